What follows belongs to an exercise in optimizing a design on an open flow for small area, a short achievable clock period and few clock cycles; a production flow would make more cautious choices. Where RTL was checked, it was by simulation tests only, not by an equivalence proof against the original. The runs stand in the order in which they began. Some may have run side by side, so a run need not build on the results above it, and the first need not be the original design. Some runs may be left out. An edit can pass the tests and still lose a function that they never use. The RTL of runs 2, 6, 15, 16, 18, 19, 24, 29, 30, 32, 33, 35, 36 and 41 was laid out without a check of its function. Power is estimated from default activity; no workload was simulated.

### flow/config.mk
export PLATFORM = sky130hd
export DESIGN_NAME = pcm_frame_to_s16_stereo_mono
export DESIGN_NICKNAME = pcm_frame_to_s16_stereo_mono
export VERILOG_FILES = /design/flow/design.v
export SDC_FILE = /design/flow/constraint.sdc
export NUM_CORES = 4
export LEC_CHECK = 0
export CAP_MARGIN = 20
export CORE_MARGIN = 2
export CORE_UTILIZATION = 40
export PLACE_DENSITY = 0.6
export SLEW_MARGIN = 20
### flow/run.sh
#!/bin/bash
# synth_recipe.tcl (not shown) runs the flow's synth.tcl, then flattens the netlist and writes it again
# the make line also repeats each setting of config.mk as NAME=value (left out here)
make -C /OpenROAD-flow-scripts/flow DESIGN_CONFIG=/design/flow/config.mk WORK_HOME=/design/flow/orfs CLKGATE_MAP_FILE= SYNTH_SCRIPT=/design/flow/synth_recipe.tcl finish
### flow/constraint.sdc
create_clock -name core_clock -period 6.5 [get_ports {clk_i}]
set_input_delay 1.3000 -clock core_clock [delete_from_list [all_inputs] [get_ports {clk_i}]]
set_output_delay 1.3000 -clock core_clock [all_outputs]
set_load 0.01 [all_outputs]
### flow/design.v
package pfs_pkg;
  localparam int unsigned SAMPLE_W = 32;
  localparam int unsigned PCM16_W  = 16;
  localparam int unsigned MONO_W   = 32;
  localparam int unsigned LVL_W    = 33;
  localparam int unsigned APB_AW = 3;
  localparam int unsigned APB_DW = 32;
  localparam int unsigned FMT_W  = 3;
  localparam logic REG_FORMAT = 1'b0;
  localparam logic REG_STEREO = 1'b1;
  localparam logic [FMT_W-1:0] FMT_FLOAT32 = 3'd0;
  localparam logic [FMT_W-1:0] FMT_PCM8    = 3'd1;
  localparam logic [FMT_W-1:0] FMT_PCM16   = 3'd2;
  localparam logic [FMT_W-1:0] FMT_PCM24   = 3'd3;
  localparam logic [FMT_W-1:0] FMT_PCM32   = 3'd4;
  localparam logic signed [LVL_W-1:0] LVL_ONE     = {2'b01, 31'b0};
  localparam logic signed [LVL_W-1:0] LVL_NEG_ONE = {2'b11, 31'b0};
  typedef logic signed [LVL_W-1:0] level_t;
endpackage
module pfs_lane (
  input  logic [pfs_pkg::SAMPLE_W-1:0] word_i,
  input  logic [pfs_pkg::FMT_W-1:0]    fmt_i,
  input  logic                zero_i,
  output pfs_pkg::level_t              level_o
);
  logic [7:0]  ex;
  logic [22:0] man;
  logic [7:0]  shamt;
  logic [30:0] frac;
  logic [31:0] fmag;
  pfs_pkg::level_t      flevel;
  always_comb begin
    ex    = word_i[30:23];
    man   = word_i[22:0];
    shamt = 8'd126 - ex;
    frac  = {1'b1, man, 7'b0};
    if (shamt >= 8'd31) begin
      fmag = '0;
    end else begin
      fmag = {1'b0, frac >> shamt[4:0]};
    end
    if (ex == 8'hFF && man != '0) begin
      flevel = '0;
    end else if (ex >= 8'd127) begin
      flevel = word_i[31] ? pfs_pkg::LVL_NEG_ONE : pfs_pkg::LVL_ONE;
    end else if (ex == 8'd0) begin
      flevel = '0;
    end else begin
      flevel = word_i[31] ? -$signed({1'b0, fmag}) : $signed({1'b0, fmag});
    end
  end
  always_comb begin
    level_o = '0;
    if (!zero_i) begin
      case (fmt_i)
        pfs_pkg::FMT_FLOAT32: level_o = flevel;
        pfs_pkg::FMT_PCM8:    level_o = $signed({~word_i[7], ~word_i[7], word_i[6:0], 24'b0});
        pfs_pkg::FMT_PCM16:   level_o = $signed({word_i[15], word_i[15:0], 16'b0});
        pfs_pkg::FMT_PCM24:   level_o = $signed({word_i[23], word_i[23:0], 8'b0});
        pfs_pkg::FMT_PCM32:   level_o = $signed({word_i[31], word_i});
        default:     level_o = '0;
      endcase
    end
  end
endmodule
module pfs_merge (
  input  pfs_pkg::level_t                    left_i,
  input  pfs_pkg::level_t                    right_i,
  output logic signed [pfs_pkg::PCM16_W-1:0] left_pcm16_o,
  output logic signed [pfs_pkg::PCM16_W-1:0] right_pcm16_o,
  output logic signed [pfs_pkg::MONO_W-1:0]  mono_o
);
  localparam int unsigned PW = pfs_pkg::LVL_W + 15;
  logic signed [PW-1:0] lx, rx, lp, rp, lb, rb;
  logic signed [pfs_pkg::LVL_W:0] sum, sumb;
  logic signed [pfs_pkg::LVL_W-1:0] avg;
  always_comb begin
    lx = PW'(left_i);
    rx = PW'(right_i);
    lp = (lx <<< 15) - lx;
    rp = (rx <<< 15) - rx;
    lb = lp + (lp[PW-1] ? PW'(32'h7FFF_FFFF) : '0);
    rb = rp + (rp[PW-1] ? PW'(32'h7FFF_FFFF) : '0);
    left_pcm16_o  = lb[46:31];
    right_pcm16_o = rb[46:31];
  end
  always_comb begin
    sum  = (pfs_pkg::LVL_W+1)'(left_i) + (pfs_pkg::LVL_W+1)'(right_i);
    sumb = sum + ((pfs_pkg::LVL_W+1)'(sum[pfs_pkg::LVL_W]));
    avg  = sumb[pfs_pkg::LVL_W:1];
    if (!avg[pfs_pkg::LVL_W-1] && avg[pfs_pkg::LVL_W-2]) begin
      mono_o = 32'sh7FFF_FFFF;
    end else begin
      mono_o = avg[pfs_pkg::MONO_W-1:0];
    end
  end
endmodule
module pcm_frame_to_s16_stereo_mono (
  input  logic                              clk_i,
  input  logic                              rst_ni,
  input  logic                              in_valid,
  output logic                              in_ready,
  input  logic [pfs_pkg::SAMPLE_W-1:0]      in_left_sample,
  input  logic [pfs_pkg::SAMPLE_W-1:0]      in_right_sample,
  input  logic                              in_silent,
  input  logic                              in_end_of_packet,
  output logic                              out_valid,
  input  logic                              out_ready,
  output logic signed [pfs_pkg::PCM16_W-1:0] out_left_pcm16,
  output logic signed [pfs_pkg::PCM16_W-1:0] out_right_pcm16,
  output logic signed [pfs_pkg::MONO_W-1:0]  out_mono_level,
  output logic                              out_last_of_packet,
  input  logic                              psel,
  input  logic                              penable,
  input  logic                              pwrite,
  input  logic [pfs_pkg::APB_AW-1:0]        paddr,
  input  logic [pfs_pkg::APB_DW-1:0]        pwdata,
  output logic [pfs_pkg::APB_DW-1:0]        prdata,
  output logic                              pready
);
  logic [pfs_pkg::FMT_W-1:0] fmt_q;
  logic             stereo_q;
  logic             v1_q, v2_q;
  logic             rdy1, rdy2;
  pfs_pkg::level_t  lvl_l_d, lvl_r_d, lvl_l_q, lvl_r_q;
  logic             last1_q, last2_q;
  logic [pfs_pkg::SAMPLE_W-1:0] right_word;
  logic signed [pfs_pkg::PCM16_W-1:0] l16_d, r16_d, l16_q, r16_q;
  logic signed [pfs_pkg::MONO_W-1:0]  mono_d, mono_q;
  assign pready = 1'b1;
  always_ff @(posedge clk_i or negedge rst_ni) begin
    if (!rst_ni) begin
      fmt_q    <= pfs_pkg::FMT_FLOAT32;
      stereo_q <= 1'b1;
    end else if (psel && penable && pwrite) begin
      case (paddr[2])
        pfs_pkg::REG_FORMAT: fmt_q    <= pwdata[pfs_pkg::FMT_W-1:0];
        pfs_pkg::REG_STEREO: stereo_q <= pwdata[0];
        default:    ;
      endcase
    end
  end
  always_comb begin
    case (paddr[2])
      pfs_pkg::REG_FORMAT: prdata = {{(pfs_pkg::APB_DW-pfs_pkg::FMT_W){1'b0}}, fmt_q};
      pfs_pkg::REG_STEREO: prdata = {{(pfs_pkg::APB_DW-1){1'b0}}, stereo_q};
      default:    prdata = '0;
    endcase
  end
  assign right_word = stereo_q ? in_right_sample : in_left_sample;
  pfs_lane u_lane_l (
    .word_i (in_left_sample),
    .fmt_i  (fmt_q),
    .zero_i (in_silent),
    .level_o(lvl_l_d)
  );
  pfs_lane u_lane_r (
    .word_i (right_word),
    .fmt_i  (fmt_q),
    .zero_i (in_silent),
    .level_o(lvl_r_d)
  );
  assign rdy2 = !v2_q || out_ready;
  assign rdy1 = !v1_q || rdy2;
  assign in_ready = rdy1;
  always_ff @(posedge clk_i or negedge rst_ni) begin
    if (!rst_ni) begin
      v1_q <= 1'b0;
      v2_q <= 1'b0;
    end else begin
      if (rdy1) v1_q <= in_valid;
      if (rdy2) v2_q <= v1_q;
    end
  end
  always_ff @(posedge clk_i) begin
    if (rdy1 && in_valid) begin
      lvl_l_q <= lvl_l_d;
      lvl_r_q <= lvl_r_d;
      last1_q <= in_end_of_packet;
    end
  end
  pfs_merge u_merge (
    .left_i       (lvl_l_q),
    .right_i      (lvl_r_q),
    .left_pcm16_o (l16_d),
    .right_pcm16_o(r16_d),
    .mono_o       (mono_d)
  );
  always_ff @(posedge clk_i) begin
    if (rdy2 && v1_q) begin
      l16_q   <= l16_d;
      r16_q   <= r16_d;
      mono_q  <= mono_d;
      last2_q <= last1_q;
    end
  end
  assign out_valid          = v2_q;
  assign out_left_pcm16     = l16_q;
  assign out_right_pcm16    = r16_q;
  assign out_mono_level     = mono_q;
  assign out_last_of_packet = last2_q;
endmodule
==> results of run 1 <==
## Yosys cell counts, types with 34 or more instances
cell type | instances | area [um2]
mux2_2 | 47 | 529
xor2_1 | 89 | 780
xnor2_1 | 124 | 1090
o21ai_0 | 143 | 716
ha_1 | 170 | 2130
buf_4 | 34 | 255
a21oi_1 | 222 | 1110
nor2_1 | 208 | 781
nand3_1 | 72 | 360
nand4_1 | 43 | 269
inv_1 | 79 | 297
clkbuf_1 | 111 | 417
a21o_1 | 85 | 638
edfxtp_1 | 132 | 3960
o22ai_1 | 37 | 231
mux2i_1 | 90 | 901
a22oi_1 | 37 | 278
mux4_2 | 45 | 1010
nand2_1 | 247 | 927
nor3_1 | 61 | 305
## sequential cells by signal (all words and copies together) (netlist names), 3 cells and up
name / flops
lvl_l_q: 33
lvl_r_q: 33
fmt_q: 3
l16_q: 16
mono_q: 32
r16_q: 16
## report_power, final
part / leakage (nW) / switching, mW / total, mW / internal [mW]
Clock: 0.310 / 0.384 / 1.10 / 0.714
Sequential: 1.35 / 0.153 / 1.38 / 1.23
Combinational: 8.01 / 2.71 / 4.67 / 1.96
Total: 9.67 / 3.25 / 7.15 / 3.90
## kinds of logic after synthesis
family / Yosys count
DFF: 138
adders and majority gates: 171
xor gates and xnor gates: 217
buffers and inverters: 262
and+or+nand+nor: 879
AOI/OAI and AO/OA: 819
muxes: 185
other: 2
## critical path, stage by stage (launching register included)
cell,delay (ps)
edfxtp_1,520
ha_1,380
nor4b_1,250
buf_4,180
nand3_1,70
o21a_1,220
a211o_1,350
a211oi_1,310
a21oi_1,140
nor2_1,220
a211oi_4,80
buf_12,190
ha_1,300
o21ai_0,80
nand2b_1,70
a211oi_1,70
o31a_1,310
nand4b_1,260
a2111oi_2,340
buf_4,180
o21ai_0,110
nor4_2,390
nand3_1,170
buf_4,180
nor4_1,260
xnor2_1,100
## final cells by class
| class | instances | area (um2) |
|---|---|---|
| clock buffers | 19 | 433 |
| clock inverters | 13 | 224 |
| fillers | 5292 | 28800 |
| inverters | 81 | 304 |
| multi-input cells | 2301 | 16500 |
| flip-flops and latches | 138 | 4120 |
| well taps | 696 | 871 |
| repair buffers | 271 | 2410 |
## routing by layer
layer	up-vias	share of wire [%]	GRT usage, %
li1	10400	-	-
met1	10200	44	36.5
met2	989	45	43.6
met3	177	7.2	4.49
met4	0	4.3	12.5
met5	-	0	0
## path summary, 6_finish.rpt
check	from	to	slack (ps)	cells past startpoint
worst max-delay path	lvl_r_q[0]	r16_q[14]	480	25
worst min-delay path	v1_q	v2_q	490	1
worst max register to register	lvl_r_q[0]	r16_q[14]	480	25
worst min register to register	v1_q	v2_q	490	1
max in group asynchronous	rst_ni	stereo_q	5150	1
min in group asynchronous	rst_ni	v1_q	1070	1
## per-stage QoR
step	area, um2	power, mW	TNS (ps)	setup slack, ps
floorplan	21800	4.54	0	375
global placement	24200	5.91	0	263
detailed placement	24200	5.98	0	209
CTS	24900	7.11	0	167
global route	24900	7.64	-21.6	-21.6
finish	24900	7.15	0	477
==> results.json, run 1 <==
{
  "run_status": "no timing/DRC/antenna violations",
  "netlist_instances": 2673,
  "postRouteAntennaNets": 0,
  "grt_max_degree": 68,
  "setup_violations": 0,
  "synth_xor_xnor_area_share_pct": 8.92,
  "cts_inserted_buffers": 17,
  "postSynth.asyncResetShare_pct": 4.35,
  "antenna-diode-count": 0,
  "cts_max_level": 4,
  "ir_worst_vdd_mv": 0.220,
  "post_cts.repair.setup_buffers": 0,
  "num_rows": 85,
  "synth_ff_type": "edfxtp_1",
  "worst_ep_required_time_ps": 6700,
  "vias_per_cell": 6.17,
  "period_share_pct": 92.7,
  "global_route.overflow_total": 0,
  "cts.clk_slew.worst_paths_ps": 70,
  "timing.fmax_ghz": 0.166,
  "synth_seq_area_share_pct": 19.0,
  "grt_usage_pct": 27.4,
  "synth_comb_area_leader": "compound AO/OA/AOI/OAI gates",
  "dp.cells": 3487,
  "vias": 21700,
  "critical_path_arrival_ps": 6220,
  "fin_worst_skew_ps": 16.1,
  "drc_errors": 0,
  "numClockSinks": 138,
  "synthMuxAreaShare_pct": 11.5,
  "post_synth_and_or_nand_nor_area_fraction_pct": 20.3,
  "initial_core_util_pct": 40.3,
  "core_region_area_um2": 53700,
  "antenna_found_initial": 0,
  "first_global_vias": 20400,
  "worstMarginPinSlew_ps": 938,
  "post-route-min-period_ps": 6020,
  "detail_route.wl_per_cell_um": 22.4,
  "setup.worst_path.end_class": "flip-flop",
  "ctsLongestPathBuffers": 2,
  "max_cap_viol": 0,
  "finalNonFillerCells": 3519,
  "dieHeight_um": 237,
  "critical_path_class": "flip-flop to flip-flop",
  "syn-mean-instance-area_um2": 8.10,
  "p_leak_nw": 9.67,
  "worstPathMaxFanout": 30,
  "most-common-layout-cells": "nand2_1 (247), a21oi_1 (222), nor2_1 (208)",
  "layout.core_utilization_pct": 46.3,
  "worst_skew_pair.late_latency_ps": 470,
  "drt_pre_antenna_iters": 7,
  "drt-initial-drc-count": 2348,
  "power_per_cell_area_nw_per_um2": 288,
  "global_placement_routability_congestion": 0.970,
  "ctsRootBufferMaster": "clkbuf_16",
  "synth_area_um2": 21600,
  "drt-total-wl_mm": 78.8,
  "hold_violations": 0,
  "yosys.cell_types.count": 101,
  "dieArea_um2": 56000,
  "worst_case_headroom_to_the_max_slew_limit_pct": 36.9,
  "dieWidth_um": 237,
  "port-buffer-count": 146,
  "grt_pass1_wl_mm": 119,
  "cts-hold-fix-buffers": 0,
  "ios": 208,
  "final_layout_size_suffix_gt1_share_pct": 10.8,
  "cts-resized-gates": 0,
  "placed_wire_length_estimate_after_detailed_placement_mm": 62.6,
  "cts_tree": "built",
  "timing.hold.worst.class": "flip-flop to flip-flop",
  "synth_enable_flop_cells": 132,
  "timing.final.max_slew_violations": 0,
  "setup.worst_path.start_class": "flip-flop",
  "final_nets": 3089,
  "yosys_warnings": 3,
  "layout_commonest_cell": "nand2_1",
  "synth_compound_gate_area_share_pct": 24.9,
  "post_synth_fa_ha_maj_area_fraction_pct": 9.92,
  "flops_latches_synth": 138,
  "finalHoldWorstSlack_ps": 495,
  "syn_to_final_growth_pct": 14.9
}
Testbench counts, summed over its fixed seeds: cycles 18,402.
==> run 2: changes to the inputs <==
==> flow/design.v (replaced) <==
package pfs_pkg;
  localparam int unsigned SAMPLE_W = 32;
  localparam int unsigned PCM16_W  = 16;
  localparam int unsigned MONO_W   = 32;
  localparam int unsigned LVL_W    = 33;
  localparam int unsigned APB_AW = 3;
  localparam int unsigned APB_DW = 32;
  localparam int unsigned FMT_W  = 3;
  localparam logic REG_FORMAT = 1'b0;
  localparam logic REG_STEREO = 1'b1;
  localparam logic [FMT_W-1:0] FMT_FLOAT32 = 3'd0;
  localparam logic [FMT_W-1:0] FMT_PCM8    = 3'd1;
  localparam logic [FMT_W-1:0] FMT_PCM16   = 3'd2;
  localparam logic [FMT_W-1:0] FMT_PCM24   = 3'd3;
  localparam logic [FMT_W-1:0] FMT_PCM32   = 3'd4;
  localparam logic signed [LVL_W-1:0] LVL_ONE     = {2'b01, 31'b0};
  localparam logic signed [LVL_W-1:0] LVL_NEG_ONE = {2'b11, 31'b0};
  typedef logic signed [LVL_W-1:0] level_t;
endpackage
module pfs_lane (
  input  logic [pfs_pkg::SAMPLE_W-1:0] word_i,
  input  logic [pfs_pkg::FMT_W-1:0]    fmt_i,
  input  logic                         zero_i,
  output pfs_pkg::level_t              level_o
);
  logic [7:0]  ex;
  logic        nan, big, inr;
  logic [31:0] fmag;
  logic [32:0] fsm;
  pfs_pkg::level_t flevel;
  always_comb begin
    ex   = word_i[30:23];
    nan  = (&ex) && (|word_i[22:0]);
    big  = ex[7] || (&ex[6:0]);
    inr  = (ex[7:5] == 3'b011);
    fmag = {1'b1, word_i[22:0], 8'b0} >> (~ex[4:0]);
    if (nan)      fsm = '0;
    else if (big) fsm = {2'b01, 31'b0};
    else if (inr) fsm = {1'b0, fmag};
    else          fsm = '0;
    flevel = word_i[31] ? -$signed(fsm) : $signed(fsm);
  end
  always_comb begin
    level_o = '0;
    if (!zero_i) begin
      case (fmt_i)
        pfs_pkg::FMT_FLOAT32: level_o = flevel;
        pfs_pkg::FMT_PCM8:    level_o = $signed({~word_i[7], ~word_i[7], word_i[6:0], 24'b0});
        pfs_pkg::FMT_PCM16:   level_o = $signed({word_i[15], word_i[15:0], 16'b0});
        pfs_pkg::FMT_PCM24:   level_o = $signed({word_i[23], word_i[23:0], 8'b0});
        pfs_pkg::FMT_PCM32:   level_o = $signed({word_i[31], word_i});
        default:              level_o = '0;
      endcase
    end
  end
endmodule
module pfs_s16 (
  input  pfs_pkg::level_t                    lvl_i,
  output logic signed [pfs_pkg::PCM16_W-1:0] pcm16_o
);
  logic signed [16:0] a;
  logic [15:0]        b;
  logic signed [18:0] d;
  logic               ok, inc;
  logic [15:0]        adj;
  always_comb begin
    a   = lvl_i[32:16];
    b   = lvl_i[15:0];
    d   = $signed({3'b0, b}) - $signed({a, 1'b0});
    ok  = (d >= 19'sd2) || (d == 19'sd1 && b <= 16'd32768) || (d == 19'sd0 && b == 16'd0);
    inc = (d >= 19'sd65538) || (d == 19'sd65537 && !b[15]);
    if (lvl_i[32]) adj = inc ? 16'd2 : 16'd1;
    else           adj = ok ? 16'd0 : 16'hFFFF;
    pcm16_o = a[15:0] + adj;
  end
endmodule
module pfs_merge (
  input  pfs_pkg::level_t                    left_i,
  input  pfs_pkg::level_t                    right_i,
  output logic signed [pfs_pkg::PCM16_W-1:0] left_pcm16_o,
  output logic signed [pfs_pkg::PCM16_W-1:0] right_pcm16_o,
  output logic signed [pfs_pkg::MONO_W-1:0]  mono_o
);
  logic signed [33:0] sum;
  logic signed [32:0] avg;
  pfs_s16 u_l (.lvl_i(left_i),  .pcm16_o(left_pcm16_o));
  pfs_s16 u_r (.lvl_i(right_i), .pcm16_o(right_pcm16_o));
  always_comb begin
    sum = 34'(left_i) + 34'(right_i);
    avg = 33'((sum + 34'(sum[33])) >>> 1);
    if (!avg[32] && avg[31]) mono_o = 32'sh7FFF_FFFF;
    else                     mono_o = avg[31:0];
  end
endmodule
module pcm_frame_to_s16_stereo_mono (
  input  logic                              clk_i,
  input  logic                              rst_ni,
  input  logic                              in_valid,
  output logic                              in_ready,
  input  logic [pfs_pkg::SAMPLE_W-1:0]      in_left_sample,
  input  logic [pfs_pkg::SAMPLE_W-1:0]      in_right_sample,
  input  logic                              in_silent,
  input  logic                              in_end_of_packet,
  output logic                              out_valid,
  input  logic                              out_ready,
  output logic signed [pfs_pkg::PCM16_W-1:0] out_left_pcm16,
  output logic signed [pfs_pkg::PCM16_W-1:0] out_right_pcm16,
  output logic signed [pfs_pkg::MONO_W-1:0]  out_mono_level,
  output logic                              out_last_of_packet,
  input  logic                              psel,
  input  logic                              penable,
  input  logic                              pwrite,
  input  logic [pfs_pkg::APB_AW-1:0]        paddr,
  input  logic [pfs_pkg::APB_DW-1:0]        pwdata,
  output logic [pfs_pkg::APB_DW-1:0]        prdata,
  output logic                              pready
);
  logic [pfs_pkg::FMT_W-1:0] fmt_q;
  logic             stereo_q;
  logic             v_q;
  pfs_pkg::level_t  lvl_l, lvl_r;
  logic [pfs_pkg::SAMPLE_W-1:0] right_word;
  pfs_pkg::level_t  lvl_l_q, lvl_r_q;
  logic             last_q;
  assign pready = 1'b1;
  always_ff @(posedge clk_i or negedge rst_ni) begin
    if (!rst_ni) begin
      fmt_q    <= pfs_pkg::FMT_FLOAT32;
      stereo_q <= 1'b1;
    end else if (psel && penable && pwrite) begin
      if (paddr[2]) stereo_q <= pwdata[0];
      else          fmt_q    <= pwdata[pfs_pkg::FMT_W-1:0];
    end
  end
  assign prdata = paddr[2] ? {{(pfs_pkg::APB_DW-1){1'b0}}, stereo_q}
                           : {{(pfs_pkg::APB_DW-pfs_pkg::FMT_W){1'b0}}, fmt_q};
  assign right_word = stereo_q ? in_right_sample : in_left_sample;
  pfs_lane u_lane_l (.word_i(in_left_sample), .fmt_i(fmt_q), .zero_i(in_silent), .level_o(lvl_l));
  pfs_lane u_lane_r (.word_i(right_word),     .fmt_i(fmt_q), .zero_i(in_silent), .level_o(lvl_r));
  assign in_ready = !v_q || out_ready;
  always_ff @(posedge clk_i or negedge rst_ni) begin
    if (!rst_ni) v_q <= 1'b0;
    else if (in_ready) v_q <= in_valid;
  end
  always_ff @(posedge clk_i) begin
    if (in_ready) begin
      lvl_l_q <= lvl_l;
      lvl_r_q <= lvl_r;
      last_q  <= in_end_of_packet;
    end
  end
  pfs_merge u_merge (
    .left_i       (lvl_l_q),
    .right_i      (lvl_r_q),
    .left_pcm16_o (out_left_pcm16),
    .right_pcm16_o(out_right_pcm16),
    .mono_o       (out_mono_level)
  );
  assign out_valid          = v_q;
  assign out_last_of_packet = last_q;
endmodule
==> results.json, run 2 <==
{
  "dieHeight_um": 205,
  "worst_case_headroom_to_the_max_slew_limit_pct": 29.1,
  "first_global_vias": 17800,
  "cts.clk_slew.worst_paths_ps": 60,
  "cp_common_cell": "o21ai_1",
  "delay_of_the_slowest_cell_on_the_worst_path_ps": 480,
  "largest_registers": "lvl_l_q: 33 flops, lvl_r_q: 33 flops, fmt_q: 3 flops",
  "postSynth.asyncResetShare_pct": 6.94,
  "final_layout_size_suffix_gt1_share_pct": 25.0,
  "flops_latches_synth": 72,
  "timing.hold.worst.class": "flip-flop to flip-flop",
  "netlist_instances": 2112,
  "timing.fmax_ghz": 0.149,
  "crit_path_cell_trace": "inv_1, ha_2, fa_2, nor2b_1, buf_4, o21a_1, o21a_1, buf_6, o311ai_4, nor2_1, a2111o_1, nor4_4, o21ai_1, o21ai_1, o21ai_1, o21ai_1, ha_2, inv_2, fa_2, or3_4, or4b_4, o41a_1, xnor2_2, buf_2",
  "worst_skew_pair.late_latency_ps": 340,
  "postRouteAntennaNets": 0,
  "ctsRootBufferMaster": "clkbuf_16",
  "run_status": "finished with violations",
  "postPlaceCellArea_um2": 19500,
  "ios": 208,
  "largest_area_contributor_in_the_synthesized_netlist": "edfxtp_1",
  "power.total_mw": 5.71,
  "detail_route.wl_per_cell_um": 22.9,
  "worstMarginPinSlew_ps": 1040,
  "p_leak_nw": 8.40,
  "numClockSinks": 72,
  "num_rows": 73,
  "antenna_found_initial": 0,
  "cts_tree": "built",
  "synth_area_um2": 16200,
  "hold_violations": 0,
  "timing.hold.worst.start": "fmt_q[0]",
  "core_region_area_um2": 39800,
  "fin_worst_skew_ps": 12.2,
  "dieWidth_um": 205,
  "global_placement_routability_congestion": 1.02,
  "pwr-share-seq_pct": 12.3,
  "vias_per_cell": 6.35,
  "worstPathMaxFanout": 3,
  "synthTopCellsByCount": "nor2_1 (188), nand2_1 (182), a21oi_1 (123), o21ai_0 (119), clkbuf_1 (93)",
  "final_nets": 2628,
  "sw_frac_of_total_pct": 49.6,
  "ctsLongestPathBuffers": 2,
  "drt_pre_antenna_iters": 10,
  "cp_slowest_cell": "or4b_4",
  "worst_ep_required_time_ps": 5200,
  "grt_max_degree": 69,
  "dp.cells": 2906,
  "synthTopCellsByArea": "edfxtp_1 (12%), mux2i_1 (5.7%), ha_1 (5.6%)",
  "initial_core_util_pct": 40.6,
  "synth_ff_type": "edfxtp_1",
  "post-route-min-period_ps": 6720,
  "p_clk_share_pct": 8.5,
  "drt-initial-drc-count": 2090,
  "combinationalPowerShare_pct": 79.2,
  "grt_pass1_wl_mm": 102,
  "yosys_warnings": 4,
  "vias": 18900,
  "setup_violations": 11,
  "ir_worst_vdd_mv": 0.140,
  "cts_inserted_buffers": 9,
  "grt_usage_pct": 31.3,
  "critical_path_class": "flip-flop to output port",
  "max_cap_viol": 0,
  "syn-mean-instance-area_um2": 7.65,
  "switchingPower_mw": 2.83,
  "crit-reg2reg-launch": "stereo_q",
  "setup.worst_path.end_class": "output port",
  "syn_to_final_growth_pct": 28.9,
  "critical_path_arrival_ps": 5420,
  "global_route.overflow_total": 0,
  "timing.final.ws_setup_ps": -217,
  "period_share_pct": 103,
  "dieArea_um2": 42000,
  "p_int_mw": 2.88,
  "yosysMostFrequentCell": "nor2_1",
  "placement.setup.worst_slack_ps": -854,
  "setup.worst_path.start_class": "flip-flop",
  "port-buffer-count": 146,
  "synth_enable_flop_cells": 67,
  "critical_path.startpoint": "lvl_r_q[1]",
  "synth_seq_area_share_pct": 13.2,
  "synth_top_area_share_pct": 12.5,
  "power_per_cell_area_nw_per_um2": 274,
  "rsz_0062_raised_after_global_routing": "true",
  "yosys.cell_types.count": 100,
  "antenna-diode-count": 0,
  "most-common-layout-cells": "buf_4 (300), nor2_1 (178), nand2_1 (176)",
  "final_area_um2": 20800,
  "timing.final.max_slew_violations": 0,
  "layout_commonest_cell": "buf_4",
  "placed_wire_length_estimate_after_detailed_placement_mm": 53.5,
  "finalNonFillerCells": 2973,
  "drc_errors": 0,
  "violatedChecks": "negative setup slack",
  "drt-total-wl_mm": 68.2,
  "cts_max_level": 3
}
run 2: power by group through the flow:
stage | logic [mW] | registers [mW] | clock network [mW]
6_report | 4.52 | 0.701 | 0.486
5_1_grt | 4.84 | 0.708 | 0.515
4_1_cts | 4.29 | 0.697 | 0.493
3_5_place_dp | 4.17 | 0.706 | 0
3_3_place_gp | 4.13 | 0.704 | 0
2_1_floorplan | 2.56 | 0.663 | 0
run 2: what timing repair did:
item | in CTS | in global routing
hold endpoints to repair | 0 | 0
setup buffers | 36 | 20
pin swaps | 78 | 67
resized for setup | 234 | 85
gates cloned | 2 | 0
setup endpoints to repair | 61 | 61
hold buffers | 0 | 0
run 2: cells by family (layout without fill, tap and decap cells):
logic type,Yosys count,in the layout,share of synthesized area (%)
flip-flops,72,72,13.2
AND/OR/NAND/NOR,755,755,23.5
XOR/XNOR,128,128,6.94
adder cells (fa/ha/maj),77,77,6.20
buffers and inverters,249,557,7.27
AO/OA/AOI/OAI,633,633,27.0
multiplexers,196,196,15.8
other,2,30,0.0465
run 2: final timing paths:
| path | end | slack [ps] | cells after the start |
|---|---|---|---|
| min | fmt_q[0] | 580 | 1 |
| min reg2reg | fmt_q[0] | 580 | 1 |
| max in group asynchronous | stereo_q | 4930 | 1 |
| min in group asynchronous | fmt_q[2] | 1250 | 1 |
| max reg2reg | lvl_r_q[19] | 980 | 12 |
| max | out_right_pcm16[10] | -220 | 24 |
run 2: layer usage:
layer,vias up,part of all wire [%],GRT usage [%]
li1,8650,-,-
met1,8910,40,40.1
met2,1080,46,51.0
met3,231,8.2,4.15
met4,0,6.0,16.8
met5,-,0,0
run 2: final cells by class:
type / count / area (um2)
fillers: 3909 / 19000
well taps: 525 / 657
inverters: 81 / 304
multi-input cells: 1819 / 13700
clock buffers: 9 / 225
flip-flops and latches: 72 / 2140
clock inverters: 7 / 71.3
repair buffers: 460 / 3730
run 2: stage by stage:
stage / setup TNS [ps] / util (%) / hold WS [ps]
final: -1160 / 52.3 / 583
after global routing: -9210 / 52.3 / 607
after CTS: -2020 / 51.1 / 579
after detailed placement: -11800 / 49.0 / 562
after global placement: -8550 / 49.0 / 541
after floorplan: 0 / - / 755
run 2: critical path, delay by kind of cell (launching register included):
family | cells | cell delay [ps]
compound gates | 9 | 1690
simple gates | 5 | 1270
fa+ha+maj | 4 | 980
buf+inv | 5 | 570
flops | 1 | 400
xor+xnor | 1 | 180
==> run 3: changes to the inputs <==
==> flow/design.v (replaced) <==
package pfs_pkg;
  localparam int unsigned SAMPLE_W = 32;
  localparam int unsigned PCM16_W  = 16;
  localparam int unsigned MONO_W   = 32;
  localparam int unsigned LVL_W    = 33;
  localparam int unsigned APB_AW = 3;
  localparam int unsigned APB_DW = 32;
  localparam int unsigned FMT_W  = 3;
  localparam logic REG_FORMAT = 1'b0;
  localparam logic REG_STEREO = 1'b1;
  localparam logic [FMT_W-1:0] FMT_FLOAT32 = 3'd0;
  localparam logic [FMT_W-1:0] FMT_PCM8    = 3'd1;
  localparam logic [FMT_W-1:0] FMT_PCM16   = 3'd2;
  localparam logic [FMT_W-1:0] FMT_PCM24   = 3'd3;
  localparam logic [FMT_W-1:0] FMT_PCM32   = 3'd4;
  localparam logic signed [LVL_W-1:0] LVL_ONE     = {2'b01, 31'b0};
  localparam logic signed [LVL_W-1:0] LVL_NEG_ONE = {2'b11, 31'b0};
  typedef logic signed [LVL_W-1:0] level_t;
endpackage
module pfs_lane (
  input  logic [pfs_pkg::SAMPLE_W-1:0] word_i,
  input  logic [pfs_pkg::FMT_W-1:0]    fmt_i,
  input  logic                         zero_i,
  output logic [32:0]                  y_o,
  output logic                         s_o
);
  logic [7:0]  ex;
  logic        nan, big, inr, is_flt, is_pcm;
  logic [31:0] fmag, pl;
  logic [1:0]  bsh;
  always_comb begin
    ex   = word_i[30:23];
    nan  = (&ex) && (|word_i[22:0]);
    big  = ex[7] || (&ex[6:0]);
    inr  = (ex[7:5] == 3'b011);
    fmag = {1'b1, word_i[22:0], 8'b0} >> (~ex[4:0]);
    bsh  = {fmt_i[1] ^ fmt_i[0], fmt_i[0]};
    pl   = word_i << {bsh, 3'b000};
    pl[31] = pl[31] ^ (fmt_i == pfs_pkg::FMT_PCM8);
    is_flt = !zero_i && (fmt_i == pfs_pkg::FMT_FLOAT32);
    is_pcm = !zero_i && (fmt_i == pfs_pkg::FMT_PCM8  || fmt_i == pfs_pkg::FMT_PCM16 ||
                         fmt_i == pfs_pkg::FMT_PCM24 || fmt_i == pfs_pkg::FMT_PCM32);
    s_o  = is_flt && word_i[31] && !nan;
    if (is_flt)      y_o = {1'b0, big && !nan, (inr && !big) ? fmag[30:0] : 31'b0};
    else if (is_pcm) y_o = {pl[31], pl};
    else             y_o = '0;
  end
endmodule
module pfs_s16 (
  input  logic [32:0]                        y_i,
  input  logic                               s_i,
  output logic signed [pfs_pkg::PCM16_W-1:0] pcm16_o
);
  logic [15:0] a, b, k;
  logic        c, dec, neg;
  logic [15:0] cs;
  always_comb begin
    a   = y_i[31:16];
    b   = y_i[15:0];
    neg = s_i || y_i[32];
    cs  = {1'b0, b[15:1]} + {1'b0, ~a[14:0]} + {15'b0, (b[0] & !b[15])};
    c   = cs[15];
    dec = a[15] || (!c && (a != 16'd0));
    if (s_i)          k = dec ? 16'd2 : 16'd1;
    else if (y_i[32]) k = c ? 16'd2 : 16'd1;
    else              k = dec ? 16'hFFFF : 16'd0;
    pcm16_o = (a ^ {16{s_i}}) + k;
  end
endmodule
module pfs_add #(parameter int N = 33) (
  input  logic [N-1:0] a_i,
  input  logic [N-1:0] b_i,
  input  logic         cin_i,
  output logic [N-1:0] sum_o,
  output logic         gtop_o    
);
  logic [N-1:0] p, g, gp, pp;
  always_comb begin
    p  = a_i ^ b_i;
    g  = a_i & b_i;
    gp = g;
    pp = p;
    for (int l = 0; (1 << l) < N; l++)
      for (int i = (2 << l) - 1; i < N; i += (2 << l)) begin
        gp[i] = gp[i] | (pp[i] & gp[i - (1 << l)]);
        pp[i] = pp[i] & pp[i - (1 << l)];
      end
    for (int l = 5; l >= 0; l--)
      if ((1 << l) < N)
        for (int i = (3 << l) - 1; i < N; i += (2 << l)) begin
          gp[i] = gp[i] | (pp[i] & gp[i - (1 << l)]);
          pp[i] = pp[i] & pp[i - (1 << l)];
        end
    sum_o[0] = p[0] ^ cin_i;
    for (int i = 1; i < N; i++) sum_o[i] = p[i] ^ (gp[i-1] | (pp[i-1] & cin_i));
    gtop_o = gp[N-2];
  end
endmodule
module pfs_merge (
  input  logic [32:0]                        yl_i,
  input  logic                               sl_i,
  input  logic [32:0]                        yr_i,
  input  logic                               sr_i,
  output logic signed [pfs_pkg::MONO_W-1:0]  mono_o
);
  logic [33:0] xl, xr, sv, cv;
  logic [32:0] q;
  logic        gtop, neg, cin, sat;
  always_comb begin
    xl = {34{sl_i}} ^ {yl_i[32], yl_i};
    xr = {34{sr_i}} ^ {yr_i[32], yr_i};
    sv = xl ^ xr ^ {33'b0, sl_i};
    cv = {(xl[32:0] & xr[32:0]) | {32'b0, (xl[0] ^ xr[0]) & sl_i}, sr_i};
  end
  pfs_add #(33) u_add (.a_i(sv[33:1]), .b_i(cv[33:1]), .cin_i(cin), .sum_o(q), .gtop_o(gtop));
  always_comb begin
    neg = sv[33] ^ cv[33] ^ gtop;
    cin = (sv[0] & cv[0]) | ((sv[0] ^ cv[0]) & neg);
    sat = !yl_i[32] && yl_i[31] && !sl_i && !yr_i[32] && yr_i[31] && !sr_i;
    mono_o = sat ? 32'h7FFF_FFFF : q[31:0];
  end
endmodule
module pcm_frame_to_s16_stereo_mono (
  input  logic                              clk_i,
  input  logic                              rst_ni,
  input  logic                              in_valid,
  output logic                              in_ready,
  input  logic [pfs_pkg::SAMPLE_W-1:0]      in_left_sample,
  input  logic [pfs_pkg::SAMPLE_W-1:0]      in_right_sample,
  input  logic                              in_silent,
  input  logic                              in_end_of_packet,
  output logic                              out_valid,
  input  logic                              out_ready,
  output logic signed [pfs_pkg::PCM16_W-1:0] out_left_pcm16,
  output logic signed [pfs_pkg::PCM16_W-1:0] out_right_pcm16,
  output logic signed [pfs_pkg::MONO_W-1:0]  out_mono_level,
  output logic                              out_last_of_packet,
  input  logic                              psel,
  input  logic                              penable,
  input  logic                              pwrite,
  input  logic [pfs_pkg::APB_AW-1:0]        paddr,
  input  logic [pfs_pkg::APB_DW-1:0]        pwdata,
  output logic [pfs_pkg::APB_DW-1:0]        prdata,
  output logic                              pready
);
  logic [pfs_pkg::FMT_W-1:0] fmt_q;
  logic             stereo_q;
  logic             v_q;
  logic [pfs_pkg::SAMPLE_W-1:0] right_word;
  logic [32:0]      yl, yr, yl_q, yr_q;
  logic             sl, sr, sl_q, sr_q;
  logic             last_q;
  assign pready = 1'b1;
  always_ff @(posedge clk_i or negedge rst_ni) begin
    if (!rst_ni) begin
      fmt_q    <= pfs_pkg::FMT_FLOAT32;
      stereo_q <= 1'b1;
    end else if (psel && penable && pwrite) begin
      if (paddr[2]) stereo_q <= pwdata[0];
      else          fmt_q    <= pwdata[pfs_pkg::FMT_W-1:0];
    end
  end
  assign prdata = paddr[2] ? {{(pfs_pkg::APB_DW-1){1'b0}}, stereo_q}
                           : {{(pfs_pkg::APB_DW-pfs_pkg::FMT_W){1'b0}}, fmt_q};
  assign right_word = stereo_q ? in_right_sample : in_left_sample;
  pfs_lane u_lane_l (.word_i(in_left_sample), .fmt_i(fmt_q), .zero_i(in_silent), .y_o(yl), .s_o(sl));
  pfs_lane u_lane_r (.word_i(right_word),     .fmt_i(fmt_q), .zero_i(in_silent), .y_o(yr), .s_o(sr));
  assign in_ready = !v_q || out_ready;
  always_ff @(posedge clk_i or negedge rst_ni) begin
    if (!rst_ni) v_q <= 1'b0;
    else if (in_ready) v_q <= in_valid;
  end
  always_ff @(posedge clk_i) begin
    if (in_ready) begin
      yl_q   <= yl;
      sl_q   <= sl;
      yr_q   <= yr;
      sr_q   <= sr;
      last_q <= in_end_of_packet;
    end
  end
  pfs_s16 u_s16_l (.y_i(yl_q), .s_i(sl_q), .pcm16_o(out_left_pcm16));
  pfs_s16 u_s16_r (.y_i(yr_q), .s_i(sr_q), .pcm16_o(out_right_pcm16));
  pfs_merge u_merge (
    .yl_i  (yl_q),
    .sl_i  (sl_q),
    .yr_i  (yr_q),
    .sr_i  (sr_q),
    .mono_o(out_mono_level)
  );
  assign out_valid          = v_q;
  assign out_last_of_packet = last_q;
endmodule
==> results.json, run 3 <==
{
  "grt_usage_pct": 26.5,
  "worst_ep_required_time_ps": 5200,
  "fin_worst_skew_ps": 15.2,
  "worstPathMaxFanout": 3,
  "postSynth.asyncResetShare_pct": 6.76,
  "final_nets": 1915,
  "syn_to_final_growth_pct": 20.3,
  "grt_pass1_wl_mm": 65.3,
  "cts_inserted_buffers": 9,
  "initial_core_util_pct": 40.4,
  "hold_path_end": "fmt_q[1]",
  "drc_errors": 0,
  "reg_to_reg_critical_path_endpoint": "yr_q[8]",
  "cts_tree": "built",
  "detail_route.wl_per_cell_um": 20.9,
  "vias_per_cell": 5.86,
  "fillCellCount": 2985,
  "yosys.cell_types.count": 83,
  "setup.worst_path.start_class": "flip-flop",
  "dieHeight_um": 179,
  "post-route-min-period_ps": 6410,
  "global_route.overflow_total": 0,
  "ff_latch_area_um2": 2200,
  "dieWidth_um": 179,
  "antenna_found_initial": 0,
  "p_leak_nw": 6.41,
  "final_area_um2": 14800,
  "syn-mean-instance-area_um2": 7.98,
  "grt_max_degree": 72,
  "yosysMostFrequentCell": "nor2_1",
  "cts.clk_slew.worst_paths_ps": 70,
  "most-common-layout-cells": "nor2_1 (147), clkdlybuf4s50_1 (135), nand2_1 (130)",
  "worstMarginPinSlew_ps": 996,
  "placed_wire_length_estimate_after_detailed_placement_mm": 34.3,
  "ir_worst_vdd_mv": 0.171,
  "core_region_area_um2": 30400,
  "multi_input_area_um2": 9490,
  "critical_path_class": "flip-flop to output port",
  "drt-initial-drc-count": 970,
  "ctsLongestPathBuffers": 2,
  "reg2reg_slack_ps": 2660,
  "drt_pre_antenna_iters": 5,
  "worst_case_headroom_to_the_max_slew_limit_pct": 31.7,
  "finalHoldWorstSlack_ps": 586,
  "yosys_warnings": 5,
  "dieArea_um2": 32200,
  "ctsRootBufferMaster": "clkbuf_16",
  "numClockSinks": 74,
  "power.total_mw": 5.68,
  "num_rows": 64,
  "rsz_0062_raised_after_global_routing": "true",
  "synth_seq_area_share_pct": 17.9,
  "netlist_instances": 1542,
  "synthTopCellsByArea": "edfxtp_1 (17%), ha_1 (13%), mux2i_1 (7.8%)",
  "timing.hold.worst_path_depth": 1,
  "synth_top_area_share_pct": 16.8,
  "synth_ff_type": "edfxtp_1",
  "run_status": "no timing/DRC/antenna violations",
  "postPlaceCellArea_um2": 14100,
  "hold_violations": 0,
  "synth_enable_flop_cells": 69,
  "power_per_cell_area_nw_per_um2": 384,
  "drt-total-wl_mm": 43.4,
  "ff_to_ff_path_depth": 9,
  "crit-reg2reg-launch": "stereo_q",
  "port-buffer-count": 146,
  "antenna-diode-count": 0,
  "cts_max_level": 3,
  "timing.fmax_ghz": 0.156,
  "postRouteAntennaNets": 0,
  "global_placement_routability_congestion": 0.958,
  "synthTopCellsByCount": "nor2_1 (147), nand2_1 (130), ha_1 (129), a21oi_1 (122), mux2i_1 (96)",
  "largest_registers": "yl_q: 33 flops, yr_q: 33 flops, fmt_q: 3 flops",
  "largest_area_contributor_in_the_synthesized_netlist": "edfxtp_1",
  "synth_area_um2": 12300,
  "ios": 208,
  "setup_violations": 0,
  "flops_latches_synth": 74,
  "vias": 12200,
  "timing.hold.worst.class": "flip-flop to flip-flop",
  "max_cap_viol": 0,
  "first_global_vias": 11500,
  "final_layout_size_suffix_gt1_share_pct": 11.9,
  "period_share_pct": 98.7,
  "critical_path_arrival_ps": 5110,
  "timing.hold.worst.start": "fmt_q[1]",
  "layout_commonest_cell": "nor2_1",
  "timing.final.max_slew_violations": 0,
  "tns_ps": 0,
  "setup.worst_path.end_class": "output port",
  "worst_skew_pair.late_latency_ps": 350
}
## run 3: how the worst max path moves through the flow
stage,start,end,cells after the start
after global placement,yl_q[9],out_left_pcm16[15],22
after floorplan,yl_q[9],out_left_pcm16[15],19
after detailed placement,yr_q[1],out_right_pcm16[14],23
final,yr_q[1],out_right_pcm16[14],23
after CTS,yr_q[1],out_right_pcm16[14],23
after global routing,yr_q[1],out_right_pcm16[14],23
## run 3: layout make-up
type                       instances  share of cell area (%)
multi-input combinational       1304                    64.1
clock inverter                     7                   0.677
timing repair buffer             215                    13.6
tap                              396                    3.35
sequential                        74                    14.9
clock buffer                       9                    1.52
inverter                          71                    1.80
## run 3: where the power goes
part	total, mW	internal (mW)	switching [mW]
sequential	0.720	0.617	0.103
clock	0.550	0.340	0.210
combinational	4.41	2.05	2.36
## run 3: critical path: stages (launching register included)
cell and delay [ps]:
edfxtp_1 410, ha_1 300, and3b_1 170, o21ai_0 150, a21oi_1 100, o31ai_2 250, a211oi_1 120, o31ai_2 250
and2_4 210, o21ai_0 120, a2bb2oi_2 190, ha_1 190, inv_1 60, fa_1 460, nor2b_1 180, o21ai_2 90
a21boi_2 170, o21ai_2 80, a21boi_2 180, o21ai_2 110, a21oi_2 190, o2111ai_1 140, nand4_1 100, clkdlybuf4s50_1 530
## run 3: kinds of logic (layout without fill, tap and decap cells)
logic type / count (synthesis) / after routing / synth area share (%)
AOI/OAI and AO/OA: 428 / 428 / 22.2
other: 2 / 30 / 0.0611
DFF: 74 / 74 / 17.9
buffers and inverters: 192 / 302 / 6.95
and+or+nand+nor: 457 / 457 / 17.3
adders and majority gates: 132 / 132 / 13.6
muxes: 154 / 154 / 14.6
xor gates and xnor gates: 103 / 103 / 7.33
## run 3: repair_timing
item	in CTS	in global routing
cloned	0	0
hold buffers	0	0
endpoints found under the setup margin	12	45
pin swaps	6	8
setup buffers	12	14
resized for setup	20	35
endpoints found under the hold margin	0	0
## run 3: layer usage
metal	wire length [um]	global-route usage, %	part of all wire (%)
met5	0	0	0
met4	1780	10.9	4.1
met3	3300	4.64	7.6
met2	19700	43.3	45
met1	18600	34.7	43
## run 3: through the flow
stage	worst slack [ps]	utilization, %	cells
finish	87.0	48.6	2076
floorplan	59.7	-	1570
CTS	-131	47.8	2061
global placement	48.4	46.4	2033
detailed placement	-42.5	46.4	2033
global route	-325	48.6	2076
Testbench counts for the RTL of run 3, summed over its fixed seeds: cycles 18,402.
==> run 4: changes to the inputs <==
--- a/flow/config.mk
+++ b/flow/config.mk
@@ -9,4 +9,5 @@
 export CORE_MARGIN = 2
 export CORE_UTILIZATION = 40
 export PLACE_DENSITY = 0.6
+export SETUP_SLACK_MARGIN = 1.5
 export SLEW_MARGIN = 20
==> results.json, run 4 <==
{
  "synth_ff_type": "edfxtp_1",
  "cpLargestDelayFamily": "compound AO/OA/AOI/OAI gates",
  "synth_seq_area_share_pct": 17.9,
  "most-common-layout-cells": "nor2_1 (140), nand2_1 (126), a21oi_1 (108)",
  "postRouteAntennaNets": 0,
  "cts.clk_slew.worst_paths_ps": 80,
  "cts_tree": "built",
  "tns_ps": 0,
  "period_share_pct": 91.5,
  "drt-total-wl_mm": 46.3,
  "flops_latches_synth": 74,
  "fin_worst_skew_ps": 18.1,
  "worstPathMaxFanout": 4,
  "syn-mean-instance-area_um2": 7.98,
  "setup_violations": 0,
  "detail_route.wl_per_cell_um": 21.7,
  "timing.fmax_ghz": 0.168,
  "synth_top_area_share_pct": 16.8,
  "reg2reg_slack_ps": 2970,
  "hold_violations": 0,
  "global_placement_routability_congestion": 0.985,
  "cp_common_cell": "a21oi_4",
  "netlist_instances": 1542,
  "worstMarginPinSlew_ps": 1040,
  "ctsRootBufferMaster": "clkbuf_16",
  "drt_pre_antenna_iters": 6,
  "final_layout_size_suffix_gt1_share_pct": 25.6,
  "p_leak_nw": 6.91,
  "yosys.cell_types.count": 83,
  "synthTopCellsByCount": "nor2_1 (147), nand2_1 (130), ha_1 (129), a21oi_1 (122), mux2i_1 (96)",
  "postSynth.asyncResetShare_pct": 6.76,
  "layout_commonest_cell": "nor2_1",
  "worst_ep_required_time_ps": 5200,
  "antenna-diode-count": 0,
  "cts_max_level": 3,
  "max_cap_viol": 0,
  "fillCellCount": 2689,
  "yosys_warnings": 5,
  "synth_area_um2": 12300,
  "largest_registers": "yl_q: 33 flops, yr_q: 33 flops, fmt_q: 3 flops",
  "postPlaceCellArea_um2": 14200,
  "finalHoldWorstSlack_ps": 594,
  "crit_path_cell_trace": "inv_1, ha_1, a21o_1, a21oi_2, nor2_1, a2111oi_2, nor2_1, a211oi_2, buf_4, a21oi_4, mux2i_1, ha_1, a21o_1, a21oi_4, o21a_1, o21ai_4, a2111oi_4, nor3_2, or3_4, a21oi_4, xnor2_2, buf_2",
  "grt_usage_pct": 27.4,
  "final_area_um2": 16600,
  "vias_per_cell": 5.97,
  "ff_to_ff_path_depth": 8,
  "cp_slowest_cell": "edfxtp_1",
  "delay_of_the_slowest_cell_on_the_worst_path_ps": 480,
  "power_per_cell_area_nw_per_um2": 384,
  "ctsLongestPathBuffers": 2,
  "timing.final.max_slew_violations": 0,
  "cts_inserted_buffers": 9,
  "grt_max_degree": 71,
  "ir_worst_vdd_mv": 0.158,
  "ios": 208,
  "hold_path_end": "fmt_q[1]",
  "synth_enable_flop_cells": 69,
  "timing.hold.worst_path_depth": 1,
  "drc_errors": 0,
  "reg_to_reg_critical_path_endpoint": "yr_q[11]",
  "synthTopCellsByArea": "edfxtp_1 (17%), ha_1 (13%), mux2i_1 (7.8%)",
  "drt-initial-drc-count": 1241,
  "dieWidth_um": 179,
  "yosysMostFrequentCell": "nor2_1",
  "timing.hold.worst.class": "flip-flop to flip-flop",
  "worst-path-buf-inv": 3,
  "run_status": "no timing/DRC/antenna violations",
  "dieArea_um2": 32200,
  "timing.hold.worst.start": "fmt_q[1]",
  "rsz_0062_raised_after_global_routing": "true",
  "syn_to_final_growth_pct": 35.3,
  "largest_area_contributor_in_the_synthesized_netlist": "edfxtp_1",
  "final_nets": 1974,
  "worst_skew_pair.late_latency_ps": 340,
  "setup.worst_path.end_class": "output port",
  "num_rows": 64,
  "numClockSinks": 74,
  "global_route.overflow_total": 0,
  "crit-reg2reg-launch": "stereo_q",
  "initial_core_util_pct": 40.4,
  "first_global_vias": 12000,
  "worst_case_headroom_to_the_max_slew_limit_pct": 28.4,
  "post-route-min-period_ps": 5950,
  "vias": 12800,
  "core_region_area_um2": 30400,
  "critical_path_class": "flip-flop to output port",
  "setup.worst_path.start_class": "flip-flop",
  "cts-hold-fix-buffers": 0,
  "antenna_found_initial": 0,
  "critical_path_arrival_ps": 4650,
  "dieHeight_um": 179,
  "grt_pass1_wl_mm": 68.2,
  "port-buffer-count": 146,
  "placed_wire_length_estimate_after_detailed_placement_mm": 34.2
}
-- run 4: cell types whose count changed in the layout (fill, tap and decap cells not counted), sizes merged --
cell | before | now
buf | 70 | 161
bufinv | 2 | 0
clkbuf | 10 | 11
clkdlybuf4s15 | 0 | 2
clkdlybuf4s50 | 135 | 102
clkinv | 4 | 1
clkinvlp | 0 | 3
dlygate4sd2 | 3 | 2
dlymetal6s2s | 6 | 5
inv | 72 | 74
-- run 4: layout make-up --
type                       instances  area [um2]  area share, %
timing repair buffer             274        2430           14.6
clock inverter                     7        60.1          0.361
multi-input combinational       1304       11000           65.9
tap                              396         495           2.98
sequential                        74        2200           13.2
inverter                          71         267           1.60
clock buffer                       9         225           1.35
-- run 4: worst max path at each step --
stage,start,endpoint,slack (ps),cells past startpoint
2_1_floorplan,yl_q[24],out_left_pcm16[15],1060,20
3_3_place_gp,yr_q[19],out_right_pcm16[14],310,22
3_5_place_dp,yl_q[9],out_left_pcm16[14],120,23
4_1_cts,yl_q[24],out_left_pcm16[15],510,23
5_1_grt,yl_q[1],out_left_pcm16[14],300,25
6_report,yl_q[25],out_left_pcm16[15],550,22
-- run 4: kinds of logic (layout without fill, tap and decap cells) --
family,count (synthesis),after routing,synth area share (%)
xor gates and xnor gates,103,103,7.33
other,2,30,0.0611
and+or+nand+nor,457,457,17.3
adders and majority gates,132,132,13.6
DFF,74,74,17.9
buffers and inverters,192,361,6.95
AOI/OAI and AO/OA,428,428,22.2
muxes,154,154,14.6
-- run 4: what timing repair did --
| item | 4_1_cts | 5_1_grt |
|---|---|---|
| pin swaps | 68 | 72 |
| setup endpoints to repair | 63 | 62 |
| gates resized for setup | 285 | 129 |
| setup buffers | 59 | 38 |
| gates cloned | 0 | 0 |
-- run 4: routing by layer --
metal | vias up | GRT usage (%) | part of all wire (%)
met4 | 0 | 12.2 | 4.5
met3 | 109 | 3.10 | 6.9
met2 | 645 | 45.2 | 47
li1 | 6006 | - | -
met1 | 5990 | 36.3 | 42
met5 | - | 0 | 0
-- run 4: where the power goes --
part	internal (mW)	switching (mW)	leakage (nW)
clock network	0.265	0.217	0.131
logic	2.43	2.73	5.98
registers	0.618	0.134	0.801
-- run 4: through the flow --
stage                     setup WS, ps  power, mW  cells  util (%)
after floorplan                   1060       3.42   1570         -
after global placement             310       4.99   2022      46.5
after detailed placement           116       5.02   2022      46.5
after CTS                          506       5.85   2097      51.5
after global routing               301       6.82   2135      54.7
final                              550       6.39   2135      54.7
==> run 5: changes to the inputs <==
--- a/flow/design.v
+++ b/flow/design.v
@@ -21,13 +21,15 @@
   input  logic [pfs_pkg::SAMPLE_W-1:0] word_i,
   input  logic [pfs_pkg::FMT_W-1:0]    fmt_i,
   input  logic                         zero_i,
-  output logic [32:0]                  y_o,
-  output logic                         s_o
+  output logic [32:0]                  x_o,
+  output logic                         s_o,
+  output logic [2:0]                   k_o
 );
   logic [7:0]  ex;
   logic        nan, big, inr, is_flt, is_pcm;
   logic [31:0] fmag, pl;
   logic [1:0]  bsh;
+  logic [32:0] y;
   always_comb begin
     ex   = word_i[30:23];
     nan  = (&ex) && (|word_i[22:0]);
@@ -41,30 +43,49 @@
     is_pcm = !zero_i && (fmt_i == pfs_pkg::FMT_PCM8  || fmt_i == pfs_pkg::FMT_PCM16 ||
                          fmt_i == pfs_pkg::FMT_PCM24 || fmt_i == pfs_pkg::FMT_PCM32);
     s_o  = is_flt && word_i[31] && !nan;
-    if (is_flt)      y_o = {1'b0, big && !nan, (inr && !big) ? fmag[30:0] : 31'b0};
-    else if (is_pcm) y_o = {pl[31], pl};
-    else             y_o = '0;
-  end
-endmodule
-module pfs_s16 (
-  input  logic [32:0]                        y_i,
-  input  logic                               s_i,
-  output logic signed [pfs_pkg::PCM16_W-1:0] pcm16_o
-);
-  logic [15:0] a, b, k;
-  logic        c, dec, neg;
-  logic [15:0] cs;
+    if (is_flt)      y = {1'b0, big && !nan, (inr && !big) ? fmag[30:0] : 31'b0};
+    else if (is_pcm) y = {pl[31], pl};
+    else             y = '0;
+    x_o = y ^ {33{s_o}};
+  end
+  pfs_s16_step u_step (.y_i(y), .s_i(s_o), .k_o(k_o));
+endmodule
+module pfs_s16_step (
+  input  logic [32:0] y_i,
+  input  logic        s_i,
+  output logic [2:0]  k_o
+);
+  logic [15:0] a, b, cs;
+  logic        c, dec, x0, k2, k1, km;
   always_comb begin
     a   = y_i[31:16];
     b   = y_i[15:0];
-    neg = s_i || y_i[32];
     cs  = {1'b0, b[15:1]} + {1'b0, ~a[14:0]} + {15'b0, (b[0] & !b[15])};
     c   = cs[15];
     dec = a[15] || (!c && (a != 16'd0));
-    if (s_i)          k = dec ? 16'd2 : 16'd1;
-    else if (y_i[32]) k = c ? 16'd2 : 16'd1;
-    else              k = dec ? 16'hFFFF : 16'd0;
-    pcm16_o = (a ^ {16{s_i}}) + k;
+    k2  = s_i ? dec  : (y_i[32] & c);
+    k1  = s_i ? !dec : (y_i[32] & !c);
+    km  = !s_i & !y_i[32] & dec;
+    x0  = a[0] ^ s_i;
+    k_o = {k1 | km, k2 | (k1 & x0), km & !x0};
+  end
+endmodule
+module pfs_s16 (
+  input  logic [15:0]                        x_i,
+  input  logic [2:0]                         k_i,
+  output logic signed [pfs_pkg::PCM16_W-1:0] pcm16_o
+);
+  logic [15:0] pu, pd, flip;
+  always_comb begin
+    pu[1] = 1'b1;
+    pd[1] = 1'b1;
+    for (int i = 2; i < 16; i++) begin
+      pu[i] = pu[i-1] & x_i[i-1];
+      pd[i] = pd[i-1] & !x_i[i-1];
+    end
+    flip[0] = k_i[2];
+    for (int i = 1; i < 16; i++) flip[i] = (pu[i] & k_i[1]) | (pd[i] & k_i[0]);
+    pcm16_o = x_i ^ flip;
   end
 endmodule
 module pfs_add #(parameter int N = 33) (
@@ -97,9 +118,9 @@
   end
 endmodule
 module pfs_merge (
-  input  logic [32:0]                        yl_i,
+  input  logic [32:0]                        xl_i,
   input  logic                               sl_i,
-  input  logic [32:0]                        yr_i,
+  input  logic [32:0]                        xr_i,
   input  logic                               sr_i,
   output logic signed [pfs_pkg::MONO_W-1:0]  mono_o
 );
@@ -107,8 +128,8 @@
   logic [32:0] q;
   logic        gtop, neg, cin, sat;
   always_comb begin
-    xl = {34{sl_i}} ^ {yl_i[32], yl_i};
-    xr = {34{sr_i}} ^ {yr_i[32], yr_i};
+    xl = {xl_i[32], xl_i};
+    xr = {xr_i[32], xr_i};
     sv = xl ^ xr ^ {33'b0, sl_i};
     cv = {(xl[32:0] & xr[32:0]) | {32'b0, (xl[0] ^ xr[0]) & sl_i}, sr_i};
   end
@@ -116,7 +137,7 @@
   always_comb begin
     neg = sv[33] ^ cv[33] ^ gtop;
     cin = (sv[0] & cv[0]) | ((sv[0] ^ cv[0]) & neg);
-    sat = !yl_i[32] && yl_i[31] && !sl_i && !yr_i[32] && yr_i[31] && !sr_i;
+    sat = !xl_i[32] && xl_i[31] && !sl_i && !xr_i[32] && xr_i[31] && !sr_i;
     mono_o = sat ? 32'h7FFF_FFFF : q[31:0];
   end
 endmodule
@@ -147,7 +168,8 @@
   logic             stereo_q;
   logic             v_q;
   logic [pfs_pkg::SAMPLE_W-1:0] right_word;
-  logic [32:0]      yl, yr, yl_q, yr_q;
+  logic [32:0]      xl, xr, xl_q, xr_q;
+  logic [2:0]       kl, kr, kl_q, kr_q;
   logic             sl, sr, sl_q, sr_q;
   logic             last_q;
   assign pready = 1'b1;
@@ -163,8 +185,8 @@
   assign prdata = paddr[2] ? {{(pfs_pkg::APB_DW-1){1'b0}}, stereo_q}
                            : {{(pfs_pkg::APB_DW-pfs_pkg::FMT_W){1'b0}}, fmt_q};
   assign right_word = stereo_q ? in_right_sample : in_left_sample;
-  pfs_lane u_lane_l (.word_i(in_left_sample), .fmt_i(fmt_q), .zero_i(in_silent), .y_o(yl), .s_o(sl));
-  pfs_lane u_lane_r (.word_i(right_word),     .fmt_i(fmt_q), .zero_i(in_silent), .y_o(yr), .s_o(sr));
+  pfs_lane u_lane_l (.word_i(in_left_sample), .fmt_i(fmt_q), .zero_i(in_silent), .x_o(xl), .s_o(sl), .k_o(kl));
+  pfs_lane u_lane_r (.word_i(right_word),     .fmt_i(fmt_q), .zero_i(in_silent), .x_o(xr), .s_o(sr), .k_o(kr));
   assign in_ready = !v_q || out_ready;
   always_ff @(posedge clk_i or negedge rst_ni) begin
     if (!rst_ni) v_q <= 1'b0;
@@ -172,19 +194,21 @@
   end
   always_ff @(posedge clk_i) begin
     if (in_ready) begin
-      yl_q   <= yl;
+      xl_q   <= xl;
       sl_q   <= sl;
-      yr_q   <= yr;
+      kl_q   <= kl;
+      xr_q   <= xr;
       sr_q   <= sr;
+      kr_q   <= kr;
       last_q <= in_end_of_packet;
     end
   end
-  pfs_s16 u_s16_l (.y_i(yl_q), .s_i(sl_q), .pcm16_o(out_left_pcm16));
-  pfs_s16 u_s16_r (.y_i(yr_q), .s_i(sr_q), .pcm16_o(out_right_pcm16));
+  pfs_s16 u_s16_l (.x_i(xl_q[31:16]), .k_i(kl_q), .pcm16_o(out_left_pcm16));
+  pfs_s16 u_s16_r (.x_i(xr_q[31:16]), .k_i(kr_q), .pcm16_o(out_right_pcm16));
   pfs_merge u_merge (
-    .yl_i  (yl_q),
+    .xl_i  (xl_q),
     .sl_i  (sl_q),
-    .yr_i  (yr_q),
+    .xr_i  (xr_q),
     .sr_i  (sr_q),
     .mono_o(out_mono_level)
   );
--- a/flow/config.mk
+++ b/flow/config.mk
@@ -9,5 +9,4 @@
 export CORE_MARGIN = 2
 export CORE_UTILIZATION = 40
 export PLACE_DENSITY = 0.6
-export SETUP_SLACK_MARGIN = 1.5
 export SLEW_MARGIN = 20
==> results.json, run 5 <==
{
  "run_status": "no timing/DRC/antenna violations",
  "timing.hold.worst_path_depth": 1,
  "dieArea_um2": 32200,
  "worst_ep_required_time_ps": 5200,
  "most-common-layout-cells": "nand2_1 (206), clkdlybuf4s50_1 (145), mux2i_1 (117)",
  "antenna_found_initial": 0,
  "cts.clk_slew.worst_paths_ps": 80,
  "critical_path_arrival_ps": 4790,
  "initial_core_util_pct": 40.4,
  "reg_to_reg_critical_path_endpoint": "kr_q[2]",
  "placed_wire_length_estimate_after_detailed_placement_mm": 35.7,
  "synth_area_um2": 12300,
  "first_global_vias": 11200,
  "antenna-diode-count": 0,
  "worst_skew_pair.late_latency_ps": 350,
  "p_clk_share_pct": 12.5,
  "reg2reg_slack_ps": 1080,
  "rsz_0062_raised_after_global_routing": "false",
  "flops_latches_synth": 80,
  "grt_max_degree": 77,
  "critical_path_class": "flip-flop to output port",
  "dieHeight_um": 179,
  "detail_route.wl_per_cell_um": 22.7,
  "sw_frac_of_total_pct": 45.9,
  "final_nets": 1796,
  "synth_top_area_share_pct": 18.3,
  "yosysMostFrequentCell": "nand2_1",
  "cts_max_level": 3,
  "combinationalPowerShare_pct": 68.3,
  "postSynth.asyncResetShare_pct": 6.25,
  "layout_commonest_cell": "nand2_1",
  "synthTopCellsByCount": "nand2_1 (206), mux2i_1 (118), ha_1 (101), nor2_1 (87), xnor2_1 (87)",
  "timing.final.max_slew_violations": 0,
  "netlist_instances": 1448,
  "cts_inserted_buffers": 9,
  "ctsRootBufferMaster": "clkbuf_16",
  "drc_errors": 0,
  "p_int_mw": 2.36,
  "largest_area_contributor_in_the_synthesized_netlist": "edfxtp_1",
  "setup.worst_path.start_class": "flip-flop",
  "layout.core_utilization_pct": 47.6,
  "synth_ff_type": "edfxtp_1",
  "postRouteAntennaNets": 0,
  "cts-hold-fix-buffers": 0,
  "numClockSinks": 80,
  "yosys_warnings": 6,
  "cts_tree": "built",
  "cts-resized-gates": 0,
  "synthTopCellsByArea": "edfxtp_1 (18%), ha_1 (10%), mux2i_1 (9.6%)",
  "dp.cells": 1970,
  "timing.hold.worst.class": "flip-flop to flip-flop",
  "fin_worst_skew_ps": 13.7,
  "finalHoldWorstSlack_ps": 582,
  "global_placement_routability_congestion": 0.988,
  "finalNonFillerCells": 1986,
  "pwr-share-seq_pct": 19.2,
  "timing.hold.worst.start": "fmt_q[1]",
  "ios": 208,
  "crit-reg2reg-launch": "stereo_q",
  "post_cts.repair.setup_buffers": 0,
  "num_rows": 64,
  "timing.fmax_ghz": 0.164,
  "core_region_area_um2": 30400,
  "largest_registers": "xl_q: 33 flops, xr_q: 33 flops",
  "yosys.cell_types.count": 94,
  "power_per_cell_area_nw_per_um2": 301,
  "synth_enable_flop_cells": 75,
  "tns_ps": 0,
  "grt_pass1_wl_mm": 67.2,
  "drt-initial-drc-count": 1079,
  "switchingPower_mw": 2.00,
  "max_cap_viol": 0,
  "setup.worst_path.end_class": "output port",
  "hold_violations": 0,
  "hold_path_end": "fmt_q[1]",
  "vias_per_cell": 6.04,
  "grt_usage_pct": 27.6,
  "global_route.overflow_total": 0,
  "ff_to_ff_path_depth": 19,
  "p_leak_nw": 6.12,
  "ir_worst_vdd_mv": 0.155,
  "port-buffer-count": 146,
  "syn-mean-instance-area_um2": 8.50,
  "period_share_pct": 93.8,
  "worstMarginPinSlew_ps": 1050,
  "ctsLongestPathBuffers": 2,
  "synth_seq_area_share_pct": 19.3,
  "setup_violations": 0,
  "syn_to_final_growth_pct": 17.6,
  "dieWidth_um": 179,
  "worstPathMaxFanout": 6,
  "drt_pre_antenna_iters": 5,
  "post-route-min-period_ps": 6090,
  "vias": 12000,
  "drt-total-wl_mm": 45.1,
  "final_layout_size_suffix_gt1_share_pct": 11.5,
  "worst_case_headroom_to_the_max_slew_limit_pct": 28.3
}
==> run 5: power groups by stage <==
stage                     logic (mW)  clock network [mW]  registers, mW
after floorplan                 1.92                   0          0.787
after global placement          2.91                   0          0.842
after detailed placement        2.94                   0          0.846
after CTS                       2.95               0.557          0.834
after global routing            3.24               0.576          0.847
final                           2.98               0.544          0.835
==> run 5: per-stage QoR <==
step,worst slack (ps),cell area (um2),total power [mW]
final,406,14500,4.35
after global routing,138,14500,4.66
after CTS,463,14500,4.34
after detailed placement,437,14200,3.78
after global placement,448,14200,3.75
after floorplan,1340,12400,2.71
==> run 5: cell families (layout without fill, tap and decap cells) <==
group / count (synthesis) / after routing / share of synthesized area (%)
compound gates: 355 / 355 / 19.3
xor+xnor: 110 / 110 / 7.83
fa+ha+maj: 103 / 103 / 10.6
buf+inv: 145 / 259 / 6.71
flops: 80 / 80 / 19.3
mux: 189 / 189 / 18.4
other cells: 2 / 30 / 0.0610
simple gates: 464 / 464 / 17.7
==> run 5: cell type report <==
cell class	instances	area, um2
clock buffers	9	225
clock inverters	7	83.8
fillers	3029	16000
inverters	31	116
multi-input cells	1251	9220
flip-flops and latches	80	2380
well taps	396	495
repair buffers	212	1950
==> run 5: per-layer routing <==
| layer | global-route usage [%] | share of wire, % | up-vias |
|---|---|---|---|
| met1 | 36.9 | 43 | 5638 |
| met4 | 10.5 | 4.0 | 0 |
| li1 | - | - | 5626 |
| met5 | 0 | 0 | - |
| met2 | 44.3 | 45 | 626 |
| met3 | 4.85 | 7.7 | 110 |
==> run 5: worst max-delay path: stages (launching register included) <==
cell and delay (ps):
edfxtp_1 540, ha_1 340, ha_1 370, a21oi_1 80, o21ai_0 440, a211oi_1 130
o31ai_1 320, mux2i_1 150, o21ai_2 250, a21oi_1 170, or3_1 520, a41oi_1 280
mux2_2 360, clkdlybuf4s50_1 480
==> run 5: worst max-delay path by stage <==
stage | startpoint | end | slack [ps] | cells after the start
5_1_grt | xl_q[22] | out_mono_level[19] | 140 | 13
4_1_cts | xr_q[26] | out_mono_level[27] | 460 | 13
3_5_place_dp | in_left_sample[24] | kr_q[2] | 440 | 17
3_3_place_gp | in_left_sample[24] | kr_q[2] | 450 | 17
2_1_floorplan | in_left_sample[23] | kr_q[2] | 1340 | 20
6_report | xl_q[22] | out_mono_level[27] | 410 | 13
Testbench counts for the RTL of run 5, summed over its fixed seeds: cycles 18,402.
==> run 6: changes to the inputs <==
--- a/flow/design.v
+++ b/flow/design.v
@@ -22,8 +22,7 @@
   input  logic [pfs_pkg::FMT_W-1:0]    fmt_i,
   input  logic                         zero_i,
   output logic [32:0]                  x_o,
-  output logic                         s_o,
-  output logic [2:0]                   k_o
+  output logic                         s_o
 );
   logic [7:0]  ex;
   logic        nan, big, inr, is_flt, is_pcm;
@@ -48,7 +47,6 @@
     else             y = '0;
     x_o = y ^ {33{s_o}};
   end
-  pfs_s16_step u_step (.y_i(y), .s_i(s_o), .k_o(k_o));
 endmodule
 module pfs_s16_step (
   input  logic [32:0] y_i,
@@ -166,12 +164,14 @@
 );
   logic [pfs_pkg::FMT_W-1:0] fmt_q;
   logic             stereo_q;
-  logic             v_q;
+  logic             v1_q, v2_q, rdy1, rdy2;
   logic [pfs_pkg::SAMPLE_W-1:0] right_word;
   logic [32:0]      xl, xr, xl_q, xr_q;
-  logic [2:0]       kl, kr, kl_q, kr_q;
   logic             sl, sr, sl_q, sr_q;
-  logic             last_q;
+  logic [2:0]       kl, kr;
+  logic             last1_q, last2_q;
+  logic signed [pfs_pkg::PCM16_W-1:0] l16_d, r16_d, l16_q, r16_q;
+  logic signed [pfs_pkg::MONO_W-1:0]  mono_d, mono_q;
   assign pready = 1'b1;
   always_ff @(posedge clk_i or negedge rst_ni) begin
     if (!rst_ni) begin
@@ -185,33 +185,51 @@
   assign prdata = paddr[2] ? {{(pfs_pkg::APB_DW-1){1'b0}}, stereo_q}
                            : {{(pfs_pkg::APB_DW-pfs_pkg::FMT_W){1'b0}}, fmt_q};
   assign right_word = stereo_q ? in_right_sample : in_left_sample;
-  pfs_lane u_lane_l (.word_i(in_left_sample), .fmt_i(fmt_q), .zero_i(in_silent), .x_o(xl), .s_o(sl), .k_o(kl));
-  pfs_lane u_lane_r (.word_i(right_word),     .fmt_i(fmt_q), .zero_i(in_silent), .x_o(xr), .s_o(sr), .k_o(kr));
-  assign in_ready = !v_q || out_ready;
+  pfs_lane u_lane_l (.word_i(in_left_sample), .fmt_i(fmt_q), .zero_i(in_silent), .x_o(xl), .s_o(sl));
+  pfs_lane u_lane_r (.word_i(right_word),     .fmt_i(fmt_q), .zero_i(in_silent), .x_o(xr), .s_o(sr));
+  assign rdy2     = !v2_q || out_ready;
+  assign rdy1     = !v1_q || rdy2;
+  assign in_ready = rdy1;
   always_ff @(posedge clk_i or negedge rst_ni) begin
-    if (!rst_ni) v_q <= 1'b0;
-    else if (in_ready) v_q <= in_valid;
+    if (!rst_ni) begin
+      v1_q <= 1'b0;
+      v2_q <= 1'b0;
+    end else begin
+      if (rdy1) v1_q <= in_valid;
+      if (rdy2) v2_q <= v1_q;
+    end
   end
   always_ff @(posedge clk_i) begin
-    if (in_ready) begin
-      xl_q   <= xl;
-      sl_q   <= sl;
-      kl_q   <= kl;
-      xr_q   <= xr;
-      sr_q   <= sr;
-      kr_q   <= kr;
-      last_q <= in_end_of_packet;
-    end
-  end
-  pfs_s16 u_s16_l (.x_i(xl_q[31:16]), .k_i(kl_q), .pcm16_o(out_left_pcm16));
-  pfs_s16 u_s16_r (.x_i(xr_q[31:16]), .k_i(kr_q), .pcm16_o(out_right_pcm16));
+    if (rdy1) begin
+      xl_q    <= xl;
+      sl_q    <= sl;
+      xr_q    <= xr;
+      sr_q    <= sr;
+      last1_q <= in_end_of_packet;
+    end
+  end
+  pfs_s16_step u_step_l (.y_i(xl_q ^ {33{sl_q}}), .s_i(sl_q), .k_o(kl));
+  pfs_s16_step u_step_r (.y_i(xr_q ^ {33{sr_q}}), .s_i(sr_q), .k_o(kr));
+  pfs_s16 u_s16_l (.x_i(xl_q[31:16]), .k_i(kl), .pcm16_o(l16_d));
+  pfs_s16 u_s16_r (.x_i(xr_q[31:16]), .k_i(kr), .pcm16_o(r16_d));
   pfs_merge u_merge (
     .xl_i  (xl_q),
     .sl_i  (sl_q),
     .xr_i  (xr_q),
     .sr_i  (sr_q),
-    .mono_o(out_mono_level)
+    .mono_o(mono_d)
   );
-  assign out_valid          = v_q;
-  assign out_last_of_packet = last_q;
-endmodule
+  always_ff @(posedge clk_i) begin
+    if (rdy2) begin
+      l16_q   <= l16_d;
+      r16_q   <= r16_d;
+      mono_q  <= mono_d;
+      last2_q <= last1_q;
+    end
+  end
+  assign out_valid          = v2_q;
+  assign out_left_pcm16     = l16_q;
+  assign out_right_pcm16    = r16_q;
+  assign out_mono_level     = mono_q;
+  assign out_last_of_packet = last2_q;
+endmodule
==> flow/flow/run.sh (new file) <==
#!/bin/bash
set -euo pipefail
export BUFFER_PORTS_ARGS="-buffer_cell sky130_fd_sc_hd__buf_2"
bash standard.sh > standard.log 2>&1
==> flow/standard.sh (new file) <==
#!/bin/bash
# synth_recipe.tcl (not shown) runs the flow's synth.tcl, then flattens the netlist and writes it again
# the make line also repeats each setting of config.mk as NAME=value (left out here)
make -C /OpenROAD-flow-scripts/flow DESIGN_CONFIG=/design/flow/config.mk WORK_HOME=/design/flow/orfs CLKGATE_MAP_FILE= SYNTH_SCRIPT=/design/flow/synth_recipe.tcl "${@:-finish}"
removed: flow/run.sh
==> results.json, run 6 <==
{
  "placement.setup.worst_slack_ps": 1710,
  "synth_seq_area_share_pct": 29.0,
  "numClockSinks": 140,
  "timing.hold.worst.start": "last1_q",
  "cts-resized-gates": 0,
  "power_per_cell_area_nw_per_um2": 337,
  "synth_comb_area_leader": "compound AO/OA/AOI/OAI gates",
  "antenna_found_initial": 0,
  "fin_worst_skew_ps": 17.7,
  "post_cts.repair.setup_buffers": 0,
  "setup.worst_path.start_class": "flip-flop",
  "port-buffer-count": 146,
  "reg2reg_slack_ps": 1840,
  "syn_to_final_growth_pct": 9.90,
  "period_share_pct": 71.7,
  "synth_xor_xnor_area_share_pct": 7.37,
  "worstMarginPinSlew_ps": 1060,
  "timing.final.max_slew_violations": 0,
  "run_status": "no timing/DRC/antenna violations",
  "synth_compound_gate_area_share_pct": 20.8,
  "initial_core_util_pct": 40.5,
  "cts.clk_slew.worst_paths_ps": 70,
  "placed_wire_length_estimate_after_detailed_placement_mm": 36.3,
  "drt-initial-drc-count": 1409,
  "p_leak_nw": 6.54,
  "post_synth_and_or_nand_nor_area_fraction_pct": 18.5,
  "flops_latches_synth": 140,
  "netlist_instances": 1689,
  "ctsLongestPathBuffers": 2,
  "drt_pre_antenna_iters": 6,
  "tns_ps": 0,
  "grt_pass1_wl_mm": 73.0,
  "timing.hold.worst.class": "flip-flop to flip-flop",
  "yosysMostFrequentCell": "nand2_1",
  "grt_usage_pct": 24.9,
  "crit-reg2reg-launch": "stereo_q",
  "drt-total-wl_mm": 48.1,
  "detail_route.wl_per_cell_um": 21.6,
  "largest_registers": "xl_q: 33 flops, xr_q: 33 flops, mono_q: 32 flops",
  "dieHeight_um": 194,
  "num_rows": 69,
  "layout_commonest_cell": "nand2_1",
  "post-route-min-period_ps": 4660,
  "final_layout_size_suffix_gt1_share_pct": 14.5,
  "dieArea_um2": 37500,
  "postRouteAntennaNets": 0,
  "drc_errors": 0,
  "core_region_area_um2": 35500,
  "setup_violations": 0,
  "critical_path.startpoint": "stereo_q",
  "first_global_vias": 12200,
  "timing.fmax_ghz": 0.214,
  "dieWidth_um": 194,
  "layout.core_utilization_pct": 44.5,
  "hold_violations": 0,
  "setup.worst_path.end_class": "flip-flop",
  "synthTopCellsByCount": "nand2_1 (207), edfxtp_1 (134), nor2_1 (122), mux2i_1 (100), a21oi_1 (93)",
  "final_area_um2": 15800,
  "synthMuxAreaShare_pct": 10.9,
  "postSynth.asyncResetShare_pct": 4.29,
  "critical_path_class": "flip-flop to flip-flop",
  "antenna-diode-count": 0,
  "vias_per_cell": 6.03,
  "ios": 208,
  "synth_enable_flop_cells": 134,
  "cts_inserted_buffers": 17,
  "cts_tree": "built",
  "global_route.overflow_total": 0,
  "post_synth_fa_ha_maj_area_fraction_pct": 7.22,
  "largest_area_contributor_in_the_synthesized_netlist": "edfxtp_1",
  "synthTopCellsByArea": "edfxtp_1 (28%), mux2i_1 (7.0%), ha_1 (6.2%)",
  "ctsRootBufferMaster": "clkbuf_16",
  "vias": 13400,
  "synth_top_area_share_pct": 28.0,
  "rsz_0062_raised_after_global_routing": "false",
  "final_nets": 1931,
  "yosys.cell_types.count": 91,
  "timing.final.ws_setup_ps": 1840,
  "most-common-layout-cells": "nand2_1 (207), buf_2 (146), edfxtp_1 (134)",
  "power.total_mw": 5.33,
  "cts-hold-fix-buffers": 0,
  "worst_skew_pair.late_latency_ps": 440,
  "synth_ff_type": "edfxtp_1",
  "postPlaceCellArea_um2": 15200,
  "worst_case_headroom_to_the_max_slew_limit_pct": 29.5,
  "syn-mean-instance-area_um2": 8.51,
  "ir_worst_vdd_mv": 0.209,
  "max_cap_viol": 0,
  "critical_path_arrival_ps": 4800,
  "grt_max_degree": 71,
  "worstPathMaxFanout": 33,
  "worst_ep_required_time_ps": 6640,
  "yosys_warnings": 6,
  "cts_max_level": 4,
  "synth_area_um2": 14400,
  "global_placement_routability_congestion": 0.980
}
-- run 6: cells by family (layout without fill, tap and decap cells) --
group / count (synthesis) / in the layout
mux: 137 / 137
fa+ha+maj: 84 / 84
buf+inv: 195 / 241
simple gates: 562 / 562
other cells: 2 / 30
compound gates: 448 / 448
flops: 140 / 140
xor+xnor: 121 / 121
-- run 6: report_power, final --
group,internal [mW],switching (mW)
registers,1.37,0.332
clock network,0.533,0.409
logic,1.07,1.62
total,2.97,2.36
-- run 6: metal layers --
metal / wire [um] / GRT usage [%]
met5: 0 / 0
met4: 1320 / 8.09
met3: 3470 / 4.22
met2: 21200 / 38.2
met1: 22200 / 35.5
-- run 6: final timing paths --
kind,end,depth (start not counted)
min,last2_q,0
max,xr_q[6],7
max reg2reg,xr_q[6],7
min in group asynchronous,fmt_q[2],1
min reg2reg,last2_q,0
max in group asynchronous,stereo_q,1
-- run 6: cell type report --
class	count	area (um2)
clock inverters	14	136
clock buffers	18	429
flip-flops and latches	140	4180
well taps	461	577
multi-input cells	1382	9460
repair buffers	161	843
inverters	48	180
fillers	3544	19700
-- run 6: worst max-delay path, stage by stage, from the launching register on --
cell	delay [ps]
dfstp_2	1000
buf_4	410
mux2i_1	780
nand4_1	160
nor4_1	580
o21ai_0	360
nor2_4	880
xor2_1	170
-- run 6: through the flow --
stage | hold WS (ps) | std cells
after floorplan | 400 | 1717
after global placement | 401 | 2192
after detailed placement | 407 | 2192
after CTS | 423 | 2224
after global routing | 427 | 2224
final | 421 | 2224
==> run 7: changes to the inputs <==
==> flow/design.v: back to that of run 5 <==
==> results.json, run 7 <==
{
  "num_rows": 64,
  "largest_area_contributor_in_the_synthesized_netlist": "edfxtp_1",
  "critical_path_class": "flip-flop to output port",
  "ios": 208,
  "dieArea_um2": 32200,
  "post_cts.repair.setup_buffers": 0,
  "worst_skew_pair.late_latency_ps": 360,
  "post-route-min-period_ps": 5750,
  "power.total_mw": 4.19,
  "ff_latch_area_um2": 2380,
  "synth_area_um2": 12300,
  "timing.final.max_slew_violations": 0,
  "vias_per_cell": 6.02,
  "synth_ff_type": "edfxtp_1",
  "synthTopCellsByArea": "edfxtp_1 (18%), ha_1 (10%), mux2i_1 (9.6%)",
  "setup.worst_path.start_class": "flip-flop",
  "ctsLongestPathBuffers": 2,
  "numClockSinks": 80,
  "yosysMostFrequentCell": "nand2_1",
  "critical_path_arrival_ps": 4450,
  "drt-initial-drc-count": 1144,
  "multi_input_area_um2": 9220,
  "fillCellCount": 3048,
  "dieHeight_um": 179,
  "hold_violations": 0,
  "grt_usage_pct": 26.5,
  "first_global_vias": 10900,
  "drc_errors": 0,
  "switchingPower_mw": 1.99,
  "hold_path_end": "fmt_q[1]",
  "cts_tree": "built",
  "ff_to_ff_path_depth": 19,
  "p_int_mw": 2.20,
  "synthTopCellsByCount": "nand2_1 (206), mux2i_1 (118), ha_1 (101), nor2_1 (87), xnor2_1 (87)",
  "largest_registers": "xl_q: 33 flops, xr_q: 33 flops",
  "grt_pass1_wl_mm": 65.0,
  "timing.hold.worst.start": "fmt_q[1]",
  "syn-mean-instance-area_um2": 8.50,
  "final_layout_size_suffix_gt1_share_pct": 19.9,
  "timing.fmax_ghz": 0.174,
  "yosys_warnings": 6,
  "global_route.overflow_total": 0,
  "crit-reg2reg-launch": "stereo_q",
  "reg2reg_slack_ps": 1080,
  "postRouteAntennaNets": 0,
  "run_status": "no timing/DRC/antenna violations",
  "dieWidth_um": 179,
  "pwr-share-seq_pct": 20.2,
  "ctsRootBufferMaster": "clkbuf_16",
  "cts-hold-fix-buffers": 0,
  "tns_ps": 0,
  "most-common-layout-cells": "nand2_1 (206), buf_2 (146), mux2i_1 (117)",
  "max_cap_viol": 0,
  "reg_to_reg_critical_path_endpoint": "kr_q[2]",
  "synth_enable_flop_cells": 75,
  "ir_worst_vdd_mv": 0.151,
  "flops_latches_synth": 80,
  "cts_max_level": 3,
  "grt_max_degree": 77,
  "drt-total-wl_mm": 43.7,
  "setup.worst_path.end_class": "output port",
  "fin_worst_skew_ps": 13.6,
  "netlist_instances": 1448,
  "placed_wire_length_estimate_after_detailed_placement_mm": 34.1,
  "syn_to_final_growth_pct": 11.3,
  "vias": 11900,
  "worstPathMaxFanout": 7,
  "p_leak_nw": 6.11,
  "sw_frac_of_total_pct": 47.5,
  "rsz_0062_raised_after_global_routing": "false",
  "initial_core_util_pct": 40.4,
  "layout_commonest_cell": "nand2_1",
  "finalNonFillerCells": 1971,
  "port-buffer-count": 146,
  "detail_route.wl_per_cell_um": 22.2,
  "drt_pre_antenna_iters": 6,
  "cts.clk_slew.worst_paths_ps": 70,
  "setup_violations": 0,
  "final_nets": 1781,
  "p_clk_share_pct": 14.9,
  "worst_case_headroom_to_the_max_slew_limit_pct": 31.7,
  "yosys.cell_types.count": 94,
  "timing.hold.worst.class": "flip-flop to flip-flop",
  "core_region_area_um2": 30400,
  "worst_ep_required_time_ps": 5200,
  "power_per_cell_area_nw_per_um2": 306,
  "period_share_pct": 88.4,
  "postSynth.asyncResetShare_pct": 6.25,
  "dp.cells": 1955,
  "antenna-diode-count": 0,
  "synth_seq_area_share_pct": 19.3,
  "combinationalPowerShare_pct": 64.9,
  "cts_inserted_buffers": 9,
  "cts-resized-gates": 0,
  "synth_top_area_share_pct": 18.3,
  "antenna_found_initial": 0,
  "worstMarginPinSlew_ps": 1020,
  "timing.hold.worst_path_depth": 1,
  "global_placement_routability_congestion": 0.979
}
run 7: cell types whose count changed after synthesis, moves of 21 or more:
cell / change
clkbuf_1: -52
ha_1: +30
nor2_1: -35
a211oi_1: -22
edfxtp_1: -59
nand2b_1: -21
run 7: cell type report:
type	count	area share, %
Sequential cell	80	17.4
Clock buffer	9	1.64
Clock inverter	7	0.969
Timing Repair Buffer	197	8.22
Inverter	31	0.850
Tap cell	396	3.62
Multi-Input combinational cell	1251	67.3
run 7: logic make-up after synthesis:
kind of cell             synth area share [%]
AO/OA/AOI/OAI                            19.3
multiplexers                             18.4
adder cells (fa/ha/maj)                  10.6
flip-flops                               19.3
other                                  0.0610
AND/OR/NAND/NOR                          17.7
buffers and inverters                    6.71
XOR/XNOR                                 7.83
run 7: power groups by stage:
stage                     clock network (mW)  logic [mW]  registers, mW
final                                  0.624        2.72          0.848
after global routing                   0.652        2.97          0.861
after CTS                              0.634        2.68          0.850
after detailed placement                   0        2.67          0.862
after global placement                     0        2.65          0.859
after floorplan                            0        1.92          0.787
run 7: routing by layer:
layer,vias to the layer above,share of wire [%],global-route usage [%]
met5,-,0,0
met4,0,3.1,8.20
met3,85,7.6,3.08
met2,610,44,42.2
met1,5556,45,37.6
li1,5612,-,-
run 7: metrics by stage:
step	cell area [um2]	util (%)	hold slack [ps]	worst slack, ps
after global placement	13300	43.8	555	955
after floorplan	12400	-	533	1340
final	13700	45.0	584	753
after global routing	13700	45.0	599	502
after detailed placement	13300	43.8	567	898
after CTS	13700	45.0	584	764
run 7: critical path, stage by stage (launching register included):
cell	delay [ps]
edfxtp_1	510
ha_1	350
ha_1	370
a21o_1	230
a31o_2	300
a211oi_1	290
o31ai_1	140
mux2i_1	160
o21ai_2	270
a21oi_1	190
or3_1	510
a41oi_1	270
mux2_2	360
buf_2	140
run 7: how the worst max path moves through the flow:
| stage | from | endpoint | slack (ps) | cells past startpoint |
|---|---|---|---|---|
| 2_1_floorplan | in_left_sample[23] | kr_q[2] | 1340 | 20 |
| 3_3_place_gp | in_left_sample[24] | kr_q[2] | 960 | 18 |
| 3_5_place_dp | in_left_sample[23] | kr_q[2] | 900 | 16 |
| 4_1_cts | xr_q[26] | out_mono_level[27] | 760 | 13 |
| 5_1_grt | xr_q[22] | out_mono_level[27] | 500 | 13 |
| 6_report | xr_q[26] | out_mono_level[27] | 750 | 13 |
Testbench counts for the RTL of run 7, summed over its fixed seeds: cycles 18,402.
==> run 8: changes to the inputs <==
--- a/flow/design.v
+++ b/flow/design.v
@@ -22,8 +22,7 @@
   input  logic [pfs_pkg::FMT_W-1:0]    fmt_i,
   input  logic                         zero_i,
   output logic [32:0]                  x_o,
-  output logic                         s_o,
-  output logic [2:0]                   k_o
+  output logic                         s_o
 );
   logic [7:0]  ex;
   logic        nan, big, inr, is_flt, is_pcm;
@@ -42,13 +41,12 @@
     is_flt = !zero_i && (fmt_i == pfs_pkg::FMT_FLOAT32);
     is_pcm = !zero_i && (fmt_i == pfs_pkg::FMT_PCM8  || fmt_i == pfs_pkg::FMT_PCM16 ||
                          fmt_i == pfs_pkg::FMT_PCM24 || fmt_i == pfs_pkg::FMT_PCM32);
-    s_o  = is_flt && word_i[31] && !nan;
+    s_o  = (fmt_i == pfs_pkg::FMT_FLOAT32) && word_i[31];
     if (is_flt)      y = {1'b0, big && !nan, (inr && !big) ? fmag[30:0] : 31'b0};
     else if (is_pcm) y = {pl[31], pl};
     else             y = '0;
     x_o = y ^ {33{s_o}};
   end
-  pfs_s16_step u_step (.y_i(y), .s_i(s_o), .k_o(k_o));
 endmodule
 module pfs_s16_step (
   input  logic [32:0] y_i,
@@ -166,12 +164,14 @@
 );
   logic [pfs_pkg::FMT_W-1:0] fmt_q;
   logic             stereo_q;
-  logic             v_q;
+  logic             v1_q, v2_q, rdy1, rdy2;
   logic [pfs_pkg::SAMPLE_W-1:0] right_word;
   logic [32:0]      xl, xr, xl_q, xr_q;
-  logic [2:0]       kl, kr, kl_q, kr_q;
   logic             sl, sr, sl_q, sr_q;
-  logic             last_q;
+  logic [2:0]       kl, kr;
+  logic             last1_q, last2_q;
+  logic signed [pfs_pkg::PCM16_W-1:0] l16_d, r16_d, l16_q, r16_q;
+  logic signed [pfs_pkg::MONO_W-1:0]  mono_d, mono_q;
   assign pready = 1'b1;
   always_ff @(posedge clk_i or negedge rst_ni) begin
     if (!rst_ni) begin
@@ -185,33 +185,51 @@
   assign prdata = paddr[2] ? {{(pfs_pkg::APB_DW-1){1'b0}}, stereo_q}
                            : {{(pfs_pkg::APB_DW-pfs_pkg::FMT_W){1'b0}}, fmt_q};
   assign right_word = stereo_q ? in_right_sample : in_left_sample;
-  pfs_lane u_lane_l (.word_i(in_left_sample), .fmt_i(fmt_q), .zero_i(in_silent), .x_o(xl), .s_o(sl), .k_o(kl));
-  pfs_lane u_lane_r (.word_i(right_word),     .fmt_i(fmt_q), .zero_i(in_silent), .x_o(xr), .s_o(sr), .k_o(kr));
-  assign in_ready = !v_q || out_ready;
+  pfs_lane u_lane_l (.word_i(in_left_sample), .fmt_i(fmt_q), .zero_i(in_silent), .x_o(xl), .s_o(sl));
+  pfs_lane u_lane_r (.word_i(right_word),     .fmt_i(fmt_q), .zero_i(in_silent), .x_o(xr), .s_o(sr));
+  assign rdy2     = !v2_q || out_ready;
+  assign rdy1     = !v1_q || rdy2;
+  assign in_ready = rdy1;
   always_ff @(posedge clk_i or negedge rst_ni) begin
-    if (!rst_ni) v_q <= 1'b0;
-    else if (in_ready) v_q <= in_valid;
+    if (!rst_ni) begin
+      v1_q <= 1'b0;
+      v2_q <= 1'b0;
+    end else begin
+      if (rdy1) v1_q <= in_valid;
+      if (rdy2) v2_q <= v1_q;
+    end
   end
   always_ff @(posedge clk_i) begin
-    if (in_ready) begin
-      xl_q   <= xl;
-      sl_q   <= sl;
-      kl_q   <= kl;
-      xr_q   <= xr;
-      sr_q   <= sr;
-      kr_q   <= kr;
-      last_q <= in_end_of_packet;
-    end
-  end
-  pfs_s16 u_s16_l (.x_i(xl_q[31:16]), .k_i(kl_q), .pcm16_o(out_left_pcm16));
-  pfs_s16 u_s16_r (.x_i(xr_q[31:16]), .k_i(kr_q), .pcm16_o(out_right_pcm16));
+    if (rdy1) begin
+      xl_q    <= xl;
+      sl_q    <= sl;
+      xr_q    <= xr;
+      sr_q    <= sr;
+      last1_q <= in_end_of_packet;
+    end
+  end
+  pfs_s16_step u_step_l (.y_i(xl_q ^ {33{sl_q}}), .s_i(sl_q), .k_o(kl));
+  pfs_s16_step u_step_r (.y_i(xr_q ^ {33{sr_q}}), .s_i(sr_q), .k_o(kr));
+  pfs_s16 u_s16_l (.x_i(xl_q[31:16]), .k_i(kl), .pcm16_o(l16_d));
+  pfs_s16 u_s16_r (.x_i(xr_q[31:16]), .k_i(kr), .pcm16_o(r16_d));
   pfs_merge u_merge (
     .xl_i  (xl_q),
     .sl_i  (sl_q),
     .xr_i  (xr_q),
     .sr_i  (sr_q),
-    .mono_o(out_mono_level)
+    .mono_o(mono_d)
   );
-  assign out_valid          = v_q;
-  assign out_last_of_packet = last_q;
-endmodule
+  always_ff @(posedge clk_i) begin
+    if (rdy2) begin
+      l16_q   <= l16_d;
+      r16_q   <= r16_d;
+      mono_q  <= mono_d;
+      last2_q <= last1_q;
+    end
+  end
+  assign out_valid          = v2_q;
+  assign out_left_pcm16     = l16_q;
+  assign out_right_pcm16    = r16_q;
+  assign out_mono_level     = mono_q;
+  assign out_last_of_packet = last2_q;
+endmodule
--- a/flow/config.mk
+++ b/flow/config.mk
@@ -9,4 +9,5 @@
 export CORE_MARGIN = 2
 export CORE_UTILIZATION = 40
 export PLACE_DENSITY = 0.6
+export SETUP_SLACK_MARGIN = 2.0
 export SLEW_MARGIN = 20
==> results.json, run 8 <==
{
  "setup.worst_path.end_class": "flip-flop",
  "netlist_instances": 1635,
  "timing.fmax_ghz": 0.234,
  "antenna-diode-count": 0,
  "synth_top_area_share_pct": 27.9,
  "postSynth.asyncResetShare_pct": 4.29,
  "initial_core_util_pct": 40.6,
  "synth_xor_xnor_area_share_pct": 8.38,
  "dieHeight_um": 194,
  "most-common-layout-cells": "nand2_1 (156), buf_2 (145), edfxtp_1 (134)",
  "syn_to_final_growth_pct": 10.3,
  "post_synth_and_or_nand_nor_area_fraction_pct": 17.0,
  "ctsLongestPathBuffers": 2,
  "fin_worst_skew_ps": 7.48,
  "synth_ff_type": "edfxtp_1",
  "synth_enable_flop_cells": 134,
  "cts-hold-fix-buffers": 0,
  "final_layout_size_suffix_gt1_share_pct": 16.6,
  "p_leak_nw": 6.41,
  "synthTopCellsByArea": "edfxtp_1 (28%), mux2i_1 (7.1%), ha_1 (6.2%)",
  "run_status": "no timing/DRC/antenna violations",
  "global_route.overflow_total": 0,
  "largest_area_contributor_in_the_synthesized_netlist": "edfxtp_1",
  "layout_commonest_cell": "nand2_1",
  "ff_latch_area_um2": 4180,
  "max_cap_viol": 0,
  "vias": 12900,
  "synthMuxAreaShare_pct": 11.9,
  "yosys_warnings": 6,
  "timing.hold.worst.class": "flip-flop to flip-flop",
  "drt_pre_antenna_iters": 7,
  "first_global_vias": 12100,
  "timing.final.max_slew_violations": 0,
  "yosysMostFrequentCell": "nand2_1",
  "dieArea_um2": 37600,
  "rsz_0062_raised_after_global_routing": "false",
  "period_share_pct": 65.8,
  "final_nets": 1882,
  "vias_per_cell": 5.93,
  "port-buffer-count": 146,
  "cts_tree": "built",
  "synth_compound_gate_area_share_pct": 20.4,
  "drc_errors": 0,
  "drt-initial-drc-count": 1598,
  "ctsRootBufferMaster": "clkbuf_16",
  "numClockSinks": 140,
  "synthTopCellsByCount": "nand2_1 (156), edfxtp_1 (134), nor2_1 (108), mux2i_1 (102), a21oi_1 (101)",
  "antenna_found_initial": 0,
  "synth_seq_area_share_pct": 28.9,
  "post-route-min-period_ps": 4280,
  "detail_route.wl_per_cell_um": 20.8,
  "num_rows": 69,
  "placement.setup.worst_slack_ps": 1630,
  "ir_worst_vdd_mv": 0.234,
  "grt_usage_pct": 23.6,
  "layout.core_utilization_pct": 44.8,
  "yosys.cell_types.count": 98,
  "cts_max_level": 4,
  "synth_area_um2": 14400,
  "worstPathMaxFanout": 31,
  "cts_inserted_buffers": 17,
  "tns_ps": 0,
  "dieWidth_um": 194,
  "global_placement_routability_congestion": 0.975,
  "timing.final.ws_setup_ps": 2220,
  "cts.clk_slew.worst_paths_ps": 60,
  "ios": 208,
  "drt-total-wl_mm": 45.3,
  "worstMarginPinSlew_ps": 982,
  "post_synth_fa_ha_maj_area_fraction_pct": 7.22,
  "critical_path_class": "primary input to flip-flop",
  "synth_comb_area_leader": "compound AO/OA/AOI/OAI gates",
  "power_per_cell_area_nw_per_um2": 367,
  "critical_path_arrival_ps": 4410,
  "flops_latches_synth": 140,
  "fillCellCount": 3530,
  "core_region_area_um2": 35600,
  "grt_max_degree": 71,
  "worst_ep_required_time_ps": 6640,
  "worst_case_headroom_to_the_max_slew_limit_pct": 32.7,
  "multi_input_area_um2": 9520,
  "setup_violations": 0,
  "setup.worst_path.start_class": "primary input",
  "placed_wire_length_estimate_after_detailed_placement_mm": 34.6,
  "hold_violations": 0,
  "worst_skew_pair.late_latency_ps": 430,
  "syn-mean-instance-area_um2": 8.82,
  "largest_registers": "xl_q: 33 flops, xr_q: 33 flops, mono_q: 32 flops",
  "postRouteAntennaNets": 0,
  "grt_pass1_wl_mm": 70.1
}
run 8: worst max-delay path, stage by stage:
cell      delay (ps)
clkbuf_4         400
clkinv_1         450
o21a_1           550
nor2_1           390
nand2_1          130
o211a_1          320
and2_1           340
a32oi_1          360
xnor2_1          140
run 8: final timing paths:
kind | endpoint | slack, ps | cells after the start | startpoint
setup / recovery | xr_q[10] | 2220 | 9 | in_left_sample[23]
hold / removal | last2_q | 420 | 0 | last1_q
setup reg to reg | xr_q[29] | 2370 | 10 | stereo_q
hold reg to reg | last2_q | 420 | 0 | last1_q
max in group asynchronous | stereo_q | 5590 | 1 | rst_ni
min in group asynchronous | fmt_q[1] | 680 | 1 | rst_ni
run 8: timing repair:
item | in CTS | in global routing
resized for setup | 0 | 2
endpoints found under the setup margin | 0 | 31
setup buffers | 0 | 0
run 8: cell type report:
class | count | area share (%)
clock inverter | 15 | 1.23
multi-input combinational | 1333 | 59.8
sequential | 140 | 26.2
tap | 461 | 3.62
inverter | 47 | 1.11
timing repair buffer | 162 | 5.36
clock buffer | 17 | 2.67
run 8: logic make-up after synthesis:
group | count (synthesis)
buf+inv | 190
compound gates | 436
flops | 140
simple gates | 496
xor+xnor | 138
other cells | 2
fa+ha+maj | 84
mux | 149
run 8: per-layer routing:
layer / routed length, um / track usage [%] / vias up
met5: 0 / 0 / -
met4: 1350 / 8.50 / 0
met3: 3680 / 2.94 / 84
met2: 19800 / 36.2 / 665
met1: 20500 / 34.0 / 5968
li1: - / - / 6178
run 8: through the flow:
step	instance area [um2]	power, mW	hold slack, ps	std cells
after floorplan	14500	3.89	400	1663
after CTS	15900	5.83	419	2175
after global routing	15900	6.25	423	2175
after global placement	15300	4.74	401	2143
final	15900	5.84	421	2175
after detailed placement	15300	4.78	406	2143
run 8: power breakdown:
part           leakage [nW]  total (mW)  internal [mW]  switching (mW)
clock                 0.300        1.02          0.641           0.375
combinational          4.62        3.00           1.22            1.78
sequential             1.49        1.82           1.43           0.390
total                  6.41        5.84           3.29            2.55
Testbench counts for the RTL of run 8, summed over its fixed seeds: cycles 18,402.
==> run 9: changes to the inputs <==
--- a/flow/config.mk
+++ b/flow/config.mk
@@ -9,5 +9,4 @@
 export CORE_MARGIN = 2
 export CORE_UTILIZATION = 40
 export PLACE_DENSITY = 0.6
-export SETUP_SLACK_MARGIN = 2.0
 export SLEW_MARGIN = 20
==> results.json, run 9 <==
{
  "dp.cells": 2143,
  "cts-resized-gates": 0,
  "met3_usage_pct": 2.94,
  "cts_max_level": 4,
  "globalRoute.busiestLayer": "met2",
  "fillCellCount": 3532,
  "syn-mean-instance-area_um2": 8.82,
  "drc_errors": 0,
  "worstMarginPinSlew_ps": 966,
  "worstPathMaxFanout": 31,
  "setup_violations": 0,
  "ios": 208,
  "rsz_0062_raised_after_global_routing": "false",
  "dieWidth_um": 194,
  "ctsLongestPathBuffers": 2,
  "final_nets": 1882,
  "vias_per_cell": 5.94,
  "critical_path_class": "primary input to flip-flop",
  "p_leak_nw": 6.41,
  "synth_enable_flop_cells": 134,
  "fin_worst_skew_ps": 6.76,
  "dieArea_um2": 37600,
  "timing.hold.worst.class": "flip-flop to flip-flop",
  "numClockSinks": 140,
  "timing.final.ws_setup_ps": 1960,
  "layout.core_utilization_pct": 44.7,
  "synth_top_area_share_pct": 27.9,
  "placement.setup.worst_slack_ps": 1630,
  "ff_latch_area_um2": 4180,
  "yosys.cell_types.count": 98,
  "port-buffer-count": 146,
  "cts.clk_slew.worst_paths_ps": 60,
  "grt_usage_pct": 23.6,
  "initial_core_util_pct": 40.6,
  "layout_commonest_cell": "nand2_1",
  "yosys_warnings": 6,
  "ctsRootBufferMaster": "clkbuf_16",
  "reg2reg_slack_ps": 2360,
  "largest_area_contributor_in_the_synthesized_netlist": "edfxtp_1",
  "critical_path_arrival_ps": 4680,
  "synthTopCellsByArea": "edfxtp_1 (28%), mux2i_1 (7.1%), ha_1 (6.2%)",
  "post_cts.repair.setup_buffers": 0,
  "multi_input_area_um2": 9510,
  "cts_tree": "built",
  "tns_ps": 0,
  "setup.worst_path.start_class": "primary input",
  "detail_route.wl_per_cell_um": 20.9,
  "largest_registers": "xl_q: 33 flops, xr_q: 33 flops, mono_q: 32 flops",
  "crit_path_cell_trace": "buf_2, clkinv_1, o21a_1, nor2_1, nand2_1, o211a_1, and2_1, a32oi_1, xnor2_1",
  "synthTopCellsByCount": "nand2_1 (156), edfxtp_1 (134), nor2_1 (108), mux2i_1 (102), a21oi_1 (101)",
  "vias": 12900,
  "synth_seq_area_share_pct": 28.9,
  "final_layout_size_suffix_gt1_share_pct": 16.6,
  "first_global_vias": 12100,
  "period_share_pct": 69.8,
  "drt-total-wl_mm": 45.4,
  "yosysMostFrequentCell": "nand2_1",
  "ir_worst_vdd_mv": 0.234,
  "dieHeight_um": 194,
  "cts-hold-fix-buffers": 0,
  "flops_latches_synth": 140,
  "grt_pass1_wl_mm": 70.1,
  "drt_pre_antenna_iters": 5,
  "setup.worst_path.end_class": "flip-flop",
  "synth_area_um2": 14400,
  "use_met1_pct": 34.0,
  "antenna_found_initial": 0,
  "run_status": "no timing/DRC/antenna violations",
  "antenna-diode-count": 0,
  "worst_ep_required_time_ps": 6640,
  "cts_inserted_buffers": 17,
  "synth_ff_type": "edfxtp_1",
  "max_cap_viol": 0,
  "syn_to_final_growth_pct": 10.3,
  "power.total_mw": 5.84,
  "global_route.overflow_total": 0,
  "num_rows": 69,
  "placed_wire_length_estimate_after_detailed_placement_mm": 34.6,
  "power_per_cell_area_nw_per_um2": 367,
  "most-common-layout-cells": "nand2_1 (156), buf_2 (146), edfxtp_1 (134)",
  "drt-initial-drc-count": 1573,
  "global_placement_routability_congestion": 0.975,
  "grt_max_degree": 71,
  "finalNonFillerCells": 2175,
  "worst_skew_pair.late_latency_ps": 430,
  "timing.final.max_slew_violations": 0,
  "timing.fmax_ghz": 0.220,
  "postRouteAntennaNets": 0,
  "postSynth.asyncResetShare_pct": 4.29,
  "core_region_area_um2": 35600,
  "hold_violations": 0,
  "worst_case_headroom_to_the_max_slew_limit_pct": 33.8,
  "met2_usage_pct": 36.2,
  "delay_of_the_slowest_cell_on_the_worst_path_ps": 570,
  "netlist_instances": 1635,
  "post-route-min-period_ps": 4540,
  "cp_slowest_cell": "buf_2"
}
## run 9: path summary, 6_finish.rpt
path | start | endpoint | cells after the start
worst min-delay path | last1_q | last2_q | 0
max in group asynchronous | rst_ni | stereo_q | 1
worst max register to register | stereo_q | xr_q[29] | 10
worst max-delay path | in_left_sample[23] | xr_q[10] | 9
worst min register to register | last1_q | last2_q | 0
min in group asynchronous | rst_ni | fmt_q[1] | 1
## run 9: kinds of logic (layout without fill, tap and decap cells)
group / count (synthesis) / in the layout / share of synthesized area (%)
AND/OR/NAND/NOR: 496 / 496 / 17.0
AO/OA/AOI/OAI: 436 / 436 / 20.4
multiplexers: 149 / 149 / 11.9
XOR/XNOR: 138 / 138 / 8.38
buffers and inverters: 190 / 241 / 6.15
other: 2 / 30 / 0.0520
adder cells (fa/ha/maj): 84 / 84 / 7.22
flip-flops: 140 / 140 / 28.9
## run 9: cell type report
type / instances / share of cell area (%)
clock inverter: 15 / 1.23
timing repair buffer: 162 / 5.35
sequential: 140 / 26.3
inverter: 47 / 1.11
tap: 461 / 3.63
clock buffer: 17 / 2.67
multi-input combinational: 1333 / 59.8
## run 9: through the flow
| stage | cell area, um2 | hold slack (ps) |
|---|---|---|
| CTS | 15900 | 419 |
| floorplan | 14500 | 400 |
| global placement | 15300 | 401 |
| finish | 15900 | 421 |
| detailed placement | 15300 | 406 |
| global route | 15900 | 423 |
## run 9: layer usage
layer	wire, um	vias up
met5	0	-
met4	1280	0
met3	3500	83
met2	19900	643
met1	20700	6007
li1	-	6177
## run 9: worst max-delay path: cells and delay by family
family                    cells  cell delay [ps]
buffers and inverters         2             1100
xor gates and xnor gates      1              140
and+or+nand+nor               3              880
AOI/OAI and AO/OA             3             1240
## run 9: report_power, final
part | leakage, nW | total (mW) | internal [mW] | switching, mW
clock network | 0.300 | 1.02 | 0.641 | 0.375
logic | 4.62 | 3.00 | 1.22 | 1.78
registers | 1.49 | 1.82 | 1.43 | 0.390
==> run 10: changes to the inputs <==
--- a/flow/config.mk
+++ b/flow/config.mk
@@ -9,4 +9,5 @@
 export CORE_MARGIN = 2
 export CORE_UTILIZATION = 40
 export PLACE_DENSITY = 0.6
+export SETUP_SLACK_MARGIN = 3.5
 export SLEW_MARGIN = 20
==> results.json, run 10 <==
{
  "yosys_warnings": 6,
  "synth_area_um2": 14400,
  "port-buffer-count": 146,
  "power_per_cell_area_nw_per_um2": 366,
  "timing.hold.worst_path_depth": 0,
  "grt_max_degree": 71,
  "synth_seq_area_share_pct": 28.9,
  "cp_slowest_cell": "edfxtp_1",
  "run_status": "no timing/DRC/antenna violations",
  "detail_route.wl_per_cell_um": 22.6,
  "worstPathMaxFanout": 4,
  "timing.fmax_ghz": 0.283,
  "postRouteAntennaNets": 0,
  "global_route.overflow_total": 0,
  "initial_core_util_pct": 40.6,
  "cts_inserted_buffers": 17,
  "flops_latches_synth": 140,
  "timing.final.max_slew_violations": 0,
  "p_leak_nw": 7.94,
  "cts-hold-fix-buffers": 0,
  "timing.critical_path.depth": 14,
  "postSynth.asyncResetShare_pct": 4.29,
  "grt_usage_pct": 26.6,
  "drt-initial-drc-count": 1377,
  "fin_worst_skew_ps": 6.97,
  "largest_registers": "xl_q: 33 flops, xr_q: 33 flops, mono_q: 32 flops",
  "syn-mean-instance-area_um2": 8.82,
  "synth_enable_flop_cells": 134,
  "cts_max_level": 4,
  "max_cap_viol": 0,
  "ff_to_ff_path_depth": 14,
  "layout.core_utilization_pct": 57.4,
  "antenna-diode-count": 0,
  "cts_tree": "built",
  "cts.clk_slew.worst_paths_ps": 60,
  "post_synth_fa_ha_maj_area_fraction_pct": 7.22,
  "crit_path_cell_trace": "ha_4, ha_4, nand4_1, nor3b_4, a211oi_2, a21oi_2, nor4_4, buf_4, o311ai_4, buf_6, a21boi_4, o21a_1, nor3_1, o21ai_1",
  "tns_ps": 0,
  "worstMarginPinSlew_ps": 1060,
  "synth_top_area_share_pct": 27.9,
  "post-route-min-period_ps": 3530,
  "final_nets": 2085,
  "placed_wire_length_estimate_after_detailed_placement_mm": 35.4,
  "numClockSinks": 140,
  "syn_to_final_growth_pct": 41.6,
  "cpLargestDelayFamily": "compound AO/OA/AOI/OAI gates",
  "global_placement_routability_congestion": 0.969,
  "yosysMostFrequentCell": "nand2_1",
  "delay_of_the_slowest_cell_on_the_worst_path_ps": 530,
  "core_region_area_um2": 35600,
  "synth_compound_gate_area_share_pct": 20.4,
  "synthTopCellsByArea": "edfxtp_1 (28%), mux2i_1 (7.1%), ha_1 (6.2%)",
  "worst-path-buf-inv": 2,
  "ctsRootBufferMaster": "clkbuf_16",
  "dieWidth_um": 194,
  "vias": 14400,
  "setup_violations": 0,
  "first_global_vias": 13100,
  "most-common-layout-cells": "buf_4 (150), nand2_1 (144), buf_2 (138)",
  "period_share_pct": 54.3,
  "antenna_found_initial": 0,
  "synth_comb_area_leader": "compound AO/OA/AOI/OAI gates",
  "worst_case_headroom_to_the_max_slew_limit_pct": 29.2,
  "synth_ff_type": "edfxtp_1",
  "largest_area_contributor_in_the_synthesized_netlist": "edfxtp_1",
  "worst_skew_pair.late_latency_ps": 430,
  "worst_ep_required_time_ps": 6610,
  "yosys.cell_types.count": 98,
  "num_rows": 69,
  "critical_path_class": "flip-flop to flip-flop",
  "dieArea_um2": 37600,
  "netlist_instances": 1635,
  "vias_per_cell": 6.06,
  "ctsLongestPathBuffers": 2,
  "rsz_0062_raised_after_global_routing": "true",
  "timing.hold.worst.class": "flip-flop to flip-flop",
  "reg2reg_slack_ps": 2970,
  "synthTopCellsByCount": "nand2_1 (156), edfxtp_1 (134), nor2_1 (108), mux2i_1 (102), a21oi_1 (101)",
  "drc_errors": 0,
  "setup.worst_path.start_class": "flip-flop",
  "ios": 208,
  "final_layout_size_suffix_gt1_share_pct": 41.2,
  "grt_pass1_wl_mm": 78.1,
  "ir_worst_vdd_mv": 0.246,
  "hold_violations": 0,
  "cp_common_cell": "ha_4",
  "synth_xor_xnor_area_share_pct": 8.38,
  "post_synth_and_or_nand_nor_area_fraction_pct": 17.0,
  "drt_pre_antenna_iters": 6,
  "layout_commonest_cell": "buf_4",
  "setup.worst_path.end_class": "flip-flop",
  "synthMuxAreaShare_pct": 11.9,
  "dieHeight_um": 194,
  "drt-total-wl_mm": 53.8,
  "critical_path_arrival_ps": 3640
}
## run 10: changes by cell type in the layout (fill, tap and decap cells not counted), moves of 16 or more
cell,before,now
buf_4,16,150
buf_6,0,44
ha_1,70,26
ha_4,0,43
mux2i_1,101,58
a21oi_1,101,61
o21ai_0,84,48
a21oi_2,0,35
mux2i_4,1,26
mux2i_2,0,18
o21ai_2,2,18
## run 10: repair_timing
item,CTS,global route
gates cloned,7,2
pin swaps,94,107
endpoints found under the setup margin,126,108
resized for setup,233,193
setup buffers,136,58
## run 10: cells by family after synthesis
logic type,Yosys count
xor+xnor,138
buf+inv,190
other cells,2
fa+ha+maj,84
compound gates,436
mux,149
simple gates,496
flops,140
## run 10: final cells by class
class / instances / area, um2
Clock buffer: 21 / 504
Multi-Input combinational cell: 1335 / 11900
Sequential cell: 140 / 4180
Inverter: 47 / 200
Fill cell: 3036 / 15100
Tap cell: 461 / 577
Timing Repair Buffer: 363 / 2990
Clock inverter: 11 / 78.8
## run 10: per-layer routing
metal  vias to the layer above  track usage [%]  share of wire (%)
met4                         0             12.3                4.4
met2                       801             41.6                 46
li1                       6615                -                  -
met1                      6842             35.9                 41
met5                         -                0                  0
met3                       154             4.71                8.7
## run 10: path summary, 6_finish.rpt
check | endpoint | startpoint
worst min-delay path | last2_q | last1_q
worst min register to register | last2_q | last1_q
max in group asynchronous | stereo_q | rst_ni
worst max register to register | mono_q[10] | xl_q[10]
min in group asynchronous | fmt_q[2] | rst_ni
worst max-delay path | mono_q[10] | xl_q[10]
## run 10: through the flow
step | hold WS (ps) | setup slack (ps) | area (um2) | total power, mW | cells
floorplan | 400 | 2200 | 15300 | 4.14 | 1663
global placement | 414 | 1840 | 15900 | 5.01 | 2143
detailed placement | 415 | 1800 | 15900 | 5.05 | 2143
CTS | 428 | 3020 | 19000 | 6.84 | 2318
global route | 442 | 2860 | 20400 | 7.88 | 2378
finish | 426 | 2970 | 20400 | 7.48 | 2378
## run 10: report_power, final
| part | switching, mW | total (mW) | internal (mW) |
|---|---|---|---|
| combinational | 2.62 | 4.86 | 2.25 |
| clock | 0.381 | 0.938 | 0.557 |
| sequential | 0.247 | 1.67 | 1.43 |
==> run 11: changes to the inputs <==
--- a/flow/config.mk
+++ b/flow/config.mk
@@ -9,5 +9,5 @@
 export CORE_MARGIN = 2
 export CORE_UTILIZATION = 40
 export PLACE_DENSITY = 0.6
-export SETUP_SLACK_MARGIN = 3.5
+export SETUP_SLACK_MARGIN = 3.0
 export SLEW_MARGIN = 20
==> results.json, run 11 <==
{
  "ctsRootBufferMaster": "clkbuf_16",
  "post-route-min-period_ps": 3610,
  "p_leak_nw": 7.03,
  "final_area_um2": 18100,
  "rsz_0062_raised_after_global_routing": "true",
  "layout.core_utilization_pct": 50.8,
  "core_region_area_um2": 35600,
  "numClockSinks": 140,
  "run_status": "no timing/DRC/antenna violations",
  "critical_path_arrival_ps": 3780,
  "global_placement_routability_congestion": 0.989,
  "final_nets": 1991,
  "p_clk_share_pct": 15.5,
  "worst_case_headroom_to_the_max_slew_limit_pct": 36.0,
  "syn_to_final_growth_pct": 25.3,
  "synth_seq_area_share_pct": 28.9,
  "setup.worst_path.end_class": "flip-flop",
  "worst-path-buf-inv": 2,
  "cts_max_level": 4,
  "postPlaceCellArea_um2": 15300,
  "postRouteAntennaNets": 0,
  "detail_route.wl_per_cell_um": 22.0,
  "timing.fmax_ghz": 0.277,
  "dieHeight_um": 194,
  "placement.setup.worst_slack_ps": 1730,
  "setup.worst_path.start_class": "flip-flop",
  "worst_ep_required_time_ps": 6670,
  "combinationalPowerShare_pct": 59.2,
  "worstMarginPinSlew_ps": 941,
  "crit_path_cell_trace": "ha_4, ha_1, inv_1, nor2_2, o31ai_4, a21oi_4, nor4_4, nor3_4, buf_6, o21bai_4, a21oi_2, o21bai_1, mux2_4",
  "critical_path_class": "flip-flop to flip-flop",
  "synthTopCellsByCount": "nand2_1 (156), edfxtp_1 (134), nor2_1 (108), mux2i_1 (102), a21oi_1 (101)",
  "delay_of_the_slowest_cell_on_the_worst_path_ps": 540,
  "postSynth.asyncResetShare_pct": 4.29,
  "global_route.overflow_total": 0,
  "tns_ps": 0,
  "layout_commonest_cell": "nand2_1",
  "num_rows": 69,
  "drt-total-wl_mm": 50.2,
  "flops_latches_synth": 140,
  "final_layout_size_suffix_gt1_share_pct": 29.0,
  "multi_input_area_um2": 10700,
  "finalNonFillerCells": 2284,
  "fillCellCount": 3278,
  "vias_per_cell": 6.04,
  "setup_violations": 0,
  "yosysMostFrequentCell": "nand2_1",
  "yosys_warnings": 6,
  "timing.final.ws_setup_ps": 2890,
  "cts_tree": "built",
  "antenna-diode-count": 0,
  "yosys.cell_types.count": 98,
  "placed_wire_length_estimate_after_detailed_placement_mm": 34.8,
  "grt_pass1_wl_mm": 73.4,
  "initial_core_util_pct": 40.6,
  "worst_skew_pair.late_latency_ps": 430,
  "ios": 208,
  "drc_errors": 0,
  "hold_violations": 0,
  "max_cap_viol": 0,
  "most-common-layout-cells": "nand2_1 (155), buf_2 (143), edfxtp_1 (134)",
  "grt_usage_pct": 24.7,
  "ir_worst_vdd_mv": 0.271,
  "cp_slowest_cell": "edfxtp_1",
  "dieWidth_um": 194,
  "timing.final.max_slew_violations": 0,
  "netlist_instances": 1635,
  "synthTopCellsByArea": "edfxtp_1 (28%), mux2i_1 (7.1%), ha_1 (6.2%)",
  "switchingPower_mw": 2.91,
  "synth_area_um2": 14400,
  "dp.cells": 2141,
  "p_int_mw": 3.82,
  "cts_inserted_buffers": 17,
  "syn-mean-instance-area_um2": 8.82,
  "period_share_pct": 55.5,
  "largest_area_contributor_in_the_synthesized_netlist": "edfxtp_1",
  "dieArea_um2": 37600,
  "synth_top_area_share_pct": 27.9,
  "power_per_cell_area_nw_per_um2": 373,
  "worstPathMaxFanout": 4,
  "drt_pre_antenna_iters": 6,
  "ff_latch_area_um2": 4180,
  "grt_max_degree": 71,
  "first_global_vias": 12400,
  "cpLargestDelayFamily": "compound AO/OA/AOI/OAI gates",
  "pwr-share-seq_pct": 25.2,
  "ctsLongestPathBuffers": 2,
  "timing.hold.worst.class": "flip-flop to flip-flop",
  "port-buffer-count": 146,
  "synth_enable_flop_cells": 134,
  "sw_frac_of_total_pct": 43.2,
  "vias": 13800,
  "drt-initial-drc-count": 1351,
  "cts.clk_slew.worst_paths_ps": 60,
  "largest_registers": "xl_q: 33 flops, xr_q: 33 flops, mono_q: 32 flops",
  "synth_ff_type": "edfxtp_1",
  "fin_worst_skew_ps": 9.93,
  "antenna_found_initial": 0
}
## run 11: cell types whose count changed in the layout (fill, tap and decap cells not counted), moves of 15 or more
cell and change:
mux2i_1 +25, a21oi_1 +29, buf_4 -39, o21ai_0 +25, a21oi_2 -26, mux2i_4 -15, buf_6 -37
## run 11: routing by layer
metal	share of wire, %	GRT usage [%]
met1	43	34.5
met2	45	39.1
met3	7.9	3.20
met4	4.2	9.20
met5	0	0
## run 11: path summary, 6_finish.rpt
kind / startpoint / to / slack [ps] / cells after the start
hold reg to reg: last1_q / last2_q / 420 / 0
max in group asynchronous: rst_ni / stereo_q / 5600 / 1
setup reg to reg: xr_q[19] / mono_q[18] / 2890 / 13
hold / removal: last1_q / last2_q / 420 / 0
min in group asynchronous: rst_ni / fmt_q[2] / 680 / 1
setup / recovery: xr_q[19] / mono_q[18] / 2890 / 13
## run 11: final cells by class
class / count / area share, %
clock buffers: 17 / 2.35
clock inverters: 15 / 1.16
inverters: 47 / 1.03
multi-input cells: 1334 / 59.1
flip-flops and latches: 140 / 23.1
well taps: 461 / 3.19
repair buffers: 270 / 10.0
## run 11: per-stage QoR
stage	hold WS [ps]	power, mW
floorplan	400	3.90
global placement	400	4.74
detailed placement	407	4.78
CTS	420	6.20
global route	420	7.12
finish	422	6.73
## run 11: what timing repair did
action / 4_1_cts / 5_1_grt
gates resized for setup: 97 / 114
pin swaps: 19 / 54
gates cloned: 1 / 1
hold buffers: 0 / 0
setup buffers: 61 / 48
endpoints found under the setup margin: 99 / 89
## run 11: power groups by stage
stage	logic [mW]	registers, mW	clock network (mW)
after floorplan	2.22	1.67	0
after detailed placement	2.92	1.86	0
after global routing	4.29	1.72	1.10
after CTS	3.44	1.69	1.07
final	3.99	1.70	1.05
after global placement	2.89	1.85	0
## run 11: cells by family after synthesis
kind of cell,share of synthesized area [%]
simple gates,17.0
compound gates,20.4
buf+inv,6.15
mux,11.9
flops,28.9
xor+xnor,8.38
fa+ha+maj,7.22
other cells,0.0520
## run 11: worst reg2reg max path, cell delays in order (launching register included)
cell and delay (ps):
edfxtp_1 540, ha_4 280, ha_1 330, inv_1 120, nor2_2 80, o31ai_4 300
a21oi_4 120, nor4_4 530, nor3_4 110, buf_6 140, o21bai_4 150, a21oi_2 90
o21bai_1 230, mux2_4 340
==> run 12: changes to the inputs <==
--- a/flow/config.mk
+++ b/flow/config.mk
@@ -9,5 +9,5 @@
 export CORE_MARGIN = 2
 export CORE_UTILIZATION = 40
 export PLACE_DENSITY = 0.6
-export SETUP_SLACK_MARGIN = 3.0
+export SETUP_SLACK_MARGIN = 2.5
 export SLEW_MARGIN = 20
==> results.json, run 12 <==
{
  "drt-total-wl_mm": 46.0,
  "drt_pre_antenna_iters": 6,
  "netlist_instances": 1635,
  "critical_path_arrival_ps": 3950,
  "ctsLongestPathBuffers": 2,
  "core_region_area_um2": 35600,
  "cts_tree": "built",
  "ios": 208,
  "cts_inserted_buffers": 17,
  "placed_wire_length_estimate_after_detailed_placement_mm": 34.6,
  "timing.hold.worst.class": "flip-flop to flip-flop",
  "drt-initial-drc-count": 1614,
  "dp.cells": 2143,
  "p_leak_nw": 6.64,
  "layout_commonest_cell": "nand2_1",
  "cp_common_cell": "nand2_1",
  "power_per_cell_area_nw_per_um2": 364,
  "postSynth.asyncResetShare_pct": 4.29,
  "run_status": "no timing/DRC/antenna violations",
  "most-common-layout-cells": "nand2_1 (156), buf_2 (142), edfxtp_1 (134)",
  "fin_worst_skew_ps": 6.77,
  "numClockSinks": 140,
  "finalNonFillerCells": 2219,
  "largest_area_contributor_in_the_synthesized_netlist": "edfxtp_1",
  "tns_ps": 0,
  "drc_errors": 0,
  "post-route-min-period_ps": 3800,
  "postRouteAntennaNets": 0,
  "cts_max_level": 4,
  "cts-hold-fix-buffers": 0,
  "dieWidth_um": 194,
  "timing.final.ws_setup_ps": 2700,
  "cp_slowest_cell": "o21a_1",
  "setup.worst_path.end_class": "flip-flop",
  "hold_violations": 0,
  "ctsRootBufferMaster": "clkbuf_16",
  "vias_per_cell": 5.92,
  "timing.final.max_slew_violations": 0,
  "synth_area_um2": 14400,
  "synth_top_area_share_pct": 27.9,
  "multi_input_area_um2": 9620,
  "syn-mean-instance-area_um2": 8.82,
  "first_global_vias": 12100,
  "yosys_warnings": 6,
  "worst_ep_required_time_ps": 6650,
  "synthTopCellsByCount": "nand2_1 (156), edfxtp_1 (134), nor2_1 (108), mux2i_1 (102), a21oi_1 (101)",
  "dieHeight_um": 194,
  "max_cap_viol": 0,
  "dieArea_um2": 37600,
  "worstPathMaxFanout": 29,
  "num_rows": 69,
  "initial_core_util_pct": 40.6,
  "port-buffer-count": 146,
  "period_share_pct": 58.4,
  "grt_max_degree": 71,
  "critical_path_class": "primary input to flip-flop",
  "setup_violations": 0,
  "final_layout_size_suffix_gt1_share_pct": 19.9,
  "ff_latch_area_um2": 4180,
  "grt_usage_pct": 23.6,
  "detail_route.wl_per_cell_um": 20.7,
  "crit_path_cell_trace": "buf_2, inv_1, o21a_1, o211a_1, nand2_1, nor2_1, nand2_1, o22ai_1, xor2_1",
  "global_placement_routability_congestion": 0.975,
  "worstMarginPinSlew_ps": 907,
  "antenna_found_initial": 0,
  "ir_worst_vdd_mv": 0.231,
  "vias": 13100,
  "synth_seq_area_share_pct": 28.9,
  "worst_case_headroom_to_the_max_slew_limit_pct": 39.5,
  "fillCellCount": 3496,
  "global_route.overflow_total": 0,
  "placement.setup.worst_slack_ps": 1630,
  "yosysMostFrequentCell": "nand2_1",
  "antenna-diode-count": 0,
  "synth_ff_type": "edfxtp_1",
  "final_nets": 1926,
  "reg2reg_slack_ps": 2710,
  "timing.fmax_ghz": 0.263,
  "setup.worst_path.start_class": "primary input",
  "yosys.cell_types.count": 98,
  "synth_enable_flop_cells": 134,
  "cts.clk_slew.worst_paths_ps": 60,
  "synthTopCellsByArea": "edfxtp_1 (28%), mux2i_1 (7.1%), ha_1 (6.2%)",
  "largest_registers": "xl_q: 33 flops, xr_q: 33 flops, mono_q: 32 flops",
  "worst_skew_pair.late_latency_ps": 430,
  "syn_to_final_growth_pct": 13.5,
  "delay_of_the_slowest_cell_on_the_worst_path_ps": 530,
  "grt_pass1_wl_mm": 70.2,
  "flops_latches_synth": 140,
  "rsz_0062_raised_after_global_routing": "true"
}
run 12: cell count changes in the layout (fill, tap and decap cells not counted), sizes merged:
cell and change:
buf -66, bufbuf -1, clkinvlp +2, nor2 -1
inv -2, clkbuf +3
run 12: power by group:
group	switching, mW	internal [mW]
Combinational	1.89	1.31
Sequential	0.320	1.43
Clock	0.375	0.641
Total	2.59	3.38
run 12: worst paths after layout:
check / cells after the start / endpoint / startpoint
min in group asynchronous: 1 / fmt_q[0] / rst_ni
worst min-delay path: 0 / last2_q / last1_q
max in group asynchronous: 1 / stereo_q / rst_ni
worst max-delay path: 9 / xr_q[29] / in_left_sample[27]
worst min register to register: 0 / last2_q / last1_q
worst max register to register: 12 / mono_q[15] / xr_q[26]
run 12: cell families after synthesis:
kind of cell | after synthesis | share of synthesized area (%)
AO/OA/AOI/OAI | 436 | 20.4
XOR/XNOR | 138 | 8.38
adder cells (fa/ha/maj) | 84 | 7.22
buffers and inverters | 190 | 6.15
flip-flops | 140 | 28.9
multiplexers | 149 | 11.9
other | 2 | 0.0520
AND/OR/NAND/NOR | 496 | 17.0
run 12: what timing repair did:
action | in CTS | in global routing
resized for setup | 4 | 28
hold endpoints to repair | 0 | 0
setup buffers | 3 | 41
endpoints found under the setup margin | 32 | 58
pin swaps | 0 | 3
run 12: area by class of cell:
type,count,share of cell area [%]
Multi-Input combinational cell,1333,58.7
Sequential cell,140,25.5
Timing Repair Buffer,206,7.32
Tap cell,461,3.52
Clock buffer,17,2.60
Clock inverter,15,1.19
Inverter,47,1.12
run 12: routing by layer:
metal  GRT usage, %  vias to the layer above  routed length (um)
li1               -                     6264                   -
met1           34.0                     6154               21000
met2           36.5                      621               20200
met3           3.04                       93                3440
met4           8.25                        0                1390
met5              0                        -                   0
run 12: worst max-delay path, delay by kind of cell:
| family | cells | cell delay (ps) |
|---|---|---|
| buffers and inverters | 2 | 580 |
| AO/OA/AOI/OAI | 3 | 1180 |
| AND/OR/NAND/NOR | 3 | 760 |
| XOR/XNOR | 1 | 110 |
run 12: stage by stage:
stage	hold slack (ps)	power (mW)	utilization, %	instance area [um2]
6_report	421	5.96	46.0	16400
5_1_grt	423	6.38	46.0	16400
4_1_cts	419	5.84	44.8	15900
3_5_place_dp	406	4.78	43.0	15300
3_3_place_gp	401	4.74	43.0	15300
2_1_floorplan	400	3.89	-	14500
==> run 13: changes to the inputs <==
--- a/flow/config.mk
+++ b/flow/config.mk
@@ -7,7 +7,7 @@
 export LEC_CHECK = 0
 export CAP_MARGIN = 20
 export CORE_MARGIN = 2
-export CORE_UTILIZATION = 40
-export PLACE_DENSITY = 0.6
+export CORE_UTILIZATION = 60
+export PLACE_DENSITY = 0.75
 export SETUP_SLACK_MARGIN = 2.5
 export SLEW_MARGIN = 20
==> results.json, run 13 <==
{
  "finalNonFillerCells": 2081,
  "syn-mean-instance-area_um2": 8.82,
  "yosys_warnings": 6,
  "cp_slowest_cell": "mux2i_1",
  "ctsLongestPathBuffers": 2,
  "post-route-min-period_ps": 3950,
  "p_clk_share_pct": 16.5,
  "run_status": "no timing/DRC/antenna violations",
  "vias": 13500,
  "timing.fmax_ghz": 0.253,
  "global_placement_routability_congestion": 1.01,
  "synth_ff_type": "edfxtp_1",
  "netlist_instances": 1635,
  "syn_to_final_growth_pct": 12.2,
  "initial_core_util_pct": 61.3,
  "setup.worst_path.start_class": "flip-flop",
  "synth_seq_area_share_pct": 28.9,
  "final_layout_size_suffix_gt1_share_pct": 19.8,
  "cts_tree": "built",
  "ios": 208,
  "grt_max_degree": 71,
  "worst_ep_required_time_ps": 6640,
  "pwr-share-seq_pct": 29.3,
  "drc_errors": 0,
  "timing.final.max_slew_violations": 0,
  "cpLargestDelayFamily": "multiplexers",
  "hold_violations": 0,
  "dp.cells": 1997,
  "detail_route.wl_per_cell_um": 21.1,
  "tns_ps": 0,
  "port-buffer-count": 146,
  "grt_pass1_wl_mm": 67.1,
  "largest_registers": "xl_q: 33 flops, xr_q: 33 flops, mono_q: 32 flops",
  "fillCellCount": 1949,
  "ir_worst_vdd_mv": 0.221,
  "worst-path-buf-inv": 1,
  "drt_pre_antenna_iters": 8,
  "p_int_mw": 3.31,
  "cts_max_level": 4,
  "timing.hold.worst.class": "flip-flop to flip-flop",
  "critical_path_class": "flip-flop to flip-flop",
  "yosysMostFrequentCell": "nand2_1",
  "setup.worst_path.end_class": "flip-flop",
  "ff_latch_area_um2": 4180,
  "postSynth.asyncResetShare_pct": 4.29,
  "vias_per_cell": 6.48,
  "ctsRootBufferMaster": "clkbuf_16",
  "largest_area_contributor_in_the_synthesized_netlist": "edfxtp_1",
  "cts.clk_slew.worst_paths_ps": 70,
  "numClockSinks": 140,
  "p_leak_nw": 6.64,
  "synth_top_area_share_pct": 27.9,
  "core_region_area_um2": 23500,
  "postRouteAntennaNets": 0,
  "rsz_0062_raised_after_global_routing": "true",
  "synthTopCellsByCount": "nand2_1 (156), edfxtp_1 (134), nor2_1 (108), mux2i_1 (102), a21oi_1 (101)",
  "synth_enable_flop_cells": 134,
  "placed_wire_length_estimate_after_detailed_placement_mm": 32.4,
  "layout_commonest_cell": "nand2_1",
  "dieArea_um2": 25300,
  "critical_path_arrival_ps": 4090,
  "synth_area_um2": 14400,
  "dieWidth_um": 159,
  "switchingPower_mw": 2.59,
  "flops_latches_synth": 140,
  "final_nets": 1929,
  "synthTopCellsByArea": "edfxtp_1 (28%), mux2i_1 (7.1%), ha_1 (6.2%)",
  "worst_skew_pair.late_latency_ps": 430,
  "multi_input_area_um2": 9630,
  "worstMarginPinSlew_ps": 993,
  "most-common-layout-cells": "nand2_1 (156), buf_2 (143), edfxtp_1 (134)",
  "antenna_found_initial": 0,
  "combinationalPowerShare_pct": 54.3,
  "max_cap_viol": 0,
  "global_route.overflow_total": 0,
  "drt-initial-drc-count": 1481,
  "setup_violations": 0,
  "sw_frac_of_total_pct": 43.9,
  "cts-hold-fix-buffers": 0,
  "worst_case_headroom_to_the_max_slew_limit_pct": 31.9,
  "first_global_vias": 11900,
  "num_rows": 56,
  "power_per_cell_area_nw_per_um2": 365,
  "period_share_pct": 60.7,
  "dieHeight_um": 159,
  "fin_worst_skew_ps": 15.2,
  "crit_path_cell_trace": "buf_4, mux2i_1, mux2_2, nor2_1, a21oi_1, a21oi_1, mux2i_1, o22ai_1, a32oi_1, xnor2_1",
  "worstPathMaxFanout": 46,
  "drt-total-wl_mm": 43.9,
  "delay_of_the_slowest_cell_on_the_worst_path_ps": 860,
  "yosys.cell_types.count": 98,
  "grt_usage_pct": 33.3,
  "cts_inserted_buffers": 17
}
run 13: changes by cell type in the layout (fill, tap and decap cells not counted), sizes merged:
cell,delta
bufinv,-2
buf,+3
clkinvlp,-1
inv,+5
diode,+1
mux2i,+1
clkinv,-3
run 13: worst register-to-register path, delay by kind of cell (launching register included):
kind                   cells  cell delay (ps)
XOR/XNOR                   1              100
multiplexers               3             1450
AO/OA/AOI/OAI              4              810
buffers and inverters      1              590
flip-flops                 1              670
AND/OR/NAND/NOR            1               40
run 13: power by group through the flow:
stage          Combinational, mW  Clock, mW  Sequential [mW]
6_report                    3.20      0.971             1.73
5_1_grt                     3.50       1.02             1.75
4_1_cts                     2.96      0.981             1.77
3_5_place_dp                2.91          0             1.79
3_3_place_gp                2.87          0             1.79
2_1_floorplan               2.22          0             1.67
run 13: layer usage:
metal  share of wire, %  global-route usage, %
met5                  0                      0
met4                4.7                   14.8
met1                 42                   47.5
met2                 44                   50.6
met3                9.1                   4.48
run 13: what timing repair did:
action	CTS	global route
pin swaps	0	5
setup buffers	3	47
cloned	1	0
gates resized for setup	4	21
setup endpoints to repair	34	51
run 13: layout make-up:
type	count	share of cell area, %
diodes	1	0.0155
flip-flops and latches	140	25.8
repair buffers	208	7.51
well taps	319	2.47
multi-input cells	1334	59.5
clock inverters	14	0.966
clock buffers	18	2.65
inverters	47	1.11
run 13: final timing paths:
path	from	to	slack [ps]	depth (start not counted)
max	stereo_q	xr_q[13]	2550	10
min	last1_q	last2_q	440	0
max reg2reg	stereo_q	xr_q[13]	2550	10
min reg2reg	last1_q	last2_q	440	0
max in group asynchronous	rst_ni	stereo_q	5590	1
min in group asynchronous	rst_ni	fmt_q[0]	690	1
run 13: stage by stage:
stage          setup WS, ps  hold WS [ps]  power, mW  cell area, um2  util (%)
4_1_cts                2510           452       5.71           15700      66.8
5_1_grt                2460           459       6.27           16200      68.7
6_report               2550           442       5.90           16200      68.8
3_5_place_dp           1500           422       4.70           15100      64.0
3_3_place_gp           1530           401       4.65           15100      64.0
2_1_floorplan          2200           400       3.89           14500         -
run 13: kinds of logic after synthesis:
family,synth area share (%)
xor+xnor,8.38
fa+ha+maj,7.22
buf+inv,6.15
simple gates,17.0
mux,11.9
other cells,0.0520
compound gates,20.4
flops,28.9
==> run 14: changes to the inputs <==
--- a/flow/config.mk
+++ b/flow/config.mk
@@ -5,9 +5,10 @@
 export SDC_FILE = /design/flow/constraint.sdc
 export NUM_CORES = 4
 export LEC_CHECK = 0
+export ABC_AREA = 1
 export CAP_MARGIN = 20
 export CORE_MARGIN = 2
-export CORE_UTILIZATION = 60
-export PLACE_DENSITY = 0.75
+export CORE_UTILIZATION = 40
+export PLACE_DENSITY = 0.6
 export SETUP_SLACK_MARGIN = 2.5
 export SLEW_MARGIN = 20
==> results.json, run 14 <==
{
  "run_status": "no timing/DRC/antenna violations",
  "finalNonFillerCells": 2837,
  "p_clk_share_pct": 19.6,
  "yosys.cell_types.count": 65,
  "timing.hold.worst.class": "flip-flop to flip-flop",
  "flops_latches_synth": 140,
  "largest_registers": "xl_q: 33 flops, xr_q: 33 flops, mono_q: 32 flops",
  "ff_to_ff_path_depth": 16,
  "worstPathMaxFanout": 31,
  "numClockSinks": 140,
  "ff_latch_area_um2": 4180,
  "ctsLongestPathBuffers": 2,
  "netlist_instances": 2255,
  "power_per_cell_area_nw_per_um2": 321,
  "sw_frac_of_total_pct": 46.0,
  "p_int_mw": 2.87,
  "global_route.overflow_total": 0,
  "use_met1_pct": 36.5,
  "final_nets": 2531,
  "setup.worst_path.end_class": "flip-flop",
  "cts_inserted_buffers": 17,
  "ir_worst_vdd_mv": 0.216,
  "detail_route.wl_per_cell_um": 18.3,
  "multi_input_area_um2": 9360,
  "port-buffer-count": 146,
  "worst_skew_pair.late_latency_ps": 440,
  "layout.core_utilization_pct": 44.5,
  "antenna-diode-count": 0,
  "grt_pass1_wl_mm": 79.8,
  "postSynth.asyncResetShare_pct": 4.29,
  "synth_seq_area_share_pct": 27.8,
  "post-route-min-period_ps": 3690,
  "delay_of_the_slowest_cell_on_the_worst_path_ps": 680,
  "cts_tree": "built",
  "period_share_pct": 56.8,
  "global_placement_routability_congestion": 1.01,
  "critical_path_class": "flip-flop to flip-flop",
  "vias": 15300,
  "final_layout_size_suffix_gt1_share_pct": 13.4,
  "cp_slowest_cell": "edfxtp_1",
  "initial_core_util_pct": 40.3,
  "switchingPower_mw": 2.45,
  "setup_violations": 0,
  "crit_path_cell_trace": "ha_1, ha_1, nand2_1, nor2_1, inv_1, nor2_1, inv_1, nor2_1, nand2_1, nand3_1, nand3_1, nand2_4, inv_1, fa_1, xor2_1, nand2_1",
  "dieHeight_um": 198,
  "grt_usage_pct": 26.4,
  "dieWidth_um": 198,
  "setup.worst_path.start_class": "flip-flop",
  "synth_top_area_share_pct": 26.8,
  "drc_errors": 0,
  "most-common-layout-cells": "nand2_1 (710), inv_1 (208), nand3_1 (170)",
  "reg2reg_slack_ps": 2810,
  "cts_max_level": 4,
  "combinationalPowerShare_pct": 50.0,
  "worst_case_headroom_to_the_max_slew_limit_pct": 32.8,
  "dieArea_um2": 39200,
  "pwr-share-seq_pct": 30.4,
  "drt-total-wl_mm": 51.9,
  "tns_ps": 0,
  "hold_violations": 0,
  "syn_to_final_growth_pct": 10.4,
  "timing.fmax_ghz": 0.271,
  "synthTopCellsByCount": "nand2_1 (712), inv_1 (209), nand3_1 (171), o21ai_0 (159), edfxtp_1 (134)",
  "ctsRootBufferMaster": "clkbuf_16",
  "met2_usage_pct": 41.0,
  "largest_area_contributor_in_the_synthesized_netlist": "edfxtp_1",
  "worst_ep_required_time_ps": 6660,
  "cts.clk_slew.worst_paths_ps": 60,
  "num_rows": 71,
  "drt_pre_antenna_iters": 8,
  "layout_commonest_cell": "nand2_1",
  "fillCellCount": 3899,
  "yosysMostFrequentCell": "nand2_1",
  "timing.final.max_slew_violations": 0,
  "syn-mean-instance-area_um2": 6.67,
  "timing.hold.worst_path_depth": 0,
  "vias_per_cell": 5.41,
  "first_global_vias": 14000,
  "synth_ff_type": "edfxtp_1",
  "critical_path_arrival_ps": 3850,
  "core_region_area_um2": 37300,
  "max_cap_viol": 0,
  "antenna_found_initial": 0,
  "timing.critical_path.depth": 16,
  "cts-hold-fix-buffers": 0,
  "p_leak_nw": 8.27,
  "finalHoldWorstSlack_ps": 429,
  "worstMarginPinSlew_ps": 1000,
  "cpLargestDelayFamily": "simple AND/OR/NAND/NOR gates",
  "globalRoute.busiestLayer": "met2",
  "synthTopCellsByArea": "edfxtp_1 (27%), nand2_1 (18%), ha_1 (5.9%)",
  "synth_area_um2": 15000,
  "fin_worst_skew_ps": 15.9,
  "rsz_0062_raised_after_global_routing": "false",
  "ios": 208,
  "synth_enable_flop_cells": 134,
  "postRouteAntennaNets": 0,
  "placed_wire_length_estimate_after_detailed_placement_mm": 41.0,
  "dp.cells": 2794,
  "worst-path-buf-inv": 3,
  "met3_usage_pct": 3.12,
  "grt_max_degree": 83,
  "yosys_warnings": 6,
  "drt-initial-drc-count": 1271
}
-- run 14: what timing repair did --
item | 4_1_cts | 5_1_grt
setup buffers | 1 | 8
gates cloned | 0 | 2
resized for setup | 2 | 8
endpoints found under the hold margin | 0 | 0
pin swaps | 0 | 3
setup endpoints to repair | 44 | 30
-- run 14: power by group through the flow --
stage | clock network, mW | logic, mW | registers [mW]
3_3_place_gp | 0 | 2.57 | 1.63
5_1_grt | 1.10 | 2.98 | 1.64
6_report | 1.04 | 2.66 | 1.62
2_1_floorplan | 0 | 1.88 | 1.57
3_5_place_dp | 0 | 2.58 | 1.64
4_1_cts | 1.06 | 2.61 | 1.62
-- run 14: layer usage --
metal | up-vias | routed length (um)
li1 | 7656 | -
met1 | 6934 | 23700
met2 | 621 | 22600
met3 | 127 | 3230
met4 | 0 | 2390
met5 | - | 0
-- run 14: cell type report --
type	count	share of cell area, %
inverter	240	5.47
clock buffer	18	2.59
timing repair buffer	172	5.61
timing repair inverter	1	0.0452
sequential	140	25.2
tap	474	3.57
multi-input combinational	1778	56.4
clock inverter	14	1.15
-- run 14: cells by family (layout without fill, tap and decap cells) --
group	after synthesis	after routing	share of synthesized area (%)
xor gates and xnor gates	69	69	4.02
AOI/OAI and AO/OA	428	429	16.3
buffers and inverters	366	445	11.1
muxes	17	17	1.13
adders and majority gates	73	73	6.17
DFF	140	140	27.8
other	2	30	0.0499
and+or+nand+nor	1160	1160	33.5
-- run 14: stage by stage --
stage	setup WS (ps)	instance area, um2	power [mW]
6_report	2810	16600	5.33
2_1_floorplan	2870	15100	3.45
3_3_place_gp	1880	15900	4.20
4_1_cts	2490	16500	5.29
3_5_place_dp	1910	15900	4.22
5_1_grt	2500	16600	5.72
-- run 14: path summary, 6_finish.rpt --
check                            end     start
max in group asynchronous   stereo_q    rst_ni
setup reg to reg           mono_q[1]  xl_q[17]
hold reg to reg              last2_q   last1_q
min in group asynchronous   fmt_q[0]    rst_ni
setup / recovery           mono_q[1]  xl_q[17]
hold / removal               last2_q   last1_q
==> run 15: changes to the inputs <==
--- a/flow/design.v
+++ b/flow/design.v
@@ -21,14 +21,13 @@
   input  logic [pfs_pkg::SAMPLE_W-1:0] word_i,
   input  logic [pfs_pkg::FMT_W-1:0]    fmt_i,
   input  logic                         zero_i,
-  output logic [32:0]                  x_o,
+  output logic [32:0]                  y_o,
   output logic                         s_o
 );
   logic [7:0]  ex;
   logic        nan, big, inr, is_flt, is_pcm;
   logic [31:0] fmag, pl;
   logic [1:0]  bsh;
-  logic [32:0] y;
   always_comb begin
     ex   = word_i[30:23];
     nan  = (&ex) && (|word_i[22:0]);
@@ -42,15 +41,15 @@
     is_pcm = !zero_i && (fmt_i == pfs_pkg::FMT_PCM8  || fmt_i == pfs_pkg::FMT_PCM16 ||
                          fmt_i == pfs_pkg::FMT_PCM24 || fmt_i == pfs_pkg::FMT_PCM32);
     s_o  = (fmt_i == pfs_pkg::FMT_FLOAT32) && word_i[31];
-    if (is_flt)      y = {1'b0, big && !nan, (inr && !big) ? fmag[30:0] : 31'b0};
-    else if (is_pcm) y = {pl[31], pl};
-    else             y = '0;
-    x_o = y ^ {33{s_o}};
+    if (is_flt)      y_o = {1'b0, big && !nan, (inr && !big) ? fmag[30:0] : 31'b0};
+    else if (is_pcm) y_o = {pl[31], pl};
+    else             y_o = '0;
   end
 endmodule
 module pfs_s16_step (
   input  logic [32:0] y_i,
   input  logic        s_i,
+  output logic [15:0] x_o,
   output logic [2:0]  k_o
 );
   logic [15:0] a, b, cs;
@@ -64,7 +63,8 @@
     k2  = s_i ? dec  : (y_i[32] & c);
     k1  = s_i ? !dec : (y_i[32] & !c);
     km  = !s_i & !y_i[32] & dec;
-    x0  = a[0] ^ s_i;
+    x_o = a ^ {16{s_i}};
+    x0  = x_o[0];
     k_o = {k1 | km, k2 | (k1 & x0), km & !x0};
   end
 endmodule
@@ -89,9 +89,7 @@
 module pfs_add #(parameter int N = 33) (
   input  logic [N-1:0] a_i,
   input  logic [N-1:0] b_i,
-  input  logic         cin_i,
-  output logic [N-1:0] sum_o,
-  output logic         gtop_o    
+  output logic [N-1:0] sum_o
 );
   logic [N-1:0] p, g, gp, pp;
   always_comb begin
@@ -110,33 +108,45 @@
           gp[i] = gp[i] | (pp[i] & gp[i - (1 << l)]);
           pp[i] = pp[i] & pp[i - (1 << l)];
         end
-    sum_o[0] = p[0] ^ cin_i;
-    for (int i = 1; i < N; i++) sum_o[i] = p[i] ^ (gp[i-1] | (pp[i-1] & cin_i));
-    gtop_o = gp[N-2];
+    sum_o[0] = p[0];
+    for (int i = 1; i < N; i++) sum_o[i] = p[i] ^ gp[i-1];
   end
 endmodule
 module pfs_merge (
-  input  logic [32:0]                        xl_i,
-  input  logic                               sl_i,
-  input  logic [32:0]                        xr_i,
-  input  logic                               sr_i,
-  output logic signed [pfs_pkg::MONO_W-1:0]  mono_o
+  input  logic [32:0] yl_i,
+  input  logic        sl_i,
+  input  logic [32:0] yr_i,
+  input  logic        sr_i,
+  output logic [31:0] q_o,
+  output logic        cin_o,
+  output logic        sat_o
 );
   logic [33:0] xl, xr, sv, cv;
   logic [32:0] q;
-  logic        gtop, neg, cin, sat;
-  always_comb begin
-    xl = {xl_i[32], xl_i};
-    xr = {xr_i[32], xr_i};
+  always_comb begin
+    xl = {34{sl_i}} ^ {yl_i[32], yl_i};
+    xr = {34{sr_i}} ^ {yr_i[32], yr_i};
     sv = xl ^ xr ^ {33'b0, sl_i};
     cv = {(xl[32:0] & xr[32:0]) | {32'b0, (xl[0] ^ xr[0]) & sl_i}, sr_i};
   end
-  pfs_add #(33) u_add (.a_i(sv[33:1]), .b_i(cv[33:1]), .cin_i(cin), .sum_o(q), .gtop_o(gtop));
-  always_comb begin
-    neg = sv[33] ^ cv[33] ^ gtop;
-    cin = (sv[0] & cv[0]) | ((sv[0] ^ cv[0]) & neg);
-    sat = !xl_i[32] && xl_i[31] && !sl_i && !xr_i[32] && xr_i[31] && !sr_i;
-    mono_o = sat ? 32'h7FFF_FFFF : q[31:0];
+  pfs_add #(33) u_add (.a_i(sv[33:1]), .b_i(cv[33:1]), .sum_o(q));
+  always_comb begin
+    q_o   = q[31:0];
+    cin_o = (sv[0] & cv[0]) | ((sv[0] ^ cv[0]) & q[32]);
+    sat_o = !yl_i[32] && yl_i[31] && !sl_i && !yr_i[32] && yr_i[31] && !sr_i;
+  end
+endmodule
+module pfs_mono_round (
+  input  logic [31:0]                        q_i,
+  input  logic                               cin_i,
+  input  logic                               sat_i,
+  output logic signed [pfs_pkg::MONO_W-1:0]  mono_o
+);
+  logic [31:0] ones;
+  always_comb begin
+    ones[0] = 1'b1;
+    for (int i = 1; i < 32; i++) ones[i] = ones[i-1] & q_i[i-1];
+    mono_o = sat_i ? 32'h7FFF_FFFF : (q_i ^ (ones & {32{cin_i}}));
   end
 endmodule
 module pcm_frame_to_s16_stereo_mono (
@@ -166,12 +176,13 @@
   logic             stereo_q;
   logic             v1_q, v2_q, rdy1, rdy2;
   logic [pfs_pkg::SAMPLE_W-1:0] right_word;
-  logic [32:0]      xl, xr, xl_q, xr_q;
+  logic [32:0]      yl, yr, yl_q, yr_q;
   logic             sl, sr, sl_q, sr_q;
-  logic [2:0]       kl, kr;
   logic             last1_q, last2_q;
-  logic signed [pfs_pkg::PCM16_W-1:0] l16_d, r16_d, l16_q, r16_q;
-  logic signed [pfs_pkg::MONO_W-1:0]  mono_d, mono_q;
+  logic [15:0]      xl, xr, xl_q, xr_q;
+  logic [2:0]       kl, kr, kl_q, kr_q;
+  logic [31:0]      q, q_q;
+  logic             cin, sat, cin_q, sat_q;
   assign pready = 1'b1;
   always_ff @(posedge clk_i or negedge rst_ni) begin
     if (!rst_ni) begin
@@ -185,8 +196,8 @@
   assign prdata = paddr[2] ? {{(pfs_pkg::APB_DW-1){1'b0}}, stereo_q}
                            : {{(pfs_pkg::APB_DW-pfs_pkg::FMT_W){1'b0}}, fmt_q};
   assign right_word = stereo_q ? in_right_sample : in_left_sample;
-  pfs_lane u_lane_l (.word_i(in_left_sample), .fmt_i(fmt_q), .zero_i(in_silent), .x_o(xl), .s_o(sl));
-  pfs_lane u_lane_r (.word_i(right_word),     .fmt_i(fmt_q), .zero_i(in_silent), .x_o(xr), .s_o(sr));
+  pfs_lane u_lane_l (.word_i(in_left_sample), .fmt_i(fmt_q), .zero_i(in_silent), .y_o(yl), .s_o(sl));
+  pfs_lane u_lane_r (.word_i(right_word),     .fmt_i(fmt_q), .zero_i(in_silent), .y_o(yr), .s_o(sr));
   assign rdy2     = !v2_q || out_ready;
   assign rdy1     = !v1_q || rdy2;
   assign in_ready = rdy1;
@@ -201,35 +212,39 @@
   end
   always_ff @(posedge clk_i) begin
     if (rdy1) begin
-      xl_q    <= xl;
+      yl_q    <= yl;
       sl_q    <= sl;
-      xr_q    <= xr;
+      yr_q    <= yr;
       sr_q    <= sr;
       last1_q <= in_end_of_packet;
     end
   end
-  pfs_s16_step u_step_l (.y_i(xl_q ^ {33{sl_q}}), .s_i(sl_q), .k_o(kl));
-  pfs_s16_step u_step_r (.y_i(xr_q ^ {33{sr_q}}), .s_i(sr_q), .k_o(kr));
-  pfs_s16 u_s16_l (.x_i(xl_q[31:16]), .k_i(kl), .pcm16_o(l16_d));
-  pfs_s16 u_s16_r (.x_i(xr_q[31:16]), .k_i(kr), .pcm16_o(r16_d));
+  pfs_s16_step u_step_l (.y_i(yl_q), .s_i(sl_q), .x_o(xl), .k_o(kl));
+  pfs_s16_step u_step_r (.y_i(yr_q), .s_i(sr_q), .x_o(xr), .k_o(kr));
   pfs_merge u_merge (
-    .xl_i  (xl_q),
-    .sl_i  (sl_q),
-    .xr_i  (xr_q),
-    .sr_i  (sr_q),
-    .mono_o(mono_d)
+    .yl_i (yl_q),
+    .sl_i (sl_q),
+    .yr_i (yr_q),
+    .sr_i (sr_q),
+    .q_o  (q),
+    .cin_o(cin),
+    .sat_o(sat)
   );
   always_ff @(posedge clk_i) begin
     if (rdy2) begin
-      l16_q   <= l16_d;
-      r16_q   <= r16_d;
-      mono_q  <= mono_d;
+      xl_q    <= xl;
+      kl_q    <= kl;
+      xr_q    <= xr;
+      kr_q    <= kr;
+      q_q     <= q;
+      cin_q   <= cin;
+      sat_q   <= sat;
       last2_q <= last1_q;
     end
   end
+  pfs_s16 u_s16_l (.x_i(xl_q), .k_i(kl_q), .pcm16_o(out_left_pcm16));
+  pfs_s16 u_s16_r (.x_i(xr_q), .k_i(kr_q), .pcm16_o(out_right_pcm16));
+  pfs_mono_round u_round (.q_i(q_q), .cin_i(cin_q), .sat_i(sat_q), .mono_o(out_mono_level));
   assign out_valid          = v2_q;
-  assign out_left_pcm16     = l16_q;
-  assign out_right_pcm16    = r16_q;
-  assign out_mono_level     = mono_q;
   assign out_last_of_packet = last2_q;
 endmodule
--- a/flow/config.mk
+++ b/flow/config.mk
@@ -5,7 +5,6 @@
 export SDC_FILE = /design/flow/constraint.sdc
 export NUM_CORES = 4
 export LEC_CHECK = 0
-export ABC_AREA = 1
 export CAP_MARGIN = 20
 export CORE_MARGIN = 2
 export CORE_UTILIZATION = 40
==> results.json, run 15 <==
{
  "detail_route.wl_per_cell_um": 20.7,
  "first_global_vias": 11600,
  "core_region_area_um2": 34600,
  "vias": 12200,
  "crit_end": "out_right_pcm16[13]",
  "setup.worst_path.end_class": "output port",
  "met2WireLength_mm": 20.5,
  "cts_tree": "built",
  "grt_usage_pct": 23.9,
  "syn_to_final_growth_pct": 18.0,
  "ctsRootBufferMaster": "clkbuf_16",
  "layout_commonest_cell": "buf_2",
  "fin_worst_skew_ps": 11.6,
  "worstPathMaxFanout": 3,
  "ctsLongestPathBuffers": 2,
  "ff_to_ff_path_depth": 15,
  "run_status": "no timing/DRC/antenna violations",
  "postSynth.asyncResetShare_pct": 4.05,
  "synthTopCellsByCount": "edfxtp_1 (142), mux2i_1 (128), nand2_1 (125), nor2_1 (120), inv_1 (104)",
  "reg2reg_slack_ps": 2600,
  "synth_top_area_share_pct": 30.2,
  "dieHeight_um": 192,
  "initial_core_util_pct": 40.8,
  "period_share_pct": 65.1,
  "timing.final.max_slew_violations": 0,
  "placed_wire_length_estimate_after_detailed_placement_mm": 33.4,
  "final_nets": 1919,
  "max_cap_viol": 0,
  "syn-mean-instance-area_um2": 9.19,
  "timing.hold.worst.class": "flip-flop to flip-flop",
  "most-common-layout-cells": "buf_2 (145), edfxtp_1 (142), mux2i_1 (127)",
  "synth_enable_flop_cells": 142,
  "yosys_warnings": 7,
  "netlist_instances": 1538,
  "timing.fmax_ghz": 0.236,
  "worst_case_headroom_to_the_max_slew_limit_pct": 33.3,
  "ir_worst_vdd_mv": 0.181,
  "power_per_cell_area_nw_per_um2": 358,
  "vias_per_cell": 5.67,
  "synth_seq_area_share_pct": 31.2,
  "port-buffer-count": 146,
  "crit-reg2reg-launch": "sr_q",
  "setup_violations": 0,
  "drt-initial-drc-count": 1040,
  "postRouteAntennaNets": 0,
  "wl_met3_mm": 3.16,
  "worstMarginPinSlew_ps": 972,
  "ios": 208,
  "dieWidth_um": 192,
  "grt_max_degree": 75,
  "worst_ep_required_time_ps": 5200,
  "synth_ff_type": "edfxtp_1",
  "synthTopCellsByArea": "edfxtp_1 (30%), mux2i_1 (9.1%), ha_1 (8.9%)",
  "drt-total-wl_mm": 44.8,
  "p_leak_nw": 7.32,
  "hold_violations": 0,
  "yosysMostFrequentCell": "edfxtp_1",
  "post-route-min-period_ps": 4230,
  "cts_inserted_buffers": 17,
  "global_route.overflow_total": 0,
  "antenna-diode-count": 0,
  "critical_path.startpoint": "xr_q[3]",
  "worst_skew_pair.late_latency_ps": 440,
  "antenna_found_initial": 0,
  "synth_area_um2": 14100,
  "critical_path_arrival_ps": 2930,
  "critical_path_class": "flip-flop to output port",
  "top_signal_layer_used": "met4",
  "setup.worst_path.start_class": "flip-flop",
  "rsz_0062_raised_after_global_routing": "true",
  "numClockSinks": 148,
  "global_placement_routability_congestion": 0.920,
  "reg_to_reg_critical_path_endpoint": "q_q[30]",
  "tns_ps": 0,
  "dieArea_um2": 36800,
  "drt_pre_antenna_iters": 5,
  "largest_registers": "yl_q: 33 flops, yr_q: 33 flops, q_q: 32 flops",
  "flops_latches_synth": 148,
  "num_rows": 68,
  "yosys.cell_types.count": 77,
  "largest_area_contributor_in_the_synthesized_netlist": "edfxtp_1",
  "final_layout_size_suffix_gt1_share_pct": 21.0,
  "power.total_mw": 5.97,
  "drc_errors": 0,
  "fillCellCount": 3294,
  "wirelength_met1_mm": 19.5,
  "grt_pass1_wl_mm": 66.2,
  "cts.clk_slew.worst_paths_ps": 60,
  "cts_max_level": 4
}
## run 15: worst min path at each step
stage	from	to	slack [ps]	cells past startpoint
6_report	last1_q	last2_q	420	0
5_1_grt	last1_q	last2_q	440	0
2_1_floorplan	last1_q	last2_q	400	0
3_5_place_dp	last1_q	last2_q	410	0
3_3_place_gp	last1_q	last2_q	400	0
4_1_cts	last1_q	last2_q	420	0
## run 15: final cells by class
cell class / count / area (um2) / area share, %
multi-input combinational: 1204 / 9330 / 56.0
sequential: 148 / 4420 / 26.5
timing repair buffer: 218 / 1370 / 8.19
inverter: 105 / 394 / 2.36
clock buffer: 18 / 429 / 2.57
clock inverter: 14 / 163 / 0.976
tap: 455 / 569 / 3.42
## run 15: cell families after synthesis
logic type / synth area share [%]
compound gates: 14.7
buf+inv: 6.70
simple gates: 15.4
other cells: 0.0532
flops: 31.2
fa+ha+maj: 11.2
xor+xnor: 8.06
mux: 12.6
## run 15: what timing repair did
action / 4_1_cts / 5_1_grt
resized for setup: 29 / 45
pin swaps: 12 / 30
endpoints found under the setup margin: 48 / 48
setup buffers: 37 / 13
hold buffers: 0 / 0
gates cloned: 0 / 3
## run 15: where the power goes
group / internal (mW) / switching [mW]
Sequential: 1.45 / 0.267
Clock: 0.600 / 0.401
Combinational: 1.37 / 1.88
Total: 3.42 / 2.55
## run 15: through the flow
stage	utilization (%)	worst slack [ps]	std cells	cell area [um2]	hold WS, ps
5_1_grt	48.1	2110	2162	16700	436
6_report	48.1	2270	2162	16700	420
4_1_cts	46.7	2210	2146	16200	422
3_3_place_gp	43.8	1870	2077	15200	403
2_1_floorplan	-	2200	1566	14300	400
3_5_place_dp	43.8	1800	2077	15200	407
## run 15: worst max-delay path, cell delays in order (launching register included)
cell and delay, ps:
edfxtp_1 390, or4b_4 550, nand2b_4 160, or4_4 440
nor4_4 160, nand2b_1 140, buf_4 160, nor2_1 80
a21oi_1 60, xnor2_1 190, buf_2 170
## run 15: metal layers
| layer | vias up | GRT usage, % |
|---|---|---|
| met5 | - | 0 |
| met4 | 0 | 10.5 |
| met3 | 86 | 3.78 |
| met2 | 502 | 38.1 |
| met1 | 5827 | 32.1 |
| li1 | 5833 | - |
==> run 16: changes to the inputs <==
--- a/flow/config.mk
+++ b/flow/config.mk
@@ -9,5 +9,5 @@
 export CORE_MARGIN = 2
 export CORE_UTILIZATION = 40
 export PLACE_DENSITY = 0.6
-export SETUP_SLACK_MARGIN = 2.5
+export SETUP_SLACK_MARGIN = 3.0
 export SLEW_MARGIN = 20
==> results.json, run 16 <==
{
  "timing.hold.worst.class": "flip-flop to flip-flop",
  "dieArea_um2": 36800,
  "placement.setup.worst_slack_ps": 1900,
  "synthTopCellsByCount": "edfxtp_1 (142), mux2i_1 (128), nand2_1 (125), nor2_1 (120), inv_1 (104)",
  "worst_ep_required_time_ps": 5200,
  "grt_usage_pct": 24.4,
  "timing.hold.worst_path_depth": 0,
  "flops_latches_synth": 148,
  "post_synth_and_or_nand_nor_area_fraction_pct": 15.4,
  "reg_to_reg_critical_path_endpoint": "q_q[30]",
  "yosys.cell_types.count": 77,
  "antenna_found_initial": 1,
  "synth_seq_area_share_pct": 31.2,
  "yosysMostFrequentCell": "edfxtp_1",
  "synthTopCellsByArea": "edfxtp_1 (30%), mux2i_1 (9.1%), ha_1 (8.9%)",
  "global_placement_routability_congestion": 0.946,
  "postSynth.asyncResetShare_pct": 4.05,
  "period_share_pct": 65.8,
  "port-buffer-count": 146,
  "ios": 208,
  "grt_pass1_wl_mm": 68.3,
  "drc_errors": 0,
  "dieHeight_um": 192,
  "layout_commonest_cell": "edfxtp_1",
  "detail_route.wl_per_cell_um": 20.8,
  "post-route-min-period_ps": 4280,
  "syn-mean-instance-area_um2": 9.19,
  "synth_compound_gate_area_share_pct": 14.7,
  "worstMarginPinSlew_ps": 1030,
  "synth_top_area_share_pct": 30.2,
  "run_status": "no timing/DRC/antenna violations",
  "core_region_area_um2": 34600,
  "critical_path_class": "flip-flop to output port",
  "tns_ps": 0,
  "crit-reg2reg-launch": "sl_q",
  "dieWidth_um": 192,
  "synth_area_um2": 14100,
  "drt-total-wl_mm": 45.5,
  "post_synth_fa_ha_maj_area_fraction_pct": 11.2,
  "max_cap_viol": 0,
  "final_layout_size_suffix_gt1_share_pct": 26.0,
  "hold_path_end": "last2_q",
  "critical_path_arrival_ps": 2980,
  "drt_pre_antenna_iters": 7,
  "cts.clk_slew.worst_paths_ps": 60,
  "timing.hold.worst.start": "last1_q",
  "cts_tree": "built",
  "synth_comb_area_leader": "simple AND/OR/NAND/NOR gates",
  "cts_inserted_buffers": 17,
  "setup_violations": 0,
  "cts_max_level": 4,
  "timing.final.ws_setup_ps": 2220,
  "fin_worst_skew_ps": 15.0,
  "most-common-layout-cells": "edfxtp_1 (142), buf_2 (141), nand2_1 (122)",
  "numClockSinks": 148,
  "syn_to_final_growth_pct": 24.3,
  "num_rows": 68,
  "netlist_instances": 1538,
  "synth_enable_flop_cells": 142,
  "synth_ff_type": "edfxtp_1",
  "synthMuxAreaShare_pct": 12.6,
  "drt-initial-drc-count": 1027,
  "vias_per_cell": 5.74,
  "synth_xor_xnor_area_share_pct": 8.06,
  "grt_max_degree": 75,
  "ff_to_ff_path_depth": 16,
  "reg2reg_slack_ps": 2510,
  "antenna-diode-count": 0,
  "rsz_0062_raised_after_global_routing": "true",
  "global_route.overflow_total": 0,
  "setup.worst_path.start_class": "flip-flop",
  "worstPathMaxFanout": 2,
  "placed_wire_length_estimate_after_detailed_placement_mm": 33.1,
  "ctsRootBufferMaster": "clkbuf_16",
  "hold_violations": 0,
  "ir_worst_vdd_mv": 0.218,
  "initial_core_util_pct": 40.8,
  "largest_area_contributor_in_the_synthesized_netlist": "edfxtp_1",
  "worst_case_headroom_to_the_max_slew_limit_pct": 29.7,
  "postRouteAntennaNets": 0,
  "largest_registers": "yl_q: 33 flops, yr_q: 33 flops, q_q: 32 flops",
  "first_global_vias": 12000,
  "worst_skew_pair.late_latency_ps": 430,
  "timing.final.max_slew_violations": 0,
  "setup.worst_path.end_class": "output port",
  "final_nets": 1946,
  "vias": 12600,
  "p_leak_nw": 7.57,
  "power_per_cell_area_nw_per_um2": 361,
  "timing.fmax_ghz": 0.234,
  "yosys_warnings": 7,
  "ctsLongestPathBuffers": 2
}
## run 16: critical path, stage by stage (launching register included)
cell and delay [ps]:
edfxtp_1 430, nor4b_4 340, nand2b_2 120, nor3_4 210, nand2b_1 100, or4_4 440
or4_4 460, mux2i_1 170, xor2_1 150, buf_2 140
## run 16: area by class of cell
| class | instances | area (um2) |
|---|---|---|
| fill | 3155 | 17100 |
| clock buffer | 19 | 443 |
| clock inverter | 13 | 206 |
| multi-input combinational | 1204 | 9820 |
| timing repair buffer | 245 | 1710 |
| sequential | 148 | 4420 |
| tap | 455 | 569 |
| inverter | 105 | 394 |
## run 16: logic make-up (layout without fill, tap and decap cells)
logic type / after synthesis / in the layout
other: 2 / 30
DFF: 148 / 148
buffers and inverters: 215 / 382
and+or+nand+nor: 436 / 436
muxes: 160 / 161
adders and majority gates: 117 / 117
AOI/OAI and AO/OA: 330 / 330
xor gates and xnor gates: 130 / 130
## run 16: report_power, final
group / switching (mW) / internal (mW)
Clock: 0.386 / 0.690
Sequential: 0.286 / 1.45
Combinational: 1.98 / 1.55
Total: 2.66 / 3.69
## run 16: metal layers
| metal | share of wire [%] | global-route usage [%] | up-vias | wire length, um |
|---|---|---|---|---|
| li1 | - | - | 5879 | - |
| met1 | 43 | 32.8 | 5948 | 19700 |
| met3 | 7.1 | 3.49 | 102 | 3230 |
| met4 | 3.9 | 10.8 | 2 | 1770 |
| met5 | 0.018 | 0 | - | 8 |
| met2 | 46 | 39.2 | 624 | 20800 |
## run 16: worst max path at each step
stage	slack [ps]	endpoint	cells past startpoint	from
after CTS	2230	out_right_pcm16[15]	9	xr_q[3]
after detailed placement	1900	cin_q	10	sr_q
after global routing	2120	out_right_pcm16[15]	9	xr_q[3]
after floorplan	2200	in_ready	1	out_ready
final	2220	out_left_pcm16[15]	9	xl_q[3]
after global placement	2010	cin_q	10	sr_q
## run 16: repair_timing
action	CTS	global route
pin swaps	33	42
setup buffers	60	21
setup endpoints to repair	93	86
resized for setup	116	69
cloned	1	1
hold buffers	0	0
## run 16: per-stage QoR
stage	hold slack [ps]	instances	util (%)	instance area [um2]	power, mW
detailed placement	407	2074	44.0	15200	4.69
floorplan	400	1566	-	14500	3.81
CTS	423	2167	49.4	17100	6.13
global placement	401	2074	44.0	15200	4.64
global route	442	2189	50.7	17600	6.78
finish	417	2189	50.7	17600	6.35
==> run 17: changes to the inputs <==
--- a/flow/design.v
+++ b/flow/design.v
@@ -21,13 +21,14 @@
   input  logic [pfs_pkg::SAMPLE_W-1:0] word_i,
   input  logic [pfs_pkg::FMT_W-1:0]    fmt_i,
   input  logic                         zero_i,
-  output logic [32:0]                  y_o,
+  output logic [32:0]                  x_o,
   output logic                         s_o
 );
   logic [7:0]  ex;
   logic        nan, big, inr, is_flt, is_pcm;
   logic [31:0] fmag, pl;
   logic [1:0]  bsh;
+  logic [32:0] y;
   always_comb begin
     ex   = word_i[30:23];
     nan  = (&ex) && (|word_i[22:0]);
@@ -41,30 +42,33 @@
     is_pcm = !zero_i && (fmt_i == pfs_pkg::FMT_PCM8  || fmt_i == pfs_pkg::FMT_PCM16 ||
                          fmt_i == pfs_pkg::FMT_PCM24 || fmt_i == pfs_pkg::FMT_PCM32);
     s_o  = (fmt_i == pfs_pkg::FMT_FLOAT32) && word_i[31];
-    if (is_flt)      y_o = {1'b0, big && !nan, (inr && !big) ? fmag[30:0] : 31'b0};
-    else if (is_pcm) y_o = {pl[31], pl};
-    else             y_o = '0;
+    if (is_flt)      y = {1'b0, big && !nan, (inr && !big) ? fmag[30:0] : 31'b0};
+    else if (is_pcm) y = {pl[31], pl};
+    else             y = '0;
+    x_o = y ^ {33{s_o}};
   end
 endmodule
 module pfs_s16_step (
-  input  logic [32:0] y_i,
+  input  logic [32:0] x_i,
   input  logic        s_i,
-  output logic [15:0] x_o,
   output logic [2:0]  k_o
 );
-  logic [15:0] a, b, cs;
-  logic        c, dec, x0, k2, k1, km;
-  always_comb begin
-    a   = y_i[31:16];
-    b   = y_i[15:0];
-    cs  = {1'b0, b[15:1]} + {1'b0, ~a[14:0]} + {15'b0, (b[0] & !b[15])};
-    c   = cs[15];
-    dec = a[15] || (!c && (a != 16'd0));
-    k2  = s_i ? dec  : (y_i[32] & c);
-    k1  = s_i ? !dec : (y_i[32] & !c);
-    km  = !s_i & !y_i[32] & dec;
-    x_o = a ^ {16{s_i}};
-    x0  = x_o[0];
+  logic [14:0] u, v;
+  logic        gt, lt, eq, c, anz, a15, dec, k2, k1, km, x0;
+  always_comb begin
+    u   = x_i[15:1];
+    v   = x_i[30:16];
+    gt  = u > v;
+    lt  = u < v;
+    eq  = !gt && !lt;
+    c   = s_i ? (lt || (eq && !x_i[0] && x_i[15])) : (gt || (eq && x_i[0] && !x_i[15]));
+    anz = s_i ? (x_i[31:16] != 16'hFFFF) : (x_i[31:16] != 16'h0000);
+    a15 = x_i[31] ^ s_i;
+    dec = a15 || (!c && anz);
+    k2  = s_i ? dec  : (x_i[32] & c);
+    k1  = s_i ? !dec : (x_i[32] & !c);
+    km  = !s_i & !x_i[32] & dec;
+    x0  = x_i[16];
     k_o = {k1 | km, k2 | (k1 & x0), km & !x0};
   end
 endmodule
@@ -89,7 +93,9 @@
 module pfs_add #(parameter int N = 33) (
   input  logic [N-1:0] a_i,
   input  logic [N-1:0] b_i,
-  output logic [N-1:0] sum_o
+  input  logic         cin_i,
+  output logic [N-1:0] sum_o,
+  output logic         gtop_o    
 );
   logic [N-1:0] p, g, gp, pp;
   always_comb begin
@@ -108,45 +114,33 @@
           gp[i] = gp[i] | (pp[i] & gp[i - (1 << l)]);
           pp[i] = pp[i] & pp[i - (1 << l)];
         end
-    sum_o[0] = p[0];
-    for (int i = 1; i < N; i++) sum_o[i] = p[i] ^ gp[i-1];
+    sum_o[0] = p[0] ^ cin_i;
+    for (int i = 1; i < N; i++) sum_o[i] = p[i] ^ (gp[i-1] | (pp[i-1] & cin_i));
+    gtop_o = gp[N-2];
   end
 endmodule
 module pfs_merge (
-  input  logic [32:0] yl_i,
-  input  logic        sl_i,
-  input  logic [32:0] yr_i,
-  input  logic        sr_i,
-  output logic [31:0] q_o,
-  output logic        cin_o,
-  output logic        sat_o
+  input  logic [32:0]                        xl_i,
+  input  logic                               sl_i,
+  input  logic [32:0]                        xr_i,
+  input  logic                               sr_i,
+  output logic signed [pfs_pkg::MONO_W-1:0]  mono_o
 );
   logic [33:0] xl, xr, sv, cv;
   logic [32:0] q;
-  always_comb begin
-    xl = {34{sl_i}} ^ {yl_i[32], yl_i};
-    xr = {34{sr_i}} ^ {yr_i[32], yr_i};
+  logic        gtop, neg, cin, sat;
+  always_comb begin
+    xl = {xl_i[32], xl_i};
+    xr = {xr_i[32], xr_i};
     sv = xl ^ xr ^ {33'b0, sl_i};
     cv = {(xl[32:0] & xr[32:0]) | {32'b0, (xl[0] ^ xr[0]) & sl_i}, sr_i};
   end
-  pfs_add #(33) u_add (.a_i(sv[33:1]), .b_i(cv[33:1]), .sum_o(q));
-  always_comb begin
-    q_o   = q[31:0];
-    cin_o = (sv[0] & cv[0]) | ((sv[0] ^ cv[0]) & q[32]);
-    sat_o = !yl_i[32] && yl_i[31] && !sl_i && !yr_i[32] && yr_i[31] && !sr_i;
-  end
-endmodule
-module pfs_mono_round (
-  input  logic [31:0]                        q_i,
-  input  logic                               cin_i,
-  input  logic                               sat_i,
-  output logic signed [pfs_pkg::MONO_W-1:0]  mono_o
-);
-  logic [31:0] ones;
-  always_comb begin
-    ones[0] = 1'b1;
-    for (int i = 1; i < 32; i++) ones[i] = ones[i-1] & q_i[i-1];
-    mono_o = sat_i ? 32'h7FFF_FFFF : (q_i ^ (ones & {32{cin_i}}));
+  pfs_add #(33) u_add (.a_i(sv[33:1]), .b_i(cv[33:1]), .cin_i(cin), .sum_o(q), .gtop_o(gtop));
+  always_comb begin
+    neg = sv[33] ^ cv[33] ^ gtop;
+    cin = (sv[0] & cv[0]) | ((sv[0] ^ cv[0]) & neg);
+    sat = !xl_i[32] && xl_i[31] && !sl_i && !xr_i[32] && xr_i[31] && !sr_i;
+    mono_o = sat ? 32'h7FFF_FFFF : q[31:0];
   end
 endmodule
 module pcm_frame_to_s16_stereo_mono (
@@ -176,13 +170,12 @@
   logic             stereo_q;
   logic             v1_q, v2_q, rdy1, rdy2;
   logic [pfs_pkg::SAMPLE_W-1:0] right_word;
-  logic [32:0]      yl, yr, yl_q, yr_q;
+  logic [32:0]      xl, xr, xl_q, xr_q;
   logic             sl, sr, sl_q, sr_q;
+  logic [2:0]       kl, kr;
   logic             last1_q, last2_q;
-  logic [15:0]      xl, xr, xl_q, xr_q;
-  logic [2:0]       kl, kr, kl_q, kr_q;
-  logic [31:0]      q, q_q;
-  logic             cin, sat, cin_q, sat_q;
+  logic signed [pfs_pkg::PCM16_W-1:0] l16_d, r16_d, l16_q, r16_q;
+  logic signed [pfs_pkg::MONO_W-1:0]  mono_d, mono_q;
   assign pready = 1'b1;
   always_ff @(posedge clk_i or negedge rst_ni) begin
     if (!rst_ni) begin
@@ -196,8 +189,8 @@
   assign prdata = paddr[2] ? {{(pfs_pkg::APB_DW-1){1'b0}}, stereo_q}
                            : {{(pfs_pkg::APB_DW-pfs_pkg::FMT_W){1'b0}}, fmt_q};
   assign right_word = stereo_q ? in_right_sample : in_left_sample;
-  pfs_lane u_lane_l (.word_i(in_left_sample), .fmt_i(fmt_q), .zero_i(in_silent), .y_o(yl), .s_o(sl));
-  pfs_lane u_lane_r (.word_i(right_word),     .fmt_i(fmt_q), .zero_i(in_silent), .y_o(yr), .s_o(sr));
+  pfs_lane u_lane_l (.word_i(in_left_sample), .fmt_i(fmt_q), .zero_i(in_silent), .x_o(xl), .s_o(sl));
+  pfs_lane u_lane_r (.word_i(right_word),     .fmt_i(fmt_q), .zero_i(in_silent), .x_o(xr), .s_o(sr));
   assign rdy2     = !v2_q || out_ready;
   assign rdy1     = !v1_q || rdy2;
   assign in_ready = rdy1;
@@ -212,39 +205,35 @@
   end
   always_ff @(posedge clk_i) begin
     if (rdy1) begin
-      yl_q    <= yl;
+      xl_q    <= xl;
       sl_q    <= sl;
-      yr_q    <= yr;
+      xr_q    <= xr;
       sr_q    <= sr;
       last1_q <= in_end_of_packet;
     end
   end
-  pfs_s16_step u_step_l (.y_i(yl_q), .s_i(sl_q), .x_o(xl), .k_o(kl));
-  pfs_s16_step u_step_r (.y_i(yr_q), .s_i(sr_q), .x_o(xr), .k_o(kr));
+  pfs_s16_step u_step_l (.x_i(xl_q), .s_i(sl_q), .k_o(kl));
+  pfs_s16_step u_step_r (.x_i(xr_q), .s_i(sr_q), .k_o(kr));
+  pfs_s16 u_s16_l (.x_i(xl_q[31:16]), .k_i(kl), .pcm16_o(l16_d));
+  pfs_s16 u_s16_r (.x_i(xr_q[31:16]), .k_i(kr), .pcm16_o(r16_d));
   pfs_merge u_merge (
-    .yl_i (yl_q),
-    .sl_i (sl_q),
-    .yr_i (yr_q),
-    .sr_i (sr_q),
-    .q_o  (q),
-    .cin_o(cin),
-    .sat_o(sat)
+    .xl_i  (xl_q),
+    .sl_i  (sl_q),
+    .xr_i  (xr_q),
+    .sr_i  (sr_q),
+    .mono_o(mono_d)
   );
   always_ff @(posedge clk_i) begin
     if (rdy2) begin
-      xl_q    <= xl;
-      kl_q    <= kl;
-      xr_q    <= xr;
-      kr_q    <= kr;
-      q_q     <= q;
-      cin_q   <= cin;
-      sat_q   <= sat;
+      l16_q   <= l16_d;
+      r16_q   <= r16_d;
+      mono_q  <= mono_d;
       last2_q <= last1_q;
     end
   end
-  pfs_s16 u_s16_l (.x_i(xl_q), .k_i(kl_q), .pcm16_o(out_left_pcm16));
-  pfs_s16 u_s16_r (.x_i(xr_q), .k_i(kr_q), .pcm16_o(out_right_pcm16));
-  pfs_mono_round u_round (.q_i(q_q), .cin_i(cin_q), .sat_i(sat_q), .mono_o(out_mono_level));
   assign out_valid          = v2_q;
+  assign out_left_pcm16     = l16_q;
+  assign out_right_pcm16    = r16_q;
+  assign out_mono_level     = mono_q;
   assign out_last_of_packet = last2_q;
 endmodule
--- a/flow/config.mk
+++ b/flow/config.mk
@@ -9,5 +9,5 @@
 export CORE_MARGIN = 2
 export CORE_UTILIZATION = 40
 export PLACE_DENSITY = 0.6
-export SETUP_SLACK_MARGIN = 3.0
+export SETUP_SLACK_MARGIN = 2.5
 export SLEW_MARGIN = 20
==> results.json, run 17 <==
{
  "yosys_warnings": 6,
  "layout.core_utilization_pct": 45.4,
  "dieArea_um2": 35300,
  "netlist_instances": 1486,
  "tns_ps": 0,
  "synth_enable_flop_cells": 134,
  "cts.clk_slew.worst_paths_ps": 70,
  "synth_area_um2": 13500,
  "global_route.overflow_total": 0,
  "cts_tree": "built",
  "detail_route.wl_per_cell_um": 21.1,
  "grt_max_degree": 72,
  "critical_path_arrival_ps": 4030,
  "setup.worst_path.start_class": "primary input",
  "synth_ff_type": "edfxtp_1",
  "hold_violations": 0,
  "postSynth.asyncResetShare_pct": 4.29,
  "critical_path_class": "primary input to flip-flop",
  "timing.hold.worst.class": "flip-flop to flip-flop",
  "worst_ep_required_time_ps": 6660,
  "post-route-min-period_ps": 3870,
  "ctsRootBufferMaster": "clkbuf_16",
  "largest_registers": "xl_q: 33 flops, xr_q: 33 flops, mono_q: 32 flops",
  "cts_inserted_buffers": 17,
  "dieWidth_um": 188,
  "antenna-diode-count": 0,
  "worst_case_headroom_to_the_max_slew_limit_pct": 27.0,
  "reg2reg_slack_ps": 2640,
  "drt-initial-drc-count": 1162,
  "global_placement_routability_congestion": 0.958,
  "p_leak_nw": 6.35,
  "setup.worst_path.end_class": "flip-flop",
  "flops_latches_synth": 140,
  "initial_core_util_pct": 40.5,
  "power.total_mw": 5.51,
  "grt_pass1_wl_mm": 66.0,
  "final_area_um2": 15100,
  "first_global_vias": 11200,
  "drt-total-wl_mm": 43.0,
  "synth_seq_area_share_pct": 30.9,
  "port-buffer-count": 146,
  "drc_errors": 0,
  "most-common-layout-cells": "nand2_1 (146), buf_2 (143), edfxtp_1 (134)",
  "rsz_0062_raised_after_global_routing": "false",
  "setup_violations": 0,
  "core_region_area_um2": 33400,
  "dieHeight_um": 188,
  "synth_top_area_share_pct": 29.8,
  "power_per_cell_area_nw_per_um2": 364,
  "num_rows": 67,
  "layout_commonest_cell": "nand2_1",
  "numClockSinks": 140,
  "worstPathMaxFanout": 31,
  "dp.cells": 2010,
  "timing.final.max_slew_violations": 0,
  "worst_skew_pair.late_latency_ps": 450,
  "ios": 208,
  "yosysMostFrequentCell": "nand2_1",
  "synthTopCellsByCount": "nand2_1 (146), edfxtp_1 (134), a21oi_1 (111), nor2_1 (108), ha_1 (99)",
  "postRouteAntennaNets": 0,
  "vias_per_cell": 5.86,
  "syn_to_final_growth_pct": 12.0,
  "ctsLongestPathBuffers": 2,
  "synthTopCellsByArea": "edfxtp_1 (30%), ha_1 (9.2%), mux2i_1 (6.7%)",
  "run_status": "no timing/DRC/antenna violations",
  "grt_usage_pct": 24.1,
  "ir_worst_vdd_mv": 0.220,
  "cts-hold-fix-buffers": 0,
  "final_layout_size_suffix_gt1_share_pct": 17.4,
  "worstMarginPinSlew_ps": 1060,
  "cts_max_level": 4,
  "finalNonFillerCells": 2043,
  "placed_wire_length_estimate_after_detailed_placement_mm": 33.3,
  "syn-mean-instance-area_um2": 9.10,
  "drt_pre_antenna_iters": 6,
  "fillCellCount": 3342,
  "max_cap_viol": 0,
  "fin_worst_skew_ps": 11.1,
  "largest_area_contributor_in_the_synthesized_netlist": "edfxtp_1",
  "final_nets": 1791,
  "vias": 12000,
  "timing.fmax_ghz": 0.259,
  "yosys.cell_types.count": 81,
  "period_share_pct": 59.5,
  "postPlaceCellArea_um2": 14500,
  "antenna_found_initial": 0
}
-- run 17: stage by stage --
step                      hold slack (ps)  worst slack (ps)
after floorplan                       400              2200
after global placement                402              1880
after detailed placement              417              1860
after CTS                             443              2530
after global routing                  455              2510
final                                 450              2630
-- run 17: cells by family after synthesis --
group | after synthesis | share of synthesized area, %
AO/OA/AOI/OAI | 396 | 19.2
XOR/XNOR | 122 | 7.91
adder cells (fa/ha/maj) | 101 | 9.46
buffers and inverters | 170 | 5.92
flip-flops | 140 | 30.9
multiplexers | 140 | 12.1
other | 2 | 0.0556
AND/OR/NAND/NOR | 415 | 14.4
-- run 17: worst paths after layout --
check	startpoint	end	cells past startpoint
hold / removal	last1_q	last2_q	0
max in group asynchronous	rst_ni	stereo_q	1
setup reg to reg	stereo_q	xr_q[13]	11
setup / recovery	in_left_sample[23]	xr_q[2]	13
min in group asynchronous	rst_ni	fmt_q[2]	1
hold reg to reg	last1_q	last2_q	0
-- run 17: per-layer routing --
layer | GRT usage [%] | vias up | routed length, um
met5 | 0 | - | 0
met4 | 11.2 | 0 | 1740
met3 | 3.41 | 94 | 2990
met2 | 36.5 | 564 | 18700
met1 | 34.1 | 5610 | 19600
li1 | - | 5702 | -
-- run 17: repair_timing --
| action | in CTS | in global routing |
|---|---|---|
| setup endpoints to repair | 5 | 22 |
| gates resized for setup | 3 | 12 |
| setup buffers | 0 | 1 |
| pin swaps | 0 | 1 |
-- run 17: where the power goes --
group / internal [mW] / leakage (nW) / switching [mW]
Combinational: 1.12 / 4.57 / 1.69
Clock: 0.579 / 0.293 / 0.412
Sequential: 1.43 / 1.49 / 0.280
Total: 3.13 / 6.35 / 2.38
-- run 17: cell type report --
cell class / count / area, um2 / area share, %
clock buffer: 17 / 425 / 2.81
clock inverter: 15 / 178 / 1.17
inverter: 57 / 214 / 1.41
multi-input combinational: 1204 / 8710 / 57.5
sequential: 140 / 4180 / 27.6
tap: 448 / 561 / 3.70
timing repair buffer: 162 / 866 / 5.72
-- run 17: worst max-delay path: stages --
cell      delay (ps)
buf_2             80
buf_6            290
inv_1            250
o21ai_4          280
buf_4            310
nor2_1            80
nor2_1           240
mux2i_1          150
nand2_1           90
o21ai_0          120
a222oi_1         390
o22ai_1          220
xor2_1           200
Testbench counts for the RTL of run 17, summed over its fixed seeds: cycles 18,402.
==> run 18: changes to the inputs <==
--- a/flow/design.v
+++ b/flow/design.v
@@ -93,9 +93,7 @@
 module pfs_add #(parameter int N = 33) (
   input  logic [N-1:0] a_i,
   input  logic [N-1:0] b_i,
-  input  logic         cin_i,
-  output logic [N-1:0] sum_o,
-  output logic         gtop_o    
+  output logic [N-1:0] sum_o
 );
   logic [N-1:0] p, g, gp, pp;
   always_comb begin
@@ -114,33 +112,45 @@
           gp[i] = gp[i] | (pp[i] & gp[i - (1 << l)]);
           pp[i] = pp[i] & pp[i - (1 << l)];
         end
-    sum_o[0] = p[0] ^ cin_i;
-    for (int i = 1; i < N; i++) sum_o[i] = p[i] ^ (gp[i-1] | (pp[i-1] & cin_i));
-    gtop_o = gp[N-2];
+    sum_o[0] = p[0];
+    for (int i = 1; i < N; i++) sum_o[i] = p[i] ^ gp[i-1];
   end
 endmodule
 module pfs_merge (
-  input  logic [32:0]                        xl_i,
-  input  logic                               sl_i,
-  input  logic [32:0]                        xr_i,
-  input  logic                               sr_i,
-  output logic signed [pfs_pkg::MONO_W-1:0]  mono_o
+  input  logic [32:0] xl_i,
+  input  logic        sl_i,
+  input  logic [32:0] xr_i,
+  input  logic        sr_i,
+  output logic [31:0] q_o,
+  output logic        cin_o,
+  output logic        sat_o
 );
   logic [33:0] xl, xr, sv, cv;
   logic [32:0] q;
-  logic        gtop, neg, cin, sat;
   always_comb begin
     xl = {xl_i[32], xl_i};
     xr = {xr_i[32], xr_i};
     sv = xl ^ xr ^ {33'b0, sl_i};
     cv = {(xl[32:0] & xr[32:0]) | {32'b0, (xl[0] ^ xr[0]) & sl_i}, sr_i};
   end
-  pfs_add #(33) u_add (.a_i(sv[33:1]), .b_i(cv[33:1]), .cin_i(cin), .sum_o(q), .gtop_o(gtop));
-  always_comb begin
-    neg = sv[33] ^ cv[33] ^ gtop;
-    cin = (sv[0] & cv[0]) | ((sv[0] ^ cv[0]) & neg);
-    sat = !xl_i[32] && xl_i[31] && !sl_i && !xr_i[32] && xr_i[31] && !sr_i;
-    mono_o = sat ? 32'h7FFF_FFFF : q[31:0];
+  pfs_add #(33) u_add (.a_i(sv[33:1]), .b_i(cv[33:1]), .sum_o(q));
+  always_comb begin
+    q_o   = q[31:0];
+    cin_o = (sv[0] & cv[0]) | ((sv[0] ^ cv[0]) & q[32]);
+    sat_o = !xl_i[32] && xl_i[31] && !sl_i && !xr_i[32] && xr_i[31] && !sr_i;
+  end
+endmodule
+module pfs_mono_round (
+  input  logic [31:0]                        q_i,
+  input  logic                               cin_i,
+  input  logic                               sat_i,
+  output logic signed [pfs_pkg::MONO_W-1:0]  mono_o
+);
+  logic [31:0] ones;
+  always_comb begin
+    ones[0] = 1'b1;
+    for (int i = 1; i < 32; i++) ones[i] = ones[i-1] & q_i[i-1];
+    mono_o = sat_i ? 32'h7FFF_FFFF : (q_i ^ (ones & {32{cin_i}}));
   end
 endmodule
 module pcm_frame_to_s16_stereo_mono (
@@ -175,7 +185,8 @@
   logic [2:0]       kl, kr;
   logic             last1_q, last2_q;
   logic signed [pfs_pkg::PCM16_W-1:0] l16_d, r16_d, l16_q, r16_q;
-  logic signed [pfs_pkg::MONO_W-1:0]  mono_d, mono_q;
+  logic [31:0]      q, q_q;
+  logic             cin, sat, cin_q, sat_q;
   assign pready = 1'b1;
   always_ff @(posedge clk_i or negedge rst_ni) begin
     if (!rst_ni) begin
@@ -221,19 +232,23 @@
     .sl_i  (sl_q),
     .xr_i  (xr_q),
     .sr_i  (sr_q),
-    .mono_o(mono_d)
+    .q_o   (q),
+    .cin_o (cin),
+    .sat_o (sat)
   );
   always_ff @(posedge clk_i) begin
     if (rdy2) begin
       l16_q   <= l16_d;
       r16_q   <= r16_d;
-      mono_q  <= mono_d;
+      q_q     <= q;
+      cin_q   <= cin;
+      sat_q   <= sat;
       last2_q <= last1_q;
     end
   end
   assign out_valid          = v2_q;
   assign out_left_pcm16     = l16_q;
   assign out_right_pcm16    = r16_q;
-  assign out_mono_level     = mono_q;
+  pfs_mono_round u_round (.q_i(q_q), .cin_i(cin_q), .sat_i(sat_q), .mono_o(out_mono_level));
   assign out_last_of_packet = last2_q;
 endmodule
--- a/flow/config.mk
+++ b/flow/config.mk
@@ -9,5 +9,5 @@
 export CORE_MARGIN = 2
 export CORE_UTILIZATION = 40
 export PLACE_DENSITY = 0.6
-export SETUP_SLACK_MARGIN = 2.5
+export SETUP_SLACK_MARGIN = 3.0
 export SLEW_MARGIN = 20
==> results.json, run 18 <==
{
  "numClockSinks": 142,
  "worst_skew_pair.late_latency_ps": 440,
  "cp_common_cell": "nand4_1",
  "p_leak_nw": 7.07,
  "drc_errors": 0,
  "dieWidth_um": 192,
  "synth_enable_flop_cells": 136,
  "placement.setup.worst_slack_ps": 1730,
  "cts_inserted_buffers": 17,
  "cts.clk_slew.worst_paths_ps": 60,
  "grt_pass1_wl_mm": 70.3,
  "setup_violations": 0,
  "ir_worst_vdd_mv": 0.207,
  "initial_core_util_pct": 40.7,
  "crit-reg2reg-launch": "sl_q",
  "timing.final.max_slew_violations": 0,
  "largest_area_contributor_in_the_synthesized_netlist": "edfxtp_1",
  "netlist_instances": 1545,
  "drt-total-wl_mm": 47.1,
  "largest_registers": "xl_q: 33 flops, xr_q: 33 flops, q_q: 32 flops",
  "synthTopCellsByArea": "edfxtp_1 (29%), ha_1 (8.8%), mux2i_1 (7.9%)",
  "fin_worst_skew_ps": 11.3,
  "post-route-min-period_ps": 3940,
  "num_rows": 68,
  "syn-mean-instance-area_um2": 9.12,
  "synth_area_um2": 14100,
  "crit_path_cell_trace": "nand4_1, nor4_4, nand4_1, nor2_4, and4_4, and4_4, nand4_1, xor2_1, nor2_1, buf_2",
  "postPlaceCellArea_um2": 15100,
  "final_area_um2": 17000,
  "timing.fmax_ghz": 0.254,
  "critical_path.startpoint": "q_q[0]",
  "worstPathMaxFanout": 3,
  "synth_top_area_share_pct": 29.0,
  "drt_pre_antenna_iters": 6,
  "fillCellCount": 3274,
  "critical_path_arrival_ps": 2640,
  "setup.worst_path.start_class": "flip-flop",
  "placed_wire_length_estimate_after_detailed_placement_mm": 34.6,
  "critical_path_class": "flip-flop to output port",
  "worstMarginPinSlew_ps": 915,
  "power_per_cell_area_nw_per_um2": 358,
  "cp_slowest_cell": "edfxtp_1",
  "delay_of_the_slowest_cell_on_the_worst_path_ps": 370,
  "layout_commonest_cell": "buf_2",
  "yosys_warnings": 7,
  "ios": 208,
  "ctsRootBufferMaster": "clkbuf_16",
  "synth_ff_type": "edfxtp_1",
  "worst_ep_required_time_ps": 5200,
  "global_route.overflow_total": 0,
  "grt_usage_pct": 25.3,
  "postSynth.asyncResetShare_pct": 4.23,
  "hold_violations": 0,
  "antenna_found_initial": 0,
  "yosys.cell_types.count": 76,
  "worst_case_headroom_to_the_max_slew_limit_pct": 37.8,
  "max_cap_viol": 0,
  "vias_per_cell": 5.80,
  "synth_seq_area_share_pct": 30.1,
  "flops_latches_synth": 142,
  "timing.final.ws_setup_ps": 2560,
  "tns_ps": 0,
  "port-buffer-count": 146,
  "dieHeight_um": 192,
  "cts_tree": "built",
  "cts_max_level": 4,
  "grt_max_degree": 72,
  "syn_to_final_growth_pct": 21.0,
  "ctsLongestPathBuffers": 2,
  "dp.cells": 2077,
  "final_nets": 1942,
  "cts-hold-fix-buffers": 0,
  "dieArea_um2": 36700,
  "core_region_area_um2": 34600,
  "period_share_pct": 60.7,
  "timing.hold.worst.class": "flip-flop to flip-flop",
  "final_layout_size_suffix_gt1_share_pct": 24.8,
  "global_placement_routability_congestion": 0.972,
  "run_status": "no timing/DRC/antenna violations",
  "rsz_0062_raised_after_global_routing": "true",
  "vias": 12700,
  "drt-initial-drc-count": 1302,
  "synthTopCellsByCount": "nand2_1 (137), edfxtp_1 (136), mux2i_1 (111), nor2_1 (102), xnor2_1 (102)",
  "most-common-layout-cells": "buf_2 (141), edfxtp_1 (136), nand2_1 (133)",
  "finalNonFillerCells": 2186,
  "postRouteAntennaNets": 0,
  "yosysMostFrequentCell": "nand2_1",
  "layout.core_utilization_pct": 49.2,
  "setup.worst_path.end_class": "output port",
  "antenna-diode-count": 0,
  "detail_route.wl_per_cell_um": 21.6,
  "timing.hold.worst.start": "last1_q",
  "first_global_vias": 11900
}
-- run 18: changes by cell type in the layout (fill, tap and decap cells not counted), moves of 14 or more --
cell / previous run / this run
inv_1: 55 / 93
a21oi_1: 111 / 79
buf_4: 15 / 71
nand2b_1: 10 / 25
a211oi_1: 27 / 13
mux2_2: 33 / 47
-- run 18: logic make-up (layout without fill, tap and decap cells) --
family	Yosys count	count (layout)	synth area share, %
xor gates and xnor gates	127	127	7.90
other	2	30	0.0533
and+or+nand+nor	413	413	14.1
DFF	142	142	30.1
buffers and inverters	211	366	6.63
adders and majority gates	116	116	11.2
AOI/OAI and AO/OA	367	368	16.9
muxes	167	169	13.1
-- run 18: cell type report --
type / count / area [um2] / share of cell area (%)
clock buffers: 19 / 433 / 2.54
flip-flops and latches: 142 / 4240 / 24.9
repair buffers: 237 / 1620 / 9.49
clock inverters: 13 / 188 / 1.10
well taps: 455 / 569 / 3.34
inverters: 97 / 372 / 2.18
multi-input cells: 1223 / 9630 / 56.5
-- run 18: report_power, final --
group / switching (mW) / leakage [nW] / internal [mW]
combinational: 1.87 / 5.27 / 1.42
clock: 0.399 / 0.294 / 0.644
sequential: 0.323 / 1.51 / 1.45
total: 2.59 / 7.07 / 3.51
-- run 18: metal layers --
metal / share of wire [%] / track usage (%) / vias to the layer above / wire [um]
li1: - / - / 5964 / -
met1: 44 / 34.6 / 5971 / 20600
met4: 3.5 / 9.44 / 0 / 1670
met2: 45 / 40.5 / 646 / 21300
met5: 0 / 0 / - / 0
met3: 7.6 / 3.71 / 94 / 3600
-- run 18: timing repair --
item	CTS	global route
endpoints found under the setup margin	110	78
gates resized for setup	74	56
pin swaps	30	34
gates cloned	2	2
setup buffers	36	37
-- run 18: worst paths after layout --
check                                           to  slack [ps]  cells past startpoint
min in group asynchronous                     v2_q         700                      1
worst max register to register             q_q[28]        2970                     13
worst max-delay path            out_mono_level[31]        2560                     10
worst min-delay path                       last2_q         420                      0
worst min register to register             last2_q         420                      0
max in group asynchronous                 stereo_q        5550                      1
-- run 18: metrics by stage --
stage,hold WS [ps],power (mW)
floorplan,400,3.73
global placement,403,4.60
detailed placement,407,4.64
CTS,418,5.88
global route,434,6.50
finish,422,6.10
-- run 18: worst max-delay path, delay by kind of cell (launching register included) --
family,cells,cell delay [ps]
flops,1,370
xor+xnor,1,170
simple gates,8,1530
buf+inv,1,140
==> run 19: changes to the inputs <==
--- a/flow/config.mk
+++ b/flow/config.mk
@@ -9,5 +9,5 @@
 export CORE_MARGIN = 2
 export CORE_UTILIZATION = 40
 export PLACE_DENSITY = 0.6
-export SETUP_SLACK_MARGIN = 3.0
+export SETUP_SLACK_MARGIN = 2.5
 export SLEW_MARGIN = 20
==> results.json, run 19 <==
{
  "finalNonFillerCells": 2129,
  "post-route-min-period_ps": 3970,
  "drt-initial-drc-count": 1267,
  "placed_wire_length_estimate_after_detailed_placement_mm": 34.5,
  "crit_path_cell_trace": "buf_4, mux2i_2, nand3_1, or3_1, or3_1, o22ai_1, xor2_1",
  "setup.worst_path.end_class": "flip-flop",
  "syn-mean-instance-area_um2": 9.12,
  "yosys.cell_types.count": 76,
  "vias_per_cell": 5.80,
  "worstMarginPinSlew_ps": 905,
  "multi_input_area_um2": 9170,
  "setup.worst_path.start_class": "flip-flop",
  "final_layout_size_suffix_gt1_share_pct": 18.9,
  "synth_enable_flop_cells": 136,
  "timing.fmax_ghz": 0.252,
  "final_nets": 1885,
  "postSynth.asyncResetShare_pct": 4.23,
  "worst_case_headroom_to_the_max_slew_limit_pct": 37.9,
  "yosys_warnings": 7,
  "synth_area_um2": 14100,
  "ff_latch_area_um2": 4240,
  "dieArea_um2": 36700,
  "cts_inserted_buffers": 17,
  "cpLargestDelayFamily": "simple AND/OR/NAND/NOR gates",
  "max_cap_viol": 0,
  "cts-hold-fix-buffers": 0,
  "power.total_mw": 5.81,
  "yosysMostFrequentCell": "nand2_1",
  "drc_errors": 0,
  "hold_violations": 0,
  "worst-path-buf-inv": 1,
  "grt_pass1_wl_mm": 69.0,
  "synthTopCellsByArea": "edfxtp_1 (29%), ha_1 (8.8%), mux2i_1 (7.9%)",
  "grt_max_degree": 72,
  "numClockSinks": 142,
  "timing.critical_path.depth": 7,
  "flops_latches_synth": 142,
  "power_per_cell_area_nw_per_um2": 362,
  "critical_path_arrival_ps": 4090,
  "antenna_found_initial": 0,
  "synth_ff_type": "edfxtp_1",
  "port-buffer-count": 146,
  "ctsRootBufferMaster": "clkbuf_16",
  "cp_common_cell": "or3_1",
  "cts.clk_slew.worst_paths_ps": 70,
  "tns_ps": 0,
  "dieHeight_um": 192,
  "fillCellCount": 3357,
  "cts_tree": "built",
  "drt_pre_antenna_iters": 5,
  "detail_route.wl_per_cell_um": 21.1,
  "antenna-diode-count": 0,
  "grt_usage_pct": 24.6,
  "syn_to_final_growth_pct": 13.8,
  "layout_commonest_cell": "buf_2",
  "worstPathMaxFanout": 30,
  "ir_worst_vdd_mv": 0.211,
  "num_rows": 68,
  "final_area_um2": 16000,
  "finalHoldWorstSlack_ps": 430,
  "synthTopCellsByCount": "nand2_1 (137), edfxtp_1 (136), mux2i_1 (111), nor2_1 (102), xnor2_1 (102)",
  "setup_violations": 0,
  "vias": 12300,
  "drt-total-wl_mm": 45.0,
  "timing.hold.worst_path_depth": 0,
  "first_global_vias": 11800,
  "global_placement_routability_congestion": 0.971,
  "p_leak_nw": 6.71,
  "largest_registers": "xl_q: 33 flops, xr_q: 33 flops, q_q: 32 flops",
  "fin_worst_skew_ps": 20.4,
  "timing.hold.worst.class": "flip-flop to flip-flop",
  "ios": 208,
  "period_share_pct": 61.0,
  "initial_core_util_pct": 40.7,
  "rsz_0062_raised_after_global_routing": "true",
  "synth_top_area_share_pct": 29.0,
  "postRouteAntennaNets": 0,
  "core_region_area_um2": 34600,
  "run_status": "no timing/DRC/antenna violations",
  "global_route.overflow_total": 0,
  "worst_ep_required_time_ps": 6620,
  "cp_slowest_cell": "dfstp_4",
  "netlist_instances": 1545,
  "worst_skew_pair.late_latency_ps": 430,
  "critical_path_class": "flip-flop to flip-flop",
  "ctsLongestPathBuffers": 2,
  "cts_max_level": 4,
  "dieWidth_um": 192,
  "reg2reg_slack_ps": 2530,
  "timing.final.max_slew_violations": 0,
  "most-common-layout-cells": "buf_2 (143), nand2_1 (137), edfxtp_1 (136)",
  "ff_to_ff_path_depth": 7,
  "delay_of_the_slowest_cell_on_the_worst_path_ps": 900,
  "synth_seq_area_share_pct": 30.1,
  "postPlaceCellArea_um2": 15100,
  "dp.cells": 2074,
  "largest_area_contributor_in_the_synthesized_netlist": "edfxtp_1"
}
run 19: cell counts after synthesis:
Identical to the previous run, type by type.
run 19: power breakdown:
| part | internal (mW) | switching, mW |
|---|---|---|
| clock network | 0.682 | 0.400 |
| logic | 1.22 | 1.69 |
| registers | 1.45 | 0.362 |
run 19: stage by stage:
step	utilization [%]	setup slack, ps
global route	46.3	2430
detailed placement	43.5	1720
floorplan	-	2200
CTS	45.8	2450
finish	46.3	2530
global placement	43.5	1730
run 19: what timing repair did:
action | in CTS | in global routing
setup buffers | 10 | 12
resized for setup | 18 | 13
setup endpoints to repair | 53 | 44
pin swaps | 6 | 8
gates cloned | 1 | 0
run 19: worst register-to-register path, delay by kind of cell, from the launching register on:
| family | cells | cell delay (ps) |
|---|---|---|
| buffers and inverters | 1 | 430 |
| XOR/XNOR | 1 | 140 |
| AO/OA/AOI/OAI | 1 | 280 |
| multiplexers | 1 | 470 |
| AND/OR/NAND/NOR | 3 | 1440 |
| flip-flops | 1 | 900 |
run 19: cells by family after synthesis:
logic type / synth area share (%)
multiplexers: 13.1
AO/OA/AOI/OAI: 16.9
adder cells (fa/ha/maj): 11.2
XOR/XNOR: 7.90
buffers and inverters: 6.63
AND/OR/NAND/NOR: 14.1
other: 0.0533
flip-flops: 30.1
run 19: layer usage:
layer | global-route usage, % | vias to the layer above | routed length, um
li1 | - | 5841 | -
met1 | 34.7 | 5843 | 20200
met2 | 38.4 | 573 | 20000
met3 | 3.33 | 85 | 3320
met4 | 9.17 | 0 | 1360
met5 | 0 | - | 0
run 19: path summary, 6_finish.rpt:
check	startpoint	end
max	stereo_q	xr_q[28]
min	last1_q	last2_q
max reg2reg	stereo_q	xr_q[28]
min reg2reg	last1_q	last2_q
max in group asynchronous	rst_ni	stereo_q
min in group asynchronous	rst_ni	fmt_q[0]
run 19: cell type report:
class,count,share of cell area (%)
clock buffers,18,2.68
well taps,455,3.55
flip-flops and latches,142,26.5
clock inverters,14,1.35
repair buffers,182,6.45
inverters,97,2.30
multi-input cells,1221,57.2
==> run 20: changes to the inputs <==
==> flow/design.v: back to that of run 17 <==
--- a/flow/config.mk
+++ b/flow/config.mk
@@ -8,6 +8,8 @@
 export CAP_MARGIN = 20
 export CORE_MARGIN = 2
 export CORE_UTILIZATION = 40
+export CTS_BUF_LIST = sky130_fd_sc_hd__clkbuf_8
+export CTS_CLUSTER_SIZE = 30
 export PLACE_DENSITY = 0.6
 export SETUP_SLACK_MARGIN = 2.5
 export SLEW_MARGIN = 20
==> results.json, run 20 <==
{
  "post-route-min-period_ps": 3800,
  "synth_area_um2": 13500,
  "worst_skew_pair.late_latency_ps": 470,
  "dieArea_um2": 35300,
  "multi_input_area_um2": 8710,
  "ctsRootBufferMaster": "clkbuf_8",
  "syn-mean-instance-area_um2": 9.10,
  "global_placement_routability_congestion": 0.958,
  "finalHoldWorstSlack_ps": 457,
  "fillCellCount": 3361,
  "yosysMostFrequentCell": "nand2_1",
  "grt_usage_pct": 24.1,
  "synth_seq_area_share_pct": 30.9,
  "timing.hold.worst.class": "flip-flop to flip-flop",
  "drt_pre_antenna_iters": 6,
  "netlist_instances": 1486,
  "most-common-layout-cells": "nand2_1 (146), buf_2 (143), edfxtp_1 (134)",
  "flops_latches_synth": 140,
  "dieHeight_um": 188,
  "drt-total-wl_mm": 42.9,
  "final_nets": 1791,
  "cts.clk_slew.worst_paths_ps": 90,
  "layout.core_utilization_pct": 44.8,
  "synthTopCellsByArea": "edfxtp_1 (30%), ha_1 (9.2%), mux2i_1 (6.7%)",
  "drt-initial-drc-count": 1227,
  "ir_worst_vdd_mv": 0.157,
  "drc_errors": 0,
  "finalNonFillerCells": 2043,
  "setup.worst_path.start_class": "primary input",
  "synthTopCellsByCount": "nand2_1 (146), edfxtp_1 (134), a21oi_1 (111), nor2_1 (108), ha_1 (99)",
  "vias_per_cell": 5.83,
  "worst_case_headroom_to_the_max_slew_limit_pct": 28.1,
  "cts_max_level": 4,
  "final_layout_size_suffix_gt1_share_pct": 17.4,
  "port-buffer-count": 146,
  "ios": 208,
  "postPlaceCellArea_um2": 14500,
  "max_cap_viol": 0,
  "core_region_area_um2": 33400,
  "run_status": "no timing/DRC/antenna violations",
  "grt_pass1_wl_mm": 65.9,
  "detail_route.wl_per_cell_um": 21.0,
  "syn_to_final_growth_pct": 10.6,
  "antenna-diode-count": 0,
  "dp.cells": 2010,
  "global_route.overflow_total": 0,
  "hold_violations": 0,
  "vias": 11900,
  "initial_core_util_pct": 40.5,
  "p_leak_nw": 6.26,
  "yosys.cell_types.count": 81,
  "cts_inserted_buffers": 17,
  "worstPathMaxFanout": 35,
  "worst_ep_required_time_ps": 6700,
  "postSynth.asyncResetShare_pct": 4.29,
  "antenna_found_initial": 0,
  "ff_latch_area_um2": 4180,
  "layout_commonest_cell": "nand2_1",
  "postRouteAntennaNets": 0,
  "power_per_cell_area_nw_per_um2": 351,
  "tns_ps": 0,
  "synth_ff_type": "edfxtp_1",
  "ctsLongestPathBuffers": 2,
  "yosys_warnings": 6,
  "placed_wire_length_estimate_after_detailed_placement_mm": 33.3,
  "timing.final.max_slew_violations": 0,
  "rsz_0062_raised_after_global_routing": "false",
  "first_global_vias": 11200,
  "grt_max_degree": 72,
  "largest_area_contributor_in_the_synthesized_netlist": "edfxtp_1",
  "timing.fmax_ghz": 0.263,
  "numClockSinks": 140,
  "synth_enable_flop_cells": 134,
  "setup_violations": 0,
  "worstMarginPinSlew_ps": 1050,
  "synth_top_area_share_pct": 29.8,
  "period_share_pct": 58.4,
  "cts_tree": "built",
  "largest_registers": "xl_q: 33 flops, xr_q: 33 flops, mono_q: 32 flops",
  "critical_path_arrival_ps": 3990,
  "dieWidth_um": 188,
  "num_rows": 67,
  "final_area_um2": 14900,
  "fin_worst_skew_ps": 12.7,
  "setup.worst_path.end_class": "flip-flop",
  "critical_path_class": "primary input to flip-flop"
}
==> run 20: kinds of logic (layout without fill, tap and decap cells) <==
logic type	after synthesis	count (layout)	synth area share, %
other	2	30	0.0556
buffers and inverters	170	251	5.92
DFF	140	140	30.9
muxes	140	140	12.1
adders and majority gates	101	101	9.46
and+or+nand+nor	415	415	14.4
AOI/OAI and AO/OA	396	396	19.2
xor gates and xnor gates	122	122	7.91
==> run 20: cell type report <==
| cell class | count | share of cell area, % |
|---|---|---|
| Multi-Input combinational cell | 1204 | 58.3 |
| Sequential cell | 140 | 28.0 |
| Timing Repair Buffer | 162 | 5.79 |
| Tap cell | 448 | 3.75 |
| Clock buffer | 17 | 1.57 |
| Inverter | 57 | 1.43 |
| Clock inverter | 15 | 1.19 |
==> run 20: metal layers <==
metal  vias up  routed length, um  global-route usage (%)
li1       5706                  -                       -
met1      5608              19600                    34.1
met2       529              18800                    36.4
met3        74               2960                    3.46
met4         0               1500                    10.8
met5         -                  0                       0
==> run 20: metrics by stage <==
| stage | worst slack, ps | total power [mW] |
|---|---|---|
| floorplan | 2200 | 3.63 |
| global placement | 1880 | 4.44 |
| detailed placement | 1860 | 4.48 |
| CTS | 2520 | 5.24 |
| global route | 2530 | 5.63 |
| finish | 2700 | 5.25 |
==> run 20: worst max-delay path, stage by stage <==
cell and delay, ps:
buf_4 380, mux2_4 420, mux2i_1 290, nor2_1 60, a21oi_1 160, nand2_1 80, o21ai_0 270, o21ai_0 220
a222oi_1 390, o22ai_1 210, xor2_1 200
==> run 20: worst paths after layout <==
check,start,to,slack (ps),cells after the start
min in group asynchronous,rst_ni,fmt_q[2],630,1
worst max-delay path,in_left_sample[24],xr_q[2],2700,11
worst min-delay path,last1_q,last2_q,460,0
max in group asynchronous,rst_ni,stereo_q,5650,1
worst min register to register,last1_q,last2_q,460,0
worst max register to register,stereo_q,xr_q[13],2710,11
==> run 20: where the power goes <==
group / total [mW] / switching, mW / internal, mW
Sequential: 1.70 / 0.281 / 1.42
Clock: 0.729 / 0.374 / 0.355
Combinational: 2.81 / 1.69 / 1.12
==> run 20: what timing repair did <==
action	CTS	global route
hold buffers	0	0
pin swaps	0	1
endpoints found under the setup margin	2	22
setup buffers	0	1
resized for setup	2	14
Testbench counts for the RTL of run 20, summed over its fixed seeds: cycles 18,402.
==> run 21: changes to the inputs <==
--- a/flow/config.mk
+++ b/flow/config.mk
@@ -8,8 +8,7 @@
 export CAP_MARGIN = 20
 export CORE_MARGIN = 2
 export CORE_UTILIZATION = 40
-export CTS_BUF_LIST = sky130_fd_sc_hd__clkbuf_8
-export CTS_CLUSTER_SIZE = 30
+export CTS_BUF_LIST = sky130_fd_sc_hd__clkbuf_4 sky130_fd_sc_hd__clkbuf_8
 export PLACE_DENSITY = 0.6
 export SETUP_SLACK_MARGIN = 2.5
 export SLEW_MARGIN = 20
==> results.json, run 21 <==
{
  "run_status": "no timing/DRC/antenna violations",
  "synthTopCellsByArea": "edfxtp_1 (30%), ha_1 (9.2%), mux2i_1 (6.7%)",
  "dieWidth_um": 188,
  "antenna_found_initial": 0,
  "yosysMostFrequentCell": "nand2_1",
  "core_region_area_um2": 33400,
  "placed_wire_length_estimate_after_detailed_placement_mm": 33.3,
  "vias": 11900,
  "initial_core_util_pct": 40.5,
  "ios": 208,
  "setup_violations": 0,
  "synth_top_area_share_pct": 29.8,
  "worst_case_headroom_to_the_max_slew_limit_pct": 28.1,
  "met3_usage_pct": 3.46,
  "global_placement_routability_congestion": 0.958,
  "period_share_pct": 58.4,
  "detail_route.wl_per_cell_um": 21.0,
  "worst_ep_required_time_ps": 6700,
  "cts_max_level": 4,
  "drt_pre_antenna_iters": 6,
  "numClockSinks": 140,
  "largest_registers": "xl_q: 33 flops, xr_q: 33 flops, mono_q: 32 flops",
  "pwr-share-seq_pct": 32.5,
  "postRouteAntennaNets": 0,
  "synthTopCellsByCount": "nand2_1 (146), edfxtp_1 (134), a21oi_1 (111), nor2_1 (108), ha_1 (99)",
  "drt-initial-drc-count": 1227,
  "synth_seq_area_share_pct": 30.9,
  "setup.worst_path.end_class": "flip-flop",
  "flops_latches_synth": 140,
  "critical_path_arrival_ps": 3990,
  "combinationalPowerShare_pct": 53.6,
  "netlist_instances": 1486,
  "antenna-diode-count": 0,
  "timing.hold.worst.class": "flip-flop to flip-flop",
  "critical_path_class": "primary input to flip-flop",
  "tns_ps": 0,
  "first_global_vias": 11200,
  "most-common-layout-cells": "nand2_1 (146), buf_2 (143), edfxtp_1 (134)",
  "layout.core_utilization_pct": 44.8,
  "p_leak_nw": 6.26,
  "port-buffer-count": 146,
  "dieArea_um2": 35300,
  "num_rows": 67,
  "yosys.cell_types.count": 81,
  "drt-total-wl_mm": 42.9,
  "cts_tree": "built",
  "power.total_mw": 5.25,
  "worstPathMaxFanout": 35,
  "ir_worst_vdd_mv": 0.157,
  "ctsLongestPathBuffers": 2,
  "worst_skew_pair.late_latency_ps": 470,
  "setup.worst_path.start_class": "primary input",
  "largest_area_contributor_in_the_synthesized_netlist": "edfxtp_1",
  "timing.final.max_slew_violations": 0,
  "max_cap_viol": 0,
  "p_int_mw": 2.90,
  "layout_commonest_cell": "nand2_1",
  "fillCellCount": 3361,
  "synth_enable_flop_cells": 134,
  "grt_pass1_wl_mm": 65.9,
  "power_per_cell_area_nw_per_um2": 351,
  "met2_usage_pct": 36.4,
  "final_layout_size_suffix_gt1_share_pct": 17.4,
  "yosys_warnings": 6,
  "cts_inserted_buffers": 17,
  "syn-mean-instance-area_um2": 9.10,
  "hold_violations": 0,
  "grt_usage_pct": 24.1,
  "grt_max_degree": 72,
  "vias_per_cell": 5.83,
  "sw_frac_of_total_pct": 44.7,
  "worstMarginPinSlew_ps": 1050,
  "global_route.overflow_total": 0,
  "cts.clk_slew.worst_paths_ps": 90,
  "switchingPower_mw": 2.34,
  "syn_to_final_growth_pct": 10.6,
  "post-route-min-period_ps": 3800,
  "cts-hold-fix-buffers": 0,
  "finalHoldWorstSlack_ps": 457,
  "synth_area_um2": 13500,
  "p_clk_share_pct": 13.9,
  "rsz_0062_raised_after_global_routing": "false",
  "fin_worst_skew_ps": 12.7,
  "use_met1_pct": 34.1,
  "ctsRootBufferMaster": "clkbuf_8",
  "timing.fmax_ghz": 0.263,
  "drc_errors": 0,
  "synth_ff_type": "edfxtp_1",
  "postSynth.asyncResetShare_pct": 4.29,
  "globalRoute.busiestLayer": "met2",
  "dieHeight_um": 188,
  "final_nets": 1791
}
-- run 21: cell counts in the layout (fill, tap and decap cells not counted) --
No cell type changed its count.
-- run 21: power groups by stage --
stage | clock [mW] | sequential [mW] | combinational, mW
floorplan | 0 | 1.68 | 1.95
finish | 0.729 | 1.70 | 2.81
global route | 0.789 | 1.73 | 3.11
CTS | 0.755 | 1.70 | 2.78
detailed placement | 0 | 1.72 | 2.75
global placement | 0 | 1.72 | 2.72
-- run 21: per-layer routing --
layer	up-vias	routed length [um]
met4	0	1500
li1	5706	-
met5	-	0
met1	5608	19600
met3	74	2960
met2	529	18800
-- run 21: through the flow --
| step | setup slack [ps] | instances | area, um2 |
|---|---|---|---|
| after floorplan | 2200 | 1514 | 13600 |
| after global placement | 1880 | 2010 | 14500 |
| after detailed placement | 1860 | 2010 | 14500 |
| after CTS | 2520 | 2042 | 14900 |
| after global routing | 2530 | 2043 | 14900 |
| final | 2700 | 2043 | 14900 |
-- run 21: final cells by class --
type / instances / area [um2] / share of cell area, %
well taps: 448 / 561 / 3.75
inverters: 57 / 214 / 1.43
repair buffers: 162 / 866 / 5.79
clock buffers: 17 / 234 / 1.57
flip-flops and latches: 140 / 4180 / 28.0
multi-input cells: 1204 / 8710 / 58.3
clock inverters: 15 / 178 / 1.19
-- run 21: cell families (layout without fill, tap and decap cells) --
kind of cell,after synthesis,count (layout),synth area share (%)
and+or+nand+nor,415,415,14.4
AOI/OAI and AO/OA,396,396,19.2
buffers and inverters,170,251,5.92
muxes,140,140,12.1
DFF,140,140,30.9
xor gates and xnor gates,122,122,7.91
adders and majority gates,101,101,9.46
other,2,30,0.0556
-- run 21: path summary, 6_finish.rpt --
kind	startpoint	to	slack, ps	cells past startpoint
worst max-delay path	in_left_sample[24]	xr_q[2]	2700	11
worst min-delay path	last1_q	last2_q	460	0
worst max register to register	stereo_q	xr_q[13]	2710	11
worst min register to register	last1_q	last2_q	460	0
max in group asynchronous	rst_ni	stereo_q	5650	1
min in group asynchronous	rst_ni	fmt_q[2]	630	1
-- run 21: timing repair --
action,in CTS,in global routing
setup endpoints to repair,2,22
pin swaps,0,1
setup buffers,0,1
gates resized for setup,2,14
-- run 21: worst max-delay path, cell delays in order --
cell,delay [ps]
buf_4,380
mux2_4,420
mux2i_1,290
nor2_1,60
a21oi_1,160
nand2_1,80
o21ai_0,270
o21ai_0,220
a222oi_1,390
o22ai_1,210
xor2_1,200
==> run 22: changes to the inputs <==
--- a/flow/config.mk
+++ b/flow/config.mk
@@ -5,10 +5,11 @@
 export SDC_FILE = /design/flow/constraint.sdc
 export NUM_CORES = 4
 export LEC_CHECK = 0
+export ABC_AREA = 1
 export CAP_MARGIN = 20
 export CORE_MARGIN = 2
 export CORE_UTILIZATION = 40
-export CTS_BUF_LIST = sky130_fd_sc_hd__clkbuf_4 sky130_fd_sc_hd__clkbuf_8
+export CTS_BUF_LIST = sky130_fd_sc_hd__clkbuf_8
 export PLACE_DENSITY = 0.6
 export SETUP_SLACK_MARGIN = 2.5
 export SLEW_MARGIN = 20
==> results.json, run 22 <==
{
  "grt_pass1_wl_mm": 77.8,
  "drt_pre_antenna_iters": 6,
  "detail_route.wl_per_cell_um": 18.1,
  "timing.hold.worst_path_depth": 0,
  "ff_to_ff_path_depth": 11,
  "worst_case_headroom_to_the_max_slew_limit_pct": 32.8,
  "synthTopCellsByCount": "nand2_1 (698), inv_1 (228), nand3_1 (157), o21ai_0 (156), edfxtp_1 (134)",
  "core_region_area_um2": 36300,
  "postSynth.asyncResetShare_pct": 4.29,
  "antenna_found_initial": 1,
  "vias": 14800,
  "synthTopCellsByArea": "edfxtp_1 (28%), nand2_1 (18%), ha_1 (8.5%)",
  "placed_wire_length_estimate_after_detailed_placement_mm": 40.2,
  "timing.hold.worst.start": "last1_q",
  "fin_worst_skew_ps": 17.4,
  "drc_errors": 0,
  "fillCellCount": 3879,
  "grt_usage_pct": 26.2,
  "final_nets": 2493,
  "reg_to_reg_critical_path_endpoint": "xl_q[20]",
  "final_area_um2": 16100,
  "timing.final.ws_setup_ps": 2700,
  "drt-initial-drc-count": 1278,
  "numClockSinks": 140,
  "ios": 208,
  "timing.final.max_slew_violations": 0,
  "ff_latch_area_um2": 4180,
  "netlist_instances": 2178,
  "grt_max_degree": 84,
  "power_per_cell_area_nw_per_um2": 306,
  "ir_worst_vdd_mv": 0.128,
  "setup_violations": 0,
  "power.total_mw": 4.90,
  "worst_ep_required_time_ps": 6700,
  "global_placement_routability_congestion": 0.949,
  "yosys.cell_types.count": 56,
  "largest_registers": "xl_q: 33 flops, xr_q: 33 flops, mono_q: 32 flops",
  "cts_inserted_buffers": 17,
  "placement.setup.worst_slack_ps": 1990,
  "cts.clk_slew.worst_paths_ps": 80,
  "setup.worst_path.end_class": "flip-flop",
  "rsz_0062_raised_after_global_routing": "false",
  "postRouteAntennaNets": 0,
  "synth_area_um2": 14600,
  "port-buffer-count": 146,
  "dieArea_um2": 38100,
  "flops_latches_synth": 140,
  "syn_to_final_growth_pct": 9.77,
  "worst_skew_pair.late_latency_ps": 460,
  "vias_per_cell": 5.34,
  "max_cap_viol": 0,
  "hold_path_end": "last2_q",
  "crit-reg2reg-launch": "fmt_q[0]",
  "most-common-layout-cells": "nand2_1 (697), inv_1 (226), nand3_1 (156), o21ai_0 (156), buf_2 (145)",
  "num_rows": 70,
  "multi_input_area_um2": 9000,
  "post-route-min-period_ps": 3800,
  "dieWidth_um": 195,
  "yosysMostFrequentCell": "nand2_1",
  "cts-hold-fix-buffers": 0,
  "timing.hold.worst.class": "flip-flop to flip-flop",
  "initial_core_util_pct": 40.3,
  "syn-mean-instance-area_um2": 6.71,
  "global_route.overflow_total": 0,
  "first_global_vias": 13700,
  "period_share_pct": 58.5,
  "largest_area_contributor_in_the_synthesized_netlist": "edfxtp_1",
  "critical_path_arrival_ps": 4010,
  "critical_path_class": "primary input to flip-flop",
  "hold_violations": 0,
  "synth_enable_flop_cells": 134,
  "cts_tree": "built",
  "final_layout_size_suffix_gt1_share_pct": 11.9,
  "critical_path.startpoint": "in_left_sample[23]",
  "synth_ff_type": "edfxtp_1",
  "p_leak_nw": 8.22,
  "postPlaceCellArea_um2": 15500,
  "tns_ps": 0,
  "worstPathMaxFanout": 47,
  "timing.fmax_ghz": 0.263,
  "drt-total-wl_mm": 50.1,
  "cts_max_level": 4,
  "yosys_warnings": 6,
  "run_status": "no timing/DRC/antenna violations",
  "setup.worst_path.start_class": "primary input",
  "reg2reg_slack_ps": 2760,
  "dieHeight_um": 195,
  "ctsLongestPathBuffers": 2,
  "layout.core_utilization_pct": 44.3,
  "synth_seq_area_share_pct": 28.6,
  "ctsRootBufferMaster": "clkbuf_8",
  "layout_commonest_cell": "nand2_1",
  "worstMarginPinSlew_ps": 1000,
  "synth_top_area_share_pct": 27.5
}
run 22: cell count changes in the layout (fill, tap and decap cells not counted), moves of 65 or more:
cell     delta
o21ai_0    +95
nand2_1   +551
nand3_1   +137
xnor2_1    -84
inv_1     +171
mux2i_1    -65
run 22: how the worst max path moves through the flow:
stage,endpoint,slack [ps]
2_1_floorplan,in_ready,2870
3_3_place_gp,xr_q[18],2030
3_5_place_dp,xr_q[28],1990
4_1_cts,xr_q[12],2570
5_1_grt,xr_q[0],2520
6_report,xr_q[10],2700
run 22: per-layer routing:
| metal | GRT usage (%) | up-vias | part of all wire, % |
|---|---|---|---|
| li1 | - | 7425 | - |
| met1 | 36.6 | 6666 | 46 |
| met2 | 41.5 | 575 | 45 |
| met3 | 3.01 | 97 | 6.1 |
| met4 | 10.5 | 0 | 3.7 |
| met5 | 0 | - | 0 |
run 22: cell families (layout without fill, tap and decap cells):
logic type               Yosys count  after routing  share of synthesized area, %
flip-flops                       140            140                          28.6
buffers and inverters            362            452                          10.9
adder cells (fa/ha/maj)          101            101                          8.75
other                              2             31                        0.0514
AO/OA/AOI/OAI                    386            387                          15.0
AND/OR/NAND/NOR                 1107           1107                          31.8
multiplexers                      21             21                          1.45
XOR/XNOR                          59             59                          3.53
run 22: critical path, stage by stage:
cell and delay, ps:
buf_2 70, buf_4 350, inv_1 290, o21ai_4 360, inv_2 200, nand2_1 100, o21ai_0 100, o21ai_0 350
nand2_1 80, o21ai_1 190, or2_1 170, nand3_1 140, nand2_1 110, nand2_1 50, nand2_1 50, nand2_1 80
run 22: stage by stage:
stage / hold slack (ps) / instances
after detailed placement: 405 / 2721
after CTS: 427 / 2753
after floorplan: 400 / 2206
final: 422 / 2766
after global routing: 430 / 2766
after global placement: 401 / 2721
run 22: power by group:
part	leakage [nW]	switching [mW]	internal, mW
Clock	0.198	0.354	0.379
Sequential	1.50	0.232	1.34
Combinational	6.52	1.75	0.843
Total	8.22	2.34	2.57
run 22: layout make-up:
cell class / count / area share [%]
clock buffer: 17 / 1.46
clock inverter: 15 / 1.06
inverter: 245 / 5.79
tap: 468 / 3.65
timing repair buffer: 174 / 5.90
antenna: 1 / 0.0156
multi-input combinational: 1705 / 56.1
sequential: 140 / 26.0
timing repair inverter: 1 / 0.0312
run 22: timing repair:
| item | in CTS | in global routing |
|---|---|---|
| gates cloned | 0 | 2 |
| pin swaps | 0 | 2 |
| endpoints found under the setup margin | 2 | 50 |
| setup buffers | 0 | 10 |
| gates resized for setup | 1 | 5 |
==> run 23: changes to the inputs <==
--- a/flow/config.mk
+++ b/flow/config.mk
@@ -5,7 +5,7 @@
 export SDC_FILE = /design/flow/constraint.sdc
 export NUM_CORES = 4
 export LEC_CHECK = 0
-export ABC_AREA = 1
+export ABC_CLOCK_PERIOD_IN_PS = 3500
 export CAP_MARGIN = 20
 export CORE_MARGIN = 2
 export CORE_UTILIZATION = 40
==> results.json, run 23 <==
{
  "cp_common_cell": "o21ai_0",
  "synthTopCellsByCount": "nand2_1 (146), edfxtp_1 (134), a21oi_1 (111), nor2_1 (108), ha_1 (99)",
  "setup_violations": 0,
  "drt-total-wl_mm": 42.9,
  "placed_wire_length_estimate_after_detailed_placement_mm": 33.3,
  "syn-mean-instance-area_um2": 9.10,
  "worst_ep_required_time_ps": 6700,
  "post-route-min-period_ps": 3800,
  "antenna-diode-count": 0,
  "cts.clk_slew.worst_paths_ps": 90,
  "cp_slowest_cell": "mux2_4",
  "antenna_found_initial": 0,
  "grt_usage_pct": 24.1,
  "netlist_instances": 1486,
  "setup.worst_path.end_class": "flip-flop",
  "delay_of_the_slowest_cell_on_the_worst_path_ps": 420,
  "worst_skew_pair.late_latency_ps": 470,
  "run_status": "no timing/DRC/antenna violations",
  "worstMarginPinSlew_ps": 1050,
  "timing.final.ws_setup_ps": 2700,
  "final_area_um2": 14900,
  "cts_tree": "built",
  "worstPathMaxFanout": 35,
  "critical_path_arrival_ps": 3990,
  "synth_top_area_share_pct": 29.8,
  "postRouteAntennaNets": 0,
  "first_global_vias": 11200,
  "ctsRootBufferMaster": "clkbuf_8",
  "critical_path.startpoint": "in_left_sample[24]",
  "synth_area_um2": 13500,
  "global_route.overflow_total": 0,
  "syn_to_final_growth_pct": 10.6,
  "final_layout_size_suffix_gt1_share_pct": 17.4,
  "synth_ff_type": "edfxtp_1",
  "critical_path_class": "primary input to flip-flop",
  "dieArea_um2": 35300,
  "synth_enable_flop_cells": 134,
  "finalNonFillerCells": 2043,
  "num_rows": 67,
  "ir_worst_vdd_mv": 0.157,
  "hold_violations": 0,
  "timing.hold.worst.start": "last1_q",
  "cts-hold-fix-buffers": 0,
  "crit-reg2reg-launch": "stereo_q",
  "grt_pass1_wl_mm": 65.9,
  "vias": 11900,
  "dp.cells": 2010,
  "synth_seq_area_share_pct": 30.9,
  "detail_route.wl_per_cell_um": 21.0,
  "worst-path-buf-inv": 1,
  "cpLargestDelayFamily": "compound AO/OA/AOI/OAI gates",
  "postSynth.asyncResetShare_pct": 4.29,
  "placement.setup.worst_slack_ps": 1860,
  "yosysMostFrequentCell": "nand2_1",
  "grt_max_degree": 72,
  "cts_inserted_buffers": 17,
  "drt_pre_antenna_iters": 6,
  "power_per_cell_area_nw_per_um2": 351,
  "max_cap_viol": 0,
  "flops_latches_synth": 140,
  "most-common-layout-cells": "nand2_1 (146), buf_2 (143), edfxtp_1 (134)",
  "largest_area_contributor_in_the_synthesized_netlist": "edfxtp_1",
  "ctsLongestPathBuffers": 2,
  "vias_per_cell": 5.83,
  "dieWidth_um": 188,
  "dieHeight_um": 188,
  "ios": 208,
  "core_region_area_um2": 33400,
  "postPlaceCellArea_um2": 14500,
  "period_share_pct": 58.4,
  "rsz_0062_raised_after_global_routing": "false",
  "setup.worst_path.start_class": "primary input",
  "initial_core_util_pct": 40.5,
  "numClockSinks": 140,
  "layout_commonest_cell": "nand2_1",
  "worst_case_headroom_to_the_max_slew_limit_pct": 28.1,
  "fin_worst_skew_ps": 12.7,
  "drc_errors": 0,
  "largest_registers": "xl_q: 33 flops, xr_q: 33 flops, mono_q: 32 flops",
  "yosys.cell_types.count": 81,
  "global_placement_routability_congestion": 0.958,
  "tns_ps": 0,
  "cts_max_level": 4,
  "synthTopCellsByArea": "edfxtp_1 (30%), ha_1 (9.2%), mux2i_1 (6.7%)",
  "yosys_warnings": 6,
  "p_leak_nw": 6.26,
  "drt-initial-drc-count": 1227,
  "timing.fmax_ghz": 0.263,
  "crit_path_cell_trace": "buf_4, mux2_4, mux2i_1, nor2_1, a21oi_1, nand2_1, o21ai_0, o21ai_0, a222oi_1, o22ai_1, xor2_1",
  "timing.hold.worst.class": "flip-flop to flip-flop",
  "final_nets": 1791,
  "port-buffer-count": 146,
  "timing.final.max_slew_violations": 0
}
run 23: kinds of logic (layout without fill, tap and decap cells):
group                    count (synthesis)  count (layout)  synth area share (%)
multiplexers                           140             140                  12.1
AO/OA/AOI/OAI                          396             396                  19.2
flip-flops                             140             140                  30.9
AND/OR/NAND/NOR                        415             415                  14.4
XOR/XNOR                               122             122                  7.91
adder cells (fa/ha/maj)                101             101                  9.46
buffers and inverters                  170             251                  5.92
other                                    2              30                0.0556
run 23: through the flow:
stage / hold WS, ps / power, mW / utilization (%)
2_1_floorplan: 400 / 3.63 / -
3_5_place_dp: 417 / 4.48 / 43.3
4_1_cts: 452 / 5.24 / 44.6
3_3_place_gp: 402 / 4.44 / 43.3
5_1_grt: 463 / 5.63 / 44.8
6_report: 457 / 5.25 / 44.8
run 23: worst paths after layout:
| path | slack [ps] | to | cells past startpoint |
|---|---|---|---|
| min in group asynchronous | 630 | fmt_q[2] | 1 |
| worst max-delay path | 2700 | xr_q[2] | 11 |
| worst max register to register | 2710 | xr_q[13] | 11 |
| worst min register to register | 460 | last2_q | 0 |
| max in group asynchronous | 5650 | stereo_q | 1 |
| worst min-delay path | 460 | last2_q | 0 |
run 23: timing repair:
item,4_1_cts,5_1_grt
pin swaps,0,1
endpoints found under the setup margin,2,22
setup buffers,0,1
resized for setup,2,14
cloned,0,0
run 23: per-layer routing:
layer	share of wire [%]	vias to the layer above	GRT usage [%]
met5	0	-	0
met1	46	5608	34.1
met3	6.9	74	3.46
met2	44	529	36.4
li1	-	5706	-
met4	3.5	0	10.8
run 23: worst reg2reg max path: stages (launching register included):
cell	delay (ps)
dfstp_4	800
buf_6	360
mux2i_1	890
mux2i_1	240
mux2i_1	240
nand2_1	90
o21ai_0	180
nor2_1	80
a21oi_1	150
o22ai_1	100
a22oi_1	260
xnor2_1	130
run 23: power by group:
group	internal [mW]	switching (mW)	total (mW)
Combinational	1.12	1.69	2.81
Sequential	1.42	0.281	1.70
Clock	0.355	0.374	0.729
Total	2.90	2.34	5.25
run 23: cell type report:
| cell class | instances | area, um2 |
|---|---|---|
| Sequential cell | 140 | 4180 |
| Multi-Input combinational cell | 1204 | 8710 |
| Timing Repair Buffer | 162 | 866 |
| Inverter | 57 | 214 |
| Fill cell | 3361 | 18400 |
| Clock buffer | 17 | 234 |
| Clock inverter | 15 | 178 |
| Tap cell | 448 | 561 |
==> run 24: changes to the inputs <==
--- a/flow/design.v
+++ b/flow/design.v
@@ -124,22 +124,24 @@
   input  logic                               sl_i,
   input  logic [32:0]                        xr_i,
   input  logic                               sr_i,
+  input  logic                               st_i,     
   output logic signed [pfs_pkg::MONO_W-1:0]  mono_o
 );
   logic [33:0] xl, xr, sv, cv;
   logic [32:0] q;
-  logic        gtop, neg, cin, sat;
+  logic        gtop, neg, cin, sat, sr;
   always_comb begin
     xl = {xl_i[32], xl_i};
-    xr = {xr_i[32], xr_i};
+    xr = st_i ? {xr_i[32], xr_i} : xl;
+    sr = st_i ? sr_i : sl_i;
     sv = xl ^ xr ^ {33'b0, sl_i};
-    cv = {(xl[32:0] & xr[32:0]) | {32'b0, (xl[0] ^ xr[0]) & sl_i}, sr_i};
+    cv = {(xl[32:0] & xr[32:0]) | {32'b0, (xl[0] ^ xr[0]) & sl_i}, sr};
   end
   pfs_add #(33) u_add (.a_i(sv[33:1]), .b_i(cv[33:1]), .cin_i(cin), .sum_o(q), .gtop_o(gtop));
   always_comb begin
     neg = sv[33] ^ cv[33] ^ gtop;
     cin = (sv[0] & cv[0]) | ((sv[0] ^ cv[0]) & neg);
-    sat = !xl_i[32] && xl_i[31] && !sl_i && !xr_i[32] && xr_i[31] && !sr_i;
+    sat = !xl[32] && xl[31] && !sl_i && !xr[32] && xr[31] && !sr;
     mono_o = sat ? 32'h7FFF_FFFF : q[31:0];
   end
 endmodule
@@ -169,11 +171,11 @@
   logic [pfs_pkg::FMT_W-1:0] fmt_q;
   logic             stereo_q;
   logic             v1_q, v2_q, rdy1, rdy2;
-  logic [pfs_pkg::SAMPLE_W-1:0] right_word;
   logic [32:0]      xl, xr, xl_q, xr_q;
   logic             sl, sr, sl_q, sr_q;
   logic [2:0]       kl, kr;
   logic             last1_q, last2_q;
+  logic             st1_q, st2_q;
   logic signed [pfs_pkg::PCM16_W-1:0] l16_d, r16_d, l16_q, r16_q;
   logic signed [pfs_pkg::MONO_W-1:0]  mono_d, mono_q;
   assign pready = 1'b1;
@@ -188,9 +190,8 @@
   end
   assign prdata = paddr[2] ? {{(pfs_pkg::APB_DW-1){1'b0}}, stereo_q}
                            : {{(pfs_pkg::APB_DW-pfs_pkg::FMT_W){1'b0}}, fmt_q};
-  assign right_word = stereo_q ? in_right_sample : in_left_sample;
-  pfs_lane u_lane_l (.word_i(in_left_sample), .fmt_i(fmt_q), .zero_i(in_silent), .x_o(xl), .s_o(sl));
-  pfs_lane u_lane_r (.word_i(right_word),     .fmt_i(fmt_q), .zero_i(in_silent), .x_o(xr), .s_o(sr));
+  pfs_lane u_lane_l (.word_i(in_left_sample),  .fmt_i(fmt_q), .zero_i(in_silent), .x_o(xl), .s_o(sl));
+  pfs_lane u_lane_r (.word_i(in_right_sample), .fmt_i(fmt_q), .zero_i(in_silent), .x_o(xr), .s_o(sr));
   assign rdy2     = !v2_q || out_ready;
   assign rdy1     = !v1_q || rdy2;
   assign in_ready = rdy1;
@@ -210,6 +211,7 @@
       xr_q    <= xr;
       sr_q    <= sr;
       last1_q <= in_end_of_packet;
+      st1_q   <= stereo_q;
     end
   end
   pfs_s16_step u_step_l (.x_i(xl_q), .s_i(sl_q), .k_o(kl));
@@ -221,6 +223,7 @@
     .sl_i  (sl_q),
     .xr_i  (xr_q),
     .sr_i  (sr_q),
+    .st_i  (st1_q),
     .mono_o(mono_d)
   );
   always_ff @(posedge clk_i) begin
@@ -229,11 +232,12 @@
       r16_q   <= r16_d;
       mono_q  <= mono_d;
       last2_q <= last1_q;
+      st2_q   <= st1_q;
     end
   end
   assign out_valid          = v2_q;
   assign out_left_pcm16     = l16_q;
-  assign out_right_pcm16    = r16_q;
+  assign out_right_pcm16    = st2_q ? r16_q : l16_q;
   assign out_mono_level     = mono_q;
   assign out_last_of_packet = last2_q;
 endmodule
--- a/flow/config.mk
+++ b/flow/config.mk
@@ -5,11 +5,11 @@
 export SDC_FILE = /design/flow/constraint.sdc
 export NUM_CORES = 4
 export LEC_CHECK = 0
-export ABC_CLOCK_PERIOD_IN_PS = 3500
 export CAP_MARGIN = 20
 export CORE_MARGIN = 2
 export CORE_UTILIZATION = 40
 export CTS_BUF_LIST = sky130_fd_sc_hd__clkbuf_8
+export CTS_CLUSTER_SIZE = 30
 export PLACE_DENSITY = 0.6
 export SETUP_SLACK_MARGIN = 2.5
 export SLEW_MARGIN = 20
==> results.json, run 24 <==
{
  "run_status": "no timing/DRC/antenna violations",
  "ios": 208,
  "dp.cells": 2035,
  "post-route-min-period_ps": 4020,
  "top_signal_layer_used": "met4",
  "synth_top_area_share_pct": 29.1,
  "critical_path_class": "flip-flop to flip-flop",
  "timing.hold.worst.class": "flip-flop to flip-flop",
  "worstMarginPinSlew_ps": 1120,
  "ff_to_ff_path_depth": 15,
  "most-common-layout-cells": "nand2_1 (162), buf_2 (146), edfxtp_1 (136)",
  "period_share_pct": 61.8,
  "port-buffer-count": 146,
  "dieWidth_um": 191,
  "worst_skew_pair.late_latency_ps": 470,
  "finalNonFillerCells": 2090,
  "ctsLongestPathBuffers": 2,
  "ff_latch_area_um2": 4240,
  "met2WireLength_mm": 20.0,
  "synth_ff_type": "edfxtp_1",
  "grt_max_degree": 69,
  "synth_seq_area_share_pct": 30.2,
  "worst_ep_required_time_ps": 6720,
  "yosys_warnings": 6,
  "initial_core_util_pct": 40.6,
  "core_region_area_um2": 34500,
  "fillCellCount": 3334,
  "timing.fmax_ghz": 0.249,
  "final_nets": 1831,
  "vias": 12400,
  "largest_registers": "xl_q: 33 flops, xr_q: 33 flops, mono_q: 32 flops",
  "grt_usage_pct": 23.5,
  "worstPathMaxFanout": 10,
  "drt-total-wl_mm": 43.9,
  "global_route.overflow_total": 0,
  "netlist_instances": 1508,
  "placed_wire_length_estimate_after_detailed_placement_mm": 33.5,
  "syn-mean-instance-area_um2": 9.30,
  "rsz_0062_raised_after_global_routing": "true",
  "tns_ps": 0,
  "cts_tree": "built",
  "timing.hold.worst.start": "last1_q",
  "reg2reg_slack_ps": 2480,
  "numClockSinks": 142,
  "cts-hold-fix-buffers": 0,
  "critical_path_arrival_ps": 4240,
  "yosys.cell_types.count": 77,
  "vias_per_cell": 5.92,
  "cts_max_level": 4,
  "setup.worst_path.start_class": "flip-flop",
  "ctsRootBufferMaster": "clkbuf_8",
  "num_rows": 68,
  "reg_to_reg_critical_path_endpoint": "mono_q[15]",
  "flops_latches_synth": 142,
  "cts_inserted_buffers": 17,
  "hold_violations": 0,
  "fin_worst_skew_ps": 12.4,
  "cts.clk_slew.worst_paths_ps": 80,
  "postSynth.asyncResetShare_pct": 4.23,
  "yosysMostFrequentCell": "nand2_1",
  "drc_errors": 0,
  "layout_commonest_cell": "nand2_1",
  "wirelength_met1_mm": 19.6,
  "drt-initial-drc-count": 1036,
  "synth_enable_flop_cells": 136,
  "detail_route.wl_per_cell_um": 21.0,
  "syn_to_final_growth_pct": 14.0,
  "setup.worst_path.end_class": "flip-flop",
  "p_leak_nw": 6.27,
  "antenna-diode-count": 0,
  "global_placement_routability_congestion": 0.990,
  "wl_met3_mm": 2.66,
  "worst_case_headroom_to_the_max_slew_limit_pct": 25.6,
  "drt_pre_antenna_iters": 5,
  "max_cap_viol": 0,
  "grt_pass1_wl_mm": 66.1,
  "largest_area_contributor_in_the_synthesized_netlist": "edfxtp_1",
  "postRouteAntennaNets": 0,
  "dieHeight_um": 191,
  "synth_area_um2": 14000,
  "timing.hold.worst_path_depth": 0,
  "multi_input_area_um2": 9500,
  "first_global_vias": 11300,
  "dieArea_um2": 36600,
  "hold_path_end": "last2_q",
  "final_layout_size_suffix_gt1_share_pct": 23.7,
  "antenna_found_initial": 0,
  "power_per_cell_area_nw_per_um2": 343,
  "synthTopCellsByCount": "nand2_1 (164), edfxtp_1 (136), o21ai_0 (110), xnor2_1 (100), ha_1 (99)",
  "ir_worst_vdd_mv": 0.170,
  "timing.final.max_slew_violations": 0,
  "crit-reg2reg-launch": "xr_q[20]",
  "setup_violations": 0,
  "synthTopCellsByArea": "edfxtp_1 (29%), ha_1 (8.8%), xnor2_1 (6.2%)"
}
run 24: cell families (layout without fill, tap and decap cells):
family / count (synthesis) / after routing / share of synthesized area, %
AO/OA/AOI/OAI: 393 / 394 / 18.2
XOR/XNOR: 110 / 110 / 6.87
adder cells (fa/ha/maj): 101 / 101 / 9.12
buffers and inverters: 176 / 274 / 5.57
flip-flops: 142 / 142 / 30.2
multiplexers: 167 / 167 / 15.4
other: 2 / 30 / 0.0535
AND/OR/NAND/NOR: 417 / 417 / 14.6
run 24: final cells by class:
cell class | instances | area share [%]
inverters | 59 | 1.38
repair buffers | 183 | 6.56
multi-input cells | 1219 | 59.4
clock buffers | 17 | 1.46
well taps | 455 | 3.56
clock inverters | 15 | 1.14
flip-flops and latches | 142 | 26.5
run 24: repair_timing:
item                       CTS  global route
setup buffers               12            10
pin swaps                   10            16
gates cloned                 0             1
gates resized for setup     36            47
setup endpoints to repair   32            33
run 24: worst max path at each step:
stage / startpoint / end / slack, ps / cells past startpoint
floorplan: out_ready / in_ready / 2180 / 1
global placement: st1_q / mono_q[1] / 1690 / 13
detailed placement: st1_q / mono_q[1] / 1670 / 13
CTS: st1_q / mono_q[1] / 2490 / 14
global route: st1_q / mono_q[19] / 2310 / 16
finish: xr_q[20] / mono_q[15] / 2480 / 15
run 24: routing by layer:
| metal | vias up | track usage [%] |
|---|---|---|
| met3 | 75 | 2.13 |
| met1 | 5833 | 33.3 |
| li1 | 5885 | - |
| met5 | - | 0 |
| met4 | 0 | 9.64 |
| met2 | 571 | 36.6 |
run 24: report_power, final:
part	total, mW	internal (mW)	switching, mW
Combinational	3.05	1.32	1.73
Clock	0.738	0.386	0.353
Sequential	1.69	1.43	0.266
Total	5.48	3.13	2.35
run 24: worst max-delay path, stage by stage, from the launching register on:
cell	delay (ps)
edfxtp_1	570
nand2_1	140
o21ai_0	140
ha_1	320
ha_1	370
a21o_1	200
a31o_4	240
a311o_1	330
buf_4	180
a211oi_4	280
a211oi_4	100
buf_4	170
o2111ai_2	220
nand2_2	120
mux2i_1	140
a31o_2	270
run 24: stage by stage:
| step | hold slack [ps] | util, % | worst slack (ps) | total power, mW | area, um2 |
|---|---|---|---|---|---|
| 6_report | 436 | 46.3 | 2480 | 5.48 | 16000 |
| 5_1_grt | 453 | 46.3 | 2310 | 5.88 | 16000 |
| 3_3_place_gp | 403 | 43.5 | 1690 | 4.39 | 15000 |
| 2_1_floorplan | 400 | - | 2180 | 3.59 | 14200 |
| 4_1_cts | 440 | 45.4 | 2490 | 5.30 | 15700 |
| 3_5_place_dp | 419 | 43.5 | 1670 | 4.42 | 15000 |
==> run 25: changes to the inputs <==
==> flow/design.v: back to that of run 17 <==
--- a/flow/config.mk
+++ b/flow/config.mk
@@ -11,5 +11,5 @@
 export CTS_BUF_LIST = sky130_fd_sc_hd__clkbuf_8
 export CTS_CLUSTER_SIZE = 30
 export PLACE_DENSITY = 0.6
-export SETUP_SLACK_MARGIN = 2.5
+export SETUP_SLACK_MARGIN = 2.75
 export SLEW_MARGIN = 20
==> results.json, run 25 <==
{
  "finalNonFillerCells": 2058,
  "multi_input_area_um2": 8750,
  "first_global_vias": 11200,
  "ff_to_ff_path_depth": 12,
  "cp_common_cell": "ha_1",
  "cts-hold-fix-buffers": 0,
  "timing.final.ws_setup_ps": 2770,
  "ios": 208,
  "p_leak_nw": 6.36,
  "met2WireLength_mm": 18.8,
  "yosysMostFrequentCell": "nand2_1",
  "setup_violations": 0,
  "ff_latch_area_um2": 4180,
  "num_rows": 67,
  "worstMarginPinSlew_ps": 999,
  "reg_to_reg_critical_path_endpoint": "mono_q[6]",
  "timing.hold.worst.start": "last1_q",
  "worst_ep_required_time_ps": 6710,
  "rsz_0062_raised_after_global_routing": "true",
  "numClockSinks": 140,
  "cts_max_level": 4,
  "flops_latches_synth": 140,
  "grt_max_degree": 72,
  "cts_tree": "built",
  "synth_area_um2": 13500,
  "drc_errors": 0,
  "timing.fmax_ghz": 0.268,
  "hold_path_end": "last2_q",
  "synth_enable_flop_cells": 134,
  "initial_core_util_pct": 40.5,
  "most-common-layout-cells": "nand2_1 (146), buf_2 (143), edfxtp_1 (134)",
  "dieArea_um2": 35300,
  "cts.clk_slew.worst_paths_ps": 90,
  "postRouteAntennaNets": 0,
  "drt-total-wl_mm": 43.1,
  "post-route-min-period_ps": 3730,
  "power.total_mw": 5.31,
  "delay_of_the_slowest_cell_on_the_worst_path_ps": 550,
  "grt_pass1_wl_mm": 65.9,
  "yosys.cell_types.count": 81,
  "global_placement_routability_congestion": 0.958,
  "placement.setup.worst_slack_ps": 1860,
  "dp.cells": 2010,
  "critical_path_class": "flip-flop to flip-flop",
  "worst_case_headroom_to_the_max_slew_limit_pct": 31.5,
  "drt-initial-drc-count": 1135,
  "cpLargestDelayFamily": "compound AO/OA/AOI/OAI gates",
  "grt_usage_pct": 24.1,
  "largest_area_contributor_in_the_synthesized_netlist": "edfxtp_1",
  "setup.worst_path.end_class": "flip-flop",
  "vias_per_cell": 5.86,
  "fillCellCount": 3349,
  "dieWidth_um": 188,
  "max_cap_viol": 0,
  "synthTopCellsByCount": "nand2_1 (146), edfxtp_1 (134), a21oi_1 (111), nor2_1 (108), ha_1 (99)",
  "ir_worst_vdd_mv": 0.158,
  "drt_pre_antenna_iters": 5,
  "syn_to_final_growth_pct": 11.9,
  "worst-path-buf-inv": 0,
  "timing.critical_path.depth": 12,
  "tns_ps": 0,
  "synth_top_area_share_pct": 29.8,
  "reg2reg_slack_ps": 2770,
  "ctsLongestPathBuffers": 2,
  "period_share_pct": 57.3,
  "hold_violations": 0,
  "syn-mean-instance-area_um2": 9.10,
  "cts_inserted_buffers": 17,
  "cp_slowest_cell": "edfxtp_1",
  "ctsRootBufferMaster": "clkbuf_8",
  "synthTopCellsByArea": "edfxtp_1 (30%), ha_1 (9.2%), mux2i_1 (6.7%)",
  "layout.core_utilization_pct": 45.3,
  "netlist_instances": 1486,
  "antenna-diode-count": 0,
  "timing.hold.worst.class": "flip-flop to flip-flop",
  "top_signal_layer_used": "met4",
  "dieHeight_um": 188,
  "worstPathMaxFanout": 6,
  "final_nets": 1806,
  "postSynth.asyncResetShare_pct": 4.29,
  "crit_path_cell_trace": "ha_1, ha_1, a21o_1, a31o_1, a211o_1, a41o_1, a311oi_2, o21a_4, o21bai_4, a21oi_1, xor2_1, nand2_1",
  "largest_registers": "xl_q: 33 flops, xr_q: 33 flops, mono_q: 32 flops",
  "wirelength_met1_mm": 19.8,
  "fin_worst_skew_ps": 15.8,
  "setup.worst_path.start_class": "flip-flop",
  "worst_skew_pair.late_latency_ps": 480,
  "global_route.overflow_total": 0,
  "layout_commonest_cell": "nand2_1",
  "synth_ff_type": "edfxtp_1",
  "power_per_cell_area_nw_per_um2": 351,
  "yosys_warnings": 6,
  "antenna_found_initial": 0,
  "run_status": "no timing/DRC/antenna violations",
  "timing.final.max_slew_violations": 0,
  "critical_path_arrival_ps": 3940,
  "core_region_area_um2": 33400,
  "wl_met3_mm": 2.85,
  "synth_seq_area_share_pct": 30.9,
  "crit-reg2reg-launch": "xl_q[18]",
  "final_layout_size_suffix_gt1_share_pct": 18.8,
  "vias": 12100,
  "port-buffer-count": 146,
  "placed_wire_length_estimate_after_detailed_placement_mm": 33.3,
  "detail_route.wl_per_cell_um": 21.0,
  "timing.hold.worst_path_depth": 0
}
-- run 25: timing repair --
action	CTS	global route
resized for setup	9	24
pin swaps	1	2
endpoints found under the setup margin	27	31
gates cloned	0	0
setup buffers	3	13
-- run 25: through the flow --
stage | area (um2) | hold WS, ps
after global placement | 14500 | 402
after CTS | 14900 | 452
after global routing | 15100 | 463
after floorplan | 13600 | 400
final | 15100 | 457
after detailed placement | 14500 | 417
-- run 25: worst reg2reg max path: cells and delay by family, from the launching register on --
| family | cells | cell delay (ps) |
|---|---|---|
| xor gates and xnor gates | 1 | 230 |
| AOI/OAI and AO/OA | 8 | 1900 |
| adders and majority gates | 2 | 690 |
| and+or+nand+nor | 1 | 110 |
| DFF | 1 | 550 |
-- run 25: kinds of logic after synthesis --
| family | synth area share [%] |
|---|---|
| and+or+nand+nor | 14.4 |
| buffers and inverters | 5.92 |
| AOI/OAI and AO/OA | 19.2 |
| DFF | 30.9 |
| xor gates and xnor gates | 7.91 |
| adders and majority gates | 9.46 |
| muxes | 12.1 |
| other | 0.0556 |
-- run 25: power breakdown --
part | switching [mW] | leakage, nW | internal [mW]
combinational | 1.72 | 4.66 | 1.16
clock | 0.376 | 0.205 | 0.355
sequential | 0.265 | 1.49 | 1.42
total | 2.37 | 6.36 | 2.94
-- run 25: per-layer routing --
metal / vias to the layer above / global-route usage [%]
met1: 5652 / 34.1
met4: 0 / 10.8
met5: - / 0
met3: 96 / 3.35
li1: 5728 / -
met2: 580 / 36.5
-- run 25: layout make-up --
class	instances	area share (%)
tap	448	3.71
clock inverter	15	1.18
inverter	57	1.41
timing repair buffer	177	6.65
clock buffer	17	1.55
multi-input combinational	1204	57.9
sequential	140	27.6
-- run 25: how the worst max path moves through the flow --
stage / from / end / slack (ps)
after global placement: in_left_sample[23] / xr_q[2] / 1880
final: xl_q[18] / mono_q[6] / 2770
after global routing: xl_q[18] / mono_q[6] / 2660
after floorplan: out_ready / in_ready / 2200
after CTS: out_ready / in_ready / 2750
after detailed placement: in_left_sample[24] / xr_q[2] / 1860
Testbench counts for the RTL of run 25, summed over its fixed seeds: cycles 18,402.
==> run 26: changes to the inputs <==
==> flow/flow/run.sh (replaced) <==
#!/bin/bash
set -euo pipefail
export BUFFER_PORTS_ARGS="-buffer_cell sky130_fd_sc_hd__buf_1"
bash standard.sh > standard.log 2>&1
--- a/flow/config.mk
+++ b/flow/config.mk
@@ -11,5 +11,5 @@
 export CTS_BUF_LIST = sky130_fd_sc_hd__clkbuf_8
 export CTS_CLUSTER_SIZE = 30
 export PLACE_DENSITY = 0.6
-export SETUP_SLACK_MARGIN = 2.75
+export SETUP_SLACK_MARGIN = 2.5
 export SLEW_MARGIN = 20
==> results.json, run 26 <==
{
  "worstPathMaxFanout": 31,
  "pwr-share-seq_pct": 33.0,
  "p_leak_nw": 5.87,
  "cp_common_cell": "nor2_1",
  "tns_ps": 0,
  "crit_path_cell_trace": "buf_6, inv_1, o21ai_4, buf_4, nor2_1, nor2_1, mux2i_1, nand2_1, o21ai_0, a222oi_1, o22ai_1, xor2_1",
  "timing.final.ws_setup_ps": 2700,
  "drt_pre_antenna_iters": 6,
  "period_share_pct": 58.4,
  "drt-initial-drc-count": 1332,
  "sw_frac_of_total_pct": 44.9,
  "numClockSinks": 140,
  "detail_route.wl_per_cell_um": 20.6,
  "yosys_warnings": 6,
  "switchingPower_mw": 2.32,
  "rsz_0062_raised_after_global_routing": "false",
  "final_nets": 1795,
  "vias_per_cell": 5.84,
  "worstMarginPinSlew_ps": 997,
  "antenna-diode-count": 0,
  "postSynth.asyncResetShare_pct": 4.29,
  "worst_ep_required_time_ps": 6680,
  "syn_to_final_growth_pct": 9.31,
  "worst_skew_pair.late_latency_ps": 470,
  "fillCellCount": 3347,
  "ctsRootBufferMaster": "clkbuf_8",
  "hold_violations": 0,
  "synth_ff_type": "edfxtp_1",
  "setup.worst_path.start_class": "primary input",
  "largest_area_contributor_in_the_synthesized_netlist": "edfxtp_1",
  "worst-path-buf-inv": 3,
  "placement.setup.worst_slack_ps": 1620,
  "dieHeight_um": 188,
  "run_status": "no timing/DRC/antenna violations",
  "synth_area_um2": 13500,
  "reg2reg_slack_ps": 2720,
  "critical_path_arrival_ps": 3980,
  "top_signal_layer_used": "met4",
  "fin_worst_skew_ps": 11.7,
  "cts_max_level": 4,
  "dieWidth_um": 188,
  "synth_enable_flop_cells": 134,
  "cts-hold-fix-buffers": 0,
  "met2WireLength_mm": 18.6,
  "synth_seq_area_share_pct": 30.9,
  "grt_pass1_wl_mm": 64.7,
  "final_layout_size_suffix_gt1_share_pct": 8.32,
  "grt_usage_pct": 23.6,
  "timing.final.max_slew_violations": 0,
  "final_area_um2": 14800,
  "placed_wire_length_estimate_after_detailed_placement_mm": 32.8,
  "yosys.cell_types.count": 81,
  "global_route.overflow_total": 0,
  "critical_path.startpoint": "in_left_sample[23]",
  "initial_core_util_pct": 40.5,
  "reg_to_reg_critical_path_endpoint": "mono_q[11]",
  "cts_inserted_buffers": 17,
  "layout_commonest_cell": "nand2_1",
  "most-common-layout-cells": "nand2_1 (146), buf_1 (144), edfxtp_1 (134)",
  "first_global_vias": 11000,
  "ff_to_ff_path_depth": 12,
  "vias": 12000,
  "wirelength_met1_mm": 19.1,
  "drc_errors": 0,
  "critical_path_class": "primary input to flip-flop",
  "drt-total-wl_mm": 42.1,
  "timing.hold.worst.class": "flip-flop to flip-flop",
  "power_per_cell_area_nw_per_um2": 349,
  "dieArea_um2": 35300,
  "post-route-min-period_ps": 3800,
  "hold_path_end": "last2_q",
  "num_rows": 67,
  "ios": 208,
  "cts_tree": "built",
  "netlist_instances": 1486,
  "crit-reg2reg-launch": "xr_q[20]",
  "syn-mean-instance-area_um2": 9.10,
  "max_cap_viol": 0,
  "synthTopCellsByCount": "nand2_1 (146), edfxtp_1 (134), a21oi_1 (111), nor2_1 (108), ha_1 (99)",
  "postRouteAntennaNets": 0,
  "core_region_area_um2": 33400,
  "yosysMostFrequentCell": "nand2_1",
  "cts.clk_slew.worst_paths_ps": 80,
  "synth_top_area_share_pct": 29.8,
  "largest_registers": "xl_q: 33 flops, xr_q: 33 flops, mono_q: 32 flops",
  "combinationalPowerShare_pct": 53.7,
  "antenna_found_initial": 0,
  "wl_met3_mm": 3.28,
  "port-buffer-count": 146,
  "delay_of_the_slowest_cell_on_the_worst_path_ps": 410,
  "worst_case_headroom_to_the_max_slew_limit_pct": 31.7,
  "ctsLongestPathBuffers": 2,
  "ir_worst_vdd_mv": 0.147,
  "setup.worst_path.end_class": "flip-flop",
  "p_int_mw": 2.85,
  "layout.core_utilization_pct": 44.3,
  "setup_violations": 0,
  "postPlaceCellArea_um2": 14300,
  "global_placement_routability_congestion": 0.966,
  "cp_slowest_cell": "a222oi_1",
  "synthTopCellsByArea": "edfxtp_1 (30%), ha_1 (9.2%), mux2i_1 (6.7%)",
  "grt_max_degree": 71,
  "flops_latches_synth": 140,
  "timing.fmax_ghz": 0.263,
  "timing.hold.worst_path_depth": 0,
  "p_clk_share_pct": 13.3,
  "cpLargestDelayFamily": "compound AO/OA/AOI/OAI gates",
  "power.total_mw": 5.16,
  "timing.hold.worst.start": "last1_q"
}
==> run 26: cell counts after synthesis <==
Identical to the previous run, type by type.
==> run 26: power by group through the flow <==
stage | logic, mW | registers [mW] | clock network [mW]
CTS | 2.72 | 1.71 | 0.709
floorplan | 1.95 | 1.68 | 0
finish | 2.77 | 1.70 | 0.686
global route | 3.07 | 1.73 | 0.742
detailed placement | 2.70 | 1.72 | 0
global placement | 2.67 | 1.72 | 0
==> run 26: worst max path at each step <==
stage / endpoint / slack (ps) / cells past startpoint
4_1_cts: xr_q[2] / 2470 / 11
6_report: xr_q[2] / 2700 / 12
3_3_place_gp: xr_q[2] / 1590 / 12
2_1_floorplan: in_ready / 2200 / 1
3_5_place_dp: xr_q[2] / 1620 / 12
5_1_grt: xr_q[3] / 2520 / 12
==> run 26: area by class of cell <==
cell class | count | area [um2] | share of cell area [%]
clock buffers | 17 | 234 | 1.58
well taps | 448 | 561 | 3.79
repair buffers | 166 | 724 | 4.90
inverters | 57 | 214 | 1.45
multi-input cells | 1204 | 8710 | 59.0
flip-flops and latches | 140 | 4180 | 28.3
clock inverters | 15 | 148 | 0.999
==> run 26: repair_timing <==
item	in CTS	in global routing
setup buffers	0	2
gates resized for setup	5	13
endpoints found under the setup margin	30	22
endpoints found under the hold margin	0	0
==> run 26: cell families after synthesis <==
kind of cell | count (synthesis) | synth area share, %
buffers and inverters | 170 | 5.92
xor gates and xnor gates | 122 | 7.91
and+or+nand+nor | 415 | 14.4
adders and majority gates | 101 | 9.46
muxes | 140 | 12.1
other | 2 | 0.0556
AOI/OAI and AO/OA | 396 | 19.2
DFF | 140 | 30.9
==> run 26: metrics by stage <==
| step | hold slack (ps) | instances |
|---|---|---|
| after floorplan | 400 | 1514 |
| after global placement | 402 | 2012 |
| after detailed placement | 407 | 2013 |
| after CTS | 429 | 2045 |
| after global routing | 468 | 2047 |
| final | 428 | 2047 |
==> run 26: per-layer routing <==
metal,global-route usage [%],up-vias
met5,0,-
met4,8.51,0
met3,3.50,76
met2,36.3,616
met1,33.8,5575
li1,-,5693
==> run 27: changes to the inputs <==
==> flow/flow/run.sh (replaced) <==
#!/bin/bash
set -euo pipefail
export BUFFER_PORTS_ARGS="-buffer_cell sky130_fd_sc_hd__buf_2"
bash standard.sh > standard.log 2>&1
--- a/flow/config.mk
+++ b/flow/config.mk
@@ -11,5 +11,5 @@
 export CTS_BUF_LIST = sky130_fd_sc_hd__clkbuf_8
 export CTS_CLUSTER_SIZE = 30
 export PLACE_DENSITY = 0.6
-export SETUP_SLACK_MARGIN = 2.5
+export SETUP_SLACK_MARGIN = 3.0
 export SLEW_MARGIN = 20
==> results.json, run 27 <==
{
  "run_status": "no timing/DRC/antenna violations",
  "post-route-min-period_ps": 3600,
  "ctsRootBufferMaster": "clkbuf_8",
  "worstPathMaxFanout": 10,
  "cp_common_cell": "nand4_1",
  "period_share_pct": 55.4,
  "worst_ep_required_time_ps": 6690,
  "setup.worst_path.end_class": "flip-flop",
  "timing.hold.worst.class": "flip-flop to flip-flop",
  "setup.worst_path.start_class": "primary input",
  "syn_to_final_growth_pct": 19.0,
  "antenna-diode-count": 0,
  "drc_errors": 0,
  "ff_latch_area_um2": 4180,
  "combinationalPowerShare_pct": 59.1,
  "dp.cells": 2010,
  "pwr-share-seq_pct": 29.2,
  "dieWidth_um": 188,
  "yosys.cell_types.count": 81,
  "num_rows": 67,
  "drt-total-wl_mm": 44.8,
  "global_route.overflow_total": 0,
  "first_global_vias": 11400,
  "cts.clk_slew.worst_paths_ps": 80,
  "cpLargestDelayFamily": "compound AO/OA/AOI/OAI gates",
  "grt_max_degree": 71,
  "core_region_area_um2": 33400,
  "worst_case_headroom_to_the_max_slew_limit_pct": 23.7,
  "globalRoute.busiestLayer": "met2",
  "fin_worst_skew_ps": 11.3,
  "layout_commonest_cell": "nand2_1",
  "port-buffer-count": 146,
  "worstMarginPinSlew_ps": 1110,
  "cts_inserted_buffers": 17,
  "use_met1_pct": 33.8,
  "drt_pre_antenna_iters": 6,
  "met3_usage_pct": 4.30,
  "flops_latches_synth": 140,
  "critical_path_class": "primary input to flip-flop",
  "ctsLongestPathBuffers": 2,
  "timing.hold.worst_path_depth": 0,
  "delay_of_the_slowest_cell_on_the_worst_path_ps": 620,
  "yosys_warnings": 6,
  "synth_enable_flop_cells": 134,
  "timing.fmax_ghz": 0.278,
  "multi_input_area_um2": 9240,
  "postRouteAntennaNets": 0,
  "dieHeight_um": 188,
  "cp_slowest_cell": "o31ai_1",
  "layout.core_utilization_pct": 48.2,
  "grt_usage_pct": 24.3,
  "numClockSinks": 140,
  "vias": 12200,
  "largest_registers": "xl_q: 33 flops, xr_q: 33 flops, mono_q: 32 flops",
  "postSynth.asyncResetShare_pct": 4.29,
  "ff_to_ff_path_depth": 7,
  "power_per_cell_area_nw_per_um2": 353,
  "antenna_found_initial": 0,
  "ir_worst_vdd_mv": 0.154,
  "placed_wire_length_estimate_after_detailed_placement_mm": 33.4,
  "yosysMostFrequentCell": "nand2_1",
  "synth_seq_area_share_pct": 30.9,
  "cts_tree": "built",
  "synth_area_um2": 13500,
  "synthTopCellsByCount": "nand2_1 (146), edfxtp_1 (134), a21oi_1 (111), nor2_1 (108), ha_1 (99)",
  "global_placement_routability_congestion": 0.971,
  "timing.final.max_slew_violations": 0,
  "timing.critical_path.depth": 9,
  "tns_ps": 0,
  "rsz_0062_raised_after_global_routing": "true",
  "crit_path_cell_trace": "buf_2, mux2i_1, nand4_1, nor4_1, nand4_1, o31ai_1, o21ai_0, o211ai_1, o221ai_1",
  "hold_violations": 0,
  "synth_ff_type": "edfxtp_1",
  "met2_usage_pct": 37.4,
  "largest_area_contributor_in_the_synthesized_netlist": "edfxtp_1",
  "p_leak_nw": 6.67,
  "initial_core_util_pct": 40.5,
  "vias_per_cell": 5.78,
  "ios": 208,
  "detail_route.wl_per_cell_um": 21.2,
  "max_cap_viol": 0,
  "synth_top_area_share_pct": 29.8,
  "switchingPower_mw": 2.48,
  "netlist_instances": 1486,
  "cts_max_level": 4,
  "final_nets": 1869,
  "synthTopCellsByArea": "edfxtp_1 (30%), ha_1 (9.2%), mux2i_1 (6.7%)",
  "cts-hold-fix-buffers": 0,
  "fillCellCount": 3253,
  "p_int_mw": 3.20,
  "p_clk_share_pct": 11.7,
  "most-common-layout-cells": "nand2_1 (144), buf_2 (143), edfxtp_1 (134)",
  "finalHoldWorstSlack_ps": 435,
  "setup_violations": 0,
  "critical_path_arrival_ps": 3790,
  "sw_frac_of_total_pct": 43.6,
  "finalNonFillerCells": 2118,
  "worst-path-buf-inv": 1,
  "dieArea_um2": 35300,
  "grt_pass1_wl_mm": 66.4,
  "syn-mean-instance-area_um2": 9.10,
  "drt-initial-drc-count": 1155,
  "worst_skew_pair.late_latency_ps": 460,
  "final_layout_size_suffix_gt1_share_pct": 24.9
}
## run 27: cell counts after synthesis
Identical to the previous run, type by type.
## run 27: power groups by stage
stage	Sequential (mW)	Combinational [mW]	Clock (mW)
4_1_cts	1.68	2.94	0.682
6_report	1.66	3.36	0.664
2_1_floorplan	1.68	1.95	0
3_3_place_gp	1.73	2.71	0
3_5_place_dp	1.73	2.75	0
5_1_grt	1.68	3.66	0.714
## run 27: per-stage QoR
| step | setup WS [ps] | area, um2 | total power [mW] |
|---|---|---|---|
| finish | 2900 | 16100 | 5.68 |
| global route | 2850 | 16100 | 6.05 |
| detailed placement | 1680 | 14500 | 4.49 |
| floorplan | 2200 | 13600 | 3.63 |
| global placement | 1720 | 14400 | 4.44 |
| CTS | 3000 | 15200 | 5.31 |
## run 27: worst paths after layout
check	startpoint	slack, ps	end
worst max-delay path	in_left_sample[15]	2900	xr_q[31]
min in group asynchronous	rst_ni	640	fmt_q[0]
worst max register to register	stereo_q	2950	xr_q[31]
worst min register to register	last1_q	430	last2_q
max in group asynchronous	rst_ni	5640	stereo_q
worst min-delay path	last1_q	430	last2_q
## run 27: metal layers
metal	vias to the layer above	wire length [um]
met2	540	19900
met4	0	1650
met3	88	3440
met5	-	0
li1	5841	-
met1	5770	19800
## run 27: timing repair
action | 4_1_cts | 5_1_grt
pin swaps | 13 | 30
gates cloned | 0 | 1
resized for setup | 29 | 79
endpoints found under the setup margin | 46 | 75
setup buffers | 28 | 50
## run 27: layout make-up
| type | count | share of cell area (%) |
|---|---|---|
| Timing Repair Buffer | 240 | 9.44 |
| Inverter | 57 | 1.38 |
| Clock buffer | 17 | 1.46 |
| Tap cell | 448 | 3.49 |
| Multi-Input combinational cell | 1204 | 57.5 |
| Sequential cell | 140 | 26.0 |
| Clock inverter | 12 | 0.794 |
## run 27: cell families (layout without fill, tap and decap cells)
logic type | count (synthesis) | in the layout | share of synthesized area, %
flops | 140 | 140 | 30.9
simple gates | 415 | 415 | 14.4
other cells | 2 | 30 | 0.0556
buf+inv | 170 | 326 | 5.92
mux | 140 | 140 | 12.1
fa+ha+maj | 101 | 101 | 9.46
compound gates | 396 | 396 | 19.2
xor+xnor | 122 | 122 | 7.91
==> run 28: changes to the inputs <==
==> flow/flow/run.sh (replaced) <==
#!/bin/bash
set -euo pipefail
export BUFFER_PORTS_ARGS="-buffer_cell sky130_fd_sc_hd__buf_1"
bash standard.sh > standard.log 2>&1
--- a/flow/config.mk
+++ b/flow/config.mk
@@ -11,5 +11,5 @@
 export CTS_BUF_LIST = sky130_fd_sc_hd__clkbuf_8
 export CTS_CLUSTER_SIZE = 30
 export PLACE_DENSITY = 0.6
-export SETUP_SLACK_MARGIN = 3.0
+export SETUP_SLACK_MARGIN = 2.75
 export SLEW_MARGIN = 20
==> results.json, run 28 <==
{
  "global_route.overflow_total": 0,
  "flops_latches_synth": 140,
  "synthTopCellsByArea": "edfxtp_1 (30%), ha_1 (9.2%), mux2i_1 (6.7%)",
  "timing.final.max_slew_violations": 0,
  "grt_max_degree": 71,
  "initial_core_util_pct": 40.5,
  "postSynth.asyncResetShare_pct": 4.29,
  "grt_pass1_wl_mm": 64.8,
  "ir_worst_vdd_mv": 0.149,
  "worstPathMaxFanout": 35,
  "fillCellCount": 3307,
  "cts-hold-fix-buffers": 0,
  "timing.fmax_ghz": 0.272,
  "synth_xor_xnor_area_share_pct": 7.91,
  "power_per_cell_area_nw_per_um2": 349,
  "global_placement_routability_congestion": 0.966,
  "postRouteAntennaNets": 0,
  "numClockSinks": 140,
  "postPlaceCellArea_um2": 14300,
  "synth_enable_flop_cells": 134,
  "port-buffer-count": 146,
  "placement.setup.worst_slack_ps": 1620,
  "setup.worst_path.end_class": "flip-flop",
  "final_nets": 1838,
  "post_synth_and_or_nand_nor_area_fraction_pct": 14.4,
  "setup_violations": 0,
  "most-common-layout-cells": "nand2_1 (146), buf_1 (144), edfxtp_1 (134)",
  "delay_of_the_slowest_cell_on_the_worst_path_ps": 470,
  "drt_pre_antenna_iters": 6,
  "setup.worst_path.start_class": "primary input",
  "dieHeight_um": 188,
  "critical_path_class": "primary input to flip-flop",
  "dieArea_um2": 35300,
  "drt-initial-drc-count": 1341,
  "worst_ep_required_time_ps": 6690,
  "placed_wire_length_estimate_after_detailed_placement_mm": 32.8,
  "syn_to_final_growth_pct": 12.7,
  "ios": 208,
  "cts_max_level": 4,
  "core_region_area_um2": 33400,
  "post-route-min-period_ps": 3670,
  "cts_inserted_buffers": 17,
  "final_area_um2": 15200,
  "netlist_instances": 1486,
  "synth_top_area_share_pct": 29.8,
  "largest_area_contributor_in_the_synthesized_netlist": "edfxtp_1",
  "synth_area_um2": 13500,
  "cts_tree": "built",
  "synth_comb_area_leader": "compound AO/OA/AOI/OAI gates",
  "yosys_warnings": 6,
  "tns_ps": 0,
  "cp_slowest_cell": "nor2_2",
  "layout_commonest_cell": "nand2_1",
  "period_share_pct": 56.5,
  "yosysMostFrequentCell": "nand2_1",
  "timing.hold.worst.class": "flip-flop to flip-flop",
  "finalHoldWorstSlack_ps": 428,
  "fin_worst_skew_ps": 11.4,
  "vias": 12100,
  "grt_usage_pct": 23.7,
  "crit_path_cell_trace": "buf_1, buf_4, mux2i_1, buf_4, nor4_2, a211oi_1, nand2_1, nor2_2, nand2_1, o22ai_1, xor2_1",
  "ctsRootBufferMaster": "clkbuf_8",
  "yosys.cell_types.count": 81,
  "run_status": "no timing/DRC/antenna violations",
  "first_global_vias": 11000,
  "worst_case_headroom_to_the_max_slew_limit_pct": 31.8,
  "max_cap_viol": 0,
  "synthMuxAreaShare_pct": 12.1,
  "p_leak_nw": 6.07,
  "syn-mean-instance-area_um2": 9.10,
  "final_layout_size_suffix_gt1_share_pct": 11.6,
  "dieWidth_um": 188,
  "rsz_0062_raised_after_global_routing": "true",
  "synthTopCellsByCount": "nand2_1 (146), edfxtp_1 (134), a21oi_1 (111), nor2_1 (108), ha_1 (99)",
  "synth_seq_area_share_pct": 30.9,
  "antenna_found_initial": 0,
  "num_rows": 67,
  "vias_per_cell": 5.79,
  "antenna-diode-count": 0,
  "post_synth_fa_ha_maj_area_fraction_pct": 9.46,
  "synth_compound_gate_area_share_pct": 19.2,
  "largest_registers": "xl_q: 33 flops, xr_q: 33 flops, mono_q: 32 flops",
  "ctsLongestPathBuffers": 2,
  "hold_violations": 0,
  "drt-total-wl_mm": 42.7,
  "drc_errors": 0,
  "cts.clk_slew.worst_paths_ps": 80,
  "worstMarginPinSlew_ps": 994,
  "detail_route.wl_per_cell_um": 20.4,
  "worst_skew_pair.late_latency_ps": 470,
  "critical_path_arrival_ps": 3860,
  "synth_ff_type": "edfxtp_1",
  "timing.final.ws_setup_ps": 2830
}
[run 28: cell counts after synthesis]
No cell type changed its count.
[run 28: logic make-up (layout without fill, tap and decap cells)]
group,Yosys count,in the layout
simple gates,415,415
compound gates,396,396
buf+inv,170,298
mux,140,140
flops,140,140
xor+xnor,122,122
fa+ha+maj,101,101
other cells,2,30
[run 28: metrics by stage]
| step | power (mW) | util, % | instances |
|---|---|---|---|
| final | 5.32 | 45.7 | 2090 |
| after global routing | 5.71 | 45.7 | 2090 |
| after CTS | 5.16 | 44.3 | 2051 |
| after detailed placement | 4.43 | 42.9 | 2013 |
| after global placement | 4.40 | 42.8 | 2012 |
| after floorplan | 3.63 | - | 1514 |
[run 28: critical path, delay by kind of cell]
kind                      cells  cell delay (ps)
and+or+nand+nor               4              970
AOI/OAI and AO/OA             2              680
muxes                         1              190
xor gates and xnor gates      1              100
buffers and inverters         3              610
[run 28: power breakdown]
part / internal, mW / switching (mW)
sequential: 1.42 / 0.257
clock: 0.339 / 0.347
combinational: 1.20 / 1.76
[run 28: layout make-up]
| class | instances | area (um2) | share of cell area, % |
|---|---|---|---|
| Multi-Input combinational cell | 1204 | 8830 | 58.0 |
| Clock inverter | 15 | 148 | 0.969 |
| Timing Repair Buffer | 209 | 1060 | 6.97 |
| Inverter | 57 | 218 | 1.43 |
| Tap cell | 448 | 561 | 3.68 |
| Sequential cell | 140 | 4180 | 27.4 |
| Clock buffer | 17 | 234 | 1.54 |
[run 28: final timing paths]
path,startpoint,slack (ps),end,cells after the start
max,in_left_sample[25],2830,xr_q[27],11
min,last1_q,430,last2_q,0
max reg2reg,fmt_q[0],2920,xl_q[0],10
min reg2reg,last1_q,430,last2_q,0
max in group asynchronous,rst_ni,5520,stereo_q,1
min in group asynchronous,rst_ni,690,fmt_q[1],1
[run 28: timing repair]
item                                    4_1_cts  5_1_grt
endpoints found under the hold margin         0        0
setup buffers                                 6       39
pin swaps                                     0       10
endpoints found under the setup margin       34       34
resized for setup                            13       21
[run 28: routing by layer]
metal  wire [um]  global-route usage, %
met1       19300                   33.8
met2       18900                   36.7
met3        3170                   3.48
met4        1290                   8.00
met5           0                      0
==> run 29: changes to the inputs <==
--- a/flow/design.v
+++ b/flow/design.v
@@ -25,27 +25,27 @@
   output logic                         s_o
 );
   logic [7:0]  ex;
-  logic        nan, big, inr, is_flt, is_pcm;
+  logic        nan, big, inr, fsel, psel, sgn;
   logic [31:0] fmag, pl;
   logic [1:0]  bsh;
-  logic [32:0] y;
   always_comb begin
     ex   = word_i[30:23];
+    sgn  = word_i[31];
     nan  = (&ex) && (|word_i[22:0]);
     big  = ex[7] || (&ex[6:0]);
-    inr  = (ex[7:5] == 3'b011);
+    inr  = (ex[7:5] == 3'b011) && !(&ex[4:0]);
     fmag = {1'b1, word_i[22:0], 8'b0} >> (~ex[4:0]);
     bsh  = {fmt_i[1] ^ fmt_i[0], fmt_i[0]};
     pl   = word_i << {bsh, 3'b000};
     pl[31] = pl[31] ^ (fmt_i == pfs_pkg::FMT_PCM8);
-    is_flt = !zero_i && (fmt_i == pfs_pkg::FMT_FLOAT32);
-    is_pcm = !zero_i && (fmt_i == pfs_pkg::FMT_PCM8  || fmt_i == pfs_pkg::FMT_PCM16 ||
-                         fmt_i == pfs_pkg::FMT_PCM24 || fmt_i == pfs_pkg::FMT_PCM32);
-    s_o  = (fmt_i == pfs_pkg::FMT_FLOAT32) && word_i[31];
-    if (is_flt)      y = {1'b0, big && !nan, (inr && !big) ? fmag[30:0] : 31'b0};
-    else if (is_pcm) y = {pl[31], pl};
-    else             y = '0;
-    x_o = y ^ {33{s_o}};
+    fsel = !zero_i && (fmt_i == pfs_pkg::FMT_FLOAT32);
+    psel = !zero_i && (fmt_i == pfs_pkg::FMT_PCM8  || fmt_i == pfs_pkg::FMT_PCM16 ||
+                       fmt_i == pfs_pkg::FMT_PCM24 || fmt_i == pfs_pkg::FMT_PCM32);
+    s_o  = fsel && sgn;
+    x_o[32] = (psel & pl[31]) | s_o;
+    x_o[31] = (psel & pl[31]) | (fsel & ((big & !nan) ^ sgn));
+    for (int i = 0; i < 31; i++)
+      x_o[i] = (psel & pl[i]) | (fsel & ((inr & fmag[i]) ^ sgn));
   end
 endmodule
 module pfs_s16_step (
==> results.json, run 29 <==
{
  "run_status": "no timing/DRC/antenna violations",
  "syn-mean-instance-area_um2": 8.85,
  "cts_inserted_buffers": 17,
  "most-common-layout-cells": "nand2_1 (157), buf_1 (145), nor2_1 (140)",
  "antenna-diode-count": 0,
  "power_per_cell_area_nw_per_um2": 347,
  "grt_pass1_wl_mm": 67.6,
  "largest_area_contributor_in_the_synthesized_netlist": "edfxtp_1",
  "postSynth.asyncResetShare_pct": 4.29,
  "cts.clk_slew.worst_paths_ps": 100,
  "cts_tree": "built",
  "ir_worst_vdd_mv": 0.169,
  "synth_seq_area_share_pct": 30.6,
  "vias_per_cell": 5.81,
  "first_global_vias": 11500,
  "p_leak_nw": 6.32,
  "yosys.cell_types.count": 85,
  "initial_core_util_pct": 40.6,
  "worst_case_headroom_to_the_max_slew_limit_pct": 31.7,
  "setup.worst_path.end_class": "flip-flop",
  "fin_worst_skew_ps": 26.0,
  "worstPathMaxFanout": 8,
  "critical_path_arrival_ps": 4160,
  "grt_usage_pct": 24.7,
  "dieWidth_um": 189,
  "ios": 208,
  "synth_enable_flop_cells": 134,
  "placement.setup.worst_slack_ps": 1860,
  "dieArea_um2": 35600,
  "drt-total-wl_mm": 45.8,
  "dieHeight_um": 189,
  "setup_violations": 0,
  "synthTopCellsByArea": "edfxtp_1 (29%), ha_1 (9.1%), mux2i_1 (8.3%)",
  "worstMarginPinSlew_ps": 1020,
  "global_placement_routability_congestion": 0.980,
  "largest_registers": "xl_q: 33 flops, xr_q: 33 flops, mono_q: 32 flops",
  "timing.hold.worst.class": "flip-flop to flip-flop",
  "yosys_warnings": 6,
  "post-route-min-period_ps": 3940,
  "max_cap_viol": 0,
  "numClockSinks": 140,
  "tns_ps": 0,
  "hold_violations": 0,
  "global_route.overflow_total": 0,
  "vias": 12600,
  "port-buffer-count": 146,
  "timing.final.ws_setup_ps": 2560,
  "ctsLongestPathBuffers": 2,
  "timing.final.max_slew_violations": 0,
  "worst_ep_required_time_ps": 6710,
  "detail_route.wl_per_cell_um": 21.2,
  "drt_pre_antenna_iters": 6,
  "placed_wire_length_estimate_after_detailed_placement_mm": 34.4,
  "final_layout_size_suffix_gt1_share_pct": 15.4,
  "yosysMostFrequentCell": "nand2_1",
  "drt-initial-drc-count": 1323,
  "netlist_instances": 1544,
  "grt_max_degree": 71,
  "drc_errors": 0,
  "core_region_area_um2": 33600,
  "cts-hold-fix-buffers": 0,
  "setup.worst_path.start_class": "flip-flop",
  "postRouteAntennaNets": 0,
  "layout_commonest_cell": "nand2_1",
  "worst_skew_pair.late_latency_ps": 480,
  "critical_path_class": "flip-flop to flip-flop",
  "period_share_pct": 60.6,
  "rsz_0062_raised_after_global_routing": "true",
  "synth_ff_type": "edfxtp_1",
  "finalHoldWorstSlack_ps": 425,
  "syn_to_final_growth_pct": 17.5,
  "num_rows": 67,
  "synth_area_um2": 13700,
  "timing.fmax_ghz": 0.254,
  "ctsRootBufferMaster": "clkbuf_8",
  "synthTopCellsByCount": "nand2_1 (158), nor2_1 (142), edfxtp_1 (134), mux2i_1 (113), a21oi_1 (102)",
  "cts_max_level": 4,
  "final_nets": 1909,
  "synth_top_area_share_pct": 29.5,
  "flops_latches_synth": 140,
  "antenna_found_initial": 0
}
-- run 29: changes by cell type after synthesis, sizes merged, moves of 12 or more --
cell	change
nor2b	-15
nor2	+33
nand3	+20
nand2	+12
o22ai	+38
mux2i	+23
clkbuf	+17
-- run 29: worst max-delay path: stages, from the launching register on --
cell and delay, ps:
edfxtp_1 500, ha_1 360, ha_2 380, nand4_1 190
nor3_2 330, a22oi_2 130, a31oi_4 230, buf_6 130
mux2i_4 60, a311oi_4 360, buf_4 190, o31ai_4 80
buf_12 170, a311oi_2 260, xor2_1 210, nor2_1 70
-- run 29: timing repair --
| action | 4_1_cts | 5_1_grt |
|---|---|---|
| pin swaps | 12 | 24 |
| resized for setup | 44 | 48 |
| hold endpoints to repair | 0 | 0 |
| endpoints found under the setup margin | 48 | 46 |
| setup buffers | 29 | 30 |
| cloned | 0 | 1 |
-- run 29: cells by family after synthesis --
group | synth area share, %
other | 0.0550
and+or+nand+nor | 15.3
adders and majority gates | 9.36
DFF | 30.6
AOI/OAI and AO/OA | 17.8
buffers and inverters | 5.87
xor gates and xnor gates | 7.57
muxes | 13.5
-- run 29: layout make-up --
cell class / instances / area [um2]
fill: 3266 / 17600
multi-input combinational: 1257 / 9410
sequential: 140 / 4180
timing repair buffer: 227 / 1210
tap: 448 / 561
clock inverter: 15 / 244
clock buffer: 17 / 234
inverter: 57 / 214
-- run 29: path summary, 6_finish.rpt --
path	from	endpoint	slack, ps	cells past startpoint
worst max-delay path	xr_q[15]	mono_q[31]	2560	15
worst min-delay path	last1_q	last2_q	430	0
worst max register to register	xr_q[15]	mono_q[31]	2560	15
worst min register to register	last1_q	last2_q	430	0
max in group asynchronous	rst_ni	fmt_q[0]	5380	1
min in group asynchronous	rst_ni	fmt_q[2]	750	1
-- run 29: where the power goes --
group          switching, mW  leakage, nW  internal (mW)  total [mW]
Sequential             0.230         1.49           1.39        1.62
Clock                  0.364        0.244          0.496       0.860
Combinational           1.81         4.58           1.29        3.10
-- run 29: per-layer routing --
metal / routed length [um] / up-vias / track usage, %
met3: 3480 / 86 / 4.47
met4: 1790 / 0 / 10.3
met2: 20100 / 610 / 37.4
met5: 0 / - / 0
met1: 20400 / 5906 / 34.5
li1: - / 5954 / -
-- run 29: metrics by stage --
step	cells	utilization (%)	power (mW)	instance area [um2]
floorplan	1572	-	3.45	13800
global placement	2068	43.1	4.21	14500
detailed placement	2068	43.1	4.24	14500
CTS	2129	46.1	5.33	15500
global route	2161	47.7	5.93	16000
finish	2161	47.7	5.58	16000
==> run 30: changes to the inputs <==
==> flow/flow/run.sh (replaced) <==
#!/bin/bash
set -euo pipefail
export BUFFER_PORTS_ARGS="-buffer_cell sky130_fd_sc_hd__buf_1"
export ADDER_MAP_FILE=
bash standard.sh > standard.log 2>&1
==> results.json, run 30 <==
{
  "vias_per_cell": 6.05,
  "syn_to_final_growth_pct": 23.4,
  "synthTopCellsByCount": "nand2_1 (179), xnor2_1 (151), nor2_1 (137), edfxtp_1 (134), clkbuf_1 (96)",
  "most-common-layout-cells": "buf_4 (207), nand2_1 (171), buf_1 (145)",
  "core_region_area_um2": 36400,
  "synthTopCellsByArea": "edfxtp_1 (27%), xnor2_1 (9.0%), mux2i_1 (6.3%)",
  "yosys_warnings": 6,
  "antenna-diode-count": 0,
  "cts.clk_slew.worst_paths_ps": 110,
  "cpLargestDelayFamily": "compound AO/OA/AOI/OAI gates",
  "critical_path_class": "flip-flop to flip-flop",
  "detail_route.wl_per_cell_um": 22.6,
  "cts_tree": "built",
  "setup.worst_path.end_class": "flip-flop",
  "max_cap_viol": 0,
  "syn-mean-instance-area_um2": 8.51,
  "cts_inserted_buffers": 17,
  "grt_usage_pct": 26.9,
  "ios": 208,
  "flops_latches_synth": 140,
  "num_rows": 70,
  "post-route-min-period_ps": 3950,
  "synth_enable_flop_cells": 134,
  "initial_core_util_pct": 40.5,
  "power.total_mw": 5.87,
  "drt_pre_antenna_iters": 6,
  "cp_slowest_cell": "edfxtp_1",
  "placed_wire_length_estimate_after_detailed_placement_mm": 36.7,
  "ctsLongestPathBuffers": 2,
  "yosys.cell_types.count": 96,
  "timing.final.max_slew_violations": 0,
  "global_route.overflow_total": 0,
  "postSynth.asyncResetShare_pct": 4.29,
  "reg2reg_slack_ps": 2550,
  "worstPathMaxFanout": 5,
  "hold_violations": 0,
  "p_leak_nw": 6.78,
  "ctsRootBufferMaster": "clkbuf_8",
  "timing.hold.worst.class": "flip-flop to flip-flop",
  "final_layout_size_suffix_gt1_share_pct": 25.5,
  "drt-total-wl_mm": 55.3,
  "ir_worst_vdd_mv": 0.174,
  "crit_path_cell_trace": "buf_4, xnor2_4, mux2i_1, a22o_2, nand4_1, o21ai_4, nand3_4, nand4_1, nand3_4, buf_4, a22o_2, a22o_4, a221o_1, a211oi_2, nor2_1",
  "first_global_vias": 13400,
  "largest_area_contributor_in_the_synthesized_netlist": "edfxtp_1",
  "port-buffer-count": 146,
  "worst_ep_required_time_ps": 6750,
  "numClockSinks": 140,
  "timing.fmax_ghz": 0.253,
  "synth_area_um2": 14700,
  "drc_errors": 0,
  "postRouteAntennaNets": 0,
  "grt_max_degree": 72,
  "worst_case_headroom_to_the_max_slew_limit_pct": 30.3,
  "rsz_0062_raised_after_global_routing": "true",
  "largest_registers": "xl_q: 33 flops, xr_q: 33 flops, mono_q: 32 flops",
  "dieArea_um2": 38400,
  "synth_ff_type": "edfxtp_1",
  "fin_worst_skew_ps": 24.6,
  "setup_violations": 0,
  "synth_seq_area_share_pct": 28.3,
  "antenna_found_initial": 0,
  "dieHeight_um": 196,
  "tns_ps": 0,
  "synth_top_area_share_pct": 27.3,
  "critical_path_arrival_ps": 4200,
  "vias": 14800,
  "final_nets": 2068,
  "delay_of_the_slowest_cell_on_the_worst_path_ps": 470,
  "cts_max_level": 4,
  "power_per_cell_area_nw_per_um2": 323,
  "grt_pass1_wl_mm": 79.4,
  "layout_commonest_cell": "buf_4",
  "setup.worst_path.start_class": "flip-flop",
  "run_status": "no timing/DRC/antenna violations",
  "worst-path-buf-inv": 2,
  "global_placement_routability_congestion": 0.976,
  "yosysMostFrequentCell": "nand2_1",
  "worstMarginPinSlew_ps": 1040,
  "dieWidth_um": 196,
  "drt-initial-drc-count": 1705,
  "netlist_instances": 1732,
  "period_share_pct": 60.8,
  "worst_skew_pair.late_latency_ps": 490
}
run 30: cell families (layout without fill, tap and decap cells):
group                    after synthesis  count (layout)  share of synthesized area (%)
XOR/XNOR                             207             207                           12.7
multiplexers                         153             153                           13.0
adder cells (fa/ha/maj)               22              22                           1.53
other                                  2              30                         0.0509
buffers and inverters                227             440                           7.51
AND/OR/NAND/NOR                      571             571                           18.9
AO/OA/AOI/OAI                        410             410                           18.1
flip-flops                           140             140                           28.3
run 30: repair_timing:
item / in CTS / in global routing
gates cloned: 0 / 1
setup buffers: 106 / 90
hold buffers: 0 / 0
pin swaps: 29 / 70
endpoints found under the setup margin: 90 / 68
resized for setup: 77 / 131
run 30: path summary, 6_finish.rpt:
check / to / cells after the start / start
max: mono_q[27] / 15 / xl_q[14]
min: last2_q / 0 / last1_q
max reg2reg: mono_q[27] / 15 / xl_q[14]
min reg2reg: last2_q / 0 / last1_q
max in group asynchronous: fmt_q[0] / 1 / rst_ni
min in group asynchronous: fmt_q[1] / 1 / rst_ni
run 30: area by class of cell:
class                           instances  area (um2)
Sequential cell                       140        4180
Clock inverter                         15         196
Multi-Input combinational cell       1393       10600
Timing Repair Buffer                  368        2280
Fill cell                            3411       18200
Timing Repair inverter                  1        5.00
Tap cell                              468         586
Clock buffer                           17         234
Inverter                               39         154
run 30: power by group:
group	switching, mW	internal, mW	leakage, nW	total (mW)
clock	0.437	0.333	0.212	0.769
combinational	2.00	1.48	5.08	3.49
sequential	0.261	1.35	1.49	1.62
run 30: per-stage QoR:
stage	setup WS, ps	util [%]	cells	hold WS (ps)	cell area (um2)
finish	2550	49.9	2441	423	18200
global placement	1560	41.9	2212	405	15300
floorplan	2200	-	1760	400	14900
detailed placement	1580	41.9	2212	405	15300
CTS	2630	46.4	2350	425	16900
global route	2390	49.9	2441	455	18200
run 30: layer usage:
layer  part of all wire (%)  wire length (um)  track usage (%)  up-vias
met5                      0                 0                0        -
met4                    4.8              2670             11.6        0
met3                    8.1              4460             3.63      199
met2                     46             25600             43.6      842
met1                     41             22500             36.1     6989
li1                       -                 -                -     6740
==> run 31: changes to the inputs <==
--- a/flow/design.v
+++ b/flow/design.v
@@ -25,27 +25,27 @@
   output logic                         s_o
 );
   logic [7:0]  ex;
-  logic        nan, big, inr, fsel, psel, sgn;
+  logic        nan, big, inr, is_flt, is_pcm;
   logic [31:0] fmag, pl;
   logic [1:0]  bsh;
+  logic [32:0] y;
   always_comb begin
     ex   = word_i[30:23];
-    sgn  = word_i[31];
     nan  = (&ex) && (|word_i[22:0]);
     big  = ex[7] || (&ex[6:0]);
-    inr  = (ex[7:5] == 3'b011) && !(&ex[4:0]);
+    inr  = (ex[7:5] == 3'b011);
     fmag = {1'b1, word_i[22:0], 8'b0} >> (~ex[4:0]);
     bsh  = {fmt_i[1] ^ fmt_i[0], fmt_i[0]};
     pl   = word_i << {bsh, 3'b000};
     pl[31] = pl[31] ^ (fmt_i == pfs_pkg::FMT_PCM8);
-    fsel = !zero_i && (fmt_i == pfs_pkg::FMT_FLOAT32);
-    psel = !zero_i && (fmt_i == pfs_pkg::FMT_PCM8  || fmt_i == pfs_pkg::FMT_PCM16 ||
-                       fmt_i == pfs_pkg::FMT_PCM24 || fmt_i == pfs_pkg::FMT_PCM32);
-    s_o  = fsel && sgn;
-    x_o[32] = (psel & pl[31]) | s_o;
-    x_o[31] = (psel & pl[31]) | (fsel & ((big & !nan) ^ sgn));
-    for (int i = 0; i < 31; i++)
-      x_o[i] = (psel & pl[i]) | (fsel & ((inr & fmag[i]) ^ sgn));
+    is_flt = !zero_i && (fmt_i == pfs_pkg::FMT_FLOAT32);
+    is_pcm = !zero_i && (fmt_i == pfs_pkg::FMT_PCM8  || fmt_i == pfs_pkg::FMT_PCM16 ||
+                         fmt_i == pfs_pkg::FMT_PCM24 || fmt_i == pfs_pkg::FMT_PCM32);
+    s_o  = (fmt_i == pfs_pkg::FMT_FLOAT32) && word_i[31];
+    if (is_flt)      y = {1'b0, big && !nan, (inr && !big) ? fmag[30:0] : 31'b0};
+    else if (is_pcm) y = {pl[31], pl};
+    else             y = '0;
+    x_o = y ^ {33{s_o}};
   end
 endmodule
 module pfs_s16_step (
==> results.json, run 31 <==
{
  "dieWidth_um": 196,
  "crit_path_cell_trace": "and2_4, maj3_2, a21o_1, maj3_2, a311oi_4, o2bb2ai_4, or2_4, o311ai_4, mux2i_1, and4_1, o21ai_2",
  "fin_worst_skew_ps": 24.2,
  "synth_ff_type": "edfxtp_1",
  "cpLargestDelayFamily": "compound AO/OA/AOI/OAI gates",
  "post-route-min-period_ps": 3730,
  "vias": 14400,
  "layout_commonest_cell": "nand2_1",
  "ctsRootBufferMaster": "clkbuf_8",
  "detail_route.wl_per_cell_um": 21.7,
  "multi_input_area_um2": 10200,
  "timing.final.ws_setup_ps": 2770,
  "yosysMostFrequentCell": "nand2_1",
  "synthTopCellsByArea": "edfxtp_1 (27%), xnor2_1 (7.3%), mux2i_1 (5.9%)",
  "global_placement_routability_congestion": 0.981,
  "final_layout_size_suffix_gt1_share_pct": 15.3,
  "cts_inserted_buffers": 17,
  "synth_seq_area_share_pct": 28.2,
  "p_leak_nw": 6.19,
  "postRouteAntennaNets": 0,
  "period_share_pct": 57.3,
  "max_cap_viol": 0,
  "worst_ep_required_time_ps": 6720,
  "flops_latches_synth": 140,
  "antenna_found_initial": 0,
  "synthTopCellsByCount": "nand2_1 (156), nor2_1 (149), edfxtp_1 (134), xnor2_1 (123)",
  "first_global_vias": 13100,
  "antenna-diode-count": 0,
  "drt_pre_antenna_iters": 5,
  "setup.worst_path.end_class": "flip-flop",
  "ios": 208,
  "worstPathMaxFanout": 6,
  "drc_errors": 0,
  "syn_to_final_growth_pct": 12.9,
  "worst_skew_pair.late_latency_ps": 500,
  "globalRoute.busiestLayer": "met2",
  "initial_core_util_pct": 40.6,
  "power_per_cell_area_nw_per_um2": 357,
  "dieArea_um2": 38600,
  "final_nets": 1958,
  "grt_usage_pct": 25.4,
  "worstMarginPinSlew_ps": 1060,
  "largest_area_contributor_in_the_synthesized_netlist": "edfxtp_1",
  "cts_tree": "built",
  "syn-mean-instance-area_um2": 8.53,
  "timing.fmax_ghz": 0.268,
  "grt_pass1_wl_mm": 75.8,
  "postSynth.asyncResetShare_pct": 4.29,
  "placed_wire_length_estimate_after_detailed_placement_mm": 36.4,
  "global_route.overflow_total": 0,
  "drt-total-wl_mm": 50.5,
  "num_rows": 70,
  "setup.worst_path.start_class": "flip-flop",
  "postPlaceCellArea_um2": 15400,
  "ctsLongestPathBuffers": 2,
  "met3_usage_pct": 4.79,
  "run_status": "no timing/DRC/antenna violations",
  "use_met1_pct": 33.9,
  "worst_case_headroom_to_the_max_slew_limit_pct": 28.1,
  "core_region_area_um2": 36500,
  "timing.final.max_slew_violations": 0,
  "cp_common_cell": "maj3_2",
  "cts-hold-fix-buffers": 0,
  "most-common-layout-cells": "nand2_1 (155), nor2_1 (147), buf_1 (144)",
  "rsz_0062_raised_after_global_routing": "true",
  "drt-initial-drc-count": 1334,
  "placement.setup.worst_slack_ps": 2020,
  "layout.core_utilization_pct": 45.8,
  "vias_per_cell": 6.17,
  "synth_top_area_share_pct": 27.1,
  "fillCellCount": 3606,
  "yosys.cell_types.count": 97,
  "grt_max_degree": 71,
  "hold_violations": 0,
  "synth_enable_flop_cells": 134,
  "cp_slowest_cell": "edfxtp_1",
  "met2_usage_pct": 39.5,
  "cts.clk_slew.worst_paths_ps": 90,
  "port-buffer-count": 146,
  "ff_latch_area_um2": 4180,
  "yosys_warnings": 6,
  "timing.hold.worst.class": "flip-flop to flip-flop",
  "critical_path_arrival_ps": 3940,
  "worst-path-buf-inv": 0,
  "netlist_instances": 1738,
  "largest_registers": "xl_q: 33 flops, xr_q: 33 flops, mono_q: 32 flops",
  "numClockSinks": 140,
  "final_area_um2": 16700,
  "synth_area_um2": 14800,
  "power.total_mw": 5.97,
  "dieHeight_um": 196,
  "cts_max_level": 4,
  "setup_violations": 0,
  "ir_worst_vdd_mv": 0.240,
  "delay_of_the_slowest_cell_on_the_worst_path_ps": 540,
  "tns_ps": 0,
  "critical_path_class": "flip-flop to flip-flop"
}
==> run 31: changes by cell type after synthesis, moves of 13 or more <==
cell	before	now
xnor2_1	151	123
a22oi_1	25	50
xor2_1	49	74
nand2_1	179	156
nor3_1	43	27
o22ai_1	65	49
a21oi_1	93	106
==> run 31: cell type report <==
type,count,area share [%]
clock inverters,15,0.763
multi-input cells,1409,60.7
repair buffers,245,7.79
flip-flops and latches,140,25.0
clock buffers,17,1.40
inverters,37,0.830
well taps,468,3.50
==> run 31: routing by layer <==
metal / part of all wire (%) / wire (um) / vias to the layer above
li1: - / - / 6617
met1: 42 / 21300 / 6786
met2: 44 / 22300 / 798
met3: 8.4 / 4260 / 177
met4: 5.2 / 2650 / 0
met5: 0 / 0 / -
==> run 31: logic make-up after synthesis <==
group | Yosys count | synth area share, %
simple gates | 556 | 18.6
compound gates | 449 | 20.2
buf+inv | 217 | 6.65
xor+xnor | 198 | 11.8
mux | 156 | 13.2
flops | 140 | 28.2
fa+ha+maj | 20 | 1.37
other cells | 2 | 0.0507
==> run 31: worst paths after layout <==
check	start	end	slack (ps)	cells past startpoint
max	xl_q[24]	mono_q[21]	2770	11
min	last1_q	last2_q	420	0
max reg2reg	xl_q[24]	mono_q[21]	2770	11
min reg2reg	last1_q	last2_q	420	0
max in group asynchronous	rst_ni	fmt_q[0]	5490	1
min in group asynchronous	rst_ni	fmt_q[2]	690	1
==> run 31: repair_timing <==
item,CTS,global route
setup buffers,56,20
pin swaps,2,20
resized for setup,21,51
endpoints found under the setup margin,71,65
==> run 31: metrics by stage <==
stage                     std cells  hold WS, ps
after floorplan                1766          400
after global placement         2222          403
after detailed placement       2222          405
after CTS                      2310          427
after global routing           2331          433
final                          2331          424
==> run 31: power by group <==
group          internal, mW  switching (mW)  leakage (nW)
Clock                 0.275           0.412         0.174
Sequential             1.42           0.366          1.48
Combinational          1.42            2.07          4.53
Testbench counts for the RTL of run 31, summed over its fixed seeds: cycles 18,402.
==> run 32: changes to the inputs <==
--- a/flow/design.v
+++ b/flow/design.v
@@ -25,27 +25,27 @@
   output logic                         s_o
 );
   logic [7:0]  ex;
-  logic        nan, big, inr, is_flt, is_pcm;
+  logic        nan, big, inr, fsel, psel, sgn;
   logic [31:0] fmag, pl;
   logic [1:0]  bsh;
-  logic [32:0] y;
   always_comb begin
     ex   = word_i[30:23];
+    sgn  = word_i[31];
     nan  = (&ex) && (|word_i[22:0]);
     big  = ex[7] || (&ex[6:0]);
-    inr  = (ex[7:5] == 3'b011);
+    inr  = (ex[7:5] == 3'b011) && !(&ex[4:0]);
     fmag = {1'b1, word_i[22:0], 8'b0} >> (~ex[4:0]);
     bsh  = {fmt_i[1] ^ fmt_i[0], fmt_i[0]};
     pl   = word_i << {bsh, 3'b000};
     pl[31] = pl[31] ^ (fmt_i == pfs_pkg::FMT_PCM8);
-    is_flt = !zero_i && (fmt_i == pfs_pkg::FMT_FLOAT32);
-    is_pcm = !zero_i && (fmt_i == pfs_pkg::FMT_PCM8  || fmt_i == pfs_pkg::FMT_PCM16 ||
-                         fmt_i == pfs_pkg::FMT_PCM24 || fmt_i == pfs_pkg::FMT_PCM32);
-    s_o  = (fmt_i == pfs_pkg::FMT_FLOAT32) && word_i[31];
-    if (is_flt)      y = {1'b0, big && !nan, (inr && !big) ? fmag[30:0] : 31'b0};
-    else if (is_pcm) y = {pl[31], pl};
-    else             y = '0;
-    x_o = y ^ {33{s_o}};
+    fsel = !zero_i && (fmt_i == pfs_pkg::FMT_FLOAT32);
+    psel = !zero_i && (fmt_i == pfs_pkg::FMT_PCM8  || fmt_i == pfs_pkg::FMT_PCM16 ||
+                       fmt_i == pfs_pkg::FMT_PCM24 || fmt_i == pfs_pkg::FMT_PCM32);
+    s_o  = fsel && sgn;
+    x_o[32] = (psel & pl[31]) | s_o;
+    x_o[31] = (psel & pl[31]) | (fsel & ((big & !nan) ^ sgn));
+    for (int i = 0; i < 31; i++)
+      x_o[i] = (psel & pl[i]) | (fsel & ((inr & fmag[i]) ^ sgn));
   end
 endmodule
 module pfs_s16_step (
@@ -124,11 +124,12 @@
   input  logic                               sl_i,
   input  logic [32:0]                        xr_i,
   input  logic                               sr_i,
-  output logic signed [pfs_pkg::MONO_W-1:0]  mono_o
+  output logic [31:0]                        mono_o,   
+  output logic                               sat_o     
 );
   logic [33:0] xl, xr, sv, cv;
   logic [32:0] q;
-  logic        gtop, neg, cin, sat;
+  logic        gtop, neg, cin;
   always_comb begin
     xl = {xl_i[32], xl_i};
     xr = {xr_i[32], xr_i};
@@ -139,8 +140,8 @@
   always_comb begin
     neg = sv[33] ^ cv[33] ^ gtop;
     cin = (sv[0] & cv[0]) | ((sv[0] ^ cv[0]) & neg);
-    sat = !xl_i[32] && xl_i[31] && !sl_i && !xr_i[32] && xr_i[31] && !sr_i;
-    mono_o = sat ? 32'h7FFF_FFFF : q[31:0];
+    sat_o  = !xl_i[32] && xl_i[31] && !sl_i && !xr_i[32] && xr_i[31] && !sr_i;
+    mono_o = q[31:0];
   end
 endmodule
 module pcm_frame_to_s16_stereo_mono (
@@ -175,7 +176,8 @@
   logic [2:0]       kl, kr;
   logic             last1_q, last2_q;
   logic signed [pfs_pkg::PCM16_W-1:0] l16_d, r16_d, l16_q, r16_q;
-  logic signed [pfs_pkg::MONO_W-1:0]  mono_d, mono_q;
+  logic [31:0]      mono_d, mono_q;
+  logic             sat_d, sat_q;
   assign pready = 1'b1;
   always_ff @(posedge clk_i or negedge rst_ni) begin
     if (!rst_ni) begin
@@ -221,19 +223,21 @@
     .sl_i  (sl_q),
     .xr_i  (xr_q),
     .sr_i  (sr_q),
-    .mono_o(mono_d)
+    .mono_o(mono_d),
+    .sat_o (sat_d)
   );
   always_ff @(posedge clk_i) begin
     if (rdy2) begin
       l16_q   <= l16_d;
       r16_q   <= r16_d;
       mono_q  <= mono_d;
+      sat_q   <= sat_d;
       last2_q <= last1_q;
     end
   end
   assign out_valid          = v2_q;
   assign out_left_pcm16     = l16_q;
   assign out_right_pcm16    = r16_q;
-  assign out_mono_level     = mono_q;
+  assign out_mono_level     = sat_q ? 32'sh7FFF_FFFF : $signed(mono_q);
   assign out_last_of_packet = last2_q;
 endmodule
==> flow/flow/run.sh (replaced) <==
#!/bin/bash
set -euo pipefail
export BUFFER_PORTS_ARGS="-buffer_cell sky130_fd_sc_hd__buf_1"
bash standard.sh > standard.log 2>&1
--- a/flow/config.mk
+++ b/flow/config.mk
@@ -11,5 +11,5 @@
 export CTS_BUF_LIST = sky130_fd_sc_hd__clkbuf_8
 export CTS_CLUSTER_SIZE = 30
 export PLACE_DENSITY = 0.6
-export SETUP_SLACK_MARGIN = 2.75
+export SETUP_SLACK_MARGIN = 2.5
 export SLEW_MARGIN = 20
==> results.json, run 32 <==
{
  "run_status": "no timing/DRC/antenna violations",
  "synth_top_area_share_pct": 29.5,
  "grt_max_degree": 71,
  "flops_latches_synth": 141,
  "synth_seq_area_share_pct": 30.6,
  "cts_tree": "built",
  "drt_pre_antenna_iters": 5,
  "vias": 12200,
  "multi_input_area_um2": 8950,
  "ir_worst_vdd_mv": 0.175,
  "post_synth_fa_ha_maj_area_fraction_pct": 9.30,
  "synthMuxAreaShare_pct": 13.0,
  "critical_path_class": "flip-flop to flip-flop",
  "grt_pass1_wl_mm": 65.4,
  "ctsRootBufferMaster": "clkbuf_8",
  "fin_worst_skew_ps": 12.0,
  "syn_to_final_growth_pct": 10.2,
  "fillCellCount": 3381,
  "synth_ff_type": "edfxtp_1",
  "p_leak_nw": 5.93,
  "worst_ep_required_time_ps": 6690,
  "synthTopCellsByCount": "nand2_1 (147), edfxtp_1 (135), nor2_1 (121), ha_1 (99), mux2i_1 (99)",
  "final_layout_size_suffix_gt1_share_pct": 11.8,
  "critical_path_arrival_ps": 4090,
  "power_per_cell_area_nw_per_um2": 332,
  "ff_to_ff_path_depth": 11,
  "period_share_pct": 60.0,
  "post-route-min-period_ps": 3900,
  "initial_core_util_pct": 40.8,
  "cts_max_level": 4,
  "drt-total-wl_mm": 42.6,
  "hold_violations": 0,
  "final_nets": 1853,
  "drt-initial-drc-count": 1183,
  "synth_compound_gate_area_share_pct": 17.2,
  "drc_errors": 0,
  "most-common-layout-cells": "nand2_1 (147), buf_1 (145), edfxtp_1 (135)",
  "timing.hold.worst_path_depth": 0,
  "timing.final.max_slew_violations": 0,
  "ff_latch_area_um2": 4210,
  "post_synth_and_or_nand_nor_area_fraction_pct": 15.8,
  "worstPathMaxFanout": 39,
  "numClockSinks": 141,
  "global_placement_routability_congestion": 0.962,
  "setup.worst_path.end_class": "flip-flop",
  "postRouteAntennaNets": 0,
  "port-buffer-count": 146,
  "synthTopCellsByArea": "edfxtp_1 (29%), ha_1 (9.0%), mux2i_1 (7.2%)",
  "synth_xor_xnor_area_share_pct": 7.96,
  "worstMarginPinSlew_ps": 1100,
  "rsz_0062_raised_after_global_routing": "true",
  "largest_area_contributor_in_the_synthesized_netlist": "edfxtp_1",
  "finalHoldWorstSlack_ps": 428,
  "dieWidth_um": 189,
  "worst_skew_pair.late_latency_ps": 470,
  "cts_inserted_buffers": 17,
  "setup_violations": 0,
  "crit-reg2reg-launch": "stereo_q",
  "yosys.cell_types.count": 80,
  "cts-hold-fix-buffers": 0,
  "grt_usage_pct": 23.4,
  "antenna-diode-count": 0,
  "antenna_found_initial": 0,
  "num_rows": 67,
  "syn-mean-instance-area_um2": 8.94,
  "detail_route.wl_per_cell_um": 20.2,
  "reg_to_reg_critical_path_endpoint": "xr_q[15]",
  "netlist_instances": 1539,
  "tns_ps": 0,
  "reg2reg_slack_ps": 2600,
  "core_region_area_um2": 33700,
  "worst_case_headroom_to_the_max_slew_limit_pct": 26.5,
  "cts.clk_slew.worst_paths_ps": 80,
  "hold_path_end": "last2_q",
  "synth_comb_area_leader": "compound AO/OA/AOI/OAI gates",
  "placed_wire_length_estimate_after_detailed_placement_mm": 33.0,
  "global_route.overflow_total": 0,
  "setup.worst_path.start_class": "flip-flop",
  "postSynth.asyncResetShare_pct": 4.26,
  "synth_enable_flop_cells": 135,
  "dieHeight_um": 189,
  "ctsLongestPathBuffers": 2,
  "layout_commonest_cell": "nand2_1",
  "synth_area_um2": 13800,
  "timing.hold.worst.class": "flip-flop to flip-flop",
  "timing.fmax_ghz": 0.256,
  "max_cap_viol": 0,
  "dieArea_um2": 35900,
  "yosys_warnings": 6,
  "vias_per_cell": 5.78,
  "ios": 208,
  "largest_registers": "xl_q: 33 flops, xr_q: 33 flops, mono_q: 32 flops",
  "timing.hold.worst.start": "last1_q",
  "yosysMostFrequentCell": "nand2_1",
  "first_global_vias": 11200
}
-- run 32: changes by cell type after synthesis, moves of 28 or more --
cell and delta:
ha_1 +99, a22oi_1 -40, xor2_1 -47, a21oi_1 -28, clkbuf_1 -44, nor2_1 -28
-- run 32: area by class of cell --
type	count	area share [%]
Clock buffer	19	1.72
Sequential cell	141	27.7
Inverter	65	1.61
Timing Repair Buffer	181	5.37
Clock inverter	13	0.833
Multi-Input combinational cell	1238	59.0
Tap cell	448	3.70
-- run 32: logic make-up (layout without fill, tap and decap cells) --
group,after synthesis,after routing
xor gates and xnor gates,125,125
adders and majority gates,101,101
and+or+nand+nor,458,458
DFF,141,141
buffers and inverters,189,278
other,2,30
muxes,156,157
AOI/OAI and AO/OA,367,367
-- run 32: power breakdown --
part	switching (mW)	leakage [nW]	internal, mW
clock	0.332	0.202	0.356
sequential	0.242	1.50	1.40
combinational	1.63	4.23	1.08
-- run 32: worst max-delay path by stage --
stage,start,to,slack [ps],cells past startpoint
global placement,in_left_sample[24],xr_q[15],1710,11
CTS,xr_q[20],mono_q[31],2530,12
finish,stereo_q,xr_q[15],2600,11
floorplan,out_ready,in_ready,2200,1
detailed placement,in_left_sample[24],xr_q[15],1730,11
global route,stereo_q,xr_q[7],2450,11
-- run 32: metrics by stage --
| step | cell area, um2 | setup slack [ps] | utilization, % | instances | power, mW |
|---|---|---|---|---|---|
| floorplan | 13900 | 2200 | - | 1567 | 3.49 |
| global placement | 14600 | 1710 | 43.3 | 2059 | 4.21 |
| detailed placement | 14600 | 1730 | 43.3 | 2059 | 4.26 |
| CTS | 15000 | 2530 | 44.5 | 2092 | 4.98 |
| global route | 15200 | 2450 | 45.0 | 2105 | 5.40 |
| finish | 15200 | 2600 | 45.0 | 2105 | 5.04 |
-- run 32: worst max-delay path: stages, from the launching register on --
cell and delay, ps:
dfstp_2 780, buf_4 570, mux2i_1 800, mux2i_1 210, mux2i_1 290, nand2_1 80
o21ai_0 130, o21ai_0 130, a22oi_1 160, nand2b_1 150, xnor2_1 160, o22ai_1 120
-- run 32: timing repair --
action / CTS / global route
endpoints found under the setup margin: 30 / 31
endpoints found under the hold margin: 0 / 0
gates resized for setup: 5 / 18
cloned: 1 / 0
pin swaps: 0 / 3
setup buffers: 0 / 13
-- run 32: layer usage --
layer / wire length, um / up-vias / global-route usage (%)
li1: - / 5831 / -
met1: 19300 / 5681 / 33.1
met2: 18500 / 570 / 36.0
met3: 3280 / 85 / 3.52
met4: 1520 / 0 / 9.21
met5: 0 / - / 0
==> run 33: changes to the inputs <==
--- a/flow/config.mk
+++ b/flow/config.mk
@@ -11,5 +11,5 @@
 export CTS_BUF_LIST = sky130_fd_sc_hd__clkbuf_8
 export CTS_CLUSTER_SIZE = 30
 export PLACE_DENSITY = 0.6
-export SETUP_SLACK_MARGIN = 2.5
+export SETUP_SLACK_MARGIN = 2.75
 export SLEW_MARGIN = 20
==> results.json, run 33 <==
{
  "grt_usage_pct": 23.5,
  "drt-initial-drc-count": 1132,
  "postSynth.asyncResetShare_pct": 4.26,
  "timing.hold.worst.start": "last1_q",
  "cts.clk_slew.worst_paths_ps": 80,
  "vias_per_cell": 5.76,
  "grt_max_degree": 71,
  "rsz_0062_raised_after_global_routing": "true",
  "ctsRootBufferMaster": "clkbuf_8",
  "postRouteAntennaNets": 0,
  "timing.final.max_slew_violations": 0,
  "cts_inserted_buffers": 17,
  "synthTopCellsByArea": "edfxtp_1 (29%), ha_1 (9.0%), mux2i_1 (7.2%)",
  "worstMarginPinSlew_ps": 1090,
  "layout.core_utilization_pct": 46.0,
  "max_cap_viol": 0,
  "yosysMostFrequentCell": "nand2_1",
  "synth_seq_area_share_pct": 30.6,
  "flops_latches_synth": 141,
  "p_int_mw": 2.90,
  "yosys.cell_types.count": 80,
  "hold_violations": 0,
  "syn_to_final_growth_pct": 12.7,
  "postPlaceCellArea_um2": 14600,
  "synth_area_um2": 13800,
  "run_status": "no timing/DRC/antenna violations",
  "dp.cells": 2059,
  "global_placement_routability_congestion": 0.962,
  "switchingPower_mw": 2.25,
  "timing.fmax_ghz": 0.274,
  "initial_core_util_pct": 40.8,
  "hold_path_end": "last2_q",
  "fillCellCount": 3317,
  "worst_case_headroom_to_the_max_slew_limit_pct": 27.1,
  "detail_route.wl_per_cell_um": 20.2,
  "synthTopCellsByCount": "nand2_1 (147), edfxtp_1 (135), nor2_1 (121), ha_1 (99), mux2i_1 (99)",
  "dieHeight_um": 189,
  "antenna-diode-count": 0,
  "antenna_found_initial": 0,
  "critical_path_class": "flip-flop to flip-flop",
  "power.total_mw": 5.15,
  "first_global_vias": 11200,
  "ctsLongestPathBuffers": 2,
  "numClockSinks": 141,
  "fin_worst_skew_ps": 13.9,
  "port-buffer-count": 146,
  "ios": 208,
  "grt_pass1_wl_mm": 65.7,
  "cts_max_level": 4,
  "syn-mean-instance-area_um2": 8.94,
  "global_route.overflow_total": 0,
  "synth_enable_flop_cells": 135,
  "most-common-layout-cells": "nand2_1 (146), buf_1 (144), edfxtp_1 (135)",
  "worstPathMaxFanout": 4,
  "dieArea_um2": 35900,
  "drt_pre_antenna_iters": 6,
  "largest_registers": "xl_q: 33 flops, xr_q: 33 flops, mono_q: 32 flops",
  "post-route-min-period_ps": 3640,
  "drt-total-wl_mm": 42.9,
  "finalNonFillerCells": 2125,
  "num_rows": 67,
  "final_area_um2": 15500,
  "crit-reg2reg-launch": "xr_q[14]",
  "timing.hold.worst.class": "flip-flop to flip-flop",
  "pwr-share-seq_pct": 31.7,
  "tns_ps": 0,
  "cts_tree": "built",
  "setup_violations": 0,
  "synth_top_area_share_pct": 29.5,
  "netlist_instances": 1539,
  "setup.worst_path.end_class": "flip-flop",
  "dieWidth_um": 189,
  "ff_to_ff_path_depth": 12,
  "reg2reg_slack_ps": 2860,
  "vias": 12200,
  "combinationalPowerShare_pct": 54.9,
  "setup.worst_path.start_class": "flip-flop",
  "timing.hold.worst_path_depth": 0,
  "cts-hold-fix-buffers": 0,
  "p_leak_nw": 6.06,
  "placed_wire_length_estimate_after_detailed_placement_mm": 33.0,
  "final_nets": 1873,
  "critical_path_arrival_ps": 3870,
  "layout_commonest_cell": "nand2_1",
  "p_clk_share_pct": 13.4,
  "reg_to_reg_critical_path_endpoint": "mono_q[31]",
  "sw_frac_of_total_pct": 43.7,
  "yosys_warnings": 6,
  "final_layout_size_suffix_gt1_share_pct": 14.1,
  "core_region_area_um2": 33700,
  "period_share_pct": 56.1,
  "worst_ep_required_time_ps": 6730,
  "drc_errors": 0,
  "synth_ff_type": "edfxtp_1",
  "worst_skew_pair.late_latency_ps": 480,
  "power_per_cell_area_nw_per_um2": 332,
  "largest_area_contributor_in_the_synthesized_netlist": "edfxtp_1",
  "ir_worst_vdd_mv": 0.179
}
-- run 33: power by group through the flow --
stage / clock network [mW] / logic, mW / registers (mW)
after floorplan: 0 / 1.93 / 1.56
after global placement: 0 / 2.54 / 1.67
after detailed placement: 0 / 2.58 / 1.68
after CTS: 0.709 / 2.66 / 1.65
after global routing: 0.750 / 3.11 / 1.65
final: 0.691 / 2.83 / 1.63
-- run 33: what timing repair did --
| item | CTS | global route |
|---|---|---|
| setup buffers | 11 | 22 |
| pin swaps | 3 | 5 |
| setup endpoints to repair | 52 | 65 |
| gates resized for setup | 13 | 49 |
| gates cloned | 1 | 0 |
-- run 33: worst max path at each step --
stage                                   from    endpoint  slack, ps  cells after the start
final                               xr_q[14]  mono_q[31]       2860                     12
after global routing                xr_q[14]   mono_q[7]       2660                     12
after CTS                 in_left_sample[23]    xr_q[15]       2700                     13
after detailed placement  in_left_sample[24]    xr_q[15]       1730                     11
after global placement    in_left_sample[24]    xr_q[15]       1710                     11
after floorplan                    out_ready    in_ready       2200                      1
-- run 33: layout make-up --
cell class	instances	area, um2	area share, %
multi-input combinational	1238	9120	58.8
sequential	141	4210	27.1
timing repair buffer	201	990	6.38
tap	448	561	3.61
clock buffer	19	262	1.69
inverter	65	248	1.60
clock inverter	13	126	0.815
-- run 33: routing by layer --
metal  global-route usage (%)  vias up  routed length, um
li1                         -     5869                  -
met1                     33.3     5719              19300
met2                     36.0      572              18800
met3                     3.50       83               3350
met4                     9.54        0               1480
met5                        0        -                  0
-- run 33: worst max-delay path, cell delays in order, from the launching register on --
cell and delay (ps):
edfxtp_1 480, ha_1 340, ha_1 350, and2_1 190, a221o_1 340, a221oi_1 280
o21ai_1 170, mux2i_2 220, nor2_2 170, o21ai_4 100, a311oi_4 330, nand2_2 110
o311a_1 310
-- run 33: cells by family after synthesis --
family                     after synthesis  share of synthesized area, %
AOI/OAI and AO/OA                      367                          17.2
xor gates and xnor gates               125                          7.96
adders and majority gates              101                          9.30
buffers and inverters                  189                          6.16
DFF                                    141                          30.6
muxes                                  156                          13.0
other                                    2                        0.0546
and+or+nand+nor                        458                          15.8
-- run 33: through the flow --
step | setup WS [ps] | hold slack [ps]
after floorplan | 2200 | 400
after global placement | 1710 | 401
after detailed placement | 1730 | 405
after CTS | 2700 | 430
after global routing | 2660 | 439
final | 2860 | 430
==> run 34: changes to the inputs <==
==> flow/design.v: back to that of run 17 <==
--- a/flow/config.mk
+++ b/flow/config.mk
@@ -9,7 +9,8 @@
 export CORE_MARGIN = 2
 export CORE_UTILIZATION = 40
 export CTS_BUF_LIST = sky130_fd_sc_hd__clkbuf_8
-export CTS_CLUSTER_SIZE = 30
+export CTS_CLUSTER_DIAMETER = 200
+export CTS_CLUSTER_SIZE = 50
 export PLACE_DENSITY = 0.6
 export SETUP_SLACK_MARGIN = 2.75
 export SLEW_MARGIN = 20
==> results.json, run 34 <==
{
  "ff_to_ff_path_depth": 10,
  "cts-hold-fix-buffers": 0,
  "drt-initial-drc-count": 1341,
  "postSynth.asyncResetShare_pct": 4.29,
  "timing.final.ws_setup_ps": 2830,
  "flops_latches_synth": 140,
  "synth_ff_type": "edfxtp_1",
  "layout_commonest_cell": "nand2_1",
  "p_leak_nw": 6.07,
  "final_area_um2": 15200,
  "vias": 12100,
  "run_status": "no timing/DRC/antenna violations",
  "postRouteAntennaNets": 0,
  "grt_usage_pct": 23.7,
  "worstMarginPinSlew_ps": 994,
  "port-buffer-count": 146,
  "critical_path_class": "primary input to flip-flop",
  "critical_path.startpoint": "in_left_sample[25]",
  "critical_path_arrival_ps": 3860,
  "vias_per_cell": 5.79,
  "globalRoute.busiestLayer": "met2",
  "power_per_cell_area_nw_per_um2": 349,
  "worstPathMaxFanout": 35,
  "first_global_vias": 11000,
  "placement.setup.worst_slack_ps": 1620,
  "timing.hold.worst.class": "flip-flop to flip-flop",
  "netlist_instances": 1486,
  "finalHoldWorstSlack_ps": 428,
  "cts_inserted_buffers": 17,
  "synth_enable_flop_cells": 134,
  "ctsLongestPathBuffers": 2,
  "rsz_0062_raised_after_global_routing": "true",
  "global_placement_routability_congestion": 0.966,
  "fillCellCount": 3307,
  "setup_violations": 0,
  "ir_worst_vdd_mv": 0.149,
  "antenna-diode-count": 0,
  "global_route.overflow_total": 0,
  "tns_ps": 0,
  "reg2reg_slack_ps": 2920,
  "yosys_warnings": 6,
  "dieArea_um2": 35300,
  "use_met1_pct": 33.8,
  "met3_usage_pct": 3.48,
  "hold_violations": 0,
  "setup.worst_path.end_class": "flip-flop",
  "yosys.cell_types.count": 81,
  "synth_top_area_share_pct": 29.8,
  "worst_case_headroom_to_the_max_slew_limit_pct": 31.8,
  "worst_skew_pair.late_latency_ps": 470,
  "post-route-min-period_ps": 3670,
  "syn_to_final_growth_pct": 12.7,
  "largest_registers": "xl_q: 33 flops, xr_q: 33 flops, mono_q: 32 flops",
  "dp.cells": 2013,
  "detail_route.wl_per_cell_um": 20.4,
  "timing.hold.worst.start": "last1_q",
  "numClockSinks": 140,
  "drc_errors": 0,
  "period_share_pct": 56.5,
  "placed_wire_length_estimate_after_detailed_placement_mm": 32.8,
  "max_cap_viol": 0,
  "layout.core_utilization_pct": 45.7,
  "num_rows": 67,
  "dieWidth_um": 188,
  "synthTopCellsByArea": "edfxtp_1 (30%), ha_1 (9.2%), mux2i_1 (6.7%)",
  "crit_end": "xr_q[27]",
  "drt-total-wl_mm": 42.7,
  "ctsRootBufferMaster": "clkbuf_8",
  "crit-reg2reg-launch": "fmt_q[0]",
  "largest_area_contributor_in_the_synthesized_netlist": "edfxtp_1",
  "timing.fmax_ghz": 0.272,
  "dieHeight_um": 188,
  "syn-mean-instance-area_um2": 9.10,
  "cts_max_level": 4,
  "grt_max_degree": 71,
  "synthTopCellsByCount": "nand2_1 (146), edfxtp_1 (134), a21oi_1 (111), nor2_1 (108), ha_1 (99)",
  "initial_core_util_pct": 40.5,
  "worst_ep_required_time_ps": 6690,
  "power.total_mw": 5.32,
  "antenna_found_initial": 0,
  "synth_seq_area_share_pct": 30.9,
  "drt_pre_antenna_iters": 6,
  "grt_pass1_wl_mm": 64.8,
  "most-common-layout-cells": "nand2_1 (146), buf_1 (144), edfxtp_1 (134)",
  "final_nets": 1838,
  "timing.final.max_slew_violations": 0,
  "cts_tree": "built",
  "reg_to_reg_critical_path_endpoint": "xl_q[0]",
  "synth_area_um2": 13500,
  "finalNonFillerCells": 2090,
  "core_region_area_um2": 33400,
  "final_layout_size_suffix_gt1_share_pct": 11.6,
  "yosysMostFrequentCell": "nand2_1",
  "cts.clk_slew.worst_paths_ps": 80,
  "fin_worst_skew_ps": 11.4,
  "postPlaceCellArea_um2": 14300,
  "ios": 208,
  "met2_usage_pct": 36.7,
  "setup.worst_path.start_class": "primary input"
}
[run 34: metal layers]
layer / vias up / wire length (um)
li1: 5780 / -
met1: 5657 / 19300
met2: 580 / 18900
met3: 87 / 3170
met4: 0 / 1290
met5: - / 0
[run 34: worst min-delay path by stage]
stage                         end  slack, ps  depth (start not counted)
final                     last2_q        430                          0
after floorplan           last2_q        400                          0
after CTS                 last2_q        430                          0
after detailed placement  last2_q        410                          0
after global placement    last2_q        400                          0
after global routing      last2_q        470                          0
[run 34: worst max-delay path: stages]
cell and delay (ps):
buf_1 70, buf_4 250, mux2i_1 190, buf_4 290, nor4_2 110, a211oi_1 380, nand2_1 180, nor2_2 470
nand2_1 210, o22ai_1 300, xor2_1 100
[run 34: cell type report]
class	count	area, um2	share of cell area, %
multi-input cells	1204	8830	58.0
inverters	57	218	1.43
well taps	448	561	3.68
clock buffers	17	234	1.54
clock inverters	15	148	0.969
flip-flops and latches	140	4180	27.4
repair buffers	209	1060	6.97
[run 34: power by group]
part | internal (mW) | switching [mW] | leakage, nW
clock network | 0.339 | 0.347 | 0.189
registers | 1.42 | 0.257 | 1.49
logic | 1.20 | 1.76 | 4.39
total | 2.96 | 2.36 | 6.07
[run 34: cells by family (layout without fill, tap and decap cells)]
kind of cell | after synthesis | in the layout | synth area share, %
adders and majority gates | 101 | 101 | 9.46
and+or+nand+nor | 415 | 415 | 14.4
xor gates and xnor gates | 122 | 122 | 7.91
buffers and inverters | 170 | 298 | 5.92
other | 2 | 30 | 0.0556
muxes | 140 | 140 | 12.1
AOI/OAI and AO/OA | 396 | 396 | 19.2
DFF | 140 | 140 | 30.9
[run 34: what timing repair did]
| item | in CTS | in global routing |
|---|---|---|
| endpoints found under the setup margin | 34 | 34 |
| resized for setup | 13 | 21 |
| pin swaps | 0 | 10 |
| setup buffers | 6 | 39 |
Testbench counts for the RTL of run 34, summed over its fixed seeds: cycles 18,402.
==> run 35: changes to the inputs <==
--- a/flow/design.v
+++ b/flow/design.v
@@ -25,27 +25,27 @@
   output logic                         s_o
 );
   logic [7:0]  ex;
-  logic        nan, big, inr, is_flt, is_pcm;
+  logic        nan, big, inr, fsel, psel, sgn;
   logic [31:0] fmag, pl;
   logic [1:0]  bsh;
-  logic [32:0] y;
   always_comb begin
     ex   = word_i[30:23];
+    sgn  = word_i[31];
     nan  = (&ex) && (|word_i[22:0]);
     big  = ex[7] || (&ex[6:0]);
-    inr  = (ex[7:5] == 3'b011);
+    inr  = (ex[7:5] == 3'b011) && !(&ex[4:0]);
     fmag = {1'b1, word_i[22:0], 8'b0} >> (~ex[4:0]);
     bsh  = {fmt_i[1] ^ fmt_i[0], fmt_i[0]};
     pl   = word_i << {bsh, 3'b000};
     pl[31] = pl[31] ^ (fmt_i == pfs_pkg::FMT_PCM8);
-    is_flt = !zero_i && (fmt_i == pfs_pkg::FMT_FLOAT32);
-    is_pcm = !zero_i && (fmt_i == pfs_pkg::FMT_PCM8  || fmt_i == pfs_pkg::FMT_PCM16 ||
-                         fmt_i == pfs_pkg::FMT_PCM24 || fmt_i == pfs_pkg::FMT_PCM32);
-    s_o  = (fmt_i == pfs_pkg::FMT_FLOAT32) && word_i[31];
-    if (is_flt)      y = {1'b0, big && !nan, (inr && !big) ? fmag[30:0] : 31'b0};
-    else if (is_pcm) y = {pl[31], pl};
-    else             y = '0;
-    x_o = y ^ {33{s_o}};
+    fsel = !zero_i && (fmt_i == pfs_pkg::FMT_FLOAT32);
+    psel = !zero_i && (fmt_i == pfs_pkg::FMT_PCM8  || fmt_i == pfs_pkg::FMT_PCM16 ||
+                       fmt_i == pfs_pkg::FMT_PCM24 || fmt_i == pfs_pkg::FMT_PCM32);
+    s_o  = fsel && sgn;
+    x_o[32] = (psel & pl[31]) | s_o;
+    x_o[31] = (psel & pl[31]) | (fsel & ((big & !nan) ^ sgn));
+    for (int i = 0; i < 31; i++)
+      x_o[i] = (psel & pl[i]) | (fsel & ((inr & fmag[i]) ^ sgn));
   end
 endmodule
 module pfs_s16_step (
@@ -104,15 +104,10 @@
     gp = g;
     pp = p;
     for (int l = 0; (1 << l) < N; l++)
-      for (int i = (2 << l) - 1; i < N; i += (2 << l)) begin
-        gp[i] = gp[i] | (pp[i] & gp[i - (1 << l)]);
-        pp[i] = pp[i] & pp[i - (1 << l)];
-      end
-    for (int l = 5; l >= 0; l--)
-      if ((1 << l) < N)
-        for (int i = (3 << l) - 1; i < N; i += (2 << l)) begin
-          gp[i] = gp[i] | (pp[i] & gp[i - (1 << l)]);
-          pp[i] = pp[i] & pp[i - (1 << l)];
+      for (int i = 0; i < N; i++)
+        if ((i >> l) & 1) begin
+          gp[i] = gp[i] | (pp[i] & gp[((i >> l) << l) - 1]);
+          pp[i] = pp[i] & pp[((i >> l) << l) - 1];
         end
     sum_o[0] = p[0] ^ cin_i;
     for (int i = 1; i < N; i++) sum_o[i] = p[i] ^ (gp[i-1] | (pp[i-1] & cin_i));
@@ -124,11 +119,12 @@
   input  logic                               sl_i,
   input  logic [32:0]                        xr_i,
   input  logic                               sr_i,
-  output logic signed [pfs_pkg::MONO_W-1:0]  mono_o
+  output logic [31:0]                        mono_o,   
+  output logic                               sat_o     
 );
   logic [33:0] xl, xr, sv, cv;
   logic [32:0] q;
-  logic        gtop, neg, cin, sat;
+  logic        gtop, neg, cin;
   always_comb begin
     xl = {xl_i[32], xl_i};
     xr = {xr_i[32], xr_i};
@@ -139,8 +135,8 @@
   always_comb begin
     neg = sv[33] ^ cv[33] ^ gtop;
     cin = (sv[0] & cv[0]) | ((sv[0] ^ cv[0]) & neg);
-    sat = !xl_i[32] && xl_i[31] && !sl_i && !xr_i[32] && xr_i[31] && !sr_i;
-    mono_o = sat ? 32'h7FFF_FFFF : q[31:0];
+    sat_o  = !xl_i[32] && xl_i[31] && !sl_i && !xr_i[32] && xr_i[31] && !sr_i;
+    mono_o = q[31:0];
   end
 endmodule
 module pcm_frame_to_s16_stereo_mono (
@@ -175,7 +171,8 @@
   logic [2:0]       kl, kr;
   logic             last1_q, last2_q;
   logic signed [pfs_pkg::PCM16_W-1:0] l16_d, r16_d, l16_q, r16_q;
-  logic signed [pfs_pkg::MONO_W-1:0]  mono_d, mono_q;
+  logic [31:0]      mono_d, mono_q;
+  logic             sat_d, sat_q;
   assign pready = 1'b1;
   always_ff @(posedge clk_i or negedge rst_ni) begin
     if (!rst_ni) begin
@@ -221,19 +218,21 @@
     .sl_i  (sl_q),
     .xr_i  (xr_q),
     .sr_i  (sr_q),
-    .mono_o(mono_d)
+    .mono_o(mono_d),
+    .sat_o (sat_d)
   );
   always_ff @(posedge clk_i) begin
     if (rdy2) begin
       l16_q   <= l16_d;
       r16_q   <= r16_d;
       mono_q  <= mono_d;
+      sat_q   <= sat_d;
       last2_q <= last1_q;
     end
   end
   assign out_valid          = v2_q;
   assign out_left_pcm16     = l16_q;
   assign out_right_pcm16    = r16_q;
-  assign out_mono_level     = mono_q;
+  assign out_mono_level     = sat_q ? 32'sh7FFF_FFFF : $signed(mono_q);
   assign out_last_of_packet = last2_q;
 endmodule
--- a/flow/config.mk
+++ b/flow/config.mk
@@ -9,8 +9,7 @@
 export CORE_MARGIN = 2
 export CORE_UTILIZATION = 40
 export CTS_BUF_LIST = sky130_fd_sc_hd__clkbuf_8
-export CTS_CLUSTER_DIAMETER = 200
-export CTS_CLUSTER_SIZE = 50
+export CTS_CLUSTER_SIZE = 30
 export PLACE_DENSITY = 0.6
 export SETUP_SLACK_MARGIN = 2.75
 export SLEW_MARGIN = 20
==> results.json, run 35 <==
{
  "synth_ff_type": "edfxtp_1",
  "yosys_warnings": 6,
  "initial_core_util_pct": 40.7,
  "core_region_area_um2": 34500,
  "setup.worst_path.end_class": "flip-flop",
  "port-buffer-count": 146,
  "worstPathMaxFanout": 8,
  "cts_max_level": 4,
  "post_synth_and_or_nand_nor_area_fraction_pct": 16.2,
  "max_cap_viol": 0,
  "post_synth_fa_ha_maj_area_fraction_pct": 9.11,
  "postSynth.asyncResetShare_pct": 4.26,
  "cts_tree": "built",
  "cts.clk_slew.worst_paths_ps": 90,
  "fin_worst_skew_ps": 20.3,
  "rsz_0062_raised_after_global_routing": "true",
  "most-common-layout-cells": "nand2_1 (155), buf_1 (144), edfxtp_1 (135)",
  "timing.hold.worst.start": "last1_q",
  "global_route.overflow_total": 0,
  "timing.fmax_ghz": 0.266,
  "worst_ep_required_time_ps": 6700,
  "post-route-min-period_ps": 3750,
  "dieHeight_um": 191,
  "syn-mean-instance-area_um2": 9.05,
  "hold_path_end": "last2_q",
  "grt_max_degree": 71,
  "reg2reg_slack_ps": 2830,
  "first_global_vias": 11700,
  "synthTopCellsByArea": "edfxtp_1 (29%), mux2i_1 (9.3%), ha_1 (8.8%)",
  "yosysMostFrequentCell": "nand2_1",
  "syn_to_final_growth_pct": 13.4,
  "postRouteAntennaNets": 0,
  "placement.setup.worst_slack_ps": 1640,
  "vias_per_cell": 5.96,
  "final_layout_size_suffix_gt1_share_pct": 13.4,
  "dieArea_um2": 36600,
  "timing.final.ws_setup_ps": 2750,
  "antenna-diode-count": 0,
  "synthTopCellsByCount": "nand2_1 (155), edfxtp_1 (135), mux2i_1 (130), ha_1 (99), nor2_1 (97)",
  "numClockSinks": 141,
  "flops_latches_synth": 141,
  "crit-reg2reg-launch": "stereo_q",
  "setup_violations": 0,
  "synth_seq_area_share_pct": 29.9,
  "worst_case_headroom_to_the_max_slew_limit_pct": 36.6,
  "fillCellCount": 3393,
  "antenna_found_initial": 1,
  "ir_worst_vdd_mv": 0.197,
  "tns_ps": 0,
  "timing.hold.worst.class": "flip-flop to flip-flop",
  "yosys.cell_types.count": 77,
  "grt_usage_pct": 25.1,
  "timing.final.max_slew_violations": 0,
  "drt-initial-drc-count": 1317,
  "worst_skew_pair.late_latency_ps": 490,
  "cts_inserted_buffers": 17,
  "power_per_cell_area_nw_per_um2": 337,
  "p_leak_nw": 6.28,
  "synth_xor_xnor_area_share_pct": 7.80,
  "synth_enable_flop_cells": 135,
  "period_share_pct": 57.8,
  "reg_to_reg_critical_path_endpoint": "xr_q[31]",
  "synth_compound_gate_area_share_pct": 17.1,
  "multi_input_area_um2": 9530,
  "placed_wire_length_estimate_after_detailed_placement_mm": 35.1,
  "final_nets": 1888,
  "ff_latch_area_um2": 4210,
  "synthMuxAreaShare_pct": 14.2,
  "largest_area_contributor_in_the_synthesized_netlist": "edfxtp_1",
  "hold_violations": 0,
  "worstMarginPinSlew_ps": 947,
  "synth_top_area_share_pct": 28.9,
  "netlist_instances": 1552,
  "detail_route.wl_per_cell_um": 21.7,
  "drt-total-wl_mm": 46.7,
  "critical_path_arrival_ps": 3950,
  "ctsRootBufferMaster": "clkbuf_8",
  "num_rows": 68,
  "global_placement_routability_congestion": 0.959,
  "synth_area_um2": 14000,
  "largest_registers": "xl_q: 33 flops, xr_q: 33 flops, mono_q: 32 flops",
  "dieWidth_um": 191,
  "synth_comb_area_leader": "compound AO/OA/AOI/OAI gates",
  "grt_pass1_wl_mm": 69.6,
  "ff_to_ff_path_depth": 9,
  "critical_path_class": "primary input to flip-flop",
  "run_status": "no timing/DRC/antenna violations",
  "vias": 12800,
  "layout_commonest_cell": "nand2_1",
  "setup.worst_path.start_class": "primary input",
  "timing.hold.worst_path_depth": 0,
  "drc_errors": 0,
  "ios": 208,
  "ctsLongestPathBuffers": 2,
  "drt_pre_antenna_iters": 5
}
-- run 35: cell types whose count changed in the layout (fill, tap and decap cells not counted), sizes merged, moves of 8 or more --
cell    previous run  this run
a21oi            112        70
mux2i             91       130
a22o               8         0
nor2             109        97
a211oi            27        10
nand3             19        41
or2                3        32
nor2b             23        14
nand2            146       155
buf              207       199
a22oi             22         9
o22ai             38        68
-- run 35: layout make-up --
cell class | count | area share [%]
Inverter | 57 | 1.34
Clock buffer | 18 | 1.56
Tap cell | 455 | 3.58
Multi-Input combinational cell | 1262 | 59.8
Clock inverter | 14 | 1.01
Timing Repair Buffer | 200 | 6.23
Sequential cell | 141 | 26.4
-- run 35: what timing repair did --
item	CTS	global route
gates resized for setup	32	33
setup buffers	5	28
hold buffers	0	0
setup endpoints to repair	45	74
pin swaps	1	5
-- run 35: worst max-delay path by stage --
| stage | startpoint | slack [ps] | endpoint |
|---|---|---|---|
| 2_1_floorplan | out_ready | 2200 | in_ready |
| 3_3_place_gp | in_left_sample[24] | 1680 | xr_q[3] |
| 3_5_place_dp | in_left_sample[24] | 1640 | xr_q[4] |
| 4_1_cts | in_left_sample[26] | 2750 | xr_q[5] |
| 5_1_grt | xr_q[16] | 2690 | mono_q[26] |
| 6_report | in_left_sample[8] | 2750 | xr_q[31] |
-- run 35: report_power, final --
part,switching [mW],internal (mW)
logic,1.76,1.20
clock network,0.391,0.359
registers,0.258,1.40
total,2.41,2.96
-- run 35: metal layers --
| layer | global-route usage [%] | share of wire, % | vias up |
|---|---|---|---|
| met4 | 10.1 | 3.5 | 2 |
| met1 | 34.7 | 44 | 6035 |
| met5 | 0 | 0.028 | - |
| met3 | 4.35 | 8.2 | 110 |
| li1 | - | - | 6003 |
| met2 | 38.8 | 44 | 649 |
-- run 35: kinds of logic (layout without fill, tap and decap cells) --
| kind of cell | Yosys count | in the layout |
|---|---|---|
| flip-flops | 141 | 141 |
| AND/OR/NAND/NOR | 468 | 468 |
| other | 2 | 30 |
| AO/OA/AOI/OAI | 362 | 362 |
| buffers and inverters | 177 | 289 |
| adder cells (fa/ha/maj) | 101 | 101 |
| XOR/XNOR | 125 | 125 |
| multiplexers | 176 | 176 |
-- run 35: metrics by stage --
stage / util, % / cell area, um2 / cells / total power, mW / hold WS, ps
3_5_place_dp: 43.1 / 14900 / 2082 / 4.41 / 405
6_report: 46.1 / 15900 / 2147 / 5.37 / 424
5_1_grt: 46.1 / 15900 / 2147 / 5.72 / 439
3_3_place_gp: 43.1 / 14900 / 2082 / 4.37 / 402
2_1_floorplan: - / 14200 / 1580 / 3.58 / 400
4_1_cts: 44.9 / 15500 / 2119 / 5.22 / 427
-- run 35: worst max-delay path, stage by stage --
cell	delay (ps)
buf_1	300
mux2i_1	640
nand4_1	150
or4_1	560
nor3_1	290
nor3_1	80
a21oi_1	380
xor2_1	170
o21ai_0	90
==> run 36: changes to the inputs <==
--- a/flow/config.mk
+++ b/flow/config.mk
@@ -11,5 +11,5 @@
 export CTS_BUF_LIST = sky130_fd_sc_hd__clkbuf_8
 export CTS_CLUSTER_SIZE = 30
 export PLACE_DENSITY = 0.6
-export SETUP_SLACK_MARGIN = 2.75
+export SETUP_SLACK_MARGIN = 3.0
 export SLEW_MARGIN = 20
==> results.json, run 36 <==
{
  "flops_latches_synth": 141,
  "detail_route.wl_per_cell_um": 21.6,
  "placement.setup.worst_slack_ps": 1590,
  "numClockSinks": 141,
  "run_status": "no timing/DRC/antenna violations",
  "global_route.overflow_total": 0,
  "cts_max_level": 4,
  "worstPathMaxFanout": 5,
  "final_layout_size_suffix_gt1_share_pct": 18.5,
  "timing.fmax_ghz": 0.276,
  "synth_ff_type": "edfxtp_1",
  "most-common-layout-cells": "nand2_1 (154), buf_1 (144), edfxtp_1 (135)",
  "p_leak_nw": 6.61,
  "p_int_mw": 3.15,
  "setup.worst_path.start_class": "flip-flop",
  "worst_case_headroom_to_the_max_slew_limit_pct": 30.8,
  "cts.clk_slew.worst_paths_ps": 100,
  "global_placement_routability_congestion": 0.981,
  "synth_enable_flop_cells": 135,
  "yosys.cell_types.count": 77,
  "ctsRootBufferMaster": "clkbuf_8",
  "netlist_instances": 1552,
  "vias": 13100,
  "period_share_pct": 55.7,
  "tns_ps": 0,
  "drt-total-wl_mm": 47.5,
  "dieHeight_um": 191,
  "crit_path_cell_trace": "ha_4, ha_4, and2_4, a221o_1, o21a_2, nand4b_1, o22ai_4, nor2_4, o31ai_4, a2111oi_4, a311o_1",
  "pwr-share-seq_pct": 28.9,
  "synth_seq_area_share_pct": 29.9,
  "cp_common_cell": "ha_4",
  "core_region_area_um2": 34500,
  "timing.hold.worst.class": "flip-flop to flip-flop",
  "power_per_cell_area_nw_per_um2": 337,
  "post-route-min-period_ps": 3620,
  "layout_commonest_cell": "nand2_1",
  "placed_wire_length_estimate_after_detailed_placement_mm": 34.8,
  "postSynth.asyncResetShare_pct": 4.26,
  "largest_area_contributor_in_the_synthesized_netlist": "edfxtp_1",
  "synth_top_area_share_pct": 28.9,
  "hold_violations": 0,
  "dieWidth_um": 191,
  "sw_frac_of_total_pct": 44.2,
  "cp_slowest_cell": "edfxtp_1",
  "drt_pre_antenna_iters": 6,
  "delay_of_the_slowest_cell_on_the_worst_path_ps": 590,
  "grt_usage_pct": 24.9,
  "cts_inserted_buffers": 17,
  "grt_pass1_wl_mm": 69.9,
  "cts_tree": "built",
  "largest_registers": "xl_q: 33 flops, xr_q: 33 flops, mono_q: 32 flops",
  "postRouteAntennaNets": 0,
  "worst_ep_required_time_ps": 6720,
  "ctsLongestPathBuffers": 2,
  "vias_per_cell": 5.97,
  "p_clk_share_pct": 13.3,
  "antenna-diode-count": 0,
  "antenna_found_initial": 0,
  "rsz_0062_raised_after_global_routing": "true",
  "timing.final.ws_setup_ps": 2880,
  "ir_worst_vdd_mv": 0.245,
  "setup.worst_path.end_class": "flip-flop",
  "switchingPower_mw": 2.50,
  "fillCellCount": 3312,
  "setup_violations": 0,
  "timing.final.max_slew_violations": 0,
  "fin_worst_skew_ps": 26.3,
  "critical_path_class": "flip-flop to flip-flop",
  "layout.core_utilization_pct": 48.4,
  "first_global_vias": 11900,
  "syn-mean-instance-area_um2": 9.05,
  "max_cap_viol": 0,
  "drt-initial-drc-count": 1269,
  "drc_errors": 0,
  "yosysMostFrequentCell": "nand2_1",
  "worstMarginPinSlew_ps": 1030,
  "syn_to_final_growth_pct": 19.1,
  "ios": 208,
  "port-buffer-count": 146,
  "combinationalPowerShare_pct": 57.8,
  "yosys_warnings": 6,
  "dieArea_um2": 36600,
  "num_rows": 68,
  "synthTopCellsByArea": "edfxtp_1 (29%), mux2i_1 (9.3%), ha_1 (8.8%)",
  "synth_area_um2": 14000,
  "synthTopCellsByCount": "nand2_1 (155), edfxtp_1 (135), mux2i_1 (130), ha_1 (99), nor2_1 (97)",
  "initial_core_util_pct": 40.7,
  "worst_skew_pair.late_latency_ps": 480,
  "grt_max_degree": 69,
  "final_nets": 1940,
  "critical_path_arrival_ps": 3850
}
[run 36: cell counts after synthesis]
No cell type changed its count.
[run 36: cell type report]
cell class              count  area (um2)  area share [%]
well taps                 455         569            3.40
repair buffers            250        1430            8.56
multi-input cells        1264        9890            59.1
flip-flops and latches    141        4210            25.2
clock buffers              17         234            1.40
inverters                  57         224            1.34
clock inverters            13         166           0.995
[run 36: metrics by stage]
stage	cells	area (um2)	power, mW	hold WS (ps)
after floorplan	1580	14200	3.59	400
after global placement	2084	14900	4.36	402
after detailed placement	2084	14900	4.39	411
after CTS	2142	15900	5.34	432
after global routing	2197	16700	6.00	448
final	2197	16700	5.64	433
[run 36: path summary, 6_finish.rpt]
| path | from | to | slack [ps] | depth (start not counted) |
|---|---|---|---|---|
| worst max-delay path | xr_q[27] | mono_q[26] | 2880 | 11 |
| worst min-delay path | last1_q | last2_q | 430 | 0 |
| worst max register to register | xr_q[27] | mono_q[26] | 2880 | 11 |
| worst min register to register | last1_q | last2_q | 430 | 0 |
| max in group asynchronous | rst_ni | fmt_q[0] | 5390 | 1 |
| min in group asynchronous | rst_ni | fmt_q[2] | 740 | 1 |
[run 36: cell families after synthesis]
logic type | synth area share [%]
other | 0.0535
muxes | 14.2
xor gates and xnor gates | 7.80
DFF | 29.9
and+or+nand+nor | 16.2
adders and majority gates | 9.11
buffers and inverters | 5.68
AOI/OAI and AO/OA | 17.1
[run 36: critical path, delay by kind of cell (launching register included)]
family,cells,cell delay [ps]
AO/OA/AOI/OAI,6,1720
adder cells (fa/ha/maj),2,560
flip-flops,1,590
AND/OR/NAND/NOR,3,480
[run 36: per-layer routing]
metal  global-route usage [%]  vias to the layer above  share of wire (%)
met5                        0                        -                  0
met4                     11.0                        0                4.2
met3                     4.04                      111                8.2
met2                     38.8                      684                 45
met1                     34.1                     6204                 43
li1                         -                     6110                  -
[run 36: power by group through the flow]
stage | combinational, mW | sequential [mW] | clock, mW
final | 3.26 | 1.63 | 0.748
after global routing | 3.54 | 1.66 | 0.796
after CTS | 2.93 | 1.65 | 0.766
after detailed placement | 2.70 | 1.70 | 0
after global placement | 2.66 | 1.70 | 0
after floorplan | 2.01 | 1.58 | 0
[run 36: what timing repair did]
| action | in CTS | in global routing |
|---|---|---|
| pin swaps | 9 | 20 |
| resized for setup | 62 | 81 |
| hold buffers | 0 | 0 |
| setup endpoints to repair | 103 | 85 |
| setup buffers | 28 | 52 |
| gates cloned | 0 | 3 |
==> run 37: changes to the inputs <==
==> flow/design.v: back to that of run 17 <==
--- a/flow/config.mk
+++ b/flow/config.mk
@@ -10,6 +10,6 @@
 export CORE_UTILIZATION = 40
 export CTS_BUF_LIST = sky130_fd_sc_hd__clkbuf_8
 export CTS_CLUSTER_SIZE = 30
-export PLACE_DENSITY = 0.6
-export SETUP_SLACK_MARGIN = 3.0
+export PLACE_DENSITY = 0.5
+export SETUP_SLACK_MARGIN = 2.75
 export SLEW_MARGIN = 20
==> results.json, run 37 <==
{
  "run_status": "no timing/DRC/antenna violations",
  "timing.hold.worst.class": "flip-flop to flip-flop",
  "synth_top_area_share_pct": 29.8,
  "max_cap_viol": 0,
  "yosysMostFrequentCell": "nand2_1",
  "cts_inserted_buffers": 17,
  "final_nets": 1822,
  "layout.core_utilization_pct": 45.4,
  "hold_path_end": "last2_q",
  "dieArea_um2": 35300,
  "most-common-layout-cells": "nand2_1 (146), buf_1 (142), edfxtp_1 (134)",
  "timing.hold.worst_path_depth": 0,
  "worst_ep_required_time_ps": 6680,
  "postPlaceCellArea_um2": 14300,
  "hold_violations": 0,
  "netlist_instances": 1486,
  "timing.hold.worst.start": "last1_q",
  "synth_area_um2": 13500,
  "power.total_mw": 5.35,
  "cp_slowest_cell": "mux2i_1",
  "cts_max_level": 4,
  "ff_to_ff_path_depth": 12,
  "period_share_pct": 56.0,
  "synth_enable_flop_cells": 134,
  "final_layout_size_suffix_gt1_share_pct": 10.8,
  "synth_ff_type": "edfxtp_1",
  "ctsLongestPathBuffers": 2,
  "placed_wire_length_estimate_after_detailed_placement_mm": 34.2,
  "vias_per_cell": 5.72,
  "placement.setup.worst_slack_ps": 1870,
  "setup.worst_path.end_class": "flip-flop",
  "finalNonFillerCells": 2074,
  "finalHoldWorstSlack_ps": 426,
  "setup.worst_path.start_class": "primary input",
  "synthTopCellsByArea": "edfxtp_1 (30%), ha_1 (9.2%), mux2i_1 (6.7%)",
  "fin_worst_skew_ps": 14.7,
  "cpLargestDelayFamily": "multiplexers",
  "synth_seq_area_share_pct": 30.9,
  "first_global_vias": 11100,
  "synthTopCellsByCount": "nand2_1 (146), edfxtp_1 (134), a21oi_1 (111), nor2_1 (108), ha_1 (99)",
  "vias": 11900,
  "largest_area_contributor_in_the_synthesized_netlist": "edfxtp_1",
  "drt-total-wl_mm": 44.1,
  "detail_route.wl_per_cell_um": 21.2,
  "worst_case_headroom_to_the_max_slew_limit_pct": 26.3,
  "reg2reg_slack_ps": 2910,
  "dieHeight_um": 188,
  "ff_latch_area_um2": 4180,
  "worstMarginPinSlew_ps": 1070,
  "yosys_warnings": 6,
  "p_leak_nw": 6.02,
  "drt_pre_antenna_iters": 7,
  "largest_registers": "xl_q: 33 flops, xr_q: 33 flops, mono_q: 32 flops",
  "worst_skew_pair.late_latency_ps": 460,
  "cts_tree": "built",
  "postRouteAntennaNets": 0,
  "ctsRootBufferMaster": "clkbuf_8",
  "worst-path-buf-inv": 1,
  "post-route-min-period_ps": 3640,
  "dieWidth_um": 188,
  "syn-mean-instance-area_um2": 9.10,
  "syn_to_final_growth_pct": 12.0,
  "power_per_cell_area_nw_per_um2": 353,
  "antenna-diode-count": 0,
  "ir_worst_vdd_mv": 0.148,
  "flops_latches_synth": 140,
  "dp.cells": 2012,
  "cts.clk_slew.worst_paths_ps": 80,
  "drc_errors": 0,
  "multi_input_area_um2": 8850,
  "num_rows": 67,
  "cp_common_cell": "mux2i_1",
  "reg_to_reg_critical_path_endpoint": "mono_q[11]",
  "tns_ps": 0,
  "crit_path_cell_trace": "buf_1, mux2i_1, mux2i_1, mux2i_1, nand2_1, o21ai_0, nor2_1, a21oi_1, o22ai_1, a22oi_1, xnor2_1",
  "setup_violations": 0,
  "worstPathMaxFanout": 9,
  "postSynth.asyncResetShare_pct": 4.29,
  "timing.fmax_ghz": 0.275,
  "grt_pass1_wl_mm": 66.6,
  "antenna_found_initial": 1,
  "critical_path_arrival_ps": 3810,
  "global_placement_routability_congestion": 0.947,
  "numClockSinks": 140,
  "rsz_0062_raised_after_global_routing": "true",
  "yosys.cell_types.count": 81,
  "crit-reg2reg-launch": "xr_q[21]",
  "grt_usage_pct": 24.7,
  "port-buffer-count": 146,
  "timing.final.ws_setup_ps": 2860,
  "drt-initial-drc-count": 1096,
  "ios": 208,
  "initial_core_util_pct": 40.5,
  "core_region_area_um2": 33400,
  "delay_of_the_slowest_cell_on_the_worst_path_ps": 760,
  "global_route.overflow_total": 0,
  "fillCellCount": 3388,
  "timing.final.max_slew_violations": 0,
  "final_area_um2": 15100,
  "cts-hold-fix-buffers": 0,
  "layout_commonest_cell": "nand2_1",
  "critical_path_class": "primary input to flip-flop",
  "grt_max_degree": 72
}
run 37: report_power, final:
part / switching, mW / internal (mW) / total, mW
combinational: 1.78 / 1.17 / 2.95
sequential: 0.261 / 1.42 / 1.69
clock: 0.336 / 0.373 / 0.709
total: 2.38 / 2.97 / 5.35
run 37: cells by family after synthesis:
group	share of synthesized area, %
buffers and inverters	5.92
flip-flops	30.9
other	0.0556
adder cells (fa/ha/maj)	9.46
XOR/XNOR	7.91
AO/OA/AOI/OAI	19.2
multiplexers	12.1
AND/OR/NAND/NOR	14.4
run 37: worst max-delay path by stage:
stage	start	endpoint	slack [ps]	depth (start not counted)
CTS	in_left_sample[22]	xr_q[0]	2760	10
detailed placement	in_left_sample[24]	xr_q[2]	1870	11
global placement	in_left_sample[24]	xr_q[2]	1840	11
finish	in_left_sample[5]	xr_q[13]	2860	11
global route	xl_q[11]	mono_q[27]	2700	12
floorplan	out_ready	in_ready	2200	1
run 37: cell type report:
cell class              count  share of cell area, %
clock inverters            15                   1.05
clock buffers              17                   1.55
multi-input cells        1204                   58.5
flip-flops and latches    140                   27.6
well taps                 448                   3.70
inverters                  57                   1.44
repair buffers            193                   6.17
run 37: what timing repair did:
action | 4_1_cts | 5_1_grt
pin swaps | 1 | 6
setup buffers | 4 | 26
gates resized for setup | 7 | 31
endpoints found under the setup margin | 34 | 44
run 37: routing by layer:
layer	vias up	routed length, um	GRT usage, %
li1	5747	-	-
met1	5499	20200	34.5
met2	527	19600	38.4
met3	92	2720	3.39
met4	2	1570	10.1
met5	-	12	0
Testbench counts for the RTL of run 37, summed over its fixed seeds: cycles 18,402.
==> run 38: changes to the inputs <==
--- a/flow/config.mk
+++ b/flow/config.mk
@@ -7,9 +7,9 @@
 export LEC_CHECK = 0
 export CAP_MARGIN = 20
 export CORE_MARGIN = 2
-export CORE_UTILIZATION = 40
+export CORE_UTILIZATION = 50
 export CTS_BUF_LIST = sky130_fd_sc_hd__clkbuf_8
 export CTS_CLUSTER_SIZE = 30
-export PLACE_DENSITY = 0.5
+export PLACE_DENSITY = 0.65
 export SETUP_SLACK_MARGIN = 2.75
 export SLEW_MARGIN = 20
==> results.json, run 38 <==
{
  "antenna_found_initial": 0,
  "p_clk_share_pct": 13.0,
  "cts.clk_slew.worst_paths_ps": 100,
  "port-buffer-count": 146,
  "netlist_instances": 1486,
  "initial_core_util_pct": 50.6,
  "dieHeight_um": 168,
  "period_share_pct": 55.7,
  "max_cap_viol": 0,
  "synth_area_um2": 13500,
  "switchingPower_mw": 2.41,
  "synthTopCellsByArea": "edfxtp_1 (30%), ha_1 (9.2%), mux2i_1 (6.7%)",
  "tns_ps": 0,
  "ff_to_ff_path_depth": 12,
  "global_route.overflow_total": 0,
  "hold_violations": 0,
  "timing.hold.worst.start": "last1_q",
  "vias_per_cell": 6.15,
  "setup.worst_path.end_class": "flip-flop",
  "p_int_mw": 2.91,
  "drc_errors": 0,
  "p_leak_nw": 6.02,
  "antenna-diode-count": 0,
  "placed_wire_length_estimate_after_detailed_placement_mm": 32.7,
  "synth_ff_type": "edfxtp_1",
  "cts_tree": "built",
  "num_rows": 60,
  "pwr-share-seq_pct": 31.5,
  "largest_area_contributor_in_the_synthesized_netlist": "edfxtp_1",
  "timing.hold.worst_path_depth": 0,
  "syn_to_final_growth_pct": 11.2,
  "global_placement_routability_congestion": 0.990,
  "ios": 208,
  "ctsLongestPathBuffers": 2,
  "first_global_vias": 11200,
  "synth_top_area_share_pct": 29.8,
  "fillCellCount": 2453,
  "combinationalPowerShare_pct": 55.5,
  "worst_ep_required_time_ps": 6680,
  "largest_registers": "xl_q: 33 flops, xr_q: 33 flops, mono_q: 32 flops",
  "fin_worst_skew_ps": 19.3,
  "postSynth.asyncResetShare_pct": 4.29,
  "worst_skew_pair.late_latency_ps": 460,
  "yosys_warnings": 6,
  "synthTopCellsByCount": "nand2_1 (146), edfxtp_1 (134), a21oi_1 (111), nor2_1 (108), ha_1 (99)",
  "vias": 12100,
  "grt_max_degree": 72,
  "synth_enable_flop_cells": 134,
  "most-common-layout-cells": "nand2_1 (145), buf_1 (143), edfxtp_1 (134)",
  "critical_path_arrival_ps": 3800,
  "rsz_0062_raised_after_global_routing": "false",
  "drt-total-wl_mm": 42.7,
  "worst_case_headroom_to_the_max_slew_limit_pct": 23.4,
  "final_nets": 1827,
  "critical_path_class": "primary input to flip-flop",
  "synth_seq_area_share_pct": 30.9,
  "worstMarginPinSlew_ps": 1120,
  "setup_violations": 0,
  "drt-initial-drc-count": 1094,
  "yosys.cell_types.count": 81,
  "worstPathMaxFanout": 35,
  "grt_usage_pct": 29.4,
  "ir_worst_vdd_mv": 0.125,
  "setup.worst_path.start_class": "primary input",
  "layout.core_utilization_pct": 56.2,
  "layout_commonest_cell": "nand2_1",
  "syn-mean-instance-area_um2": 9.10,
  "run_status": "no timing/DRC/antenna violations",
  "post-route-min-period_ps": 3620,
  "ff_latch_area_um2": 4180,
  "sw_frac_of_total_pct": 45.3,
  "cts_inserted_buffers": 17,
  "detail_route.wl_per_cell_um": 21.6,
  "yosysMostFrequentCell": "nand2_1",
  "timing.final.max_slew_violations": 0,
  "timing.fmax_ghz": 0.276,
  "reg_to_reg_critical_path_endpoint": "mono_q[15]",
  "power_per_cell_area_nw_per_um2": 354,
  "core_region_area_um2": 26700,
  "postRouteAntennaNets": 0,
  "drt_pre_antenna_iters": 5,
  "numClockSinks": 140,
  "timing.hold.worst.class": "flip-flop to flip-flop",
  "final_layout_size_suffix_gt1_share_pct": 11.1,
  "dieArea_um2": 28400,
  "cts-hold-fix-buffers": 0,
  "dieWidth_um": 168,
  "cts_max_level": 4,
  "reg2reg_slack_ps": 2890,
  "crit-reg2reg-launch": "xl_q[17]",
  "hold_path_end": "last2_q",
  "flops_latches_synth": 140,
  "ctsRootBufferMaster": "clkbuf_8",
  "multi_input_area_um2": 8840,
  "grt_pass1_wl_mm": 64.5
}
==> run 38: cell counts after synthesis <==
Identical to the previous run, type by type.
==> run 38: per-stage QoR <==
stage	area [um2]	power [mW]	cells	hold WS, ps	setup slack [ps]
3_5_place_dp	14200	4.44	1904	421	1750
6_report	15000	5.33	1972	440	2880
3_3_place_gp	14200	4.39	1904	401	1750
2_1_floorplan	13600	3.63	1514	400	2200
4_1_cts	14600	5.17	1941	445	2770
5_1_grt	15000	5.69	1972	445	2740
==> run 38: what timing repair did <==
| action | in CTS | in global routing |
|---|---|---|
| resized for setup | 10 | 25 |
| setup buffers | 5 | 30 |
| pin swaps | 0 | 9 |
| endpoints found under the setup margin | 34 | 55 |
==> run 38: logic make-up (layout without fill, tap and decap cells) <==
group,count (synthesis),after routing,synth area share (%)
simple gates,415,415,14.4
compound gates,396,396,19.2
buf+inv,170,287,5.92
mux,140,140,12.1
flops,140,140,30.9
xor+xnor,122,122,7.91
fa+ha+maj,101,101,9.46
other cells,2,30,0.0556
==> run 38: worst max path at each step <==
stage / start / cells after the start / end / slack (ps)
2_1_floorplan: out_ready / 1 / in_ready / 2200
3_3_place_gp: in_left_sample[24] / 9 / xr_q[2] / 1750
3_5_place_dp: in_left_sample[24] / 9 / xr_q[29] / 1750
4_1_cts: in_left_sample[26] / 10 / xr_q[29] / 2770
5_1_grt: xr_q[27] / 12 / mono_q[31] / 2740
6_report: in_left_sample[24] / 9 / xr_q[2] / 2880
==> run 38: layout make-up <==
type / instances / share of cell area, %
repair buffers: 198 / 6.50
well taps: 341 / 2.84
clock buffers: 17 / 1.56
inverters: 57 / 1.45
clock inverters: 15 / 1.01
flip-flops and latches: 140 / 27.8
multi-input cells: 1204 / 58.8
==> run 38: critical path: stages <==
cell      delay (ps)
buf_6            190
mux2i_4          510
buf_4            290
a21oi_1           70
o21ai_0          440
o21ai_0          260
a222oi_1         370
o22ai_1          170
xor2_1           190
==> run 38: routing by layer <==
| layer | GRT usage [%] | vias to the layer above | wire length, um |
|---|---|---|---|
| met1 | 41.0 | 5691 | 19000 |
| met5 | 0 | - | 0 |
| li1 | - | 5775 | - |
| met4 | 12.1 | 0 | 1620 |
| met2 | 46.5 | 561 | 19300 |
| met3 | 3.55 | 103 | 2700 |
==> run 38: power groups by stage <==
stage	Clock, mW	Combinational (mW)	Sequential (mW)
2_1_floorplan	0	1.95	1.68
3_3_place_gp	0	2.66	1.73
3_5_place_dp	0	2.70	1.73
4_1_cts	0.708	2.76	1.70
5_1_grt	0.744	3.24	1.71
6_report	0.691	2.96	1.68
==> run 39: changes to the inputs <==
--- a/flow/config.mk
+++ b/flow/config.mk
@@ -11,5 +11,5 @@
 export CTS_BUF_LIST = sky130_fd_sc_hd__clkbuf_8
 export CTS_CLUSTER_SIZE = 30
 export PLACE_DENSITY = 0.65
-export SETUP_SLACK_MARGIN = 2.75
+export SETUP_SLACK_MARGIN = 3.0
 export SLEW_MARGIN = 20
==> results.json, run 39 <==
{
  "flops_latches_synth": 140,
  "setup.worst_path.start_class": "flip-flop",
  "p_leak_nw": 6.28,
  "initial_core_util_pct": 50.6,
  "grt_pass1_wl_mm": 64.8,
  "synth_ff_type": "edfxtp_1",
  "final_nets": 1868,
  "vias_per_cell": 6.20,
  "final_layout_size_suffix_gt1_share_pct": 18.2,
  "crit_path_cell_trace": "ha_4, ha_4, nand4_1, buf_4, nor2_1, o2bb2ai_2, o21ai_4, a31o_2, o21ai_2, a21oi_1, o31a_1, o21ai_0, nor3b_2",
  "timing.fmax_ghz": 0.284,
  "ios": 208,
  "yosys_warnings": 6,
  "cts.clk_slew.worst_paths_ps": 90,
  "numClockSinks": 140,
  "syn_to_final_growth_pct": 19.1,
  "vias": 12500,
  "cts_max_level": 4,
  "timing.final.max_slew_violations": 0,
  "yosysMostFrequentCell": "nand2_1",
  "dieHeight_um": 168,
  "grt_usage_pct": 29.2,
  "syn-mean-instance-area_um2": 9.10,
  "ff_to_ff_path_depth": 13,
  "ir_worst_vdd_mv": 0.163,
  "timing.hold.worst_path_depth": 0,
  "max_cap_viol": 0,
  "worstPathMaxFanout": 5,
  "cp_slowest_cell": "edfxtp_1",
  "worst_case_headroom_to_the_max_slew_limit_pct": 30.3,
  "yosys.cell_types.count": 81,
  "drc_errors": 0,
  "fin_worst_skew_ps": 17.5,
  "global_route.overflow_total": 0,
  "most-common-layout-cells": "nand2_1 (144), buf_1 (140), edfxtp_1 (134)",
  "layout.core_utilization_pct": 60.2,
  "period_share_pct": 54.1,
  "synth_seq_area_share_pct": 30.9,
  "timing.critical_path.depth": 13,
  "cpLargestDelayFamily": "compound AO/OA/AOI/OAI gates",
  "detail_route.wl_per_cell_um": 21.4,
  "run_status": "no timing/DRC/antenna violations",
  "synth_area_um2": 13500,
  "power_per_cell_area_nw_per_um2": 359,
  "netlist_instances": 1486,
  "port-buffer-count": 146,
  "postSynth.asyncResetShare_pct": 4.29,
  "ctsLongestPathBuffers": 2,
  "dieArea_um2": 28400,
  "drt-total-wl_mm": 43.1,
  "drt_pre_antenna_iters": 5,
  "core_region_area_um2": 26700,
  "largest_area_contributor_in_the_synthesized_netlist": "edfxtp_1",
  "cts_inserted_buffers": 17,
  "placed_wire_length_estimate_after_detailed_placement_mm": 31.5,
  "largest_registers": "xl_q: 33 flops, xr_q: 33 flops, mono_q: 32 flops",
  "cp_common_cell": "ha_4",
  "global_placement_routability_congestion": 1.03,
  "setup.worst_path.end_class": "flip-flop",
  "delay_of_the_slowest_cell_on_the_worst_path_ps": 550,
  "combinationalPowerShare_pct": 58.5,
  "timing.hold.worst.class": "flip-flop to flip-flop",
  "critical_path_class": "flip-flop to flip-flop",
  "worstMarginPinSlew_ps": 1040,
  "worst_ep_required_time_ps": 6790,
  "sw_frac_of_total_pct": 44.2,
  "pwr-share-seq_pct": 28.8,
  "antenna-diode-count": 0,
  "antenna_found_initial": 0,
  "worst_skew_pair.late_latency_ps": 470,
  "p_clk_share_pct": 12.7,
  "worst-path-buf-inv": 1,
  "tns_ps": 0,
  "grt_max_degree": 72,
  "rsz_0062_raised_after_global_routing": "true",
  "setup_violations": 0,
  "num_rows": 60,
  "critical_path_arrival_ps": 3810,
  "synth_top_area_share_pct": 29.8,
  "drt-initial-drc-count": 1338,
  "hold_violations": 0,
  "postRouteAntennaNets": 0,
  "synth_enable_flop_cells": 134,
  "post-route-min-period_ps": 3520,
  "cts_tree": "built",
  "first_global_vias": 11400,
  "ctsRootBufferMaster": "clkbuf_8",
  "layout_commonest_cell": "nand2_1",
  "switchingPower_mw": 2.56,
  "synthTopCellsByCount": "nand2_1 (146), edfxtp_1 (134), a21oi_1 (111), nor2_1 (108), ha_1 (99)",
  "p_int_mw": 3.23,
  "dieWidth_um": 168,
  "synthTopCellsByArea": "edfxtp_1 (30%), ha_1 (9.2%), mux2i_1 (6.7%)"
}
## run 39: power groups by stage
stage               combinational [mW]  clock, mW  sequential (mW)
floorplan                         1.95          0             1.68
global placement                  2.63          0             1.73
detailed placement                2.68          0             1.73
CTS                               2.91      0.745             1.68
global route                      3.69      0.784             1.69
finish                            3.39      0.732             1.67
## run 39: final cells by class
type / count / area, um2
fillers: 2303 / 10600
multi-input cells: 1204 / 9490
flip-flops and latches: 140 / 4180
repair buffers: 238 / 1370
well taps: 341 / 427
clock buffers: 17 / 234
inverters: 57 / 221
clock inverters: 15 / 176
repair inverters: 1 / 5.00
## run 39: worst paths after layout
check / start / endpoint / slack [ps]
max: xl_q[14] / mono_q[31] / 2980
min: last1_q / last2_q / 450
max reg2reg: xl_q[14] / mono_q[31] / 2980
min reg2reg: last1_q / last2_q / 450
max in group asynchronous: rst_ni / stereo_q / 5500
min in group asynchronous: rst_ni / fmt_q[1] / 710
## run 39: worst reg2reg max path: cells and delay by family (launching register included)
family | cells | cell delay, ps
AND/OR/NAND/NOR | 3 | 590
buffers and inverters | 1 | 200
adder cells (fa/ha/maj) | 2 | 610
AO/OA/AOI/OAI | 7 | 1400
flip-flops | 1 | 550
## run 39: kinds of logic after synthesis
group / Yosys count / synth area share, %
AOI/OAI and AO/OA: 396 / 19.2
xor gates and xnor gates: 122 / 7.91
muxes: 140 / 12.1
adders and majority gates: 101 / 9.46
DFF: 140 / 30.9
other: 2 / 0.0556
buffers and inverters: 170 / 5.92
and+or+nand+nor: 415 / 14.4
## run 39: per-stage QoR
| step | instances | total power, mW | area (um2) | hold WS (ps) | setup WS (ps) |
|---|---|---|---|---|---|
| 2_1_floorplan | 1514 | 3.63 | 13600 | 400 | 2200 |
| 4_1_cts | 1963 | 5.34 | 15100 | 456 | 3000 |
| 5_1_grt | 2013 | 6.16 | 16100 | 460 | 2830 |
| 6_report | 2013 | 5.79 | 16100 | 452 | 2980 |
| 3_3_place_gp | 1901 | 4.36 | 14100 | 403 | 1680 |
| 3_5_place_dp | 1901 | 4.41 | 14100 | 432 | 1640 |
## run 39: timing repair
item                       4_1_cts  5_1_grt
pin swaps                       20       23
setup endpoints to repair       61       81
resized for setup               44      107
hold buffers                     0        0
setup buffers                   30       47
cloned                           0        2
## run 39: routing by layer
metal  vias to the layer above  part of all wire (%)  track usage [%]
li1                       5849                     -                -
met1                      5867                    43             40.3
met2                       665                    45             46.0
met3                       104                   8.0             4.33
met4                         0                   3.8             12.2
met5                         -                     0                0
==> run 40: changes to the inputs <==
==> flow/flow/run.sh (replaced) <==
#!/bin/bash
set -euo pipefail
export BUFFER_PORTS_ARGS="-buffer_cell sky130_fd_sc_hd__buf_1"
export RECOVER_POWER=100
bash standard.sh > standard.log 2>&1
--- a/flow/config.mk
+++ b/flow/config.mk
@@ -11,5 +11,5 @@
 export CTS_BUF_LIST = sky130_fd_sc_hd__clkbuf_8
 export CTS_CLUSTER_SIZE = 30
 export PLACE_DENSITY = 0.65
-export SETUP_SLACK_MARGIN = 3.0
+export SETUP_SLACK_MARGIN = 2.75
 export SLEW_MARGIN = 20
==> results.json, run 40 <==
{
  "worst_ep_required_time_ps": 6600,
  "num_rows": 60,
  "p_leak_nw": 5.98,
  "final_layout_size_suffix_gt1_share_pct": 10.2,
  "p_clk_share_pct": 13.0,
  "hold_violations": 0,
  "drc_errors": 0,
  "sw_frac_of_total_pct": 45.2,
  "largest_registers": "xl_q: 33 flops, xr_q: 33 flops, mono_q: 32 flops",
  "drt-initial-drc-count": 1145,
  "core_region_area_um2": 26700,
  "cts_max_level": 4,
  "ctsRootBufferMaster": "clkbuf_8",
  "flops_latches_synth": 140,
  "postSynth.asyncResetShare_pct": 4.29,
  "vias": 12200,
  "ios": 208,
  "power.total_mw": 5.30,
  "pwr-share-seq_pct": 31.7,
  "detail_route.wl_per_cell_um": 21.7,
  "switchingPower_mw": 2.40,
  "post-route-min-period_ps": 4040,
  "yosys_warnings": 6,
  "ctsLongestPathBuffers": 2,
  "grt_usage_pct": 29.4,
  "synth_ff_type": "edfxtp_1",
  "critical_path.startpoint": "fmt_q[0]",
  "synth_top_area_share_pct": 29.8,
  "tns_ps": 0,
  "fin_worst_skew_ps": 19.2,
  "synthTopCellsByArea": "edfxtp_1 (30%), ha_1 (9.2%), mux2i_1 (6.7%)",
  "drt-total-wl_mm": 42.7,
  "setup.worst_path.start_class": "flip-flop",
  "crit-reg2reg-launch": "fmt_q[0]",
  "dieWidth_um": 168,
  "finalNonFillerCells": 1972,
  "first_global_vias": 11200,
  "ir_worst_vdd_mv": 0.124,
  "yosysMostFrequentCell": "nand2_1",
  "syn-mean-instance-area_um2": 9.10,
  "layout.core_utilization_pct": 55.9,
  "cts_tree": "built",
  "port-buffer-count": 146,
  "fillCellCount": 2467,
  "vias_per_cell": 6.17,
  "cts_inserted_buffers": 17,
  "grt_max_degree": 72,
  "cts.clk_slew.worst_paths_ps": 100,
  "antenna_found_initial": 0,
  "ff_latch_area_um2": 4180,
  "postRouteAntennaNets": 0,
  "max_cap_viol": 2,
  "met3_usage_pct": 3.55,
  "largest_area_contributor_in_the_synthesized_netlist": "edfxtp_1",
  "worst_case_headroom_to_the_max_slew_limit_pct": -127,
  "synth_area_um2": 13500,
  "worst_skew_pair.late_latency_ps": 460,
  "initial_core_util_pct": 50.6,
  "reg2reg_slack_ps": 2460,
  "multi_input_area_um2": 8750,
  "yosys.cell_types.count": 81,
  "timing.hold.worst.class": "flip-flop to flip-flop",
  "global_route.overflow_total": 0,
  "synth_seq_area_share_pct": 30.9,
  "combinationalPowerShare_pct": 55.2,
  "use_met1_pct": 41.0,
  "syn_to_final_growth_pct": 10.5,
  "global_placement_routability_congestion": 0.990,
  "power_per_cell_area_nw_per_um2": 355,
  "dp.cells": 1904,
  "violatedChecks": "max-capacitance violations, max-slew violations",
  "layout_commonest_cell": "nand2_1",
  "critical_path_class": "flip-flop to flip-flop",
  "synth_enable_flop_cells": 134,
  "rsz_0062_raised_after_global_routing": "false",
  "run_status": "finished with violations",
  "synthTopCellsByCount": "nand2_1 (146), edfxtp_1 (134), a21oi_1 (111), nor2_1 (108), ha_1 (99)",
  "final_nets": 1827,
  "setup.worst_path.end_class": "flip-flop",
  "netlist_instances": 1486,
  "ff_to_ff_path_depth": 7,
  "antenna-diode-count": 0,
  "drt_pre_antenna_iters": 5,
  "globalRoute.busiestLayer": "met2",
  "most-common-layout-cells": "nand2_1 (146), buf_1 (142), edfxtp_1 (134)",
  "worstMarginPinSlew_ps": 3410,
  "dieArea_um2": 28400,
  "p_int_mw": 2.90,
  "worstPathMaxFanout": 37,
  "numClockSinks": 140,
  "reg_to_reg_critical_path_endpoint": "xr_q[20]",
  "timing.final.max_slew_violations": 103,
  "placed_wire_length_estimate_after_detailed_placement_mm": 32.7,
  "setup_violations": 0,
  "grt_pass1_wl_mm": 64.5,
  "timing.fmax_ghz": 0.248,
  "period_share_pct": 62.1,
  "crit_end": "xr_q[20]",
  "critical_path_arrival_ps": 4140,
  "met2_usage_pct": 46.5,
  "dieHeight_um": 168,
  "timing.hold.worst.start": "last1_q"
}
-- run 40: metal layers --
layer	vias up	share of wire, %
met5	-	0
met4	0	3.7
met3	99	6.6
met2	576	45
met1	5718	45
li1	5774	-
-- run 40: what timing repair did --
action | CTS | global route
setup endpoints to repair | 34 | 55
pin swaps | 0 | 9
setup buffers | 5 | 30
hold buffers | 0 | 0
resized for setup | 10 | 25
-- run 40: cell families after synthesis --
kind of cell | share of synthesized area (%)
AND/OR/NAND/NOR | 14.4
other | 0.0556
multiplexers | 12.1
buffers and inverters | 5.92
adder cells (fa/ha/maj) | 9.46
AO/OA/AOI/OAI | 19.2
XOR/XNOR | 7.91
flip-flops | 30.9
-- run 40: area by class of cell --
| cell class | instances | area share (%) |
|---|---|---|
| multi-input cells | 1204 | 58.6 |
| well taps | 341 | 2.86 |
| flip-flops and latches | 140 | 28.0 |
| clock inverters | 15 | 1.01 |
| clock buffers | 17 | 1.57 |
| repair buffers | 198 | 6.52 |
| inverters | 57 | 1.44 |
-- run 40: worst min-delay path by stage --
stage	end	slack [ps]	cells past startpoint
3_3_place_gp	last2_q	400	0
5_1_grt	last2_q	440	0
6_report	last2_q	440	0
3_5_place_dp	last2_q	420	0
2_1_floorplan	last2_q	400	0
4_1_cts	last2_q	450	0
-- run 40: power groups by stage --
stage | Sequential, mW | Clock, mW | Combinational, mW
2_1_floorplan | 1.68 | 0 | 1.95
4_1_cts | 1.70 | 0.708 | 2.76
6_report | 1.68 | 0.689 | 2.93
3_5_place_dp | 1.73 | 0 | 2.70
3_3_place_gp | 1.73 | 0 | 2.66
5_1_grt | 1.71 | 0.744 | 3.21
-- run 40: through the flow --
step / worst slack, ps / area (um2) / hold WS, ps
3_5_place_dp: 1750 / 14200 / 421
5_1_grt: 2010 / 14900 / 445
3_3_place_gp: 1750 / 14200 / 401
2_1_floorplan: 2200 / 13600 / 400
6_report: 2460 / 14900 / 440
4_1_cts: 2770 / 14600 / 445
-- run 40: worst max-delay path: stages, from the launching register on --
cell and delay (ps):
dfrtp_2 410, clkinv_1 40, buf_4 240, ha_1 810, nor2_1 1290, a21oi_1 270, o21ai_0 450, xor2_1 140
==> run 41: changes to the inputs <==
==> flow/design.v: back to that of run 32 <==
==> flow/flow/run.sh (replaced) <==
#!/bin/bash
set -euo pipefail
export BUFFER_PORTS_ARGS="-buffer_cell sky130_fd_sc_hd__buf_1"
bash standard.sh > standard.log 2>&1
==> results.json, run 41 <==
{
  "run_status": "no timing/DRC/antenna violations",
  "worst_skew_pair.late_latency_ps": 460,
  "cts_tree": "built",
  "most-common-layout-cells": "nand2_1 (146), buf_1 (145), edfxtp_1 (135)",
  "ios": 208,
  "largest_area_contributor_in_the_synthesized_netlist": "edfxtp_1",
  "max_cap_viol": 0,
  "ctsRootBufferMaster": "clkbuf_8",
  "post_synth_and_or_nand_nor_area_fraction_pct": 15.8,
  "setup.worst_path.start_class": "flip-flop",
  "global_placement_routability_congestion": 0.976,
  "drt_pre_antenna_iters": 5,
  "cts_inserted_buffers": 17,
  "placed_wire_length_estimate_after_detailed_placement_mm": 31.5,
  "synthTopCellsByCount": "nand2_1 (147), edfxtp_1 (135), nor2_1 (121), ha_1 (99), mux2i_1 (99)",
  "timing.fmax_ghz": 0.272,
  "hold_violations": 0,
  "final_layout_size_suffix_gt1_share_pct": 14.3,
  "worstPathMaxFanout": 6,
  "placement.setup.worst_slack_ps": 1820,
  "crit-reg2reg-launch": "xr_q[30]",
  "synth_comb_area_leader": "compound AO/OA/AOI/OAI gates",
  "dieHeight_um": 170,
  "fin_worst_skew_ps": 17.9,
  "flops_latches_synth": 141,
  "core_region_area_um2": 27000,
  "worstMarginPinSlew_ps": 864,
  "initial_core_util_pct": 51.0,
  "postRouteAntennaNets": 0,
  "power_per_cell_area_nw_per_um2": 335,
  "syn_to_final_growth_pct": 11.8,
  "timing.final.max_slew_violations": 0,
  "num_rows": 60,
  "synth_ff_type": "edfxtp_1",
  "cts-hold-fix-buffers": 0,
  "timing.hold.worst.class": "flip-flop to flip-flop",
  "timing.hold.worst.start": "last1_q",
  "synth_area_um2": 13800,
  "port-buffer-count": 146,
  "cts_max_level": 4,
  "period_share_pct": 56.5,
  "final_nets": 1875,
  "post_synth_fa_ha_maj_area_fraction_pct": 9.30,
  "timing.final.ws_setup_ps": 2830,
  "yosys_warnings": 6,
  "yosysMostFrequentCell": "nand2_1",
  "synth_xor_xnor_area_share_pct": 7.96,
  "grt_max_degree": 71,
  "postSynth.asyncResetShare_pct": 4.26,
  "layout_commonest_cell": "nand2_1",
  "synth_compound_gate_area_share_pct": 17.2,
  "first_global_vias": 11400,
  "drt-total-wl_mm": 41.4,
  "layout.core_utilization_pct": 57.1,
  "post-route-min-period_ps": 3670,
  "drc_errors": 0,
  "reg_to_reg_critical_path_endpoint": "mono_q[31]",
  "worst_ep_required_time_ps": 6700,
  "setup_violations": 0,
  "drt-initial-drc-count": 1142,
  "vias_per_cell": 6.06,
  "tns_ps": 0,
  "antenna-diode-count": 0,
  "synth_top_area_share_pct": 29.5,
  "netlist_instances": 1539,
  "antenna_found_initial": 0,
  "timing.hold.worst_path_depth": 0,
  "synthTopCellsByArea": "edfxtp_1 (29%), ha_1 (9.0%), mux2i_1 (7.2%)",
  "yosys.cell_types.count": 80,
  "dieArea_um2": 28900,
  "hold_path_end": "last2_q",
  "critical_path_class": "flip-flop to flip-flop",
  "vias": 12200,
  "synthMuxAreaShare_pct": 13.0,
  "numClockSinks": 141,
  "synth_enable_flop_cells": 135,
  "global_route.overflow_total": 0,
  "dieWidth_um": 170,
  "grt_usage_pct": 28.7,
  "grt_pass1_wl_mm": 64.1,
  "ff_to_ff_path_depth": 12,
  "ctsLongestPathBuffers": 2,
  "worst_case_headroom_to_the_max_slew_limit_pct": 42.4,
  "p_leak_nw": 6.05,
  "synth_seq_area_share_pct": 30.6,
  "cts.clk_slew.worst_paths_ps": 80,
  "ir_worst_vdd_mv": 0.137,
  "critical_path_arrival_ps": 3880,
  "reg2reg_slack_ps": 2830,
  "largest_registers": "xl_q: 33 flops, xr_q: 33 flops, mono_q: 32 flops",
  "setup.worst_path.end_class": "flip-flop",
  "fillCellCount": 2429,
  "syn-mean-instance-area_um2": 8.94,
  "rsz_0062_raised_after_global_routing": "true",
  "detail_route.wl_per_cell_um": 20.5
}
[run 41: repair_timing]
action / 4_1_cts / 5_1_grt
endpoints found under the setup margin: 53 / 53
resized for setup: 21 / 34
pin swaps: 4 / 8
setup buffers: 19 / 13
gates cloned: 1 / 0
[run 41: per-layer routing]
metal	track usage (%)	wire length, um	vias to the layer above
met5	0	0	-
li1	-	-	5864
met2	45.3	18500	586
met1	39.7	18200	5696
met4	13.3	1780	0
met3	3.26	2920	100
[run 41: per-stage QoR]
stage	hold slack [ps]	cells	total power [mW]	area [um2]
floorplan	400	1567	3.49	13900
global placement	403	1955	4.18	14500
detailed placement	410	1955	4.23	14500
CTS	435	2007	5.03	15100
global route	461	2020	5.52	15400
finish	428	2020	5.16	15400
[run 41: final cells by class]
type | instances | area (um2) | area share [%]
multi-input cells | 1238 | 9100 | 59.2
well taps | 341 | 427 | 2.77
inverters | 65 | 248 | 1.61
clock buffers | 17 | 234 | 1.52
repair buffers | 203 | 996 | 6.48
clock inverters | 15 | 160 | 1.04
flip-flops and latches | 141 | 4210 | 27.4
[run 41: worst max-delay path by stage]
stage / startpoint / endpoint / slack [ps]
3_3_place_gp: in_left_sample[24] / xr_q[8] / 1800
3_5_place_dp: in_left_sample[24] / xr_q[9] / 1820
2_1_floorplan: out_ready / in_ready / 2200
4_1_cts: xr_q[15] / mono_q[31] / 2760
6_report: xr_q[30] / mono_q[31] / 2830
5_1_grt: xr_q[32] / mono_q[31] / 2680
[run 41: critical path, stage by stage (launching register included)]
cell and delay [ps]:
edfxtp_1 550, ha_1 370, ha_1 380, nand4_1 230
inv_1 110, a221oi_4 350, and3_1 250, nor3_4 70
nor2_2 200, o21ai_4 130, a311oi_4 340, nand2_2 130
o311a_1 300
[run 41: kinds of logic after synthesis]
| kind of cell | after synthesis |
|---|---|
| multiplexers | 156 |
| buffers and inverters | 189 |
| adder cells (fa/ha/maj) | 101 |
| AND/OR/NAND/NOR | 458 |
| flip-flops | 141 |
| AO/OA/AOI/OAI | 367 |
| XOR/XNOR | 125 |
| other | 2 |
[run 41: power breakdown]
| part | total, mW | switching [mW] | leakage, nW | internal, mW |
|---|---|---|---|---|
| registers | 1.63 | 0.229 | 1.50 | 1.40 |
| clock network | 0.707 | 0.360 | 0.197 | 0.346 |
| logic | 2.83 | 1.67 | 4.35 | 1.16 |
| total | 5.16 | 2.26 | 6.05 | 2.90 |

-- re-timing with driven ports --
No port has a modelled driver above. Below, the same layouts with a new extraction and two added sets of constraints. Step 1 sets driving cells, clkbuf_16 on the clock port and buf_2 on the other inputs (assumed; they add their load-dependent delay and slew). Step 2 times the ports against the registers' clock, not the clock port: input delays grow and output delays shrink by t, the midpoint of the rising clock arrivals with the driver on. a / b / c = no drivers / after step 1 / after step 2; a / b = the first two.
| run | shift t [ns] | setup WS [ns] | latest minus earliest clock arrival (ns) |
|---|---|---|---|
| run 1 | 0.519 | 0.477 / 0.477 / 0.299 | 0.016 / 0.016 |
| run 2 | 0.384 | -0.217 / -0.263 / 0.121 | 0.012 / 0.013 |
| run 3 | 0.382 | 0.087 / 0.045 / 0.426 | 0.015 / 0.015 |
| run 4 | 0.374 | 0.550 / 0.508 / 0.882 | 0.018 / 0.018 |
| run 5 | 0.388 | 0.406 / 0.364 / 0.342 | 0.014 / 0.013 |
| run 6 | 0.488 | 1.837 / 1.837 / 1.548 | 0.018 / 0.018 |
| run 7 | 0.391 | 0.753 / 0.711 / 0.840 | 0.014 / 0.014 |
| run 8 | 0.475 | 2.222 / 2.242 / 1.767 | 0.008 / 0.008 |
| run 9 | 0.475 | 1.960 / 1.981 / 1.505 | 0.008 / 0.007 |
| run 10 | 0.478 | 2.968 / 2.968 / 2.813 | 0.007 / 0.007 |
| run 11 | 0.482 | 2.891 / 2.891 / 2.562 | 0.010 / 0.010 |
| run 12 | 0.478 | 2.704 / 2.706 / 2.238 | 0.008 / 0.007 |
| run 13 | 0.465 | 2.554 / 2.554 / 2.189 | 0.015 / 0.016 |
| run 14 | 0.482 | 2.810 / 2.810 / 2.368 | 0.016 / 0.017 |
| run 15 | 0.487 | 2.269 / 2.218 / 2.199 | 0.014 / 0.014 |
| run 16 | 0.477 | 2.223 / 2.169 / 2.511 | 0.015 / 0.015 |
| run 17 | 0.484 | 2.633 / 2.643 / 2.172 | 0.012 / 0.012 |
| run 18 | 0.479 | 2.556 / 2.508 / 2.579 | 0.011 / 0.011 |
| run 19 | 0.475 | 2.532 / 2.532 / 2.172 | 0.021 / 0.020 |
| run 20 | 0.508 | 2.702 / 2.708 / 2.208 | 0.017 / 0.017 |
| run 21 | 0.508 | 2.702 / 2.708 / 2.208 | 0.017 / 0.017 |
| run 22 | 0.496 | 2.696 / 2.718 / 2.222 | 0.017 / 0.017 |
| run 23 | 0.508 | 2.702 / 2.708 / 2.208 | 0.017 / 0.017 |
| run 24 | 0.506 | 2.484 / 2.484 / 2.211 | 0.012 / 0.013 |
| run 25 | 0.508 | 2.772 / 2.772 / 2.331 | 0.019 / 0.019 |
| run 26 | 0.506 | 2.703 / 2.711 / 2.205 | 0.012 / 0.012 |
| run 27 | 0.504 | 2.902 / 2.928 / 2.424 | 0.011 / 0.012 |
| run 28 | 0.506 | 2.829 / 2.849 / 2.343 | 0.011 / 0.012 |
| run 29 | 0.508 | 2.558 / 2.558 / 2.331 | 0.027 / 0.027 |
| run 30 | 0.530 | 2.550 / 2.550 / 2.320 | 0.025 / 0.025 |
| run 31 | 0.536 | 2.773 / 2.773 / 2.268 | 0.024 / 0.025 |
| run 32 | 0.506 | 2.599 / 2.599 / 2.140 | 0.012 / 0.012 |
| run 33 | 0.511 | 2.856 / 2.856 / 2.367 | 0.014 / 0.014 |
| run 34 | 0.506 | 2.829 / 2.849 / 2.343 | 0.011 / 0.012 |
| run 35 | 0.526 | 2.746 / 2.773 / 2.248 | 0.021 / 0.021 |
| run 36 | 0.516 | 2.879 / 2.879 / 2.564 | 0.027 / 0.027 |
| run 37 | 0.489 | 2.862 / 2.883 / 2.394 | 0.015 / 0.015 |
| run 38 | 0.490 | 2.878 / 2.885 / 2.394 | 0.021 / 0.021 |
| run 39 | 0.498 | 2.982 / 2.982 / 2.574 | 0.018 / 0.018 |
| run 40 | 0.490 | 2.463 / 2.463 / 2.049 | 0.020 / 0.021 |
| run 41 | 0.498 | 2.826 / 2.826 / 2.500 | 0.019 / 0.019 |
The setup slack of run 31, which loses most, moves by 0.000 ns with the drivers and by -0.505 ns with both steps.
